From an optimization exercise on the open Yosys and OpenROAD flow, aimed at small area, a short achievable clock period and few clock cycles per item; shortcuts taken in it are not production practice. RTL that was checked went through simulation tests only; none was proved equivalent to the original. Runs are listed by start time; runs that overlapped did not see each other's results, and the first one shown may already differ from the original design. The series may have gaps, and a smaller design here may also do less where the tests do not look. The RTL of runs 1 to 7, 9 to 11, 13 to 15, 21 and 23 to 25 was laid out without a check of its function.

File: design.v
package md2_pkg;
	localparam int BLOCK_BYTES = 16;
	localparam int STATE_BYTES = 48;
	localparam int ROUND_COUNT = 18;
	localparam int QUEUE_DEPTH = 4;
	localparam int FILL_W  = $clog2(BLOCK_BYTES);
	localparam int STEP_W  = $clog2(STATE_BYTES);
	localparam int ROUND_W = $clog2(ROUND_COUNT);
	typedef struct packed {
		logic [7:0] data_byte;
		logic       byte_present;
		logic       end_of_message;
	} in_item_t;
	typedef struct packed {
		logic [63:0] digest_high;
		logic [63:0] digest_low;
	} out_item_t;
	typedef struct packed {
		logic [7:0] data;
		logic       has_byte;
		logic       is_end;
	} cmd_t;
	localparam int CMD_W = 10;
	localparam logic [2047:0] PI_SBOX_FLAT = {
		8'h29,8'h2e,8'h43,8'hc9,8'ha2,8'hd8,8'h7c,8'h01,
		8'h3d,8'h36,8'h54,8'ha1,8'hec,8'hf0,8'h06,8'h13,
		8'h62,8'ha7,8'h05,8'hf3,8'hc0,8'hc7,8'h73,8'h8c,
		8'h98,8'h93,8'h2b,8'hd9,8'hbc,8'h4c,8'h82,8'hca,
		8'h1e,8'h9b,8'h57,8'h3c,8'hfd,8'hd4,8'he0,8'h16,
		8'h67,8'h42,8'h6f,8'h18,8'h8a,8'h17,8'he5,8'h12,
		8'hbe,8'h4e,8'hc4,8'hd6,8'hda,8'h9e,8'hde,8'h49,
		8'ha0,8'hfb,8'hf5,8'h8e,8'hbb,8'h2f,8'hee,8'h7a,
		8'ha9,8'h68,8'h79,8'h91,8'h15,8'hb2,8'h07,8'h3f,
		8'h94,8'hc2,8'h10,8'h89,8'h0b,8'h22,8'h5f,8'h21,
		8'h80,8'h7f,8'h5d,8'h9a,8'h5a,8'h90,8'h32,8'h27,
		8'h35,8'h3e,8'hcc,8'he7,8'hbf,8'hf7,8'h97,8'h03,
		8'hff,8'h19,8'h30,8'hb3,8'h48,8'ha5,8'hb5,8'hd1,
		8'hd7,8'h5e,8'h92,8'h2a,8'hac,8'h56,8'haa,8'hc6,
		8'h4f,8'hb8,8'h38,8'hd2,8'h96,8'ha4,8'h7d,8'hb6,
		8'h76,8'hfc,8'h6b,8'he2,8'h9c,8'h74,8'h04,8'hf1,
		8'h45,8'h9d,8'h70,8'h59,8'h64,8'h71,8'h87,8'h20,
		8'h86,8'h5b,8'hcf,8'h65,8'he6,8'h2d,8'ha8,8'h02,
		8'h1b,8'h60,8'h25,8'had,8'hae,8'hb0,8'hb9,8'hf6,
		8'h1c,8'h46,8'h61,8'h69,8'h34,8'h40,8'h7e,8'h0f,
		8'h55,8'h47,8'ha3,8'h23,8'hdd,8'h51,8'haf,8'h3a,
		8'hc3,8'h5c,8'hf9,8'hce,8'hba,8'hc5,8'hea,8'h26,
		8'h2c,8'h53,8'h0d,8'h6e,8'h85,8'h28,8'h84,8'h09,
		8'hd3,8'hdf,8'hcd,8'hf4,8'h41,8'h81,8'h4d,8'h52,
		8'h6a,8'hdc,8'h37,8'hc8,8'h6c,8'hc1,8'hab,8'hfa,
		8'h24,8'he1,8'h7b,8'h08,8'h0c,8'hbd,8'hb1,8'h4a,
		8'h78,8'h88,8'h95,8'h8b,8'he3,8'h63,8'he8,8'h6d,
		8'he9,8'hcb,8'hd5,8'hfe,8'h3b,8'h00,8'h1d,8'h39,
		8'hf2,8'hef,8'hb7,8'h0e,8'h66,8'h58,8'hd0,8'he4,
		8'ha6,8'h77,8'h72,8'hf8,8'heb,8'h75,8'h4b,8'h0a,
		8'h31,8'h44,8'h50,8'hb4,8'h8f,8'hed,8'h1f,8'h1a,
		8'hdb,8'h99,8'h8d,8'h33,8'h9f,8'h11,8'h83,8'h14
	};
	function automatic logic [7:0] pi_sbox(input logic [7:0] x);
		pi_sbox = PI_SBOX_FLAT[2047 - 8 * x -: 8];
	endfunction
endpackage
module md2_front #(
	parameter int DEPTH = 4
) (
	input  logic             clk,
	input  logic             arst_n,
	input  logic             push,
	output logic             full,
	input  md2_pkg::in_item_t item,
	output logic             cmd_valid,
	output md2_pkg::cmd_t    cmd,
	input  logic             take
);
	localparam int PTR_W = (DEPTH > 1) ? $clog2(DEPTH) : 1;
	localparam int CNT_W = $clog2(DEPTH + 1);
	logic [md2_pkg::CMD_W-1:0] slot_q [DEPTH];
	logic [PTR_W-1:0] wr_ptr_q;
	logic [PTR_W-1:0] rd_ptr_q;
	logic [CNT_W-1:0] count_q;
	logic             accept;
	logic             keep;
	logic             wr_en;
	logic             rd_en;
	md2_pkg::cmd_t             new_cmd;
	assign accept  = push && !full;
	assign keep    = item.byte_present || item.end_of_message;
	assign wr_en   = accept && keep;
	assign rd_en   = take && cmd_valid;
	assign new_cmd = {item.data_byte, item.byte_present, item.end_of_message};
	assign full      = (count_q == DEPTH);
	assign cmd_valid = (count_q != '0);
	assign cmd       = slot_q[rd_ptr_q];
	always_ff @(posedge clk) begin
		if (wr_en) begin
			slot_q[wr_ptr_q] <= new_cmd;
		end
	end
	always_ff @(posedge clk or negedge arst_n) begin
		if (!arst_n) begin
			wr_ptr_q <= '0;
			rd_ptr_q <= '0;
			count_q  <= '0;
		end else begin
			if (wr_en) begin
				wr_ptr_q <= (wr_ptr_q == DEPTH - 1) ? '0 : wr_ptr_q + 1'b1;
			end
			if (rd_en) begin
				rd_ptr_q <= (rd_ptr_q == DEPTH - 1) ? '0 : rd_ptr_q + 1'b1;
			end
			if (wr_en && !rd_en) begin
				count_q <= count_q + 1'b1;
			end else if (!wr_en && rd_en) begin
				count_q <= count_q - 1'b1;
			end
		end
	end
endmodule
module md2_core (
	input  logic              clk,
	input  logic              arst_n,
	input  logic              cmd_valid,
	input  md2_pkg::cmd_t     cmd,
	output logic              take,
	output logic              empty,
	input  logic              pop,
	output md2_pkg::out_item_t result
);
	typedef enum logic [2:0] {
		S_IDLE,
		S_PAD,
		S_LOAD,
		S_ROUND,
		S_OUT
	} state_t;
	typedef enum logic [1:0] {
		A_IDLE,
		A_PAD,
		A_CSUM,
		A_OUT
	} after_t;
	state_t                          state_q;
	after_t                          after_q;
	logic                            src_csum_q;
	logic [md2_pkg::STATE_BYTES-1:0][7:0]     hash_q;
	logic [md2_pkg::BLOCK_BYTES-1:0][7:0]     csum_q;
	logic [md2_pkg::BLOCK_BYTES-1:0][7:0]     buf_q;
	logic [7:0]                      last_q;
	logic [md2_pkg::FILL_W-1:0]               fill_q;
	logic [7:0]                      pad_q;
	logic [7:0]                      t_q;
	logic [md2_pkg::STEP_W-1:0]               step_q;
	logic [md2_pkg::ROUND_W-1:0]              round_q;
	logic                            out_valid_q;
	md2_pkg::out_item_t                       out_q;
	logic                            absorb_en;
	logic [7:0]                      absorb_byte;
	logic [7:0]                      csum_new;
	logic                            wrap;
	logic [md2_pkg::FILL_W-1:0]               fill_nxt;
	logic [7:0]                      pad_val;
	logic [7:0]                      step_byte;
	logic [md2_pkg::BLOCK_BYTES-1:0][7:0]     blk;
	md2_pkg::out_item_t                       digest;
	assign take = (state_q == S_IDLE) && cmd_valid;
	always_comb begin
		absorb_en   = 1'b0;
		absorb_byte = pad_q;
		case (state_q)
			S_IDLE: begin
				absorb_en   = take && cmd.has_byte;
				absorb_byte = cmd.data;
			end
			S_PAD: begin
				absorb_en   = 1'b1;
				absorb_byte = pad_q;
			end
			default: begin
				absorb_en = 1'b0;
			end
		endcase
	end
	assign csum_new = csum_q[fill_q] ^ md2_pkg::pi_sbox(absorb_byte ^ last_q);
	assign wrap     = (fill_q == md2_pkg::BLOCK_BYTES - 1);
	assign fill_nxt = absorb_en ? (wrap ? '0 : fill_q + 1'b1) : fill_q;
	assign pad_val  = 8'd16 - {{(8 - md2_pkg::FILL_W){1'b0}}, fill_nxt};
	assign step_byte = hash_q[0] ^ md2_pkg::pi_sbox(t_q);
	assign blk       = src_csum_q ? csum_q : buf_q;
	always_comb begin
		digest = '0;
		for (int i = 0; i < 8; i++) begin
			digest.digest_high[63 - 8 * i -: 8] = hash_q[i];
			digest.digest_low[63 - 8 * i -: 8]  = hash_q[8 + i];
		end
	end
	assign empty  = !out_valid_q;
	assign result = out_q;
	always_ff @(posedge clk) begin
		if (absorb_en) begin
			buf_q[fill_q] <= absorb_byte;
		end
	end
	always_ff @(posedge clk or negedge arst_n) begin
		if (!arst_n) begin
			state_q     <= S_IDLE;
			after_q     <= A_IDLE;
			src_csum_q  <= 1'b0;
			hash_q      <= '0;
			csum_q      <= '0;
			last_q      <= '0;
			fill_q      <= '0;
			pad_q       <= '0;
			t_q         <= '0;
			step_q      <= '0;
			round_q     <= '0;
			out_valid_q <= 1'b0;
			out_q       <= '0;
		end else begin
			if (pop && out_valid_q) begin
				out_valid_q <= 1'b0;
			end
			if (absorb_en) begin
				csum_q[fill_q] <= csum_new;
				last_q         <= csum_new;
				fill_q         <= fill_nxt;
			end
			case (state_q)
				S_IDLE: begin
					if (take) begin
						pad_q <= pad_val;
						if (cmd.has_byte && wrap) begin
							state_q    <= S_LOAD;
							src_csum_q <= 1'b0;
							after_q    <= cmd.is_end ? A_PAD : A_IDLE;
						end else if (cmd.is_end) begin
							state_q <= S_PAD;
						end
					end
				end
				S_PAD: begin
					if (wrap) begin
						state_q    <= S_LOAD;
						src_csum_q <= 1'b0;
						after_q    <= A_CSUM;
					end
				end
				S_LOAD: begin
					for (int j = 0; j < md2_pkg::BLOCK_BYTES; j++) begin
						hash_q[md2_pkg::BLOCK_BYTES + j]     <= blk[j];
						hash_q[2 * md2_pkg::BLOCK_BYTES + j] <= blk[j] ^ hash_q[j];
					end
					t_q     <= '0;
					step_q  <= '0;
					round_q <= '0;
					state_q <= S_ROUND;
				end
				S_ROUND: begin
					for (int k = 0; k < md2_pkg::STATE_BYTES - 1; k++) begin
						hash_q[k] <= hash_q[k + 1];
					end
					hash_q[md2_pkg::STATE_BYTES - 1] <= step_byte;
					if (step_q == md2_pkg::STATE_BYTES - 1) begin
						step_q <= '0;
						t_q    <= step_byte + {{(8 - md2_pkg::ROUND_W){1'b0}}, round_q};
						if (round_q == md2_pkg::ROUND_COUNT - 1) begin
							case (after_q)
								A_IDLE: state_q <= S_IDLE;
								A_PAD:  state_q <= S_PAD;
								A_CSUM: begin
									state_q    <= S_LOAD;
									src_csum_q <= 1'b1;
									after_q    <= A_OUT;
								end
								A_OUT:  state_q <= S_OUT;
								default: state_q <= S_IDLE;
							endcase
						end else begin
							round_q <= round_q + 1'b1;
						end
					end else begin
						step_q <= step_q + 1'b1;
						t_q    <= step_byte;
					end
				end
				S_OUT: begin
					if (!out_valid_q) begin
						out_valid_q <= 1'b1;
						out_q       <= digest;
						hash_q      <= '0;
						csum_q      <= '0;
						last_q      <= '0;
						fill_q      <= '0;
						state_q     <= S_IDLE;
					end
				end
				default: state_q <= S_IDLE;
			endcase
		end
	end
endmodule
module md2_digest_engine #(
	parameter int QUEUE_DEPTH = md2_pkg::QUEUE_DEPTH
) (
	input  logic               clk,
	input  logic               arst_n,
	input  logic               push,
	output logic               full,
	input  logic [9:0]         item,
	output logic               empty,
	input  logic               pop,
	output logic [127:0]       result
);
	logic cmd_valid;
	logic take;
	md2_pkg::cmd_t cmd;
	md2_front #(
		.DEPTH(QUEUE_DEPTH)
	) u_front (
		.clk      (clk),
		.arst_n   (arst_n),
		.push     (push),
		.full     (full),
		.item     (item),
		.cmd_valid(cmd_valid),
		.cmd      (cmd),
		.take     (take)
	);
	md2_core u_core (
		.clk      (clk),
		.arst_n   (arst_n),
		.cmd_valid(cmd_valid),
		.cmd      (cmd),
		.take     (take),
		.empty    (empty),
		.pop      (pop),
		.result   (result)
	);
endmodule
File: run.sh
#!/bin/bash
# synth_recipe.tcl (not shown) runs the flow's synth.tcl, then flattens the netlist and writes it again
# the make line also repeats each setting of config.mk as NAME=value (left out here)
make -C /OpenROAD-flow-scripts/flow DESIGN_CONFIG=/design/flow/config.mk WORK_HOME=/design/flow/orfs CLKGATE_MAP_FILE= SYNTH_SCRIPT=/design/flow/synth_recipe.tcl finish
File: constraint.sdc
create_clock -name core_clock -period 7.0 [get_ports {clk}]
set_input_delay 1.4000 -clock core_clock [delete_from_list [all_inputs] [get_ports {clk}]]
set_output_delay 1.4000 -clock core_clock [all_outputs]
set_load 0.01 [all_outputs]
File: config.mk
export PLATFORM = sky130hd
export DESIGN_NAME = md2_digest_engine
export DESIGN_NICKNAME = md2_digest_engine
export VERILOG_FILES = /design/flow/design.v
export SDC_FILE = /design/flow/constraint.sdc
export NUM_CORES = 4
export LEC_CHECK = 0
export CAP_MARGIN = 20
export CORE_MARGIN = 2
export CORE_UTILIZATION = 40
export SLEW_MARGIN = 20
==> results of run 1 <==
-- how the worst min path moves through the flow --
stage                        from  cells past startpoint                 end  slack, ns
5_1_grt          u_core.out_q[65]                      2    u_core.out_q[65]       0.49
4_1_cts          u_core.out_q[56]                      2    u_core.out_q[56]       0.48
6_report         u_core.out_q[85]                      2    u_core.out_q[85]       0.47
3_5_place_dp     u_core.out_q[27]                      2    u_core.out_q[27]       0.46
2_1_floorplan  u_front.count_q[2]                      1  u_front.count_q[2]       0.47
3_3_place_gp    u_core.out_q[121]                      2   u_core.out_q[121]       0.46
-- through the flow --
step,hold slack (ns),setup slack [ns],cell area [um^2],instances,util
2_1_floorplan,0.469,0.378,44900,4721,-
6_report,0.471,1.03,50800,6209,0.458
4_1_cts,0.477,1.15,50800,6208,0.458
3_3_place_gp,0.459,1.32,47600,6037,0.429
5_1_grt,0.488,0.836,50800,6209,0.458
3_5_place_dp,0.461,1.24,47600,6037,0.429
-- cell families (layout without fill, tap and decap cells) --
logic type | after synthesis | after routing | share of synthesized area
xor gates and xnor gates | 176 | 176 | 0.0367
muxes | 210 | 210 | 0.0628
adders and majority gates | 36 | 36 | 0.0104
buffers and inverters | 452 | 452 | 0.0409
and+or+nand+nor | 1445 | 1445 | 0.133
DFF | 858 | 858 | 0.497
AOI/OAI and AO/OA | 1544 | 1544 | 0.220
-- flip-flops by register name, summed over array words and instances, names as in the netlist, 3 cells and up --
| register | flops |
|---|---|
| u_front.slot_q | 40 |
| u_core.round_q | 5 |
| u_core.out_q | 128 |
| u_core.step_q | 6 |
| u_core.pad_q | 5 |
| u_core.last_q | 8 |
| u_core.buf_q | 128 |
| u_core.state_q | 3 |
| u_front.count_q | 3 |
| u_core.fill_q | 4 |
| u_core.t_q | 8 |
| u_core.hash_q | 384 |
| u_core.csum_q | 128 |
-- worst min-delay path: stages (launching register included) --
cell and delay, ns:
dfrtp_1 0.34, nand2_1 0.05, nand2_1 0.05
-- per-layer routing --
metal	part of all wire	wire, um	GRT usage	vias to the layer above
met3	0.072	11200	0.0416	290
met2	0.44	67500	0.389	1584
met1	0.46	70600	0.394	18500
met5	0.00014	22	0	-
li1	-	-	-	16900
met4	0.031	4790	0.0811	4
-- placed cells by master, fill, tap and decap left out, types with 13 or more instances in the layout --
cell type        instances
clkinv_2                16
nor3_1                  56
clkbuf_1                16
o211ai_1                27
o221ai_1                24
o31ai_1                 15
inv_1                   32
nand2b_1                13
a31oi_1                 33
dfrtp_1                686
nand2_1                732
mux4_2                  39
a221oi_1                14
mux2i_1                 36
xor2_1                 140
edfxtp_1               168
a21oi_1                481
a22oi_1                261
mux2_2                 129
nor2b_1                 23
nand3_1                 80
a311oi_1                19
and3_1                  17
o21ai_1                 14
o22ai_1                 22
buf_4                   89
a22o_1                 130
ha_1                    34
clkbuf_16               96
clkdlybuf4s50_1        142
xnor2_1                 15
o21ai_0                338
a211oi_1                46
nor2_1                 445
clkbuf_8                20
-- cell type report --
class                      instances  area (um^2)
fill                           10700        60200
inverter                          37          141
clock buffer                     132         2740
timing repair buffer             244         2350
clock inverter                    39          460
sequential                       858        22300
tap                             1488         1860
multi-input combinational       3411        20900
==> impl_metrics.json, run 1 <==
{
  "drt_wl_total_um": 154000,
  "cp_cell_sequence": "nor3_4, buf_4, mux2i_4, xnor2_2, inv_2, ha_1, nand2_2, a31oi_1, o21ai_0, a2111oi_1, a211oi_2, xnor2_2, buf_4, a211oi_1",
  "cts.path.max_buffers": 3,
  "r2r-start": "u_core.state_q[2]",
  "remaining_drc_errors": 0,
  "critPathArrivalTime_ns": 6.54,
  "first_global_vias": 35400,
  "tightest_slew_ns": 1.14,
  "clock_latency_ns": 0.68,
  "min_period_over_period": 0.853,
  "crit_path_end_kind": "flop",
  "holdBufCountCts": 0,
  "vias": 37300,
  "crit_buf_inv": 3,
  "core_um2": 111000,
  "critPathMaxFanout": 20,
  "dieHeight_um": 339,
  "yosysWarnings": 2,
  "port_buffers": 143,
  "crit_start": "u_core.state_q[2]",
  "synth_area_um2": 44900,
  "synthMostInstantiatedCell": "nand2_1",
  "viasPerCell": 6.01,
  "clkSlewWorstSetupHoldPaths_ns": 0.06,
  "critPathLaunchType": "flop",
  "cp_slowest_cell": "a2111oi_1",
  "post_cts_resized": 0,
  "async_flop_share": 0.804,
  "r2r_slack_ns": 1.03,
  "setup_tns_ns": 0,
  "synth.top_cells.by_count": "nand2_1 (733), dfrtp_1 (690), a21oi_1 (482)",
  "drive_gt1_frac": 0.108,
  "clock_skew_ns": 0.0341,
  "htree_num_levels": 3,
  "antenna_found_initial": 3,
  "synth_top_area_frac": 0.384,
  "fin_crit_ns": 5.97,
  "num_antenna_cells": 0,
  "slew_headroom": 0.233,
  "crit_path_end": "u_core.csum_q[114]",
  "grt_max_degree": 234,
  "yosys.area.top_type": "dfrtp_1",
  "fmax_ghz": 0.167,
  "gp_routability_congestion": 1.01,
  "place_hpwl_um": 103000,
  "cts_tree": "done",
  "avgRoutedWirePerCell_um": 24.8,
  "rsz0062_at_grt": "false",
  "num_rows": 122,
  "drtPass1Iterations": 9,
  "crit_cells": 14,
  "synth_cells": 4721,
  "status": "timing/DRC/antenna clean",
  "grt_pass1_wl_um": 234000,
  "slew_violations": 0,
  "ant_nets": 0,
  "critPathKind": "flop to flop",
  "cp_top_family": "compound AO/OA/AOI/OAI gates",
  "clock-sinks": 858,
  "drtIter0Drc": 4428,
  "start_util": 0.405,
  "die-area_um2": 115000,
  "numCtsBuffers": 92,
  "post_cts_buffers": 0,
  "syn_to_final_growth_pct": 13.1,
  "cts_root_buf": "clkbuf_16",
  "r2r_end": "u_core.csum_q[114]",
  "pin_count": 144,
  "grtUsageTotal": 0.263,
  "syn_avg_cell_area_um2": 9.52,
  "setup_viol": 0,
  "worst_ep_required_time_ns": 7.57,
  "ys_top_cells_by_area": "dfrtp_1 (38%), edfxtp_1 (11%), nand2_1 (6.1%), a21oi_1 (5.4%), a22oi_1 (4.4%)",
  "ys_types": 88,
  "fin_nets": 4694,
  "cap_violations": 0,
  "yosysSeqAreaShare": 0.497,
  "ff2ff_path_depth": 14,
  "synth_flop_cell": "dfrtp_1",
  "die_w_um": 339,
  "hp-class": "flop to flop",
  "synth_fp_nets": 4771,
  "overflow": 0,
  "ys_ff_latch": 858,
  "cp_slowest_stage_delay_ns": 0.83,
  "synth-edff-count": 168,
  "final-hold-violation-count": 0
}
Power of run 1 is left out: the tool's default activity adds up to more than one toggle a clock period on the data nets, which glitch-free logic cannot reach.
==> run 2, diff against run 1 <==
==> design.v (replaced) <==
package md2_pkg;
	localparam int BLOCK_BYTES = 16;
	localparam int STATE_BYTES = 48;
	localparam int ROUND_COUNT = 18;
	localparam int STEPS = 4;
	localparam logic [2047:0] PI_SBOX_FLAT = {
		8'h29,8'h2e,8'h43,8'hc9,8'ha2,8'hd8,8'h7c,8'h01,
		8'h3d,8'h36,8'h54,8'ha1,8'hec,8'hf0,8'h06,8'h13,
		8'h62,8'ha7,8'h05,8'hf3,8'hc0,8'hc7,8'h73,8'h8c,
		8'h98,8'h93,8'h2b,8'hd9,8'hbc,8'h4c,8'h82,8'hca,
		8'h1e,8'h9b,8'h57,8'h3c,8'hfd,8'hd4,8'he0,8'h16,
		8'h67,8'h42,8'h6f,8'h18,8'h8a,8'h17,8'he5,8'h12,
		8'hbe,8'h4e,8'hc4,8'hd6,8'hda,8'h9e,8'hde,8'h49,
		8'ha0,8'hfb,8'hf5,8'h8e,8'hbb,8'h2f,8'hee,8'h7a,
		8'ha9,8'h68,8'h79,8'h91,8'h15,8'hb2,8'h07,8'h3f,
		8'h94,8'hc2,8'h10,8'h89,8'h0b,8'h22,8'h5f,8'h21,
		8'h80,8'h7f,8'h5d,8'h9a,8'h5a,8'h90,8'h32,8'h27,
		8'h35,8'h3e,8'hcc,8'he7,8'hbf,8'hf7,8'h97,8'h03,
		8'hff,8'h19,8'h30,8'hb3,8'h48,8'ha5,8'hb5,8'hd1,
		8'hd7,8'h5e,8'h92,8'h2a,8'hac,8'h56,8'haa,8'hc6,
		8'h4f,8'hb8,8'h38,8'hd2,8'h96,8'ha4,8'h7d,8'hb6,
		8'h76,8'hfc,8'h6b,8'he2,8'h9c,8'h74,8'h04,8'hf1,
		8'h45,8'h9d,8'h70,8'h59,8'h64,8'h71,8'h87,8'h20,
		8'h86,8'h5b,8'hcf,8'h65,8'he6,8'h2d,8'ha8,8'h02,
		8'h1b,8'h60,8'h25,8'had,8'hae,8'hb0,8'hb9,8'hf6,
		8'h1c,8'h46,8'h61,8'h69,8'h34,8'h40,8'h7e,8'h0f,
		8'h55,8'h47,8'ha3,8'h23,8'hdd,8'h51,8'haf,8'h3a,
		8'hc3,8'h5c,8'hf9,8'hce,8'hba,8'hc5,8'hea,8'h26,
		8'h2c,8'h53,8'h0d,8'h6e,8'h85,8'h28,8'h84,8'h09,
		8'hd3,8'hdf,8'hcd,8'hf4,8'h41,8'h81,8'h4d,8'h52,
		8'h6a,8'hdc,8'h37,8'hc8,8'h6c,8'hc1,8'hab,8'hfa,
		8'h24,8'he1,8'h7b,8'h08,8'h0c,8'hbd,8'hb1,8'h4a,
		8'h78,8'h88,8'h95,8'h8b,8'he3,8'h63,8'he8,8'h6d,
		8'he9,8'hcb,8'hd5,8'hfe,8'h3b,8'h00,8'h1d,8'h39,
		8'hf2,8'hef,8'hb7,8'h0e,8'h66,8'h58,8'hd0,8'he4,
		8'ha6,8'h77,8'h72,8'hf8,8'heb,8'h75,8'h4b,8'h0a,
		8'h31,8'h44,8'h50,8'hb4,8'h8f,8'hed,8'h1f,8'h1a,
		8'hdb,8'h99,8'h8d,8'h33,8'h9f,8'h11,8'h83,8'h14
	};
	function automatic logic [7:0] pi_sbox(input logic [7:0] x);
		pi_sbox = PI_SBOX_FLAT[2047 - 8 * x -: 8];
	endfunction
endpackage
module md2_front (
	input  logic       clk,
	input  logic       arst_n,
	input  logic       push,
	output logic       full,
	input  logic [9:0] item,
	output logic       cmd_valid,
	output logic [7:0] cmd_data,
	output logic       cmd_byte,
	output logic       cmd_end,
	input  logic       take
);
	logic       valid_q;
	logic [9:0] cmd_q;
	logic       accept;
	assign full      = valid_q && !take;
	assign accept    = push && !full;
	assign cmd_valid = valid_q;
	assign cmd_data  = cmd_q[9:2];
	assign cmd_byte  = cmd_q[1];
	assign cmd_end   = cmd_q[0];
	always_ff @(posedge clk) begin
		if (accept) begin
			cmd_q <= item;
		end
	end
	always_ff @(posedge clk or negedge arst_n) begin
		if (!arst_n) begin
			valid_q <= 1'b0;
		end else if (accept) begin
			valid_q <= item[1] || item[0];
		end else if (take) begin
			valid_q <= 1'b0;
		end
	end
endmodule
module md2_core (
	input  logic         clk,
	input  logic         arst_n,
	input  logic         cmd_valid,
	input  logic [7:0]   cmd_data,
	input  logic         cmd_byte,
	input  logic         cmd_end,
	output logic         take,
	output logic         empty,
	input  logic         pop,
	output logic [127:0] result
);
	localparam int U       = md2_pkg::STEPS;
	localparam int GROUPS  = md2_pkg::BLOCK_BYTES;
	localparam int CYC     = md2_pkg::STATE_BYTES / U;
	localparam int CYC_W   = (CYC > 1) ? $clog2(CYC) : 1;
	localparam int BUF_N   = (U > 1) ? U - 1 : 1;
	localparam logic [CYC_W-1:0] CYC_LAST = CYC - 1;
	localparam logic [3:0]       U_LAST   = U - 1;
	typedef enum logic [2:0] {
		S_ABS,
		S_PAD,
		S_CSUM,
		S_COMP,
		S_OUT
	} state_t;
	typedef enum logic [1:0] {
		A_ABS,
		A_PAD,
		A_CSUM,
		A_OUT
	} after_t;
	state_t       state_q;
	after_t       after_q;
	logic         first_q;
	logic [3:0]   j_q;
	logic [4:0]   pad_q;
	logic [7:0]   l_q;
	logic [7:0]   t_q;
	logic [CYC_W-1:0] cyc_q;
	logic [4:0]   round_q;
	logic         out_valid_q;
	logic [GROUPS*3-1:0][7:0] x_q;
	logic [GROUPS-1:0][7:0]   c_q;
	logic [BUF_N-1:0][7:0]    buf_q;
	logic         comp;
	logic         absorb;
	logic         csum_upd;
	logic [7:0]   b;
	logic [7:0]   c_new;
	logic [7:0]   c_head;
	logic         batch;
	logic         x_en;
	logic [U:0][7:0]   t_chain;
	logic [U-1:0][7:0] s_out;
	logic [U-1:0][7:0] bb;
	logic [GROUPS*3-1:0][7:0] x_nxt;
	logic [7:0]   t_nxt;
	assign comp   = (state_q == S_COMP);
	assign take   = (state_q == S_ABS) && cmd_valid;
	assign absorb = (take && cmd_byte) || (state_q == S_PAD) || (state_q == S_CSUM);
	assign csum_upd = (take && cmd_byte) || (state_q == S_PAD);
	assign b = (state_q == S_ABS) ? cmd_data :
	           (state_q == S_PAD) ? {3'b000, pad_q} : c_q[0];
	assign batch    = absorb && ((j_q & U_LAST) == U_LAST);
	assign x_en     = comp || batch;
	assign t_chain[0] = comp ? t_q : (b ^ l_q);
	for (genvar i = 0; i < U; i++) begin : g_step
		assign s_out[i]       = md2_pkg::pi_sbox(t_chain[i]);
		assign t_chain[i + 1] = x_q[3 * i] ^ s_out[i];
	end
	assign c_head = first_q ? 8'h00 : c_q[0];
	assign c_new  = c_head ^ s_out[0];
	for (genvar i = 0; i < U; i++) begin : g_bb
		if (i == U - 1) begin : g_cur
			assign bb[i] = b;
		end else begin : g_old
			assign bb[i] = buf_q[i];
		end
	end
	always_comb begin
		for (int p = 0; p < 3 * (GROUPS - U); p++) begin
			x_nxt[p] = x_q[p + 3 * U];
		end
		for (int i = 0; i < U; i++) begin
			logic [7:0] h0;
			h0 = first_q ? 8'h00 : x_q[3 * i];
			if (comp) begin
				x_nxt[3 * (GROUPS - U + i)]     = x_q[3 * i + 1];
				x_nxt[3 * (GROUPS - U + i) + 1] = x_q[3 * i + 2];
				x_nxt[3 * (GROUPS - U + i) + 2] = x_q[3 * i] ^ s_out[i];
			end else begin
				x_nxt[3 * (GROUPS - U + i)]     = h0;
				x_nxt[3 * (GROUPS - U + i) + 1] = bb[i];
				x_nxt[3 * (GROUPS - U + i) + 2] = h0 ^ bb[i];
			end
		end
	end
	always_comb begin
		t_nxt = t_chain[U];
		if (cyc_q == CYC_LAST) begin
			t_nxt = (round_q == 5'd17) ? 8'h00 : t_chain[U] + {3'b000, round_q};
		end
	end
	for (genvar g = 0; g < GROUPS; g++) begin : g_res
		assign result[127 - 8 * g -: 8] = x_q[3 * g];
	end
	assign empty = !out_valid_q;
	always_ff @(posedge clk) begin
		if (x_en) begin
			x_q <= x_nxt;
		end
		if (absorb) begin
			for (int k = 0; k < GROUPS - 1; k++) begin
				c_q[k] <= c_q[k + 1];
			end
			c_q[GROUPS - 1] <= csum_upd ? c_new : c_q[0];
		end
		if (absorb && U > 1) begin
			for (int k = 0; k < BUF_N - 1; k++) begin
				buf_q[k] <= buf_q[k + 1];
			end
			buf_q[BUF_N - 1] <= b;
		end
	end
	always_ff @(posedge clk or negedge arst_n) begin
		if (!arst_n) begin
			state_q     <= S_ABS;
			after_q     <= A_ABS;
			first_q     <= 1'b1;
			j_q         <= '0;
			pad_q       <= '0;
			l_q         <= '0;
			t_q         <= '0;
			cyc_q       <= '0;
			round_q     <= '0;
			out_valid_q <= 1'b0;
		end else begin
			if (absorb) begin
				j_q <= j_q + 1'b1;
			end
			if (csum_upd) begin
				l_q <= c_new;
			end
			case (state_q)
				S_ABS: begin
					if (take) begin
						if (cmd_byte && j_q == 4'd15) begin
							state_q <= S_COMP;
							after_q <= cmd_end ? A_PAD : A_ABS;
							pad_q   <= 5'd16;
						end else if (cmd_end) begin
							state_q <= S_PAD;
							pad_q   <= 5'd16 - {1'b0, j_q} - {4'd0, cmd_byte};
						end
					end
				end
				S_PAD: begin
					if (j_q == 4'd15) begin
						state_q <= S_COMP;
						after_q <= A_CSUM;
					end
				end
				S_CSUM: begin
					if (j_q == 4'd15) begin
						state_q <= S_COMP;
						after_q <= A_OUT;
					end
				end
				S_COMP: begin
					first_q <= 1'b0;
					t_q     <= t_nxt;
					if (cyc_q == CYC_LAST) begin
						cyc_q <= '0;
						if (round_q == 5'd17) begin
							round_q <= '0;
							case (after_q)
								A_ABS:  state_q <= S_ABS;
								A_PAD:  state_q <= S_PAD;
								A_CSUM: state_q <= S_CSUM;
								default: begin
									state_q     <= S_OUT;
									out_valid_q <= 1'b1;
								end
							endcase
						end else begin
							round_q <= round_q + 1'b1;
						end
					end else begin
						cyc_q <= cyc_q + 1'b1;
					end
				end
				S_OUT: begin
					if (pop) begin
						state_q     <= S_ABS;
						out_valid_q <= 1'b0;
						first_q     <= 1'b1;
						l_q         <= '0;
					end
				end
				default: state_q <= S_ABS;
			endcase
		end
	end
endmodule
module md2_digest_engine (
	input  logic               clk,
	input  logic               arst_n,
	input  logic               push,
	output logic               full,
	input  logic [9:0]         item,
	output logic               empty,
	input  logic               pop,
	output logic [127:0]       result
);
	logic       cmd_valid;
	logic [7:0] cmd_data;
	logic       cmd_byte;
	logic       cmd_end;
	logic       take;
	md2_front u_front (
		.clk      (clk),
		.arst_n   (arst_n),
		.push     (push),
		.full     (full),
		.item     (item),
		.cmd_valid(cmd_valid),
		.cmd_data (cmd_data),
		.cmd_byte (cmd_byte),
		.cmd_end  (cmd_end),
		.take     (take)
	);
	md2_core u_core (
		.clk      (clk),
		.arst_n   (arst_n),
		.cmd_valid(cmd_valid),
		.cmd_data (cmd_data),
		.cmd_byte (cmd_byte),
		.cmd_end  (cmd_end),
		.take     (take),
		.empty    (empty),
		.pop      (pop),
		.result   (result)
	);
endmodule
==> impl_metrics.json, run 2 <==
{
  "status": "finished with violations",
  "violatedChecks": "setup timing",
  "worst_slack_ns": -4.17,
  "final_cells": 6155,
  "critPathKind": "flop to flop",
  "num_antenna_cells": 0,
  "synth_fp_nets": 3776,
  "grt_max_degree": 105,
  "die_w_um": 306,
  "remaining_drc_errors": 0,
  "critPathMaxFanout": 13,
  "port_buffers": 143,
  "first_global_vias": 38600,
  "start_util": 0.405,
  "drt_wl_total_um": 193000,
  "synth_flop_cell": "edfxtp_1",
  "synth.top_cells.by_count": "edfxtp_1 (546), nand2_1 (418), nor2_1 (266)",
  "ant_nets": 0,
  "largest_reg_flops": 384,
  "synth_fa_ha_area_frac": 0.0163,
  "fin_nets": 4988,
  "tightest_slew_ns": 1.11,
  "final.fill_count": 7626,
  "rsz0062_at_grt": "true",
  "crit_path_end": "u_core.t_q[7]",
  "viasPerCell": 6.49,
  "antenna_found_initial": 6,
  "synth-edff-count": 546,
  "critPathLaunchType": "flop",
  "synth_area_um2": 36600,
  "whs_ns": 0.401,
  "die-area_um2": 93900,
  "crit_start": "u_core.state_q[0]",
  "hp-class": "flop to flop",
  "dpl.cell_count": 5921,
  "clock_skew_ns": 0.0750,
  "cp_slowest_cell": "or4_4",
  "postPlaceCellArea_um2": 48100,
  "clock_latency_ns": 0.71,
  "synth_cells": 3715,
  "ff2ff_path_depth": 56,
  "vias": 40000,
  "htree_num_levels": 2,
  "holdBufCountCts": 0,
  "ys_types": 112,
  "r2r-start": "u_core.state_q[0]",
  "yosysSeqAreaShare": 0.477,
  "core_um2": 90300,
  "grt_pass1_wl_um": 273000,
  "worst_ep_required_time_ns": 7.56,
  "largest_register": "u_core.x_q",
  "synthMostInstantiatedCell": "edfxtp_1",
  "final-hold-violation-count": 0,
  "slew_violations": 0,
  "synth_top_area_frac": 0.448,
  "fmax_ghz": 0.0895,
  "num_rows": 110,
  "drtPass1Iterations": 9,
  "grtUsageTotal": 0.398,
  "cp_slowest_stage_delay_ns": 0.60,
  "overflow": 0,
  "critPathArrivalTime_ns": 11.73,
  "syn_avg_cell_area_um2": 9.85,
  "postLayoutCellArea_um2": 53800,
  "layout_common_cells": "buf_4 (1,317), edfxtp_1 (546), nand2_1 (395)",
  "fin_crit_ns": 11.17,
  "synthMuxAreaShare": 0.0156,
  "slew_headroom": 0.261,
  "avgRoutedWirePerCell_um": 31.4,
  "clock-sinks": 588,
  "setup_viol": 24,
  "place_hpwl_um": 144000,
  "cts.path.max_buffers": 3,
  "gp_routability_congestion": 1.08,
  "syn_to_final_growth_pct": 47.0,
  "async_flop_share": 0.0714,
  "yosysWarnings": 2,
  "crit_path_end_kind": "flop",
  "ys_top_cells_by_area": "edfxtp_1 (45%), nand2_1 (4.3%), a21oi_1 (3.5%), buf_4 (3.1%), o21ai_0 (3.1%)",
  "cap_violations": 0,
  "synth_comb_area_leader": "compound AO/OA/AOI/OAI gates",
  "r2r_end": "u_core.t_q[7]",
  "yosys.area.top_type": "edfxtp_1",
  "drtIter0Drc": 6045,
  "cts_root_buf": "clkbuf_16",
  "post_synth_and_or_nand_nor_area_fraction": 0.144,
  "r2r_slack_ns": -4.17,
  "dieHeight_um": 306,
  "drive_gt1_frac": 0.410,
  "min_period_over_period": 1.60,
  "synth-xor-area-share": 0.0166,
  "synth_compound_area_frac": 0.255,
  "numCtsBuffers": 60,
  "cts_tree": "done",
  "clkSlewWorstSetupHoldPaths_ns": 0.06,
  "pin_count": 144,
  "ys_ff_latch": 588,
  "final_common_cell": "buf_4",
  "cpMostUsedCell": "buf_4",
  "top_regs": "u_core.x_q (384), u_core.c_q (128), u_core.buf_q (24)"
}
==> run 2: what timing repair did <==
item,4_1_cts,5_1_grt
setup buffers,77,50
setup endpoints to repair,24,24
pin swaps,115,102
cloned,7,1
gates resized for setup,423,172
==> run 2: area by class of cell <==
cell class | count | area [um^2] | area share
flip-flops and latches | 588 | 17500 | 0.324
repair buffers | 1601 | 13500 | 0.252
inverters | 62 | 270 | 0.00502
well taps | 1176 | 1470 | 0.0274
clock inverters | 35 | 379 | 0.00705
clock buffers | 79 | 1580 | 0.0294
multi-input cells | 2614 | 19100 | 0.355
==> run 2: logic make-up after synthesis <==
group / count (synthesis)
DFF: 588
buffers and inverters: 513
muxes: 45
AOI/OAI and AO/OA: 1320
and+or+nand+nor: 1137
xor gates and xnor gates: 65
adders and majority gates: 47
==> run 2: how the worst min path moves through the flow <==
stage                     depth (start not counted)  slack [ns]       startpoint         endpoint
final                                             0        0.40  u_core.x_q[246]  u_core.x_q[150]
after CTS                                         0        0.40  u_core.x_q[246]  u_core.x_q[150]
after detailed placement                          0        0.40  u_core.c_q[123]  u_core.c_q[115]
after global routing                              0        0.42   u_core.c_q[37]   u_core.c_q[29]
after floorplan                                   0        0.40    u_core.c_q[8]    u_core.c_q[0]
after global placement                            0        0.40  u_core.x_q[262]  u_core.x_q[166]
==> run 2: routing by layer <==
layer / part of all wire / GRT usage / vias to the layer above
li1: - / - / 16800
met1: 0.39 / 0.525 / 19400
met2: 0.42 / 0.593 / 2904
met3: 0.11 / 0.0892 / 855
met4: 0.081 / 0.254 / 6
met5: 0.00022 / 0 / -
==> run 2: stage by stage <==
step,setup TNS [ns],setup slack [ns],utilization
floorplan,-55.13,-3.84,-
global placement,-91.27,-5.29,0.533
detailed placement,-85.69,-5.08,0.533
CTS,-58.84,-3.78,0.583
global route,-71.93,-4.44,0.596
finish,-66.75,-4.17,0.596
==> run 2: worst max-delay path, delay by kind of cell, from the launching register on <==
kind / cells / cell delay, ns
and+or+nand+nor: 11 / 2.32
xor gates and xnor gates: 1 / 0.22
AOI/OAI and AO/OA: 22 / 4.00
DFF: 1 / 0.44
muxes: 3 / 0.91
adders and majority gates: 4 / 1.07
buffers and inverters: 15 / 2.03
Power of run 2 is left out for the same reason.
==> run 3, diff against run 2 <==
--- a/design.v
+++ b/design.v
@@ -2,7 +2,7 @@
 	localparam int BLOCK_BYTES = 16;
 	localparam int STATE_BYTES = 48;
 	localparam int ROUND_COUNT = 18;
-	localparam int STEPS = 4;
+	localparam int STEPS = 2;
 	localparam logic [2047:0] PI_SBOX_FLAT = {
 		8'h29,8'h2e,8'h43,8'hc9,8'ha2,8'hd8,8'h7c,8'h01,
 		8'h3d,8'h36,8'h54,8'ha1,8'hec,8'hf0,8'h06,8'h13,
==> impl_metrics.json, run 3 <==
{
  "top_regs": "u_core.x_q (384), u_core.c_q (128), u_front.cmd_q (10)",
  "clkSlewWorstSetupHoldPaths_ns": 0.06,
  "clock-sinks": 573,
  "layout_common_cells": "buf_4 (682), edfxtp_1 (530), nand2_1 (252)",
  "port_buffers": 143,
  "grtUsageTotal": 0.304,
  "avgRoutedWirePerCell_um": 28.0,
  "crit_path_end": "u_core.t_q[7]",
  "crit_start": "u_core.state_q[1]",
  "tightest_slew_ns": 1.08,
  "final-hold-violation-count": 0,
  "remaining_drc_errors": 0,
  "dieHeight_um": 270,
  "numCtsBuffers": 58,
  "htree_num_levels": 2,
  "worst_slack_ns": -0.128,
  "grt_max_degree": 150,
  "fin_util": 0.549,
  "postLayoutCellArea_um2": 38500,
  "first_global_vias": 23400,
  "place_hpwl_um": 85200,
  "cts_tree": "done",
  "gp_routability_congestion": 1.09,
  "drt_wl_total_um": 113000,
  "setup_viol": 3,
  "final_common_cell": "buf_4",
  "slew_violations": 0,
  "cts.path.max_buffers": 3,
  "vias": 23800,
  "largest_reg_flops": 384,
  "ys_top_cells_by_area": "edfxtp_1 (56%), buf_4 (3.7%), dfrtp_1 (3.7%), nand2_1 (3.5%), a21oi_1 (2.8%)",
  "async_flop_share": 0.0750,
  "synth-edff-count": 530,
  "drtIter0Drc": 2617,
  "cp_slowest_stage_delay_ns": 0.52,
  "critPathArrivalTime_ns": 7.67,
  "synth.top_cells.by_count": "edfxtp_1 (530), nand2_1 (265), a21oi_1 (157)",
  "hp-class": "flop to flop",
  "fin_nets": 3109,
  "antenna_found_initial": 4,
  "crit_path_end_kind": "flop",
  "fmax_ghz": 0.140,
  "r2r_slack_ns": -0.13,
  "final.fill_count": 6047,
  "postPlaceCellArea_um2": 34700,
  "fin_crit_ns": 7.13,
  "ys_types": 117,
  "drive_gt1_frac": 0.350,
  "cap_violations": 0,
  "yosys.area.top_type": "edfxtp_1",
  "die_w_um": 270,
  "critPathLaunchType": "flop",
  "r2r_end": "u_core.t_q[7]",
  "worst_ep_required_time_ns": 7.55,
  "start_util": 0.404,
  "synth_fp_nets": 2441,
  "synth_top_area_frac": 0.561,
  "critPathKind": "flop to flop",
  "r2r-start": "u_core.state_q[1]",
  "synth_cells": 2396,
  "overflow": 0,
  "synth_flop_cell": "edfxtp_1",
  "core_um2": 70100,
  "clock_skew_ns": 0.0365,
  "rsz0062_at_grt": "true",
  "min_period_over_period": 1.02,
  "pin_count": 144,
  "slew_headroom": 0.280,
  "grt_pass1_wl_um": 164000,
  "status": "finished with violations",
  "viasPerCell": 5.88,
  "synth_area_um2": 28400,
  "violatedChecks": "setup timing",
  "clock_latency_ns": 0.62,
  "cts_root_buf": "clkbuf_16",
  "ff2ff_path_depth": 32,
  "largest_register": "u_core.x_q",
  "cp_slowest_cell": "a2111oi_1",
  "critPathMaxFanout": 6,
  "ant_nets": 0,
  "yosysSeqAreaShare": 0.599,
  "drtPass1Iterations": 5,
  "yosysWarnings": 2,
  "die-area_um2": 73100,
  "num_rows": 97,
  "ys_ff_latch": 573,
  "syn_avg_cell_area_um2": 11.8,
  "synthMostInstantiatedCell": "edfxtp_1",
  "syn_to_final_growth_pct": 35.8
}
-- run 3: cell count changes in the layout (fill, tap and decap cells not counted), sizes merged, moves of 30 or more --
| cell | change |
|---|---|
| a211oi | -34 |
| a21oi | -96 |
| a31oi | -38 |
| buf | -700 |
| inv | -30 |
| nand2 | -153 |
| nand3 | -57 |
| nor2 | -116 |
| nor3 | -40 |
| o211ai | -60 |
| o21ai | -111 |
-- run 3: logic make-up after synthesis --
group           share of synthesized area
xor+xnor                           0.0178
compound gates                      0.166
fa+ha+maj                          0.0139
simple gates                        0.118
buf+inv                            0.0704
mux                                0.0141
flops                               0.599
-- run 3: routing by layer --
layer / up-vias / routed length [um] / GRT usage
met2: 1301 / 49300 / 0.462
met5: - / 0 / 0
li1: 10400 / - / -
met1: 11800 / 48700 / 0.427
met4: 0 / 5670 / 0.125
met3: 309 / 9830 / 0.0613
-- run 3: worst max-delay path: cells and delay by family, from the launching register on --
| kind | cells | cell delay (ns) |
|---|---|---|
| buf+inv | 6 | 0.85 |
| flops | 1 | 0.45 |
| simple gates | 9 | 1.84 |
| xor+xnor | 2 | 0.43 |
| compound gates | 12 | 2.64 |
| fa+ha+maj | 2 | 0.54 |
| mux | 1 | 0.29 |
-- run 3: worst min path at each step --
stage	start	end	slack (ns)	cells after the start
floorplan	u_core.c_q[8]	u_core.c_q[0]	0.40	0
global route	u_core.x_q[259]	u_core.x_q[211]	0.42	0
finish	u_core.x_q[208]	u_core.x_q[160]	0.41	0
CTS	u_core.x_q[208]	u_core.x_q[160]	0.41	0
detailed placement	u_core.c_q[48]	u_core.c_q[40]	0.40	0
global placement	u_core.x_q[324]	u_core.x_q[276]	0.40	0
-- run 3: final cells by class --
| cell class | count | area [um^2] | area share |
|---|---|---|---|
| timing repair buffer | 898 | 7690 | 0.200 |
| clock inverter | 33 | 445 | 0.0116 |
| tap | 940 | 1180 | 0.0305 |
| antenna | 2 | 5.00 | 0.000130 |
| inverter | 33 | 143 | 0.00370 |
| sequential | 573 | 17000 | 0.441 |
| clock buffer | 70 | 1540 | 0.0399 |
| multi-input combinational | 1500 | 10500 | 0.273 |
-- run 3: per-stage QoR --
stage / setup TNS, ns / setup slack [ns] / instances / hold WS [ns]
after CTS: 0 / 0.00460 / 4025 / 0.414
after global placement: -4.64 / -1.04 / 3876 / 0.401
after global routing: -1.17 / -0.381 / 4048 / 0.417
final: -0.270 / -0.128 / 4049 / 0.413
after floorplan: -14.17 / -0.0368 / 2396 / 0.400
after detailed placement: -3.71 / -0.862 / 3876 / 0.405
-- run 3: repair_timing --
action | 4_1_cts | 5_1_grt
setup buffers | 45 | 25
setup endpoints to repair | 9 | 7
hold buffers | 0 | 0
gates resized for setup | 200 | 110
gates cloned | 2 | 0
pin swaps | 56 | 53
Power of run 3 is left out for the same reason.
==> run 4, diff against run 3 <==
==> design.v (replaced) <==
package md2_pkg;
	localparam int BLOCK_BYTES = 16;
	localparam int STATE_BYTES = 48;
	localparam int ROUND_COUNT = 18;
	localparam logic [2047:0] PI_SBOX_FLAT = {
		8'h29,8'h2e,8'h43,8'hc9,8'ha2,8'hd8,8'h7c,8'h01,
		8'h3d,8'h36,8'h54,8'ha1,8'hec,8'hf0,8'h06,8'h13,
		8'h62,8'ha7,8'h05,8'hf3,8'hc0,8'hc7,8'h73,8'h8c,
		8'h98,8'h93,8'h2b,8'hd9,8'hbc,8'h4c,8'h82,8'hca,
		8'h1e,8'h9b,8'h57,8'h3c,8'hfd,8'hd4,8'he0,8'h16,
		8'h67,8'h42,8'h6f,8'h18,8'h8a,8'h17,8'he5,8'h12,
		8'hbe,8'h4e,8'hc4,8'hd6,8'hda,8'h9e,8'hde,8'h49,
		8'ha0,8'hfb,8'hf5,8'h8e,8'hbb,8'h2f,8'hee,8'h7a,
		8'ha9,8'h68,8'h79,8'h91,8'h15,8'hb2,8'h07,8'h3f,
		8'h94,8'hc2,8'h10,8'h89,8'h0b,8'h22,8'h5f,8'h21,
		8'h80,8'h7f,8'h5d,8'h9a,8'h5a,8'h90,8'h32,8'h27,
		8'h35,8'h3e,8'hcc,8'he7,8'hbf,8'hf7,8'h97,8'h03,
		8'hff,8'h19,8'h30,8'hb3,8'h48,8'ha5,8'hb5,8'hd1,
		8'hd7,8'h5e,8'h92,8'h2a,8'hac,8'h56,8'haa,8'hc6,
		8'h4f,8'hb8,8'h38,8'hd2,8'h96,8'ha4,8'h7d,8'hb6,
		8'h76,8'hfc,8'h6b,8'he2,8'h9c,8'h74,8'h04,8'hf1,
		8'h45,8'h9d,8'h70,8'h59,8'h64,8'h71,8'h87,8'h20,
		8'h86,8'h5b,8'hcf,8'h65,8'he6,8'h2d,8'ha8,8'h02,
		8'h1b,8'h60,8'h25,8'had,8'hae,8'hb0,8'hb9,8'hf6,
		8'h1c,8'h46,8'h61,8'h69,8'h34,8'h40,8'h7e,8'h0f,
		8'h55,8'h47,8'ha3,8'h23,8'hdd,8'h51,8'haf,8'h3a,
		8'hc3,8'h5c,8'hf9,8'hce,8'hba,8'hc5,8'hea,8'h26,
		8'h2c,8'h53,8'h0d,8'h6e,8'h85,8'h28,8'h84,8'h09,
		8'hd3,8'hdf,8'hcd,8'hf4,8'h41,8'h81,8'h4d,8'h52,
		8'h6a,8'hdc,8'h37,8'hc8,8'h6c,8'hc1,8'hab,8'hfa,
		8'h24,8'he1,8'h7b,8'h08,8'h0c,8'hbd,8'hb1,8'h4a,
		8'h78,8'h88,8'h95,8'h8b,8'he3,8'h63,8'he8,8'h6d,
		8'he9,8'hcb,8'hd5,8'hfe,8'h3b,8'h00,8'h1d,8'h39,
		8'hf2,8'hef,8'hb7,8'h0e,8'h66,8'h58,8'hd0,8'he4,
		8'ha6,8'h77,8'h72,8'hf8,8'heb,8'h75,8'h4b,8'h0a,
		8'h31,8'h44,8'h50,8'hb4,8'h8f,8'hed,8'h1f,8'h1a,
		8'hdb,8'h99,8'h8d,8'h33,8'h9f,8'h11,8'h83,8'h14
	};
	function automatic logic [7:0] pi_sbox(input logic [7:0] x);
		pi_sbox = PI_SBOX_FLAT[2047 - 8 * x -: 8];
	endfunction
endpackage
module md2_front (
	input  logic       clk,
	input  logic       arst_n,
	input  logic       push,
	output logic       full,
	input  logic [9:0] item,
	output logic       cmd_valid,
	output logic [7:0] cmd_data,
	output logic       cmd_byte,
	output logic       cmd_end,
	input  logic       take
);
	logic       main_v_q;
	logic       skid_v_q;
	logic [9:0] main_q;
	logic [9:0] skid_q;
	logic       keep;
	assign full      = skid_v_q;
	assign keep      = push && !skid_v_q && (item[1] || item[0]);
	assign cmd_valid = main_v_q;
	assign cmd_data  = main_q[9:2];
	assign cmd_byte  = main_q[1];
	assign cmd_end   = main_q[0];
	always_ff @(posedge clk) begin
		if (take || !main_v_q) begin
			main_q <= skid_v_q ? skid_q : item;
		end
		if (keep && main_v_q && !take) begin
			skid_q <= item;
		end
	end
	always_ff @(posedge clk or negedge arst_n) begin
		if (!arst_n) begin
			main_v_q <= 1'b0;
			skid_v_q <= 1'b0;
		end else begin
			if (take || !main_v_q) begin
				main_v_q <= skid_v_q || keep;
				skid_v_q <= 1'b0;
			end else if (keep) begin
				skid_v_q <= 1'b1;
			end
		end
	end
endmodule
module md2_core (
	input  logic         clk,
	input  logic         arst_n,
	input  logic         cmd_valid,
	input  logic [7:0]   cmd_data,
	input  logic         cmd_byte,
	input  logic         cmd_end,
	output logic         take,
	output logic         empty,
	input  logic         pop,
	output logic [127:0] result
);
	localparam int GROUPS = md2_pkg::BLOCK_BYTES;
	typedef enum logic [1:0] {
		S_ABS,
		S_PAD,
		S_CSUM,
		S_WAIT
	} state_t;
	typedef enum logic [1:0] {
		A_ABS,
		A_PAD,
		A_CSUM,
		A_OUT
	} after_t;
	state_t       state_q;
	after_t       after_q;
	logic         first_q;
	logic [3:0]   ph_q;
	logic [3:0]   j_q;
	logic [4:0]   pad_q;
	logic [7:0]   l_q;
	logic [7:0]   t_q;
	logic         run_q;
	logic [1:0]   pass_q;
	logic [4:0]   round_q;
	logic         empty_q;
	logic [GROUPS-1:0][7:0] x0_q;
	logic [GROUPS-1:0][7:0] x1_q;
	logic [GROUPS-1:0][7:0] x2_q;
	logic [GROUPS-1:0][7:0] c_q;
	logic         at_j;
	logic         absorb;
	logic         csum_upd;
	logic         blk_last;
	logic         round_end;
	logic [7:0]   b;
	logic [7:0]   s_in;
	logic [7:0]   s_out;
	logic [7:0]   h0z;
	logic [7:0]   h0f;
	logic [7:0]   y;
	logic [7:0]   c_head;
	logic [7:0]   c_new;
	logic [7:0]   tail0;
	logic [7:0]   tail1;
	logic [7:0]   tail2;
	assign at_j     = (ph_q == j_q);
	assign take     = (state_q == S_ABS) && cmd_valid && (!cmd_byte || at_j);
	assign absorb   = ((state_q == S_ABS) && cmd_valid && cmd_byte && at_j) ||
	                  (((state_q == S_PAD) || (state_q == S_CSUM)) && at_j);
	assign csum_upd = absorb && (state_q != S_CSUM);
	assign blk_last = absorb && (j_q == 4'd15);
	assign b = (state_q == S_ABS) ? cmd_data :
	           (state_q == S_PAD) ? {3'b000, pad_q} : c_q[0];
	assign round_end = (pass_q == 2'd2) && (ph_q == 4'd15);
	assign s_in  = run_q ? t_q : (b ^ l_q);
	assign s_out = md2_pkg::pi_sbox(s_in);
	assign h0z = (first_q && round_q == 5'd0 && pass_q == 2'd0) ? 8'h00 : x0_q[0];
	assign h0f = first_q ? 8'h00 : x0_q[0];
	assign y   = h0z ^ s_out;
	assign c_head = first_q ? 8'h00 : c_q[0];
	assign c_new  = c_head ^ s_out;
	always_comb begin
		tail0 = x0_q[0];
		tail1 = x1_q[0];
		tail2 = x2_q[0];
		if (run_q) begin
			tail0 = x1_q[0];
			tail1 = x2_q[0];
			tail2 = y;
		end else if (absorb) begin
			tail1 = b;
			tail2 = b ^ h0f;
		end
	end
	for (genvar g = 0; g < GROUPS; g++) begin : g_res
		assign result[127 - 8 * g -: 8] = x0_q[g];
	end
	assign empty = empty_q;
	always_ff @(posedge clk) begin
		for (int k = 0; k < GROUPS - 1; k++) begin
			x1_q[k] <= x1_q[k + 1];
			x2_q[k] <= x2_q[k + 1];
			c_q[k]  <= c_q[k + 1];
		end
		x1_q[GROUPS - 1] <= tail1;
		x2_q[GROUPS - 1] <= tail2;
		c_q[GROUPS - 1]  <= csum_upd ? c_new : c_q[0];
		if (empty_q) begin
			for (int k = 0; k < GROUPS - 1; k++) begin
				x0_q[k] <= x0_q[k + 1];
			end
			x0_q[GROUPS - 1] <= tail0;
		end
	end
	always_ff @(posedge clk or negedge arst_n) begin
		if (!arst_n) begin
			state_q <= S_ABS;
			after_q <= A_ABS;
			first_q <= 1'b1;
			ph_q    <= '0;
			j_q     <= '0;
			pad_q   <= '0;
			l_q     <= '0;
			t_q     <= '0;
			run_q   <= 1'b0;
			pass_q  <= '0;
			round_q <= '0;
			empty_q <= 1'b1;
		end else begin
			ph_q <= ph_q + 1'b1;
			if (pop && !empty_q) begin
				empty_q <= 1'b1;
			end
			if (absorb) begin
				j_q <= j_q + 1'b1;
			end
			if (csum_upd) begin
				l_q <= c_new;
			end
			case (state_q)
				S_ABS: begin
					if (take) begin
						if (cmd_byte && j_q == 4'd15) begin
							state_q <= S_WAIT;
							after_q <= cmd_end ? A_PAD : A_ABS;
							pad_q   <= 5'd16;
						end else if (cmd_end) begin
							state_q <= S_PAD;
							pad_q   <= 5'd16 - {1'b0, j_q} - {4'd0, cmd_byte};
						end
					end
				end
				S_PAD: begin
					if (blk_last) begin
						state_q <= S_WAIT;
						after_q <= A_CSUM;
						l_q     <= '0;
					end
				end
				S_CSUM: begin
					if (blk_last) begin
						state_q <= S_WAIT;
						after_q <= A_OUT;
					end
				end
				default: begin
				end
			endcase
			if ((blk_last || (state_q == S_WAIT && !run_q && ph_q == 4'd15)) && empty_q) begin
				run_q <= 1'b1;
			end
			if (run_q) begin
				t_q <= y;
				if (ph_q == 4'd15) begin
					pass_q <= (pass_q == 2'd2) ? 2'd0 : pass_q + 1'b1;
				end
				if (round_end) begin
					if (round_q == 5'd17) begin
						round_q <= '0;
						t_q     <= '0;
						run_q   <= 1'b0;
						first_q <= 1'b0;
						case (after_q)
							A_ABS:  state_q <= S_ABS;
							A_PAD:  state_q <= S_PAD;
							A_CSUM: state_q <= S_CSUM;
							default: begin
								state_q <= S_ABS;
								empty_q <= 1'b0;
								first_q <= 1'b1;
							end
						endcase
					end else begin
						round_q <= round_q + 1'b1;
						t_q     <= y + {3'b000, round_q};
					end
				end
			end
		end
	end
endmodule
module md2_digest_engine (
	input  logic               clk,
	input  logic               arst_n,
	input  logic               push,
	output logic               full,
	input  logic [9:0]         item,
	output logic               empty,
	input  logic               pop,
	output logic [127:0]       result
);
	logic       cmd_valid;
	logic [7:0] cmd_data;
	logic       cmd_byte;
	logic       cmd_end;
	logic       take;
	md2_front u_front (
		.clk      (clk),
		.arst_n   (arst_n),
		.push     (push),
		.full     (full),
		.item     (item),
		.cmd_valid(cmd_valid),
		.cmd_data (cmd_data),
		.cmd_byte (cmd_byte),
		.cmd_end  (cmd_end),
		.take     (take)
	);
	md2_core u_core (
		.clk      (clk),
		.arst_n   (arst_n),
		.cmd_valid(cmd_valid),
		.cmd_data (cmd_data),
		.cmd_byte (cmd_byte),
		.cmd_end  (cmd_end),
		.take     (take),
		.empty    (empty),
		.pop      (pop),
		.result   (result)
	);
endmodule
==> impl_metrics.json, run 4 <==
{
  "ant_nets": 0,
  "hp-class": "flop to flop",
  "setup_viol": 0,
  "drt_wl_total_um": 59800,
  "post_cts_buffers": 0,
  "die-area_um2": 51800,
  "cp_top_family": "compound AO/OA/AOI/OAI gates",
  "numCtsBuffers": 53,
  "multi_input_area_um2": 6140,
  "pre_cts_slack_ns": 0.444,
  "dieHeight_um": 228,
  "syn_avg_cell_area_um2": 12.3,
  "ys_ff_latch": 577,
  "place_hpwl_um": 42000,
  "clock_latency_ns": 0.62,
  "critPathMaxFanout": 11,
  "remaining_drc_errors": 0,
  "async_flop_share": 0.0780,
  "fin_util": 0.496,
  "yosysWarnings": 2,
  "slew_violations": 0,
  "gp_routability_congestion": 0.976,
  "num_antenna_cells": 0,
  "synth_flop_cell": "dfxtp_1",
  "final_common_cell": "dfxtp_1",
  "clock_skew_ns": 0.0456,
  "cts_root_buf": "clkbuf_16",
  "fmax_ghz": 0.152,
  "synthMostInstantiatedCell": "dfxtp_1",
  "layout_common_cells": "dfxtp_1 (384), edfxtp_1 (148), clkdlybuf4s50_1 (142)",
  "grtUsageTotal": 0.230,
  "drtPass1Iterations": 5,
  "crit_path_end_kind": "flop",
  "min_period_over_period": 0.939,
  "clock-sinks": 577,
  "worst_slack_ns": 0.430,
  "start_util": 0.407,
  "cpMostUsedCell": "inv_1",
  "viasPerCell": 5.54,
  "setup_tns_ns": 0,
  "worst_ep_required_time_ns": 7.51,
  "cap_violations": 0,
  "pin_count": 144,
  "grt_max_degree": 79,
  "num_rows": 81,
  "ys_types": 100,
  "slew_headroom": 0.287,
  "cts_tree": "done",
  "synth_cells": 1632,
  "critPathLaunchType": "flop",
  "yosys.area.top_type": "dfxtp_1",
  "vias": 13900,
  "syn_to_final_growth_pct": 21.8,
  "cts.path.max_buffers": 3,
  "critPathArrivalTime_ns": 7.08,
  "yosysSeqAreaShare": 0.663,
  "crit_buf_inv": 3,
  "avgRoutedWirePerCell_um": 23.7,
  "overflow": 0,
  "whs_ns": 0.298,
  "htree_num_levels": 2,
  "die_w_um": 228,
  "final.fill_count": 4351,
  "grt_pass1_wl_um": 88100,
  "cp_slowest_cell": "a311oi_4",
  "synth_area_um2": 20000,
  "ys_top_cells_by_area": "dfxtp_1 (38%), edfxtp_1 (22%), dfrtp_1 (5.4%), nand2_1 (2.5%), o21ai_0 (2.2%)",
  "port_buffers": 143,
  "final-hold-violation-count": 0,
  "fin_crit_ns": 6.57,
  "synth-edff-count": 148,
  "antenna_found_initial": 1,
  "cp_slowest_stage_delay_ns": 0.55,
  "rsz0062_at_grt": "false",
  "drive_gt1_frac": 0.133,
  "synth_top_area_frac": 0.384,
  "fin_nets": 1855,
  "regArea_um2": 13300,
  "critPathKind": "flop to flop",
  "first_global_vias": 13800,
  "clkSlewWorstSetupHoldPaths_ns": 0.06,
  "synth.top_cells.by_count": "dfxtp_1 (384), edfxtp_1 (148), nand2_1 (135)",
  "core_um2": 49200,
  "status": "timing/DRC/antenna clean",
  "drtIter0Drc": 1270,
  "synth_fp_nets": 1675,
  "tightest_slew_ns": 1.07
}
## run 4: worst paths after layout
| check | start | to | slack, ns | cells past startpoint |
|---|---|---|---|---|
| hold reg to reg | u_core.x2_q[95] | u_core.x2_q[87] | 0.30 | 0 |
| hold / removal | u_core.x2_q[95] | u_core.x2_q[87] | 0.30 | 0 |
| setup reg to reg | u_core.state_q[1] | u_core.t_q[6] | 0.43 | 26 |
| min in group asynchronous | arst_n | u_front.skid_v_q | 0.88 | 2 |
| setup / recovery | u_core.state_q[1] | u_core.t_q[6] | 0.43 | 26 |
| max in group asynchronous | arst_n | u_core.run_q | 5.64 | 2 |
## run 4: cell type report
class / count / share of cell area
Clock buffer: 80 / 0.0680
Multi-Input combinational cell: 920 / 0.252
Timing Repair Buffer: 227 / 0.0875
Inverter: 33 / 0.00508
Tap cell: 664 / 0.0341
Clock inverter: 18 / 0.00894
Sequential cell: 577 / 0.545
## run 4: stage by stage
stage | std cells | instance area, um^2
6_report | 2519 | 24400
5_1_grt | 2519 | 24400
4_1_cts | 2519 | 24400
3_5_place_dp | 2421 | 22500
3_3_place_gp | 2421 | 22500
2_1_floorplan | 1632 | 20000
## run 4: logic make-up after synthesis
logic type,share of synthesized area
fa+ha+maj,0.0190
buf+inv,0.0317
mux,0.0278
flops,0.663
simple gates,0.0930
xor+xnor,0.0188
compound gates,0.147
## run 4: repair_timing
action,CTS,global route
setup endpoints to repair,0,2
hold buffers,0,0
gates resized for setup,0,2
## run 4: per-layer routing
metal	global-route usage	share of wire
met2	0.362	0.46
met3	0.0487	0.069
met1	0.306	0.42
met5	0	0
met4	0.0995	0.041
Power of run 4 is left out for the same reason.
==> run 5, diff against run 4 <==
--- a/config.mk
+++ b/config.mk
@@ -5,7 +5,9 @@
 export SDC_FILE = /design/flow/constraint.sdc
 export NUM_CORES = 4
 export LEC_CHECK = 0
+export ABC_CLOCK_PERIOD_IN_PS = 2500
 export CAP_MARGIN = 20
 export CORE_MARGIN = 2
 export CORE_UTILIZATION = 40
+export SETUP_SLACK_MARGIN = 4.5
 export SLEW_MARGIN = 20
==> impl_metrics.json, run 5 <==
{
  "clock_skew_ns": 0.0512,
  "worst_slack_ns": 1.68,
  "yosysSeqAreaShare": 0.663,
  "yosys.area.top_type": "dfxtp_1",
  "r2r-start": "u_core.state_q[1]",
  "fin_crit_ns": 5.32,
  "pin_count": 144,
  "die-area_um2": 51800,
  "worstHoldEndpoint": "u_core.x2_q[86]",
  "drtIter0Drc": 1452,
  "postLayoutCellArea_um2": 27400,
  "drive_gt1_frac": 0.375,
  "synthMostInstantiatedCell": "dfxtp_1",
  "holdBufCountCts": 0,
  "status": "timing/DRC/antenna clean",
  "grt_pass1_wl_um": 91800,
  "min_period_over_period": 0.760,
  "viasPerCell": 5.59,
  "antenna_found_initial": 1,
  "critPathLaunchType": "flop",
  "cap_violations": 0,
  "critPathKind": "flop to flop",
  "ys_ff_latch": 577,
  "cts.path.max_buffers": 3,
  "fmax_ghz": 0.188,
  "htree_num_levels": 2,
  "setup_tns_ns": 0,
  "start_util": 0.407,
  "tightest_slew_ns": 1.11,
  "setup_viol": 0,
  "fin_util": 0.557,
  "syn_to_final_growth_pct": 37.0,
  "slew_violations": 0,
  "synth_top_area_frac": 0.384,
  "critPathMaxFanout": 5,
  "pre_cts_slack_ns": 0.807,
  "rsz0062_at_grt": "true",
  "avgRoutedWirePerCell_um": 23.6,
  "first_global_vias": 14500,
  "cts_root_buf": "clkbuf_16",
  "synth_cells": 1632,
  "grtUsageTotal": 0.240,
  "clkSlewWorstSetupHoldPaths_ns": 0.06,
  "vias": 15300,
  "synth.top_cells.by_count": "dfxtp_1 (384), edfxtp_1 (148), nand2_1 (135)",
  "hold_depth": 0,
  "drt_wl_total_um": 64700,
  "hp-class": "flop to flop",
  "final_common_cell": "dfxtp_1",
  "gp_routability_congestion": 1.06,
  "ys_types": 100,
  "cts_tree": "done",
  "core_um2": 49200,
  "r2r_slack_ns": 1.68,
  "fin_nets": 2076,
  "final-hold-violation-count": 0,
  "synth_flop_cell": "dfxtp_1",
  "num_antenna_cells": 0,
  "num_rows": 81,
  "synth_area_um2": 20000,
  "clock-sinks": 577,
  "synth-edff-count": 148,
  "holdCritStartpoint": "u_core.x2_q[94]",
  "critPathArrivalTime_ns": 5.81,
  "grt_max_degree": 61,
  "slew_headroom": 0.255,
  "r2r_end": "u_core.t_q[7]",
  "crit_path_end_kind": "flop",
  "ff2ff_path_depth": 27,
  "ys_top_cells_by_area": "dfxtp_1 (38%), edfxtp_1 (22%), dfrtp_1 (5.4%), nand2_1 (2.5%), o21ai_0 (2.2%)",
  "ant_nets": 0,
  "overflow": 0,
  "die_w_um": 228,
  "port_buffers": 143,
  "worst_ep_required_time_ns": 7.49,
  "layout_common_cells": "dfxtp_1 (384), buf_4 (224), edfxtp_1 (148)",
  "numCtsBuffers": 55,
  "yosysWarnings": 2,
  "async_flop_share": 0.0780,
  "drtPass1Iterations": 6,
  "remaining_drc_errors": 0,
  "place_hpwl_um": 40600,
  "synth_fp_nets": 1675,
  "postPlaceCellArea_um2": 22600,
  "clock_latency_ns": 0.62,
  "dieHeight_um": 228,
  "syn_avg_cell_area_um2": 12.3
}
## run 5: cell type report
type,count,area (um^2)
timing repair inverter,1,8.76
clock buffer,81,1650
fill,4112,21800
tap,664,831
inverter,33,186
multi-input combinational,926,7530
sequential,577,13300
timing repair buffer,439,3640
clock inverter,22,277
## run 5: repair_timing
| item | CTS | global route |
|---|---|---|
| setup endpoints to repair | 198 | 174 |
| setup buffers | 155 | 81 |
| gates cloned | 4 | 5 |
| resized for setup | 717 | 108 |
| pin swaps | 57 | 71 |
## run 5: how the worst max path moves through the flow
stage	start	cells past startpoint	to
after floorplan	u_core.state_q[1]	30	u_core.t_q[6]
after global placement	u_core.state_q[1]	24	u_core.t_q[7]
after detailed placement	u_core.state_q[1]	24	u_core.t_q[7]
after CTS	u_core.state_q[1]	26	u_core.t_q[7]
after global routing	u_core.state_q[1]	27	u_core.t_q[7]
final	u_core.state_q[1]	27	u_core.t_q[7]
## run 5: stage by stage
stage          hold slack [ns]  cells
6_report                 0.305   2743
5_1_grt                  0.308   2743
4_1_cts                  0.303   2657
3_5_place_dp             0.312   2395
3_3_place_gp             0.309   2395
2_1_floorplan            0.310   1632
## run 5: kinds of logic (layout without fill, tap and decap cells)
group	count (synthesis)	after routing	synth area share
adder cells (fa/ha/maj)	30	30	0.0190
buffers and inverters	135	576	0.0317
flip-flops	577	577	0.663
AND/OR/NAND/NOR	387	393	0.0930
XOR/XNOR	43	43	0.0188
AO/OA/AOI/OAI	413	413	0.147
multiplexers	47	47	0.0278
## run 5: routing by layer
metal / up-vias / part of all wire / global-route usage
met5: - / 0 / 0
met4: 0 / 0.060 / 0.120
met3: 273 / 0.091 / 0.0567
met2: 828 / 0.44 / 0.369
met1: 7442 / 0.41 / 0.319
li1: 6781 / - / -
## run 5: critical path, cell delays in order, from the launching register on
cell and delay, ns:
dfrtp_2 0.43, inv_4 0.08, ha_4 0.21, mux2i_4 0.26
mux2_4 0.34, nor2_4 0.22, buf_6 0.14, buf_12 0.12
inv_16 0.05, ha_4 0.20, buf_8 0.15, a21oi_4 0.19
nor3_2 0.06, o311a_1 0.37, o31ai_4 0.35, a32oi_4 0.18
xnor2_2 0.21, inv_1 0.07, ha_1 0.26, a21o_1 0.17
a21oi_2 0.15, nor2b_1 0.06, o21a_1 0.19, o21ai_2 0.20
nor2_1 0.07, mux2i_1 0.21, a2111o_1 0.16, o221ai_2 0.08
Power of run 5 is left out for the same reason.
==> run 6, diff against run 5 <==
--- a/config.mk
+++ b/config.mk
@@ -5,9 +5,9 @@
 export SDC_FILE = /design/flow/constraint.sdc
 export NUM_CORES = 4
 export LEC_CHECK = 0
-export ABC_CLOCK_PERIOD_IN_PS = 2500
+export ABC_CLOCK_PERIOD_IN_PS = 3500
 export CAP_MARGIN = 20
 export CORE_MARGIN = 2
 export CORE_UTILIZATION = 40
-export SETUP_SLACK_MARGIN = 4.5
+export SETUP_SLACK_MARGIN = 3.5
 export SLEW_MARGIN = 20
==> impl_metrics.json, run 6 <==
{
  "cts.path.max_buffers": 3,
  "synth_top_area_frac": 0.384,
  "synth-edff-count": 148,
  "place_hpwl_um": 40400,
  "ys_types": 100,
  "viasPerCell": 5.59,
  "final.fill_count": 4111,
  "synth_area_um2": 20000,
  "critPathKind": "flop to flop",
  "start_util": 0.407,
  "synth_cells": 1632,
  "grt_pass1_wl_um": 92200,
  "setup_viol": 0,
  "fin_nets": 2020,
  "htree_num_levels": 2,
  "grt_util_met2": 0.367,
  "synth_fp_nets": 1675,
  "die_w_um": 228,
  "avgRoutedWirePerCell_um": 23.7,
  "fin_crit_ns": 5.31,
  "first_global_vias": 14400,
  "yosysWarnings": 2,
  "die-area_um2": 51800,
  "final_common_cell": "dfxtp_1",
  "core_um2": 49200,
  "fmax_ghz": 0.188,
  "holdBufCountCts": 0,
  "yosys.area.top_type": "dfxtp_1",
  "num_rows": 81,
  "clock_latency_ns": 0.60,
  "drt_wl_total_um": 63800,
  "tightest_slew_ns": 0.848,
  "final_cells": 2686,
  "cap_violations": 0,
  "ys_ff_latch": 577,
  "cp_slowest_stage_delay_ns": 0.41,
  "overflow": 0,
  "pin_count": 144,
  "grt_max_degree": 90,
  "slew_violations": 0,
  "clkSlewWorstSetupHoldPaths_ns": 0.06,
  "gp_routability_congestion": 1.07,
  "cts_root_buf": "clkbuf_16",
  "remaining_drc_errors": 0,
  "async_flop_share": 0.0780,
  "met3_usage": 0.0503,
  "drtIter0Drc": 1459,
  "clock_skew_ns": 0.0428,
  "yosysSeqAreaShare": 0.663,
  "synth.top_cells.by_count": "dfxtp_1 (384), edfxtp_1 (148), nand2_1 (135)",
  "numCtsBuffers": 53,
  "ant_nets": 0,
  "grt_util_met1": 0.322,
  "critPathMaxFanout": 7,
  "syn_avg_cell_area_um2": 12.3,
  "slew_headroom": 0.435,
  "grtUsageTotal": 0.240,
  "synthMostInstantiatedCell": "dfxtp_1",
  "dieHeight_um": 228,
  "cts_tree": "done",
  "critPathLaunchType": "flop",
  "hp-class": "flop to flop",
  "final-hold-violation-count": 0,
  "drive_gt1_frac": 0.286,
  "vias": 15000,
  "busiest_layer": "met2",
  "layout_common_cells": "dfxtp_1 (384), buf_4 (176), edfxtp_1 (148)",
  "crit_path_end_kind": "flop",
  "clock-sinks": 577,
  "cp_slowest_cell": "dfrtp_2",
  "antenna_found_initial": 1,
  "ys_top_cells_by_area": "dfxtp_1 (38%), edfxtp_1 (22%), dfrtp_1 (5.4%), nand2_1 (2.5%), o21ai_0 (2.2%)",
  "synth_flop_cell": "dfxtp_1",
  "status": "timing/DRC/antenna clean",
  "min_period_over_period": 0.758,
  "port_buffers": 143,
  "dpl.cell_count": 2392,
  "worst_ep_required_time_ns": 7.47,
  "rsz0062_at_grt": "true",
  "num_antenna_cells": 0,
  "syn_to_final_growth_pct": 36.5,
  "critPathArrivalTime_ns": 5.78,
  "drtPass1Iterations": 6,
  "setup_tns_ns": 0
}
-- run 6: cell count changes in the layout (fill, tap and decap cells not counted), sizes merged --
cell | before | now
clkinv | 17 | 14
nand2 | 138 | 137
bufinv | 3 | 1
bufbuf | 0 | 1
buf | 425 | 244
clkdlybuf4s50 | 12 | 142
inv | 35 | 33
clkinvlp | 1 | 2
-- run 6: final timing paths --
check,startpoint,cells after the start,to,slack (ns)
max,u_core.state_q[1],29,u_core.t_q[6],1.69
min,u_core.x2_q[90],0,u_core.x2_q[82],0.30
max reg2reg,u_core.state_q[1],29,u_core.t_q[6],1.69
min reg2reg,u_core.x2_q[90],0,u_core.x2_q[82],0.30
max in group asynchronous,arst_n,2,u_core.run_q,5.55
min in group asynchronous,arst_n,2,u_core.round_q[4],0.94
-- run 6: cell families (layout without fill, tap and decap cells) --
group                      count (synthesis)  count (layout)  share of synthesized area
AOI/OAI and AO/OA                        413             413                      0.147
xor gates and xnor gates                  43              43                     0.0188
adders and majority gates                 30              30                     0.0190
buffers and inverters                    135             520                     0.0317
DFF                                      577             577                      0.663
muxes                                     47              47                     0.0278
and+or+nand+nor                          387             392                     0.0930
-- run 6: layout make-up --
cell class              count  area, um^2  area share
inverters                  33         176     0.00647
multi-input cells         925        7430       0.272
well taps                 664         831      0.0304
clock buffers              83        1690      0.0620
clock inverters            17         173     0.00633
repair buffers            387        3720       0.136
flip-flops and latches    577       13300       0.486
-- run 6: layer usage --
| layer | wire, um | share of wire | vias to the layer above |
|---|---|---|---|
| met2 | 28700 | 0.45 | 714 |
| met1 | 26400 | 0.41 | 7418 |
| met3 | 5040 | 0.079 | 224 |
| met5 | 11 | 0.00017 | - |
| met4 | 3600 | 0.057 | 2 |
| li1 | - | - | 6662 |
-- run 6: what timing repair did --
| action | in CTS | in global routing |
|---|---|---|
| endpoints found under the setup margin | 33 | 33 |
| gates resized for setup | 139 | 115 |
| pin swaps | 57 | 65 |
| endpoints found under the hold margin | 0 | 0 |
| gates cloned | 5 | 1 |
| setup buffers | 115 | 73 |
-- run 6: through the flow --
stage               instance area, um^2  utilization  hold slack (ns)  setup slack [ns]
floorplan                         20500            -            0.310              1.98
global placement                  22500        0.458            0.310             0.730
detailed placement                22500        0.458            0.312             0.717
CTS                               26100        0.532            0.293              1.82
global route                      27300        0.555            0.306              1.55
finish                            27300        0.555            0.296              1.69
-- run 6: critical path: cells and delay by family, from the launching register on --
kind | cells | cell delay (ns)
AO/OA/AOI/OAI | 7 | 1.41
XOR/XNOR | 1 | 0.12
adder cells (fa/ha/maj) | 4 | 0.90
buffers and inverters | 7 | 0.75
flip-flops | 1 | 0.41
multiplexers | 3 | 0.71
AND/OR/NAND/NOR | 7 | 0.85
Power of run 6 is left out for the same reason.
==> run 7, diff against run 6 <==
--- a/design.v
+++ b/design.v
@@ -117,7 +117,8 @@
 	logic [3:0]   j_q;
 	logic [4:0]   pad_q;
 	logic [7:0]   l_q;
-	logic [7:0]   t_q;
+	logic [7:0]   sreg_q;
+	logic         cu_q;
 	logic         run_q;
 	logic [1:0]   pass_q;
 	logic [4:0]   round_q;
@@ -132,11 +133,14 @@
 	logic         blk_last;
 	logic         round_end;
 	logic [7:0]   b;
-	logic [7:0]   s_in;
 	logic [7:0]   s_out;
 	logic [7:0]   h0z;
 	logic [7:0]   h0f;
+	logic         step0;
+	logic [7:0]   e;
+	logic [7:0]   se;
 	logic [7:0]   y;
+	logic [7:0]   sreg_nxt;
 	logic [7:0]   c_head;
 	logic [7:0]   c_new;
 	logic [7:0]   tail0;
@@ -149,15 +153,31 @@
 	assign csum_upd = absorb && (state_q != S_CSUM);
 	assign blk_last = absorb && (j_q == 4'd15);
 	assign b = (state_q == S_ABS) ? cmd_data :
-	           (state_q == S_PAD) ? {3'b000, pad_q} : c_q[0];
+	           (state_q == S_PAD) ? {3'b000, pad_q} : c_q[1];
 	assign round_end = (pass_q == 2'd2) && (ph_q == 4'd15);
-	assign s_in  = run_q ? t_q : (b ^ l_q);
-	assign s_out = md2_pkg::pi_sbox(s_in);
+	assign step0     = (round_q == 5'd0) && (pass_q == 2'd0) && (ph_q == 4'd0);
+	assign s_out = md2_pkg::pi_sbox(sreg_q);
 	assign h0z = (first_q && round_q == 5'd0 && pass_q == 2'd0) ? 8'h00 : x0_q[0];
 	assign h0f = first_q ? 8'h00 : x0_q[0];
-	assign y   = h0z ^ s_out;
 	assign c_head = first_q ? 8'h00 : c_q[0];
 	assign c_new  = c_head ^ s_out;
+	assign e  = run_q ? h0z : (c_head ^ b);
+	assign se = s_out ^ e;
+	assign y  = step0 ? (h0z ^ 8'h29) : se;
+	always_comb begin
+		sreg_nxt = sreg_q;
+		if (run_q) begin
+			if (step0) begin
+				sreg_nxt = h0z ^ 8'h29;
+			end else if (round_end) begin
+				sreg_nxt = se + {3'b000, round_q};
+			end else begin
+				sreg_nxt = se;
+			end
+		end else if (csum_upd) begin
+			sreg_nxt = cu_q ? se : (b ^ l_q);
+		end
+	end
 	always_comb begin
 		tail0 = x0_q[0];
 		tail1 = x1_q[0];
@@ -183,7 +203,7 @@
 		end
 		x1_q[GROUPS - 1] <= tail1;
 		x2_q[GROUPS - 1] <= tail2;
-		c_q[GROUPS - 1]  <= csum_upd ? c_new : c_q[0];
+		c_q[GROUPS - 1]  <= cu_q ? c_new : c_q[0];
 		if (empty_q) begin
 			for (int k = 0; k < GROUPS - 1; k++) begin
 				x0_q[k] <= x0_q[k + 1];
@@ -200,7 +220,8 @@
 			j_q     <= '0;
 			pad_q   <= '0;
 			l_q     <= '0;
-			t_q     <= '0;
+			sreg_q  <= '0;
+			cu_q    <= 1'b0;
 			run_q   <= 1'b0;
 			pass_q  <= '0;
 			round_q <= '0;
@@ -213,7 +234,9 @@
 			if (absorb) begin
 				j_q <= j_q + 1'b1;
 			end
-			if (csum_upd) begin
+			sreg_q <= sreg_nxt;
+			cu_q   <= csum_upd;
+			if (cu_q) begin
 				l_q <= c_new;
 			end
 			case (state_q)
@@ -233,13 +256,13 @@
 					if (blk_last) begin
 						state_q <= S_WAIT;
 						after_q <= A_CSUM;
-						l_q     <= '0;
 					end
 				end
 				S_CSUM: begin
 					if (blk_last) begin
 						state_q <= S_WAIT;
 						after_q <= A_OUT;
+						l_q     <= '0;
 					end
 				end
 				default: begin
@@ -249,14 +272,12 @@
 				run_q <= 1'b1;
 			end
 			if (run_q) begin
-				t_q <= y;
 				if (ph_q == 4'd15) begin
 					pass_q <= (pass_q == 2'd2) ? 2'd0 : pass_q + 1'b1;
 				end
 				if (round_end) begin
 					if (round_q == 5'd17) begin
 						round_q <= '0;
-						t_q     <= '0;
 						run_q   <= 1'b0;
 						first_q <= 1'b0;
 						case (after_q)
@@ -271,7 +292,6 @@
 						endcase
 					end else begin
 						round_q <= round_q + 1'b1;
-						t_q     <= y + {3'b000, round_q};
 					end
 				end
 			end
--- a/config.mk
+++ b/config.mk
@@ -5,9 +5,8 @@
 export SDC_FILE = /design/flow/constraint.sdc
 export NUM_CORES = 4
 export LEC_CHECK = 0
-export ABC_CLOCK_PERIOD_IN_PS = 3500
 export CAP_MARGIN = 20
 export CORE_MARGIN = 2
 export CORE_UTILIZATION = 40
-export SETUP_SLACK_MARGIN = 3.5
+export SETUP_SLACK_MARGIN = 4.0
 export SLEW_MARGIN = 20
==> impl_metrics.json, run 7 <==
{
  "cp_slowest_cell": "mux4_2",
  "ys_ff_latch": 578,
  "first_global_vias": 13500,
  "cap_violations": 0,
  "drive_gt1_frac": 0.221,
  "slew_violations": 0,
  "start_util": 0.405,
  "drtIter0Drc": 1499,
  "core_um2": 50200,
  "rsz0062_at_grt": "true",
  "final-hold-violation-count": 0,
  "syn_to_final_growth_pct": 27.9,
  "cp_cell_sequence": "buf_6, xnor2_2, o221ai_1, mux4_2, mux4_2, xor2_4, ha_4, a21o_1, a21oi_2, nor2b_2, o21ai_2, or3_1, o32ai_2, a311oi_2, a211oi_1",
  "min_period_over_period": 0.636,
  "cts.path.max_buffers": 3,
  "port_buffers": 143,
  "cts_tree": "done",
  "fin_crit_ns": 4.45,
  "synthMostInstantiatedCell": "dfxtp_1",
  "final.fill_count": 4288,
  "drtPass1Iterations": 6,
  "status": "timing/DRC/antenna clean",
  "num_antenna_cells": 0,
  "die-area_um2": 52600,
  "setup_viol": 0,
  "critPathMaxFanout": 47,
  "holdBufCountCts": 0,
  "antenna_found_initial": 1,
  "whs_ns": 0.319,
  "tightest_slew_ns": 0.953,
  "clock-sinks": 578,
  "setup_tns_ns": 0,
  "crit_path_end_kind": "flop",
  "critPathKind": "flop to flop",
  "yosys.area.top_type": "dfxtp_1",
  "ys_top_cells_by_area": "dfxtp_1 (38%), edfxtp_1 (22%), dfrtp_1 (5.4%), nand2_1 (2.3%), ha_1 (2.2%)",
  "cts_root_buf": "clkbuf_16",
  "final_common_cell": "dfxtp_1",
  "drt_wl_total_um": 57800,
  "grt_pass1_wl_um": 86000,
  "htree_num_levels": 2,
  "worst_ep_required_time_ns": 7.51,
  "num_rows": 82,
  "fin_util": 0.518,
  "regArea_um2": 13300,
  "numCtsBuffers": 55,
  "layout_common_cells": "dfxtp_1 (384), edfxtp_1 (148), clkdlybuf4s50_1 (119)",
  "vias": 13900,
  "critPathArrivalTime_ns": 4.96,
  "gp_routability_congestion": 0.994,
  "dieHeight_um": 229,
  "remaining_drc_errors": 0,
  "synth_flop_cell": "dfxtp_1",
  "syn_avg_cell_area_um2": 12.6,
  "hp-class": "flop to flop",
  "synth.top_cells.by_count": "dfxtp_1 (384), edfxtp_1 (148), nand2_1 (122)",
  "synth_fp_nets": 1666,
  "cp_slowest_stage_delay_ns": 0.60,
  "cpMostUsedCell": "mux4_2",
  "avgRoutedWirePerCell_um": 22.6,
  "critPathLaunchType": "flop",
  "pin_count": 144,
  "fin_nets": 1895,
  "yosysWarnings": 2,
  "clock_latency_ns": 0.61,
  "fmax_ghz": 0.225,
  "clkSlewWorstSetupHoldPaths_ns": 0.06,
  "viasPerCell": 5.42,
  "grtUsageTotal": 0.216,
  "place_hpwl_um": 36500,
  "overflow": 0,
  "clock_skew_ns": 0.0163,
  "multi_input_area_um2": 7120,
  "grt_max_degree": 69,
  "slew_headroom": 0.364,
  "synth_top_area_frac": 0.378,
  "synth_area_um2": 20300,
  "synth_cells": 1616,
  "yosysSeqAreaShare": 0.653,
  "ys_types": 99,
  "die_w_um": 229,
  "async_flop_share": 0.0796,
  "synth-edff-count": 148,
  "ant_nets": 0
}
-- run 7: through the flow --
stage	instances	worst slack [ns]	cell area (um^2)
6_report	2563	2.55	26000
5_1_grt	2563	2.43	26000
4_1_cts	2536	2.69	25400
2_1_floorplan	1616	2.81	20400
3_3_place_gp	2357	1.95	22300
3_5_place_dp	2357	1.97	22300
-- run 7: cell type report --
cell class	instances	share of cell area
tap	672	0.0323
timing repair buffer	272	0.103
clock buffer	78	0.0634
clock inverter	25	0.00890
sequential	578	0.512
multi-input combinational	900	0.274
inverter	38	0.00722
-- run 7: cells by family after synthesis --
family / synth area share
AOI/OAI and AO/OA: 0.126
buffers and inverters: 0.0333
and+or+nand+nor: 0.0948
xor gates and xnor gates: 0.0191
DFF: 0.653
adders and majority gates: 0.0225
muxes: 0.0503
-- run 7: worst max-delay path: cells and delay by family (launching register included) --
| kind | cells | cell delay (ns) |
|---|---|---|
| xor+xnor | 2 | 0.68 |
| simple gates | 2 | 0.48 |
| mux | 2 | 1.08 |
| flops | 1 | 0.58 |
| compound gates | 7 | 0.96 |
| buf+inv | 1 | 0.27 |
| fa+ha+maj | 1 | 0.29 |
-- run 7: routing by layer --
| metal | track usage | wire [um] | share of wire |
|---|---|---|---|
| met5 | 0 | 0 | 0 |
| met3 | 0.0442 | 4080 | 0.071 |
| met1 | 0.281 | 24200 | 0.42 |
| met4 | 0.0964 | 2600 | 0.045 |
| met2 | 0.347 | 26900 | 0.47 |
-- run 7: what timing repair did --
action,4_1_cts,5_1_grt
endpoints found under the setup margin,47,44
setup buffers,76,27
resized for setup,145,73
pin swaps,23,16
-- run 7: final timing paths --
check | from | end | slack (ns) | depth (start not counted)
hold / removal | u_core.x2_q[64] | u_core.x2_q[56] | 0.32 | 0
hold reg to reg | u_core.x2_q[64] | u_core.x2_q[56] | 0.32 | 0
setup reg to reg | u_core.sreg_q[2] | u_core.sreg_q[6] | 2.55 | 15
setup / recovery | u_core.sreg_q[2] | u_core.sreg_q[6] | 2.55 | 15
min in group asynchronous | arst_n | u_core.sreg_q[6] | 0.92 | 2
max in group asynchronous | arst_n | u_core.sreg_q[4] | 5.57 | 2
Power of run 7 is not shown: the default activity estimate is doubtful for this run.
==> run 8, diff against run 7 <==
--- a/design.v
+++ b/design.v
@@ -98,6 +98,7 @@
 	output logic [127:0] result
 );
 	localparam int GROUPS = md2_pkg::BLOCK_BYTES;
+	localparam int PLACES = GROUPS + 1;
 	typedef enum logic [1:0] {
 		S_ABS,
 		S_PAD,
@@ -113,7 +114,7 @@
 	state_t       state_q;
 	after_t       after_q;
 	logic         first_q;
-	logic [3:0]   ph_q;
+	logic [4:0]   ph_q;
 	logic [3:0]   j_q;
 	logic [4:0]   pad_q;
 	logic [7:0]   l_q;
@@ -123,30 +124,29 @@
 	logic [1:0]   pass_q;
 	logic [4:0]   round_q;
 	logic         empty_q;
-	logic [GROUPS-1:0][7:0] x0_q;
-	logic [GROUPS-1:0][7:0] x1_q;
-	logic [GROUPS-1:0][7:0] x2_q;
-	logic [GROUPS-1:0][7:0] c_q;
+	logic [PLACES-1:0][7:0] x0_q;
+	logic [PLACES-1:0][7:0] x1_q;
+	logic [PLACES-1:0][7:0] x2_q;
+	logic [PLACES-1:0][7:0] c_q;
+	logic         gap;
 	logic         at_j;
 	logic         absorb;
 	logic         csum_upd;
 	logic         blk_last;
-	logic         round_end;
 	logic [7:0]   b;
 	logic [7:0]   s_out;
 	logic [7:0]   h0z;
 	logic [7:0]   h0f;
-	logic         step0;
 	logic [7:0]   e;
 	logic [7:0]   se;
-	logic [7:0]   y;
 	logic [7:0]   sreg_nxt;
 	logic [7:0]   c_head;
 	logic [7:0]   c_new;
 	logic [7:0]   tail0;
 	logic [7:0]   tail1;
 	logic [7:0]   tail2;
-	assign at_j     = (ph_q == j_q);
+	assign gap      = (ph_q == 5'd16);
+	assign at_j     = (ph_q == {1'b0, j_q});
 	assign take     = (state_q == S_ABS) && cmd_valid && (!cmd_byte || at_j);
 	assign absorb   = ((state_q == S_ABS) && cmd_valid && cmd_byte && at_j) ||
 	                  (((state_q == S_PAD) || (state_q == S_CSUM)) && at_j);
@@ -154,8 +154,6 @@
 	assign blk_last = absorb && (j_q == 4'd15);
 	assign b = (state_q == S_ABS) ? cmd_data :
 	           (state_q == S_PAD) ? {3'b000, pad_q} : c_q[1];
-	assign round_end = (pass_q == 2'd2) && (ph_q == 4'd15);
-	assign step0     = (round_q == 5'd0) && (pass_q == 2'd0) && (ph_q == 4'd0);
 	assign s_out = md2_pkg::pi_sbox(sreg_q);
 	assign h0z = (first_q && round_q == 5'd0 && pass_q == 2'd0) ? 8'h00 : x0_q[0];
 	assign h0f = first_q ? 8'h00 : x0_q[0];
@@ -163,16 +161,15 @@
 	assign c_new  = c_head ^ s_out;
 	assign e  = run_q ? h0z : (c_head ^ b);
 	assign se = s_out ^ e;
-	assign y  = step0 ? (h0z ^ 8'h29) : se;
 	always_comb begin
-		sreg_nxt = sreg_q;
+		sreg_nxt = 8'h00;
 		if (run_q) begin
-			if (step0) begin
-				sreg_nxt = h0z ^ 8'h29;
-			end else if (round_end) begin
-				sreg_nxt = se + {3'b000, round_q};
-			end else begin
+			if (!gap) begin
 				sreg_nxt = se;
+			end else if (pass_q == 2'd2) begin
+				sreg_nxt = sreg_q + {3'b000, round_q};
+			end else begin
+				sreg_nxt = sreg_q;
 			end
 		end else if (csum_upd) begin
 			sreg_nxt = cu_q ? se : (b ^ l_q);
@@ -182,10 +179,10 @@
 		tail0 = x0_q[0];
 		tail1 = x1_q[0];
 		tail2 = x2_q[0];
-		if (run_q) begin
+		if (run_q && !gap) begin
 			tail0 = x1_q[0];
 			tail1 = x2_q[0];
-			tail2 = y;
+			tail2 = se;
 		end else if (absorb) begin
 			tail1 = b;
 			tail2 = b ^ h0f;
@@ -196,19 +193,19 @@
 	end
 	assign empty = empty_q;
 	always_ff @(posedge clk) begin
-		for (int k = 0; k < GROUPS - 1; k++) begin
+		for (int k = 0; k < PLACES - 1; k++) begin
 			x1_q[k] <= x1_q[k + 1];
 			x2_q[k] <= x2_q[k + 1];
 			c_q[k]  <= c_q[k + 1];
 		end
-		x1_q[GROUPS - 1] <= tail1;
-		x2_q[GROUPS - 1] <= tail2;
-		c_q[GROUPS - 1]  <= cu_q ? c_new : c_q[0];
+		x1_q[PLACES - 1] <= tail1;
+		x2_q[PLACES - 1] <= tail2;
+		c_q[PLACES - 1]  <= cu_q ? c_new : c_q[0];
 		if (empty_q) begin
-			for (int k = 0; k < GROUPS - 1; k++) begin
+			for (int k = 0; k < PLACES - 1; k++) begin
 				x0_q[k] <= x0_q[k + 1];
 			end
-			x0_q[GROUPS - 1] <= tail0;
+			x0_q[PLACES - 1] <= tail0;
 		end
 	end
 	always_ff @(posedge clk or negedge arst_n) begin
@@ -227,18 +224,18 @@
 			round_q <= '0;
 			empty_q <= 1'b1;
 		end else begin
-			ph_q <= ph_q + 1'b1;
+			ph_q   <= gap ? 5'd0 : ph_q + 1'b1;
+			sreg_q <= sreg_nxt;
+			cu_q   <= csum_upd;
+			if (cu_q) begin
+				l_q <= c_new;
+			end
 			if (pop && !empty_q) begin
 				empty_q <= 1'b1;
 			end
 			if (absorb) begin
 				j_q <= j_q + 1'b1;
 			end
-			sreg_q <= sreg_nxt;
-			cu_q   <= csum_upd;
-			if (cu_q) begin
-				l_q <= c_new;
-			end
 			case (state_q)
 				S_ABS: begin
 					if (take) begin
@@ -266,16 +263,14 @@
 					end
 				end
 				default: begin
+					if (!run_q && gap && empty_q) begin
+						run_q <= 1'b1;
+					end
 				end
 			endcase
-			if ((blk_last || (state_q == S_WAIT && !run_q && ph_q == 4'd15)) && empty_q) begin
-				run_q <= 1'b1;
-			end
-			if (run_q) begin
-				if (ph_q == 4'd15) begin
-					pass_q <= (pass_q == 2'd2) ? 2'd0 : pass_q + 1'b1;
-				end
-				if (round_end) begin
+			if (run_q && gap) begin
+				pass_q <= (pass_q == 2'd2) ? 2'd0 : pass_q + 1'b1;
+				if (pass_q == 2'd2) begin
 					if (round_q == 5'd17) begin
 						round_q <= '0;
 						run_q   <= 1'b0;
==> impl_metrics.json, run 8 <==
{
  "clock_skew_ns": 0.00962,
  "synth.top_cells.by_count": "dfxtp_1 (408), edfxtp_1 (156), buf_4 (142)",
  "final_cells": 2547,
  "min_period_over_period": 0.445,
  "r2r_slack_ns": 3.89,
  "yosysWarnings": 2,
  "slew_violations": 0,
  "synthMostInstantiatedCell": "dfxtp_1",
  "holdBufCountCts": 0,
  "ys_types": 90,
  "synth_area_um2": 21400,
  "core_um2": 52800,
  "synth_top_area_frac": 0.381,
  "dpl.cell_count": 2363,
  "synth-edff-count": 156,
  "drive_gt1_frac": 0.193,
  "num_rows": 84,
  "start_util": 0.406,
  "critPathArrivalTime_ns": 3.56,
  "pin_count": 144,
  "yosysSeqAreaShare": 0.655,
  "syn_to_final_growth_pct": 20.6,
  "r2r_end": "u_core.sreg_q[7]",
  "drt_wl_total_um": 55800,
  "grtUsageTotal": 0.190,
  "critPathMaxFanout": 6,
  "grt_pass1_wl_um": 81400,
  "first_global_vias": 13200,
  "yosys.area.top_type": "dfxtp_1",
  "setup_tns_ns": 0,
  "avgRoutedWirePerCell_um": 21.9,
  "numCtsBuffers": 53,
  "grt_max_degree": 119,
  "cap_violations": 0,
  "port_buffers": 143,
  "crit_path_end_kind": "flop",
  "setup_viol": 0,
  "viasPerCell": 5.47,
  "vias": 13900,
  "hp-class": "flop to flop",
  "status": "timing/DRC/antenna clean",
  "fin_crit_ns": 3.11,
  "syn_avg_cell_area_um2": 12.3,
  "layout_common_cells": "dfxtp_1 (408), edfxtp_1 (156), clkdlybuf4s50_1 (136)",
  "ff2ff_path_depth": 11,
  "antenna_found_initial": 2,
  "hold_depth": 0,
  "synth_fp_nets": 1785,
  "holdCritStartpoint": "u_core.x1_q[109]",
  "htree_num_levels": 2,
  "clock-sinks": 611,
  "worst_slack_ns": 3.89,
  "remaining_drc_errors": 0,
  "slew_headroom": 0.313,
  "drtPass1Iterations": 7,
  "synth_cells": 1735,
  "critPathLaunchType": "flop",
  "clock_latency_ns": 0.56,
  "clkSlewWorstSetupHoldPaths_ns": 0.07,
  "rsz0062_at_grt": "true",
  "dieHeight_um": 235,
  "drtIter0Drc": 1317,
  "num_antenna_cells": 0,
  "fmax_ghz": 0.321,
  "cts_root_buf": "clkbuf_16",
  "worst_ep_required_time_ns": 7.45,
  "ys_ff_latch": 611,
  "async_flop_share": 0.0769,
  "cts_tree": "done",
  "fin_nets": 1865,
  "final-hold-violation-count": 0,
  "critPathKind": "flop to flop",
  "ys_top_cells_by_area": "dfxtp_1 (38%), edfxtp_1 (22%), dfrtp_1 (5.3%), buf_4 (5.0%), nand2_1 (2.2%)",
  "tightest_slew_ns": 1.03,
  "final_common_cell": "dfxtp_1",
  "r2r-start": "u_core.sreg_q[1]",
  "pre_cts_slack_ns": 3.09,
  "die-area_um2": 55400,
  "synth_flop_cell": "dfxtp_1",
  "cts.path.max_buffers": 3,
  "ant_nets": 0,
  "gp_routability_congestion": 0.983,
  "overflow": 0,
  "die_w_um": 235,
  "worstHoldEndpoint": "u_core.x1_q[101]",
  "place_hpwl_um": 34500
}
run 8: changes by cell type in the layout (fill, tap and decap cells not counted), sizes merged, moves of 9 or more:
cell and delta:
buf -29, dfxtp +24, clkdlybuf4s50 +17, mux2i -16, xnor2 +15, mux2 -14
nor3 +13, nand3b -12, nor2 +11, dlymetal6s2s -10, a21oi -9
run 8: how the worst max path moves through the flow:
| stage | from | to | slack (ns) | cells past startpoint |
|---|---|---|---|---|
| after floorplan | u_core.sreg_q[1] | u_core.sreg_q[7] | 4.00 | 12 |
| after global placement | u_core.sreg_q[0] | u_core.l_q[5] | 2.93 | 11 |
| after detailed placement | u_core.sreg_q[0] | u_core.l_q[5] | 3.09 | 12 |
| after CTS | u_core.sreg_q[0] | u_core.sreg_q[7] | 3.82 | 12 |
| after global routing | u_core.sreg_q[0] | u_core.sreg_q[7] | 3.88 | 13 |
| final | u_core.sreg_q[1] | u_core.sreg_q[7] | 3.89 | 11 |
run 8: what timing repair did:
action	in CTS	in global routing
cloned	1	5
setup buffers	46	33
resized for setup	92	115
setup endpoints to repair	48	36
pin swaps	14	48
run 8: kinds of logic (layout without fill, tap and decap cells):
logic type      count (synthesis)  after routing  synth area share
compound gates                359            359             0.115
xor+xnor                       57             57            0.0240
fa+ha+maj                      37             37            0.0218
buf+inv                       256            380            0.0746
flops                         611            611             0.655
mux                            37             37            0.0239
simple gates                  378            378            0.0856
run 8: layout make-up:
| class | instances | area [um^2] |
|---|---|---|
| clock buffers | 80 | 1600 |
| clock inverters | 19 | 143 |
| fillers | 4620 | 26900 |
| inverters | 33 | 161 |
| multi-input cells | 868 | 6500 |
| flip-flops and latches | 611 | 14000 |
| well taps | 688 | 861 |
| repair buffers | 248 | 2520 |
run 8: through the flow:
step                hold slack (ns)   util  instance area (um^2)
floorplan                     0.310      -                 21500
global placement              0.310  0.425                 22400
detailed placement            0.312  0.425                 22400
CTS                           0.322  0.473                 25000
global route                  0.326  0.490                 25800
finish                        0.322  0.490                 25800
run 8: worst max-delay path, stage by stage, from the launching register on:
cell	delay [ns]
dfrtp_4	0.57
inv_8	0.10
ha_4	0.18
buf_6	0.17
clkinvlp_4	0.16
a211oi_2	0.23
a2111oi_2	0.10
a211o_1	0.30
mux4_2	0.57
xnor2_2	0.23
o21ai_1	0.08
o311a_1	0.29
run 8: layer usage:
metal,up-vias,track usage,share of wire
met1,6801,0.269,0.43
li1,6195,-,-
met3,169,0.0487,0.10
met5,-,0,0
met4,0,0.0735,0.041
met2,774,0.279,0.42
Testbench counts for the RTL of run 8, summed over its fixed seeds: cycles 403,869, bytes 4,355.
Power of run 8 is not shown: the default activity estimate is doubtful for this run.
--- run 9: outline of the changes from run 8 ---
design.v: 335 -> 351 lines; modules unchanged: 2
  md2_core: edited, 208 -> 208 lines
  code outside the modules changed too, not shown
==> module md2_core, changes in run 9 <==
@@ -80,7 +80,7 @@
 			if (!gap) begin
 				sreg_nxt = se;
 			end else if (pass_q == 2'd2) begin
-				sreg_nxt = sreg_q + {3'b000, round_q};
+				sreg_nxt = x2_q[PLACES - 1] + {3'b000, round_q};
 			end else begin
 				sreg_nxt = sreg_q;
 			end
==> impl_metrics.json, run 9 <==
{
  "synth_area_um2": 22400,
  "r2r_end": "u_core.c_q[135]",
  "ys_ff_latch": 611,
  "drive_gt1_frac": 0.187,
  "min_period_over_period": 0.437,
  "met3_usage": 0.0486,
  "yosys.area.top_type": "dfxtp_1",
  "slew_headroom": 0.304,
  "grt_max_degree": 83,
  "htree_num_levels": 2,
  "r2r-start": "u_core.sreg_q[6]",
  "status": "timing/DRC/antenna clean",
  "first_global_vias": 15000,
  "fin_crit_ns": 3.06,
  "layout_common_cells": "dfxtp_1 (408), edfxtp_1 (156), nand2_1 (140)",
  "final.fill_count": 4862,
  "viasPerCell": 5.69,
  "vias": 16000,
  "fmax_ghz": 0.327,
  "synth_top_area_frac": 0.365,
  "cap_violations": 0,
  "cp_cell_sequence": "buf_12, buf_4, nor4_2, buf_4, a21oi_1, o22ai_1, a2111o_1, nor4_4, buf_4, nand2_1, a221o_1",
  "die-area_um2": 57900,
  "synth.top_cells.by_count": "dfxtp_1 (408), edfxtp_1 (156), nand2_1 (141)",
  "drtPass1Iterations": 6,
  "grtUsageTotal": 0.223,
  "numCtsBuffers": 54,
  "cts.path.max_buffers": 3,
  "cpMostUsedCell": "buf_4",
  "holdBufCountCts": 0,
  "async_flop_share": 0.0769,
  "crit_path_end_kind": "flop",
  "synth_flop_cell": "dfxtp_1",
  "synthMostInstantiatedCell": "dfxtp_1",
  "ff2ff_path_depth": 11,
  "worstHoldEndpoint": "u_core.x1_q[83]",
  "worst_ep_required_time_ns": 7.46,
  "r2r_slack_ns": 3.94,
  "critPathArrivalTime_ns": 3.52,
  "drtIter0Drc": 1548,
  "synth-edff-count": 156,
  "setup_tns_ns": 0,
  "final_common_cell": "dfxtp_1",
  "tightest_slew_ns": 1.03,
  "final_cells": 2808,
  "busiest_layer": "met2",
  "hp-class": "flop to flop",
  "critPathLaunchType": "flop",
  "pre_cts_slack_ns": 3.17,
  "clock_latency_ns": 0.58,
  "yosysSeqAreaShare": 0.627,
  "overflow": 0,
  "rsz0062_at_grt": "true",
  "synth_fp_nets": 1962,
  "worst_slack_ns": 3.94,
  "port_buffers": 143,
  "holdCritStartpoint": "u_core.x1_q[91]",
  "yosysWarnings": 2,
  "critPathMaxFanout": 13,
  "remaining_drc_errors": 0,
  "syn_to_final_growth_pct": 22.0,
  "final-hold-violation-count": 0,
  "clock_skew_ns": 0.0118,
  "num_antenna_cells": 0,
  "clkSlewWorstSetupHoldPaths_ns": 0.07,
  "grt_pass1_wl_um": 96400,
  "drt_wl_total_um": 67000,
  "num_rows": 86,
  "ys_top_cells_by_area": "dfxtp_1 (36%), edfxtp_1 (21%), dfrtp_1 (5.0%), buf_4 (4.5%), o21ai_0 (2.5%)",
  "critPathKind": "flop to flop",
  "grt_util_met1": 0.310,
  "ant_nets": 0,
  "ys_types": 96,
  "die_w_um": 241,
  "syn_avg_cell_area_um2": 11.6,
  "cts_root_buf": "clkbuf_16",
  "clock-sinks": 611,
  "dpl.cell_count": 2583,
  "core_um2": 55200,
  "avgRoutedWirePerCell_um": 23.9,
  "pin_count": 144,
  "start_util": 0.406,
  "gp_routability_congestion": 0.993,
  "hold_depth": 0,
  "cp_slowest_cell": "dfrtp_2",
  "cts_tree": "done",
  "setup_viol": 0,
  "cp_slowest_stage_delay_ns": 0.56,
  "fin_nets": 2053,
  "dieHeight_um": 241,
  "grt_util_met2": 0.335,
  "antenna_found_initial": 3,
  "place_hpwl_um": 40000,
  "synth_cells": 1926,
  "slew_violations": 0
}
run 9: repair_timing:
action / CTS / global route
pin swaps: 10 / 15
gates resized for setup: 97 / 58
setup buffers: 82 / 31
setup endpoints to repair: 44 / 34
cloned: 6 / 7
run 9: cells by family after synthesis:
kind of cell               Yosys count  share of synthesized area
AOI/OAI and AO/OA                  458                      0.137
muxes                               31                     0.0148
xor gates and xnor gates            44                     0.0172
buffers and inverters              290                     0.0782
DFF                                611                      0.627
and+or+nand+nor                    469                      0.113
adders and majority gates           23                     0.0131
run 9: area by class of cell:
cell class / count / area, um^2 / area share
flip-flops and latches: 611 / 14100 / 0.515
multi-input cells: 1028 / 7150 / 0.262
repair buffers: 295 / 3170 / 0.116
clock buffers: 79 / 1710 / 0.0628
well taps: 748 / 936 / 0.0343
clock inverters: 20 / 183 / 0.00669
inverters: 27 / 104 / 0.00380
run 9: worst max-delay path: cells and delay by family (launching register included):
kind | cells | cell delay, ns
compound gates | 4 | 1.18
flops | 1 | 0.56
buf+inv | 4 | 0.77
simple gates | 3 | 0.39
run 9: worst max path at each step:
| stage | to | depth (start not counted) | slack (ns) | start |
|---|---|---|---|---|
| 3_3_place_gp | u_core.c_q[129] | 8 | 3.15 | u_core.sreg_q[7] |
| 2_1_floorplan | empty | 0 | 4.21 | u_core.empty_q |
| 4_1_cts | u_core.c_q[134] | 8 | 3.90 | u_core.sreg_q[4] |
| 6_report | u_core.c_q[135] | 11 | 3.94 | u_core.sreg_q[6] |
| 3_5_place_dp | u_core.c_q[129] | 8 | 3.17 | u_core.sreg_q[7] |
| 5_1_grt | u_core.sreg_q[1] | 9 | 3.95 | u_core.sreg_q[1] |
run 9: routing by layer:
layer,vias to the layer above,wire (um)
met5,-,0
met4,0,3300
met3,223,6070
met2,879,28400
met1,7831,29300
li1,7053,-
run 9: stage by stage:
step            util  area, um^2  hold slack (ns)
2_1_floorplan      -       22400            0.310
3_3_place_gp   0.424       23400            0.310
3_5_place_dp   0.424       23400            0.312
4_1_cts        0.484       26700            0.322
5_1_grt        0.495       27300            0.323
6_report       0.495       27300            0.316
Power of run 9 is not shown: the default activity estimate is doubtful for this run.
==> run 10, diff against run 9 <==
==> design.v (replaced) <==
package md2_pkg;
	localparam int BLOCK_BYTES = 16;
	localparam int STATE_BYTES = 48;
	localparam int ROUND_COUNT = 18;
	localparam logic [2047:0] PI_SBOX_FLAT = {
		8'h29,8'h2e,8'h43,8'hc9,8'ha2,8'hd8,8'h7c,8'h01,
		8'h3d,8'h36,8'h54,8'ha1,8'hec,8'hf0,8'h06,8'h13,
		8'h62,8'ha7,8'h05,8'hf3,8'hc0,8'hc7,8'h73,8'h8c,
		8'h98,8'h93,8'h2b,8'hd9,8'hbc,8'h4c,8'h82,8'hca,
		8'h1e,8'h9b,8'h57,8'h3c,8'hfd,8'hd4,8'he0,8'h16,
		8'h67,8'h42,8'h6f,8'h18,8'h8a,8'h17,8'he5,8'h12,
		8'hbe,8'h4e,8'hc4,8'hd6,8'hda,8'h9e,8'hde,8'h49,
		8'ha0,8'hfb,8'hf5,8'h8e,8'hbb,8'h2f,8'hee,8'h7a,
		8'ha9,8'h68,8'h79,8'h91,8'h15,8'hb2,8'h07,8'h3f,
		8'h94,8'hc2,8'h10,8'h89,8'h0b,8'h22,8'h5f,8'h21,
		8'h80,8'h7f,8'h5d,8'h9a,8'h5a,8'h90,8'h32,8'h27,
		8'h35,8'h3e,8'hcc,8'he7,8'hbf,8'hf7,8'h97,8'h03,
		8'hff,8'h19,8'h30,8'hb3,8'h48,8'ha5,8'hb5,8'hd1,
		8'hd7,8'h5e,8'h92,8'h2a,8'hac,8'h56,8'haa,8'hc6,
		8'h4f,8'hb8,8'h38,8'hd2,8'h96,8'ha4,8'h7d,8'hb6,
		8'h76,8'hfc,8'h6b,8'he2,8'h9c,8'h74,8'h04,8'hf1,
		8'h45,8'h9d,8'h70,8'h59,8'h64,8'h71,8'h87,8'h20,
		8'h86,8'h5b,8'hcf,8'h65,8'he6,8'h2d,8'ha8,8'h02,
		8'h1b,8'h60,8'h25,8'had,8'hae,8'hb0,8'hb9,8'hf6,
		8'h1c,8'h46,8'h61,8'h69,8'h34,8'h40,8'h7e,8'h0f,
		8'h55,8'h47,8'ha3,8'h23,8'hdd,8'h51,8'haf,8'h3a,
		8'hc3,8'h5c,8'hf9,8'hce,8'hba,8'hc5,8'hea,8'h26,
		8'h2c,8'h53,8'h0d,8'h6e,8'h85,8'h28,8'h84,8'h09,
		8'hd3,8'hdf,8'hcd,8'hf4,8'h41,8'h81,8'h4d,8'h52,
		8'h6a,8'hdc,8'h37,8'hc8,8'h6c,8'hc1,8'hab,8'hfa,
		8'h24,8'he1,8'h7b,8'h08,8'h0c,8'hbd,8'hb1,8'h4a,
		8'h78,8'h88,8'h95,8'h8b,8'he3,8'h63,8'he8,8'h6d,
		8'he9,8'hcb,8'hd5,8'hfe,8'h3b,8'h00,8'h1d,8'h39,
		8'hf2,8'hef,8'hb7,8'h0e,8'h66,8'h58,8'hd0,8'he4,
		8'ha6,8'h77,8'h72,8'hf8,8'heb,8'h75,8'h4b,8'h0a,
		8'h31,8'h44,8'h50,8'hb4,8'h8f,8'hed,8'h1f,8'h1a,
		8'hdb,8'h99,8'h8d,8'h33,8'h9f,8'h11,8'h83,8'h14
	};
	function automatic logic [7:0] pi_sbox(input logic [7:0] x);
		case (x)
			8'd0: pi_sbox = 8'h29;
			8'd1: pi_sbox = 8'h2e;
			8'd2: pi_sbox = 8'h43;
			8'd3: pi_sbox = 8'hc9;
			8'd4: pi_sbox = 8'ha2;
			8'd5: pi_sbox = 8'hd8;
			8'd6: pi_sbox = 8'h7c;
			8'd7: pi_sbox = 8'h01;
			8'd8: pi_sbox = 8'h3d;
			8'd9: pi_sbox = 8'h36;
			8'd10: pi_sbox = 8'h54;
			8'd11: pi_sbox = 8'ha1;
			8'd12: pi_sbox = 8'hec;
			8'd13: pi_sbox = 8'hf0;
			8'd14: pi_sbox = 8'h06;
			8'd15: pi_sbox = 8'h13;
			8'd16: pi_sbox = 8'h62;
			8'd17: pi_sbox = 8'ha7;
			8'd18: pi_sbox = 8'h05;
			8'd19: pi_sbox = 8'hf3;
			8'd20: pi_sbox = 8'hc0;
			8'd21: pi_sbox = 8'hc7;
			8'd22: pi_sbox = 8'h73;
			8'd23: pi_sbox = 8'h8c;
			8'd24: pi_sbox = 8'h98;
			8'd25: pi_sbox = 8'h93;
			8'd26: pi_sbox = 8'h2b;
			8'd27: pi_sbox = 8'hd9;
			8'd28: pi_sbox = 8'hbc;
			8'd29: pi_sbox = 8'h4c;
			8'd30: pi_sbox = 8'h82;
			8'd31: pi_sbox = 8'hca;
			8'd32: pi_sbox = 8'h1e;
			8'd33: pi_sbox = 8'h9b;
			8'd34: pi_sbox = 8'h57;
			8'd35: pi_sbox = 8'h3c;
			8'd36: pi_sbox = 8'hfd;
			8'd37: pi_sbox = 8'hd4;
			8'd38: pi_sbox = 8'he0;
			8'd39: pi_sbox = 8'h16;
			8'd40: pi_sbox = 8'h67;
			8'd41: pi_sbox = 8'h42;
			8'd42: pi_sbox = 8'h6f;
			8'd43: pi_sbox = 8'h18;
			8'd44: pi_sbox = 8'h8a;
			8'd45: pi_sbox = 8'h17;
			8'd46: pi_sbox = 8'he5;
			8'd47: pi_sbox = 8'h12;
			8'd48: pi_sbox = 8'hbe;
			8'd49: pi_sbox = 8'h4e;
			8'd50: pi_sbox = 8'hc4;
			8'd51: pi_sbox = 8'hd6;
			8'd52: pi_sbox = 8'hda;
			8'd53: pi_sbox = 8'h9e;
			8'd54: pi_sbox = 8'hde;
			8'd55: pi_sbox = 8'h49;
			8'd56: pi_sbox = 8'ha0;
			8'd57: pi_sbox = 8'hfb;
			8'd58: pi_sbox = 8'hf5;
			8'd59: pi_sbox = 8'h8e;
			8'd60: pi_sbox = 8'hbb;
			8'd61: pi_sbox = 8'h2f;
			8'd62: pi_sbox = 8'hee;
			8'd63: pi_sbox = 8'h7a;
			8'd64: pi_sbox = 8'ha9;
			8'd65: pi_sbox = 8'h68;
			8'd66: pi_sbox = 8'h79;
			8'd67: pi_sbox = 8'h91;
			8'd68: pi_sbox = 8'h15;
			8'd69: pi_sbox = 8'hb2;
			8'd70: pi_sbox = 8'h07;
			8'd71: pi_sbox = 8'h3f;
			8'd72: pi_sbox = 8'h94;
			8'd73: pi_sbox = 8'hc2;
			8'd74: pi_sbox = 8'h10;
			8'd75: pi_sbox = 8'h89;
			8'd76: pi_sbox = 8'h0b;
			8'd77: pi_sbox = 8'h22;
			8'd78: pi_sbox = 8'h5f;
			8'd79: pi_sbox = 8'h21;
			8'd80: pi_sbox = 8'h80;
			8'd81: pi_sbox = 8'h7f;
			8'd82: pi_sbox = 8'h5d;
			8'd83: pi_sbox = 8'h9a;
			8'd84: pi_sbox = 8'h5a;
			8'd85: pi_sbox = 8'h90;
			8'd86: pi_sbox = 8'h32;
			8'd87: pi_sbox = 8'h27;
			8'd88: pi_sbox = 8'h35;
			8'd89: pi_sbox = 8'h3e;
			8'd90: pi_sbox = 8'hcc;
			8'd91: pi_sbox = 8'he7;
			8'd92: pi_sbox = 8'hbf;
			8'd93: pi_sbox = 8'hf7;
			8'd94: pi_sbox = 8'h97;
			8'd95: pi_sbox = 8'h03;
			8'd96: pi_sbox = 8'hff;
			8'd97: pi_sbox = 8'h19;
			8'd98: pi_sbox = 8'h30;
			8'd99: pi_sbox = 8'hb3;
			8'd100: pi_sbox = 8'h48;
			8'd101: pi_sbox = 8'ha5;
			8'd102: pi_sbox = 8'hb5;
			8'd103: pi_sbox = 8'hd1;
			8'd104: pi_sbox = 8'hd7;
			8'd105: pi_sbox = 8'h5e;
			8'd106: pi_sbox = 8'h92;
			8'd107: pi_sbox = 8'h2a;
			8'd108: pi_sbox = 8'hac;
			8'd109: pi_sbox = 8'h56;
			8'd110: pi_sbox = 8'haa;
			8'd111: pi_sbox = 8'hc6;
			8'd112: pi_sbox = 8'h4f;
			8'd113: pi_sbox = 8'hb8;
			8'd114: pi_sbox = 8'h38;
			8'd115: pi_sbox = 8'hd2;
			8'd116: pi_sbox = 8'h96;
			8'd117: pi_sbox = 8'ha4;
			8'd118: pi_sbox = 8'h7d;
			8'd119: pi_sbox = 8'hb6;
			8'd120: pi_sbox = 8'h76;
			8'd121: pi_sbox = 8'hfc;
			8'd122: pi_sbox = 8'h6b;
			8'd123: pi_sbox = 8'he2;
			8'd124: pi_sbox = 8'h9c;
			8'd125: pi_sbox = 8'h74;
			8'd126: pi_sbox = 8'h04;
			8'd127: pi_sbox = 8'hf1;
			8'd128: pi_sbox = 8'h45;
			8'd129: pi_sbox = 8'h9d;
			8'd130: pi_sbox = 8'h70;
			8'd131: pi_sbox = 8'h59;
			8'd132: pi_sbox = 8'h64;
			8'd133: pi_sbox = 8'h71;
			8'd134: pi_sbox = 8'h87;
			8'd135: pi_sbox = 8'h20;
			8'd136: pi_sbox = 8'h86;
			8'd137: pi_sbox = 8'h5b;
			8'd138: pi_sbox = 8'hcf;
			8'd139: pi_sbox = 8'h65;
			8'd140: pi_sbox = 8'he6;
			8'd141: pi_sbox = 8'h2d;
			8'd142: pi_sbox = 8'ha8;
			8'd143: pi_sbox = 8'h02;
			8'd144: pi_sbox = 8'h1b;
			8'd145: pi_sbox = 8'h60;
			8'd146: pi_sbox = 8'h25;
			8'd147: pi_sbox = 8'had;
			8'd148: pi_sbox = 8'hae;
			8'd149: pi_sbox = 8'hb0;
			8'd150: pi_sbox = 8'hb9;
			8'd151: pi_sbox = 8'hf6;
			8'd152: pi_sbox = 8'h1c;
			8'd153: pi_sbox = 8'h46;
			8'd154: pi_sbox = 8'h61;
			8'd155: pi_sbox = 8'h69;
			8'd156: pi_sbox = 8'h34;
			8'd157: pi_sbox = 8'h40;
			8'd158: pi_sbox = 8'h7e;
			8'd159: pi_sbox = 8'h0f;
			8'd160: pi_sbox = 8'h55;
			8'd161: pi_sbox = 8'h47;
			8'd162: pi_sbox = 8'ha3;
			8'd163: pi_sbox = 8'h23;
			8'd164: pi_sbox = 8'hdd;
			8'd165: pi_sbox = 8'h51;
			8'd166: pi_sbox = 8'haf;
			8'd167: pi_sbox = 8'h3a;
			8'd168: pi_sbox = 8'hc3;
			8'd169: pi_sbox = 8'h5c;
			8'd170: pi_sbox = 8'hf9;
			8'd171: pi_sbox = 8'hce;
			8'd172: pi_sbox = 8'hba;
			8'd173: pi_sbox = 8'hc5;
			8'd174: pi_sbox = 8'hea;
			8'd175: pi_sbox = 8'h26;
			8'd176: pi_sbox = 8'h2c;
			8'd177: pi_sbox = 8'h53;
			8'd178: pi_sbox = 8'h0d;
			8'd179: pi_sbox = 8'h6e;
			8'd180: pi_sbox = 8'h85;
			8'd181: pi_sbox = 8'h28;
			8'd182: pi_sbox = 8'h84;
			8'd183: pi_sbox = 8'h09;
			8'd184: pi_sbox = 8'hd3;
			8'd185: pi_sbox = 8'hdf;
			8'd186: pi_sbox = 8'hcd;
			8'd187: pi_sbox = 8'hf4;
			8'd188: pi_sbox = 8'h41;
			8'd189: pi_sbox = 8'h81;
			8'd190: pi_sbox = 8'h4d;
			8'd191: pi_sbox = 8'h52;
			8'd192: pi_sbox = 8'h6a;
			8'd193: pi_sbox = 8'hdc;
			8'd194: pi_sbox = 8'h37;
			8'd195: pi_sbox = 8'hc8;
			8'd196: pi_sbox = 8'h6c;
			8'd197: pi_sbox = 8'hc1;
			8'd198: pi_sbox = 8'hab;
			8'd199: pi_sbox = 8'hfa;
			8'd200: pi_sbox = 8'h24;
			8'd201: pi_sbox = 8'he1;
			8'd202: pi_sbox = 8'h7b;
			8'd203: pi_sbox = 8'h08;
			8'd204: pi_sbox = 8'h0c;
			8'd205: pi_sbox = 8'hbd;
			8'd206: pi_sbox = 8'hb1;
			8'd207: pi_sbox = 8'h4a;
			8'd208: pi_sbox = 8'h78;
			8'd209: pi_sbox = 8'h88;
			8'd210: pi_sbox = 8'h95;
			8'd211: pi_sbox = 8'h8b;
			8'd212: pi_sbox = 8'he3;
			8'd213: pi_sbox = 8'h63;
			8'd214: pi_sbox = 8'he8;
			8'd215: pi_sbox = 8'h6d;
			8'd216: pi_sbox = 8'he9;
			8'd217: pi_sbox = 8'hcb;
			8'd218: pi_sbox = 8'hd5;
			8'd219: pi_sbox = 8'hfe;
			8'd220: pi_sbox = 8'h3b;
			8'd221: pi_sbox = 8'h00;
			8'd222: pi_sbox = 8'h1d;
			8'd223: pi_sbox = 8'h39;
			8'd224: pi_sbox = 8'hf2;
			8'd225: pi_sbox = 8'hef;
			8'd226: pi_sbox = 8'hb7;
			8'd227: pi_sbox = 8'h0e;
			8'd228: pi_sbox = 8'h66;
			8'd229: pi_sbox = 8'h58;
			8'd230: pi_sbox = 8'hd0;
			8'd231: pi_sbox = 8'he4;
			8'd232: pi_sbox = 8'ha6;
			8'd233: pi_sbox = 8'h77;
			8'd234: pi_sbox = 8'h72;
			8'd235: pi_sbox = 8'hf8;
			8'd236: pi_sbox = 8'heb;
			8'd237: pi_sbox = 8'h75;
			8'd238: pi_sbox = 8'h4b;
			8'd239: pi_sbox = 8'h0a;
			8'd240: pi_sbox = 8'h31;
			8'd241: pi_sbox = 8'h44;
			8'd242: pi_sbox = 8'h50;
			8'd243: pi_sbox = 8'hb4;
			8'd244: pi_sbox = 8'h8f;
			8'd245: pi_sbox = 8'hed;
			8'd246: pi_sbox = 8'h1f;
			8'd247: pi_sbox = 8'h1a;
			8'd248: pi_sbox = 8'hdb;
			8'd249: pi_sbox = 8'h99;
			8'd250: pi_sbox = 8'h8d;
			8'd251: pi_sbox = 8'h33;
			8'd252: pi_sbox = 8'h9f;
			8'd253: pi_sbox = 8'h11;
			8'd254: pi_sbox = 8'h83;
			8'd255: pi_sbox = 8'h14;
			default: pi_sbox = 8'h00;
		endcase
	endfunction
endpackage
module md2_front (
	input  logic       clk,
	input  logic       arst_n,
	input  logic       push,
	output logic       full,
	input  logic [9:0] item,
	output logic       cmd_valid,
	output logic [7:0] cmd_data,
	output logic       cmd_byte,
	output logic       cmd_end,
	input  logic       take
);
	logic       main_v_q;
	logic       skid_v_q;
	logic [9:0] main_q;
	logic [9:0] skid_q;
	logic       keep;
	assign full      = skid_v_q;
	assign keep      = push && !skid_v_q && (item[1] || item[0]);
	assign cmd_valid = main_v_q;
	assign cmd_data  = main_q[9:2];
	assign cmd_byte  = main_q[1];
	assign cmd_end   = main_q[0];
	always_ff @(posedge clk) begin
		if (take || !main_v_q) begin
			main_q <= skid_v_q ? skid_q : item;
		end
		if (keep && main_v_q && !take) begin
			skid_q <= item;
		end
	end
	always_ff @(posedge clk or negedge arst_n) begin
		if (!arst_n) begin
			main_v_q <= 1'b0;
			skid_v_q <= 1'b0;
		end else begin
			if (take || !main_v_q) begin
				main_v_q <= skid_v_q || keep;
				skid_v_q <= 1'b0;
			end else if (keep) begin
				skid_v_q <= 1'b1;
			end
		end
	end
endmodule
module md2_core (
	input  logic         clk,
	input  logic         arst_n,
	input  logic         cmd_valid,
	input  logic [7:0]   cmd_data,
	input  logic         cmd_byte,
	input  logic         cmd_end,
	output logic         take,
	output logic         empty,
	input  logic         pop,
	output logic [127:0] result
);
	localparam int GROUPS = md2_pkg::BLOCK_BYTES;
	localparam int PLACES = GROUPS + 1;
	typedef enum logic [1:0] {
		S_ABS,
		S_PAD,
		S_CSUM,
		S_WAIT
	} state_t;
	typedef enum logic [1:0] {
		A_ABS,
		A_PAD,
		A_CSUM,
		A_OUT
	} after_t;
	state_t       state_q;
	after_t       after_q;
	logic         first_q;
	logic [4:0]   ph_q;
	logic [3:0]   j_q;
	logic [4:0]   pad_q;
	logic [7:0]   l_q;
	logic [7:0]   sreg_q;
	logic         cu_q;
	logic         run_q;
	logic [1:0]   pass_q;
	logic [4:0]   round_q;
	logic         empty_q;
	logic [PLACES-1:0][7:0] x0_q;
	logic [PLACES-1:0][7:0] x1_q;
	logic [PLACES-1:0][7:0] x2_q;
	logic [PLACES-1:0][7:0] c_q;
	logic         gap;
	logic         at_j;
	logic         absorb;
	logic         csum_upd;
	logic         blk_last;
	logic [7:0]   b;
	logic [7:0]   s_out;
	logic [7:0]   h0z;
	logic [7:0]   h0f;
	logic [7:0]   e;
	logic [7:0]   se;
	logic [7:0]   sreg_nxt;
	logic [7:0]   c_head;
	logic [7:0]   c_new;
	logic [7:0]   tail0;
	logic [7:0]   tail1;
	logic [7:0]   tail2;
	assign gap      = (ph_q == 5'd16);
	assign at_j     = (ph_q == {1'b0, j_q});
	assign take     = (state_q == S_ABS) && cmd_valid && (!cmd_byte || at_j);
	assign absorb   = ((state_q == S_ABS) && cmd_valid && cmd_byte && at_j) ||
	                  (((state_q == S_PAD) || (state_q == S_CSUM)) && at_j);
	assign csum_upd = absorb && (state_q != S_CSUM);
	assign blk_last = absorb && (j_q == 4'd15);
	assign b = (state_q == S_ABS) ? cmd_data :
	           (state_q == S_PAD) ? {3'b000, pad_q} : c_q[1];
	assign s_out = md2_pkg::pi_sbox(sreg_q);
	assign h0z = (first_q && round_q == 5'd0 && pass_q == 2'd0) ? 8'h00 : x0_q[0];
	assign h0f = first_q ? 8'h00 : x0_q[0];
	assign c_head = first_q ? 8'h00 : c_q[0];
	assign c_new  = c_head ^ s_out;
	assign e  = run_q ? h0z : (c_head ^ b);
	assign se = s_out ^ e;
	always_comb begin
		sreg_nxt = 8'h00;
		if (run_q) begin
			if (!gap) begin
				sreg_nxt = se;
			end else if (pass_q == 2'd2) begin
				sreg_nxt = x2_q[PLACES - 1] + {3'b000, round_q};
			end else begin
				sreg_nxt = sreg_q;
			end
		end else if (csum_upd) begin
			sreg_nxt = cu_q ? se : (b ^ l_q);
		end
	end
	always_comb begin
		tail0 = x0_q[0];
		tail1 = x1_q[0];
		tail2 = x2_q[0];
		if (run_q && !gap) begin
			tail0 = x1_q[0];
			tail1 = x2_q[0];
			tail2 = se;
		end else if (absorb) begin
			tail1 = b;
			tail2 = b ^ h0f;
		end
	end
	for (genvar g = 0; g < GROUPS; g++) begin : g_res
		assign result[127 - 8 * g -: 8] = x0_q[g];
	end
	assign empty = empty_q;
	always_ff @(posedge clk) begin
		for (int k = 0; k < PLACES - 1; k++) begin
			x1_q[k] <= x1_q[k + 1];
			x2_q[k] <= x2_q[k + 1];
			c_q[k]  <= c_q[k + 1];
		end
		x1_q[PLACES - 1] <= tail1;
		x2_q[PLACES - 1] <= tail2;
		c_q[PLACES - 1]  <= cu_q ? c_new : c_q[0];
		if (empty_q) begin
			for (int k = 0; k < PLACES - 1; k++) begin
				x0_q[k] <= x0_q[k + 1];
			end
			x0_q[PLACES - 1] <= tail0;
		end
	end
	always_ff @(posedge clk or negedge arst_n) begin
		if (!arst_n) begin
			state_q <= S_ABS;
			after_q <= A_ABS;
			first_q <= 1'b1;
			ph_q    <= '0;
			j_q     <= '0;
			pad_q   <= '0;
			l_q     <= '0;
			sreg_q  <= '0;
			cu_q    <= 1'b0;
			run_q   <= 1'b0;
			pass_q  <= '0;
			round_q <= '0;
			empty_q <= 1'b1;
		end else begin
			ph_q   <= gap ? 5'd0 : ph_q + 1'b1;
			sreg_q <= sreg_nxt;
			cu_q   <= csum_upd;
			if (cu_q) begin
				l_q <= c_new;
			end
			if (pop && !empty_q) begin
				empty_q <= 1'b1;
			end
			if (absorb) begin
				j_q <= j_q + 1'b1;
			end
			case (state_q)
				S_ABS: begin
					if (take) begin
						if (cmd_byte && j_q == 4'd15) begin
							state_q <= S_WAIT;
							after_q <= cmd_end ? A_PAD : A_ABS;
							pad_q   <= 5'd16;
						end else if (cmd_end) begin
							state_q <= S_PAD;
							pad_q   <= 5'd16 - {1'b0, j_q} - {4'd0, cmd_byte};
						end
					end
				end
				S_PAD: begin
					if (blk_last) begin
						state_q <= S_WAIT;
						after_q <= A_CSUM;
					end
				end
				S_CSUM: begin
					if (blk_last) begin
						state_q <= S_WAIT;
						after_q <= A_OUT;
						l_q     <= '0;
					end
				end
				default: begin
					if (!run_q && gap && empty_q) begin
						run_q <= 1'b1;
					end
				end
			endcase
			if (run_q && gap) begin
				pass_q <= (pass_q == 2'd2) ? 2'd0 : pass_q + 1'b1;
				if (pass_q == 2'd2) begin
					if (round_q == 5'd17) begin
						round_q <= '0;
						run_q   <= 1'b0;
						first_q <= 1'b0;
						case (after_q)
							A_ABS:  state_q <= S_ABS;
							A_PAD:  state_q <= S_PAD;
							A_CSUM: state_q <= S_CSUM;
							default: begin
								state_q <= S_ABS;
								empty_q <= 1'b0;
								first_q <= 1'b1;
							end
						endcase
					end else begin
						round_q <= round_q + 1'b1;
					end
				end
			end
		end
	end
endmodule
module md2_digest_engine (
	input  logic               clk,
	input  logic               arst_n,
	input  logic               push,
	output logic               full,
	input  logic [9:0]         item,
	output logic               empty,
	input  logic               pop,
	output logic [127:0]       result
);
	logic       cmd_valid;
	logic [7:0] cmd_data;
	logic       cmd_byte;
	logic       cmd_end;
	logic       take;
	md2_front u_front (
		.clk      (clk),
		.arst_n   (arst_n),
		.push     (push),
		.full     (full),
		.item     (item),
		.cmd_valid(cmd_valid),
		.cmd_data (cmd_data),
		.cmd_byte (cmd_byte),
		.cmd_end  (cmd_end),
		.take     (take)
	);
	md2_core u_core (
		.clk      (clk),
		.arst_n   (arst_n),
		.cmd_valid(cmd_valid),
		.cmd_data (cmd_data),
		.cmd_byte (cmd_byte),
		.cmd_end  (cmd_end),
		.take     (take),
		.empty    (empty),
		.pop      (pop),
		.result   (result)
	);
endmodule
==> impl_metrics.json, run 10 <==
{
  "r2r-start": "u_core.sreg_q[2]",
  "synth-edff-count": 156,
  "remaining_drc_errors": 0,
  "crit_buf_inv": 2,
  "critPathLaunchType": "flop",
  "clkSlewWorstSetupHoldPaths_ns": 0.07,
  "avgRoutedWirePerCell_um": 21.2,
  "grtUsageTotal": 0.189,
  "synth_cells": 1748,
  "ys_ff_latch": 611,
  "yosys.area.top_type": "dfxtp_1",
  "cp_slowest_stage_delay_ns": 0.57,
  "yosysSeqAreaShare": 0.658,
  "cap_violations": 0,
  "start_util": 0.405,
  "fin_nets": 1848,
  "r2r_end": "u_core.c_q[130]",
  "pin_count": 144,
  "slew_violations": 0,
  "setup_tns_ns": 0,
  "die-area_um2": 55200,
  "crit_path_end": "u_core.c_q[130]",
  "cp_top_family": "compound AO/OA/AOI/OAI gates",
  "layout_common_cells": "dfxtp_1 (408), edfxtp_1 (156), nand2_1 (136)",
  "place_hpwl_um": 34400,
  "setup_viol": 0,
  "port_buffers": 143,
  "syn_to_final_growth_pct": 17.9,
  "die_w_um": 235,
  "cts.path.max_buffers": 3,
  "crit_path_end_kind": "flop",
  "numCtsBuffers": 56,
  "async_flop_share": 0.0769,
  "ff2ff_path_depth": 9,
  "crit_cells": 9,
  "drive_gt1_frac": 0.148,
  "synth_area_um2": 21300,
  "worst_ep_required_time_ns": 7.47,
  "critPathMaxFanout": 51,
  "crit_start": "u_core.sreg_q[2]",
  "drt_wl_total_um": 53600,
  "synthMostInstantiatedCell": "dfxtp_1",
  "grt_max_degree": 93,
  "post_synth_and_or_nand_nor_area_fraction": 0.0888,
  "cp_cell_sequence": "buf_8, and2b_1, nor3_2, o311ai_0, a32oi_1, o21ai_2, buf_4, mux2i_1, a2bb2oi_1",
  "hp-class": "flop to flop",
  "rsz0062_at_grt": "true",
  "htree_num_levels": 2,
  "num_antenna_cells": 0,
  "overflow": 0,
  "final.fill_count": 4595,
  "ys_top_cells_by_area": "dfxtp_1 (38%), edfxtp_1 (22%), dfrtp_1 (5.3%), buf_4 (4.6%), nand2_1 (2.4%)",
  "grt_pass1_wl_um": 80200,
  "fin_crit_ns": 3.01,
  "synth_compound_area_frac": 0.113,
  "min_period_over_period": 0.430,
  "synth_flop_cell": "dfxtp_1",
  "synth_top_area_frac": 0.383,
  "antenna_found_initial": 0,
  "gp_routability_congestion": 0.991,
  "clock_latency_ns": 0.62,
  "viasPerCell": 5.34,
  "fmax_ghz": 0.332,
  "cts_root_buf": "clkbuf_16",
  "final-hold-violation-count": 0,
  "cts_tree": "done",
  "synth.top_cells.by_count": "dfxtp_1 (408), edfxtp_1 (156), nand2_1 (137)",
  "syn_avg_cell_area_um2": 12.2,
  "synth_comb_area_leader": "compound AO/OA/AOI/OAI gates",
  "clock_skew_ns": 0.0388,
  "dieHeight_um": 235,
  "drtPass1Iterations": 5,
  "synth_fa_ha_area_frac": 0.0232,
  "critPathKind": "flop to flop",
  "synth_fp_nets": 1801,
  "num_rows": 84,
  "first_global_vias": 13100,
  "status": "timing/DRC/antenna clean",
  "holdBufCountCts": 0,
  "yosysWarnings": 2,
  "tightest_slew_ns": 1.04,
  "ys_types": 95,
  "r2r_slack_ns": 3.99,
  "final_common_cell": "dfxtp_1",
  "vias": 13500,
  "critPathArrivalTime_ns": 3.48,
  "drtIter0Drc": 1341,
  "cp_slowest_cell": "o311ai_0",
  "synth-xor-area-share": 0.0234,
  "ant_nets": 0,
  "core_um2": 52700,
  "slew_headroom": 0.301,
  "synthMuxAreaShare": 0.0216,
  "clock-sinks": 611
}
==> run 10: stage by stage <==
stage / cell area (um^2) / util / hold slack [ns] / cells / setup slack [ns]
floorplan: 21300 / - / 0.310 / 1748 / 4.01
global placement: 22400 / 0.425 / 0.309 / 2380 / 2.75
detailed placement: 22400 / 0.425 / 0.312 / 2380 / 2.82
CTS: 24900 / 0.472 / 0.310 / 2523 / 3.92
global route: 25100 / 0.478 / 0.314 / 2531 / 3.91
finish: 25100 / 0.478 / 0.304 / 2531 / 3.99
==> run 10: per-layer routing <==
metal	GRT usage	vias up	wire, um
met5	0	-	0
met4	0.102	0	2940
met3	0.0486	210	4710
met2	0.284	707	23300
met1	0.249	6458	22700
li1	-	6146	-
==> run 10: area by class of cell <==
class                           count  area (um^2)  area share
Sequential cell                   611        14100       0.559
Multi-Input combinational cell    883         6120       0.244
Timing Repair Buffer              206         2030      0.0807
Clock buffer                       80         1660      0.0659
Tap cell                          688          861      0.0342
Clock inverter                     26          265      0.0105
Inverter                           37          159     0.00632
==> run 10: repair_timing <==
item                       4_1_cts  5_1_grt
setup endpoints to repair       49       38
pin swaps                        5        7
gates cloned                     0        0
gates resized for setup         63       46
setup buffers                   37        8
hold endpoints to repair         0        0
==> run 10: kinds of logic (layout without fill, tap and decap cells) <==
kind of cell,count (synthesis),after routing
AO/OA/AOI/OAI,350,350
XOR/XNOR,57,57
buffers and inverters,254,349
adder cells (fa/ha/maj),39,39
multiplexers,39,39
AND/OR/NAND/NOR,398,398
flip-flops,611,611
==> run 10: how the worst min path moves through the flow <==
stage          depth (start not counted)  slack [ns]                to             start
5_1_grt                                0        0.31   u_core.x2_q[44]   u_core.x2_q[52]
2_1_floorplan                          0        0.31   u_core.c_q[100]   u_core.c_q[108]
4_1_cts                                0        0.31   u_core.x2_q[44]   u_core.x2_q[52]
3_3_place_gp                           0        0.31   u_core.x2_q[99]  u_core.x2_q[107]
3_5_place_dp                           0        0.31   u_core.c_q[118]   u_core.c_q[126]
6_report                               0        0.30  u_core.x1_q[124]  u_core.x1_q[132]
Power of run 10 is not shown: the default activity estimate is doubtful for this run.
==> run 11, diff against run 10 <==
--- a/design.v
+++ b/design.v
@@ -310,36 +310,27 @@
 	output logic       cmd_end,
 	input  logic       take
 );
-	logic       main_v_q;
-	logic       skid_v_q;
-	logic [9:0] main_q;
-	logic [9:0] skid_q;
-	logic       keep;
-	assign full      = skid_v_q;
-	assign keep      = push && !skid_v_q && (item[1] || item[0]);
-	assign cmd_valid = main_v_q;
-	assign cmd_data  = main_q[9:2];
-	assign cmd_byte  = main_q[1];
-	assign cmd_end   = main_q[0];
+	logic       valid_q;
+	logic [9:0] cmd_q;
+	logic       accept;
+	assign full      = valid_q && !take;
+	assign accept    = push && !full;
+	assign cmd_valid = valid_q;
+	assign cmd_data  = cmd_q[9:2];
+	assign cmd_byte  = cmd_q[1];
+	assign cmd_end   = cmd_q[0];
 	always_ff @(posedge clk) begin
-		if (take || !main_v_q) begin
-			main_q <= skid_v_q ? skid_q : item;
-		end
-		if (keep && main_v_q && !take) begin
-			skid_q <= item;
+		if (accept) begin
+			cmd_q <= item;
 		end
 	end
 	always_ff @(posedge clk or negedge arst_n) begin
 		if (!arst_n) begin
-			main_v_q <= 1'b0;
-			skid_v_q <= 1'b0;
-		end else begin
-			if (take || !main_v_q) begin
-				main_v_q <= skid_v_q || keep;
-				skid_v_q <= 1'b0;
-			end else if (keep) begin
-				skid_v_q <= 1'b1;
-			end
+			valid_q <= 1'b0;
+		end else if (accept) begin
+			valid_q <= item[1] || item[0];
+		end else if (take) begin
+			valid_q <= 1'b0;
 		end
 	end
 endmodule
@@ -374,6 +365,7 @@
 	logic         first_q;
 	logic [4:0]   ph_q;
 	logic [3:0]   j_q;
+	logic         at_q;
 	logic [4:0]   pad_q;
 	logic [7:0]   l_q;
 	logic [7:0]   sreg_q;
@@ -387,7 +379,8 @@
 	logic [PLACES-1:0][7:0] x2_q;
 	logic [PLACES-1:0][7:0] c_q;
 	logic         gap;
-	logic         at_j;
+	logic [4:0]   ph_nxt;
+	logic [3:0]   j_nxt;
 	logic         absorb;
 	logic         csum_upd;
 	logic         blk_last;
@@ -404,10 +397,11 @@
 	logic [7:0]   tail1;
 	logic [7:0]   tail2;
 	assign gap      = (ph_q == 5'd16);
-	assign at_j     = (ph_q == {1'b0, j_q});
-	assign take     = (state_q == S_ABS) && cmd_valid && (!cmd_byte || at_j);
-	assign absorb   = ((state_q == S_ABS) && cmd_valid && cmd_byte && at_j) ||
-	                  (((state_q == S_PAD) || (state_q == S_CSUM)) && at_j);
+	assign take     = (state_q == S_ABS) && cmd_valid && (!cmd_byte || at_q);
+	assign absorb   = ((state_q == S_ABS) && cmd_valid && cmd_byte && at_q) ||
+	                  (((state_q == S_PAD) || (state_q == S_CSUM)) && at_q);
+	assign ph_nxt   = gap ? 5'd0 : ph_q + 1'b1;
+	assign j_nxt    = absorb ? j_q + 1'b1 : j_q;
 	assign csum_upd = absorb && (state_q != S_CSUM);
 	assign blk_last = absorb && (j_q == 4'd15);
 	assign b = (state_q == S_ABS) ? cmd_data :
@@ -424,10 +418,8 @@
 		if (run_q) begin
 			if (!gap) begin
 				sreg_nxt = se;
-			end else if (pass_q == 2'd2) begin
-				sreg_nxt = x2_q[PLACES - 1] + {3'b000, round_q};
 			end else begin
-				sreg_nxt = sreg_q;
+				sreg_nxt = x2_q[PLACES - 1] + ((pass_q == 2'd2) ? {3'b000, round_q} : 8'h00);
 			end
 		end else if (csum_upd) begin
 			sreg_nxt = cu_q ? se : (b ^ l_q);
@@ -463,27 +455,31 @@
 			for (int k = 0; k < PLACES - 1; k++) begin
 				x0_q[k] <= x0_q[k + 1];
 			end
-			x0_q[PLACES - 1] <= tail0;
 		end
+		x0_q[PLACES - 1] <= tail0;
+	end
+	always_ff @(posedge clk) begin
+		sreg_q <= sreg_nxt;
 	end
 	always_ff @(posedge clk or negedge arst_n) begin
 		if (!arst_n) begin
 			state_q <= S_ABS;
 			after_q <= A_ABS;
 			first_q <= 1'b1;
+			pad_q   <= '0;
 			ph_q    <= '0;
 			j_q     <= '0;
-			pad_q   <= '0;
+			at_q    <= 1'b1;
 			l_q     <= '0;
-			sreg_q  <= '0;
 			cu_q    <= 1'b0;
 			run_q   <= 1'b0;
 			pass_q  <= '0;
 			round_q <= '0;
 			empty_q <= 1'b1;
 		end else begin
-			ph_q   <= gap ? 5'd0 : ph_q + 1'b1;
-			sreg_q <= sreg_nxt;
+			ph_q   <= ph_nxt;
+			j_q    <= j_nxt;
+			at_q   <= (ph_nxt == {1'b0, j_nxt});
 			cu_q   <= csum_upd;
 			if (cu_q) begin
 				l_q <= c_new;
@@ -491,9 +487,6 @@
 			if (pop && !empty_q) begin
 				empty_q <= 1'b1;
 			end
-			if (absorb) begin
-				j_q <= j_q + 1'b1;
-			end
 			case (state_q)
 				S_ABS: begin
 					if (take) begin
--- a/config.mk
+++ b/config.mk
@@ -7,6 +7,8 @@
 export LEC_CHECK = 0
 export CAP_MARGIN = 20
 export CORE_MARGIN = 2
-export CORE_UTILIZATION = 40
+export CORE_UTILIZATION = 60
+export CTS_CLUSTER_SIZE = 30
+export PLACE_DENSITY = 0.7
 export SETUP_SLACK_MARGIN = 4.0
 export SLEW_MARGIN = 20
==> impl_metrics.json, run 11 <==
{
  "status": "timing/DRC/antenna clean",
  "synth-xor-area-share": 0.0197,
  "r2r-start": "u_core.pass_q[0]",
  "fin_crit_ns": 3.74,
  "vias": 14900,
  "num_antenna_cells": 0,
  "synth_compound_area_frac": 0.132,
  "cp_cell_sequence": "buf_4, or4b_4, buf_12, buf_12, o21ai_4, a21oi_4, buf_4, a211o_4, buf_4, nor2_4, buf_4, nor3b_2, o221ai_1, o211ai_1, a32o_1",
  "clock_latency_ns": 0.61,
  "synth_fa_ha_area_frac": 0.0214,
  "cp_slowest_stage_delay_ns": 0.56,
  "die-area_um2": 36200,
  "clock_skew_ns": 0.0205,
  "gp_routability_congestion": 1.02,
  "viasPerCell": 6.24,
  "die_w_um": 190,
  "r2r_slack_ns": 3.26,
  "cap_violations": 0,
  "regArea_um2": 13600,
  "antenna_found_initial": 1,
  "min_period_over_period": 0.534,
  "holdBufCountCts": 0,
  "port_buffers": 143,
  "synth_area_um2": 20800,
  "clock-sinks": 601,
  "yosysWarnings": 2,
  "r2r_end": "u_core.s_out[3]",
  "syn_to_final_growth_pct": 26.9,
  "worst_ep_required_time_ns": 7.50,
  "cp_slowest_cell": "or4b_4",
  "crit_start": "u_core.pass_q[0]",
  "cp_top_family": "compound AO/OA/AOI/OAI gates",
  "setup_viol": 0,
  "crit_path_end_kind": "flop",
  "async_flop_share": 0.0649,
  "rsz0062_at_grt": "true",
  "pin_count": 144,
  "ys_types": 104,
  "drive_gt1_frac": 0.260,
  "critPathMaxFanout": 5,
  "syn_avg_cell_area_um2": 12.1,
  "multi_input_area_um2": 6770,
  "cts_tree": "done",
  "cts.path.max_buffers": 3,
  "cpMostUsedCell": "buf_4",
  "pre_cts_slack_ns": 2.07,
  "ys_top_cells_by_area": "dfxtp_1 (41%), edfxtp_1 (20%), buf_4 (4.9%), dfrtp_1 (4.3%), a21oi_1 (2.3%)",
  "synth_fp_nets": 1762,
  "ys_ff_latch": 601,
  "htree_num_levels": 2,
  "synth.top_cells.by_count": "dfxtp_1 (424), edfxtp_1 (138), buf_4 (135)",
  "holdCritStartpoint": "u_core.x2_q[27]",
  "grt_pass1_wl_um": 89900,
  "numCtsBuffers": 53,
  "synthMostInstantiatedCell": "dfxtp_1",
  "first_global_vias": 14200,
  "final-hold-violation-count": 0,
  "grt_max_degree": 66,
  "start_util": 0.605,
  "fin_nets": 1932,
  "num_rows": 68,
  "post_synth_and_or_nand_nor_area_fraction": 0.0839,
  "cts_root_buf": "clkbuf_16",
  "fmax_ghz": 0.268,
  "hold_depth": 0,
  "crit_buf_inv": 6,
  "synth-edff-count": 138,
  "final_common_cell": "dfxtp_1",
  "ant_nets": 0,
  "place_hpwl_um": 34500,
  "critPathLaunchType": "flop",
  "overflow": 0,
  "synth_flop_cell": "dfxtp_1",
  "core_um2": 34400,
  "synth_cells": 1713,
  "tightest_slew_ns": 0.920,
  "layout_common_cells": "dfxtp_1 (424), edfxtp_1 (138), buf_4 (134)",
  "setup_tns_ns": 0,
  "yosys.area.top_type": "dfxtp_1",
  "slew_headroom": 0.386,
  "critPathKind": "flop to flop",
  "synthMuxAreaShare": 0.0123,
  "slew_violations": 0,
  "worst_slack_ns": 3.26,
  "final.fill_count": 2053,
  "dieHeight_um": 190,
  "synth_comb_area_leader": "compound AO/OA/AOI/OAI gates",
  "drt_wl_total_um": 62900,
  "clkSlewWorstSetupHoldPaths_ns": 0.07,
  "critPathArrivalTime_ns": 4.24,
  "grtUsageTotal": 0.336,
  "ff2ff_path_depth": 15,
  "drtPass1Iterations": 11,
  "hp-class": "flop to flop",
  "synth_top_area_frac": 0.408,
  "avgRoutedWirePerCell_um": 26.4,
  "yosysSeqAreaShare": 0.654,
  "remaining_drc_errors": 0,
  "drtIter0Drc": 1639,
  "worstHoldEndpoint": "u_core.x2_q[19]"
}
[run 11: kinds of logic after synthesis]
logic type	after synthesis
flip-flops	601
adder cells (fa/ha/maj)	35
AO/OA/AOI/OAI	394
XOR/XNOR	45
AND/OR/NAND/NOR	362
multiplexers	22
buffers and inverters	254
[run 11: metrics by stage]
stage / std cells / hold WS, ns / instance area (um^2) / utilization
after global placement: 2113 / 0.310 / 21700 / 0.631
after global routing: 2383 / 0.314 / 26400 / 0.768
after CTS: 2316 / 0.318 / 25100 / 0.729
final: 2383 / 0.313 / 26400 / 0.768
after floorplan: 1713 / 0.310 / 21100 / -
after detailed placement: 2113 / 0.312 / 21700 / 0.631
[run 11: final cells by class]
| class | count | share of cell area |
|---|---|---|
| multi-input combinational | 860 | 0.256 |
| clock inverter | 25 | 0.00777 |
| sequential | 601 | 0.516 |
| timing repair inverter | 2 | 0.000568 |
| tap | 455 | 0.0216 |
| timing repair buffer | 333 | 0.131 |
| clock buffer | 75 | 0.0604 |
| inverter | 32 | 0.00658 |
[run 11: how the worst max path moves through the flow]
stage | to | slack [ns] | depth (start not counted)
after detailed placement | u_core.s_out[7] | 2.07 | 14
after CTS | u_core.s_out[5] | 3.35 | 14
after global placement | u_core.s_out[7] | 2.17 | 14
final | u_core.s_out[3] | 3.26 | 15
after global routing | u_core.s_out[5] | 3.20 | 14
after floorplan | u_core.s_out[5] | 3.50 | 15
[run 11: what timing repair did]
| item | in CTS | in global routing |
|---|---|---|
| setup buffers | 97 | 60 |
| pin swaps | 33 | 76 |
| gates cloned | 6 | 7 |
| gates resized for setup | 173 | 142 |
| endpoints found under the setup margin | 25 | 21 |
[run 11: layer usage]
| layer | GRT usage | up-vias | part of all wire |
|---|---|---|---|
| li1 | - | 6332 | - |
| met1 | 0.434 | 7107 | 0.39 |
| met2 | 0.522 | 1082 | 0.44 |
| met3 | 0.0924 | 340 | 0.11 |
| met4 | 0.169 | 0 | 0.067 |
| met5 | 0 | - | 0 |
Power of run 11 is not shown: the default activity estimate is doubtful for this run.
==> run 12, diff against run 11 <==
--- a/design.v
+++ b/design.v
@@ -37,265 +37,7 @@
 		8'hdb,8'h99,8'h8d,8'h33,8'h9f,8'h11,8'h83,8'h14
 	};
 	function automatic logic [7:0] pi_sbox(input logic [7:0] x);
-		case (x)
-			8'd0: pi_sbox = 8'h29;
-			8'd1: pi_sbox = 8'h2e;
-			8'd2: pi_sbox = 8'h43;
-			8'd3: pi_sbox = 8'hc9;
-			8'd4: pi_sbox = 8'ha2;
-			8'd5: pi_sbox = 8'hd8;
-			8'd6: pi_sbox = 8'h7c;
-			8'd7: pi_sbox = 8'h01;
-			8'd8: pi_sbox = 8'h3d;
-			8'd9: pi_sbox = 8'h36;
-			8'd10: pi_sbox = 8'h54;
-			8'd11: pi_sbox = 8'ha1;
-			8'd12: pi_sbox = 8'hec;
-			8'd13: pi_sbox = 8'hf0;
-			8'd14: pi_sbox = 8'h06;
-			8'd15: pi_sbox = 8'h13;
-			8'd16: pi_sbox = 8'h62;
-			8'd17: pi_sbox = 8'ha7;
-			8'd18: pi_sbox = 8'h05;
-			8'd19: pi_sbox = 8'hf3;
-			8'd20: pi_sbox = 8'hc0;
-			8'd21: pi_sbox = 8'hc7;
-			8'd22: pi_sbox = 8'h73;
-			8'd23: pi_sbox = 8'h8c;
-			8'd24: pi_sbox = 8'h98;
-			8'd25: pi_sbox = 8'h93;
-			8'd26: pi_sbox = 8'h2b;
-			8'd27: pi_sbox = 8'hd9;
-			8'd28: pi_sbox = 8'hbc;
-			8'd29: pi_sbox = 8'h4c;
-			8'd30: pi_sbox = 8'h82;
-			8'd31: pi_sbox = 8'hca;
-			8'd32: pi_sbox = 8'h1e;
-			8'd33: pi_sbox = 8'h9b;
-			8'd34: pi_sbox = 8'h57;
-			8'd35: pi_sbox = 8'h3c;
-			8'd36: pi_sbox = 8'hfd;
-			8'd37: pi_sbox = 8'hd4;
-			8'd38: pi_sbox = 8'he0;
-			8'd39: pi_sbox = 8'h16;
-			8'd40: pi_sbox = 8'h67;
-			8'd41: pi_sbox = 8'h42;
-			8'd42: pi_sbox = 8'h6f;
-			8'd43: pi_sbox = 8'h18;
-			8'd44: pi_sbox = 8'h8a;
-			8'd45: pi_sbox = 8'h17;
-			8'd46: pi_sbox = 8'he5;
-			8'd47: pi_sbox = 8'h12;
-			8'd48: pi_sbox = 8'hbe;
-			8'd49: pi_sbox = 8'h4e;
-			8'd50: pi_sbox = 8'hc4;
-			8'd51: pi_sbox = 8'hd6;
-			8'd52: pi_sbox = 8'hda;
-			8'd53: pi_sbox = 8'h9e;
-			8'd54: pi_sbox = 8'hde;
-			8'd55: pi_sbox = 8'h49;
-			8'd56: pi_sbox = 8'ha0;
-			8'd57: pi_sbox = 8'hfb;
-			8'd58: pi_sbox = 8'hf5;
-			8'd59: pi_sbox = 8'h8e;
-			8'd60: pi_sbox = 8'hbb;
-			8'd61: pi_sbox = 8'h2f;
-			8'd62: pi_sbox = 8'hee;
-			8'd63: pi_sbox = 8'h7a;
-			8'd64: pi_sbox = 8'ha9;
-			8'd65: pi_sbox = 8'h68;
-			8'd66: pi_sbox = 8'h79;
-			8'd67: pi_sbox = 8'h91;
-			8'd68: pi_sbox = 8'h15;
-			8'd69: pi_sbox = 8'hb2;
-			8'd70: pi_sbox = 8'h07;
-			8'd71: pi_sbox = 8'h3f;
-			8'd72: pi_sbox = 8'h94;
-			8'd73: pi_sbox = 8'hc2;
-			8'd74: pi_sbox = 8'h10;
-			8'd75: pi_sbox = 8'h89;
-			8'd76: pi_sbox = 8'h0b;
-			8'd77: pi_sbox = 8'h22;
-			8'd78: pi_sbox = 8'h5f;
-			8'd79: pi_sbox = 8'h21;
-			8'd80: pi_sbox = 8'h80;
-			8'd81: pi_sbox = 8'h7f;
-			8'd82: pi_sbox = 8'h5d;
-			8'd83: pi_sbox = 8'h9a;
-			8'd84: pi_sbox = 8'h5a;
-			8'd85: pi_sbox = 8'h90;
-			8'd86: pi_sbox = 8'h32;
-			8'd87: pi_sbox = 8'h27;
-			8'd88: pi_sbox = 8'h35;
-			8'd89: pi_sbox = 8'h3e;
-			8'd90: pi_sbox = 8'hcc;
-			8'd91: pi_sbox = 8'he7;
-			8'd92: pi_sbox = 8'hbf;
-			8'd93: pi_sbox = 8'hf7;
-			8'd94: pi_sbox = 8'h97;
-			8'd95: pi_sbox = 8'h03;
-			8'd96: pi_sbox = 8'hff;
-			8'd97: pi_sbox = 8'h19;
-			8'd98: pi_sbox = 8'h30;
-			8'd99: pi_sbox = 8'hb3;
-			8'd100: pi_sbox = 8'h48;
-			8'd101: pi_sbox = 8'ha5;
-			8'd102: pi_sbox = 8'hb5;
-			8'd103: pi_sbox = 8'hd1;
-			8'd104: pi_sbox = 8'hd7;
-			8'd105: pi_sbox = 8'h5e;
-			8'd106: pi_sbox = 8'h92;
-			8'd107: pi_sbox = 8'h2a;
-			8'd108: pi_sbox = 8'hac;
-			8'd109: pi_sbox = 8'h56;
-			8'd110: pi_sbox = 8'haa;
-			8'd111: pi_sbox = 8'hc6;
-			8'd112: pi_sbox = 8'h4f;
-			8'd113: pi_sbox = 8'hb8;
-			8'd114: pi_sbox = 8'h38;
-			8'd115: pi_sbox = 8'hd2;
-			8'd116: pi_sbox = 8'h96;
-			8'd117: pi_sbox = 8'ha4;
-			8'd118: pi_sbox = 8'h7d;
-			8'd119: pi_sbox = 8'hb6;
-			8'd120: pi_sbox = 8'h76;
-			8'd121: pi_sbox = 8'hfc;
-			8'd122: pi_sbox = 8'h6b;
-			8'd123: pi_sbox = 8'he2;
-			8'd124: pi_sbox = 8'h9c;
-			8'd125: pi_sbox = 8'h74;
-			8'd126: pi_sbox = 8'h04;
-			8'd127: pi_sbox = 8'hf1;
-			8'd128: pi_sbox = 8'h45;
-			8'd129: pi_sbox = 8'h9d;
-			8'd130: pi_sbox = 8'h70;
-			8'd131: pi_sbox = 8'h59;
-			8'd132: pi_sbox = 8'h64;
-			8'd133: pi_sbox = 8'h71;
-			8'd134: pi_sbox = 8'h87;
-			8'd135: pi_sbox = 8'h20;
-			8'd136: pi_sbox = 8'h86;
-			8'd137: pi_sbox = 8'h5b;
-			8'd138: pi_sbox = 8'hcf;
-			8'd139: pi_sbox = 8'h65;
-			8'd140: pi_sbox = 8'he6;
-			8'd141: pi_sbox = 8'h2d;
-			8'd142: pi_sbox = 8'ha8;
-			8'd143: pi_sbox = 8'h02;
-			8'd144: pi_sbox = 8'h1b;
-			8'd145: pi_sbox = 8'h60;
-			8'd146: pi_sbox = 8'h25;
-			8'd147: pi_sbox = 8'had;
-			8'd148: pi_sbox = 8'hae;
-			8'd149: pi_sbox = 8'hb0;
-			8'd150: pi_sbox = 8'hb9;
-			8'd151: pi_sbox = 8'hf6;
-			8'd152: pi_sbox = 8'h1c;
-			8'd153: pi_sbox = 8'h46;
-			8'd154: pi_sbox = 8'h61;
-			8'd155: pi_sbox = 8'h69;
-			8'd156: pi_sbox = 8'h34;
-			8'd157: pi_sbox = 8'h40;
-			8'd158: pi_sbox = 8'h7e;
-			8'd159: pi_sbox = 8'h0f;
-			8'd160: pi_sbox = 8'h55;
-			8'd161: pi_sbox = 8'h47;
-			8'd162: pi_sbox = 8'ha3;
-			8'd163: pi_sbox = 8'h23;
-			8'd164: pi_sbox = 8'hdd;
-			8'd165: pi_sbox = 8'h51;
-			8'd166: pi_sbox = 8'haf;
-			8'd167: pi_sbox = 8'h3a;
-			8'd168: pi_sbox = 8'hc3;
-			8'd169: pi_sbox = 8'h5c;
-			8'd170: pi_sbox = 8'hf9;
-			8'd171: pi_sbox = 8'hce;
-			8'd172: pi_sbox = 8'hba;
-			8'd173: pi_sbox = 8'hc5;
-			8'd174: pi_sbox = 8'hea;
-			8'd175: pi_sbox = 8'h26;
-			8'd176: pi_sbox = 8'h2c;
-			8'd177: pi_sbox = 8'h53;
-			8'd178: pi_sbox = 8'h0d;
-			8'd179: pi_sbox = 8'h6e;
-			8'd180: pi_sbox = 8'h85;
-			8'd181: pi_sbox = 8'h28;
-			8'd182: pi_sbox = 8'h84;
-			8'd183: pi_sbox = 8'h09;
-			8'd184: pi_sbox = 8'hd3;
-			8'd185: pi_sbox = 8'hdf;
-			8'd186: pi_sbox = 8'hcd;
-			8'd187: pi_sbox = 8'hf4;
-			8'd188: pi_sbox = 8'h41;
-			8'd189: pi_sbox = 8'h81;
-			8'd190: pi_sbox = 8'h4d;
-			8'd191: pi_sbox = 8'h52;
-			8'd192: pi_sbox = 8'h6a;
-			8'd193: pi_sbox = 8'hdc;
-			8'd194: pi_sbox = 8'h37;
-			8'd195: pi_sbox = 8'hc8;
-			8'd196: pi_sbox = 8'h6c;
-			8'd197: pi_sbox = 8'hc1;
-			8'd198: pi_sbox = 8'hab;
-			8'd199: pi_sbox = 8'hfa;
-			8'd200: pi_sbox = 8'h24;
-			8'd201: pi_sbox = 8'he1;
-			8'd202: pi_sbox = 8'h7b;
-			8'd203: pi_sbox = 8'h08;
-			8'd204: pi_sbox = 8'h0c;
-			8'd205: pi_sbox = 8'hbd;
-			8'd206: pi_sbox = 8'hb1;
-			8'd207: pi_sbox = 8'h4a;
-			8'd208: pi_sbox = 8'h78;
-			8'd209: pi_sbox = 8'h88;
-			8'd210: pi_sbox = 8'h95;
-			8'd211: pi_sbox = 8'h8b;
-			8'd212: pi_sbox = 8'he3;
-			8'd213: pi_sbox = 8'h63;
-			8'd214: pi_sbox = 8'he8;
-			8'd215: pi_sbox = 8'h6d;
-			8'd216: pi_sbox = 8'he9;
-			8'd217: pi_sbox = 8'hcb;
-			8'd218: pi_sbox = 8'hd5;
-			8'd219: pi_sbox = 8'hfe;
-			8'd220: pi_sbox = 8'h3b;
-			8'd221: pi_sbox = 8'h00;
-			8'd222: pi_sbox = 8'h1d;
-			8'd223: pi_sbox = 8'h39;
-			8'd224: pi_sbox = 8'hf2;
-			8'd225: pi_sbox = 8'hef;
-			8'd226: pi_sbox = 8'hb7;
-			8'd227: pi_sbox = 8'h0e;
-			8'd228: pi_sbox = 8'h66;
-			8'd229: pi_sbox = 8'h58;
-			8'd230: pi_sbox = 8'hd0;
-			8'd231: pi_sbox = 8'he4;
-			8'd232: pi_sbox = 8'ha6;
-			8'd233: pi_sbox = 8'h77;
-			8'd234: pi_sbox = 8'h72;
-			8'd235: pi_sbox = 8'hf8;
-			8'd236: pi_sbox = 8'heb;
-			8'd237: pi_sbox = 8'h75;
-			8'd238: pi_sbox = 8'h4b;
-			8'd239: pi_sbox = 8'h0a;
-			8'd240: pi_sbox = 8'h31;
-			8'd241: pi_sbox = 8'h44;
-			8'd242: pi_sbox = 8'h50;
-			8'd243: pi_sbox = 8'hb4;
-			8'd244: pi_sbox = 8'h8f;
-			8'd245: pi_sbox = 8'hed;
-			8'd246: pi_sbox = 8'h1f;
-			8'd247: pi_sbox = 8'h1a;
-			8'd248: pi_sbox = 8'hdb;
-			8'd249: pi_sbox = 8'h99;
-			8'd250: pi_sbox = 8'h8d;
-			8'd251: pi_sbox = 8'h33;
-			8'd252: pi_sbox = 8'h9f;
-			8'd253: pi_sbox = 8'h11;
-			8'd254: pi_sbox = 8'h83;
-			8'd255: pi_sbox = 8'h14;
-			default: pi_sbox = 8'h00;
-		endcase
+		pi_sbox = PI_SBOX_FLAT[2047 - 8 * x -: 8];
 	endfunction
 endpackage
 module md2_front (
--- a/config.mk
+++ b/config.mk
@@ -7,8 +7,6 @@
 export LEC_CHECK = 0
 export CAP_MARGIN = 20
 export CORE_MARGIN = 2
-export CORE_UTILIZATION = 60
-export CTS_CLUSTER_SIZE = 30
-export PLACE_DENSITY = 0.7
+export CORE_UTILIZATION = 40
 export SETUP_SLACK_MARGIN = 4.0
 export SLEW_MARGIN = 20
==> impl_metrics.json, run 12 <==
{
  "synth.top_cells.by_count": "dfxtp_1 (424), buf_4 (139), edfxtp_1 (138)",
  "cp_slowest_cell": "a2111oi_4",
  "grtUsageTotal": 0.195,
  "grt_pass1_wl_um": 79200,
  "viasPerCell": 5.26,
  "die_w_um": 232,
  "grt_max_degree": 66,
  "yosysSeqAreaShare": 0.655,
  "pin_count": 144,
  "clkSlewWorstSetupHoldPaths_ns": 0.08,
  "final-hold-violation-count": 0,
  "overflow": 0,
  "critPathKind": "flop to flop",
  "cts_root_buf": "clkbuf_16",
  "ys_top_cells_by_area": "dfxtp_1 (41%), edfxtp_1 (20%), buf_4 (5.0%), dfrtp_1 (4.3%), o21ai_0 (2.2%)",
  "gp_routability_congestion": 0.932,
  "final_common_cell": "dfxtp_1",
  "synth_flop_cell": "dfxtp_1",
  "drtIter0Drc": 1603,
  "rsz0062_at_grt": "true",
  "fin_crit_ns": 3.00,
  "avgRoutedWirePerCell_um": 21.4,
  "yosysWarnings": 2,
  "clock-sinks": 601,
  "clock_skew_ns": 0.0304,
  "synthMostInstantiatedCell": "dfxtp_1",
  "final.fill_count": 4568,
  "synth_cells": 1703,
  "layout_common_cells": "dfxtp_1 (418), edfxtp_1 (138), clkdlybuf4s50_1 (117)",
  "ys_ff_latch": 601,
  "critPathArrivalTime_ns": 3.45,
  "synth-edff-count": 138,
  "cap_violations": 0,
  "synth_area_um2": 20800,
  "clock_latency_ns": 0.63,
  "num_antenna_cells": 0,
  "status": "timing/DRC/antenna clean",
  "cp_top_family": "compound AO/OA/AOI/OAI gates",
  "syn_avg_cell_area_um2": 12.2,
  "min_period_over_period": 0.428,
  "htree_num_levels": 2,
  "pre_cts_slack_ns": 3.00,
  "setup_tns_ns": 0,
  "tightest_slew_ns": 0.911,
  "numCtsBuffers": 58,
  "ant_nets": 0,
  "syn_to_final_growth_pct": 21.1,
  "ys_types": 88,
  "die-area_um2": 53800,
  "drive_gt1_frac": 0.169,
  "worst_slack_ns": 4.00,
  "place_hpwl_um": 33200,
  "first_global_vias": 12900,
  "port_buffers": 143,
  "dieHeight_um": 232,
  "synth_top_area_frac": 0.408,
  "vias": 13200,
  "crit_path_end_kind": "flop",
  "drtPass1Iterations": 6,
  "cts.path.max_buffers": 3,
  "hp-class": "flop to flop",
  "core_um2": 51300,
  "fmax_ghz": 0.333,
  "remaining_drc_errors": 0,
  "worst_ep_required_time_ns": 7.45,
  "async_flop_share": 0.0649,
  "synth_fp_nets": 1753,
  "slew_headroom": 0.393,
  "critPathMaxFanout": 12,
  "start_util": 0.405,
  "cts_tree": "done",
  "fin_nets": 1824,
  "cp_cell_sequence": "buf_12, clkinvlp_4, ha_4, buf_12, a2111oi_4, a31oi_2, a22oi_2, o32ai_2, a221oi_4, xnor2_2, o221ai_1",
  "cpMostUsedCell": "buf_12",
  "slew_violations": 0,
  "drt_wl_total_um": 53500,
  "num_rows": 83,
  "setup_viol": 0,
  "critPathLaunchType": "flop",
  "antenna_found_initial": 3,
  "cp_slowest_stage_delay_ns": 0.39,
  "crit_buf_inv": 3,
  "yosys.area.top_type": "dfxtp_1"
}
## run 12: changes by cell type after synthesis, moves of 9 or more
cell,change
a21oi_1,-24
and3_1,+9
nand2_1,-16
nand3_1,-13
nor2_1,+9
nor2b_1,+24
o21ai_0,+25
o221ai_1,+12
o311ai_0,+11
xnor2_1,+14
## run 12: routing by layer
metal / up-vias / wire, um / global-route usage
met5: - / 13 / 0
met4: 2 / 2250 / 0.0889
met3: 148 / 4300 / 0.0427
met2: 635 / 24600 / 0.307
met1: 6390 / 22300 / 0.258
li1: 6007 / - / -
## run 12: path summary, 6_finish.rpt
check                                       from                to  slack, ns  cells past startpoint
worst min register to register    u_core.c_q[62]    u_core.c_q[54]       0.30                      0
worst max-delay path            u_core.sreg_q[0]  u_core.sreg_q[1]       4.00                     11
max in group asynchronous                 arst_n       u_core.cu_q       5.45                      1
worst min-delay path              u_core.c_q[62]    u_core.c_q[54]       0.30                      0
min in group asynchronous                 arst_n    u_core.ph_q[1]       0.93                      1
worst max register to register  u_core.sreg_q[0]  u_core.sreg_q[1]       4.00                     11
## run 12: cell families (layout without fill, tap and decap cells)
| family | count (synthesis) | after routing | synth area share |
|---|---|---|---|
| buf+inv | 257 | 378 | 0.0761 |
| mux | 33 | 33 | 0.0204 |
| xor+xnor | 56 | 56 | 0.0245 |
| simple gates | 362 | 362 | 0.0842 |
| fa+ha+maj | 36 | 36 | 0.0220 |
| compound gates | 358 | 358 | 0.118 |
| flops | 601 | 601 | 0.655 |
## run 12: layout make-up
| cell class | instances | area, um^2 | share of cell area |
|---|---|---|---|
| Clock buffer | 82 | 1860 | 0.0738 |
| Sequential cell | 601 | 13600 | 0.542 |
| Multi-Input combinational cell | 845 | 6000 | 0.238 |
| Inverter | 37 | 155 | 0.00616 |
| Tap cell | 680 | 851 | 0.0338 |
| Clock inverter | 28 | 335 | 0.0133 |
| Timing Repair Buffer | 231 | 2340 | 0.0930 |
## run 12: what timing repair did
item                                    4_1_cts  5_1_grt
cloned                                        2        1
gates resized for setup                      89       63
pin swaps                                    12       11
endpoints found under the setup margin       50       44
hold buffers                                  0        0
setup buffers                                44       21
## run 12: through the flow
step                instances  hold WS (ns)  instance area [um^2]  utilization
CTS                      2482         0.308                 24700        0.482
global route             2504         0.323                 25200        0.491
finish                   2504         0.302                 25200        0.491
floorplan                1703         0.310                 20800            -
global placement         2325         0.310                 21800        0.425
detailed placement       2326         0.312                 21800        0.425
## run 12: worst reg2reg max path, delay by kind of cell, from the launching register on
family                   cells  cell delay [ns]
AO/OA/AOI/OAI                6             1.49
XOR/XNOR                     1             0.17
adder cells (fa/ha/maj)      1             0.36
buffers and inverters        3             0.47
flip-flops                   1             0.36
Testbench counts for the RTL of run 12, summed over its fixed seeds: cycles 403,869, bytes 4,355.
Power of run 12 is not shown: the default activity estimate is doubtful for this run.
==> run 13, diff against run 12 <==
==> design.v: back to that of run 11 <==
--- a/config.mk
+++ b/config.mk
@@ -8,5 +8,5 @@
 export CAP_MARGIN = 20
 export CORE_MARGIN = 2
 export CORE_UTILIZATION = 40
-export SETUP_SLACK_MARGIN = 4.0
+export SETUP_SLACK_MARGIN = 4.6
 export SLEW_MARGIN = 20
==> impl_metrics.json, run 13 <==
{
  "grt_pass1_wl_um": 86800,
  "clock_skew_ns": 0.0209,
  "min_period_over_period": 0.526,
  "yosysSeqAreaShare": 0.654,
  "busiest_layer": "met2",
  "critPathArrivalTime_ns": 4.16,
  "grt_max_degree": 79,
  "worst_ep_required_time_ns": 7.48,
  "viasPerCell": 5.41,
  "worstHoldEndpoint": "u_core.x2_q[115]",
  "clkSlewWorstSetupHoldPaths_ns": 0.06,
  "crit_path_end_kind": "flop",
  "setup_tns_ns": 0,
  "drtPass1Iterations": 9,
  "holdCritStartpoint": "u_core.x2_q[123]",
  "final-hold-violation-count": 0,
  "place_hpwl_um": 34900,
  "synth_fp_nets": 1762,
  "grtUsageTotal": 0.215,
  "cts.path.max_buffers": 3,
  "drtIter0Drc": 1504,
  "avgRoutedWirePerCell_um": 22.5,
  "ys_ff_latch": 601,
  "fmax_ghz": 0.272,
  "htree_num_levels": 2,
  "critPathKind": "flop to flop",
  "slew_violations": 0,
  "dieHeight_um": 232,
  "port_buffers": 143,
  "drive_gt1_frac": 0.341,
  "tightest_slew_ns": 0.953,
  "ant_nets": 0,
  "drt_wl_total_um": 59900,
  "hp-class": "flop to flop",
  "ys_top_cells_by_area": "dfxtp_1 (41%), edfxtp_1 (20%), buf_4 (4.9%), dfrtp_1 (4.3%), a21oi_1 (2.3%)",
  "setup_viol": 0,
  "synthMostInstantiatedCell": "dfxtp_1",
  "cpMostUsedCell": "ha_4",
  "overflow": 0,
  "synth_top_area_frac": 0.408,
  "gp_routability_congestion": 0.962,
  "remaining_drc_errors": 0,
  "hold_depth": 0,
  "ff2ff_path_depth": 13,
  "ys_types": 104,
  "async_flop_share": 0.0649,
  "cp_cell_sequence": "inv_2, ha_4, or4b_4, o21a_1, mux2i_2, a32o_4, ha_4, buf_8, buf_4, a221oi_1, o21ai_0, o311a_1, o211ai_1",
  "cap_violations": 0,
  "cp_top_family": "compound AO/OA/AOI/OAI gates",
  "whs_ns": 0.319,
  "synth-edff-count": 138,
  "final_common_cell": "dfxtp_1",
  "yosys.area.top_type": "dfxtp_1",
  "start_util": 0.405,
  "die_w_um": 232,
  "synth_cells": 1713,
  "rsz0062_at_grt": "true",
  "met3_usage": 0.0597,
  "numCtsBuffers": 56,
  "r2r_end": "u_core.s_out[6]",
  "grt_util_met2": 0.318,
  "clock_latency_ns": 0.61,
  "slew_headroom": 0.364,
  "core_um2": 51400,
  "synth_flop_cell": "dfxtp_1",
  "cp_slowest_stage_delay_ns": 0.52,
  "cp_slowest_cell": "or4b_4",
  "r2r_slack_ns": 3.32,
  "cts_tree": "done",
  "num_rows": 83,
  "critPathMaxFanout": 8,
  "syn_to_final_growth_pct": 27.0,
  "crit_buf_inv": 3,
  "cts_root_buf": "clkbuf_16",
  "synth_area_um2": 20800,
  "die-area_um2": 53900,
  "critPathLaunchType": "flop",
  "clock-sinks": 601,
  "r2r-start": "u_core.round_q[1]",
  "fin_crit_ns": 3.68,
  "grt_util_met1": 0.285,
  "status": "timing/DRC/antenna clean",
  "synth.top_cells.by_count": "dfxtp_1 (424), edfxtp_1 (138), buf_4 (135)",
  "yosysWarnings": 2,
  "layout_common_cells": "dfxtp_1 (424), buf_4 (204), edfxtp_1 (138)",
  "antenna_found_initial": 1,
  "syn_avg_cell_area_um2": 12.1,
  "vias": 14400,
  "pin_count": 144,
  "first_global_vias": 13800,
  "fin_nets": 1988
}
[run 13: cell count changes after synthesis, sizes merged, moves of 9 or more]
cell	change
a21oi	+26
nor2b	-24
nand2	+19
o21ai	-16
nand3	+14
xnor2	-12
o221ai	-11
o311ai	-11
a211oi	+9
and3	-9
[run 13: cell type report]
cell class | count | area [um^2]
clock buffers | 87 | 1820
clock inverters | 18 | 180
inverters | 32 | 176
well taps | 680 | 851
repair buffers | 385 | 3110
diodes | 1 | 2.50
flip-flops and latches | 601 | 13600
multi-input cells | 860 | 6640
repair inverters | 3 | 26.3
fillers | 4407 | 25000
[run 13: cell families (layout without fill, tap and decap cells)]
family / Yosys count / in the layout / share of synthesized area
flops: 601 / 601 / 0.654
compound gates: 394 / 395 / 0.132
simple gates: 362 / 363 / 0.0839
buf+inv: 254 / 525 / 0.0766
xor+xnor: 45 / 45 / 0.0197
fa+ha+maj: 35 / 35 / 0.0214
mux: 22 / 22 / 0.0123
other cells: 0 / 1 / 0
[run 13: per-stage QoR]
| stage | utilization | setup WS [ns] | cell area, um^2 | cells |
|---|---|---|---|---|
| after floorplan | - | 3.50 | 21100 | 1713 |
| after global placement | 0.428 | 1.60 | 22000 | 2337 |
| after detailed placement | 0.428 | 1.76 | 22000 | 2337 |
| after CTS | 0.498 | 3.37 | 25600 | 2615 |
| after global routing | 0.514 | 3.25 | 26400 | 2666 |
| final | 0.514 | 3.32 | 26400 | 2667 |
[run 13: worst max path at each step]
stage / startpoint / endpoint / slack (ns) / cells after the start
5_1_grt: u_core.pass_q[0] / u_core.s_out[4] / 3.25 / 15
3_3_place_gp: u_core.state_q[1] / u_core.s_out[5] / 1.60 / 13
3_5_place_dp: u_core.state_q[1] / u_core.s_out[5] / 1.76 / 13
4_1_cts: u_core.round_q[1] / u_core.s_out[5] / 3.37 / 12
6_report: u_core.round_q[1] / u_core.s_out[6] / 3.32 / 13
2_1_floorplan: u_core.round_q[1] / u_core.s_out[5] / 3.50 / 15
[run 13: worst register-to-register path: stages, from the launching register on]
cell,delay [ns]
dfrtp_1,0.39
inv_2,0.08
ha_4,0.13
or4b_4,0.52
o21a_1,0.24
mux2i_2,0.18
a32o_4,0.42
ha_4,0.36
buf_8,0.18
buf_4,0.14
a221oi_1,0.32
o21ai_0,0.13
o311a_1,0.21
o211ai_1,0.29
[run 13: what timing repair did]
item | 4_1_cts | 5_1_grt
gates resized for setup | 685 | 81
setup buffers | 165 | 49
hold buffers | 0 | 0
setup endpoints to repair | 150 | 154
pin swaps | 40 | 42
cloned | 8 | 2
[run 13: routing by layer]
layer | share of wire | vias up
met5 | 0 | -
met4 | 0.062 | 0
met3 | 0.094 | 233
met2 | 0.42 | 806
met1 | 0.42 | 6935
li1 | - | 6445
Power of run 13 is not shown: the default activity estimate is doubtful for this run.
==> run 14, diff against run 13 <==
==> flow/run.sh (new file) <==
#!/bin/bash
# The standard layout (standard.sh: the standard synthesis and ORFS
# from floorplan to finish), with one change: the buffers that placement puts
# on every input and output port are the platform's smallest plain buffer.
set -e
export BUFFER_PORTS_ARGS="-buffer_cell sky130_fd_sc_hd__buf_1"
bash standard.sh > standard.log 2>&1
==> standard.sh (new file) <==
#!/bin/bash
# synth_recipe.tcl (not shown) runs the flow's synth.tcl, then flattens the netlist and writes it again
# the make line also repeats each setting of config.mk as NAME=value (left out here)
make -C /OpenROAD-flow-scripts/flow DESIGN_CONFIG=/design/flow/config.mk WORK_HOME=/design/flow/orfs CLKGATE_MAP_FILE= SYNTH_SCRIPT=/design/flow/synth_recipe.tcl "${@:-finish}"
--- a/config.mk
+++ b/config.mk
@@ -8,5 +8,5 @@
 export CAP_MARGIN = 20
 export CORE_MARGIN = 2
 export CORE_UTILIZATION = 40
-export SETUP_SLACK_MARGIN = 4.6
+export SETUP_SLACK_MARGIN = 4.0
 export SLEW_MARGIN = 20
removed: run.sh
==> impl_metrics.json, run 14 <==
{
  "fin_crit_ns": 3.71,
  "antenna_found_initial": 0,
  "ys_top_cells_by_area": "dfxtp_1 (41%), edfxtp_1 (20%), buf_4 (4.9%), dfrtp_1 (4.3%), a21oi_1 (2.3%)",
  "ant_nets": 0,
  "htree_num_levels": 2,
  "die_w_um": 232,
  "clock_skew_ns": 0.0208,
  "cts_tree": "done",
  "cp_slowest_cell": "or4b_4",
  "synth_fp_nets": 1762,
  "tightest_slew_ns": 0.934,
  "dieHeight_um": 232,
  "synth_cells": 1713,
  "crit_buf_inv": 2,
  "fin_util": 0.492,
  "num_antenna_cells": 0,
  "synthMostInstantiatedCell": "dfxtp_1",
  "fmax_ghz": 0.270,
  "clock-sinks": 601,
  "worst_slack_ns": 3.29,
  "cp_cell_sequence": "inv_2, ha_4, or4b_4, o21a_1, mux2i_2, a32o_4, ha_4, buf_6, nand2_8, o211ai_1, a211oi_1, a211oi_1, or4_1",
  "grt_max_degree": 78,
  "synth-edff-count": 138,
  "setup_viol": 0,
  "slew_violations": 0,
  "synth_top_area_frac": 0.408,
  "cap_violations": 0,
  "async_flop_share": 0.0649,
  "overflow": 0,
  "pre_cts_slack_ns": 2.45,
  "viasPerCell": 5.52,
  "grt_pass1_wl_um": 88400,
  "ys_ff_latch": 601,
  "crit_path_end_kind": "flop",
  "final_common_cell": "dfxtp_1",
  "start_util": 0.405,
  "ys_types": 104,
  "rsz0062_at_grt": "true",
  "yosys.area.top_type": "dfxtp_1",
  "port_buffers": 143,
  "final-hold-violation-count": 0,
  "critPathKind": "flop to flop",
  "core_um2": 51400,
  "worst_ep_required_time_ns": 7.49,
  "vias": 14200,
  "critPathArrivalTime_ns": 4.20,
  "cp_slowest_stage_delay_ns": 0.53,
  "cts_root_buf": "clkbuf_16",
  "avgRoutedWirePerCell_um": 23.4,
  "die-area_um2": 53900,
  "numCtsBuffers": 56,
  "drtIter0Drc": 1559,
  "place_hpwl_um": 35200,
  "critPathMaxFanout": 7,
  "hp-class": "flop to flop",
  "clock_latency_ns": 0.61,
  "gp_routability_congestion": 0.977,
  "first_global_vias": 13800,
  "synth_flop_cell": "dfxtp_1",
  "remaining_drc_errors": 0,
  "pin_count": 144,
  "grtUsageTotal": 0.220,
  "critPathLaunchType": "flop",
  "postLayoutCellArea_um2": 25300,
  "drive_gt1_frac": 0.242,
  "layout_common_cells": "dfxtp_1 (424), buf_1 (140), edfxtp_1 (138)",
  "slew_headroom": 0.378,
  "drtPass1Iterations": 7,
  "drt_wl_total_um": 60400,
  "fin_nets": 1896,
  "yosysSeqAreaShare": 0.654,
  "status": "timing/DRC/antenna clean",
  "final.fill_count": 4525,
  "setup_tns_ns": 0,
  "syn_to_final_growth_pct": 21.6,
  "cts.path.max_buffers": 3,
  "postPlaceCellArea_um2": 21100,
  "synth.top_cells.by_count": "dfxtp_1 (424), edfxtp_1 (138), buf_4 (135)",
  "cp_top_family": "compound AO/OA/AOI/OAI gates",
  "num_rows": 83,
  "clkSlewWorstSetupHoldPaths_ns": 0.08,
  "min_period_over_period": 0.530,
  "syn_avg_cell_area_um2": 12.1,
  "synth_area_um2": 20800,
  "yosysWarnings": 2
}
## run 14: area by class of cell
cell class	instances	area [um^2]	area share
Clock buffer	69	1610	0.0635
Timing Repair Buffer	292	2030	0.0804
Inverter	32	179	0.00707
Multi-Input combinational cell	862	6640	0.262
Tap cell	680	851	0.0336
Clock inverter	36	353	0.0139
Timing Repair inverter	2	17.5	0.000692
Sequential cell	601	13600	0.538
## run 14: cells by family (layout without fill, tap and decap cells)
kind of cell	after synthesis	count (layout)	synth area share
flops	601	601	0.654
compound gates	394	395	0.132
fa+ha+maj	35	35	0.0214
simple gates	362	365	0.0839
buf+inv	254	431	0.0766
mux	22	22	0.0123
xor+xnor	45	45	0.0197
## run 14: final timing paths
check	start	end	slack, ns	cells after the start
hold / removal	u_core.x2_q[108]	u_core.x2_q[100]	0.32	0
setup reg to reg	u_core.round_q[0]	u_core.s_out[5]	3.29	13
setup / recovery	u_core.round_q[0]	u_core.s_out[5]	3.29	13
max in group asynchronous	arst_n	u_core.round_q[0]	5.42	1
hold reg to reg	u_core.x2_q[108]	u_core.x2_q[100]	0.32	0
min in group asynchronous	arst_n	u_core.ph_q[2]	0.93	1
## run 14: routing by layer
layer,vias to the layer above,global-route usage,share of wire
met5,-,0,0
met4,0,0.131,0.068
met3,262,0.0591,0.094
met2,837,0.322,0.42
met1,6864,0.290,0.41
li1,6258,-,-
## run 14: what timing repair did
item,CTS,global route
hold buffers,0,0
pin swaps,47,46
setup buffers,93,28
setup endpoints to repair,11,9
gates resized for setup,157,77
cloned,10,4
## run 14: through the flow
stage / std cells / hold slack, ns
after floorplan: 1713 / 0.310
after detailed placement: 2334 / 0.312
after global placement: 2334 / 0.310
final: 2574 / 0.319
after CTS: 2542 / 0.316
after global routing: 2574 / 0.313
Power of run 14 is not shown: the default activity estimate is doubtful for this run.
==> run 15, diff against run 14 <==
==> design.v (replaced) <==
package md2_pkg;
	localparam int BLOCK_BYTES = 16;
	localparam int STATE_BYTES = 48;
	localparam int ROUND_COUNT = 18;
	localparam logic [2047:0] PI_SBOX_FLAT = {
		8'h29,8'h2e,8'h43,8'hc9,8'ha2,8'hd8,8'h7c,8'h01,
		8'h3d,8'h36,8'h54,8'ha1,8'hec,8'hf0,8'h06,8'h13,
		8'h62,8'ha7,8'h05,8'hf3,8'hc0,8'hc7,8'h73,8'h8c,
		8'h98,8'h93,8'h2b,8'hd9,8'hbc,8'h4c,8'h82,8'hca,
		8'h1e,8'h9b,8'h57,8'h3c,8'hfd,8'hd4,8'he0,8'h16,
		8'h67,8'h42,8'h6f,8'h18,8'h8a,8'h17,8'he5,8'h12,
		8'hbe,8'h4e,8'hc4,8'hd6,8'hda,8'h9e,8'hde,8'h49,
		8'ha0,8'hfb,8'hf5,8'h8e,8'hbb,8'h2f,8'hee,8'h7a,
		8'ha9,8'h68,8'h79,8'h91,8'h15,8'hb2,8'h07,8'h3f,
		8'h94,8'hc2,8'h10,8'h89,8'h0b,8'h22,8'h5f,8'h21,
		8'h80,8'h7f,8'h5d,8'h9a,8'h5a,8'h90,8'h32,8'h27,
		8'h35,8'h3e,8'hcc,8'he7,8'hbf,8'hf7,8'h97,8'h03,
		8'hff,8'h19,8'h30,8'hb3,8'h48,8'ha5,8'hb5,8'hd1,
		8'hd7,8'h5e,8'h92,8'h2a,8'hac,8'h56,8'haa,8'hc6,
		8'h4f,8'hb8,8'h38,8'hd2,8'h96,8'ha4,8'h7d,8'hb6,
		8'h76,8'hfc,8'h6b,8'he2,8'h9c,8'h74,8'h04,8'hf1,
		8'h45,8'h9d,8'h70,8'h59,8'h64,8'h71,8'h87,8'h20,
		8'h86,8'h5b,8'hcf,8'h65,8'he6,8'h2d,8'ha8,8'h02,
		8'h1b,8'h60,8'h25,8'had,8'hae,8'hb0,8'hb9,8'hf6,
		8'h1c,8'h46,8'h61,8'h69,8'h34,8'h40,8'h7e,8'h0f,
		8'h55,8'h47,8'ha3,8'h23,8'hdd,8'h51,8'haf,8'h3a,
		8'hc3,8'h5c,8'hf9,8'hce,8'hba,8'hc5,8'hea,8'h26,
		8'h2c,8'h53,8'h0d,8'h6e,8'h85,8'h28,8'h84,8'h09,
		8'hd3,8'hdf,8'hcd,8'hf4,8'h41,8'h81,8'h4d,8'h52,
		8'h6a,8'hdc,8'h37,8'hc8,8'h6c,8'hc1,8'hab,8'hfa,
		8'h24,8'he1,8'h7b,8'h08,8'h0c,8'hbd,8'hb1,8'h4a,
		8'h78,8'h88,8'h95,8'h8b,8'he3,8'h63,8'he8,8'h6d,
		8'he9,8'hcb,8'hd5,8'hfe,8'h3b,8'h00,8'h1d,8'h39,
		8'hf2,8'hef,8'hb7,8'h0e,8'h66,8'h58,8'hd0,8'he4,
		8'ha6,8'h77,8'h72,8'hf8,8'heb,8'h75,8'h4b,8'h0a,
		8'h31,8'h44,8'h50,8'hb4,8'h8f,8'hed,8'h1f,8'h1a,
		8'hdb,8'h99,8'h8d,8'h33,8'h9f,8'h11,8'h83,8'h14
	};
	function automatic logic [7:0] pi_sbox(input logic [7:0] x);
		pi_sbox = PI_SBOX_FLAT[2047 - 8 * x -: 8];
	endfunction
endpackage
module md2_front (
	input  logic       clk,
	input  logic       arst_n,
	input  logic       push,
	output logic       full,
	input  logic [9:0] item,
	output logic       cmd_valid,
	output logic [7:0] cmd_data,
	output logic       cmd_byte,
	output logic       cmd_end,
	input  logic       take
);
	logic       valid_q;
	logic [9:0] cmd_q;
	logic       accept;
	assign full      = valid_q && !take;
	assign accept    = push && !full;
	assign cmd_valid = valid_q;
	assign cmd_data  = cmd_q[9:2];
	assign cmd_byte  = cmd_q[1];
	assign cmd_end   = cmd_q[0];
	always_ff @(posedge clk) begin
		if (accept) begin
			cmd_q <= item;
		end
	end
	always_ff @(posedge clk or negedge arst_n) begin
		if (!arst_n) begin
			valid_q <= 1'b0;
		end else if (accept) begin
			valid_q <= item[1] || item[0];
		end else if (take) begin
			valid_q <= 1'b0;
		end
	end
endmodule
module md2_core (
	input  logic         clk,
	input  logic         arst_n,
	input  logic         cmd_valid,
	input  logic [7:0]   cmd_data,
	input  logic         cmd_byte,
	input  logic         cmd_end,
	output logic         take,
	output logic         empty,
	input  logic         pop,
	output logic [127:0] result
);
	localparam int GROUPS = md2_pkg::BLOCK_BYTES;
	localparam logic [7:0] S0 = 8'h29;
	typedef enum logic [1:0] {
		S_ABS,
		S_PAD,
		S_CSUM,
		S_WAIT
	} state_t;
	typedef enum logic [1:0] {
		A_ABS,
		A_PAD,
		A_CSUM,
		A_OUT
	} after_t;
	state_t       state_q;
	after_t       after_q;
	logic         first_q;
	logic [3:0]   ph_q;
	logic         gap_q;
	logic [3:0]   j_q;
	logic         at_q;
	logic [4:0]   pad_q;
	logic [7:0]   l_q;
	logic [7:0]   sreg_q;
	logic         cu_q;
	logic         run_q;
	logic [1:0]   pass_q;
	logic [4:0]   round_q;
	logic         empty_q;
	logic [GROUPS-1:0][7:0] x0_q;
	logic [GROUPS-1:0][7:0] x1_q;
	logic [GROUPS-1:0][7:0] x2_q;
	logic [GROUPS-1:0][7:0] c_q;
	logic [7:0]   gx0_q;
	logic [7:0]   gx1_q;
	logic [7:0]   gx2_q;
	logic [7:0]   gc_q;
	logic         step;
	logic         step0;
	logic         via_g;
	logic [3:0]   ph_nxt;
	logic [3:0]   j_nxt;
	logic         absorb;
	logic         csum_upd;
	logic         blk_last;
	logic [7:0]   b;
	logic [7:0]   s_out;
	logic [7:0]   h0z;
	logic [7:0]   h0f;
	logic [7:0]   e;
	logic [7:0]   se;
	logic [7:0]   y;
	logic [7:0]   sreg_nxt;
	logic [7:0]   c_head;
	logic [7:0]   c_new;
	logic [7:0]   tail0;
	logic [7:0]   tail1;
	logic [7:0]   tail2;
	logic [7:0]   tailc;
	assign step     = run_q && !gap_q;
	assign step0    = step && (round_q == 5'd0) && (pass_q == 2'd0) && (ph_q == 4'd0);
	assign via_g    = run_q && (gap_q || ((pass_q == 2'd2) && (round_q != 5'd17)));
	assign take     = (state_q == S_ABS) && cmd_valid && (!cmd_byte || at_q);
	assign absorb   = ((state_q == S_ABS) && cmd_valid && cmd_byte && at_q) ||
	                  (((state_q == S_PAD) || (state_q == S_CSUM)) && at_q);
	assign ph_nxt   = gap_q ? ph_q : ph_q + 1'b1;
	assign j_nxt    = absorb ? j_q + 1'b1 : j_q;
	assign csum_upd = absorb && (state_q != S_CSUM);
	assign blk_last = absorb && (j_q == 4'd15);
	assign b = (state_q == S_ABS) ? cmd_data :
	           (state_q == S_PAD) ? {3'b000, pad_q} : c_q[1];
	assign s_out = md2_pkg::pi_sbox(sreg_q);
	assign h0z = (first_q && round_q == 5'd0 && pass_q == 2'd0) ? 8'h00 : x0_q[0];
	assign h0f = first_q ? 8'h00 : x0_q[0];
	assign c_head = first_q ? 8'h00 : c_q[0];
	assign c_new  = c_head ^ s_out;
	assign e  = run_q ? h0z : (c_head ^ b);
	assign se = s_out ^ e;
	assign y  = step0 ? (h0z ^ S0) : se;
	always_comb begin
		sreg_nxt = 8'h00;
		if (run_q) begin
			if (gap_q) begin
				sreg_nxt = gx2_q + {3'b000, round_q};
			end else if (step0) begin
				sreg_nxt = h0z ^ S0;
			end else begin
				sreg_nxt = se;
			end
		end else if (csum_upd) begin
			sreg_nxt = cu_q ? se : (b ^ l_q);
		end
	end
	always_comb begin
		tail0 = x0_q[0];
		tail1 = x1_q[0];
		tail2 = x2_q[0];
		if (step) begin
			tail0 = x1_q[0];
			tail1 = x2_q[0];
			tail2 = y;
		end else if (absorb) begin
			tail1 = b;
			tail2 = b ^ h0f;
		end
	end
	assign tailc = cu_q ? c_new : c_q[0];
	for (genvar g = 0; g < GROUPS; g++) begin : g_res
		assign result[127 - 8 * g -: 8] = x0_q[g];
	end
	assign empty = empty_q;
	always_ff @(posedge clk) begin
		for (int k = 0; k < GROUPS - 1; k++) begin
			x1_q[k] <= x1_q[k + 1];
			x2_q[k] <= x2_q[k + 1];
			c_q[k]  <= c_q[k + 1];
		end
		x1_q[GROUPS - 1] <= via_g ? gx1_q : tail1;
		x2_q[GROUPS - 1] <= via_g ? gx2_q : tail2;
		c_q[GROUPS - 1]  <= via_g ? gc_q : tailc;
		if (empty_q) begin
			for (int k = 0; k < GROUPS - 1; k++) begin
				x0_q[k] <= x0_q[k + 1];
			end
			x0_q[GROUPS - 1] <= via_g ? gx0_q : tail0;
		end
		gx0_q  <= tail0;
		gx1_q  <= tail1;
		gx2_q  <= tail2;
		gc_q   <= tailc;
		sreg_q <= sreg_nxt;
	end
	always_ff @(posedge clk or negedge arst_n) begin
		if (!arst_n) begin
			state_q <= S_ABS;
			after_q <= A_ABS;
			first_q <= 1'b1;
			pad_q   <= '0;
			ph_q    <= '0;
			gap_q   <= 1'b0;
			j_q     <= '0;
			at_q    <= 1'b1;
			l_q     <= '0;
			cu_q    <= 1'b0;
			run_q   <= 1'b0;
			pass_q  <= '0;
			round_q <= '0;
			empty_q <= 1'b1;
		end else begin
			ph_q   <= ph_nxt;
			j_q    <= j_nxt;
			at_q   <= (ph_nxt == j_nxt);
			cu_q   <= csum_upd;
			if (cu_q) begin
				l_q <= c_new;
			end
			if (pop && !empty_q) begin
				empty_q <= 1'b1;
			end
			case (state_q)
				S_ABS: begin
					if (take) begin
						if (cmd_byte && j_q == 4'd15) begin
							state_q <= S_WAIT;
							after_q <= cmd_end ? A_PAD : A_ABS;
							pad_q   <= 5'd16;
						end else if (cmd_end) begin
							state_q <= S_PAD;
							pad_q   <= 5'd16 - {1'b0, j_q} - {4'd0, cmd_byte};
						end
					end
				end
				S_PAD: begin
					if (blk_last) begin
						state_q <= S_WAIT;
						after_q <= A_CSUM;
					end
				end
				S_CSUM: begin
					if (blk_last) begin
						state_q <= S_WAIT;
						after_q <= A_OUT;
						l_q     <= '0;
					end
				end
				default: begin
				end
			endcase
			if ((blk_last || (state_q == S_WAIT && !run_q && ph_q == 4'd15)) && empty_q) begin
				run_q <= 1'b1;
			end
			if (gap_q) begin
				gap_q   <= 1'b0;
				round_q <= round_q + 1'b1;
			end else if (run_q && ph_q == 4'd15) begin
				pass_q <= (pass_q == 2'd2) ? 2'd0 : pass_q + 1'b1;
				if (pass_q == 2'd2) begin
					if (round_q == 5'd17) begin
						round_q <= '0;
						run_q   <= 1'b0;
						first_q <= 1'b0;
						case (after_q)
							A_ABS:  state_q <= S_ABS;
							A_PAD:  state_q <= S_PAD;
							A_CSUM: state_q <= S_CSUM;
							default: begin
								state_q <= S_ABS;
								empty_q <= 1'b0;
								first_q <= 1'b1;
							end
						endcase
					end else begin
						gap_q <= 1'b1;
					end
				end
			end
		end
	end
endmodule
module md2_digest_engine (
	input  logic               clk,
	input  logic               arst_n,
	input  logic               push,
	output logic               full,
	input  logic [9:0]         item,
	output logic               empty,
	input  logic               pop,
	output logic [127:0]       result
);
	logic       cmd_valid;
	logic [7:0] cmd_data;
	logic       cmd_byte;
	logic       cmd_end;
	logic       take;
	md2_front u_front (
		.clk      (clk),
		.arst_n   (arst_n),
		.push     (push),
		.full     (full),
		.item     (item),
		.cmd_valid(cmd_valid),
		.cmd_data (cmd_data),
		.cmd_byte (cmd_byte),
		.cmd_end  (cmd_end),
		.take     (take)
	);
	md2_core u_core (
		.clk      (clk),
		.arst_n   (arst_n),
		.cmd_valid(cmd_valid),
		.cmd_data (cmd_data),
		.cmd_byte (cmd_byte),
		.cmd_end  (cmd_end),
		.take     (take),
		.empty    (empty),
		.pop      (pop),
		.result   (result)
	);
endmodule
==> run.sh (new file) <==
#!/bin/bash
# synth_recipe.tcl (not shown) runs the flow's synth.tcl, then flattens the netlist and writes it again
# the make line also repeats each setting of config.mk as NAME=value (left out here)
make -C /OpenROAD-flow-scripts/flow DESIGN_CONFIG=/design/flow/config.mk WORK_HOME=/design/flow/orfs CLKGATE_MAP_FILE= SYNTH_SCRIPT=/design/flow/synth_recipe.tcl finish
removed: flow/run.sh
removed: standard.sh
==> impl_metrics.json, run 15 <==
{
  "hp-class": "flop to flop",
  "grtUsageTotal": 0.220,
  "critPathMaxFanout": 6,
  "synth_flop_cell": "dfxtp_1",
  "avgRoutedWirePerCell_um": 22.3,
  "die-area_um2": 53400,
  "cap_violations": 0,
  "setup_tns_ns": 0,
  "slew_headroom": 0.343,
  "gp_routability_congestion": 1.01,
  "synth_cells": 1748,
  "drtPass1Iterations": 6,
  "place_hpwl_um": 38300,
  "syn_avg_cell_area_um2": 11.8,
  "fin_crit_ns": 3.14,
  "grt_util_met1": 0.299,
  "die_w_um": 231,
  "cts_tree": "done",
  "pin_count": 144,
  "layout_common_cells": "dfxtp_1 (419), nand2_1 (147), edfxtp_1 (138)",
  "synth_fp_nets": 1805,
  "final_common_cell": "dfxtp_1",
  "status": "timing/DRC/antenna clean",
  "viasPerCell": 5.39,
  "synth.top_cells.by_count": "dfxtp_1 (424), nand2_1 (155), edfxtp_1 (138)",
  "first_global_vias": 14000,
  "drt_wl_total_um": 59600,
  "yosysWarnings": 2,
  "synth_top_area_frac": 0.412,
  "synth-edff-count": 138,
  "rsz0062_at_grt": "true",
  "final-hold-violation-count": 0,
  "multi_input_area_um2": 7080,
  "cts.path.max_buffers": 3,
  "setup_viol": 0,
  "grt_max_degree": 70,
  "critPathKind": "flop to flop",
  "drtIter0Drc": 1476,
  "num_antenna_cells": 0,
  "critPathArrivalTime_ns": 3.66,
  "numCtsBuffers": 57,
  "clock-sinks": 601,
  "tightest_slew_ns": 0.986,
  "synthMostInstantiatedCell": "dfxtp_1",
  "clock_skew_ns": 0.0361,
  "ys_types": 88,
  "fin_nets": 2006,
  "grt_util_met2": 0.342,
  "slew_violations": 0,
  "crit_path_end_kind": "flop",
  "grt_pass1_wl_um": 88700,
  "regArea_um2": 13600,
  "holdBufCountCts": 0,
  "fmax_ghz": 0.319,
  "yosys.area.top_type": "dfxtp_1",
  "min_period_over_period": 0.448,
  "dieHeight_um": 231,
  "yosysSeqAreaShare": 0.660,
  "ys_top_cells_by_area": "dfxtp_1 (41%), edfxtp_1 (20%), dfrtp_1 (4.4%), nand2_1 (2.8%), a21oi_1 (2.8%)",
  "syn_to_final_growth_pct": 26.4,
  "ant_nets": 0,
  "overflow": 0,
  "start_util": 0.403,
  "antenna_found_initial": 0,
  "met3_usage": 0.0416,
  "port_buffers": 143,
  "async_flop_share": 0.0649,
  "num_rows": 83,
  "drive_gt1_frac": 0.177,
  "cts_root_buf": "clkbuf_16",
  "remaining_drc_errors": 0,
  "synth_area_um2": 20600,
  "core_um2": 51100,
  "vias": 14400,
  "final.fill_count": 4494,
  "busiest_layer": "met2",
  "worst_ep_required_time_ns": 7.52,
  "ys_ff_latch": 601,
  "critPathLaunchType": "flop",
  "htree_num_levels": 2,
  "clock_latency_ns": 0.62,
  "clkSlewWorstSetupHoldPaths_ns": 0.06
}
-- run 15: worst paths after layout --
path | startpoint | to | slack (ns) | depth (start not counted)
min in group asynchronous | arst_n | u_core.pad_q[4] | 0.96 | 1
max reg2reg | u_core.sreg_q[0] | u_core.c_q[126] | 3.86 | 10
min | u_core.x2_q[103] | u_core.x2_q[95] | 0.30 | 0
max | u_core.sreg_q[0] | u_core.c_q[126] | 3.86 | 10
max in group asynchronous | arst_n | u_core.run_q | 5.39 | 1
min reg2reg | u_core.x2_q[103] | u_core.x2_q[95] | 0.30 | 0
-- run 15: cells by family (layout without fill, tap and decap cells) --
kind of cell | after synthesis | in the layout | synth area share
AO/OA/AOI/OAI | 423 | 423 | 0.138
XOR/XNOR | 53 | 53 | 0.0225
adder cells (fa/ha/maj) | 43 | 43 | 0.0265
buffers and inverters | 137 | 385 | 0.0288
flip-flops | 601 | 601 | 0.660
multiplexers | 34 | 34 | 0.0198
AND/OR/NAND/NOR | 457 | 457 | 0.104
-- run 15: final cells by class --
cell class,count,share of cell area
Timing Repair Buffer,242,0.0906
Clock buffer,86,0.0688
Tap cell,680,0.0327
Clock inverter,20,0.00610
Inverter,35,0.00624
Sequential cell,601,0.523
Multi-Input combinational cell,1010,0.272
Timing Repair inverter,2,0.000528
-- run 15: metal layers --
metal / wire length [um] / share of wire
met1: 25800 / 0.43
met2: 27100 / 0.45
met3: 4020 / 0.067
met4: 2680 / 0.045
met5: 0 / 0
-- run 15: what timing repair did --
item | in CTS | in global routing
endpoints found under the setup margin | 73 | 59
setup buffers | 58 | 15
gates resized for setup | 139 | 76
pin swaps | 18 | 25
gates cloned | 2 | 1
-- run 15: worst max-delay path, stage by stage, from the launching register on --
cell and delay, ns:
dfxtp_4 0.41, clkinvlp_4 0.13, ha_4 0.31, buf_12 0.15, mux4_2 0.45, mux4_2 0.52, o2bb2ai_4 0.17, a211oi_4 0.26
buf_4 0.18, mux2_4 0.30, a211oi_2 0.17
-- run 15: through the flow --
stage / setup WS [ns] / hold WS, ns / instance area, um^2 / util / cells
floorplan: 3.97 / 0.310 / 20600 / - / 1748
global placement: 2.73 / 0.310 / 22700 / 0.444 / 2494
detailed placement: 2.81 / 0.312 / 22700 / 0.444 / 2494
CTS: 3.84 / 0.283 / 25600 / 0.501 / 2660
global route: 3.80 / 0.292 / 26100 / 0.510 / 2676
finish: 3.86 / 0.297 / 26100 / 0.510 / 2676
Power of run 15 is not shown: the default activity estimate is doubtful for this run.
==> run 16, diff against run 15 <==
--- a/design.v
+++ b/design.v
@@ -206,8 +206,8 @@
 			c_q[k]  <= c_q[k + 1];
 		end
 		x1_q[GROUPS - 1] <= via_g ? gx1_q : tail1;
-		x2_q[GROUPS - 1] <= via_g ? gx2_q : tail2;
-		c_q[GROUPS - 1]  <= via_g ? gc_q : tailc;
+		x2_q[GROUPS - 1] <= (step && !via_g) ? y : (via_g ? gx2_q : tail2);
+		c_q[GROUPS - 1]  <= cu_q ? c_new : (via_g ? gc_q : c_q[0]);
 		if (empty_q) begin
 			for (int k = 0; k < GROUPS - 1; k++) begin
 				x0_q[k] <= x0_q[k + 1];
==> impl_metrics.json, run 16 <==
{
  "ys_ff_latch": 601,
  "tightest_slew_ns": 0.967,
  "cts_tree": "done",
  "fin_crit_ns": 3.05,
  "clock_latency_ns": 0.62,
  "port_buffers": 143,
  "hp-class": "flop to flop",
  "min_period_over_period": 0.435,
  "final-hold-violation-count": 0,
  "routed.top_layer": "met4",
  "core_um2": 51000,
  "overflow": 0,
  "critPathMaxFanout": 8,
  "ys_top_cells_by_area": "dfxtp_1 (41%), edfxtp_1 (20%), dfrtp_1 (4.4%), nand2_1 (2.7%), a21oi_1 (2.3%)",
  "postPlaceCellArea_um2": 22400,
  "crit_start": "u_core.sreg_q[1]",
  "dieHeight_um": 231,
  "viasPerCell": 5.41,
  "slew_headroom": 0.355,
  "synth_top_area_frac": 0.413,
  "setup_tns_ns": 0,
  "synth-edff-count": 138,
  "yosys.area.top_type": "dfxtp_1",
  "numCtsBuffers": 56,
  "setup_viol": 0,
  "drtPass1Iterations": 5,
  "cp_slowest_stage_delay_ns": 0.45,
  "fin_util": 0.501,
  "cts_root_buf": "clkbuf_16",
  "cp_top_family": "simple AND/OR/NAND/NOR gates",
  "crit_cells": 13,
  "r2r-start": "u_core.sreg_q[1]",
  "syn_avg_cell_area_um2": 12.1,
  "pin_count": 144,
  "clock_skew_ns": 0.0512,
  "postLayoutCellArea_um2": 25500,
  "drive_gt1_frac": 0.156,
  "cp_cell_sequence": "buf_12, inv_16, ha_4, buf_6, buf_12, nor2b_1, nor3_1, nor3_1, nor4_1, a2bb2oi_2, xnor2_1, a2111oi_0, a21oi_1",
  "avgRoutedWirePerCell_um": 21.5,
  "synth_flop_cell": "dfxtp_1",
  "vias": 14000,
  "synthMostInstantiatedCell": "dfxtp_1",
  "final_common_cell": "dfxtp_1",
  "grt_pass1_wl_um": 83600,
  "fmax_ghz": 0.328,
  "num_rows": 83,
  "drt_wl_total_um": 55500,
  "synth.top_cells.by_count": "dfxtp_1 (424), nand2_1 (147), edfxtp_1 (138)",
  "first_global_vias": 13700,
  "synth_fp_nets": 1747,
  "cp_slowest_cell": "nor3_1",
  "layout_common_cells": "dfxtp_1 (419), nand2_1 (141), edfxtp_1 (138)",
  "grt_max_degree": 74,
  "clkSlewWorstSetupHoldPaths_ns": 0.06,
  "num_antenna_cells": 0,
  "critPathKind": "flop to flop",
  "place_hpwl_um": 34700,
  "met2_length_um": 25600,
  "yosysSeqAreaShare": 0.663,
  "wl_met3_um": 3710,
  "status": "timing/DRC/antenna clean",
  "crit_path_end_kind": "flop",
  "ys_types": 86,
  "ff2ff_path_depth": 13,
  "synth_cells": 1696,
  "die_w_um": 231,
  "drtIter0Drc": 1511,
  "cts.path.max_buffers": 3,
  "cap_violations": 0,
  "worst_ep_required_time_ns": 7.49,
  "synth_area_um2": 20500,
  "htree_num_levels": 2,
  "fin_nets": 1909,
  "whs_ns": 0.290,
  "grtUsageTotal": 0.205,
  "ant_nets": 0,
  "async_flop_share": 0.0649,
  "wl_met1_um": 23300,
  "yosysWarnings": 2,
  "antenna_found_initial": 2,
  "clock-sinks": 601,
  "hold_depth": 0,
  "start_util": 0.403,
  "critPathArrivalTime_ns": 3.54,
  "rsz0062_at_grt": "true",
  "gp_routability_congestion": 0.976,
  "critPathLaunchType": "flop",
  "die-area_um2": 53200,
  "crit_buf_inv": 4,
  "holdCritStartpoint": "u_core.c_q[24]",
  "slew_violations": 0,
  "remaining_drc_errors": 0,
  "syn_to_final_growth_pct": 24.4
}
==> run 16: cell types whose count changed in the layout (fill, tap and decap cells not counted), moves of 9 or more <==
cell / previous run / this run
mux2_2: 10 / 29
a21oi_1: 109 / 89
a211oi_1: 24 / 15
buf_4: 77 / 44
nor2_1: 122 / 95
inv_1: 25 / 35
a31oi_1: 25 / 11
==> run 16: cell families after synthesis <==
| family | Yosys count | share of synthesized area |
|---|---|---|
| AO/OA/AOI/OAI | 383 | 0.128 |
| XOR/XNOR | 54 | 0.0230 |
| adder cells (fa/ha/maj) | 37 | 0.0229 |
| buffers and inverters | 147 | 0.0341 |
| flip-flops | 601 | 0.663 |
| multiplexers | 53 | 0.0300 |
| AND/OR/NAND/NOR | 421 | 0.0985 |
==> run 16: worst reg2reg max path, stage by stage (launching register included) <==
cell,delay (ns)
dfxtp_4,0.37
buf_12,0.16
inv_16,0.06
ha_4,0.27
buf_6,0.14
buf_12,0.12
nor2b_1,0.22
nor3_1,0.08
nor3_1,0.45
nor4_1,0.15
a2bb2oi_2,0.22
xnor2_1,0.21
a2111oi_0,0.39
a21oi_1,0.08
==> run 16: final timing paths <==
kind,slack [ns],to
max in group asynchronous,5.36,u_core.run_q
min,0.29,u_core.c_q[16]
max reg2reg,3.95,u_core.x2_q[123]
min reg2reg,0.29,u_core.c_q[16]
min in group asynchronous,0.94,u_core.pass_q[1]
max,3.95,u_core.x2_q[123]
==> run 16: metal layers <==
layer	vias to the layer above	GRT usage
li1	6386	-
met1	6816	0.271
met2	605	0.328
met3	184	0.0371
met4	0	0.0929
met5	-	0
==> run 16: cell type report <==
cell class,count,area (um^2)
multi-input combinational,948,6620
fill,4421,25400
timing repair buffer,211,2150
tap,680,851
sequential,601,13600
clock inverter,23,352
inverter,40,176
clock buffer,83,1760
==> run 16: timing repair <==
action / in CTS / in global routing
resized for setup: 83 / 65
setup buffers: 42 / 5
setup endpoints to repair: 79 / 59
hold buffers: 0 / 0
pin swaps: 10 / 24
gates cloned: 1 / 1
==> run 16: per-stage QoR <==
stage                     instances  worst slack, ns
after global placement         2431             3.22
after CTS                      2580             3.75
after detailed placement       2431             3.23
final                          2586             3.95
after floorplan                1696             4.00
after global routing           2586             3.89
Testbench counts for the RTL of run 16, summed over its fixed seeds: cycles 387,439, bytes 4,355.
Power of run 16 is not shown: the default activity estimate is doubtful for this run.
==> run 17, diff against run 16 <==
==> flow/run.sh (new file) <==
#!/bin/bash
# The standard layout (standard.sh: the standard synthesis and ORFS
# from floorplan to finish), with one change: the buffers that placement puts
# on every input and output port are the platform's smallest plain buffer.
set -e
export BUFFER_PORTS_ARGS="-buffer_cell sky130_fd_sc_hd__buf_1"
bash standard.sh > standard.log 2>&1
==> standard.sh (new file) <==
#!/bin/bash
# synth_recipe.tcl (not shown) runs the flow's synth.tcl, then flattens the netlist and writes it again
# the make line also repeats each setting of config.mk as NAME=value (left out here)
make -C /OpenROAD-flow-scripts/flow DESIGN_CONFIG=/design/flow/config.mk WORK_HOME=/design/flow/orfs CLKGATE_MAP_FILE= SYNTH_SCRIPT=/design/flow/synth_recipe.tcl "${@:-finish}"
removed: run.sh
==> impl_metrics.json, run 17 <==
{
  "synth_flop_cell": "dfxtp_1",
  "fin_nets": 1909,
  "yosysSeqAreaShare": 0.663,
  "grt_pass1_wl_um": 84100,
  "port_buffers": 143,
  "critPathMaxFanout": 41,
  "dieHeight_um": 231,
  "layout_common_cells": "dfxtp_1 (419), buf_1 (141), nand2_1 (138), edfxtp_1 (138), nor2_1 (93)",
  "fin_util": 0.480,
  "syn_to_final_growth_pct": 19.2,
  "avgRoutedWirePerCell_um": 21.8,
  "wl_met3_um": 3910,
  "viasPerCell": 5.46,
  "drive_gt1_frac": 0.157,
  "cts_tree": "done",
  "final_common_cell": "dfxtp_1",
  "clock_latency_ns": 0.61,
  "gp_routability_congestion": 0.960,
  "die_w_um": 231,
  "start_util": 0.403,
  "num_antenna_cells": 0,
  "crit_path_end_kind": "flop",
  "routed.top_layer": "met4",
  "overflow": 0,
  "critPathKind": "flop to flop",
  "synth_area_um2": 20500,
  "rsz0062_at_grt": "true",
  "cap_violations": 0,
  "slew_violations": 0,
  "ys_types": 86,
  "yosysWarnings": 2,
  "critPathLaunchType": "flop",
  "remaining_drc_errors": 0,
  "hp-class": "flop to flop",
  "cts_root_buf": "clkbuf_16",
  "final-hold-violation-count": 0,
  "grtUsageTotal": 0.208,
  "ant_nets": 0,
  "htree_num_levels": 2,
  "first_global_vias": 13500,
  "ys_ff_latch": 601,
  "numCtsBuffers": 55,
  "setup_viol": 0,
  "antenna_found_initial": 0,
  "met2_length_um": 25400,
  "postLayoutCellArea_um2": 24500,
  "num_rows": 83,
  "whs_ns": 0.311,
  "wl_met1_um": 24200,
  "critPathArrivalTime_ns": 3.44,
  "die-area_um2": 53200,
  "postPlaceCellArea_um2": 21600,
  "fmax_ghz": 0.335,
  "async_flop_share": 0.0649,
  "pin_count": 144,
  "synth.top_cells.by_count": "dfxtp_1 (424), nand2_1 (147), edfxtp_1 (138)",
  "vias": 14100,
  "clkSlewWorstSetupHoldPaths_ns": 0.07,
  "fin_crit_ns": 2.98,
  "ys_top_cells_by_area": "dfxtp_1 (41%), edfxtp_1 (20%), dfrtp_1 (4.4%), nand2_1 (2.7%), a21oi_1 (2.3%)",
  "drtIter0Drc": 1494,
  "setup_tns_ns": 0,
  "synth_fp_nets": 1747,
  "clock-sinks": 601,
  "grt_max_degree": 65,
  "slew_headroom": 0.350,
  "yosys.area.top_type": "dfxtp_1",
  "synthMostInstantiatedCell": "dfxtp_1",
  "drt_wl_total_um": 56300,
  "place_hpwl_um": 34900,
  "core_um2": 51000,
  "synth-edff-count": 138,
  "synth_cells": 1696,
  "min_period_over_period": 0.426,
  "worst_ep_required_time_ns": 7.46,
  "cts.path.max_buffers": 3,
  "drtPass1Iterations": 6,
  "status": "timing/DRC/antenna clean",
  "tightest_slew_ns": 0.975,
  "clock_skew_ns": 0.0302,
  "syn_avg_cell_area_um2": 12.1,
  "synth_top_area_frac": 0.413
}
run 17: critical path: stages, from the launching register on:
cell and delay (ns):
dfxtp_2 0.33, buf_8 0.27, clkinvlp_2 0.63, a211o_1 0.45, o21ai_1 0.22, o221a_2 0.27, a31o_4 0.15, xnor2_1 0.11
a221o_1 0.38
run 17: stage by stage:
step | std cells | worst slack, ns
after floorplan | 1696 | 4.00
after global placement | 2431 | 3.19
after detailed placement | 2431 | 3.18
after CTS | 2571 | 4.00
after global routing | 2585 | 3.95
final | 2585 | 4.02
run 17: logic make-up (layout without fill, tap and decap cells):
group / after synthesis / count (layout) / synth area share
buffers and inverters: 147 / 356 / 0.0341
flip-flops: 601 / 601 / 0.663
AND/OR/NAND/NOR: 421 / 421 / 0.0985
XOR/XNOR: 54 / 54 / 0.0230
AO/OA/AOI/OAI: 383 / 383 / 0.128
adder cells (fa/ha/maj): 37 / 37 / 0.0229
multiplexers: 53 / 53 / 0.0300
run 17: final timing paths:
| kind | start | end | slack (ns) | cells after the start |
|---|---|---|---|---|
| max reg2reg | u_core.sreg_q[4] | u_core.sreg_q[2] | 4.02 | 8 |
| min reg2reg | u_core.c_q[70] | u_core.c_q[62] | 0.31 | 0 |
| min in group asynchronous | arst_n | u_core.round_q[4] | 0.95 | 1 |
| min | u_core.c_q[70] | u_core.c_q[62] | 0.31 | 0 |
| max in group asynchronous | arst_n | u_core.run_q | 5.38 | 1 |
| max | u_core.sreg_q[4] | u_core.sreg_q[2] | 4.02 | 8 |
run 17: routing by layer:
layer / up-vias / global-route usage
met5: - / 0
met4: 0 / 0.0980
met3: 185 / 0.0327
met2: 630 / 0.324
met1: 6911 / 0.284
li1: 6389 / -
run 17: cell type report:
cell class	instances	area, um^2
Multi-Input combinational cell	948	6660
Clock buffer	89	1730
Clock inverter	15	183
Inverter	40	179
Timing Repair Buffer	210	1240
Fill cell	4567	26500
Timing Repair inverter	2	12.5
Sequential cell	601	13600
Tap cell	680	851
run 17: what timing repair did:
action                                  in CTS  in global routing
setup buffers                               33                 14
hold buffers                                 0                  0
pin swaps                                   12                 20
endpoints found under the setup margin      61                 35
resized for setup                           81                 52
gates cloned                                 3                  0
Power of run 17 is not shown: the default activity estimate is doubtful for this run.
==> run 18, diff against run 17 <==
--- a/config.mk
+++ b/config.mk
@@ -8,5 +8,6 @@
 export CAP_MARGIN = 20
 export CORE_MARGIN = 2
 export CORE_UTILIZATION = 40
+export CTS_CLUSTER_SIZE = 30
 export SETUP_SLACK_MARGIN = 4.0
 export SLEW_MARGIN = 20
==> impl_metrics.json, run 18 <==
{
  "async_flop_share": 0.0649,
  "syn_avg_cell_area_um2": 12.1,
  "fin_crit_ns": 2.98,
  "setup_tns_ns": 0,
  "die_w_um": 231,
  "critPathLaunchType": "flop",
  "status": "timing/DRC/antenna clean",
  "remaining_drc_errors": 0,
  "r2r_slack_ns": 4.02,
  "first_global_vias": 13500,
  "clock_latency_ns": 0.61,
  "vias": 14100,
  "cts_tree": "done",
  "synth-xor-area-share": 0.0230,
  "clock-sinks": 601,
  "port_buffers": 143,
  "yosysWarnings": 2,
  "syn_to_final_growth_pct": 19.2,
  "dieHeight_um": 231,
  "regArea_um2": 13600,
  "yosys.area.top_type": "dfxtp_1",
  "final_common_cell": "dfxtp_1",
  "synthMuxAreaShare": 0.0300,
  "pre_cts_slack_ns": 3.18,
  "core_um2": 51000,
  "synthMostInstantiatedCell": "dfxtp_1",
  "overflow": 0,
  "setup_viol": 0,
  "synth_compound_area_frac": 0.128,
  "pin_count": 144,
  "num_antenna_cells": 0,
  "cp_slowest_cell": "clkinvlp_2",
  "die-area_um2": 53200,
  "critPathKind": "flop to flop",
  "crit_start": "u_core.sreg_q[4]",
  "viasPerCell": 5.46,
  "htree_num_levels": 2,
  "holdBufCountCts": 0,
  "tightest_slew_ns": 0.975,
  "synth.top_cells.by_count": "dfxtp_1 (424), nand2_1 (147), edfxtp_1 (138)",
  "avgRoutedWirePerCell_um": 21.8,
  "synth_fp_nets": 1747,
  "drt_wl_total_um": 56300,
  "synth-edff-count": 138,
  "synth_flop_cell": "dfxtp_1",
  "antenna_found_initial": 0,
  "grt_pass1_wl_um": 84100,
  "cts_root_buf": "clkbuf_16",
  "cp_slowest_stage_delay_ns": 0.63,
  "critPathMaxFanout": 41,
  "worst_ep_required_time_ns": 7.46,
  "crit_path_end_kind": "flop",
  "crit_buf_inv": 2,
  "cts.path.max_buffers": 3,
  "multi_input_area_um2": 6660,
  "critPathArrivalTime_ns": 3.44,
  "min_period_over_period": 0.426,
  "cp_top_family": "compound AO/OA/AOI/OAI gates",
  "fin_nets": 1909,
  "post_synth_and_or_nand_nor_area_fraction": 0.0985,
  "grt_max_degree": 65,
  "ff2ff_path_depth": 8,
  "num_rows": 83,
  "synth_top_area_frac": 0.413,
  "rsz0062_at_grt": "true",
  "crit_cells": 8,
  "slew_violations": 0,
  "clock_skew_ns": 0.0302,
  "synth_area_um2": 20500,
  "cap_violations": 0,
  "hp-class": "flop to flop",
  "synth_comb_area_leader": "compound AO/OA/AOI/OAI gates",
  "grtUsageTotal": 0.208,
  "crit_path_end": "u_core.sreg_q[2]",
  "ys_top_cells_by_area": "dfxtp_1 (41%), edfxtp_1 (20%), dfrtp_1 (4.4%), nand2_1 (2.7%), a21oi_1 (2.3%)",
  "slew_headroom": 0.350,
  "numCtsBuffers": 55,
  "worst_slack_ns": 4.02,
  "final.fill_count": 4567,
  "r2r_end": "u_core.sreg_q[2]",
  "drtIter0Drc": 1494,
  "synth_fa_ha_area_frac": 0.0229,
  "drive_gt1_frac": 0.157,
  "ys_ff_latch": 601,
  "synth_cells": 1696,
  "yosysSeqAreaShare": 0.663,
  "place_hpwl_um": 34900,
  "fmax_ghz": 0.335,
  "ant_nets": 0,
  "cp_cell_sequence": "buf_8, clkinvlp_2, a211o_1, o21ai_1, o221a_2, a31o_4, xnor2_1, a221o_1",
  "gp_routability_congestion": 0.960,
  "drtPass1Iterations": 6,
  "final-hold-violation-count": 0,
  "clkSlewWorstSetupHoldPaths_ns": 0.07,
  "layout_common_cells": "dfxtp_1 (419), buf_1 (141), nand2_1 (138), edfxtp_1 (138), nor2_1 (93)",
  "r2r-start": "u_core.sreg_q[4]",
  "ys_types": 86,
  "start_util": 0.403
}
[run 18: layout make-up]
class / count / area share
repair inverters: 2 / 0.000511
multi-input cells: 948 / 0.272
flip-flops and latches: 601 / 0.557
inverters: 40 / 0.00731
clock inverters: 15 / 0.00746
clock buffers: 89 / 0.0705
well taps: 680 / 0.0348
repair buffers: 210 / 0.0507
[run 18: cell families after synthesis]
group | after synthesis
fa+ha+maj | 37
mux | 53
compound gates | 383
buf+inv | 147
flops | 601
simple gates | 421
xor+xnor | 54
[run 18: per-layer routing]
| layer | vias to the layer above | wire, um | global-route usage |
|---|---|---|---|
| met1 | 6911 | 24200 | 0.284 |
| met2 | 630 | 25400 | 0.324 |
| met5 | - | 0 | 0 |
| li1 | 6389 | - | - |
| met4 | 0 | 2740 | 0.0980 |
| met3 | 185 | 3910 | 0.0327 |
[run 18: worst min-delay path by stage]
stage | startpoint | end | cells after the start
global placement | u_core.c_q[42] | u_core.c_q[34] | 0
global route | u_core.x2_q[28] | u_core.x2_q[20] | 0
floorplan | u_core.c_q[108] | u_core.c_q[100] | 0
CTS | u_core.x2_q[55] | u_core.x2_q[47] | 0
finish | u_core.c_q[70] | u_core.c_q[62] | 0
detailed placement | u_core.c_q[36] | u_core.c_q[28] | 0
[run 18: timing repair]
action,CTS,global route
resized for setup,81,52
endpoints found under the setup margin,61,35
pin swaps,12,20
setup buffers,33,14
gates cloned,3,0
[run 18: through the flow]
stage	cells	utilization	hold slack (ns)	cell area (um^2)
finish	2585	0.480	0.311	24500
global route	2585	0.480	0.314	24500
CTS	2571	0.474	0.316	24100
detailed placement	2431	0.423	0.312	21600
global placement	2431	0.423	0.310	21600
floorplan	1696	-	0.310	20600
[run 18: worst register-to-register path, cell delays in order, from the launching register on]
cell	delay (ns)
dfxtp_2	0.33
buf_8	0.27
clkinvlp_2	0.66
a211o_1	0.45
o21ai_1	0.22
o221a_2	0.27
a31o_4	0.15
xnor2_1	0.11
a221o_1	0.38
Power of run 18 is not shown: the default activity estimate is doubtful for this run.
==> run 19, diff against run 18 <==
--- a/config.mk
+++ b/config.mk
@@ -8,6 +8,6 @@
 export CAP_MARGIN = 20
 export CORE_MARGIN = 2
 export CORE_UTILIZATION = 40
-export CTS_CLUSTER_SIZE = 30
+export CTS_BUF_LIST = sky130_fd_sc_hd__clkbuf_4 sky130_fd_sc_hd__clkbuf_8
 export SETUP_SLACK_MARGIN = 4.0
 export SLEW_MARGIN = 20
==> impl_metrics.json, run 19 <==
{
  "status": "timing/DRC/antenna clean",
  "synth_flop_cell": "dfxtp_1",
  "cts.path.max_buffers": 3,
  "ys_top_cells_by_area": "dfxtp_1 (41%), edfxtp_1 (20%), dfrtp_1 (4.4%), nand2_1 (2.7%), a21oi_1 (2.3%)",
  "synth_area_um2": 20500,
  "antenna_found_initial": 0,
  "viasPerCell": 5.43,
  "drive_gt1_frac": 0.201,
  "synth_fa_ha_area_frac": 0.0229,
  "drt_wl_total_um": 56900,
  "drtPass1Iterations": 6,
  "cap_violations": 0,
  "critPathMaxFanout": 41,
  "yosysSeqAreaShare": 0.663,
  "synth-xor-area-share": 0.0230,
  "wl_met1_um": 24200,
  "grt_max_degree": 65,
  "min_period_over_period": 0.433,
  "clock-sinks": 601,
  "core_um2": 51000,
  "remaining_drc_errors": 0,
  "place_hpwl_um": 34900,
  "synth_comb_area_leader": "compound AO/OA/AOI/OAI gates",
  "overflow": 0,
  "die-area_um2": 53200,
  "ant_nets": 0,
  "dpl.cell_count": 2431,
  "synth_fp_nets": 1747,
  "grtUsageTotal": 0.211,
  "synthMuxAreaShare": 0.0300,
  "setup_tns_ns": 0,
  "synth.top_cells.by_count": "dfxtp_1 (424), nand2_1 (147), edfxtp_1 (138)",
  "fin_crit_ns": 3.03,
  "avgRoutedWirePerCell_um": 21.4,
  "whs_ns": 0.315,
  "layout_common_cells": "dfxtp_1 (419), buf_1 (141), edfxtp_1 (138)",
  "cts_root_buf": "clkbuf_8",
  "critPathArrivalTime_ns": 3.57,
  "async_flop_share": 0.0649,
  "syn_to_final_growth_pct": 20.6,
  "fmax_ghz": 0.330,
  "slew_headroom": 0.406,
  "critPathLaunchType": "flop",
  "yosysWarnings": 2,
  "final.fill_count": 4519,
  "crit_path_end_kind": "flop",
  "syn_avg_cell_area_um2": 12.1,
  "slew_violations": 0,
  "synth_cells": 1696,
  "holdBufCountCts": 0,
  "setup_viol": 0,
  "ys_types": 86,
  "synthMostInstantiatedCell": "dfxtp_1",
  "clock_latency_ns": 0.68,
  "routed.top_layer": "met4",
  "final_common_cell": "dfxtp_1",
  "synth_compound_area_frac": 0.128,
  "die_w_um": 231,
  "rsz0062_at_grt": "true",
  "dieHeight_um": 231,
  "vias": 14400,
  "drtIter0Drc": 1697,
  "wl_met3_um": 4320,
  "pin_count": 144,
  "numCtsBuffers": 89,
  "final-hold-violation-count": 0,
  "clock_skew_ns": 0.0272,
  "fin_nets": 1957,
  "htree_num_levels": 3,
  "yosys.area.top_type": "dfxtp_1",
  "multi_input_area_um2": 6720,
  "hp-class": "flop to flop",
  "regArea_um2": 13600,
  "clkSlewWorstSetupHoldPaths_ns": 0.06,
  "post_synth_and_or_nand_nor_area_fraction": 0.0985,
  "final_cells": 2660,
  "gp_routability_congestion": 0.960,
  "tightest_slew_ns": 0.891,
  "first_global_vias": 14000,
  "grt_pass1_wl_um": 85000,
  "synth-edff-count": 138,
  "port_buffers": 143,
  "num_rows": 83,
  "ys_ff_latch": 601,
  "critPathKind": "flop to flop",
  "met2_length_um": 25800,
  "worst_ep_required_time_ns": 7.54,
  "start_util": 0.403,
  "synth_top_area_frac": 0.413,
  "cts_tree": "done"
}
==> run 19: cell counts after synthesis <==
No cell type changed its count.
==> run 19: kinds of logic after synthesis <==
| group | Yosys count |
|---|---|
| DFF | 601 |
| xor gates and xnor gates | 54 |
| adders and majority gates | 37 |
| AOI/OAI and AO/OA | 383 |
| and+or+nand+nor | 421 |
| muxes | 53 |
| buffers and inverters | 147 |
==> run 19: per-stage QoR <==
step                setup WS [ns]  utilization  cell area (um^2)
finish                       3.97        0.486             24800
floorplan                    4.00            -             20600
global route                 3.87        0.486             24800
detailed placement           3.18        0.423             21600
global placement             3.19        0.423             21600
CTS                          3.93        0.476             24300
==> run 19: worst max-delay path, cell delays in order (launching register included) <==
cell	delay (ns)
dfxtp_2	0.33
buf_8	0.27
clkinvlp_2	0.64
a211o_1	0.45
o21ai_1	0.23
o221a_2	0.25
a31o_2	0.21
xnor2_1	0.12
a221o_1	0.37
==> run 19: layout make-up <==
type	count	area share
Timing Repair Buffer	224	0.0555
Clock buffer	148	0.0734
Multi-Input combinational cell	948	0.271
Inverter	40	0.00758
Sequential cell	601	0.551
Tap cell	680	0.0344
Clock inverter	16	0.00657
Antenna cell	1	0.000101
Timing Repair inverter	2	0.000505
==> run 19: path summary, 6_finish.rpt <==
kind | from | end | slack, ns | depth (start not counted)
min in group asynchronous | arst_n | u_core.pass_q[0] | 0.71 | 1
min | u_core.c_q[30] | u_core.c_q[22] | 0.31 | 0
max | u_core.sreg_q[4] | u_core.sreg_q[2] | 3.97 | 8
min reg2reg | u_core.c_q[30] | u_core.c_q[22] | 0.31 | 0
max in group asynchronous | arst_n | u_core.run_q | 5.87 | 1
max reg2reg | u_core.sreg_q[4] | u_core.sreg_q[2] | 3.97 | 8
==> run 19: repair_timing <==
item / CTS / global route
resized for setup: 77 / 69
setup endpoints to repair: 60 / 39
setup buffers: 38 / 23
gates cloned: 3 / 0
pin swaps: 14 / 27
==> run 19: per-layer routing <==
layer,vias to the layer above,GRT usage
met3,209,0.0471
met2,708,0.322
met1,7025,0.282
li1,6504,-
met5,-,0
met4,0,0.106
Power of run 19 is not shown: the default activity estimate is doubtful for this run.
==> run 20, diff against run 19 <==
--- a/config.mk
+++ b/config.mk
@@ -8,6 +8,6 @@
 export CAP_MARGIN = 20
 export CORE_MARGIN = 2
 export CORE_UTILIZATION = 40
-export CTS_BUF_LIST = sky130_fd_sc_hd__clkbuf_4 sky130_fd_sc_hd__clkbuf_8
+export CTS_BUF_LIST = sky130_fd_sc_hd__clkbuf_8
 export SETUP_SLACK_MARGIN = 4.0
 export SLEW_MARGIN = 20
==> impl_metrics.json, run 20 <==
{
  "dieHeight_um": 231,
  "cts_tree": "done",
  "fin_util": 0.480,
  "drtPass1Iterations": 6,
  "synthMostInstantiatedCell": "dfxtp_1",
  "wl_met1_um": 24100,
  "crit_path_end_kind": "flop",
  "critPathMaxFanout": 6,
  "postPlaceCellArea_um2": 21600,
  "place_hpwl_um": 34900,
  "synth_cells": 1696,
  "postLayoutCellArea_um2": 24500,
  "synth_area_um2": 20500,
  "holdBufCountCts": 0,
  "synth_fa_ha_area_frac": 0.0229,
  "start_util": 0.403,
  "critPathLaunchType": "flop",
  "ff2ff_path_depth": 10,
  "synth_comb_area_leader": "compound AO/OA/AOI/OAI gates",
  "yosysWarnings": 2,
  "drtIter0Drc": 1600,
  "met2_length_um": 25600,
  "hold_depth": 0,
  "cts_root_buf": "clkbuf_8",
  "die_w_um": 231,
  "cp_slowest_stage_delay_ns": 0.68,
  "layout_common_cells": "dfxtp_1 (419), buf_1 (141), nand2_1 (139)",
  "min_period_over_period": 0.434,
  "port_buffers": 143,
  "final_cells": 2654,
  "clock_skew_ns": 0.0368,
  "die-area_um2": 53200,
  "holdCritStartpoint": "u_core.c_q[30]",
  "gp_routability_congestion": 0.960,
  "vias": 14400,
  "drive_gt1_frac": 0.175,
  "htree_num_levels": 3,
  "routed.top_layer": "met4",
  "post_synth_and_or_nand_nor_area_fraction": 0.0985,
  "grtUsageTotal": 0.211,
  "fin_crit_ns": 3.04,
  "syn_to_final_growth_pct": 19.3,
  "clock-sinks": 601,
  "setup_tns_ns": 0,
  "ys_top_cells_by_area": "dfxtp_1 (41%), edfxtp_1 (20%), dfrtp_1 (4.4%), nand2_1 (2.7%), a21oi_1 (2.3%)",
  "numCtsBuffers": 89,
  "crit_buf_inv": 2,
  "worst_ep_required_time_ns": 7.55,
  "fin_nets": 1950,
  "grt_max_degree": 65,
  "fmax_ghz": 0.329,
  "final-hold-violation-count": 0,
  "clkSlewWorstSetupHoldPaths_ns": 0.06,
  "cap_violations": 0,
  "async_flop_share": 0.0649,
  "synth-edff-count": 138,
  "core_um2": 51000,
  "synth_top_area_frac": 0.413,
  "viasPerCell": 5.43,
  "critPathArrivalTime_ns": 3.59,
  "synth.top_cells.by_count": "dfxtp_1 (424), nand2_1 (147), edfxtp_1 (138)",
  "syn_avg_cell_area_um2": 12.1,
  "hp-class": "flop to flop",
  "r2r_end": "u_core.sreg_q[4]",
  "cts.path.max_buffers": 3,
  "synth_compound_area_frac": 0.128,
  "antenna_found_initial": 0,
  "worstHoldEndpoint": "u_core.c_q[22]",
  "remaining_drc_errors": 0,
  "num_rows": 83,
  "yosys.area.top_type": "dfxtp_1",
  "cp_top_family": "simple AND/OR/NAND/NOR gates",
  "ys_types": 86,
  "synth-xor-area-share": 0.0230,
  "drt_wl_total_um": 56600,
  "r2r_slack_ns": 3.96,
  "rsz0062_at_grt": "true",
  "status": "timing/DRC/antenna clean",
  "synth_fp_nets": 1747,
  "ys_ff_latch": 601,
  "slew_violations": 0,
  "slew_headroom": 0.388,
  "first_global_vias": 14000,
  "critPathKind": "flop to flop",
  "r2r-start": "u_core.sreg_q[0]",
  "grt_pass1_wl_um": 85000,
  "overflow": 0,
  "setup_viol": 0,
  "cp_slowest_cell": "or4b_2",
  "tightest_slew_ns": 0.919,
  "ant_nets": 0,
  "wl_met3_um": 4190,
  "synthMuxAreaShare": 0.0300,
  "yosysSeqAreaShare": 0.663,
  "pin_count": 144,
  "avgRoutedWirePerCell_um": 21.3,
  "final_common_cell": "dfxtp_1",
  "cp_cell_sequence": "clkinvlp_4, ha_4, buf_4, mux2_2, a211oi_2, a311oi_1, or4b_2, and4_4, xnor2_4, a221o_1",
  "clock_latency_ns": 0.68,
  "synth_flop_cell": "dfxtp_1",
  "dpl.cell_count": 2431
}
[run 20: logic make-up (layout without fill, tap and decap cells)]
kind of cell,Yosys count,after routing
DFF,601,601
and+or+nand+nor,421,421
AOI/OAI and AO/OA,383,383
buffers and inverters,147,423
xor gates and xnor gates,54,54
muxes,53,53
adders and majority gates,37,37
other,0,2
[run 20: repair_timing]
action	4_1_cts	5_1_grt
cloned	3	0
setup buffers	36	18
endpoints found under the setup margin	60	37
pin swaps	12	23
resized for setup	77	52
[run 20: through the flow]
step,hold WS [ns],setup slack (ns)
floorplan,0.310,4.00
global placement,0.310,3.19
detailed placement,0.312,3.18
CTS,0.309,3.93
global route,0.321,3.90
finish,0.312,3.96
[run 20: final cells by class]
class / instances / area (um^2)
inverters: 40 / 184
flip-flops and latches: 601 / 13600
well taps: 680 / 851
clock inverters: 51 / 294
clock buffers: 113 / 1560
multi-input cells: 948 / 6640
diodes: 2 / 5.00
repair buffers: 217 / 1320
fillers: 4554 / 26500
repair inverters: 2 / 12.5
[run 20: worst max-delay path by stage]
| stage | from | endpoint | slack, ns | depth (start not counted) |
|---|---|---|---|---|
| 6_report | u_core.sreg_q[0] | u_core.sreg_q[4] | 3.96 | 10 |
| 5_1_grt | u_core.at_q | full | 3.90 | 5 |
| 4_1_cts | u_core.at_q | full | 3.93 | 5 |
| 3_5_place_dp | u_core.sreg_q[0] | u_core.l_q[6] | 3.18 | 10 |
| 3_3_place_gp | u_core.sreg_q[2] | u_core.sreg_q[2] | 3.19 | 8 |
| 2_1_floorplan | u_core.sreg_q[0] | u_core.sreg_q[4] | 4.00 | 11 |
[run 20: routing by layer]
metal	GRT usage	up-vias
met5	0	-
met4	0.105	0
met3	0.0472	216
met2	0.323	695
met1	0.282	7015
li1	-	6489
[run 20: worst register-to-register path, delay by kind of cell, from the launching register on]
family | cells | cell delay [ns]
AOI/OAI and AO/OA | 3 | 0.60
DFF | 1 | 0.39
adders and majority gates | 1 | 0.29
and+or+nand+nor | 2 | 0.94
muxes | 1 | 0.26
buffers and inverters | 2 | 0.31
xor gates and xnor gates | 1 | 0.14
Power of run 20 is not shown: the default activity estimate is doubtful for this run.
==> run 21, diff against run 20 <==
--- a/design.v
+++ b/design.v
@@ -37,7 +37,265 @@
 		8'hdb,8'h99,8'h8d,8'h33,8'h9f,8'h11,8'h83,8'h14
 	};
 	function automatic logic [7:0] pi_sbox(input logic [7:0] x);
-		pi_sbox = PI_SBOX_FLAT[2047 - 8 * x -: 8];
+		case (x)
+			8'd0: pi_sbox = 8'h29;
+			8'd1: pi_sbox = 8'h2e;
+			8'd2: pi_sbox = 8'h43;
+			8'd3: pi_sbox = 8'hc9;
+			8'd4: pi_sbox = 8'ha2;
+			8'd5: pi_sbox = 8'hd8;
+			8'd6: pi_sbox = 8'h7c;
+			8'd7: pi_sbox = 8'h01;
+			8'd8: pi_sbox = 8'h3d;
+			8'd9: pi_sbox = 8'h36;
+			8'd10: pi_sbox = 8'h54;
+			8'd11: pi_sbox = 8'ha1;
+			8'd12: pi_sbox = 8'hec;
+			8'd13: pi_sbox = 8'hf0;
+			8'd14: pi_sbox = 8'h06;
+			8'd15: pi_sbox = 8'h13;
+			8'd16: pi_sbox = 8'h62;
+			8'd17: pi_sbox = 8'ha7;
+			8'd18: pi_sbox = 8'h05;
+			8'd19: pi_sbox = 8'hf3;
+			8'd20: pi_sbox = 8'hc0;
+			8'd21: pi_sbox = 8'hc7;
+			8'd22: pi_sbox = 8'h73;
+			8'd23: pi_sbox = 8'h8c;
+			8'd24: pi_sbox = 8'h98;
+			8'd25: pi_sbox = 8'h93;
+			8'd26: pi_sbox = 8'h2b;
+			8'd27: pi_sbox = 8'hd9;
+			8'd28: pi_sbox = 8'hbc;
+			8'd29: pi_sbox = 8'h4c;
+			8'd30: pi_sbox = 8'h82;
+			8'd31: pi_sbox = 8'hca;
+			8'd32: pi_sbox = 8'h1e;
+			8'd33: pi_sbox = 8'h9b;
+			8'd34: pi_sbox = 8'h57;
+			8'd35: pi_sbox = 8'h3c;
+			8'd36: pi_sbox = 8'hfd;
+			8'd37: pi_sbox = 8'hd4;
+			8'd38: pi_sbox = 8'he0;
+			8'd39: pi_sbox = 8'h16;
+			8'd40: pi_sbox = 8'h67;
+			8'd41: pi_sbox = 8'h42;
+			8'd42: pi_sbox = 8'h6f;
+			8'd43: pi_sbox = 8'h18;
+			8'd44: pi_sbox = 8'h8a;
+			8'd45: pi_sbox = 8'h17;
+			8'd46: pi_sbox = 8'he5;
+			8'd47: pi_sbox = 8'h12;
+			8'd48: pi_sbox = 8'hbe;
+			8'd49: pi_sbox = 8'h4e;
+			8'd50: pi_sbox = 8'hc4;
+			8'd51: pi_sbox = 8'hd6;
+			8'd52: pi_sbox = 8'hda;
+			8'd53: pi_sbox = 8'h9e;
+			8'd54: pi_sbox = 8'hde;
+			8'd55: pi_sbox = 8'h49;
+			8'd56: pi_sbox = 8'ha0;
+			8'd57: pi_sbox = 8'hfb;
+			8'd58: pi_sbox = 8'hf5;
+			8'd59: pi_sbox = 8'h8e;
+			8'd60: pi_sbox = 8'hbb;
+			8'd61: pi_sbox = 8'h2f;
+			8'd62: pi_sbox = 8'hee;
+			8'd63: pi_sbox = 8'h7a;
+			8'd64: pi_sbox = 8'ha9;
+			8'd65: pi_sbox = 8'h68;
+			8'd66: pi_sbox = 8'h79;
+			8'd67: pi_sbox = 8'h91;
+			8'd68: pi_sbox = 8'h15;
+			8'd69: pi_sbox = 8'hb2;
+			8'd70: pi_sbox = 8'h07;
+			8'd71: pi_sbox = 8'h3f;
+			8'd72: pi_sbox = 8'h94;
+			8'd73: pi_sbox = 8'hc2;
+			8'd74: pi_sbox = 8'h10;
+			8'd75: pi_sbox = 8'h89;
+			8'd76: pi_sbox = 8'h0b;
+			8'd77: pi_sbox = 8'h22;
+			8'd78: pi_sbox = 8'h5f;
+			8'd79: pi_sbox = 8'h21;
+			8'd80: pi_sbox = 8'h80;
+			8'd81: pi_sbox = 8'h7f;
+			8'd82: pi_sbox = 8'h5d;
+			8'd83: pi_sbox = 8'h9a;
+			8'd84: pi_sbox = 8'h5a;
+			8'd85: pi_sbox = 8'h90;
+			8'd86: pi_sbox = 8'h32;
+			8'd87: pi_sbox = 8'h27;
+			8'd88: pi_sbox = 8'h35;
+			8'd89: pi_sbox = 8'h3e;
+			8'd90: pi_sbox = 8'hcc;
+			8'd91: pi_sbox = 8'he7;
+			8'd92: pi_sbox = 8'hbf;
+			8'd93: pi_sbox = 8'hf7;
+			8'd94: pi_sbox = 8'h97;
+			8'd95: pi_sbox = 8'h03;
+			8'd96: pi_sbox = 8'hff;
+			8'd97: pi_sbox = 8'h19;
+			8'd98: pi_sbox = 8'h30;
+			8'd99: pi_sbox = 8'hb3;
+			8'd100: pi_sbox = 8'h48;
+			8'd101: pi_sbox = 8'ha5;
+			8'd102: pi_sbox = 8'hb5;
+			8'd103: pi_sbox = 8'hd1;
+			8'd104: pi_sbox = 8'hd7;
+			8'd105: pi_sbox = 8'h5e;
+			8'd106: pi_sbox = 8'h92;
+			8'd107: pi_sbox = 8'h2a;
+			8'd108: pi_sbox = 8'hac;
+			8'd109: pi_sbox = 8'h56;
+			8'd110: pi_sbox = 8'haa;
+			8'd111: pi_sbox = 8'hc6;
+			8'd112: pi_sbox = 8'h4f;
+			8'd113: pi_sbox = 8'hb8;
+			8'd114: pi_sbox = 8'h38;
+			8'd115: pi_sbox = 8'hd2;
+			8'd116: pi_sbox = 8'h96;
+			8'd117: pi_sbox = 8'ha4;
+			8'd118: pi_sbox = 8'h7d;
+			8'd119: pi_sbox = 8'hb6;
+			8'd120: pi_sbox = 8'h76;
+			8'd121: pi_sbox = 8'hfc;
+			8'd122: pi_sbox = 8'h6b;
+			8'd123: pi_sbox = 8'he2;
+			8'd124: pi_sbox = 8'h9c;
+			8'd125: pi_sbox = 8'h74;
+			8'd126: pi_sbox = 8'h04;
+			8'd127: pi_sbox = 8'hf1;
+			8'd128: pi_sbox = 8'h45;
+			8'd129: pi_sbox = 8'h9d;
+			8'd130: pi_sbox = 8'h70;
+			8'd131: pi_sbox = 8'h59;
+			8'd132: pi_sbox = 8'h64;
+			8'd133: pi_sbox = 8'h71;
+			8'd134: pi_sbox = 8'h87;
+			8'd135: pi_sbox = 8'h20;
+			8'd136: pi_sbox = 8'h86;
+			8'd137: pi_sbox = 8'h5b;
+			8'd138: pi_sbox = 8'hcf;
+			8'd139: pi_sbox = 8'h65;
+			8'd140: pi_sbox = 8'he6;
+			8'd141: pi_sbox = 8'h2d;
+			8'd142: pi_sbox = 8'ha8;
+			8'd143: pi_sbox = 8'h02;
+			8'd144: pi_sbox = 8'h1b;
+			8'd145: pi_sbox = 8'h60;
+			8'd146: pi_sbox = 8'h25;
+			8'd147: pi_sbox = 8'had;
+			8'd148: pi_sbox = 8'hae;
+			8'd149: pi_sbox = 8'hb0;
+			8'd150: pi_sbox = 8'hb9;
+			8'd151: pi_sbox = 8'hf6;
+			8'd152: pi_sbox = 8'h1c;
+			8'd153: pi_sbox = 8'h46;
+			8'd154: pi_sbox = 8'h61;
+			8'd155: pi_sbox = 8'h69;
+			8'd156: pi_sbox = 8'h34;
+			8'd157: pi_sbox = 8'h40;
+			8'd158: pi_sbox = 8'h7e;
+			8'd159: pi_sbox = 8'h0f;
+			8'd160: pi_sbox = 8'h55;
+			8'd161: pi_sbox = 8'h47;
+			8'd162: pi_sbox = 8'ha3;
+			8'd163: pi_sbox = 8'h23;
+			8'd164: pi_sbox = 8'hdd;
+			8'd165: pi_sbox = 8'h51;
+			8'd166: pi_sbox = 8'haf;
+			8'd167: pi_sbox = 8'h3a;
+			8'd168: pi_sbox = 8'hc3;
+			8'd169: pi_sbox = 8'h5c;
+			8'd170: pi_sbox = 8'hf9;
+			8'd171: pi_sbox = 8'hce;
+			8'd172: pi_sbox = 8'hba;
+			8'd173: pi_sbox = 8'hc5;
+			8'd174: pi_sbox = 8'hea;
+			8'd175: pi_sbox = 8'h26;
+			8'd176: pi_sbox = 8'h2c;
+			8'd177: pi_sbox = 8'h53;
+			8'd178: pi_sbox = 8'h0d;
+			8'd179: pi_sbox = 8'h6e;
+			8'd180: pi_sbox = 8'h85;
+			8'd181: pi_sbox = 8'h28;
+			8'd182: pi_sbox = 8'h84;
+			8'd183: pi_sbox = 8'h09;
+			8'd184: pi_sbox = 8'hd3;
+			8'd185: pi_sbox = 8'hdf;
+			8'd186: pi_sbox = 8'hcd;
+			8'd187: pi_sbox = 8'hf4;
+			8'd188: pi_sbox = 8'h41;
+			8'd189: pi_sbox = 8'h81;
+			8'd190: pi_sbox = 8'h4d;
+			8'd191: pi_sbox = 8'h52;
+			8'd192: pi_sbox = 8'h6a;
+			8'd193: pi_sbox = 8'hdc;
+			8'd194: pi_sbox = 8'h37;
+			8'd195: pi_sbox = 8'hc8;
+			8'd196: pi_sbox = 8'h6c;
+			8'd197: pi_sbox = 8'hc1;
+			8'd198: pi_sbox = 8'hab;
+			8'd199: pi_sbox = 8'hfa;
+			8'd200: pi_sbox = 8'h24;
+			8'd201: pi_sbox = 8'he1;
+			8'd202: pi_sbox = 8'h7b;
+			8'd203: pi_sbox = 8'h08;
+			8'd204: pi_sbox = 8'h0c;
+			8'd205: pi_sbox = 8'hbd;
+			8'd206: pi_sbox = 8'hb1;
+			8'd207: pi_sbox = 8'h4a;
+			8'd208: pi_sbox = 8'h78;
+			8'd209: pi_sbox = 8'h88;
+			8'd210: pi_sbox = 8'h95;
+			8'd211: pi_sbox = 8'h8b;
+			8'd212: pi_sbox = 8'he3;
+			8'd213: pi_sbox = 8'h63;
+			8'd214: pi_sbox = 8'he8;
+			8'd215: pi_sbox = 8'h6d;
+			8'd216: pi_sbox = 8'he9;
+			8'd217: pi_sbox = 8'hcb;
+			8'd218: pi_sbox = 8'hd5;
+			8'd219: pi_sbox = 8'hfe;
+			8'd220: pi_sbox = 8'h3b;
+			8'd221: pi_sbox = 8'h00;
+			8'd222: pi_sbox = 8'h1d;
+			8'd223: pi_sbox = 8'h39;
+			8'd224: pi_sbox = 8'hf2;
+			8'd225: pi_sbox = 8'hef;
+			8'd226: pi_sbox = 8'hb7;
+			8'd227: pi_sbox = 8'h0e;
+			8'd228: pi_sbox = 8'h66;
+			8'd229: pi_sbox = 8'h58;
+			8'd230: pi_sbox = 8'hd0;
+			8'd231: pi_sbox = 8'he4;
+			8'd232: pi_sbox = 8'ha6;
+			8'd233: pi_sbox = 8'h77;
+			8'd234: pi_sbox = 8'h72;
+			8'd235: pi_sbox = 8'hf8;
+			8'd236: pi_sbox = 8'heb;
+			8'd237: pi_sbox = 8'h75;
+			8'd238: pi_sbox = 8'h4b;
+			8'd239: pi_sbox = 8'h0a;
+			8'd240: pi_sbox = 8'h31;
+			8'd241: pi_sbox = 8'h44;
+			8'd242: pi_sbox = 8'h50;
+			8'd243: pi_sbox = 8'hb4;
+			8'd244: pi_sbox = 8'h8f;
+			8'd245: pi_sbox = 8'hed;
+			8'd246: pi_sbox = 8'h1f;
+			8'd247: pi_sbox = 8'h1a;
+			8'd248: pi_sbox = 8'hdb;
+			8'd249: pi_sbox = 8'h99;
+			8'd250: pi_sbox = 8'h8d;
+			8'd251: pi_sbox = 8'h33;
+			8'd252: pi_sbox = 8'h9f;
+			8'd253: pi_sbox = 8'h11;
+			8'd254: pi_sbox = 8'h83;
+			8'd255: pi_sbox = 8'h14;
+			default: pi_sbox = 8'h00;
+		endcase
 	endfunction
 endpackage
 module md2_front (
@@ -218,7 +476,6 @@
 		gx1_q  <= tail1;
 		gx2_q  <= tail2;
 		gc_q   <= tailc;
-		sreg_q <= sreg_nxt;
 	end
 	always_ff @(posedge clk or negedge arst_n) begin
 		if (!arst_n) begin
@@ -230,6 +487,7 @@
 			gap_q   <= 1'b0;
 			j_q     <= '0;
 			at_q    <= 1'b1;
+			sreg_q  <= '0;
 			l_q     <= '0;
 			cu_q    <= 1'b0;
 			run_q   <= 1'b0;
@@ -238,6 +496,7 @@
 			empty_q <= 1'b1;
 		end else begin
 			ph_q   <= ph_nxt;
+			sreg_q <= sreg_nxt;
 			j_q    <= j_nxt;
 			at_q   <= (ph_nxt == j_nxt);
 			cu_q   <= csum_upd;
--- a/config.mk
+++ b/config.mk
@@ -8,6 +8,5 @@
 export CAP_MARGIN = 20
 export CORE_MARGIN = 2
 export CORE_UTILIZATION = 40
-export CTS_BUF_LIST = sky130_fd_sc_hd__clkbuf_8
 export SETUP_SLACK_MARGIN = 4.0
 export SLEW_MARGIN = 20
==> impl_metrics.json, run 21 <==
{
  "status": "timing/DRC/antenna clean",
  "drive_gt1_frac": 0.181,
  "syn_to_final_growth_pct": 21.2,
  "synth-edff-count": 138,
  "synth_cells": 1713,
  "hold_depth": 0,
  "cp_cell_sequence": "buf_2, buf_4, nor2b_1, a21oi_1, a32o_1, o211ai_1, a211oi_4, buf_6, xnor2_2, a221o_1",
  "hp-class": "flop to flop",
  "final-hold-violation-count": 0,
  "grtUsageTotal": 0.211,
  "synth_area_um2": 20800,
  "start_util": 0.405,
  "ys_top_cells_by_area": "dfxtp_1 (40%), edfxtp_1 (20%), dfrtp_1 (5.3%), nand2_1 (2.3%), ha_1 (2.2%)",
  "critPathKind": "flop to flop",
  "clock_latency_ns": 0.62,
  "grt_util_met2": 0.329,
  "setup_tns_ns": 0,
  "numCtsBuffers": 55,
  "grt_util_met1": 0.286,
  "async_flop_share": 0.0782,
  "ff2ff_path_depth": 10,
  "critPathMaxFanout": 7,
  "layout_common_cells": "dfxtp_1 (416), buf_1 (141), edfxtp_1 (138)",
  "remaining_drc_errors": 0,
  "core_um2": 51400,
  "critPathArrivalTime_ns": 3.56,
  "num_antenna_cells": 0,
  "overflow": 0,
  "fin_crit_ns": 3.05,
  "die_w_um": 232,
  "rsz0062_at_grt": "true",
  "clock_skew_ns": 0.0275,
  "place_hpwl_um": 36800,
  "antenna_found_initial": 1,
  "slew_violations": 0,
  "syn_avg_cell_area_um2": 12.1,
  "ant_nets": 0,
  "crit_path_end_kind": "flop",
  "yosys.area.top_type": "dfxtp_1",
  "ys_types": 90,
  "met3_usage": 0.0395,
  "worst_ep_required_time_ns": 7.51,
  "num_rows": 83,
  "synth_flop_cell": "dfxtp_1",
  "cp_slowest_cell": "dfrtp_4",
  "min_period_over_period": 0.436,
  "drt_wl_total_um": 58300,
  "cts_tree": "done",
  "crit_cells": 10,
  "tightest_slew_ns": 1.01,
  "crit_buf_inv": 3,
  "avgRoutedWirePerCell_um": 22.1,
  "synthMostInstantiatedCell": "dfxtp_1",
  "pin_count": 144,
  "final_common_cell": "dfxtp_1",
  "yosysSeqAreaShare": 0.656,
  "fmax_ghz": 0.328,
  "gp_routability_congestion": 1.01,
  "vias": 14500,
  "synth_fp_nets": 1765,
  "grt_pass1_wl_um": 86500,
  "first_global_vias": 14300,
  "busiest_layer": "met2",
  "synth_top_area_frac": 0.400,
  "cp_top_family": "compound AO/OA/AOI/OAI gates",
  "critPathLaunchType": "flop",
  "grt_max_degree": 83,
  "die-area_um2": 53900,
  "yosysWarnings": 2,
  "cp_slowest_stage_delay_ns": 0.56,
  "clock-sinks": 601,
  "cts.path.max_buffers": 3,
  "cts_root_buf": "clkbuf_16",
  "drtPass1Iterations": 7,
  "fin_nets": 1965,
  "ys_ff_latch": 601,
  "whs_ns": 0.314,
  "setup_viol": 0,
  "clkSlewWorstSetupHoldPaths_ns": 0.07,
  "drtIter0Drc": 1545,
  "synth.top_cells.by_count": "dfxtp_1 (416), edfxtp_1 (138), nand2_1 (125)",
  "dieHeight_um": 232,
  "viasPerCell": 5.48,
  "port_buffers": 143,
  "htree_num_levels": 2,
  "cap_violations": 0,
  "slew_headroom": 0.328
}
run 21: changes by cell type in the layout (fill, tap and decap cells not counted), sizes merged, moves of 15 or more:
| cell | before | now |
|---|---|---|
| clkbuf | 114 | 72 |
| buf | 215 | 240 |
| inv | 76 | 45 |
| nor2b | 19 | 34 |
| nor2 | 99 | 81 |
| nand2 | 147 | 125 |
run 21: what timing repair did:
| action | in CTS | in global routing |
|---|---|---|
| gates cloned | 1 | 2 |
| endpoints found under the setup margin | 52 | 48 |
| resized for setup | 118 | 53 |
| pin swaps | 19 | 14 |
| setup buffers | 50 | 26 |
| hold buffers | 0 | 0 |
run 21: cell type report:
cell class / instances / area, um^2
well taps: 680 / 851
fillers: 4581 / 26200
clock buffers: 69 / 1550
multi-input cells: 968 / 7080
repair inverters: 1 / 5.00
clock inverters: 34 / 373
inverters: 43 / 186
flip-flops and latches: 601 / 13700
repair buffers: 243 / 1500
run 21: metal layers:
layer	routed length, um	share of wire
met1	24700	0.42
met2	26800	0.46
met3	4110	0.070
met4	2680	0.046
met5	7	0.00012
run 21: cells by family (layout without fill, tap and decap cells):
logic type	count (synthesis)	after routing	synth area share
flip-flops	601	601	0.656
AND/OR/NAND/NOR	414	414	0.0994
AO/OA/AOI/OAI	399	399	0.131
buffers and inverters	144	390	0.0323
multiplexers	62	62	0.0344
XOR/XNOR	55	55	0.0239
adder cells (fa/ha/maj)	38	38	0.0232
run 21: worst paths after layout:
| path | start | to | slack (ns) |
|---|---|---|---|
| min in group asynchronous | arst_n | u_core.round_q[4] | 0.92 |
| min | u_core.x1_q[35] | u_core.x1_q[27] | 0.31 |
| max | u_core.sreg_q[2] | u_core.gx2_q[4] | 3.95 |
| max reg2reg | u_core.sreg_q[2] | u_core.gx2_q[4] | 3.95 |
| max in group asynchronous | arst_n | u_core.sreg_q[3] | 5.56 |
| min reg2reg | u_core.x1_q[35] | u_core.x1_q[27] | 0.31 |
run 21: stage by stage:
| stage | setup WS (ns) | cell area (um^2) | utilization | std cells |
|---|---|---|---|---|
| 2_1_floorplan | 4.01 | 20800 | - | 1713 |
| 3_3_place_gp | 2.30 | 21900 | 0.426 | 2457 |
| 3_5_place_dp | 2.57 | 21900 | 0.426 | 2457 |
| 4_1_cts | 3.93 | 24700 | 0.481 | 2611 |
| 5_1_grt | 3.93 | 25200 | 0.491 | 2639 |
| 6_report | 3.95 | 25200 | 0.491 | 2639 |
run 21: worst reg2reg max path: cells and delay by family, from the launching register on:
family | cells | cell delay [ns]
buffers and inverters | 3 | 0.59
DFF | 1 | 0.56
AOI/OAI and AO/OA | 5 | 1.29
xor gates and xnor gates | 1 | 0.16
and+or+nand+nor | 1 | 0.38
Power of run 21 is not shown: the default activity estimate is doubtful for this run.
==> run 22, diff against run 21 <==
==> design.v: back to that of run 16 <==
--- a/config.mk
+++ b/config.mk
@@ -8,5 +8,5 @@
 export CAP_MARGIN = 20
 export CORE_MARGIN = 2
 export CORE_UTILIZATION = 40
-export SETUP_SLACK_MARGIN = 4.0
+export SETUP_SLACK_MARGIN = 4.4
 export SLEW_MARGIN = 20
==> impl_metrics.json, run 22 <==
{
  "r2r-start": "u_core.sreg_q[4]",
  "clock_skew_ns": 0.0402,
  "clkSlewWorstSetupHoldPaths_ns": 0.06,
  "htree_num_levels": 2,
  "drtIter0Drc": 1361,
  "clock-sinks": 601,
  "dieHeight_um": 231,
  "cts.path.max_buffers": 3,
  "final-hold-violation-count": 0,
  "remaining_drc_errors": 0,
  "critPathMaxFanout": 3,
  "synth_flop_cell": "dfxtp_1",
  "regArea_um2": 13600,
  "synth_fa_ha_area_frac": 0.0229,
  "critPathLaunchType": "flop",
  "min_period_over_period": 0.423,
  "ff2ff_path_depth": 8,
  "async_flop_share": 0.0649,
  "fin_crit_ns": 2.96,
  "cp_cell_sequence": "inv_2, ha_4, nand2_2, nand2_2, inv_1, buf_2",
  "setup_tns_ns": 0,
  "drtPass1Iterations": 6,
  "crit_path_end_kind": "output port",
  "final_common_cell": "dfxtp_1",
  "wl_met1_um": 24500,
  "cpMostUsedCell": "nand2_2",
  "ys_types": 86,
  "port_buffers": 143,
  "avgRoutedWirePerCell_um": 21.7,
  "holdCritStartpoint": "u_core.x1_q[103]",
  "setup_viol": 0,
  "final.fill_count": 4358,
  "yosysSeqAreaShare": 0.663,
  "slew_violations": 0,
  "gp_routability_congestion": 0.950,
  "worstHoldEndpoint": "u_core.x1_q[95]",
  "yosys.area.top_type": "dfxtp_1",
  "viasPerCell": 5.42,
  "status": "timing/DRC/antenna clean",
  "r2r_end": "u_core.l_q[0]",
  "met2_length_um": 26900,
  "ys_ff_latch": 601,
  "ys_top_cells_by_area": "dfxtp_1 (41%), edfxtp_1 (20%), dfrtp_1 (4.4%), nand2_1 (2.7%), a21oi_1 (2.3%)",
  "first_global_vias": 14100,
  "worst_ep_required_time_ns": 5.60,
  "routed.top_layer": "met4",
  "start_util": 0.403,
  "layout_common_cells": "dfxtp_1 (419), edfxtp_1 (138), nand2_1 (136)",
  "r2r_slack_ns": 4.06,
  "slew_headroom": 0.349,
  "fin_nets": 2003,
  "hold_depth": 0,
  "cts_tree": "done",
  "syn_to_final_growth_pct": 28.6,
  "drive_gt1_frac": 0.279,
  "synth-xor-area-share": 0.0230,
  "ant_nets": 0,
  "synth-edff-count": 138,
  "overflow": 0,
  "place_hpwl_um": 35000,
  "num_antenna_cells": 0,
  "synth_fp_nets": 1747,
  "hp-class": "flop to flop",
  "synth_compound_area_frac": 0.128,
  "cp_slowest_stage_delay_ns": 0.41,
  "grt_pass1_wl_um": 85600,
  "grtUsageTotal": 0.211,
  "drt_wl_total_um": 58200,
  "synth_comb_area_leader": "compound AO/OA/AOI/OAI gates",
  "synth_top_area_frac": 0.413,
  "syn_avg_cell_area_um2": 12.1,
  "critPathKind": "flop to output port",
  "cts_root_buf": "clkbuf_16",
  "synth_area_um2": 20500,
  "rsz0062_at_grt": "true",
  "vias": 14500,
  "die-area_um2": 53200,
  "cap_violations": 0,
  "die_w_um": 231,
  "antenna_found_initial": 0,
  "synth.top_cells.by_count": "dfxtp_1 (424), nand2_1 (147), edfxtp_1 (138)",
  "core_um2": 51000,
  "critPathArrivalTime_ns": 1.56,
  "fmax_ghz": 0.338,
  "numCtsBuffers": 55,
  "tightest_slew_ns": 0.977,
  "cp_slowest_cell": "dfrtp_1",
  "clock_latency_ns": 0.61,
  "grt_max_degree": 79,
  "num_rows": 83,
  "synthMostInstantiatedCell": "dfxtp_1",
  "synthMuxAreaShare": 0.0300,
  "pin_count": 144,
  "crit_start": "u_core.state_q[0]",
  "wl_met3_um": 3930,
  "yosysWarnings": 2,
  "multi_input_area_um2": 7380,
  "post_synth_and_or_nand_nor_area_fraction": 0.0985,
  "synth_cells": 1696
}
[run 22: routing by layer]
| metal | vias to the layer above | GRT usage |
|---|---|---|
| li1 | 6603 | - |
| met5 | - | 0 |
| met1 | 7148 | 0.284 |
| met3 | 185 | 0.0336 |
| met2 | 587 | 0.331 |
| met4 | 0 | 0.103 |
[run 22: cell families (layout without fill, tap and decap cells)]
logic type,after synthesis,in the layout
adders and majority gates,37,37
xor gates and xnor gates,54,54
buffers and inverters,147,449
muxes,53,53
DFF,601,601
AOI/OAI and AO/OA,383,383
and+or+nand+nor,421,421
[run 22: worst max-delay path by stage]
stage / to / slack [ns] / depth (start not counted)
detailed placement: u_core.l_q[0] / 3.22 / 10
CTS: full / 4.02 / 5
floorplan: u_core.sreg_q[4] / 4.18 / 11
finish: full / 4.04 / 6
global route: full / 3.97 / 6
global placement: u_core.x2_q[123] / 3.20 / 9
[run 22: layout make-up]
| cell class | count | area share |
|---|---|---|
| clock buffer | 76 | 0.0634 |
| clock inverter | 27 | 0.0121 |
| inverter | 40 | 0.00735 |
| multi-input combinational | 948 | 0.280 |
| sequential | 601 | 0.516 |
| tap | 680 | 0.0322 |
| timing repair buffer | 305 | 0.0884 |
| timing repair inverter | 1 | 0.000284 |
[run 22: metrics by stage]
stage | hold WS (ns) | cell area [um^2] | instances | utilization | setup WS (ns)
detailed placement | 0.312 | 21700 | 2428 | 0.425 | 3.22
finish | 0.299 | 26400 | 2678 | 0.518 | 4.04
CTS | 0.299 | 25500 | 2634 | 0.501 | 4.02
global placement | 0.310 | 21700 | 2428 | 0.425 | 3.20
floorplan | 0.310 | 20700 | 1696 | - | 4.18
global route | 0.296 | 26400 | 2678 | 0.518 | 3.97
[run 22: timing repair]
item	CTS	global route
setup endpoints to repair	104	132
hold endpoints to repair	0	0
setup buffers	99	42
pin swaps	76	45
hold buffers	0	0
cloned	4	2
gates resized for setup	226	133
[run 22: critical path, delay by kind of cell, from the launching register on]
kind	cells	cell delay, ns
flops	1	0.41
fa+ha+maj	1	0.15
buf+inv	3	0.26
simple gates	2	0.13
Testbench counts for the RTL of run 22, summed over its fixed seeds: cycles 387,439, bytes 4,355.
Power of run 22 is not shown: the default activity estimate is doubtful for this run.
==> run 23, diff against run 22 <==
--- a/design.v
+++ b/design.v
@@ -41,8 +41,6 @@
 	endfunction
 endpackage
 module md2_front (
-	input  logic       clk,
-	input  logic       arst_n,
 	input  logic       push,
 	output logic       full,
 	input  logic [9:0] item,
@@ -50,31 +48,13 @@
 	output logic [7:0] cmd_data,
 	output logic       cmd_byte,
 	output logic       cmd_end,
-	input  logic       take
+	input  logic       ready
 );
-	logic       valid_q;
-	logic [9:0] cmd_q;
-	logic       accept;
-	assign full      = valid_q && !take;
-	assign accept    = push && !full;
-	assign cmd_valid = valid_q;
-	assign cmd_data  = cmd_q[9:2];
-	assign cmd_byte  = cmd_q[1];
-	assign cmd_end   = cmd_q[0];
-	always_ff @(posedge clk) begin
-		if (accept) begin
-			cmd_q <= item;
-		end
-	end
-	always_ff @(posedge clk or negedge arst_n) begin
-		if (!arst_n) begin
-			valid_q <= 1'b0;
-		end else if (accept) begin
-			valid_q <= item[1] || item[0];
-		end else if (take) begin
-			valid_q <= 1'b0;
-		end
-	end
+	assign full      = !ready;
+	assign cmd_valid = push && (item[1] || item[0]);
+	assign cmd_data  = item[9:2];
+	assign cmd_byte  = item[1];
+	assign cmd_end   = item[0];
 endmodule
 module md2_core (
 	input  logic         clk,
@@ -83,7 +63,7 @@
 	input  logic [7:0]   cmd_data,
 	input  logic         cmd_byte,
 	input  logic         cmd_end,
-	output logic         take,
+	output logic         ready,
 	output logic         empty,
 	input  logic         pop,
 	output logic [127:0] result
@@ -125,6 +105,7 @@
 	logic [7:0]   gx1_q;
 	logic [7:0]   gx2_q;
 	logic [7:0]   gc_q;
+	logic         take;
 	logic         step;
 	logic         step0;
 	logic         via_g;
@@ -150,7 +131,8 @@
 	assign step     = run_q && !gap_q;
 	assign step0    = step && (round_q == 5'd0) && (pass_q == 2'd0) && (ph_q == 4'd0);
 	assign via_g    = run_q && (gap_q || ((pass_q == 2'd2) && (round_q != 5'd17)));
-	assign take     = (state_q == S_ABS) && cmd_valid && (!cmd_byte || at_q);
+	assign ready    = (state_q == S_ABS) && at_q;
+	assign take     = ready && cmd_valid;
 	assign absorb   = ((state_q == S_ABS) && cmd_valid && cmd_byte && at_q) ||
 	                  (((state_q == S_PAD) || (state_q == S_CSUM)) && at_q);
 	assign ph_nxt   = gap_q ? ph_q : ph_q + 1'b1;
@@ -321,10 +303,8 @@
 	logic [7:0] cmd_data;
 	logic       cmd_byte;
 	logic       cmd_end;
-	logic       take;
+	logic       ready;
 	md2_front u_front (
-		.clk      (clk),
-		.arst_n   (arst_n),
 		.push     (push),
 		.full     (full),
 		.item     (item),
@@ -332,7 +312,7 @@
 		.cmd_data (cmd_data),
 		.cmd_byte (cmd_byte),
 		.cmd_end  (cmd_end),
-		.take     (take)
+		.ready    (ready)
 	);
 	md2_core u_core (
 		.clk      (clk),
@@ -341,7 +321,7 @@
 		.cmd_data (cmd_data),
 		.cmd_byte (cmd_byte),
 		.cmd_end  (cmd_end),
-		.take     (take),
+		.ready    (ready),
 		.empty    (empty),
 		.pop      (pop),
 		.result   (result)
--- a/config.mk
+++ b/config.mk
@@ -8,5 +8,5 @@
 export CAP_MARGIN = 20
 export CORE_MARGIN = 2
 export CORE_UTILIZATION = 40
-export SETUP_SLACK_MARGIN = 4.4
+export SETUP_SLACK_MARGIN = 4.0
 export SLEW_MARGIN = 20
==> impl_metrics.json, run 23 <==
{
  "fmax_ghz": 0.330,
  "min_period_over_period": 0.433,
  "clock-sinks": 590,
  "final_common_cell": "dfxtp_1",
  "async_flop_share": 0.0644,
  "syn_avg_cell_area_um2": 11.9,
  "ys_types": 96,
  "synthMostInstantiatedCell": "dfxtp_1",
  "remaining_drc_errors": 0,
  "holdBufCountCts": 0,
  "clock_skew_ns": 0.0161,
  "dieHeight_um": 230,
  "clock_latency_ns": 0.59,
  "synth_top_area_frac": 0.416,
  "vias": 14100,
  "yosysWarnings": 1,
  "avgRoutedWirePerCell_um": 21.7,
  "die_w_um": 230,
  "final-hold-violation-count": 0,
  "start_util": 0.406,
  "status": "timing/DRC/antenna clean",
  "slew_violations": 0,
  "multi_input_area_um2": 7000,
  "cts_tree": "done",
  "synth_cells": 1714,
  "hp-class": "flop to flop",
  "synth-edff-count": 128,
  "worst_ep_required_time_ns": 7.49,
  "viasPerCell": 5.43,
  "ys_ff_latch": 590,
  "setup_viol": 0,
  "overflow": 0,
  "cts_root_buf": "clkbuf_16",
  "die-area_um2": 52900,
  "fin_crit_ns": 3.03,
  "synth_fp_nets": 1771,
  "port_buffers": 143,
  "drt_wl_total_um": 56300,
  "synth_area_um2": 20400,
  "cap_violations": 0,
  "drtIter0Drc": 1599,
  "first_global_vias": 13500,
  "grt_max_degree": 80,
  "cts.path.max_buffers": 3,
  "crit_path_end_kind": "flop",
  "htree_num_levels": 2,
  "pin_count": 144,
  "slew_headroom": 0.356,
  "layout_common_cells": "dfxtp_1 (420), nand2_1 (149), buf_1 (142)",
  "num_antenna_cells": 0,
  "critPathKind": "flop to flop",
  "yosys.area.top_type": "dfxtp_1",
  "antenna_found_initial": 1,
  "regArea_um2": 13300,
  "core_um2": 50300,
  "final.fill_count": 4566,
  "setup_tns_ns": 0,
  "drtPass1Iterations": 6,
  "fin_nets": 1931,
  "grt_pass1_wl_um": 83600,
  "drive_gt1_frac": 0.156,
  "grtUsageTotal": 0.209,
  "yosysSeqAreaShare": 0.650,
  "rsz0062_at_grt": "true",
  "critPathLaunchType": "flop",
  "critPathMaxFanout": 12,
  "num_rows": 82,
  "synth_flop_cell": "dfxtp_1",
  "ant_nets": 0,
  "place_hpwl_um": 36500,
  "syn_to_final_growth_pct": 19.3,
  "ys_top_cells_by_area": "dfxtp_1 (42%), edfxtp_1 (19%), dfrtp_1 (4.3%), nand2_1 (2.8%), ha_1 (2.6%)",
  "gp_routability_congestion": 0.962,
  "clkSlewWorstSetupHoldPaths_ns": 0.07,
  "critPathArrivalTime_ns": 3.52,
  "numCtsBuffers": 55,
  "tightest_slew_ns": 0.963,
  "synth.top_cells.by_count": "dfxtp_1 (424), nand2_1 (151), edfxtp_1 (128)"
}
[run 23: cell types whose count changed in the layout (fill, tap and decap cells not counted), moves of 14 or more]
cell      previous run  this run
buf_4              109        39
buf_1               81       142
clkbuf_2            42         1
buf_6               34        11
nor2_1              89       105
a21oi_2             19         5
mux2_2              28        14
nand2b_1            21        35
[run 23: worst paths after layout]
| path | startpoint | end | slack, ns | cells after the start |
|---|---|---|---|---|
| setup / recovery | u_core.sreg_q[0] | u_core.sreg_q[3] | 3.97 | 11 |
| hold / removal | u_core.x2_q[31] | u_core.x2_q[23] | 0.31 | 0 |
| setup reg to reg | u_core.sreg_q[0] | u_core.sreg_q[3] | 3.97 | 11 |
| hold reg to reg | u_core.x2_q[31] | u_core.x2_q[23] | 0.31 | 0 |
| max in group asynchronous | arst_n | u_core.state_q[0] | 5.42 | 1 |
| min in group asynchronous | arst_n | u_core.ph_q[1] | 0.95 | 1 |
[run 23: kinds of logic after synthesis]
| group | Yosys count | synth area share |
|---|---|---|
| mux | 43 | 0.0268 |
| compound gates | 378 | 0.127 |
| flops | 590 | 0.650 |
| xor+xnor | 51 | 0.0222 |
| fa+ha+maj | 43 | 0.0267 |
| buf+inv | 140 | 0.0337 |
| simple gates | 469 | 0.113 |
[run 23: through the flow]
stage | instance area (um^2) | std cells | hold WS [ns] | setup WS [ns] | util
2_1_floorplan | 20500 | 1714 | 0.310 | 4.00 | -
3_3_place_gp | 21500 | 2446 | 0.310 | 3.13 | 0.427
3_5_place_dp | 21500 | 2446 | 0.312 | 3.17 | 0.427
4_1_cts | 23900 | 2586 | 0.316 | 3.97 | 0.476
5_1_grt | 24400 | 2593 | 0.310 | 3.89 | 0.485
6_report | 24400 | 2593 | 0.312 | 3.97 | 0.485
[run 23: critical path, cell delays in order, from the launching register on]
cell,delay [ns]
dfxtp_4,0.37
buf_12,0.15
buf_4,0.15
ha_4,0.23
nor2_2,0.35
nand2_1,0.15
a311oi_2,0.33
o21ai_1,0.19
and4b_2,0.38
xor2_2,0.21
o21ba_2,0.22
o21ai_2,0.18
[run 23: cell type report]
cell class                 count  share of cell area
tap                          672              0.0345
multi-input combinational    984               0.287
inverter                      37             0.00673
clock buffer                  82              0.0665
timing repair inverter         1            0.000308
timing repair buffer         205              0.0504
clock inverter                22             0.00822
sequential                   590               0.546
[run 23: metal layers]
layer / share of wire / track usage / routed length (um)
met1: 0.43 / 0.283 / 24200
met2: 0.44 / 0.317 / 25000
met3: 0.076 / 0.0456 / 4310
met4: 0.050 / 0.103 / 2810
met5: 0 / 0 / 0
[run 23: timing repair]
item,in CTS,in global routing
hold endpoints to repair,0,0
setup buffers,34,5
setup endpoints to repair,51,41
resized for setup,74,74
cloned,2,2
pin swaps,10,17
Power of run 23 is not shown: the default activity estimate is doubtful for this run.
==> run 24, diff against run 23 <==
--- a/design.v
+++ b/design.v
@@ -92,6 +92,9 @@
 	logic [4:0]   pad_q;
 	logic [7:0]   l_q;
 	logic [7:0]   sreg_q;
+	logic [7:0]   sreg2_q;
+	logic [7:0]   s_lo;
+	logic [7:0]   s_hi;
 	logic         cu_q;
 	logic         run_q;
 	logic [1:0]   pass_q;
@@ -141,7 +144,9 @@
 	assign blk_last = absorb && (j_q == 4'd15);
 	assign b = (state_q == S_ABS) ? cmd_data :
 	           (state_q == S_PAD) ? {3'b000, pad_q} : c_q[1];
-	assign s_out = md2_pkg::pi_sbox(sreg_q);
+	assign s_lo  = md2_pkg::pi_sbox(sreg_q);
+	assign s_hi  = md2_pkg::pi_sbox(sreg2_q);
+	assign s_out = {s_hi[7:4], s_lo[3:0]};
 	assign h0z = (first_q && round_q == 5'd0 && pass_q == 2'd0) ? 8'h00 : x0_q[0];
 	assign h0f = first_q ? 8'h00 : x0_q[0];
 	assign c_head = first_q ? 8'h00 : c_q[0];
@@ -212,6 +217,7 @@
 			gap_q   <= 1'b0;
 			j_q     <= '0;
 			at_q    <= 1'b1;
+			sreg2_q <= '0;
 			l_q     <= '0;
 			cu_q    <= 1'b0;
 			run_q   <= 1'b0;
@@ -220,6 +226,7 @@
 			empty_q <= 1'b1;
 		end else begin
 			ph_q   <= ph_nxt;
+			sreg2_q <= sreg_nxt;
 			j_q    <= j_nxt;
 			at_q   <= (ph_nxt == j_nxt);
 			cu_q   <= csum_upd;
==> impl_metrics.json, run 24 <==
{
  "status": "timing/DRC/antenna clean",
  "drtPass1Iterations": 8,
  "ys_types": 92,
  "antenna_found_initial": 0,
  "core_um2": 51200,
  "ys_ff_latch": 598,
  "htree_num_levels": 2,
  "fin_nets": 1986,
  "num_rows": 83,
  "crit_path_end_kind": "flop",
  "avgRoutedWirePerCell_um": 19.6,
  "cp_slowest_stage_delay_ns": 0.35,
  "drive_gt1_frac": 0.177,
  "numCtsBuffers": 54,
  "gp_routability_congestion": 0.916,
  "synthMostInstantiatedCell": "dfxtp_1",
  "ff2ff_path_depth": 13,
  "critPathArrivalTime_ns": 3.53,
  "whs_ns": 0.323,
  "dieHeight_um": 231,
  "ys_top_cells_by_area": "dfxtp_1 (41%), edfxtp_1 (19%), dfrtp_1 (5.2%), nand2_1 (2.9%), o21ai_0 (2.4%)",
  "multi_input_area_um2": 7080,
  "cp_cell_sequence": "buf_12, ha_1, or2_2, a31oi_1, a221oi_2, o21ai_1, a311oi_2, buf_4, xor2_4, a41oi_2, a21oi_2, buf_4, mux2_2",
  "hold_depth": 0,
  "holdBufCountCts": 0,
  "place_hpwl_um": 32700,
  "layout_common_cells": "dfxtp_1 (421), nand2_1 (155), buf_1 (142)",
  "worst_ep_required_time_ns": 7.46,
  "slew_headroom": 0.398,
  "async_flop_share": 0.0769,
  "final_common_cell": "dfxtp_1",
  "overflow": 0,
  "drt_wl_total_um": 52000,
  "num_antenna_cells": 0,
  "synth_flop_cell": "dfxtp_1",
  "final_cells": 2659,
  "drtIter0Drc": 1193,
  "clock_latency_ns": 0.58,
  "die_w_um": 231,
  "pin_count": 144,
  "syn_to_final_growth_pct": 21.2,
  "cts_root_buf": "clkbuf_16",
  "grt_pass1_wl_um": 79600,
  "synth-edff-count": 128,
  "grtUsageTotal": 0.189,
  "start_util": 0.403,
  "yosysSeqAreaShare": 0.654,
  "synth_area_um2": 20600,
  "cts_tree": "done",
  "cp_slowest_cell": "dfxtp_4",
  "synth_top_area_frac": 0.411,
  "hp-class": "flop to flop",
  "grt_max_degree": 74,
  "syn_avg_cell_area_um2": 11.8,
  "vias": 14200,
  "slew_violations": 0,
  "final-hold-violation-count": 0,
  "clock_skew_ns": 0.0182,
  "cts.path.max_buffers": 3,
  "dpl.cell_count": 2482,
  "critPathLaunchType": "flop",
  "first_global_vias": 13600,
  "cap_violations": 0,
  "synth_cells": 1744,
  "critPathKind": "flop to flop",
  "setup_viol": 0,
  "die-area_um2": 53400,
  "clock-sinks": 598,
  "synth_fp_nets": 1796,
  "regArea_um2": 13500,
  "final.fill_count": 4557,
  "tightest_slew_ns": 0.903,
  "synth.top_cells.by_count": "dfxtp_1 (424), nand2_1 (157), edfxtp_1 (128)",
  "fmax_ghz": 0.326,
  "clkSlewWorstSetupHoldPaths_ns": 0.06,
  "cpMostUsedCell": "buf_4",
  "port_buffers": 143,
  "setup_tns_ns": 0,
  "yosysWarnings": 1,
  "critPathMaxFanout": 8,
  "min_period_over_period": 0.438,
  "fin_crit_ns": 3.07,
  "viasPerCell": 5.33,
  "rsz0062_at_grt": "true",
  "remaining_drc_errors": 0,
  "ant_nets": 0,
  "yosys.area.top_type": "dfxtp_1"
}
==> run 24: changes by cell type after synthesis, moves of 7 or more <==
cell / previous run / this run
o21ai_0: 81 / 97
mux2_2: 14 / 28
buf_2: 19 / 34
o21ai_1: 12 / 1
nor3b_1: 15 / 8
nor2_1: 110 / 102
dfrtp_1: 35 / 43
buf_6: 14 / 6
a211oi_1: 16 / 25
==> run 24: critical path, delay by kind of cell, from the launching register on <==
family	cells	cell delay [ns]
adder cells (fa/ha/maj)	1	0.33
XOR/XNOR	1	0.16
multiplexers	1	0.25
AO/OA/AOI/OAI	6	1.05
AND/OR/NAND/NOR	1	0.34
flip-flops	1	0.35
buffers and inverters	3	0.48
==> run 24: final timing paths <==
path	to	slack, ns	start
max in group asynchronous	u_core.sreg2_q[1]	5.55	arst_n
max reg2reg	u_core.gx2_q[3]	3.93	u_core.sreg_q[0]
min	u_core.c_q[19]	0.32	u_core.c_q[27]
min in group asynchronous	u_core.round_q[3]	0.93	arst_n
min reg2reg	u_core.c_q[19]	0.32	u_core.c_q[27]
max	u_core.gx2_q[3]	3.93	u_core.sreg_q[0]
==> run 24: area by class of cell <==
class / count / share of cell area
clock buffers: 76 / 0.0660
clock inverters: 25 / 0.0111
inverters: 42 / 0.00730
multi-input cells: 1000 / 0.283
flip-flops and latches: 598 / 0.540
well taps: 680 / 0.0340
repair buffers: 237 / 0.0579
repair inverters: 1 / 0.000300
==> run 24: layer usage <==
layer	track usage	vias to the layer above	part of all wire
li1	-	6577	-
met1	0.257	6919	0.44
met2	0.310	530	0.47
met3	0.0249	145	0.057
met4	0.0706	0	0.034
met5	0	-	0
==> run 24: metrics by stage <==
step / setup WS (ns) / cell area (um^2) / utilization
4_1_cts: 3.92 / 24600 / 0.480
3_3_place_gp: 3.15 / 21700 / 0.423
6_report: 3.93 / 25000 / 0.489
5_1_grt: 3.80 / 25000 / 0.489
2_1_floorplan: 4.00 / 20700 / -
3_5_place_dp: 3.21 / 21700 / 0.423
==> run 24: kinds of logic after synthesis <==
logic type / synth area share
flip-flops: 0.654
AND/OR/NAND/NOR: 0.107
AO/OA/AOI/OAI: 0.129
buffers and inverters: 0.0325
XOR/XNOR: 0.0233
multiplexers: 0.0302
adder cells (fa/ha/maj): 0.0239
==> run 24: repair_timing <==
item / CTS / global route
resized for setup: 107 / 57
cloned: 3 / 1
setup buffers: 50 / 22
endpoints found under the hold margin: 0 / 0
endpoints found under the setup margin: 59 / 53
pin swaps: 22 / 21
Power of run 24 is not shown: the default activity estimate is doubtful for this run.
==> run 25, diff against run 24 <==
--- a/design.v
+++ b/design.v
@@ -92,9 +92,6 @@
 	logic [4:0]   pad_q;
 	logic [7:0]   l_q;
 	logic [7:0]   sreg_q;
-	logic [7:0]   sreg2_q;
-	logic [7:0]   s_lo;
-	logic [7:0]   s_hi;
 	logic         cu_q;
 	logic         run_q;
 	logic [1:0]   pass_q;
@@ -125,6 +122,8 @@
 	logic [7:0]   se;
 	logic [7:0]   y;
 	logic [7:0]   sreg_nxt;
+	logic [7:0]   sreg_early;
+	logic         se_sel;
 	logic [7:0]   c_head;
 	logic [7:0]   c_new;
 	logic [7:0]   tail0;
@@ -144,9 +143,7 @@
 	assign blk_last = absorb && (j_q == 4'd15);
 	assign b = (state_q == S_ABS) ? cmd_data :
 	           (state_q == S_PAD) ? {3'b000, pad_q} : c_q[1];
-	assign s_lo  = md2_pkg::pi_sbox(sreg_q);
-	assign s_hi  = md2_pkg::pi_sbox(sreg2_q);
-	assign s_out = {s_hi[7:4], s_lo[3:0]};
+	assign s_out = md2_pkg::pi_sbox(sreg_q);
 	assign h0z = (first_q && round_q == 5'd0 && pass_q == 2'd0) ? 8'h00 : x0_q[0];
 	assign h0f = first_q ? 8'h00 : x0_q[0];
 	assign c_head = first_q ? 8'h00 : c_q[0];
@@ -154,20 +151,18 @@
 	assign e  = run_q ? h0z : (c_head ^ b);
 	assign se = s_out ^ e;
 	assign y  = step0 ? (h0z ^ S0) : se;
+	assign se_sel = (step && !step0) || (!run_q && csum_upd && cu_q);
 	always_comb begin
-		sreg_nxt = 8'h00;
-		if (run_q) begin
-			if (gap_q) begin
-				sreg_nxt = gx2_q + {3'b000, round_q};
-			end else if (step0) begin
-				sreg_nxt = h0z ^ S0;
-			end else begin
-				sreg_nxt = se;
-			end
-		end else if (csum_upd) begin
-			sreg_nxt = cu_q ? se : (b ^ l_q);
+		sreg_early = 8'h00;
+		if (gap_q) begin
+			sreg_early = gx2_q + {3'b000, round_q};
+		end else if (step0) begin
+			sreg_early = h0z ^ S0;
+		end else if (!run_q && csum_upd) begin
+			sreg_early = b ^ l_q;
 		end
 	end
+	assign sreg_nxt = se_sel ? se : sreg_early;
 	always_comb begin
 		tail0 = x0_q[0];
 		tail1 = x1_q[0];
@@ -217,7 +212,6 @@
 			gap_q   <= 1'b0;
 			j_q     <= '0;
 			at_q    <= 1'b1;
-			sreg2_q <= '0;
 			l_q     <= '0;
 			cu_q    <= 1'b0;
 			run_q   <= 1'b0;
@@ -226,7 +220,6 @@
 			empty_q <= 1'b1;
 		end else begin
 			ph_q   <= ph_nxt;
-			sreg2_q <= sreg_nxt;
 			j_q    <= j_nxt;
 			at_q   <= (ph_nxt == j_nxt);
 			cu_q   <= csum_upd;
==> impl_metrics.json, run 25 <==
{
  "synth_cells": 1686,
  "critPathMaxFanout": 7,
  "drtIter0Drc": 1537,
  "die_w_um": 229,
  "critPathKind": "flop to flop",
  "drive_gt1_frac": 0.164,
  "syn_to_final_growth_pct": 20.3,
  "first_global_vias": 13400,
  "overflow": 0,
  "layout_common_cells": "dfxtp_1 (418), nand2_1 (148), buf_1 (142)",
  "grtUsageTotal": 0.203,
  "port_buffers": 143,
  "ys_top_cells_by_area": "dfxtp_1 (42%), edfxtp_1 (19%), dfrtp_1 (4.3%), nand2_1 (2.8%), a21oi_1 (2.5%)",
  "crit_path_end_kind": "flop",
  "die-area_um2": 52200,
  "grt_pass1_wl_um": 81300,
  "ant_nets": 0,
  "start_util": 0.404,
  "synth-edff-count": 128,
  "final.fill_count": 4493,
  "fmax_ghz": 0.319,
  "cts_tree": "done",
  "slew_violations": 0,
  "clock-sinks": 590,
  "synth_flop_cell": "dfxtp_1",
  "cts_root_buf": "clkbuf_16",
  "setup_tns_ns": 0,
  "core_um2": 50000,
  "htree_num_levels": 2,
  "yosysWarnings": 1,
  "yosysSeqAreaShare": 0.659,
  "async_flop_share": 0.0644,
  "hp-class": "flop to flop",
  "final_common_cell": "dfxtp_1",
  "ys_types": 100,
  "num_rows": 82,
  "dieHeight_um": 229,
  "min_period_over_period": 0.448,
  "clock_latency_ns": 0.62,
  "cts.path.max_buffers": 3,
  "avgRoutedWirePerCell_um": 21.4,
  "vias": 13900,
  "antenna_found_initial": 1,
  "place_hpwl_um": 34100,
  "synth_area_um2": 20200,
  "yosys.area.top_type": "dfxtp_1",
  "synth_fp_nets": 1731,
  "numCtsBuffers": 53,
  "critPathArrivalTime_ns": 3.67,
  "fin_nets": 1900,
  "synthMostInstantiatedCell": "dfxtp_1",
  "synth.top_cells.by_count": "dfxtp_1 (424), nand2_1 (148), edfxtp_1 (128)",
  "final-hold-violation-count": 0,
  "synth_top_area_frac": 0.421,
  "fin_crit_ns": 3.14,
  "whs_ns": 0.313,
  "pin_count": 144,
  "slew_headroom": 0.299,
  "remaining_drc_errors": 0,
  "viasPerCell": 5.39,
  "drt_wl_total_um": 54900,
  "clock_skew_ns": 0.0222,
  "ys_ff_latch": 590,
  "rsz0062_at_grt": "true",
  "clkSlewWorstSetupHoldPaths_ns": 0.07,
  "worst_ep_required_time_ns": 7.54,
  "status": "timing/DRC/antenna clean",
  "grt_max_degree": 85,
  "drtPass1Iterations": 6,
  "gp_routability_congestion": 0.979,
  "cap_violations": 0,
  "syn_avg_cell_area_um2": 12.0,
  "setup_viol": 0,
  "tightest_slew_ns": 1.05,
  "critPathLaunchType": "flop"
}
run 25: area by class of cell:
class / count / area (um^2) / share of cell area
timing repair buffer: 215 / 1330 / 0.0550
antenna: 1 / 2.50 / 0.000103
inverter: 39 / 168 / 0.00691
clock buffer: 82 / 1680 / 0.0691
clock inverter: 18 / 184 / 0.00758
tap: 672 / 841 / 0.0347
sequential: 590 / 13300 / 0.549
multi-input combinational: 955 / 6740 / 0.278
timing repair inverter: 1 / 5.00 / 0.000206
run 25: timing repair:
item	4_1_cts	5_1_grt
gates resized for setup	80	75
hold buffers	0	0
cloned	4	2
setup endpoints to repair	61	51
pin swaps	12	30
setup buffers	23	26
run 25: worst paths after layout:
check                                 start                end  slack, ns  cells after the start
setup / recovery           u_core.sreg_q[1]     u_core.gc_q[4]       3.86                     11
hold / removal             u_core.x2_q[110]   u_core.x2_q[102]       0.31                      0
setup reg to reg           u_core.sreg_q[1]     u_core.gc_q[4]       3.86                     11
hold reg to reg            u_core.x2_q[110]   u_core.x2_q[102]       0.31                      0
max in group asynchronous            arst_n  u_core.state_q[1]       5.41                      1
min in group asynchronous            arst_n       u_core.run_q       0.94                      1
run 25: per-layer routing:
metal | up-vias | share of wire | routed length (um) | GRT usage
met4 | 0 | 0.039 | 2160 | 0.0833
met5 | - | 0 | 0 | 0
met1 | 6708 | 0.43 | 23400 | 0.276
li1 | 6353 | - | - | -
met2 | 655 | 0.45 | 24700 | 0.314
met3 | 156 | 0.086 | 4750 | 0.0457
run 25: through the flow:
stage | instance area, um^2 | setup WS, ns | std cells | utilization
5_1_grt | 24300 | 3.92 | 2572 | 0.485
6_report | 24300 | 3.86 | 2573 | 0.486
4_1_cts | 23700 | 3.98 | 2544 | 0.474
3_3_place_gp | 21200 | 2.79 | 2417 | 0.423
2_1_floorplan | 20200 | 4.01 | 1686 | -
3_5_place_dp | 21200 | 2.71 | 2417 | 0.423
run 25: cell families (layout without fill, tap and decap cells):
family | after synthesis | after routing | synth area share
xor+xnor | 65 | 65 | 0.0293
other cells | 0 | 1 | 0
mux | 41 | 41 | 0.0244
buf+inv | 142 | 355 | 0.0344
fa+ha+maj | 31 | 31 | 0.0196
simple gates | 423 | 424 | 0.102
compound gates | 394 | 394 | 0.131
flops | 590 | 590 | 0.659
run 25: critical path, stage by stage, from the launching register on:
cell	delay (ns)
dfxtp_4	0.37
buf_12	0.14
inv_4	0.09
ha_2	0.35
nand2_1	0.13
a21oi_1	0.40
a211oi_1	0.13
a311oi_2	0.42
o31a_1	0.23
a2bb2oi_4	0.28
mux2_1	0.35
a21oi_1	0.16
Power of run 25 is not shown: the default activity estimate is doubtful for this run.
==> run 26, diff against run 25 <==
--- a/design.v
+++ b/design.v
@@ -188,7 +188,7 @@
 			c_q[k]  <= c_q[k + 1];
 		end
 		x1_q[GROUPS - 1] <= via_g ? gx1_q : tail1;
-		x2_q[GROUPS - 1] <= (step && !via_g) ? y : (via_g ? gx2_q : tail2);
+		x2_q[GROUPS - 1] <= (step && !step0 && !via_g) ? se : (via_g ? gx2_q : tail2);
 		c_q[GROUPS - 1]  <= cu_q ? c_new : (via_g ? gc_q : c_q[0]);
 		if (empty_q) begin
 			for (int k = 0; k < GROUPS - 1; k++) begin
@@ -198,7 +198,7 @@
 		end
 		gx0_q  <= tail0;
 		gx1_q  <= tail1;
-		gx2_q  <= tail2;
+		gx2_q  <= (step && !step0) ? se : tail2;
 		gc_q   <= tailc;
 		sreg_q <= sreg_nxt;
 	end
==> impl_metrics.json, run 26 <==
{
  "die_w_um": 228,
  "critPathKind": "flop to flop",
  "vias": 13700,
  "setup_tns_ns": 0,
  "die-area_um2": 52000,
  "synth_flop_cell": "dfxtp_1",
  "grt_pass1_wl_um": 81600,
  "layout_common_cells": "dfxtp_1 (419), nand2_1 (149), buf_1 (142)",
  "yosysSeqAreaShare": 0.661,
  "htree_num_levels": 2,
  "hold_depth": 0,
  "cts.path.max_buffers": 3,
  "tightest_slew_ns": 0.930,
  "synth_area_um2": 20100,
  "cp_slowest_cell": "a211oi_1",
  "rsz0062_at_grt": "true",
  "min_period_over_period": 0.436,
  "avgRoutedWirePerCell_um": 21.4,
  "fin_nets": 1882,
  "critPathLaunchType": "flop",
  "setup_viol": 0,
  "slew_headroom": 0.380,
  "drt_wl_total_um": 54400,
  "synth.top_cells.by_count": "dfxtp_1 (424), nand2_1 (152), edfxtp_1 (128)",
  "ys_ff_latch": 590,
  "num_rows": 82,
  "ys_types": 91,
  "clock_latency_ns": 0.62,
  "clkSlewWorstSetupHoldPaths_ns": 0.06,
  "gp_routability_congestion": 0.961,
  "crit_cells": 12,
  "syn_avg_cell_area_um2": 11.9,
  "antenna_found_initial": 2,
  "cp_slowest_stage_delay_ns": 0.58,
  "fmax_ghz": 0.328,
  "clock_skew_ns": 0.0310,
  "drive_gt1_frac": 0.135,
  "synth_top_area_frac": 0.423,
  "grtUsageTotal": 0.204,
  "clock-sinks": 590,
  "remaining_drc_errors": 0,
  "fin_crit_ns": 3.05,
  "crit_path_end_kind": "flop",
  "crit_buf_inv": 3,
  "pin_count": 144,
  "status": "timing/DRC/antenna clean",
  "slew_violations": 0,
  "ff2ff_path_depth": 12,
  "worst_ep_required_time_ns": 7.54,
  "yosysWarnings": 1,
  "core_um2": 49900,
  "start_util": 0.403,
  "overflow": 0,
  "async_flop_share": 0.0644,
  "critPathMaxFanout": 11,
  "ys_top_cells_by_area": "dfxtp_1 (42%), edfxtp_1 (19%), dfrtp_1 (4.4%), nand2_1 (2.8%), ha_1 (2.4%)",
  "ant_nets": 0,
  "port_buffers": 143,
  "cts_tree": "done",
  "grt_max_degree": 76,
  "yosys.area.top_type": "dfxtp_1",
  "numCtsBuffers": 57,
  "place_hpwl_um": 35000,
  "critPathArrivalTime_ns": 3.59,
  "syn_to_final_growth_pct": 18.3,
  "drtIter0Drc": 1526,
  "cp_cell_sequence": "buf_12, inv_4, ha_4, buf_4, or2_2, a21oi_1, nor2_1, a211oi_1, a21oi_1, o211ai_4, xnor2_2, a21oi_2",
  "cpMostUsedCell": "a21oi_1",
  "cts_root_buf": "clkbuf_16",
  "final-hold-violation-count": 0,
  "final_common_cell": "dfxtp_1",
  "whs_ns": 0.320,
  "synth-edff-count": 128,
  "first_global_vias": 13300,
  "cp_top_family": "compound AO/OA/AOI/OAI gates",
  "hp-class": "flop to flop",
  "synthMostInstantiatedCell": "dfxtp_1",
  "cap_violations": 0,
  "holdBufCountCts": 0,
  "synth_cells": 1684,
  "synth_fp_nets": 1738,
  "dieHeight_um": 228,
  "drtPass1Iterations": 6,
  "num_antenna_cells": 0,
  "viasPerCell": 5.37
}
-- run 26: changes by cell type in the layout (fill, tap and decap cells not counted), sizes merged, moves of 9 or more --
cell / delta
a21o: +9
a21oi: -16
buf: -26
ha: +9
mux2: -14
-- run 26: area by class of cell --
| type | instances | area [um^2] |
|---|---|---|
| fill | 4600 | 26100 |
| sequential | 590 | 13300 |
| multi-input combinational | 952 | 6510 |
| clock buffer | 83 | 1710 |
| timing repair buffer | 188 | 1030 |
| tap | 672 | 841 |
| clock inverter | 21 | 209 |
| inverter | 39 | 158 |
-- run 26: worst paths after layout --
check	from	slack (ns)	end
worst min register to register	u_core.x2_q[73]	0.32	u_core.x2_q[65]
min in group asynchronous	arst_n	0.91	u_core.ph_q[0]
worst min-delay path	u_core.x2_q[73]	0.32	u_core.x2_q[65]
max in group asynchronous	arst_n	5.44	u_core.run_q
worst max register to register	u_core.sreg_q[0]	3.95	u_core.c_q[120]
worst max-delay path	u_core.sreg_q[0]	3.95	u_core.c_q[120]
-- run 26: what timing repair did --
action                                  4_1_cts  5_1_grt
pin swaps                                     7        8
gates cloned                                  0        1
setup buffers                                13       13
endpoints found under the setup margin       59       54
gates resized for setup                      54       52
-- run 26: cell families (layout without fill, tap and decap cells) --
kind of cell | Yosys count | count (layout) | synth area share
flops | 590 | 590 | 0.661
buf+inv | 142 | 331 | 0.0344
compound gates | 390 | 390 | 0.131
xor+xnor | 62 | 62 | 0.0274
mux | 30 | 30 | 0.0184
fa+ha+maj | 40 | 40 | 0.0253
simple gates | 430 | 430 | 0.102
-- run 26: layer usage --
metal  wire length, um  part of all wire  GRT usage
met4              2680             0.049      0.102
met5                13           0.00024          0
met2             24600              0.45      0.316
met3              4450             0.082     0.0464
met1             22700              0.42      0.270
-- run 26: metrics by stage --
stage	util	setup slack, ns	instance area (um^2)	instances
floorplan	-	4.00	20100	1684
global placement	0.423	3.09	21100	2414
detailed placement	0.423	3.10	21100	2414
CTS	0.469	3.96	23400	2531
global route	0.477	3.87	23800	2545
finish	0.477	3.95	23800	2545
Testbench counts for the RTL of run 26, summed over its fixed seeds: cycles 387,439, bytes 4,355.
Power of run 26 is not shown: the default activity estimate is doubtful for this run.
==> run 27, diff against run 26 <==
--- a/design.v
+++ b/design.v
@@ -90,7 +90,6 @@
 	logic [3:0]   j_q;
 	logic         at_q;
 	logic [4:0]   pad_q;
-	logic [7:0]   l_q;
 	logic [7:0]   sreg_q;
 	logic         cu_q;
 	logic         run_q;
@@ -159,7 +158,7 @@
 		end else if (step0) begin
 			sreg_early = h0z ^ S0;
 		end else if (!run_q && csum_upd) begin
-			sreg_early = b ^ l_q;
+			sreg_early = b ^ ((first_q && j_q == 4'd0) ? 8'h00 : c_q[0]);
 		end
 	end
 	assign sreg_nxt = se_sel ? se : sreg_early;
@@ -212,7 +211,6 @@
 			gap_q   <= 1'b0;
 			j_q     <= '0;
 			at_q    <= 1'b1;
-			l_q     <= '0;
 			cu_q    <= 1'b0;
 			run_q   <= 1'b0;
 			pass_q  <= '0;
@@ -223,9 +221,6 @@
 			j_q    <= j_nxt;
 			at_q   <= (ph_nxt == j_nxt);
 			cu_q   <= csum_upd;
-			if (cu_q) begin
-				l_q <= c_new;
-			end
 			if (pop && !empty_q) begin
 				empty_q <= 1'b1;
 			end
@@ -252,7 +247,6 @@
 					if (blk_last) begin
 						state_q <= S_WAIT;
 						after_q <= A_OUT;
-						l_q     <= '0;
 					end
 				end
 				default: begin
==> impl_metrics.json, run 27 <==
{
  "setup_tns_ns": 0,
  "num_rows": 81,
  "cp_top_family": "compound AO/OA/AOI/OAI gates",
  "pin_count": 144,
  "ant_nets": 0,
  "fmax_ghz": 0.330,
  "min_period_over_period": 0.433,
  "grtUsageTotal": 0.216,
  "clkSlewWorstSetupHoldPaths_ns": 0.08,
  "drive_gt1_frac": 0.167,
  "place_hpwl_um": 34700,
  "die-area_um2": 51700,
  "antenna_found_initial": 1,
  "grt_pass1_wl_um": 83000,
  "vias": 13900,
  "overflow": 0,
  "critPathLaunchType": "flop",
  "worst_ep_required_time_ns": 7.47,
  "drt_wl_total_um": 56100,
  "drtIter0Drc": 1567,
  "ys_top_cells_by_area": "dfxtp_1 (43%), edfxtp_1 (19%), dfrtp_1 (3.4%), nand2_1 (2.8%), ha_1 (2.3%)",
  "port_buffers": 143,
  "yosysSeqAreaShare": 0.655,
  "cts_tree": "done",
  "dieHeight_um": 227,
  "core_um2": 49200,
  "final-hold-violation-count": 0,
  "yosysWarnings": 1,
  "holdBufCountCts": 0,
  "first_global_vias": 13500,
  "multi_input_area_um2": 6860,
  "post_synth_and_or_nand_nor_area_fraction": 0.102,
  "cap_violations": 0,
  "synth-xor-area-share": 0.0228,
  "cts_root_buf": "clkbuf_16",
  "tightest_slew_ns": 0.972,
  "clock_latency_ns": 0.61,
  "synth_compound_area_frac": 0.134,
  "synth-edff-count": 128,
  "fin_nets": 1891,
  "slew_violations": 0,
  "die_w_um": 227,
  "synth_cells": 1665,
  "synth_fp_nets": 1717,
  "final_common_cell": "dfxtp_1",
  "synthMuxAreaShare": 0.0302,
  "grt_max_degree": 64,
  "status": "timing/DRC/antenna clean",
  "clock-sinks": 582,
  "crit_path_end_kind": "flop",
  "rsz0062_at_grt": "true",
  "crit_buf_inv": 3,
  "synth.top_cells.by_count": "dfxtp_1 (424), nand2_1 (149), edfxtp_1 (128)",
  "remaining_drc_errors": 0,
  "synth_top_area_frac": 0.425,
  "clock_skew_ns": 0.0302,
  "fin_crit_ns": 3.03,
  "cts.path.max_buffers": 3,
  "num_antenna_cells": 0,
  "regArea_um2": 13100,
  "final.fill_count": 4408,
  "htree_num_levels": 2,
  "synthMostInstantiatedCell": "dfxtp_1",
  "slew_headroom": 0.351,
  "syn_avg_cell_area_um2": 12.0,
  "avgRoutedWirePerCell_um": 22.0,
  "drtPass1Iterations": 5,
  "synth_comb_area_leader": "compound AO/OA/AOI/OAI gates",
  "cp_slowest_cell": "a311o_2",
  "syn_to_final_growth_pct": 21.2,
  "critPathArrivalTime_ns": 3.51,
  "hp-class": "flop to flop",
  "critPathMaxFanout": 11,
  "async_flop_share": 0.0515,
  "viasPerCell": 5.44,
  "ys_types": 93,
  "start_util": 0.406,
  "ys_ff_latch": 582,
  "synth_area_um2": 20000,
  "gp_routability_congestion": 0.949,
  "cp_slowest_stage_delay_ns": 0.56,
  "setup_viol": 0,
  "synth_fa_ha_area_frac": 0.0242,
  "yosys.area.top_type": "dfxtp_1",
  "pre_cts_slack_ns": 2.79,
  "worst_slack_ns": 3.97,
  "layout_common_cells": "dfxtp_1 (418), nand2_1 (147), buf_1 (142)",
  "synth_flop_cell": "dfxtp_1",
  "critPathKind": "flop to flop",
  "numCtsBuffers": 56,
  "cp_cell_sequence": "buf_12, clkinvlp_4, buf_4, ha_4, nor2b_1, a211o_1, a31oi_4, o2111ai_2, a311o_2, xor2_2, a21oi_1"
}
==> run 27: timing repair <==
action | CTS | global route
pin swaps | 21 | 28
endpoints found under the setup margin | 45 | 41
resized for setup | 95 | 59
setup buffers | 41 | 16
gates cloned | 3 | 0
==> run 27: metrics by stage <==
stage               utilization  hold WS, ns  instances  instance area [um^2]
detailed placement        0.427        0.312       2385                 21000
CTS                       0.484        0.300       2532                 23800
floorplan                     -        0.310       1665                 20000
global route              0.492        0.307       2548                 24200
global placement          0.427        0.310       2385                 21000
finish                    0.492        0.301       2548                 24200
==> run 27: final timing paths <==
path / startpoint / endpoint / slack, ns / cells after the start
min in group asynchronous: arst_n / u_core.pad_q[0] / 0.89 / 1
max reg2reg: u_core.sreg_q[1] / u_core.sreg_q[2] / 3.97 / 11
max: u_core.sreg_q[1] / u_core.sreg_q[2] / 3.97 / 11
min: u_core.c_q[71] / u_core.c_q[63] / 0.30 / 0
min reg2reg: u_core.c_q[71] / u_core.c_q[63] / 0.30 / 0
max in group asynchronous: arst_n / u_core.state_q[0] / 5.56 / 1
==> run 27: cells by family (layout without fill, tap and decap cells) <==
kind of cell,after synthesis,count (layout)
DFF,582,582
and+or+nand+nor,413,413
AOI/OAI and AO/OA,387,387
buffers and inverters,139,358
muxes,55,55
xor gates and xnor gates,51,51
adders and majority gates,38,38
==> run 27: routing by layer <==
layer | up-vias | track usage | routed length (um)
li1 | 6326 | - | -
met1 | 6782 | 0.293 | 24100
met2 | 599 | 0.334 | 25500
met3 | 156 | 0.0418 | 4000
met4 | 0 | 0.102 | 2570
met5 | - | 0 | 0
==> run 27: final cells by class <==
class                           count  share of cell area
Sequential cell                   582               0.542
Inverter                           37             0.00626
Tap cell                          664              0.0343
Multi-Input combinational cell    944               0.284
Timing Repair Buffer              218              0.0568
Clock inverter                     26             0.00957
Clock buffer                       77              0.0676
Testbench counts for the RTL of run 27, summed over its fixed seeds: cycles 387,439, bytes 4,355.
Power of run 27 is not shown: the default activity estimate is doubtful for this run.
==> run 28, diff against run 27 <==
--- a/design.v
+++ b/design.v
@@ -90,6 +90,7 @@
 	logic [3:0]   j_q;
 	logic         at_q;
 	logic [4:0]   pad_q;
+	logic [7:0]   l_q;
 	logic [7:0]   sreg_q;
 	logic         cu_q;
 	logic         run_q;
@@ -158,7 +159,7 @@
 		end else if (step0) begin
 			sreg_early = h0z ^ S0;
 		end else if (!run_q && csum_upd) begin
-			sreg_early = b ^ ((first_q && j_q == 4'd0) ? 8'h00 : c_q[0]);
+			sreg_early = b ^ l_q;
 		end
 	end
 	assign sreg_nxt = se_sel ? se : sreg_early;
@@ -211,6 +212,7 @@
 			gap_q   <= 1'b0;
 			j_q     <= '0;
 			at_q    <= 1'b1;
+			l_q     <= '0;
 			cu_q    <= 1'b0;
 			run_q   <= 1'b0;
 			pass_q  <= '0;
@@ -221,6 +223,9 @@
 			j_q    <= j_nxt;
 			at_q   <= (ph_nxt == j_nxt);
 			cu_q   <= csum_upd;
+			if (cu_q) begin
+				l_q <= c_new;
+			end
 			if (pop && !empty_q) begin
 				empty_q <= 1'b1;
 			end
@@ -247,6 +252,7 @@
 					if (blk_last) begin
 						state_q <= S_WAIT;
 						after_q <= A_OUT;
+						l_q     <= '0;
 					end
 				end
 				default: begin
--- a/config.mk
+++ b/config.mk
@@ -8,5 +8,6 @@
 export CAP_MARGIN = 20
 export CORE_MARGIN = 2
 export CORE_UTILIZATION = 40
+export PLACE_DENSITY = 0.5
 export SETUP_SLACK_MARGIN = 4.0
 export SLEW_MARGIN = 20
==> impl_metrics.json, run 28 <==
{
  "rsz0062_at_grt": "true",
  "tightest_slew_ns": 0.975,
  "clock-sinks": 590,
  "critPathArrivalTime_ns": 3.48,
  "cts_root_buf": "clkbuf_16",
  "synth_fp_nets": 1738,
  "drtIter0Drc": 1113,
  "fin_nets": 1887,
  "setup_viol": 0,
  "start_util": 0.403,
  "holdBufCountCts": 0,
  "remaining_drc_errors": 0,
  "avgRoutedWirePerCell_um": 21.4,
  "layout_common_cells": "dfxtp_1 (419), nand2_1 (150), buf_1 (142)",
  "ys_ff_latch": 590,
  "crit_path_end_kind": "flop",
  "synth_flop_cell": "dfxtp_1",
  "min_period_over_period": 0.425,
  "drive_gt1_frac": 0.143,
  "ff2ff_path_depth": 12,
  "syn_avg_cell_area_um2": 11.9,
  "regArea_um2": 13300,
  "status": "timing/DRC/antenna clean",
  "dieHeight_um": 228,
  "final_common_cell": "dfxtp_1",
  "cap_violations": 0,
  "synthMostInstantiatedCell": "dfxtp_1",
  "yosysWarnings": 1,
  "grt_pass1_wl_um": 81900,
  "critPathLaunchType": "flop",
  "async_flop_share": 0.0644,
  "htree_num_levels": 2,
  "drt_wl_total_um": 54700,
  "postPlaceCellArea_um2": 21100,
  "pin_count": 144,
  "synth_cells": 1684,
  "multi_input_area_um2": 6570,
  "yosysSeqAreaShare": 0.661,
  "die_w_um": 228,
  "grt_max_degree": 69,
  "clkSlewWorstSetupHoldPaths_ns": 0.08,
  "critPathMaxFanout": 10,
  "synth.top_cells.by_count": "dfxtp_1 (424), nand2_1 (152), edfxtp_1 (128)",
  "syn_to_final_growth_pct": 19.6,
  "synth-edff-count": 128,
  "fin_crit_ns": 2.97,
  "setup_tns_ns": 0,
  "num_rows": 82,
  "ys_top_cells_by_area": "dfxtp_1 (42%), edfxtp_1 (19%), dfrtp_1 (4.4%), nand2_1 (2.8%), ha_1 (2.4%)",
  "hp-class": "flop to flop",
  "synth_top_area_frac": 0.423,
  "fmax_ghz": 0.336,
  "slew_headroom": 0.345,
  "port_buffers": 143,
  "place_hpwl_um": 34100,
  "hold_depth": 0,
  "cts_tree": "done",
  "vias": 13600,
  "critPathKind": "flop to flop",
  "postLayoutCellArea_um2": 24000,
  "ys_types": 91,
  "final.fill_count": 4560,
  "gp_routability_congestion": 0.912,
  "num_antenna_cells": 0,
  "first_global_vias": 13300,
  "ant_nets": 0,
  "clock_latency_ns": 0.60,
  "clock_skew_ns": 0.0278,
  "antenna_found_initial": 3,
  "viasPerCell": 5.32,
  "die-area_um2": 52000,
  "core_um2": 49900,
  "synth_area_um2": 20100,
  "slew_violations": 0,
  "cts.path.max_buffers": 3,
  "yosys.area.top_type": "dfxtp_1",
  "drtPass1Iterations": 5,
  "final-hold-violation-count": 0,
  "overflow": 0,
  "grtUsageTotal": 0.205,
  "worst_ep_required_time_ns": 7.51,
  "numCtsBuffers": 56
}
[run 28: cell types whose count changed after synthesis, moves of 6 or more]
cell / change
a31oi_1: +6
o21ai_0: +14
nand2b_1: -6
or3_1: -8
mux2i_1: -21
nor2b_1: +10
nor2_1: +21
mux2_2: -6
a311o_1: -6
xnor2_1: +9
dfrtp_1: +8
o221a_2: -6
nand4_1: -6
[run 28: cell families after synthesis]
group | count (synthesis) | synth area share
flops | 590 | 0.661
fa+ha+maj | 40 | 0.0253
mux | 30 | 0.0184
buf+inv | 142 | 0.0344
simple gates | 430 | 0.102
xor+xnor | 62 | 0.0274
compound gates | 390 | 0.131
[run 28: routing by layer]
metal	vias up	routed length, um	global-route usage
li1	6279	-	-
met1	6545	24700	0.286
met2	586	23600	0.309
met3	145	4150	0.0425
met4	0	2160	0.0878
met5	-	0	0
[run 28: worst max-delay path, stage by stage (launching register included)]
cell and delay, ns:
dfxtp_4 0.40, clkinvlp_4 0.17, buf_4 0.20, buf_4 0.15
ha_4 0.21, mux4_2 0.47, nand2_1 0.10, o311ai_2 0.12
o22ai_2 0.28, nand2b_1 0.16, mux2i_1 0.09, a211o_1 0.33
o221ai_1 0.20
[run 28: per-stage QoR]
stage	setup WS [ns]	hold slack (ns)	std cells	utilization
after global routing	3.95	0.311	2550	0.482
after floorplan	4.00	0.310	1684	-
after global placement	3.16	0.310	2415	0.424
final	4.03	0.309	2550	0.482
after detailed placement	3.27	0.312	2415	0.424
after CTS	3.94	0.316	2537	0.474
[run 28: area by class of cell]
type                       count  area share
timing repair buffer         194      0.0505
clock buffer                  79      0.0714
inverter                      39     0.00672
sequential                   590       0.554
clock inverter                24     0.00865
tap                          672      0.0350
multi-input combinational    952       0.274
[run 28: worst paths after layout]
| check | startpoint | to | slack (ns) |
|---|---|---|---|
| min | u_core.x1_q[13] | u_core.x1_q[5] | 0.31 |
| min reg2reg | u_core.x1_q[13] | u_core.x1_q[5] | 0.31 |
| min in group asynchronous | arst_n | u_core.ph_q[2] | 0.95 |
| max in group asynchronous | arst_n | u_core.gap_q | 5.39 |
| max reg2reg | u_core.sreg_q[1] | u_core.x2_q[126] | 4.03 |
| max | u_core.sreg_q[1] | u_core.x2_q[126] | 4.03 |
[run 28: timing repair]
action / 4_1_cts / 5_1_grt
setup buffers: 15 / 12
gates resized for setup: 60 / 65
hold endpoints to repair: 0 / 0
gates cloned: 4 / 1
pin swaps: 6 / 17
setup endpoints to repair: 51 / 55
Testbench counts for the RTL of run 28, summed over its fixed seeds: cycles 387,439, bytes 4,355.
Power of run 28 is not shown: the default activity estimate is doubtful for this run.
==> run 29, diff against run 28 <==
--- a/config.mk
+++ b/config.mk
@@ -8,6 +8,5 @@
 export CAP_MARGIN = 20
 export CORE_MARGIN = 2
 export CORE_UTILIZATION = 40
-export PLACE_DENSITY = 0.5
-export SETUP_SLACK_MARGIN = 4.0
+export SETUP_SLACK_MARGIN = 4.2
 export SLEW_MARGIN = 20
==> impl_metrics.json, run 29 <==
{
  "synth-edff-count": 128,
  "yosysSeqAreaShare": 0.661,
  "ff2ff_path_depth": 10,
  "async_flop_share": 0.0644,
  "synth_top_area_frac": 0.423,
  "critPathArrivalTime_ns": 1.43,
  "setup_viol": 0,
  "grt_max_degree": 82,
  "slew_violations": 0,
  "grt_pass1_wl_um": 82900,
  "port_buffers": 143,
  "holdBufCountCts": 0,
  "viasPerCell": 5.38,
  "first_global_vias": 13600,
  "gp_routability_congestion": 0.973,
  "r2r_slack_ns": 4.19,
  "synth_cells": 1684,
  "crit_path_end_kind": "output port",
  "clock_latency_ns": 0.62,
  "avgRoutedWirePerCell_um": 21.6,
  "cts.path.max_buffers": 3,
  "place_hpwl_um": 34300,
  "critPathKind": "flop to output port",
  "start_util": 0.403,
  "r2r-start": "u_core.sreg_q[1]",
  "ys_ff_latch": 590,
  "synth_area_um2": 20100,
  "hp-class": "flop to flop",
  "core_um2": 49900,
  "cp_slowest_stage_delay_ns": 0.69,
  "dieHeight_um": 228,
  "die_w_um": 228,
  "synth.top_cells.by_count": "dfxtp_1 (424), nand2_1 (152), edfxtp_1 (128)",
  "crit_buf_inv": 1,
  "rsz0062_at_grt": "true",
  "drtIter0Drc": 1645,
  "overflow": 0,
  "pin_count": 144,
  "num_rows": 82,
  "critPathMaxFanout": 2,
  "final_common_cell": "dfxtp_1",
  "setup_tns_ns": 0,
  "fmax_ghz": 0.353,
  "die-area_um2": 52000,
  "vias": 13900,
  "crit_path_end": "empty",
  "slew_headroom": 0.348,
  "ys_types": 91,
  "clkSlewWorstSetupHoldPaths_ns": 0.06,
  "drtPass1Iterations": 6,
  "ys_top_cells_by_area": "dfxtp_1 (42%), edfxtp_1 (19%), dfrtp_1 (4.4%), nand2_1 (2.8%), ha_1 (2.4%)",
  "clock_skew_ns": 0.0349,
  "r2r_end": "u_core.c_q[123]",
  "yosys.area.top_type": "dfxtp_1",
  "drt_wl_total_um": 55700,
  "synth_flop_cell": "dfxtp_1",
  "yosysWarnings": 1,
  "crit_start": "u_core.empty_q",
  "cp_cell_sequence": "buf_6",
  "remaining_drc_errors": 0,
  "cp_slowest_cell": "dfstp_4",
  "synth_fp_nets": 1738,
  "syn_avg_cell_area_um2": 11.9,
  "numCtsBuffers": 57,
  "worst_ep_required_time_ns": 5.60,
  "cp_top_family": "flip-flops",
  "cap_violations": 0,
  "htree_num_levels": 2,
  "layout_common_cells": "dfxtp_1 (419), nand2_1 (148), buf_1 (140)",
  "min_period_over_period": 0.404,
  "cts_tree": "done",
  "fin_crit_ns": 2.83,
  "crit_cells": 1,
  "clock-sinks": 590,
  "num_antenna_cells": 0,
  "drive_gt1_frac": 0.170,
  "antenna_found_initial": 0,
  "tightest_slew_ns": 0.978,
  "syn_to_final_growth_pct": 20.9,
  "critPathLaunchType": "flop",
  "cts_root_buf": "clkbuf_16",
  "grtUsageTotal": 0.208,
  "ant_nets": 0,
  "status": "timing/DRC/antenna clean",
  "fin_nets": 1917,
  "final-hold-violation-count": 0,
  "synthMostInstantiatedCell": "dfxtp_1"
}
==> run 29: cell count changes in the layout (fill, tap and decap cells not counted), sizes merged <==
cell | previous run | this run
buf | 187 | 220
bufbuf | 4 | 0
clkbuf | 82 | 84
clkinv | 19 | 21
clkinvlp | 3 | 2
inv | 39 | 38
nor2b | 32 | 33
o21ai | 96 | 97
==> run 29: layout make-up <==
class                      count  area (um^2)
fill                        4545        25600
sequential                   590        13300
multi-input combinational    954         6700
clock buffer                  83         1710
timing repair buffer         221         1330
tap                          672          841
clock inverter                24          236
inverter                      39          165
==> run 29: what timing repair did <==
item | in CTS | in global routing
setup endpoints to repair | 76 | 54
gates resized for setup | 86 | 63
gates cloned | 1 | 2
pin swaps | 15 | 19
setup buffers | 50 | 9
==> run 29: per-stage QoR <==
stage | cells | area [um^2] | hold WS [ns] | worst slack [ns] | util
finish | 2583 | 24300 | 0.320 | 4.17 | 0.487
global route | 2583 | 24300 | 0.322 | 4.11 | 0.487
CTS | 2572 | 23900 | 0.321 | 4.13 | 0.480
detailed placement | 2414 | 21100 | 0.312 | 3.27 | 0.424
global placement | 2413 | 21100 | 0.310 | 3.25 | 0.424
floorplan | 1684 | 20200 | 0.310 | 4.17 | -
==> run 29: cells by family after synthesis <==
kind of cell,count (synthesis),share of synthesized area
compound gates,390,0.131
xor+xnor,62,0.0274
fa+ha+maj,40,0.0253
buf+inv,142,0.0344
flops,590,0.661
mux,30,0.0184
simple gates,430,0.102
==> run 29: how the worst min path moves through the flow <==
| stage | from | to | cells past startpoint |
|---|---|---|---|
| global placement | u_core.x1_q[30] | u_core.x1_q[22] | 0 |
| detailed placement | u_core.c_q[112] | u_core.c_q[104] | 0 |
| CTS | u_core.x2_q[38] | u_core.x2_q[30] | 0 |
| global route | u_core.c_q[18] | u_core.c_q[10] | 0 |
| finish | u_core.x2_q[38] | u_core.x2_q[30] | 0 |
| floorplan | u_core.c_q[108] | u_core.c_q[100] | 0 |
==> run 29: routing by layer <==
layer	GRT usage	wire, um	share of wire	vias up
met5	0	0	0	-
met1	0.272	23700	0.43	6779
li1	-	-	-	6341
met3	0.0451	4020	0.072	155
met2	0.335	25800	0.46	611
met4	0.0884	2180	0.039	0
Power of run 29 is not shown: the default activity estimate is doubtful for this run.
==> run 30, diff against run 29 <==
--- a/config.mk
+++ b/config.mk
@@ -8,5 +8,5 @@
 export CAP_MARGIN = 20
 export CORE_MARGIN = 2
 export CORE_UTILIZATION = 40
-export SETUP_SLACK_MARGIN = 4.2
+export SETUP_SLACK_MARGIN = 4.3
 export SLEW_MARGIN = 20
==> impl_metrics.json, run 30 <==
{
  "synth_top_area_frac": 0.423,
  "async_flop_share": 0.0644,
  "syn_to_final_growth_pct": 26.3,
  "setup_tns_ns": 0,
  "cp_slowest_stage_delay_ns": 0.49,
  "avgRoutedWirePerCell_um": 22.6,
  "clock_latency_ns": 0.61,
  "num_rows": 82,
  "grtUsageTotal": 0.219,
  "min_period_over_period": 0.406,
  "holdBufCountCts": 0,
  "vias": 14200,
  "ys_ff_latch": 590,
  "drive_gt1_frac": 0.222,
  "drtIter0Drc": 1395,
  "ant_nets": 0,
  "htree_num_levels": 2,
  "cts_tree": "done",
  "status": "timing/DRC/antenna clean",
  "final_common_cell": "dfxtp_1",
  "final-hold-violation-count": 0,
  "synth-edff-count": 128,
  "synthMuxAreaShare": 0.0184,
  "die_w_um": 228,
  "dieHeight_um": 228,
  "clock-sinks": 590,
  "slew_headroom": 0.391,
  "setup_viol": 0,
  "layout_common_cells": "dfxtp_1 (419), buf_1 (140), nand2_1 (138)",
  "fin_nets": 1956,
  "fin_crit_ns": 2.84,
  "critPathArrivalTime_ns": 3.30,
  "core_um2": 49900,
  "tightest_slew_ns": 0.907,
  "synth_cells": 1684,
  "viasPerCell": 5.43,
  "drtPass1Iterations": 7,
  "gp_routability_congestion": 0.984,
  "synthMostInstantiatedCell": "dfxtp_1",
  "critPathLaunchType": "flop",
  "die-area_um2": 52000,
  "clkSlewWorstSetupHoldPaths_ns": 0.07,
  "synth.top_cells.by_count": "dfxtp_1 (424), nand2_1 (152), edfxtp_1 (128)",
  "port_buffers": 143,
  "pin_count": 144,
  "cp_top_family": "compound AO/OA/AOI/OAI gates",
  "post_synth_and_or_nand_nor_area_fraction": 0.102,
  "first_global_vias": 13900,
  "ys_top_cells_by_area": "dfxtp_1 (42%), edfxtp_1 (19%), dfrtp_1 (4.4%), nand2_1 (2.8%), ha_1 (2.4%)",
  "remaining_drc_errors": 0,
  "clock_skew_ns": 0.0371,
  "crit_path_end_kind": "flop",
  "syn_avg_cell_area_um2": 11.9,
  "antenna_found_initial": 0,
  "place_hpwl_um": 34900,
  "crit_buf_inv": 4,
  "overflow": 0,
  "cp_slowest_cell": "mux4_2",
  "drt_wl_total_um": 59300,
  "synth-xor-area-share": 0.0274,
  "hp-class": "flop to flop",
  "grt_pass1_wl_um": 86600,
  "final.fill_count": 4420,
  "ys_types": 91,
  "rsz0062_at_grt": "true",
  "slew_violations": 0,
  "numCtsBuffers": 56,
  "start_util": 0.403,
  "critPathMaxFanout": 4,
  "yosysWarnings": 1,
  "synth_fp_nets": 1738,
  "synth_area_um2": 20100,
  "fmax_ghz": 0.351,
  "cap_violations": 0,
  "synth_fa_ha_area_frac": 0.0253,
  "cp_cell_sequence": "buf_6, buf_6, ha_4, buf_12, buf_6, nor2b_4, o31ai_2, mux4_2, a311oi_2, o311a_4, xor2_4, o21ai_1",
  "cts.path.max_buffers": 3,
  "synth_flop_cell": "dfxtp_1",
  "yosys.area.top_type": "dfxtp_1",
  "grt_max_degree": 59,
  "cts_root_buf": "clkbuf_16",
  "cpMostUsedCell": "buf_6",
  "synth_compound_area_frac": 0.131,
  "yosysSeqAreaShare": 0.661,
  "worst_ep_required_time_ns": 7.45,
  "synth_comb_area_leader": "compound AO/OA/AOI/OAI gates",
  "critPathKind": "flop to flop"
}
[run 30: cell types whose count changed in the layout (fill, tap and decap cells not counted), sizes merged]
cell      before  now
diode          0    1
nor2b         33   32
clkinv        21   18
buf          220  257
bufbuf         0    2
inv           38   41
bufinv         2    3
clkbuf        84   82
clkinvlp       2    3
[run 30: through the flow]
step,instance area [um^2],util,instances,worst slack (ns),hold slack [ns]
after floorplan,20300,-,1684,4.21,0.310
after global placement,21200,0.424,2411,3.24,0.310
after detailed placement,21200,0.424,2411,3.24,0.312
after CTS,24600,0.494,2595,4.14,0.312
after global routing,25400,0.509,2621,4.13,0.315
final,25400,0.509,2622,4.16,0.315
[run 30: repair_timing]
item                                    CTS  global route
endpoints found under the setup margin   75            56
cloned                                    3             2
pin swaps                                31            52
resized for setup                       158           115
setup buffers                            76            24
[run 30: path summary, 6_finish.rpt]
check                            startpoint                 to  slack (ns)  depth (start not counted)
setup / recovery           u_core.sreg_q[0]   u_core.x2_q[124]        4.16                         12
setup reg to reg           u_core.sreg_q[0]   u_core.x2_q[124]        4.16                         12
hold reg to reg            u_core.x2_q[102]    u_core.x2_q[94]        0.32                          0
hold / removal             u_core.x2_q[102]    u_core.x2_q[94]        0.32                          0
min in group asynchronous            arst_n      u_core.j_q[0]        0.93                          1
max in group asynchronous            arst_n  u_core.state_q[0]        5.43                          1
[run 30: kinds of logic after synthesis]
group | count (synthesis)
flip-flops | 590
AND/OR/NAND/NOR | 430
AO/OA/AOI/OAI | 390
buffers and inverters | 142
XOR/XNOR | 62
adder cells (fa/ha/maj) | 40
multiplexers | 30
[run 30: area by class of cell]
class | instances | area (um^2) | share of cell area
Sequential cell | 590 | 13300 | 0.525
Multi-Input combinational cell | 953 | 7150 | 0.282
Timing Repair Buffer | 262 | 1910 | 0.0752
Clock buffer | 79 | 1720 | 0.0680
Tap cell | 672 | 841 | 0.0332
Clock inverter | 26 | 243 | 0.00957
Inverter | 39 | 184 | 0.00725
Antenna cell | 1 | 2.50 | 0.0000987
[run 30: per-layer routing]
| metal | wire length (um) | up-vias | global-route usage |
|---|---|---|---|
| met2 | 27000 | 683 | 0.344 |
| met3 | 4570 | 178 | 0.0484 |
| met5 | 0 | - | 0 |
| met1 | 25000 | 6942 | 0.288 |
| met4 | 2700 | 0 | 0.103 |
| li1 | - | 6428 | - |
[run 30: worst register-to-register path, delay by kind of cell, from the launching register on]
kind | cells | cell delay, ns
xor+xnor | 1 | 0.24
compound gates | 4 | 0.75
buf+inv | 4 | 0.45
simple gates | 1 | 0.13
fa+ha+maj | 1 | 0.17
flops | 1 | 0.46
mux | 1 | 0.49
Power of run 30 is not shown: the default activity estimate is doubtful for this run.
==> run 31, diff against run 30 <==
--- a/config.mk
+++ b/config.mk
@@ -8,5 +8,5 @@
 export CAP_MARGIN = 20
 export CORE_MARGIN = 2
 export CORE_UTILIZATION = 40
-export SETUP_SLACK_MARGIN = 4.3
+export SETUP_SLACK_MARGIN = 4.1
 export SLEW_MARGIN = 20
==> impl_metrics.json, run 31 <==
{
  "ant_nets": 0,
  "clock-sinks": 590,
  "clock_skew_ns": 0.0320,
  "grtUsageTotal": 0.208,
  "num_antenna_cells": 0,
  "crit_path_end": "u_core.c_q[124]",
  "fin_crit_ns": 2.92,
  "critPathLaunchType": "flop",
  "crit_start": "u_core.sreg_q[1]",
  "syn_avg_cell_area_um2": 11.9,
  "cts.path.max_buffers": 3,
  "first_global_vias": 13400,
  "remaining_drc_errors": 0,
  "clkSlewWorstSetupHoldPaths_ns": 0.07,
  "cts_tree": "done",
  "gp_routability_congestion": 0.986,
  "grt_pass1_wl_um": 82900,
  "synth.top_cells.by_count": "dfxtp_1 (424), nand2_1 (152), edfxtp_1 (128)",
  "avgRoutedWirePerCell_um": 21.9,
  "min_period_over_period": 0.417,
  "setup_tns_ns": 0,
  "layout_common_cells": "dfxtp_1 (419), nand2_1 (146), buf_1 (140)",
  "drtPass1Iterations": 6,
  "critPathKind": "flop to flop",
  "synth_fp_nets": 1738,
  "fin_nets": 1911,
  "final-hold-violation-count": 0,
  "dieHeight_um": 228,
  "slew_violations": 0,
  "slew_headroom": 0.289,
  "rsz0062_at_grt": "true",
  "cts_root_buf": "clkbuf_16",
  "r2r-start": "u_core.sreg_q[1]",
  "clock_latency_ns": 0.62,
  "core_um2": 49900,
  "overflow": 0,
  "htree_num_levels": 2,
  "fmax_ghz": 0.343,
  "num_rows": 82,
  "critPathMaxFanout": 6,
  "async_flop_share": 0.0644,
  "drt_wl_total_um": 56300,
  "worst_ep_required_time_ns": 7.46,
  "synth_cells": 1684,
  "drive_gt1_frac": 0.173,
  "r2r_slack_ns": 4.08,
  "die-area_um2": 52000,
  "synth_top_area_frac": 0.423,
  "die_w_um": 228,
  "yosys.area.top_type": "dfxtp_1",
  "numCtsBuffers": 56,
  "hp-class": "flop to flop",
  "tightest_slew_ns": 1.07,
  "pin_count": 144,
  "ys_types": 91,
  "synth_area_um2": 20100,
  "status": "timing/DRC/antenna clean",
  "vias": 14000,
  "place_hpwl_um": 34700,
  "critPathArrivalTime_ns": 3.38,
  "grt_max_degree": 57,
  "port_buffers": 143,
  "yosysWarnings": 1,
  "final_common_cell": "dfxtp_1",
  "holdBufCountCts": 0,
  "r2r_end": "u_core.c_q[124]",
  "viasPerCell": 5.42,
  "cap_violations": 0,
  "setup_viol": 0,
  "ff2ff_path_depth": 11,
  "yosysSeqAreaShare": 0.661,
  "synth-edff-count": 128,
  "ys_ff_latch": 590,
  "synthMostInstantiatedCell": "dfxtp_1",
  "ys_top_cells_by_area": "dfxtp_1 (42%), edfxtp_1 (19%), dfrtp_1 (4.4%), nand2_1 (2.8%), ha_1 (2.4%)",
  "synth_flop_cell": "dfxtp_1",
  "syn_to_final_growth_pct": 21.8,
  "crit_path_end_kind": "flop",
  "antenna_found_initial": 0,
  "start_util": 0.403,
  "drtIter0Drc": 1690
}
-- run 31: how the worst min path moves through the flow --
| stage | startpoint | end | slack (ns) | cells after the start |
|---|---|---|---|---|
| final | u_core.c_q[98] | u_core.c_q[90] | 0.32 | 0 |
| after detailed placement | u_core.c_q[35] | u_core.c_q[27] | 0.31 | 0 |
| after global routing | u_core.x2_q[110] | u_core.x2_q[102] | 0.32 | 0 |
| after CTS | u_core.c_q[98] | u_core.c_q[90] | 0.31 | 0 |
| after floorplan | u_core.c_q[108] | u_core.c_q[100] | 0.31 | 0 |
| after global placement | u_core.x2_q[9] | u_core.x2_q[1] | 0.31 | 0 |
-- run 31: repair_timing --
| action | 4_1_cts | 5_1_grt |
|---|---|---|
| setup buffers | 30 | 20 |
| pin swaps | 11 | 16 |
| gates cloned | 3 | 3 |
| gates resized for setup | 89 | 82 |
| setup endpoints to repair | 63 | 48 |
-- run 31: layer usage --
metal | track usage | vias up | share of wire
met4 | 0.104 | 0 | 0.045
met1 | 0.278 | 6780 | 0.42
met5 | 0 | - | 0
met2 | 0.323 | 649 | 0.46
li1 | - | 6347 | -
met3 | 0.0391 | 181 | 0.074
-- run 31: cells by family (layout without fill, tap and decap cells) --
group	after synthesis	count (layout)	synth area share
and+or+nand+nor	430	430	0.102
buffers and inverters	142	362	0.0344
muxes	30	30	0.0184
DFF	590	590	0.661
adders and majority gates	40	40	0.0253
xor gates and xnor gates	62	62	0.0274
AOI/OAI and AO/OA	390	390	0.131
-- run 31: cell type report --
| cell class | count | area (um^2) |
|---|---|---|
| Clock buffer | 77 | 1690 |
| Clock inverter | 28 | 270 |
| Fill cell | 4529 | 25400 |
| Inverter | 39 | 169 |
| Multi-Input combinational cell | 952 | 6720 |
| Sequential cell | 590 | 13300 |
| Tap cell | 672 | 841 |
| Timing Repair Buffer | 218 | 1460 |
-- run 31: worst max-delay path: stages (launching register included) --
cell and delay [ns]:
dfxtp_4 0.40, buf_12 0.17, ha_4 0.18, clkbuf_16 0.17, or3b_4 0.46, o211a_1 0.18, a311oi_2 0.35, a31oi_1 0.09
o311a_4 0.38, xnor2_2 0.15, nand2_1 0.11, o21ai_1 0.10
-- run 31: per-stage QoR --
stage / utilization / std cells / instance area (um^2) / hold slack [ns] / worst slack (ns)
6_report: 0.491 / 2576 / 24500 / 0.316 / 4.08
5_1_grt: 0.491 / 2576 / 24500 / 0.315 / 4.05
4_1_cts: 0.478 / 2553 / 23800 / 0.313 / 4.09
3_5_place_dp: 0.424 / 2415 / 21100 / 0.312 / 3.11
3_3_place_gp: 0.424 / 2415 / 21100 / 0.310 / 3.10
2_1_floorplan: - / 1684 / 20200 / 0.310 / 4.07
Power of run 31 is not shown: the default activity estimate is doubtful for this run.
==> run 32, diff against run 31 <==
--- a/design.v
+++ b/design.v
@@ -90,7 +90,6 @@
 	logic [3:0]   j_q;
 	logic         at_q;
 	logic [4:0]   pad_q;
-	logic [7:0]   l_q;
 	logic [7:0]   sreg_q;
 	logic         cu_q;
 	logic         run_q;
@@ -159,7 +158,7 @@
 		end else if (step0) begin
 			sreg_early = h0z ^ S0;
 		end else if (!run_q && csum_upd) begin
-			sreg_early = b ^ l_q;
+			sreg_early = b ^ ((first_q && j_q == 4'd0) ? 8'h00 : c_q[0]);
 		end
 	end
 	assign sreg_nxt = se_sel ? se : sreg_early;
@@ -212,7 +211,6 @@
 			gap_q   <= 1'b0;
 			j_q     <= '0;
 			at_q    <= 1'b1;
-			l_q     <= '0;
 			cu_q    <= 1'b0;
 			run_q   <= 1'b0;
 			pass_q  <= '0;
@@ -223,9 +221,6 @@
 			j_q    <= j_nxt;
 			at_q   <= (ph_nxt == j_nxt);
 			cu_q   <= csum_upd;
-			if (cu_q) begin
-				l_q <= c_new;
-			end
 			if (pop && !empty_q) begin
 				empty_q <= 1'b1;
 			end
@@ -252,7 +247,6 @@
 					if (blk_last) begin
 						state_q <= S_WAIT;
 						after_q <= A_OUT;
-						l_q     <= '0;
 					end
 				end
 				default: begin
--- a/config.mk
+++ b/config.mk
@@ -8,5 +8,5 @@
 export CAP_MARGIN = 20
 export CORE_MARGIN = 2
 export CORE_UTILIZATION = 40
-export SETUP_SLACK_MARGIN = 4.1
+export SETUP_SLACK_MARGIN = 4.2
 export SLEW_MARGIN = 20
==> impl_metrics.json, run 32 <==
{
  "worst_ep_required_time_ns": 7.45,
  "synth_flop_cell": "dfxtp_1",
  "drive_gt1_frac": 0.190,
  "die-area_um2": 51700,
  "viasPerCell": 5.48,
  "num_rows": 81,
  "gp_routability_congestion": 0.982,
  "synth.top_cells.by_count": "dfxtp_1 (424), nand2_1 (149), edfxtp_1 (128)",
  "synth_fp_nets": 1717,
  "port_buffers": 143,
  "setup_viol": 0,
  "synthMostInstantiatedCell": "dfxtp_1",
  "met3_usage": 0.0412,
  "yosys.area.top_type": "dfxtp_1",
  "critPathLaunchType": "flop",
  "grt_max_degree": 77,
  "clkSlewWorstSetupHoldPaths_ns": 0.06,
  "tightest_slew_ns": 0.981,
  "pin_count": 144,
  "async_flop_share": 0.0515,
  "clock_skew_ns": 0.0213,
  "hp-class": "flop to flop",
  "drtPass1Iterations": 6,
  "grtUsageTotal": 0.213,
  "core_um2": 49200,
  "hold_depth": 0,
  "setup_tns_ns": 0,
  "cts_tree": "done",
  "drt_wl_total_um": 56300,
  "ant_nets": 0,
  "dieHeight_um": 227,
  "vias": 14100,
  "grt_pass1_wl_um": 82400,
  "die_w_um": 227,
  "syn_avg_cell_area_um2": 12.0,
  "ys_top_cells_by_area": "dfxtp_1 (43%), edfxtp_1 (19%), dfrtp_1 (3.4%), nand2_1 (2.8%), ha_1 (2.3%)",
  "slew_headroom": 0.345,
  "min_period_over_period": 0.421,
  "drtIter0Drc": 1571,
  "syn_to_final_growth_pct": 23.5,
  "cap_violations": 0,
  "layout_common_cells": "dfxtp_1 (418), nand2_1 (145), buf_1 (140)",
  "cts_root_buf": "clkbuf_16",
  "critPathKind": "flop to flop",
  "first_global_vias": 13500,
  "status": "timing/DRC/antenna clean",
  "fmax_ghz": 0.339,
  "synth-edff-count": 128,
  "avgRoutedWirePerCell_um": 21.9,
  "crit_path_end_kind": "flop",
  "synth_cells": 1665,
  "critPathMaxFanout": 6,
  "holdBufCountCts": 0,
  "slew_violations": 0,
  "fin_nets": 1919,
  "yosysSeqAreaShare": 0.655,
  "start_util": 0.406,
  "grt_util_met2": 0.327,
  "fin_crit_ns": 2.95,
  "rsz0062_at_grt": "true",
  "ff2ff_path_depth": 12,
  "busiest_layer": "met2",
  "numCtsBuffers": 56,
  "final-hold-violation-count": 0,
  "ys_types": 93,
  "critPathArrivalTime_ns": 3.40,
  "cts.path.max_buffers": 3,
  "yosysWarnings": 1,
  "num_antenna_cells": 0,
  "grt_util_met1": 0.288,
  "place_hpwl_um": 34500,
  "synth_top_area_frac": 0.425,
  "remaining_drc_errors": 0,
  "final_common_cell": "dfxtp_1",
  "synth_area_um2": 20000,
  "clock-sinks": 582,
  "antenna_found_initial": 0,
  "ys_ff_latch": 582,
  "clock_latency_ns": 0.59,
  "htree_num_levels": 2,
  "overflow": 0
}
run 32: through the flow:
step	hold WS [ns]	instances	util	setup slack [ns]	instance area, um^2
3_3_place_gp	0.310	2384	0.427	3.07	21000
2_1_floorplan	0.310	1665	-	4.18	20000
3_5_place_dp	0.312	2384	0.427	3.16	21000
4_1_cts	0.323	2556	0.491	4.07	24200
6_report	0.320	2573	0.501	4.05	24600
5_1_grt	0.328	2573	0.501	4.02	24600
run 32: cell families after synthesis:
| family | Yosys count | share of synthesized area |
|---|---|---|
| AO/OA/AOI/OAI | 387 | 0.134 |
| XOR/XNOR | 51 | 0.0228 |
| adder cells (fa/ha/maj) | 38 | 0.0242 |
| buffers and inverters | 139 | 0.0311 |
| flip-flops | 582 | 0.655 |
| multiplexers | 55 | 0.0302 |
| AND/OR/NAND/NOR | 413 | 0.102 |
run 32: path summary, 6_finish.rpt:
check | from | end | slack [ns]
setup / recovery | u_core.sreg_q[0] | u_core.gc_q[5] | 4.05
hold / removal | u_core.x1_q[62] | u_core.x1_q[54] | 0.32
hold reg to reg | u_core.x1_q[62] | u_core.x1_q[54] | 0.32
min in group asynchronous | arst_n | u_core.pass_q[1] | 0.88
max in group asynchronous | arst_n | u_core.run_q | 5.57
setup reg to reg | u_core.sreg_q[0] | u_core.gc_q[5] | 4.05
run 32: worst max-delay path, stage by stage (launching register included):
cell        delay [ns]
dfxtp_4           0.41
clkinvlp_4        0.15
buf_4             0.16
buf_4             0.15
ha_4              0.18
and2_4            0.18
or3_4             0.34
a311oi_4          0.31
a2111oi_4         0.11
a311oi_4          0.29
buf_6             0.19
mux2i_1           0.23
a21oi_1           0.10
run 32: area by class of cell:
cell class / count / area [um^2]
clock buffer: 79 / 1640
clock inverter: 21 / 165
fill: 4357 / 24500
inverter: 37 / 163
multi-input combinational: 944 / 7090
sequential: 582 / 13100
tap: 664 / 831
timing repair buffer: 245 / 1640
timing repair inverter: 1 / 5.00
run 32: timing repair:
item | 4_1_cts | 5_1_grt
cloned | 1 | 3
pin swaps | 36 | 35
setup buffers | 71 | 14
setup endpoints to repair | 52 | 45
resized for setup | 135 | 68
run 32: layer usage:
layer | wire, um | part of all wire | up-vias
met5 | 0 | 0 | -
met4 | 2950 | 0.052 | 0
met3 | 4460 | 0.079 | 205
met2 | 24900 | 0.44 | 710
met1 | 24000 | 0.43 | 6830
li1 | - | - | 6361
Testbench counts for the RTL of run 32, summed over its fixed seeds: cycles 387,439, bytes 4,355.
Power of run 32 is not shown: the default activity estimate is doubtful for this run.
==> run 33, diff against run 32 <==
--- a/design.v
+++ b/design.v
@@ -90,6 +90,7 @@
 	logic [3:0]   j_q;
 	logic         at_q;
 	logic [4:0]   pad_q;
+	logic [7:0]   l_q;
 	logic [7:0]   sreg_q;
 	logic         cu_q;
 	logic         run_q;
@@ -158,7 +159,7 @@
 		end else if (step0) begin
 			sreg_early = h0z ^ S0;
 		end else if (!run_q && csum_upd) begin
-			sreg_early = b ^ ((first_q && j_q == 4'd0) ? 8'h00 : c_q[0]);
+			sreg_early = b ^ l_q;
 		end
 	end
 	assign sreg_nxt = se_sel ? se : sreg_early;
@@ -211,6 +212,7 @@
 			gap_q   <= 1'b0;
 			j_q     <= '0;
 			at_q    <= 1'b1;
+			l_q     <= '0;
 			cu_q    <= 1'b0;
 			run_q   <= 1'b0;
 			pass_q  <= '0;
@@ -221,6 +223,9 @@
 			j_q    <= j_nxt;
 			at_q   <= (ph_nxt == j_nxt);
 			cu_q   <= csum_upd;
+			if (cu_q) begin
+				l_q <= c_new;
+			end
 			if (pop && !empty_q) begin
 				empty_q <= 1'b1;
 			end
@@ -247,6 +252,7 @@
 					if (blk_last) begin
 						state_q <= S_WAIT;
 						after_q <= A_OUT;
+						l_q     <= '0;
 					end
 				end
 				default: begin
--- a/config.mk
+++ b/config.mk
@@ -8,5 +8,6 @@
 export CAP_MARGIN = 20
 export CORE_MARGIN = 2
 export CORE_UTILIZATION = 40
+export PLACE_DENSITY = 0.5
 export SETUP_SLACK_MARGIN = 4.2
 export SLEW_MARGIN = 20
==> impl_metrics.json, run 33 <==
{
  "status": "timing/DRC/antenna clean",
  "holdCritStartpoint": "u_core.c_q[48]",
  "synth_cells": 1684,
  "grt_pass1_wl_um": 83500,
  "critPathKind": "flop to output port",
  "avgRoutedWirePerCell_um": 21.9,
  "cp_slowest_stage_delay_ns": 0.40,
  "holdBufCountCts": 0,
  "antenna_found_initial": 1,
  "synth.top_cells.by_count": "dfxtp_1 (424), nand2_1 (152), edfxtp_1 (128)",
  "cp_slowest_cell": "dfrtp_1",
  "cts.path.max_buffers": 3,
  "htree_num_levels": 2,
  "ys_top_cells_by_area": "dfxtp_1 (42%), edfxtp_1 (19%), dfrtp_1 (4.4%), nand2_1 (2.8%), ha_1 (2.4%)",
  "critPathMaxFanout": 2,
  "tightest_slew_ns": 0.969,
  "final_common_cell": "dfxtp_1",
  "die-area_um2": 52000,
  "setup_viol": 0,
  "fmax_ghz": 0.356,
  "gp_routability_congestion": 0.938,
  "hold_depth": 0,
  "final.fill_count": 4551,
  "ys_ff_latch": 590,
  "syn_avg_cell_area_um2": 11.9,
  "worst_ep_required_time_ns": 5.60,
  "viasPerCell": 5.37,
  "critPathLaunchType": "flop",
  "min_period_over_period": 0.402,
  "grtUsageTotal": 0.211,
  "cts_root_buf": "clkbuf_16",
  "drive_gt1_frac": 0.177,
  "crit_path_end_kind": "output port",
  "drt_wl_total_um": 56600,
  "setup_tns_ns": 0,
  "yosysWarnings": 1,
  "synth_flop_cell": "dfxtp_1",
  "synth_area_um2": 20100,
  "cap_violations": 0,
  "syn_to_final_growth_pct": 22.1,
  "cts_tree": "done",
  "port_buffers": 143,
  "slew_violations": 0,
  "postPlaceCellArea_um2": 21100,
  "critPathArrivalTime_ns": 1.41,
  "r2r_end": "u_core.c_q[122]",
  "die_w_um": 228,
  "dieHeight_um": 228,
  "overflow": 0,
  "worstHoldEndpoint": "u_core.c_q[40]",
  "remaining_drc_errors": 0,
  "start_util": 0.403,
  "ant_nets": 0,
  "place_hpwl_um": 35300,
  "ff2ff_path_depth": 9,
  "synth_top_area_frac": 0.423,
  "fin_util": 0.492,
  "clock-sinks": 590,
  "first_global_vias": 13400,
  "synthMostInstantiatedCell": "dfxtp_1",
  "clkSlewWorstSetupHoldPaths_ns": 0.06,
  "regArea_um2": 13300,
  "grt_max_degree": 65,
  "pin_count": 144,
  "drtIter0Drc": 1376,
  "fin_crit_ns": 2.81,
  "crit_buf_inv": 2,
  "layout_common_cells": "dfxtp_1 (419), nand2_1 (147), buf_1 (140)",
  "synth-edff-count": 128,
  "num_antenna_cells": 0,
  "r2r_slack_ns": 4.23,
  "ys_types": 91,
  "postLayoutCellArea_um2": 24500,
  "numCtsBuffers": 56,
  "core_um2": 49900,
  "yosys.area.top_type": "dfxtp_1",
  "yosysSeqAreaShare": 0.661,
  "clock_skew_ns": 0.0357,
  "num_rows": 82,
  "clock_latency_ns": 0.61,
  "synth_fp_nets": 1738,
  "drtPass1Iterations": 6,
  "final-hold-violation-count": 0,
  "async_flop_share": 0.0644,
  "fin_nets": 1926,
  "hp-class": "flop to flop",
  "multi_input_area_um2": 6790,
  "slew_headroom": 0.354,
  "vias": 13900,
  "rsz0062_at_grt": "true",
  "r2r-start": "u_core.sreg_q[2]",
  "cp_top_family": "flip-flops",
  "cp_cell_sequence": "inv_2, ha_4, nand2_2, buf_6"
}
-- run 33: cell count changes after synthesis, moves of 8 or more --
cell,previous run,this run
mux2i_1,40,19
xnor2_1,28,37
nor2b_1,22,32
nor2_1,85,106
dfrtp_1,27,35
or3_1,9,1
o21ai_0,69,83
-- run 33: what timing repair did --
action	4_1_cts	5_1_grt
pin swaps	11	27
cloned	3	1
resized for setup	105	67
endpoints found under the setup margin	76	52
setup buffers	45	25
-- run 33: worst max path at each step --
stage          cells after the start          endpoint  slack [ns]               from
5_1_grt                            4              full        4.12  u_core.state_q[1]
3_5_place_dp                       9  u_core.sreg_q[2]        3.04   u_core.sreg_q[2]
3_3_place_gp                       9  u_core.sreg_q[2]        3.02   u_core.sreg_q[2]
6_report                           4              full        4.19  u_core.state_q[1]
4_1_cts                            4              full        4.15  u_core.state_q[1]
2_1_floorplan                     16    u_core.gc_q[4]        4.17   u_core.sreg_q[0]
-- run 33: worst register-to-register path, delay by kind of cell, from the launching register on --
kind,cells,cell delay (ns)
compound gates,5,1.23
xor+xnor,1,0.21
buf+inv,2,0.39
flops,1,0.39
simple gates,1,0.45
-- run 33: routing by layer --
| layer | global-route usage | vias up | routed length [um] |
|---|---|---|---|
| li1 | - | 6362 | - |
| met1 | 0.288 | 6744 | 25000 |
| met2 | 0.316 | 622 | 24600 |
| met3 | 0.0449 | 167 | 4220 |
| met4 | 0.109 | 0 | 2790 |
| met5 | 0 | - | 0 |
-- run 33: final cells by class --
cell class                      instances  area share
Clock buffer                           81      0.0699
Clock inverter                         22     0.00873
Inverter                               39     0.00719
Multi-Input combinational cell        953       0.277
Sequential cell                       590       0.543
Tap cell                              672      0.0343
Timing Repair Buffer                  232      0.0600
-- run 33: cell families (layout without fill, tap and decap cells) --
logic type | count (synthesis) | count (layout) | share of synthesized area
compound gates | 390 | 391 | 0.131
simple gates | 430 | 430 | 0.102
xor+xnor | 62 | 62 | 0.0274
mux | 30 | 30 | 0.0184
buf+inv | 142 | 374 | 0.0344
flops | 590 | 590 | 0.661
fa+ha+maj | 40 | 40 | 0.0253
-- run 33: stage by stage --
step                      setup slack (ns)  hold slack [ns]  std cells
after floorplan                       4.17            0.310       1684
after global placement                3.02            0.310       2412
after detailed placement              3.04            0.312       2412
after CTS                             4.15            0.315       2563
after global routing                  4.12            0.324       2589
final                                 4.19            0.314       2589
Testbench counts for the RTL of run 33, summed over its fixed seeds: cycles 387,439, bytes 4,355.
Power of run 33 is not shown: the default activity estimate is doubtful for this run.
==> run 34, diff against run 33 <==
--- a/config.mk
+++ b/config.mk
@@ -5,6 +5,7 @@
 export SDC_FILE = /design/flow/constraint.sdc
 export NUM_CORES = 4
 export LEC_CHECK = 0
+export ABC_AREA = 1
 export CAP_MARGIN = 20
 export CORE_MARGIN = 2
 export CORE_UTILIZATION = 40
==> impl_metrics.json, run 34 <==
{
  "status": "timing/DRC/antenna clean",
  "clock-sinks": 590,
  "crit_buf_inv": 2,
  "synth_fp_nets": 1980,
  "syn_to_final_growth_pct": 17.6,
  "cts_root_buf": "clkbuf_16",
  "min_period_over_period": 0.401,
  "cp_cell_sequence": "inv_2, ha_4, nand2_4, buf_6",
  "overflow": 0,
  "crit_path_end_kind": "output port",
  "cp_slowest_stage_delay_ns": 0.41,
  "met2_length_um": 23700,
  "pin_count": 144,
  "dieHeight_um": 227,
  "ant_nets": 0,
  "multi_input_area_um2": 5850,
  "start_util": 0.406,
  "grt_max_degree": 69,
  "wl_met3_um": 3980,
  "yosys.area.top_type": "dfxtp_1",
  "ys_top_cells_by_area": "dfxtp_1 (43%), edfxtp_1 (19%), nand3_1 (8.0%), nand2_1 (7.5%), dfrtp_1 (4.4%)",
  "yosysSeqAreaShare": 0.669,
  "critPathLaunchType": "flop",
  "die-area_um2": 51400,
  "cts.path.max_buffers": 3,
  "die_w_um": 227,
  "num_antenna_cells": 0,
  "first_global_vias": 13300,
  "synth.top_cells.by_count": "dfxtp_1 (424), nand2_1 (399), nand3_1 (317)",
  "hold_depth": 0,
  "synth_flop_cell": "dfxtp_1",
  "synth_area_um2": 19900,
  "cp_top_family": "flip-flops",
  "core_um2": 49000,
  "syn_avg_cell_area_um2": 10.3,
  "drt_wl_total_um": 53800,
  "slew_violations": 0,
  "worst_ep_required_time_ns": 5.60,
  "yosysWarnings": 1,
  "rsz0062_at_grt": "true",
  "final_common_cell": "dfxtp_1",
  "slew_headroom": 0.365,
  "tightest_slew_ns": 0.953,
  "r2r_slack_ns": 4.26,
  "avgRoutedWirePerCell_um": 19.3,
  "port_buffers": 143,
  "viasPerCell": 5.07,
  "place_hpwl_um": 36000,
  "regArea_um2": 13300,
  "fin_nets": 2135,
  "clock_latency_ns": 0.60,
  "fmax_ghz": 0.356,
  "synth-edff-count": 128,
  "final-hold-violation-count": 0,
  "vias": 14200,
  "htree_num_levels": 2,
  "holdCritStartpoint": "u_core.c_q[18]",
  "async_flop_share": 0.0644,
  "wl_met1_um": 24100,
  "ys_types": 45,
  "final.fill_count": 4593,
  "layout_common_cells": "dfxtp_1 (420), nand2_1 (390), nand3_1 (316)",
  "ys_ff_latch": 590,
  "num_rows": 81,
  "synthMostInstantiatedCell": "dfxtp_1",
  "cp_slowest_cell": "dfrtp_2",
  "cts_tree": "done",
  "gp_routability_congestion": 0.965,
  "fin_crit_ns": 2.81,
  "numCtsBuffers": 58,
  "grt_pass1_wl_um": 79400,
  "grtUsageTotal": 0.205,
  "critPathKind": "flop to output port",
  "routed.top_layer": "met4",
  "crit_cells": 4,
  "critPathMaxFanout": 2,
  "drtPass1Iterations": 5,
  "drtIter0Drc": 1292,
  "antenna_found_initial": 0,
  "cap_violations": 0,
  "r2r-start": "u_core.sreg_q[7]",
  "ff2ff_path_depth": 9,
  "clock_skew_ns": 0.0148,
  "setup_viol": 0,
  "clkSlewWorstSetupHoldPaths_ns": 0.06,
  "remaining_drc_errors": 0,
  "setup_tns_ns": 0,
  "critPathArrivalTime_ns": 1.41,
  "crit_start": "u_core.state_q[0]",
  "hp-class": "flop to flop",
  "synth_top_area_frac": 0.428,
  "drive_gt1_frac": 0.104,
  "synth_cells": 1926
}
==> run 34: metrics by stage <==
stage               cell area [um^2]  cells   util  hold slack (ns)  setup WS (ns)
global route                   23400   2794  0.477            0.321           4.11
finish                         23400   2794  0.477            0.319           4.19
global placement               20900   2663  0.427            0.310           3.38
detailed placement             20900   2663  0.427            0.312           3.35
floorplan                      19900   1926      -            0.310           4.26
CTS                            23200   2782  0.473            0.320           4.13
==> run 34: area by class of cell <==
| class | instances | area share |
|---|---|---|
| Timing Repair Buffer | 172 | 0.0348 |
| Inverter | 124 | 0.0206 |
| Tap cell | 664 | 0.0356 |
| Sequential cell | 590 | 0.570 |
| Clock inverter | 25 | 0.0108 |
| Multi-Input combinational cell | 1133 | 0.251 |
| Clock buffer | 84 | 0.0774 |
| Timing Repair inverter | 2 | 0.000429 |
==> run 34: worst reg2reg max path, stage by stage (launching register included) <==
cell      delay [ns]
dfxtp_1         0.90
clkinv_2        0.55
a21oi_1         0.25
nand2_1         0.11
nand2_1         0.18
nand2_1         0.13
nand2_1         0.12
nand2_1         0.06
nand3_1         0.17
o21ai_0         0.14
==> run 34: worst paths after layout <==
path                                           to
min in group asynchronous          u_core.ph_q[2]
worst max register to register     u_core.gc_q[7]
worst min-delay path               u_core.c_q[10]
worst max-delay path                         full
worst min register to register     u_core.c_q[10]
max in group asynchronous       u_core.state_q[1]
==> run 34: cells by family (layout without fill, tap and decap cells) <==
group                    count (synthesis)  after routing  share of synthesized area
AO/OA/AOI/OAI                          207            207                     0.0559
buffers and inverters                  204            407                     0.0444
XOR/XNOR                                33             33                     0.0157
multiplexers                             2              2                    0.00101
flip-flops                             590            590                      0.669
AND/OR/NAND/NOR                        850            851                      0.188
adder cells (fa/ha/maj)                 40             40                     0.0256
==> run 34: repair_timing <==
action	in CTS	in global routing
gates resized for setup	42	30
hold buffers	0	0
gates cloned	2	1
setup buffers	8	11
setup endpoints to repair	60	50
pin swaps	2	8
==> run 34: per-layer routing <==
metal  vias to the layer above  GRT usage
met5                         -          0
met4                         0     0.0887
met3                       123     0.0422
met2                       561      0.310
met1                      6764      0.284
li1                       6730          -
Power of run 34 is not shown: the default activity estimate is doubtful for this run.
==> run 35, diff against run 34 <==
--- a/config.mk
+++ b/config.mk
@@ -10,5 +10,5 @@
 export CORE_MARGIN = 2
 export CORE_UTILIZATION = 40
 export PLACE_DENSITY = 0.5
-export SETUP_SLACK_MARGIN = 4.2
+export SETUP_SLACK_MARGIN = 4.4
 export SLEW_MARGIN = 20
==> impl_metrics.json, run 35 <==
{
  "synth_flop_cell": "dfxtp_1",
  "yosysWarnings": 1,
  "viasPerCell": 5.07,
  "whs_ns": 0.318,
  "min_period_over_period": 0.400,
  "fin_util": 0.492,
  "cts_root_buf": "clkbuf_16",
  "num_antenna_cells": 0,
  "ant_nets": 0,
  "drtPass1Iterations": 6,
  "critPathLaunchType": "flop",
  "gp_routability_congestion": 0.965,
  "critPathKind": "flop to output port",
  "grtUsageTotal": 0.207,
  "cp_top_family": "flip-flops",
  "r2r_slack_ns": 4.41,
  "num_rows": 81,
  "avgRoutedWirePerCell_um": 19.3,
  "synth-edff-count": 128,
  "antenna_found_initial": 0,
  "numCtsBuffers": 58,
  "drive_gt1_frac": 0.155,
  "clock-sinks": 590,
  "synth_top_area_frac": 0.428,
  "cts.path.max_buffers": 3,
  "hp-class": "flop to flop",
  "final-hold-violation-count": 0,
  "crit_buf_inv": 2,
  "slew_violations": 0,
  "critPathMaxFanout": 2,
  "clock_skew_ns": 0.0152,
  "worst_ep_required_time_ns": 5.60,
  "place_hpwl_um": 36000,
  "syn_avg_cell_area_um2": 10.3,
  "die-area_um2": 51400,
  "cp_cell_sequence": "inv_2, ha_4, nand2_4, buf_6",
  "dpl.cell_count": 2663,
  "synth.top_cells.by_count": "dfxtp_1 (424), nand2_1 (399), nand3_1 (317)",
  "die_w_um": 227,
  "setup_viol": 0,
  "first_global_vias": 13400,
  "pin_count": 144,
  "fmax_ghz": 0.357,
  "layout_common_cells": "dfxtp_1 (418), nand2_1 (377), nand3_1 (292)",
  "multi_input_area_um2": 6190,
  "synth_cells": 1926,
  "async_flop_share": 0.0644,
  "port_buffers": 143,
  "synthMostInstantiatedCell": "dfxtp_1",
  "setup_tns_ns": 0,
  "cap_violations": 0,
  "drt_wl_total_um": 54600,
  "ys_ff_latch": 590,
  "ys_types": 45,
  "final_cells": 2833,
  "final.fill_count": 4540,
  "cp_slowest_stage_delay_ns": 0.41,
  "fin_nets": 2174,
  "fin_crit_ns": 2.80,
  "core_um2": 49000,
  "cp_slowest_cell": "dfrtp_2",
  "vias": 14400,
  "rsz0062_at_grt": "true",
  "start_util": 0.406,
  "dieHeight_um": 227,
  "synth_fp_nets": 1980,
  "grt_max_degree": 69,
  "clock_latency_ns": 0.61,
  "synth_area_um2": 19900,
  "critPathArrivalTime_ns": 1.40,
  "ys_top_cells_by_area": "dfxtp_1 (43%), edfxtp_1 (19%), nand3_1 (8.0%), nand2_1 (7.5%), dfrtp_1 (4.4%)",
  "htree_num_levels": 2,
  "overflow": 0,
  "yosysSeqAreaShare": 0.669,
  "final_common_cell": "dfxtp_1",
  "remaining_drc_errors": 0,
  "regArea_um2": 13300,
  "drtIter0Drc": 1280,
  "status": "timing/DRC/antenna clean",
  "yosys.area.top_type": "dfxtp_1",
  "clkSlewWorstSetupHoldPaths_ns": 0.06,
  "tightest_slew_ns": 0.945,
  "cts_tree": "done",
  "grt_pass1_wl_um": 80000,
  "crit_path_end_kind": "output port",
  "syn_to_final_growth_pct": 21.4,
  "slew_headroom": 0.370
}
-- run 35: changes by cell type in the layout (fill, tap and decap cells not counted), moves of 6 or more --
cell / previous run / this run
nand2_1: 390 / 377
buf_4: 22 / 55
nand2_2: 17 / 23
clkbuf_2: 0 / 24
nand3_1: 316 / 292
buf_1: 140 / 111
nand3_2: 2 / 24
-- run 35: routing by layer --
| layer | track usage | vias to the layer above | share of wire |
|---|---|---|---|
| met4 | 0.0970 | 0 | 0.043 |
| met1 | 0.288 | 6834 | 0.45 |
| met3 | 0.0402 | 143 | 0.072 |
| li1 | - | 6818 | - |
| met2 | 0.310 | 578 | 0.44 |
| met5 | 0 | - | 0 |
-- run 35: layout make-up --
| type | count | area share |
|---|---|---|
| clock buffers | 84 | 0.0750 |
| clock inverters | 25 | 0.0105 |
| inverters | 124 | 0.0208 |
| multi-input cells | 1134 | 0.257 |
| flip-flops and latches | 590 | 0.552 |
| well taps | 664 | 0.0345 |
| repair buffers | 210 | 0.0501 |
| repair inverters | 2 | 0.000415 |
-- run 35: worst register-to-register path: stages (launching register included) --
cell and delay [ns]:
dfxtp_2 0.33, buf_6 0.13, clkinvlp_4 0.18, ha_4 0.38
buf_12 0.12, nand2_8 0.10, nand3_2 0.13, nand3_1 0.10
nand3_1 0.14, nand2_1 0.12, nand2_1 0.13, nand2_1 0.08
nand2_1 0.12, nand3b_1 0.20, nand3_1 0.13, nand3_1 0.08
-- run 35: final timing paths --
| path | start | endpoint | cells past startpoint |
|---|---|---|---|
| worst max-delay path | u_core.state_q[0] | full | 4 |
| worst min-delay path | u_core.x2_q[44] | u_core.x2_q[36] | 0 |
| worst max register to register | u_core.sreg_q[0] | u_core.x2_q[123] | 15 |
| worst min register to register | u_core.x2_q[44] | u_core.x2_q[36] | 0 |
| max in group asynchronous | arst_n | u_core.state_q[1] | 1 |
| min in group asynchronous | arst_n | u_core.ph_q[2] | 1 |
-- run 35: kinds of logic after synthesis --
group / count (synthesis) / share of synthesized area
flip-flops: 590 / 0.669
AND/OR/NAND/NOR: 850 / 0.188
multiplexers: 2 / 0.00101
adder cells (fa/ha/maj): 40 / 0.0256
XOR/XNOR: 33 / 0.0157
AO/OA/AOI/OAI: 207 / 0.0559
buffers and inverters: 204 / 0.0444
-- run 35: stage by stage --
step / area, um^2 / setup slack, ns
3_3_place_gp: 20900 / 3.38
3_5_place_dp: 20900 / 3.35
6_report: 24100 / 4.20
4_1_cts: 23500 / 4.15
2_1_floorplan: 19900 / 4.26
5_1_grt: 24100 / 4.12
-- run 35: what timing repair did --
action | CTS | global route
setup buffers | 23 | 34
hold buffers | 0 | 0
resized for setup | 84 | 104
setup endpoints to repair | 133 | 97
pin swaps | 10 | 22
gates cloned | 3 | 1
Power of run 35 is not shown: the default activity estimate is doubtful for this run.
==> run 36, diff against run 35 <==
--- a/config.mk
+++ b/config.mk
@@ -10,5 +10,5 @@
 export CORE_MARGIN = 2
 export CORE_UTILIZATION = 40
 export PLACE_DENSITY = 0.5
-export SETUP_SLACK_MARGIN = 4.4
+export SETUP_SLACK_MARGIN = 4.0
 export SLEW_MARGIN = 20
==> impl_metrics.json, run 36 <==
{
  "status": "timing/DRC/antenna clean",
  "syn_avg_cell_area_um2": 10.3,
  "yosys.area.top_type": "dfxtp_1",
  "synth-edff-count": 128,
  "critPathArrivalTime_ns": 1.51,
  "cts.path.max_buffers": 3,
  "drive_gt1_frac": 0.0906,
  "synth_fp_nets": 1980,
  "slew_violations": 0,
  "synthMuxAreaShare": 0.00101,
  "layout_common_cells": "dfxtp_1 (420), nand2_1 (392), nand3_1 (316)",
  "fin_nets": 2124,
  "synth_top_area_frac": 0.428,
  "die-area_um2": 51400,
  "synth.top_cells.by_count": "dfxtp_1 (424), nand2_1 (399), nand3_1 (317)",
  "die_w_um": 227,
  "cp_cell_sequence": "inv_1, ha_4, nand2_1, buf_1",
  "fin_crit_ns": 2.91,
  "final-hold-violation-count": 0,
  "drtIter0Drc": 1256,
  "gp_routability_congestion": 0.965,
  "ys_top_cells_by_area": "dfxtp_1 (43%), edfxtp_1 (19%), nand3_1 (8.0%), nand2_1 (7.5%), dfrtp_1 (4.4%)",
  "synthMostInstantiatedCell": "dfxtp_1",
  "htree_num_levels": 2,
  "clock-sinks": 590,
  "tightest_slew_ns": 0.967,
  "critPathMaxFanout": 4,
  "async_flop_share": 0.0644,
  "slew_headroom": 0.355,
  "crit_path_end_kind": "output port",
  "cp_slowest_cell": "dfrtp_2",
  "grt_pass1_wl_um": 78700,
  "post_synth_and_or_nand_nor_area_fraction": 0.188,
  "viasPerCell": 5.04,
  "pin_count": 144,
  "dieHeight_um": 227,
  "first_global_vias": 13200,
  "ys_ff_latch": 590,
  "synth_compound_area_frac": 0.0559,
  "cts_tree": "done",
  "synth_fa_ha_area_frac": 0.0256,
  "fmax_ghz": 0.344,
  "overflow": 0,
  "final_common_cell": "dfxtp_1",
  "antenna_found_initial": 1,
  "synth_cells": 1926,
  "rsz0062_at_grt": "true",
  "cap_violations": 0,
  "start_util": 0.406,
  "remaining_drc_errors": 0,
  "crit_buf_inv": 2,
  "synth_flop_cell": "dfxtp_1",
  "num_antenna_cells": 0,
  "syn_to_final_growth_pct": 16.6,
  "ys_types": 45,
  "grt_max_degree": 69,
  "grtUsageTotal": 0.204,
  "synth_comb_area_leader": "simple AND/OR/NAND/NOR gates",
  "critPathLaunchType": "flop",
  "drt_wl_total_um": 53400,
  "min_period_over_period": 0.415,
  "num_rows": 81,
  "yosysSeqAreaShare": 0.669,
  "critPathKind": "flop to output port",
  "drtPass1Iterations": 5,
  "place_hpwl_um": 36000,
  "clkSlewWorstSetupHoldPaths_ns": 0.06,
  "worst_ep_required_time_ns": 5.60,
  "ant_nets": 0,
  "yosysWarnings": 1,
  "vias": 14000,
  "hp-class": "flop to flop",
  "setup_tns_ns": 0,
  "core_um2": 49000,
  "port_buffers": 143,
  "cts_root_buf": "clkbuf_16",
  "clock_latency_ns": 0.60,
  "numCtsBuffers": 58,
  "final.fill_count": 4612,
  "avgRoutedWirePerCell_um": 19.2,
  "setup_viol": 0,
  "cp_slowest_stage_delay_ns": 0.42,
  "synth-xor-area-share": 0.0157,
  "synth_area_um2": 19900,
  "clock_skew_ns": 0.0143,
  "cp_top_family": "flip-flops"
}
==> run 36: cell counts after synthesis <==
No cell type changed its count.
==> run 36: area by class of cell <==
cell class / count / area [um^2] / share of cell area
flip-flops and latches: 590 / 13300 / 0.575
multi-input cells: 1133 / 5780 / 0.250
clock buffers: 84 / 1810 / 0.0781
well taps: 664 / 831 / 0.0359
repair buffers: 161 / 691 / 0.0298
inverters: 124 / 479 / 0.0207
clock inverters: 25 / 253 / 0.0109
repair inverters: 2 / 10.0 / 0.000432
==> run 36: worst paths after layout <==
check	end	startpoint	cells past startpoint	slack [ns]
max	full	u_core.state_q[1]	4	4.09
min	u_core.x2_q[36]	u_core.x2_q[44]	0	0.32
min in group asynchronous	u_core.ph_q[2]	arst_n	1	0.95
min reg2reg	u_core.x2_q[36]	u_core.x2_q[44]	0	0.32
max in group asynchronous	u_core.state_q[0]	arst_n	1	5.38
max reg2reg	u_core.sreg_q[1]	u_core.sreg_q[3]	12	4.10
==> run 36: what timing repair did <==
item	CTS	global route
pin swaps	1	1
setup endpoints to repair	48	46
gates cloned	0	3
hold buffers	0	0
setup buffers	3	5
resized for setup	11	27
==> run 36: stage by stage <==
stage | setup WS [ns] | cells | utilization | instance area (um^2) | hold WS, ns
6_report | 4.09 | 2783 | 0.473 | 23200 | 0.319
5_1_grt | 3.99 | 2783 | 0.473 | 23200 | 0.321
4_1_cts | 3.92 | 2775 | 0.470 | 23000 | 0.320
3_5_place_dp | 3.35 | 2663 | 0.427 | 20900 | 0.312
3_3_place_gp | 3.38 | 2663 | 0.427 | 20900 | 0.310
2_1_floorplan | 4.26 | 1926 | - | 19900 | 0.310
==> run 36: cells by family (layout without fill, tap and decap cells) <==
| kind of cell | Yosys count | after routing |
|---|---|---|
| xor+xnor | 33 | 33 |
| compound gates | 207 | 207 |
| simple gates | 850 | 851 |
| fa+ha+maj | 40 | 40 |
| mux | 2 | 2 |
| buf+inv | 204 | 396 |
| flops | 590 | 590 |
==> run 36: routing by layer <==
| layer | global-route usage | part of all wire | up-vias | wire [um] |
|---|---|---|---|---|
| met1 | 0.282 | 0.45 | 6675 | 23900 |
| met5 | 0 | 0 | - | 0 |
| met3 | 0.0425 | 0.074 | 119 | 3950 |
| met4 | 0.0876 | 0.039 | 0 | 2080 |
| li1 | - | - | 6695 | - |
| met2 | 0.308 | 0.44 | 537 | 23500 |
==> run 36: worst register-to-register path, delay by kind of cell (launching register included) <==
family                    cells  cell delay (ns)
DFF                           1             0.56
and+or+nand+nor               9             1.45
xor gates and xnor gates      1             0.22
buffers and inverters         2             0.60
Power of run 36 is not shown: the default activity estimate is doubtful for this run.
==> run 37, diff against run 36 <==
--- a/design.v
+++ b/design.v
@@ -90,7 +90,6 @@
 	logic [3:0]   j_q;
 	logic         at_q;
 	logic [4:0]   pad_q;
-	logic [7:0]   l_q;
 	logic [7:0]   sreg_q;
 	logic         cu_q;
 	logic         run_q;
@@ -159,7 +158,7 @@
 		end else if (step0) begin
 			sreg_early = h0z ^ S0;
 		end else if (!run_q && csum_upd) begin
-			sreg_early = b ^ l_q;
+			sreg_early = b ^ ((first_q && j_q == 4'd0) ? 8'h00 : c_q[0]);
 		end
 	end
 	assign sreg_nxt = se_sel ? se : sreg_early;
@@ -212,7 +211,6 @@
 			gap_q   <= 1'b0;
 			j_q     <= '0;
 			at_q    <= 1'b1;
-			l_q     <= '0;
 			cu_q    <= 1'b0;
 			run_q   <= 1'b0;
 			pass_q  <= '0;
@@ -223,9 +221,6 @@
 			j_q    <= j_nxt;
 			at_q   <= (ph_nxt == j_nxt);
 			cu_q   <= csum_upd;
-			if (cu_q) begin
-				l_q <= c_new;
-			end
 			if (pop && !empty_q) begin
 				empty_q <= 1'b1;
 			end
@@ -252,7 +247,6 @@
 					if (blk_last) begin
 						state_q <= S_WAIT;
 						after_q <= A_OUT;
-						l_q     <= '0;
 					end
 				end
 				default: begin
--- a/config.mk
+++ b/config.mk
@@ -10,5 +10,5 @@
 export CORE_MARGIN = 2
 export CORE_UTILIZATION = 40
 export PLACE_DENSITY = 0.5
-export SETUP_SLACK_MARGIN = 4.0
+export SETUP_SLACK_MARGIN = 4.2
 export SLEW_MARGIN = 20
==> impl_metrics.json, run 37 <==
{
  "status": "timing/DRC/antenna clean",
  "ant_nets": 0,
  "gp_routability_congestion": 0.969,
  "final_cells": 2775,
  "synth-edff-count": 128,
  "critPathKind": "flop to output port",
  "rsz0062_at_grt": "true",
  "vias": 14100,
  "clock_latency_ns": 0.63,
  "synth_fp_nets": 1991,
  "cp_slowest_stage_delay_ns": 0.70,
  "ff2ff_path_depth": 16,
  "final_common_cell": "nand2_1",
  "slew_violations": 0,
  "final-hold-violation-count": 0,
  "cap_violations": 0,
  "htree_num_levels": 2,
  "pin_count": 144,
  "hold_depth": 0,
  "holdBufCountCts": 0,
  "synthMostInstantiatedCell": "nand2_1",
  "antenna_found_initial": 0,
  "grt_pass1_wl_um": 81700,
  "num_rows": 81,
  "core_um2": 48500,
  "setup_tns_ns": 0,
  "synth_cells": 1939,
  "critPathLaunchType": "flop",
  "overflow": 0,
  "crit_buf_inv": 1,
  "cts.path.max_buffers": 3,
  "clkSlewWorstSetupHoldPaths_ns": 0.06,
  "grtUsageTotal": 0.213,
  "cp_top_family": "flip-flops",
  "worst_ep_required_time_ns": 5.60,
  "place_hpwl_um": 36400,
  "drtIter0Drc": 1471,
  "synth_area_um2": 19500,
  "ys_top_cells_by_area": "dfxtp_1 (43%), edfxtp_1 (20%), nand2_1 (8.9%), nand3_1 (8.7%), dfrtp_1 (3.5%)",
  "numCtsBuffers": 57,
  "clock_skew_ns": 0.0182,
  "die_w_um": 225,
  "tightest_slew_ns": 0.823,
  "port_buffers": 143,
  "fmax_ghz": 0.351,
  "crit_path_end_kind": "output port",
  "critPathMaxFanout": 2,
  "cts_tree": "done",
  "grt_max_degree": 71,
  "slew_headroom": 0.451,
  "ys_ff_latch": 582,
  "dieHeight_um": 225,
  "syn_avg_cell_area_um2": 10.1,
  "min_period_over_period": 0.407,
  "crit_cells": 1,
  "async_flop_share": 0.0515,
  "cp_slowest_cell": "dfstp_4",
  "fin_crit_ns": 2.85,
  "cp_cell_sequence": "buf_6",
  "holdCritStartpoint": "u_core.x2_q[122]",
  "cts_root_buf": "clkbuf_16",
  "remaining_drc_errors": 0,
  "crit_start": "u_core.empty_q",
  "fin_nets": 2160,
  "yosysWarnings": 1,
  "clock-sinks": 582,
  "viasPerCell": 5.08,
  "r2r-start": "u_core.sreg_q[0]",
  "dpl.cell_count": 2647,
  "avgRoutedWirePerCell_um": 19.4,
  "drtPass1Iterations": 6,
  "layout_common_cells": "nand2_1 (451), dfxtp_1 (422), nand3_1 (327)",
  "yosysSeqAreaShare": 0.670,
  "yosys.area.top_type": "dfxtp_1",
  "critPathArrivalTime_ns": 1.45,
  "syn_to_final_growth_pct": 18.2,
  "synth.top_cells.by_count": "nand2_1 (466), dfxtp_1 (424), nand3_1 (340)",
  "drt_wl_total_um": 53900,
  "die-area_um2": 50600,
  "synth_flop_cell": "dfxtp_1",
  "first_global_vias": 13700,
  "drive_gt1_frac": 0.100,
  "ys_types": 40,
  "start_util": 0.403,
  "hp-class": "flop to flop",
  "num_antenna_cells": 0,
  "setup_viol": 0,
  "synth_top_area_frac": 0.434
}
run 37: path summary, 6_finish.rpt:
path	end	slack, ns
max in group asynchronous	u_core.state_q[1]	5.56
hold reg to reg	u_core.x2_q[114]	0.32
min in group asynchronous	u_core.round_q[3]	0.87
hold / removal	u_core.x2_q[114]	0.32
setup / recovery	empty	4.15
setup reg to reg	u_core.x2_q[121]	4.30
run 37: cell families after synthesis:
family          synth area share
simple gates               0.202
flops                      0.670
buf+inv                   0.0429
compound gates            0.0476
fa+ha+maj                 0.0247
xor+xnor                  0.0121
mux                      0.00154
run 37: per-layer routing:
metal / up-vias / GRT usage / wire length (um)
li1: 6740 / - / -
met1: 6706 / 0.294 / 24300
met2: 521 / 0.322 / 23400
met3: 132 / 0.0482 / 4010
met4: 0 / 0.0927 / 2160
met5: - / 0 / 0
run 37: final cells by class:
type | count | area [um^2]
repair buffers | 183 | 891
clock inverters | 24 | 293
inverters | 131 | 527
fillers | 4580 | 25400
flip-flops and latches | 582 | 13100
multi-input cells | 1153 | 5850
clock buffers | 80 | 1670
well taps | 622 | 778
run 37: repair_timing:
action | in CTS | in global routing
resized for setup | 49 | 44
pin swaps | 2 | 2
setup buffers | 17 | 7
setup endpoints to repair | 64 | 112
run 37: through the flow:
stage                     utilization  area (um^2)  hold slack [ns]  worst slack, ns
after floorplan                     -        19600            0.310             4.26
after global placement          0.425        20600            0.310             3.09
after detailed placement        0.425        20600            0.312             3.04
after CTS                       0.472        22900            0.308             4.13
after global routing            0.476        23100            0.308             4.10
final                           0.476        23100            0.318             4.15
Testbench counts for the RTL of run 37, summed over its fixed seeds: cycles 387,439, bytes 4,355.
Power of run 37 is not shown: the default activity estimate is doubtful for this run.
==> run 38, diff against run 37 <==
--- a/config.mk
+++ b/config.mk
@@ -8,7 +8,7 @@
 export ABC_AREA = 1
 export CAP_MARGIN = 20
 export CORE_MARGIN = 2
-export CORE_UTILIZATION = 40
+export CORE_UTILIZATION = 45
 export PLACE_DENSITY = 0.5
 export SETUP_SLACK_MARGIN = 4.2
 export SLEW_MARGIN = 20
==> impl_metrics.json, run 38 <==
{
  "status": "timing/DRC/antenna clean",
  "grt_max_degree": 80,
  "vias": 14100,
  "multi_input_area_um2": 5800,
  "worst_ep_required_time_ns": 5.60,
  "critPathLaunchType": "flop",
  "place_hpwl_um": 36000,
  "final-hold-violation-count": 0,
  "slew_violations": 0,
  "ys_types": 40,
  "cp_top_family": "flip-flops",
  "dieHeight_um": 212,
  "synthMostInstantiatedCell": "nand2_1",
  "numCtsBuffers": 55,
  "critPathKind": "flop to output port",
  "final_common_cell": "nand2_1",
  "clock_skew_ns": 0.0248,
  "viasPerCell": 5.13,
  "drt_wl_total_um": 53300,
  "cp_slowest_cell": "dfstp_4",
  "hp-class": "flop to flop",
  "htree_num_levels": 2,
  "fmax_ghz": 0.353,
  "grt_pass1_wl_um": 80200,
  "regArea_um2": 13100,
  "ys_top_cells_by_area": "dfxtp_1 (43%), edfxtp_1 (20%), nand2_1 (8.9%), nand3_1 (8.7%), dfrtp_1 (3.5%)",
  "rsz0062_at_grt": "true",
  "synth_area_um2": 19500,
  "avgRoutedWirePerCell_um": 19.5,
  "fin_nets": 2160,
  "min_period_over_period": 0.405,
  "yosysSeqAreaShare": 0.670,
  "synth_cells": 1939,
  "drtPass1Iterations": 6,
  "synth_top_area_frac": 0.434,
  "die_w_um": 212,
  "remaining_drc_errors": 0,
  "setup_viol": 0,
  "setup_tns_ns": 0,
  "synth_flop_cell": "dfxtp_1",
  "pin_count": 144,
  "drtIter0Drc": 1028,
  "critPathMaxFanout": 2,
  "ys_ff_latch": 582,
  "crit_buf_inv": 1,
  "cts_tree": "done",
  "yosysWarnings": 1,
  "port_buffers": 143,
  "synth.top_cells.by_count": "nand2_1 (466), dfxtp_1 (424), nand3_1 (340)",
  "cts_root_buf": "clkbuf_16",
  "core_um2": 43000,
  "cp_slowest_stage_delay_ns": 0.69,
  "syn_avg_cell_area_um2": 10.1,
  "cp_cell_sequence": "buf_6",
  "grtUsageTotal": 0.237,
  "async_flop_share": 0.0515,
  "ant_nets": 0,
  "yosys.area.top_type": "dfxtp_1",
  "cap_violations": 0,
  "layout_common_cells": "nand2_1 (453), dfxtp_1 (421), nand3_1 (330)",
  "num_antenna_cells": 0,
  "synth_fp_nets": 1991,
  "overflow": 0,
  "critPathArrivalTime_ns": 1.44,
  "clock-sinks": 582,
  "start_util": 0.455,
  "slew_headroom": 0.365,
  "crit_path_end_kind": "output port",
  "clock_latency_ns": 0.61,
  "tightest_slew_ns": 0.952,
  "drive_gt1_frac": 0.0974,
  "syn_to_final_growth_pct": 17.9,
  "fin_crit_ns": 2.84,
  "antenna_found_initial": 1,
  "clkSlewWorstSetupHoldPaths_ns": 0.06,
  "first_global_vias": 13400,
  "synth-edff-count": 128,
  "final.fill_count": 3960,
  "gp_routability_congestion": 0.958,
  "die-area_um2": 45100,
  "num_rows": 76,
  "cts.path.max_buffers": 3
}
[run 38: cell counts after synthesis]
Identical to the previous run, type by type.
[run 38: metal layers]
layer | up-vias | wire length [um] | track usage
met5 | - | 0 | 0
met4 | 0 | 2050 | 0.0921
met3 | 128 | 3930 | 0.0468
met2 | 554 | 23500 | 0.368
met1 | 6627 | 23900 | 0.327
li1 | 6751 | - | -
[run 38: stage by stage]
| stage | instances | hold slack [ns] | instance area [um^2] | utilization | worst slack, ns |
|---|---|---|---|---|---|
| floorplan | 1939 | 0.310 | 19600 | - | 4.26 |
| global placement | 2608 | 0.310 | 20600 | 0.479 | 3.14 |
| detailed placement | 2608 | 0.312 | 20600 | 0.479 | 3.12 |
| CTS | 2728 | 0.308 | 22800 | 0.531 | 4.12 |
| global route | 2740 | 0.318 | 23000 | 0.536 | 4.13 |
| finish | 2740 | 0.313 | 23000 | 0.536 | 4.16 |
[run 38: repair_timing]
| action | CTS | global route |
|---|---|---|
| gates resized for setup | 43 | 38 |
| setup buffers | 16 | 12 |
| pin swaps | 3 | 5 |
| hold buffers | 0 | 0 |
| hold endpoints to repair | 0 | 0 |
| gates cloned | 0 | 0 |
| setup endpoints to repair | 56 | 41 |
[run 38: final cells by class]
cell class,count,area share
clock inverters,35,0.0158
flip-flops and latches,582,0.568
inverters,131,0.0229
well taps,585,0.0318
clock buffers,69,0.0683
repair buffers,185,0.0412
multi-input cells,1153,0.252
[run 38: worst paths after layout]
check,start,endpoint,slack [ns],cells past startpoint
max,u_core.empty_q,empty,4.16,1
min,u_core.x2_q[103],u_core.x2_q[95],0.31,0
max reg2reg,u_core.sreg_q[0],u_core.c_q[125],4.28,13
min reg2reg,u_core.x2_q[103],u_core.x2_q[95],0.31,0
max in group asynchronous,arst_n,u_core.state_q[1],5.57,1
min in group asynchronous,arst_n,u_core.round_q[1],0.86,1
[run 38: cell families (layout without fill, tap and decap cells)]
logic type	after synthesis	in the layout	share of synthesized area
AOI/OAI and AO/OA	169	169	0.0476
and+or+nand+nor	916	916	0.202
DFF	582	582	0.670
muxes	3	3	0.00154
buffers and inverters	204	420	0.0429
adders and majority gates	38	38	0.0247
xor gates and xnor gates	27	27	0.0121
Power of run 38 is not shown: the default activity estimate is doubtful for this run.
==> run 39, diff against run 38 <==
--- a/config.mk
+++ b/config.mk
@@ -8,7 +8,7 @@
 export ABC_AREA = 1
 export CAP_MARGIN = 20
 export CORE_MARGIN = 2
-export CORE_UTILIZATION = 45
-export PLACE_DENSITY = 0.5
+export CORE_UTILIZATION = 50
+export PLACE_DENSITY = 0.55
 export SETUP_SLACK_MARGIN = 4.2
 export SLEW_MARGIN = 20
==> impl_metrics.json, run 39 <==
{
  "synth_compound_area_frac": 0.0476,
  "critPathMaxFanout": 2,
  "setup_tns_ns": 0,
  "worst_ep_required_time_ns": 5.60,
  "holdBufCountCts": 0,
  "drive_gt1_frac": 0.0917,
  "synth_flop_cell": "dfxtp_1",
  "clock-sinks": 582,
  "synth-xor-area-share": 0.0121,
  "synth_area_um2": 19500,
  "layout_common_cells": "nand2_1 (448), dfxtp_1 (422), nand3_1 (330)",
  "grt_pass1_wl_um": 79300,
  "cts_tree": "done",
  "yosys.area.top_type": "dfxtp_1",
  "synthMostInstantiatedCell": "nand2_1",
  "status": "timing/DRC/antenna clean",
  "busiest_layer": "met2",
  "post_synth_and_or_nand_nor_area_fraction": 0.202,
  "ys_ff_latch": 582,
  "dieHeight_um": 202,
  "cp_cell_sequence": "inv_2, ha_4, nand2_4, buf_6",
  "critPathKind": "flop to output port",
  "final_common_cell": "nand2_1",
  "numCtsBuffers": 54,
  "slew_violations": 0,
  "overflow": 0,
  "core_um2": 38600,
  "clock_skew_ns": 0.0281,
  "critPathLaunchType": "flop",
  "synthMuxAreaShare": 0.00154,
  "pin_count": 144,
  "postLayoutCellArea_um2": 22800,
  "synth_cells": 1939,
  "first_global_vias": 13500,
  "hp-class": "flop to flop",
  "synth_fa_ha_area_frac": 0.0247,
  "die-area_um2": 40700,
  "crit_buf_inv": 2,
  "ant_nets": 0,
  "num_antenna_cells": 0,
  "cts_root_buf": "clkbuf_16",
  "synth_comb_area_leader": "simple AND/OR/NAND/NOR gates",
  "yosysWarnings": 1,
  "antenna_found_initial": 1,
  "drt_wl_total_um": 51600,
  "whs_ns": 0.313,
  "grt_util_met2": 0.392,
  "grt_max_degree": 74,
  "synth_top_area_frac": 0.434,
  "synth_fp_nets": 1991,
  "drtIter0Drc": 1138,
  "synth-edff-count": 128,
  "final-hold-violation-count": 0,
  "fmax_ghz": 0.355,
  "port_buffers": 143,
  "syn_avg_cell_area_um2": 10.1,
  "start_util": 0.506,
  "crit_path_end_kind": "output port",
  "htree_num_levels": 2,
  "clkSlewWorstSetupHoldPaths_ns": 0.07,
  "clock_latency_ns": 0.60,
  "die_w_um": 202,
  "cp_top_family": "flip-flops",
  "num_rows": 72,
  "min_period_over_period": 0.403,
  "slew_headroom": 0.470,
  "postPlaceCellArea_um2": 20500,
  "remaining_drc_errors": 0,
  "ys_types": 40,
  "critPathArrivalTime_ns": 1.42,
  "synth.top_cells.by_count": "nand2_1 (466), dfxtp_1 (424), nand3_1 (340)",
  "met3_usage": 0.0557,
  "viasPerCell": 5.28,
  "cts.path.max_buffers": 3,
  "cp_slowest_cell": "dfrtp_2",
  "drtPass1Iterations": 7,
  "rsz0062_at_grt": "true",
  "fin_nets": 2155,
  "setup_viol": 0,
  "grt_util_met1": 0.349,
  "fin_crit_ns": 2.82,
  "yosysSeqAreaShare": 0.670,
  "tightest_slew_ns": 0.795,
  "place_hpwl_um": 34600,
  "final.fill_count": 3309,
  "cp_slowest_stage_delay_ns": 0.42,
  "ys_top_cells_by_area": "dfxtp_1 (43%), edfxtp_1 (20%), nand2_1 (8.9%), nand3_1 (8.7%), dfrtp_1 (3.5%)",
  "vias": 14100,
  "avgRoutedWirePerCell_um": 19.4,
  "gp_routability_congestion": 1.01,
  "cap_violations": 0,
  "syn_to_final_growth_pct": 16.5,
  "async_flop_share": 0.0515,
  "grtUsageTotal": 0.256,
  "r2r_slack_ns": 4.27
}
## run 39: final timing paths
check | startpoint | end | cells after the start
worst max-delay path | u_core.state_q[1] | full | 4
worst min-delay path | u_core.x1_q[119] | u_core.x1_q[111] | 0
worst max register to register | u_core.sreg_q[4] | u_core.c_q[124] | 12
worst min register to register | u_core.x1_q[119] | u_core.x1_q[111] | 0
max in group asynchronous | arst_n | u_core.gap_q | 1
min in group asynchronous | arst_n | u_core.run_q | 1
## run 39: cell type report
| cell class | instances | area (um^2) | share of cell area |
|---|---|---|---|
| clock buffers | 76 | 1560 | 0.0684 |
| well taps | 518 | 648 | 0.0285 |
| clock inverters | 25 | 198 | 0.00868 |
| flip-flops and latches | 582 | 13100 | 0.575 |
| repair buffers | 181 | 917 | 0.0403 |
| inverters | 131 | 522 | 0.0229 |
| multi-input cells | 1153 | 5840 | 0.256 |
## run 39: per-stage QoR
stage	cells	worst slack, ns	utilization
finish	2666	4.18	0.589
CTS	2659	4.13	0.583
global placement	2543	3.24	0.531
floorplan	1939	4.26	-
global route	2666	4.12	0.589
detailed placement	2543	3.14	0.531
## run 39: cell families (layout without fill, tap and decap cells)
| family | count (synthesis) | after routing |
|---|---|---|
| and+or+nand+nor | 916 | 916 |
| DFF | 582 | 582 |
| buffers and inverters | 204 | 413 |
| AOI/OAI and AO/OA | 169 | 169 |
| adders and majority gates | 38 | 38 |
| xor gates and xnor gates | 27 | 27 |
| muxes | 3 | 3 |
## run 39: timing repair
action,in CTS,in global routing
gates resized for setup,38,54
setup buffers,15,7
pin swaps,2,4
setup endpoints to repair,54,108
## run 39: metal layers
layer | vias up | share of wire
li1 | 6748 | -
met1 | 6589 | 0.44
met2 | 580 | 0.44
met3 | 153 | 0.080
met4 | 2 | 0.043
met5 | - | 0.00033
Power of run 39 is not shown: the default activity estimate is doubtful for this run.
==> run 40, diff against run 39 <==
--- a/config.mk
+++ b/config.mk
@@ -8,7 +8,7 @@
 export ABC_AREA = 1
 export CAP_MARGIN = 20
 export CORE_MARGIN = 2
-export CORE_UTILIZATION = 50
-export PLACE_DENSITY = 0.55
+export CORE_UTILIZATION = 55
+export PLACE_DENSITY = 0.6
 export SETUP_SLACK_MARGIN = 4.2
 export SLEW_MARGIN = 20
==> impl_metrics.json, run 40 <==
{
  "status": "timing/DRC/antenna clean",
  "drt_wl_total_um": 52500,
  "synth_area_um2": 19500,
  "synthMuxAreaShare": 0.00154,
  "vias": 14200,
  "final-hold-violation-count": 0,
  "ant_nets": 0,
  "critPathArrivalTime_ns": 1.43,
  "ys_top_cells_by_area": "dfxtp_1 (43%), edfxtp_1 (20%), nand2_1 (8.9%), nand3_1 (8.7%), dfrtp_1 (3.5%)",
  "drtPass1Iterations": 6,
  "antenna_found_initial": 0,
  "clock_latency_ns": 0.61,
  "grt_pass1_wl_um": 78100,
  "numCtsBuffers": 53,
  "remaining_drc_errors": 0,
  "async_flop_share": 0.0515,
  "yosys.area.top_type": "dfxtp_1",
  "ys_ff_latch": 582,
  "fmax_ghz": 0.354,
  "num_antenna_cells": 0,
  "clock-sinks": 582,
  "postPlaceCellArea_um2": 20400,
  "yosysWarnings": 1,
  "viasPerCell": 5.45,
  "clock_skew_ns": 0.0232,
  "synth-edff-count": 128,
  "critPathKind": "flop to output port",
  "setup_tns_ns": 0,
  "die_w_um": 193,
  "fin_nets": 2153,
  "cts_root_buf": "clkbuf_16",
  "first_global_vias": 13500,
  "slew_headroom": 0.422,
  "critPathLaunchType": "flop",
  "synth_cells": 1939,
  "cts_tree": "done",
  "cap_violations": 0,
  "pin_count": 144,
  "synth.top_cells.by_count": "nand2_1 (466), dfxtp_1 (424), nand3_1 (340)",
  "synth_flop_cell": "dfxtp_1",
  "grt_max_degree": 73,
  "ys_types": 40,
  "hp-class": "flop to flop",
  "syn_to_final_growth_pct": 15.8,
  "synthMostInstantiatedCell": "nand2_1",
  "synth-xor-area-share": 0.0121,
  "die-area_um2": 37100,
  "synth_fa_ha_area_frac": 0.0247,
  "critPathMaxFanout": 2,
  "rsz0062_at_grt": "true",
  "port_buffers": 143,
  "clkSlewWorstSetupHoldPaths_ns": 0.08,
  "drtIter0Drc": 1104,
  "avgRoutedWirePerCell_um": 20.1,
  "post_synth_and_or_nand_nor_area_fraction": 0.202,
  "tightest_slew_ns": 0.867,
  "synth_top_area_frac": 0.434,
  "drive_gt1_frac": 0.0905,
  "worst_ep_required_time_ns": 5.60,
  "synth_compound_area_frac": 0.0476,
  "yosysSeqAreaShare": 0.670,
  "gp_routability_congestion": 0.987,
  "synth_fp_nets": 1991,
  "fin_crit_ns": 2.83,
  "start_util": 0.554,
  "synth_comb_area_leader": "simple AND/OR/NAND/NOR gates",
  "syn_avg_cell_area_um2": 10.1,
  "overflow": 0,
  "core_um2": 35300,
  "setup_viol": 0,
  "slew_violations": 0,
  "num_rows": 69,
  "place_hpwl_um": 34400,
  "dieHeight_um": 193,
  "final_common_cell": "nand2_1",
  "htree_num_levels": 2,
  "cts.path.max_buffers": 3,
  "holdBufCountCts": 0,
  "min_period_over_period": 0.404,
  "crit_path_end_kind": "output port",
  "grtUsageTotal": 0.283,
  "layout_common_cells": "nand2_1 (448), dfxtp_1 (422), nand3_1 (331)",
  "postLayoutCellArea_um2": 22600
}
-- run 40: changes by cell type in the layout (fill, tap and decap cells not counted), moves of 2 or more --
cell / before / now
clkbuf_1: 13 / 9
clkbuf_16: 57 / 53
clkinvlp_4: 4 / 8
clkinv_1: 4 / 1
inv_2: 7 / 4
a21oi_1: 51 / 53
a21oi_2: 2 / 0
buf_8: 3 / 1
bufinv_16: 1 / 3
clkbuf_8: 6 / 8
clkinv_8: 2 / 0
ha_1: 32 / 34
ha_2: 3 / 1
inv_1: 118 / 116
-- run 40: cell type report --
cell class / count / area (um^2)
Timing Repair Buffer: 179 / 876
Sequential cell: 582 / 13100
Fill cell: 2802 / 12700
Multi-Input combinational cell: 1153 / 5800
Clock inverter: 25 / 275
Inverter: 131 / 524
Clock buffer: 72 / 1480
Tap cell: 461 / 577
Timing Repair inverter: 1 / 5.00
-- run 40: cell families (layout without fill, tap and decap cells) --
group,after synthesis,count (layout)
AOI/OAI and AO/OA,169,169
adders and majority gates,38,38
and+or+nand+nor,916,916
buffers and inverters,204,408
muxes,3,3
DFF,582,582
xor gates and xnor gates,27,27
-- run 40: worst paths after layout --
check,start,to,slack [ns],cells past startpoint
min in group asynchronous,arst_n,u_core.round_q[4],0.87,1
setup reg to reg,u_core.sreg_q[0],u_core.x2_q[122],4.27,14
setup / recovery,u_core.state_q[0],full,4.17,4
max in group asynchronous,arst_n,u_core.state_q[1],5.56,1
hold / removal,u_core.c_q[69],u_core.c_q[61],0.31,0
hold reg to reg,u_core.c_q[69],u_core.c_q[61],0.31,0
-- run 40: layer usage --
| metal | wire length (um) | GRT usage | part of all wire | vias up |
|---|---|---|---|---|
| met5 | 0 | 0 | 0 | - |
| met4 | 2160 | 0.129 | 0.041 | 0 |
| met3 | 4030 | 0.0547 | 0.077 | 124 |
| met2 | 23700 | 0.437 | 0.45 | 618 |
| met1 | 22600 | 0.387 | 0.43 | 6715 |
| li1 | - | - | - | 6747 |
-- run 40: stage by stage --
step / cells / utilization / worst slack [ns] / hold WS, ns
global route: 2604 / 0.641 / 4.14 / 0.318
floorplan: 1939 / - / 4.26 / 0.310
global placement: 2483 / 0.578 / 3.28 / 0.310
CTS: 2593 / 0.635 / 4.15 / 0.317
detailed placement: 2483 / 0.578 / 3.20 / 0.312
finish: 2604 / 0.641 / 4.17 / 0.308
-- run 40: worst max-delay path, stage by stage (launching register included) --
cell and delay, ns:
dfrtp_2 0.43, inv_4 0.07, ha_4 0.15, nand2_4 0.05, buf_6 0.11
-- run 40: timing repair --
| item | in CTS | in global routing |
|---|---|---|
| pin swaps | 2 | 3 |
| setup buffers | 13 | 10 |
| gates cloned | 0 | 1 |
| endpoints found under the setup margin | 62 | 42 |
| gates resized for setup | 41 | 35 |
Power of run 40 is not shown: the default activity estimate is doubtful for this run.
==> run 41, diff against run 40 <==
--- a/config.mk
+++ b/config.mk
@@ -8,7 +8,7 @@
 export ABC_AREA = 1
 export CAP_MARGIN = 20
 export CORE_MARGIN = 2
-export CORE_UTILIZATION = 55
-export PLACE_DENSITY = 0.6
-export SETUP_SLACK_MARGIN = 4.2
+export CORE_UTILIZATION = 50
+export PLACE_DENSITY = 0.55
+export SETUP_SLACK_MARGIN = 4.1
 export SLEW_MARGIN = 20
==> impl_metrics.json, run 41 <==
{
  "slew_violations": 0,
  "r2r-start": "u_core.sreg_q[2]",
  "drtPass1Iterations": 7,
  "multi_input_area_um2": 5730,
  "final_common_cell": "nand2_1",
  "synth_top_area_frac": 0.434,
  "critPathKind": "flop to flop",
  "critPathLaunchType": "flop",
  "gp_routability_congestion": 1.01,
  "clock_skew_ns": 0.0284,
  "setup_viol": 0,
  "clock-sinks": 582,
  "dieHeight_um": 202,
  "fin_crit_ns": 2.83,
  "final.fill_count": 3332,
  "ant_nets": 0,
  "fmax_ghz": 0.353,
  "core_um2": 38600,
  "synth.top_cells.by_count": "nand2_1 (466), dfxtp_1 (424), nand3_1 (340)",
  "synth_flop_cell": "dfxtp_1",
  "port_buffers": 143,
  "drt_wl_total_um": 51400,
  "vias": 14100,
  "synth_area_um2": 19500,
  "hp-class": "flop to flop",
  "ys_types": 40,
  "holdCritStartpoint": "u_core.x1_q[119]",
  "clock_latency_ns": 0.60,
  "ys_top_cells_by_area": "dfxtp_1 (43%), edfxtp_1 (20%), nand2_1 (8.9%), nand3_1 (8.7%), dfrtp_1 (3.5%)",
  "async_flop_share": 0.0515,
  "drtIter0Drc": 1087,
  "cts.path.max_buffers": 3,
  "critPathMaxFanout": 35,
  "regArea_um2": 13100,
  "num_rows": 72,
  "die_w_um": 202,
  "start_util": 0.506,
  "yosysSeqAreaShare": 0.670,
  "avgRoutedWirePerCell_um": 19.3,
  "layout_common_cells": "nand2_1 (453), dfxtp_1 (422), nand3_1 (337)",
  "grt_max_degree": 74,
  "synth-edff-count": 128,
  "place_hpwl_um": 34600,
  "synthMostInstantiatedCell": "nand2_1",
  "first_global_vias": 13500,
  "viasPerCell": 5.29,
  "cts_root_buf": "clkbuf_16",
  "grt_pass1_wl_um": 79300,
  "remaining_drc_errors": 0,
  "yosysWarnings": 1,
  "status": "timing/DRC/antenna clean",
  "cap_violations": 0,
  "crit_path_end_kind": "flop",
  "drive_gt1_frac": 0.0812,
  "numCtsBuffers": 54,
  "min_period_over_period": 0.405,
  "rsz0062_at_grt": "true",
  "grtUsageTotal": 0.256,
  "worst_ep_required_time_ns": 7.47,
  "htree_num_levels": 2,
  "tightest_slew_ns": 0.912,
  "slew_headroom": 0.385,
  "holdBufCountCts": 0,
  "pin_count": 144,
  "synth_cells": 1939,
  "overflow": 0,
  "ys_ff_latch": 582,
  "clkSlewWorstSetupHoldPaths_ns": 0.07,
  "fin_nets": 2150,
  "critPathArrivalTime_ns": 3.30,
  "antenna_found_initial": 1,
  "syn_avg_cell_area_um2": 10.1,
  "num_antenna_cells": 0,
  "crit_start": "u_core.sreg_q[2]",
  "setup_tns_ns": 0,
  "cts_tree": "done",
  "synth_fp_nets": 1991,
  "yosys.area.top_type": "dfxtp_1",
  "final-hold-violation-count": 0,
  "syn_to_final_growth_pct": 15.6,
  "die-area_um2": 40700
}
run 41: cell counts after synthesis:
No cell type changed its count.
run 41: routing by layer:
layer | vias to the layer above | global-route usage | part of all wire
met5 | - | 0 | 0.00033
met4 | 2 | 0.119 | 0.043
met3 | 146 | 0.0560 | 0.074
met2 | 586 | 0.390 | 0.44
met1 | 6606 | 0.349 | 0.44
li1 | 6749 | - | -
run 41: critical path: stages, from the launching register on:
cell	delay, ns
dfxtp_2	0.32
buf_4	0.44
ha_1	0.51
inv_1	0.15
nand3_1	0.14
nand3_1	0.16
nand3_1	0.13
nand3_1	0.17
nand2_1	0.22
nand3_1	0.19
nand3_1	0.13
nand2_1	0.07
run 41: repair_timing:
item | in CTS | in global routing
pin swaps | 1 | 3
endpoints found under the setup margin | 46 | 41
resized for setup | 25 | 29
setup buffers | 12 | 5
run 41: path summary, 6_finish.rpt:
path	endpoint	slack, ns	cells past startpoint
setup / recovery	u_core.x2_q[123]	4.17	11
hold / removal	u_core.x1_q[111]	0.31	0
setup reg to reg	u_core.x2_q[123]	4.17	11
hold reg to reg	u_core.x1_q[111]	0.31	0
max in group asynchronous	u_core.gap_q	5.56	1
min in group asynchronous	u_core.run_q	0.88	1
run 41: through the flow:
stage	cell area (um^2)	hold WS (ns)	util	cells	setup WS [ns]
2_1_floorplan	19600	0.310	-	1939	4.26
3_3_place_gp	20500	0.310	0.531	2543	3.24
5_1_grt	22600	0.322	0.585	2661	4.06
6_report	22600	0.312	0.585	2661	4.17
3_5_place_dp	20500	0.312	0.531	2543	3.14
4_1_cts	22500	0.310	0.581	2656	4.08
run 41: logic make-up (layout without fill, tap and decap cells):
kind of cell	after synthesis	count (layout)	synth area share
flops	582	582	0.670
simple gates	916	916	0.202
compound gates	169	169	0.0476
buf+inv	204	408	0.0429
xor+xnor	27	27	0.0121
fa+ha+maj	38	38	0.0247
mux	3	3	0.00154
run 41: cell type report:
type,instances,share of cell area
Sequential cell,582,0.580
Multi-Input combinational cell,1153,0.254
Clock buffer,76,0.0690
Inverter,131,0.0227
Timing Repair Buffer,176,0.0373
Tap cell,518,0.0287
Clock inverter,25,0.00875
Power of run 41 is not shown: the default activity estimate is doubtful for this run.
==> run 42, diff against run 41 <==
--- a/config.mk
+++ b/config.mk
@@ -10,5 +10,5 @@
 export CORE_MARGIN = 2
 export CORE_UTILIZATION = 50
 export PLACE_DENSITY = 0.55
-export SETUP_SLACK_MARGIN = 4.1
+export SETUP_SLACK_MARGIN = 4.3
 export SLEW_MARGIN = 20
==> impl_metrics.json, run 42 <==
{
  "status": "timing/DRC/antenna clean",
  "post_synth_and_or_nand_nor_area_fraction": 0.202,
  "cts_root_buf": "clkbuf_16",
  "drive_gt1_frac": 0.101,
  "syn_to_final_growth_pct": 17.5,
  "final_common_cell": "nand2_1",
  "avgRoutedWirePerCell_um": 19.5,
  "dieHeight_um": 202,
  "grt_pass1_wl_um": 79500,
  "ys_types": 40,
  "final-hold-violation-count": 0,
  "yosysWarnings": 1,
  "core_um2": 38600,
  "critPathArrivalTime_ns": 1.42,
  "start_util": 0.506,
  "num_antenna_cells": 0,
  "gp_routability_congestion": 1.01,
  "hold_depth": 0,
  "postPlaceCellArea_um2": 20500,
  "synth_cells": 1939,
  "die-area_um2": 40700,
  "first_global_vias": 13500,
  "setup_tns_ns": 0,
  "synth-xor-area-share": 0.0121,
  "clock-sinks": 582,
  "synth_area_um2": 19500,
  "tightest_slew_ns": 0.793,
  "layout_common_cells": "nand2_1 (445), dfxtp_1 (422), nand3_1 (327)",
  "async_flop_share": 0.0515,
  "crit_path_end_kind": "output port",
  "yosysSeqAreaShare": 0.670,
  "vias": 14200,
  "critPathMaxFanout": 2,
  "clock_latency_ns": 0.60,
  "drt_wl_total_um": 52100,
  "grtUsageTotal": 0.256,
  "cp_slowest_cell": "dfrtp_2",
  "crit_buf_inv": 2,
  "cts.path.max_buffers": 3,
  "synth-edff-count": 128,
  "synth_top_area_frac": 0.434,
  "synth_fa_ha_area_frac": 0.0247,
  "drtIter0Drc": 1112,
  "cap_violations": 0,
  "min_period_over_period": 0.403,
  "fin_crit_ns": 2.82,
  "synth_comb_area_leader": "simple AND/OR/NAND/NOR gates",
  "place_hpwl_um": 34600,
  "slew_headroom": 0.472,
  "worst_ep_required_time_ns": 5.60,
  "critPathLaunchType": "flop",
  "antenna_found_initial": 1,
  "overflow": 0,
  "rsz0062_at_grt": "true",
  "setup_viol": 0,
  "fin_nets": 2165,
  "synth.top_cells.by_count": "nand2_1 (466), dfxtp_1 (424), nand3_1 (340)",
  "drtPass1Iterations": 7,
  "cts_tree": "done",
  "slew_violations": 0,
  "synthMostInstantiatedCell": "nand2_1",
  "ant_nets": 0,
  "clkSlewWorstSetupHoldPaths_ns": 0.07,
  "viasPerCell": 5.30,
  "htree_num_levels": 2,
  "critPathKind": "flop to output port",
  "postLayoutCellArea_um2": 23000,
  "fmax_ghz": 0.355,
  "numCtsBuffers": 54,
  "ff2ff_path_depth": 13,
  "ys_ff_latch": 582,
  "port_buffers": 143,
  "synth_fp_nets": 1991,
  "ys_top_cells_by_area": "dfxtp_1 (43%), edfxtp_1 (20%), nand2_1 (8.9%), nand3_1 (8.7%), dfrtp_1 (3.5%)",
  "synthMuxAreaShare": 0.00154,
  "clock_skew_ns": 0.0286,
  "cp_slowest_stage_delay_ns": 0.41,
  "die_w_um": 202,
  "synth_flop_cell": "dfxtp_1",
  "pin_count": 144,
  "num_rows": 72,
  "cp_top_family": "flip-flops",
  "synth_compound_area_frac": 0.0476,
  "final.fill_count": 3286,
  "yosys.area.top_type": "dfxtp_1",
  "hp-class": "flop to flop",
  "crit_cells": 4,
  "syn_avg_cell_area_um2": 10.1,
  "grt_max_degree": 74,
  "cp_cell_sequence": "inv_2, ha_4, nand2_4, buf_6",
  "remaining_drc_errors": 0
}
-- run 42: cell count changes in the layout (fill, tap and decap cells not counted), sizes merged --
| cell | before | now |
|---|---|---|
| clkbuf | 77 | 78 |
| buf | 175 | 189 |
-- run 42: worst paths after layout --
kind                                        start               end  slack, ns
worst min register to register   u_core.x1_q[119]  u_core.x1_q[111]       0.31
worst max register to register   u_core.sreg_q[1]  u_core.x2_q[122]       4.39
max in group asynchronous                  arst_n      u_core.gap_q       5.56
min in group asynchronous                  arst_n      u_core.run_q       0.88
worst min-delay path             u_core.x1_q[119]  u_core.x1_q[111]       0.31
worst max-delay path            u_core.state_q[0]              full       4.18
-- run 42: through the flow --
| step | instances | util | hold slack [ns] | setup slack [ns] |
|---|---|---|---|---|
| finish | 2676 | 0.594 | 0.314 | 4.18 |
| detailed placement | 2543 | 0.531 | 0.312 | 3.14 |
| CTS | 2664 | 0.585 | 0.310 | 4.13 |
| global route | 2676 | 0.594 | 0.322 | 4.12 |
| floorplan | 1939 | - | 0.310 | 4.26 |
| global placement | 2543 | 0.531 | 0.310 | 3.24 |
-- run 42: layout make-up --
cell class,instances,area [um^2],area share
Clock buffer,76,1560,0.0678
Clock inverter,25,198,0.00861
Inverter,131,527,0.0229
Multi-Input combinational cell,1153,5900,0.257
Sequential cell,582,13100,0.570
Tap cell,518,648,0.0282
Timing Repair Buffer,191,1040,0.0451
-- run 42: repair_timing --
action,CTS,global route
setup endpoints to repair,63,111
hold buffers,0,0
setup buffers,20,11
pin swaps,3,5
gates cloned,0,1
gates resized for setup,53,59
endpoints found under the hold margin,0,0
-- run 42: logic make-up (layout without fill, tap and decap cells) --
group                    Yosys count  after routing
AND/OR/NAND/NOR                  916            916
flip-flops                       582            582
buffers and inverters            204            423
AO/OA/AOI/OAI                    169            169
adder cells (fa/ha/maj)           38             38
XOR/XNOR                          27             27
multiplexers                       3              3
-- run 42: routing by layer --
layer,vias up,GRT usage,share of wire
li1,6765,-,-
met1,6689,0.353,0.44
met2,601,0.393,0.45
met3,127,0.0509,0.074
met4,2,0.116,0.036
met5,-,0,0.00025
Power of run 42 is not shown: the default activity estimate is doubtful for this run.

afterwards: timing with drivers on the ports:
No port has a modelled driver above. Below, the same layouts with a new extraction and two added sets of constraints. Step 1 assumes that a clkbuf_16 drives the clock port and a buf_2 every other input. Step 2 times the ports against the registers' clock, not the clock port: input delays grow and output delays shrink by t, the midpoint of the rising clock arrivals with the driver on. a / b / c = ideal ports / drivers / drivers and shift; a / b = the first two.
run	t, ns	setup slack, ns	worst setup path after step 2	cell pins on the clock port's net
run 1	0.741	1.029 / 1.029 / 1.029	register to register	1
run 2	0.742	-4.168 / -4.168 / -4.168	register to register	1
run 3	0.667	-0.128 / -0.128 / -0.128	register to register	1
run 4	0.650	0.430 / 0.430 / 0.430	register to register	1
run 5	0.657	1.681 / 1.681 / 1.681	register to register	1
run 6	0.635	1.692 / 1.692 / 1.692	register to register	1
run 7	0.655	2.551 / 2.551 / 2.551	register to register	1
run 8	0.611	3.888 / 3.888 / 3.888	register to register	1
run 9	0.625	3.941 / 3.941 / 3.936	input to register	1
run 10	0.655	3.990 / 3.990 / 3.988	input to register	1
run 11	0.654	3.263 / 3.263 / 3.263	register to register	1
run 12	0.669	4.001 / 4.001 / 4.001	register to register	1
run 13	0.649	3.321 / 3.321 / 3.321	register to register	1
run 14	0.657	3.293 / 3.293 / 3.293	register to register	1
run 15	0.661	3.861 / 3.861 / 3.861	register to register	1
run 16	0.654	3.954 / 3.926 / 3.954	register to register	1
run 17	0.656	4.016 / 3.988 / 4.016	register to register	1
run 18	0.656	4.016 / 3.988 / 4.016	register to register	1
run 19	0.719	3.971 / 3.930 / 3.971	register to register	1
run 20	0.716	3.961 / 3.936 / 3.961	register to register	1
run 21	0.665	3.948 / 3.948 / 3.948	register to register	1
run 22	0.651	4.042 / 3.981 / 4.061	register to register	1
run 23	0.642	3.970 / 3.970 / 3.571	input to register	1
run 24	0.621	3.931 / 3.931 / 3.538	input to register	1
run 25	0.662	3.862 / 3.862 / 3.612	input to register	1
run 26	0.657	3.950 / 3.950 / 3.598	input to register	1
run 27	0.647	3.966 / 3.966 / 3.664	input to register	1
run 28	0.642	4.027 / 4.007 / 3.604	input to register	1
run 29	0.651	4.171 / 4.117 / 3.663	input to register	1
run 30	0.645	4.155 / 4.132 / 3.735	input to register	1
run 31	0.655	4.084 / 4.084 / 3.652	input to register	1
run 32	0.637	4.050 / 4.050 / 3.680	input to register	1
run 33	0.645	4.188 / 4.133 / 3.781	input to register	1
run 34	0.655	4.191 / 4.133 / 3.688	input to register	1
run 35	0.656	4.198 / 4.140 / 3.874	input to register	1
run 36	0.653	4.092 / 4.035 / 3.616	input to register	1
run 37	0.675	4.148 / 4.090 / 3.757	input to register	1
run 38	0.655	4.163 / 4.109 / 3.811	input to register	1
run 39	0.645	4.182 / 4.125 / 3.750	input to register	1
run 40	0.649	4.174 / 4.122 / 3.818	input to register	1
run 41	0.645	4.167 / 4.111 / 3.756	input to register	1
run 42	0.645	4.180 / 4.123 / 3.827	input to register	1
The setup slack of run 29, which loses most, moves by -0.054 ns with the drivers and by -0.508 ns with both steps.
